This design comes from an exercise in tuning for small area on the open sky130 flow, not from production work. Where RTL was checked, it was by simulation tests only, not by an equivalence proof against the original. Runs are listed by start time; runs that overlapped did not see each other's results, and the first one shown may already differ from the original design. The series may have gaps, and a smaller design here may also do less where the tests do not look. Function not checked in runs 5, 6, 10, 17, 22, 28 and 29: the RTL went through the layout flow alone. No activity file was given, so power comes from the tool's default toggle rates. No driver is modelled on the clock port, so clocking that relies on it looks cheaper here than on a real chip.

## design/flow/config.mk

```make
export PLATFORM = sky130hd
export DESIGN_NAME = ddr_stat_top
export DESIGN_NICKNAME = ddr_stat_top
export VERILOG_FILES = /design/flow/design.v
export SDC_FILE = /design/flow/constraint.sdc
export NUM_CORES = 4
export LEC_CHECK = 0
export CAP_MARGIN = 20
export CORE_MARGIN = 2
export CORE_UTILIZATION = 40
export SLEW_MARGIN = 20
```

## design/flow/constraint.sdc

```tcl
create_clock -name core_clock -period 4.0 [get_ports {clk}]
set_input_delay 0.8000 -clock core_clock [delete_from_list [all_inputs] [get_ports {clk}]]
set_output_delay 0.8000 -clock core_clock [all_outputs]
set_load 0.01 [all_outputs]
```

## design/flow/design.v

```verilog
`timescale 1ns/100ps
package stat_bus_pkg;
   typedef struct packed {
      logic                    wr;
      logic                    rd;
      logic [8-1:0] addr;
      logic [32-1:0] wdata;
   } stat_req_t;
   typedef struct packed {
      logic                    ack;
      logic [8-1:0]  intr;
      logic [32-1:0] rdata;
   } stat_ack_t;
   localparam int STAT_REQ_W = 2 + 8 + 32;
   localparam int STAT_ACK_W = 1 + 8 + 32;
endpackage
`timescale 1ns/100ps
package stat_reg_pkg;
   typedef logic [8-1:0] reg_addr_t;
   localparam reg_addr_t REG_ID         = 'h00;
   localparam reg_addr_t REG_SCRATCH    = 'h04;
   localparam reg_addr_t REG_READY      = 'h08;
   localparam reg_addr_t REG_WR_COUNT   = 'h0C;
   localparam reg_addr_t REG_INT_STATUS = 'h10;
   localparam reg_addr_t REG_INT_SET    = 'h14;
   typedef logic [8-1:0]  int_bits_t;
   typedef logic [3-1:0] ready_bits_t;
endpackage
`timescale 1ns/100ps
module stat_pipe #(
   parameter int WIDTH  = 8,
   parameter int STAGES = 4
) (
   input  logic             clk,
   input  logic             pipe_rst_n,
   input  logic [WIDTH-1:0] in_bus,
   output logic [WIDTH-1:0] out_bus
);
   generate
      if (STAGES == 0)
      begin : g_bypass
         assign out_bus = in_bus;
      end
      else
      begin : g_chain
         logic [WIDTH-1:0] stage_q [STAGES];
         always_ff @(posedge clk)
         begin
            if (!pipe_rst_n)
            begin
               for (int i = 0; i < STAGES; i++)
                  stage_q[i] <= '0;
            end
            else
            begin
               stage_q[0] <= in_bus;
               for (int i = 1; i < STAGES; i++)
                  stage_q[i] <= stage_q[i-1];
            end
         end
         assign out_bus = stage_q[STAGES-1];
      end
   endgenerate
endmodule
`timescale 1ns/100ps
module stat_host_port (
   input  logic                         clk,
   input  logic                         pipe_rst_n,
   input  logic                         sh_ddr_stat_wr,
   input  logic                         sh_ddr_stat_rd,
   input  logic [8-1:0]      sh_ddr_stat_addr,
   input  logic [32-1:0]      sh_ddr_stat_wdata,
   output logic                         req_wr,
   output logic                         req_rd,
   output logic [8-1:0]      req_addr,
   output logic [32-1:0]      req_wdata,
   input  stat_bus_pkg::stat_ack_t      rsp,
   output logic                         ddr_sh_stat_ack,
   output logic [32-1:0]      ddr_sh_stat_rdata,
   output logic [8-1:0]       ddr_sh_stat_int
);
   always_ff @(posedge clk)
   begin
      if (!pipe_rst_n)
      begin
         req_wr    <= 1'b0;
         req_rd    <= 1'b0;
         req_addr  <= '0;
         req_wdata <= '0;
      end
      else
      begin
         req_wr    <= sh_ddr_stat_wr;
         req_rd    <= sh_ddr_stat_rd & ~sh_ddr_stat_wr;
         req_addr  <= sh_ddr_stat_addr;
         req_wdata <= sh_ddr_stat_wr ? sh_ddr_stat_wdata : '0;
      end
   end
   always_ff @(posedge clk)
   begin
      if (!pipe_rst_n)
      begin
         ddr_sh_stat_ack   <= 1'b0;
         ddr_sh_stat_rdata <= '0;
         ddr_sh_stat_int   <= '0;
      end
      else
      begin
         ddr_sh_stat_ack   <= rsp.ack;
         ddr_sh_stat_rdata <= rsp.ack ? rsp.rdata : '0;
         ddr_sh_stat_int   <= rsp.intr;
      end
   end
endmodule
`timescale 1ns/100ps
module ddr_stat_regs (
   input  logic                             clk,
   input  logic                             pipe_rst_n,
   input  logic                             req_wr,
   input  logic                             req_rd,
   input  logic [8-1:0]          req_addr,
   input  logic [32-1:0]          req_wdata,
   input  stat_reg_pkg::ready_bits_t        sh_cl_ddr_is_ready,
   output stat_bus_pkg::stat_ack_t          rsp
);
   logic [32-1:0] scratch_q;
   logic [32-1:0] wr_count_q;
   stat_reg_pkg::int_bits_t int_status_q;
   stat_reg_pkg::int_bits_t int_set;
   stat_reg_pkg::int_bits_t int_clr;
   logic                    ack_q;
   logic [32-1:0] rdata_q;
   logic [32-1:0] rd_mux;
   assign int_set = (req_wr && req_addr == stat_reg_pkg::REG_INT_SET) ?
                    req_wdata[8-1:0] : '0;
   assign int_clr = (req_wr && req_addr == stat_reg_pkg::REG_INT_STATUS) ?
                    req_wdata[8-1:0] : '0;
   always_ff @(posedge clk)
   begin
      if (!pipe_rst_n)
      begin
         scratch_q    <= '0;
         wr_count_q   <= '0;
         int_status_q <= '0;
      end
      else
      begin
         if (req_wr && req_addr == stat_reg_pkg::REG_SCRATCH)
            scratch_q <= req_wdata;
         if (req_wr && req_addr == stat_reg_pkg::REG_WR_COUNT)
            wr_count_q <= req_wdata;
         else if (req_wr)
            wr_count_q <= wr_count_q + 1;
         int_status_q <= (int_status_q & ~int_clr) | int_set;
      end
   end
   always_comb
   begin
      case (req_addr)
         stat_reg_pkg::REG_ID:         rd_mux = 32'h5d1a_0a01;
         stat_reg_pkg::REG_SCRATCH:    rd_mux = scratch_q;
         stat_reg_pkg::REG_READY:
            rd_mux = {{(32-3){1'b0}}, sh_cl_ddr_is_ready};
         stat_reg_pkg::REG_WR_COUNT:   rd_mux = wr_count_q;
         stat_reg_pkg::REG_INT_STATUS:
            rd_mux = {{(32-8){1'b0}}, int_status_q};
         stat_reg_pkg::REG_INT_SET:    rd_mux = '0;
         default:                      rd_mux = 32'hdead_da7a;
      endcase
   end
   always_ff @(posedge clk)
   begin
      if (!pipe_rst_n)
      begin
         ack_q   <= 1'b0;
         rdata_q <= '0;
      end
      else
      begin
         ack_q   <= req_wr | req_rd;
         rdata_q <= (req_rd && !req_wr) ? rd_mux : '0;
      end
   end
   assign rsp.ack   = ack_q;
   assign rsp.rdata = rdata_q;
   assign rsp.intr  = int_status_q;
endmodule
`timescale 1ns/100ps
module ddr_stat_top (
   input  logic                        clk,
   input  logic                        pipe_rst_n,
   input  logic                        sh_ddr_stat_wr,
   input  logic                        sh_ddr_stat_rd,
   input  logic [8-1:0]     sh_ddr_stat_addr,
   input  logic [32-1:0]     sh_ddr_stat_wdata,
   input  stat_reg_pkg::ready_bits_t   sh_cl_ddr_is_ready,
   output logic                        ddr_sh_stat_ack,
   output logic [32-1:0]     ddr_sh_stat_rdata,
   output stat_reg_pkg::int_bits_t     ddr_sh_stat_int
);
   logic                    req_host_wr;
   logic                    req_host_rd;
   logic [8-1:0] req_host_addr;
   logic [32-1:0] req_host_wdata;
   logic                    req_regs_wr;
   logic                    req_regs_rd;
   logic [8-1:0] req_regs_addr;
   logic [32-1:0] req_regs_wdata;
   stat_bus_pkg::stat_req_t req_pipe_in;
   stat_bus_pkg::stat_req_t req_pipe_out;
   stat_bus_pkg::stat_ack_t ack_pipe_in;
   stat_bus_pkg::stat_ack_t ack_pipe_out;
   stat_host_port u_host_port (
      .clk               (clk),
      .pipe_rst_n        (pipe_rst_n),
      .sh_ddr_stat_wr    (sh_ddr_stat_wr),
      .sh_ddr_stat_rd    (sh_ddr_stat_rd),
      .sh_ddr_stat_addr  (sh_ddr_stat_addr),
      .sh_ddr_stat_wdata (sh_ddr_stat_wdata),
      .req_wr            (req_host_wr),
      .req_rd            (req_host_rd),
      .req_addr          (req_host_addr),
      .req_wdata         (req_host_wdata),
      .rsp               (ack_pipe_out),
      .ddr_sh_stat_ack   (ddr_sh_stat_ack),
      .ddr_sh_stat_rdata (ddr_sh_stat_rdata),
      .ddr_sh_stat_int   (ddr_sh_stat_int)
   );
   assign req_pipe_in.wr    = req_host_wr;
   assign req_pipe_in.rd    = req_host_rd;
   assign req_pipe_in.addr  = req_host_addr;
   assign req_pipe_in.wdata = req_host_wdata;
   stat_pipe #(
      .WIDTH  (stat_bus_pkg::STAT_REQ_W),
      .STAGES (8)
   ) u_req_pipe (
      .clk        (clk),
      .pipe_rst_n (pipe_rst_n),
      .in_bus     (req_pipe_in),
      .out_bus    (req_pipe_out)
   );
   assign req_regs_wr    = req_pipe_out.wr;
   assign req_regs_rd    = req_pipe_out.rd;
   assign req_regs_addr  = req_pipe_out.addr;
   assign req_regs_wdata = req_pipe_out.wdata;
   stat_pipe #(
      .WIDTH  (stat_bus_pkg::STAT_ACK_W),
      .STAGES (8)
   ) u_ack_pipe (
      .clk        (clk),
      .pipe_rst_n (pipe_rst_n),
      .in_bus     (ack_pipe_in),
      .out_bus    (ack_pipe_out)
   );
   ddr_stat_regs u_regs (
      .clk                (clk),
      .pipe_rst_n         (pipe_rst_n),
      .req_wr             (req_regs_wr),
      .req_rd             (req_regs_rd),
      .req_addr           (req_regs_addr),
      .req_wdata          (req_regs_wdata),
      .sh_cl_ddr_is_ready (sh_cl_ddr_is_ready),
      .rsp                (ack_pipe_in)
   );
endmodule
```

## design/flow/run.sh

```bash
#!/bin/bash
# synth_recipe.tcl (not shown) runs the flow's synth.tcl, then flattens the netlist and writes it again
# the make line also repeats each setting of config.mk as NAME=value (left out here)
make -C /OpenROAD-flow-scripts/flow DESIGN_CONFIG=/design/flow/config.mk WORK_HOME=/design/flow/orfs CLKGATE_MAP_FILE= SYNTH_SCRIPT=/design/flow/synth_recipe.tcl finish
```

==> run summary, run 1 <==
* Status: timing/DRC/antenna clean
* Post-CTS setup buffer count at 0
* Setup TNS Final at 0 ns
* Crit Path Class: reg2reg
* Gate power share at 1.2%
* Syn Area/Cell at 11.17 um^2
* CTS tree: done
* Antenna violations before repair at 0
* P per Cell Area at about 560 nW/um^2
* Yosys top cell by area: dfxtp_1
* Routed vias at 13780
* Pleak at between 10 and 15 nW
* Maximum clock rate at 0.3651 GHz
* Final Max Slew Viols at 0
* Vias in the first global route at 13049
* Post-DP HPWL at ~22000 um
* Gr ovfl total at 0
* Data required, critical path at 4.53 ns
* Die X at approximately 250 um
* Main synth FF type: dfxtp_1
* Crit path DAT at 3.27 ns
* IO buf count at 87
* Area of the multi-input gates at 7273 um^2
* Layout cell share with drive strength beyond 1 at under 10%
* Final Hold Slack at 0.4157 ns
* Sequential share of power at a little over half
* Rows at 91
* Number of non-filler instances in the completed layout at ~3200
* Crit Path Max Fanout at 27
* First-pass GRT wire length at 63590 um
* Most common cell after layout, fill and taps aside: dfxtp_1
* Seq/Total Area, Yosys at 68.43%
* Via density at 4.339
* Netlist cell types at between 50 and 60
* Number of flops mapped to enable cells by yosys at 0
* Final setup fails at 0
* Hold Crit Class: reg2reg
* Post-Syn Area at 24920 um^2
* Switching power at 3.186 mW
* Overall routed net length at around 38000 um
* Fin crit period at 2.739 ns
* Maxcap violations at 0
* Ports at 88
* Clock buffer depth at 3
* Placed Cells incl. Taps at 3029
* Die footprint at 64320 um^2
* Area grow syn2layout at 17.15%
* Syn Inst Count at about 2200
* Crit path top cell by count: buf_4
* All-Layer GR Usage at 12.12%
* Synth Warn # at 6
* Final hold vios at 0
* RSZ-0062 raised after global routing: no
* Die Y at 253.6 um
* Clock Sinks at 852
* Root Buffer: clkbuf_16
* Crit end category: register
* Placer congestion estimate at 0.7862
* #FFs+latches synth at 852
* CP peak stage delay at 0.82 ns
* Clock transition at the registers of the reported paths at 0.06 ns
* Register area at between 15000 and 20000 um^2
* H-tree levels at 3
* Post-CTS sizing at 0
* Diode count at 0
* Critical Path, Cell by Cell: nand2b_1 > nor4_4 > buf_4 > and2_1 > buf_4 > nand2_1 > a21oi_1
* Slowest CP cell: dfxtp_1
* Worst Max-Slew Pin Slew at between 0.7 and 0.8 ns
* Sw frac at 19.43%
* Most frequent cells in the layout: dfxtp_1, and2_1, nand2_1
* Skew-Pair Late Insertion Delay at 0.61 ns
* Design Power at between 15 and 20 mW
* Period utilization at 68.48%
* Cts bufs inserted at 82
* First-pass DRT Iterations at 6
* Final nets at about 2300
* Initial Util at between 40 and 50%
* Top cells by area, synth: dfxtp_1, and2_1, nand2_1, and3_1, clkbuf_1
* Worst rel slew slack at 46.64%
* Post-DRT Antenna Nets at 0
* Clk_skew at 0.01401 ns
* Avg WL per Cell at 11.94 um
* Drt drc at 0
* Core area at 61710 um^2
* Ys async rst share at 0%
* Largest net degree at the start of global routing at 221
* Top cell type's share of synthesized area at 68.43%
* Hold_buf cts at 0
* Startpoint types: register
* Post-synthesis net count at 2279
* Worst IR Drop VDD at approximately 0.00036 V
* Clock power share at a little under half
* Initial detailed-routing violation count at 723
* Pint at about 13 mW
* Fillcell total at 5663
[layer usage]
layer  track usage [%]  part of all wire [%]  up-vias  wire length, um
li1                  -                     -     7226                -
met1             15.48                    48     6216            18120
met2             19.41                    44      257            16810
met3             3.308                   4.9       81             1855
met4             4.941                   3.0        0             1134
met5                 0                     0        -                0
[worst max-delay path, delay by kind of cell (launching register included)]
| kind | cells | cell delay [ns] |
|---|---|---|
| AOI/OAI and AO/OA | 1 | 0.12 |
| and+or+nand+nor | 4 | 0.95 |
| DFF | 1 | 0.82 |
| buffers and inverters | 2 | 0.73 |
[layout make-up]
| class | count | area share [%] |
|---|---|---|
| clock buffers | 121 | 8.262 |
| well taps | 837 | 3.587 |
| multi-input cells | 1228 | 24.91 |
| clock inverters | 26 | 1.183 |
| repair buffers | 102 | 3.514 |
| inverters | 10 | 0.1286 |
| flip-flops and latches | 852 | 58.42 |
[state kept, by name (all words and copies together), names as in the netlist]
name	flops
u_regs.ack_q	1
u_regs.scratch_q	32
u_host_port.ddr_sh_stat_ack	1
u_host_port.req_addr	8
u_req_pipe.g_chain.stage_q	336
u_host_port.req_wr	1
u_regs.wr_count_q	32
u_host_port.req_rd	1
u_ack_pipe.g_chain.stage_q	328
u_host_port.ddr_sh_stat_rdata	32
u_host_port.ddr_sh_stat_int	8
u_host_port.req_wdata	32
u_regs.int_status_q	8
u_regs.rdata_q	32
[kinds of logic after synthesis]
| logic type | Yosys count | share of synthesized area, % |
|---|---|---|
| fa+ha+maj | 1 | 0.05019 |
| compound gates | 180 | 4.433 |
| simple gates | 1040 | 24.36 |
| flops | 852 | 68.43 |
| buf+inv | 151 | 2.420 |
| mux | 7 | 0.3012 |
[stage by stage]
step                      setup WS [ns]  instance area, um^2  utilization, %
after global placement            1.016                26440           42.84
after global routing              1.005                29200           47.31
after CTS                         1.020                29200           47.31
after detailed placement          1.037                26440           42.84
after floorplan                   1.947                24920               -
final                             1.261                29200           47.31
[power groups by stage]
| stage | Clock (mW) | Combinational [mW] | Sequential (mW) |
|---|---|---|---|
| 2_1_floorplan | 0 | 0.132 | 8.74 |
| 3_3_place_gp | 0 | 0.203 | 8.75 |
| 3_5_place_dp | 0 | 0.206 | 8.75 |
| 4_1_cts | 7.90 | 0.206 | 8.56 |
| 5_1_grt | 8.27 | 0.230 | 8.56 |
| 6_report | 7.63 | 0.198 | 8.56 |
[cells in the mapped netlist (2+ instances only)]
cell / count
dfxtp_1: 852
and2_1: 685
nand2_1: 145
clkbuf_1: 118
a21oi_1: 83
and3_1: 76
nor2_1: 39
nand3_1: 27
o21ai_0: 25
a221oi_1: 18
buf_2: 17
a31oi_1: 15
nand4_1: 13
nor3_1: 12
inv_1: 10
or3_1: 10
a22oi_1: 8
nor4_1: 7
a21o_1: 5
nand2b_1: 5
o21a_1: 5
or4_1: 5
buf_4: 4
mux2_2: 4
a32o_1: 3
mux2i_1: 3
nor4_4: 3
o31ai_1: 3
a211oi_1: 2
buf_1: 2
nor4b_1: 2
o22a_1: 2
or2_1: 2
or2_2: 2
or4_4: 2
[worst paths after layout]
| kind | from | endpoint | depth (start not counted) | slack, ns |
|---|---|---|---|---|
| worst max-delay path | u_req_pipe.g_chain.stage_q[7][34] | u_regs.scratch_q[16] | 7 | 1.26 |
| worst min-delay path | u_ack_pipe.g_chain.stage_q[1][15] | u_ack_pipe.g_chain.stage_q[2][15] | 1 | 0.42 |
| worst max register to register | u_req_pipe.g_chain.stage_q[7][34] | u_regs.scratch_q[16] | 7 | 1.26 |
| worst min register to register | u_ack_pipe.g_chain.stage_q[1][15] | u_ack_pipe.g_chain.stage_q[2][15] | 1 | 0.42 |
==> run 2, diff against run 1 <==
==> design/flow/design.v (replaced) <==
`timescale 1ns/100ps
package stat_bus_pkg;
   typedef struct packed {
      logic                    wr;
      logic                    rd;
      logic [8-1:0] addr;
      logic [32-1:0] wdata;
   } stat_req_t;
   typedef struct packed {
      logic                    ack;
      logic [8-1:0]  intr;
      logic [32-1:0] rdata;
   } stat_ack_t;
   localparam int STAT_REQ_W = 2 + 8 + 32;
   localparam int STAT_ACK_W = 1 + 8 + 32;
endpackage
`timescale 1ns/100ps
package stat_reg_pkg;
   typedef logic [8-1:0] reg_addr_t;
   localparam reg_addr_t REG_ID         = 'h00;
   localparam reg_addr_t REG_SCRATCH    = 'h04;
   localparam reg_addr_t REG_READY      = 'h08;
   localparam reg_addr_t REG_WR_COUNT   = 'h0C;
   localparam reg_addr_t REG_INT_STATUS = 'h10;
   localparam reg_addr_t REG_INT_SET    = 'h14;
   typedef logic [8-1:0]  int_bits_t;
   typedef logic [3-1:0] ready_bits_t;
endpackage
`timescale 1ns/100ps
`timescale 1ns/100ps
`timescale 1ns/100ps
`timescale 1ns/100ps
module ddr_stat_top (
   input  logic                        clk,
   input  logic                        pipe_rst_n,
   input  logic                        sh_ddr_stat_wr,
   input  logic                        sh_ddr_stat_rd,
   input  logic [8-1:0]     sh_ddr_stat_addr,
   input  logic [32-1:0]     sh_ddr_stat_wdata,
   input  stat_reg_pkg::ready_bits_t   sh_cl_ddr_is_ready,
   output logic                        ddr_sh_stat_ack,
   output logic [32-1:0]     ddr_sh_stat_rdata,
   output stat_reg_pkg::int_bits_t     ddr_sh_stat_int
);
   localparam int STAGES = 2 * 8 + 3;    
   localparam int LAST   = STAGES - 1;                   
   localparam int APPLY  = STAGES - 2;                   
   localparam int READY  = 8 + 1;        
   localparam logic [2:0] OP_NONE  = 3'b000;
   localparam logic [2:0] OP_W_SCR = 3'b001;    
   localparam logic [2:0] OP_W_CNT = 3'b010;    
   localparam logic [2:0] OP_W_INT = 3'b011;    
   localparam logic [2:0] OP_R_OTH = 3'b100;    
   localparam logic [2:0] OP_R_SCR = 3'b101;
   localparam logic [2:0] OP_R_CNT = 3'b110;
   localparam logic [2:0] OP_R_INT = 3'b111;
   localparam logic [1:0] SEL_BAD  = 2'b00;
   localparam logic [1:0] SEL_ID   = 2'b01;
   localparam logic [1:0] SEL_RDY  = 2'b10;
   localparam logic [1:0] SEL_ZERO = 2'b11;
   logic [2:0]              op_q   [STAGES];
   logic [32-1:0] data_q [LAST];
   logic [4:0]              last_q;              
   logic [32-1:0] scratch_q;
   logic [32-1:0] wr_count_q;
   stat_reg_pkg::int_bits_t int_status_q;
   logic                    is_id, is_scr, is_rdy, is_cnt, is_ist, is_iset;
   logic [2:0]              op_in;
   logic [1:0]              sel_in;
   logic [32-1:0] data_in;
   assign is_id   = sh_ddr_stat_addr == stat_reg_pkg::REG_ID;
   assign is_scr  = sh_ddr_stat_addr == stat_reg_pkg::REG_SCRATCH;
   assign is_rdy  = sh_ddr_stat_addr == stat_reg_pkg::REG_READY;
   assign is_cnt  = sh_ddr_stat_addr == stat_reg_pkg::REG_WR_COUNT;
   assign is_ist  = sh_ddr_stat_addr == stat_reg_pkg::REG_INT_STATUS;
   assign is_iset = sh_ddr_stat_addr == stat_reg_pkg::REG_INT_SET;
   always_comb
   begin
      sel_in = is_id  ? SEL_ID  :
               is_rdy ? SEL_RDY :
               is_iset ? SEL_ZERO : SEL_BAD;
      data_in = sh_ddr_stat_wdata;
      if (sh_ddr_stat_wr)
      begin
         op_in = is_scr ? OP_W_SCR :
                 is_cnt ? OP_W_CNT : OP_W_INT;
         if (!is_scr && !is_cnt)
            data_in[9:8] = {is_ist, is_iset};
      end
      else if (sh_ddr_stat_rd)
      begin
         op_in = is_scr ? OP_R_SCR :
                 is_cnt ? OP_R_CNT :
                 is_ist ? OP_R_INT : OP_R_OTH;
         data_in[9:8] = sel_in;
      end
      else
         op_in = OP_NONE;
   end
   always_ff @(posedge clk)
   begin
      if (!pipe_rst_n)
      begin
         for (int i = 0; i < STAGES; i++)
            op_q[i] <= OP_NONE;
      end
      else
      begin
         op_q[0] <= op_in;
         for (int i = 1; i < STAGES; i++)
            op_q[i] <= op_q[i-1];
      end
   end
   always_ff @(posedge clk)
   begin
      data_q[0] <= data_in;
      for (int i = 1; i < LAST; i++)
         data_q[i] <= data_q[i-1];
      if (op_q[READY-1][2])
         data_q[READY][2:0] <= sh_cl_ddr_is_ready;
      last_q <= {data_q[LAST-1][9:8], data_q[LAST-1][2:0]};
   end
   logic [2:0]              op_a;
   logic [32-1:0] data_a;
   assign op_a   = op_q[APPLY];
   assign data_a = data_q[APPLY];
   always_ff @(posedge clk)
   begin
      if (!pipe_rst_n)
      begin
         scratch_q    <= '0;
         wr_count_q   <= '0;
         int_status_q <= '0;
      end
      else
      begin
         if (op_a == OP_W_SCR)
            scratch_q <= data_a;
         if (op_a == OP_W_CNT)
            wr_count_q <= data_a;
         else if (op_a == OP_W_SCR || op_a == OP_W_INT)
            wr_count_q <= wr_count_q + 1;
         if (op_a == OP_W_INT)
            int_status_q <= (int_status_q & ~(data_a[9] ? data_a[7:0] : 8'h00)) |
                            (data_a[8] ? data_a[7:0] : 8'h00);
      end
   end
   logic [2:0] op_l;
   assign op_l = op_q[LAST];
   always_comb
   begin
      case (op_l)
         OP_R_SCR: ddr_sh_stat_rdata = scratch_q;
         OP_R_CNT: ddr_sh_stat_rdata = wr_count_q;
         OP_R_INT: ddr_sh_stat_rdata = {{(32-8){1'b0}}, int_status_q};
         OP_R_OTH:
            case (last_q[4:3])
               SEL_ID:   ddr_sh_stat_rdata = 32'h5d1a_0a01;
               SEL_RDY:  ddr_sh_stat_rdata = {{(32-3){1'b0}}, last_q[2:0]};
               SEL_ZERO: ddr_sh_stat_rdata = '0;
               default:  ddr_sh_stat_rdata = 32'hdead_da7a;
            endcase
         default:  ddr_sh_stat_rdata = '0;
      endcase
   end
   assign ddr_sh_stat_ack = op_l != OP_NONE;
   assign ddr_sh_stat_int = int_status_q;
endmodule
==> run 2 against run 1 <==
Net effect: sequential power is 13% lower; largest power group unchanged; sequential cell count decreased by 142; final area fell by 27%; maximum frequency fell by 24%; worst setup slack worse by 0.89 ns; clock power fell by 13%.
==> run summary, run 2 <==
* Fin crit period at 3.627 ns (was 2.739 ns)
* Seq/Total Area, Yosys at 81.85% (was 68.43%)
* Final nets at 1412 (was 2324)
* Worst IR Drop VDD at 0.0004161 V (was 0.0003649 V)
* Data required, critical path at 3.20 ns (was 4.53 ns)
* Crit path DAT at 2.83 ns (was 3.27 ns)
* Area grow syn2layout at 22.42% (was 17.15%)
* Ports at 88 (unchanged)
* Post-CTS setup buffer count at 0 (unchanged)
* Cts bufs inserted at 69 (was 82)
* R2r setup slk at 1.72 ns (was 1.26 ns)
* Initial Util at 40.40% (was 40.39%)
* Final Max Slew Viols at 0 (unchanged)
* Largest registers: data_q x576, op_q x57 (was u_req_pipe.g_chain.stage_q x336, u_ack_pipe.g_chain.stage_q x328)
* Maxcap violations at 0 (unchanged)
* Rows at 76 (was 91)
* Clock buffer depth at 3 (unchanged)
* P per Cell Area at 666.4 nW/um^2 (was 561.5 nW/um^2)
* Gr ovfl total at 0 (unchanged)
* Crit end category: output pin (was register)
* First-pass DRT Iterations at 5 (was 6)
* IO buf count at 87 (unchanged)
* First-pass GRT wire length at 43700 um (was 63590 um)
* Ys async rst share at 0% (unchanged)
* Status: timing/DRC/antenna clean (unchanged)
* H-tree levels at 3 (unchanged)
* Slowest CP cell: dfxtp_1 (unchanged)
* Max FFs per register at 576 (was 336)
* Core area at 42980 um^2 (was 61710 um^2)
* Post-CTS sizing at 0 (unchanged)
* Yosys top cell by area: dfxtp_1 (unchanged)
* Via density at 4.385 (was 4.339)
* Post-Syn Area at 17370 um^2 (was 24920 um^2)
* Syn Area/Cell at 13.90 um^2 (was 11.17 um^2)
* Placer congestion estimate at 0.8149 (was 0.7862)
* Antenna violations before repair at 0 (unchanged)
* Pleak at 8.303 nW (was 11.59 nW)
* Maximum clock rate at 0.2757 GHz (was 0.3651 GHz)
* Hold Crit Class: reg2reg (unchanged)
* Clk_skew at 0.01355 ns (was 0.01401 ns)
* Crit Path Max Fanout at 19 (was 27)
* Main synth FF type: dfxtp_1 (unchanged)
* Final setup fails at 0 (unchanged)
* Biggest register: data_q (was u_req_pipe.g_chain.stage_q)
* Largest net degree at the start of global routing at 76 (was 221)
* Most common cell after layout, fill and taps aside: dfxtp_1 (unchanged)
* All-Layer GR Usage at 12.41% (was 12.12%)
* Synth Warn # at 3 (was 6)
* Worst Max-Slew Pin Slew at 0.8378 ns (was 0.7960 ns)
* Diode count at 0 (unchanged)
* Die X at 212.4 um (was 253.6 um)
* Setup TNS Final at 0 ns (unchanged)
* Post-DP HPWL at 16340 um (was 21720 um)
* Top cell type's share of synthesized area at 81.85% (was 68.43%)
* Post-synthesis net count at 1297 (was 2279)
* Clock transition at the registers of the reported paths at 0.06 ns (about the same)
* Initial detailed-routing violation count at 520 (was 723)
* Buffers & Inverters on Critical Path at 2 (unchanged)
* Netlist cell types at 57 (was 52)
* Avg WL per Cell at 13.51 um (was 11.94 um)
* Syn Inst Count at 1249 (was 2231)
* CTS tree: done (unchanged)
* Startpoint types: register (unchanged)
* Post-DRT Antenna Nets at 0 (unchanged)
* Top cells by area, synth: dfxtp_1, and2_1, nand2_1, a21oi_1, a22oi_1 (was dfxtp_1, and2_1, nand2_1, and3_1, clkbuf_1)
* Drt drc at 0 (unchanged)
* Routed vias at 8783 (was 13780)
* Die footprint at 45100 um^2 (was 64320 um^2)
* Die Y at 212.4 um (was 253.6 um)
* Period utilization at 90.66% (was 68.48%)
* Count leader, synth: dfxtp_1 (unchanged)
* Critical Path, Cell by Cell: nor2b_1 > buf_4 > and2_2 > a221o_1 > clkdlybuf4s50_1 (was nand2b_1 > nor4_4 > buf_4 > and2_1 > buf_4 > nand2_1 > a21oi_1)
* Worst rel slew slack at 44.09% (was 46.64%)
* Vias in the first global route at 8267 (was 13049)
* Hold_buf cts at 0 (unchanged)
* Skew-Pair Late Insertion Delay at 0.58 ns (was 0.61 ns)
* Clock Sinks at 710 (was 852)
* Overall routed net length at 27050 um (was 37920 um)
* #FFs+latches synth at 710 (was 852)
* Number of flops mapped to enable cells by yosys at 0 (unchanged)
* Final hold vios at 0 (unchanged)
* Critical path's top delay family: buffers and inverters (was simple AND/OR/NAND/NOR gates)
* RSZ-0062 raised after global routing: no (unchanged)
* Crit Path Class: reg2out (was reg2reg)
* Synth top cells by count: dfxtp_1, nand2_1, and2_1 (was dfxtp_1, and2_1, nand2_1)
* Setup ws final at 0.3735 ns (was 1.261 ns)
* Layout cell share with drive strength beyond 1 at 10.65% (was 6.712%)
* Placement Setup Slack at 0.6867 ns (was 1.037 ns)
* CP peak stage delay at 0.61 ns (was 0.82 ns)
* Most frequent cells in the layout: dfxtp_1, nand2_1, clkdlybuf4s50_1 (was dfxtp_1, and2_1, nand2_1)
* Root Buffer: clkbuf_16 (unchanged)
[run 2: cell type report]
| type | instances | area [um^2] |
|---|---|---|
| flip-flops and latches | 710 | 14210 |
| fillers | 3782 | 21720 |
| clock buffers | 95 | 2027 |
| well taps | 585 | 732.0 |
| inverters | 8 | 30.03 |
| repair buffers | 96 | 933.4 |
| multi-input cells | 479 | 2923 |
| clock inverters | 30 | 399.1 |
[run 2: path summary, 6_finish.rpt]
| path | cells past startpoint | end | from |
|---|---|---|---|
| max | 5 | ddr_sh_stat_rdata[23] | op_q[18][1] |
| min | 0 | data_q[8][30] | data_q[7][30] |
| max reg2reg | 5 | wr_count_q[13] | wr_count_q[3] |
| min reg2reg | 0 | data_q[8][30] | data_q[7][30] |
[run 2: cells by family after synthesis]
logic type | count (synthesis) | share of synthesized area, %
mux | 13 | 1.023
xor+xnor | 11 | 0.5548
simple gates | 280 | 8.300
flops | 710 | 81.85
buf+inv | 60 | 1.362
compound gates | 174 | 6.838
fa+ha+maj | 1 | 0.07204
[run 2: layer usage]
layer | vias to the layer above | GRT usage (%) | wire length [um]
li1 | 4432 | - | -
met1 | 4064 | 15.85 | 12410
met2 | 220 | 19.43 | 12220
met3 | 67 | 3.619 | 1715
met4 | 0 | 5.739 | 710
met5 | - | 0 | 0
[run 2: stage by stage]
| step | hold WS [ns] | total power, mW | cell area [um^2] | std cells | utilization, % |
|---|---|---|---|---|---|
| after floorplan | 0.3096 | 7.637 | 17370 | 1249 | - |
| after global placement | 0.3097 | 7.716 | 18830 | 1878 | 43.80 |
| after detailed placement | 0.3121 | 7.729 | 18830 | 1878 | 43.81 |
| after CTS | 0.3193 | 14.41 | 21260 | 2003 | 49.45 |
| after global routing | 0.3185 | 14.74 | 21260 | 2003 | 49.46 |
| final | 0.3146 | 14.17 | 21260 | 2003 | 49.46 |
[run 2: where the power goes]
part	internal [mW]	total (mW)	switching (mW)
clock network	3.99	6.60	2.61
registers	7.40	7.47	0.0777
logic	0.0539	0.0925	0.0386
==> run 3, diff against run 2 <==
--- a/design/flow/config.mk
+++ b/design/flow/config.mk
@@ -10,2 +10,3 @@
 export CORE_UTILIZATION = 40
+export CTS_BUF_LIST = sky130_fd_sc_hd__clkbuf_4
 export SLEW_MARGIN = 20
==> run 3 against run 2 <==
Net effect: register-to-register slack got worse by 0.04 ns; non-clock buffer count stayed put; clock skew is 0.022 ns higher; clock power fell by about 20%; maximum frequency fell by 2.4%; critical path type unchanged; largest power group unchanged.
==> run summary, run 3 <==
* Status: timing/DRC/antenna clean (unchanged)
* Gr ovfl total at 0 (unchanged)
* Mux contribution to synthesized area at 1.023% (unchanged)
* Clk_skew at 0.03508 ns (was 0.01355 ns)
* Reg2reg start: op_q[17][0] (was wr_count_q[3])
* Max FFs per register at 576 (unchanged)
* R2R Path End: wr_count_q[14] (was wr_count_q[13])
* P per Cell Area at 616.1 nW/um^2 (was 666.4 nW/um^2)
* Clock Sinks at 710 (unchanged)
* Placer congestion estimate at 0.8149 (unchanged)
* Hold Crit Class: reg2reg (unchanged)
* Pint at 10.22 mW (was 11.44 mW)
* Post-Syn Area at 17370 um^2 (unchanged)
* Placement Setup Slack at 0.6867 ns (unchanged)
* H-tree levels at 4 (was 3)
* Avg WL per Cell at 12.68 um (was 13.51 um)
* Data required, critical path at 3.20 ns (about the same)
* Number of flops mapped to enable cells by yosys at 0 (unchanged)
* Crit Path Max Fanout at 19 (unchanged)
* Post-DRT Antenna Nets at 0 (unchanged)
* Syn Inst Count at 1249 (unchanged)
* Post-synthesis net count at 1297 (unchanged)
* Worst rel slew slack at 43.15% (was 44.09%)
* Clock transition at the registers of the reported paths at 0.06 ns (about the same)
* Final nets at 1509 (was 1412)
* Crit path DAT at 2.92 ns (was 2.83 ns)
* Core area at 42980 um^2 (unchanged)
* CTS tree: done (unchanged)
* Crit path launch: op_q[18][1] (unchanged)
* Main combinational cell family by area after synthesis: simple AND/OR/NAND/NOR gates (unchanged)
* Clock buffer depth at 3 (unchanged)
* Initial Util at 40.40% (unchanged)
* Ports at 88 (unchanged)
* Ys async rst share at 0% (unchanged)
* Via density at 4.352 (was 4.385)
* Rows at 76 (unchanged)
* Crit Path Class: reg2out (unchanged)
* Die footprint at 45100 um^2 (unchanged)
* Sw frac at 20.43% (was 19.26%)
* Antenna violations before repair at 1 (was 0)
* Placed Instance Area at 18830 um^2 (unchanged)
* Skew-Pair Late Insertion Delay at 0.84 ns (was 0.58 ns)
* Root Buffer: clkbuf_4 (was clkbuf_16)
* Worst IR Drop VDD at 0.0003250 V (was 0.0004161 V)
* Final hold vios at 0 (unchanged)
* Gate power share at 0.7% (about the same)
* Layout cell share with drive strength beyond 1 at 18.73% (was 10.65%)
* #FFs+latches synth at 710 (unchanged)
* Sequential share of power at 58.2% (was 52.8%)
* Setup TNS Final at 0 ns (unchanged)
* Simple logic cell fraction of the synthesized area at 8.300% (unchanged)
* Most common cell after layout, fill and taps aside: dfxtp_1 (unchanged)
* First-pass GRT wire length at 44570 um (was 43700 um)
* Overall routed net length at 27260 um (was 27050 um)
* Startpoint types: register (unchanged)
* Die Y at 212.4 um (unchanged)
* Pleak at 8.320 nW (was 8.303 nW)
* Worst Max-Slew Pin Slew at 0.8517 ns (was 0.8378 ns)
* Top cells by area, synth: dfxtp_1, and2_1, nand2_1, a21oi_1, a22oi_1 (unchanged)
* Final Max Slew Viols at 0 (unchanged)
* Post-synthesis compound-gate area fraction at 6.838% (unchanged)
* Routed vias at 9356 (was 8783)
* Hold_buf cts at 0 (unchanged)
* Post-route cell area at 20850 um^2 (was 21260 um^2)
* All-Layer GR Usage at 12.65% (was 12.41%)
* Main synth FF type: dfxtp_1 (unchanged)
* Maximum clock rate at 0.2691 GHz (was 0.2757 GHz)
* Yosys top cell by area: dfxtp_1 (unchanged)
* Worst setup path endpoint: ddr_sh_stat_rdata[23] (unchanged)
* Count leader, synth: dfxtp_1 (unchanged)
* Largest registers: data_q x576, op_q x57 (unchanged)
* IO buf count at 87 (unchanged)
* Fraction of the mapped netlist area in adder cells at 0.07205% (unchanged)
* Syn Area/Cell at 13.90 um^2 (unchanged)
* Reg2reg path depth at 4 (was 5)
* Fin crit period at 3.716 ns (was 3.627 ns)
* Area grow syn2layout at 20.04% (was 22.42%)
* Post-DP HPWL at 16340 um (unchanged)
* Synth top cells by count: dfxtp_1, nand2_1, and2_1 (unchanged)
* Switching power at 2.623 mW (was 2.729 mW)
* Netlist cell types at 57 (unchanged)
* Initial detailed-routing violation count at 391 (was 520)
* Die X at 212.4 um (unchanged)
* Clock power share at 41.1% (was 46.6%)
* RSZ-0062 raised after global routing: no (unchanged)
* Crit end category: output pin (unchanged)
* Largest net degree at the start of global routing at 76 (unchanged)
* Cts bufs inserted at 166 (was 69)
* Post-CTS setup buffer count at 0 (unchanged)
* Drt drc at 0 (unchanged)
* Vias in the first global route at 9141 (was 8267)
* Synth Warn # at 3 (unchanged)
* Setup ws final at 0.2840 ns (was 0.3735 ns)
* Final setup fails at 0 (unchanged)
* XOR/XNOR Fraction of Synth Area at 0.5548% (unchanged)
* Top cell type's share of synthesized area at 81.85% (unchanged)
* Maxcap violations at 0 (unchanged)
* R2r setup slk at 1.68 ns (was 1.72 ns)
* Seq/Total Area, Yosys at 81.85% (unchanged)
* Biggest register: data_q (unchanged)
* First-pass DRT Iterations at 5 (unchanged)
* Period utilization at 92.90% (was 90.66%)
* Most frequent cells in the layout: dfxtp_1, clkbuf_4, nand2_1 (was dfxtp_1, nand2_1, clkdlybuf4s50_1)
run 3: cell counts after synthesis:
Identical to the previous run, type by type.
run 3: layout make-up:
cell class	count	area, um^2
clock inverters	31	205.2
repair buffers	96	933.4
multi-input cells	479	2923
flip-flops and latches	710	14220
inverters	8	30.03
fillers	3935	22140
clock buffers	240	1802
diodes	1	2.502
well taps	585	732.0
run 3: logic make-up (layout without fill, tap and decap cells):
family | after synthesis | in the layout
flops | 710 | 710
simple gates | 280 | 280
mux | 13 | 13
other cells | 0 | 1
compound gates | 174 | 174
buf+inv | 60 | 375
fa+ha+maj | 1 | 1
xor+xnor | 11 | 11
run 3: metal layers:
layer | GRT usage (%) | up-vias | part of all wire [%]
met5 | 0 | - | 0
met4 | 8.512 | 0 | 3.2
met3 | 4.313 | 72 | 5.6
met2 | 19.68 | 253 | 47
met1 | 14.80 | 4304 | 45
li1 | - | 4727 | -
run 3: timing repair:
item	CTS	global route
cloned	0	0
setup endpoints to repair	23	23
gates resized for setup	2	3
run 3: worst min-delay path by stage:
stage,startpoint,to,cells after the start
global placement,data_q[8][22],data_q[9][22],0
global route,data_q[10][7],data_q[11][7],0
finish,data_q[2][10],data_q[3][10],0
floorplan,data_q[9][0],data_q[10][0],0
detailed placement,data_q[9][16],data_q[10][16],0
CTS,sh_ddr_stat_wdata[25],data_q[0][25],1
run 3: metrics by stage:
step           instances  hold WS [ns]  util [%]  power [mW]
2_1_floorplan       1249        0.3096         -       7.637
3_3_place_gp        1878        0.3097     43.80       7.716
3_5_place_dp        1878        0.3121     43.81       7.729
4_1_cts             2149        0.2678     48.48       13.14
5_1_grt             2150        0.2883     48.50       13.53
6_report            2150        0.2920     48.50       12.84
run 3: critical path: stages (launching register included):
cell and delay (ns):
dfxtp_2 0.49, nor2b_1 0.18, buf_4 0.19, and2_2 0.44, a221o_1 0.24, clkdlybuf4s50_1 0.54
run 3: power groups by stage:
stage	Sequential [mW]	Combinational [mW]	Clock, mW
2_1_floorplan	7.60	0.0358	0
3_3_place_gp	7.62	0.0917	0
3_5_place_dp	7.63	0.0943	0
4_1_cts	7.48	0.0943	5.57
5_1_grt	7.50	0.102	5.92
6_report	7.47	0.0930	5.28
==> run 4, diff against run 3 <==
==> design/flow/flow/run.sh (new file) <==
#!/bin/bash
# The standard layout (standard.sh, the standard flow's own ORFS run) with two changes to
# how it is built: the port buffers are the smallest buffer instead of the
# one buffer_ports picks, and clock tree synthesis uses small clock buffers
# and inserts no dummy loads. Every tool's output is in flow.log and in ORFS's
# own logs under orfs/logs.
set -euo pipefail
bash standard.sh \
  BUFFER_PORTS_ARGS="-buffer_cell sky130_fd_sc_hd__buf_1" \
  CTS_ARGS="-sink_clustering_enable -repair_clock_nets -dont_use_dummy_load -buf_list sky130_fd_sc_hd__clkbuf_4" \
  finish > flow.log 2>&1
==> design/flow/standard.sh (new file) <==
#!/bin/bash
# synth_recipe.tcl (not shown) runs the flow's synth.tcl, then flattens the netlist and writes it again
# the make line also repeats each setting of config.mk as NAME=value (left out here)
make -C /OpenROAD-flow-scripts/flow DESIGN_CONFIG=/design/flow/config.mk WORK_HOME=/design/flow/orfs CLKGATE_MAP_FILE= SYNTH_SCRIPT=/design/flow/synth_recipe.tcl "${@:-finish}"
--- a/design/flow/config.mk
+++ b/design/flow/config.mk
@@ -10,3 +10,2 @@
 export CORE_UTILIZATION = 40
-export CTS_BUF_LIST = sky130_fd_sc_hd__clkbuf_4
 export SLEW_MARGIN = 20
removed: design/flow/run.sh
==> run 4 against run 3 <==
Net effect: highest routed layer unchanged; sequential power hardly changed; final area is 4.8% lower; register-to-register slack worse by 0.14 ns; non-clock buffer count is 29 higher; critical path depth stayed put; critical path type unchanged; count of clock-buffer cells in the layout is 72 lower.
==> run summary, run 4 <==
* #FFs+latches synth at 710 (unchanged)
* Post-DRT Antenna Nets at 0 (unchanged)
* Seq/Total Area, Yosys at 81.85% (unchanged)
* Syn Inst Count at 1249 (unchanged)
* Clock Sinks at 710 (unchanged)
* Worst Max-Slew Pin Slew at 0.7294 ns (was 0.8517 ns)
* Die X at 212.4 um (unchanged)
* Final Max Slew Viols at 0 (unchanged)
* Crit Path Max Fanout at 17 (was 19)
* Synth top cells by count: dfxtp_1, nand2_1, and2_1 (unchanged)
* Number of flops mapped to enable cells by yosys at 0 (unchanged)
* Netlist cell types at 57 (unchanged)
* Count leader, synth: dfxtp_1 (unchanged)
* Placer congestion estimate at 0.8024 (was 0.8149)
* Period utilization at 92.37% (was 92.90%)
* Startpoint types: register (unchanged)
* Core area at 42980 um^2 (unchanged)
* R2R Path End: scratch_q[10] (was wr_count_q[14])
* Area grow syn2layout at 14.32% (was 20.04%)
* Top cells by area, synth: dfxtp_1, and2_1, nand2_1, a21oi_1, a22oi_1 (unchanged)
* Design Power at 11.66 mW (was 12.84 mW)
* Top cell type's share of synthesized area at 81.85% (unchanged)
* Via density at 4.485 (was 4.352)
* Maxcap violations at 0 (unchanged)
* Util after Layout at 46.19% (was 48.50%)
* Drt drc at 0 (unchanged)
* R2r setup slk at 1.54 ns (was 1.68 ns)
* Crit Path Class: reg2out (unchanged)
* Overall routed net length at 27860 um (was 27260 um)
* Antenna violations before repair at 1 (unchanged)
* Number of non-filler instances in the completed layout at 2076 (was 2150)
* Fillcell total at 3922 (was 3935)
* P per Cell Area at 587.1 nW/um^2 (was 616.1 nW/um^2)
* Ys async rst share at 0% (unchanged)
* CTS tree: done (unchanged)
* Fin crit period at 3.695 ns (was 3.716 ns)
* Worst IR Drop VDD at 0.0002902 V (was 0.0003250 V)
* Cts bufs inserted at 168 (was 166)
* Hold Crit Class: in2reg (was reg2reg)
* Most common cell after layout, fill and taps aside: dfxtp_1 (unchanged)
* Synth Warn # at 3 (unchanged)
* Final nets at 1540 (was 1509)
* Largest registers: data_q x576, op_q x57 (unchanged)
* Biggest register: data_q (unchanged)
* Clk_skew at 0.06781 ns (was 0.03508 ns)
* Main synth FF type: dfxtp_1 (unchanged)
* Routed vias at 9311 (was 9356)
* Rows at 76 (unchanged)
* Skew-Pair Late Insertion Delay at 0.88 ns (was 0.84 ns)
* Pleak at 7.800 nW (was 8.320 nW)
* RSZ-0062 raised after global routing: no (unchanged)
* Yosys top cell by area: dfxtp_1 (unchanged)
* First-pass GRT wire length at 44810 um (was 44570 um)
* Post-DP HPWL at 16760 um (was 16340 um)
* Final setup fails at 0 (unchanged)
* Gr ovfl total at 0 (unchanged)
* Post-Syn Area at 17370 um^2 (unchanged)
* H-tree levels at 4 (unchanged)
* First-pass DRT Iterations at 5 (unchanged)
* Largest net degree at the start of global routing at 67 (was 76)
* All-Layer GR Usage at 13.01% (was 12.65%)
* Status: timing/DRC/antenna clean (unchanged)
* Most frequent cells in the layout: dfxtp_1, clkbuf_4, nand2_1 (unchanged)
* Layout cell share with drive strength beyond 1 at 13.56% (was 18.73%)
* Max FFs per register at 576 (unchanged)
* Setup TNS Final at 0 ns (unchanged)
* Maximum clock rate at 0.2707 GHz (was 0.2691 GHz)
* Initial Util at 40.40% (unchanged)
* Die footprint at 45100 um^2 (unchanged)
* Clock buffer depth at 3 (unchanged)
* Worst setup path endpoint: ddr_sh_stat_rdata[23] (unchanged)
* Root Buffer: clkbuf_4 (unchanged)
* Crit path DAT at 2.89 ns (was 2.92 ns)
* Initial detailed-routing violation count at 470 (was 391)
* Vias in the first global route at 9275 (was 9141)
* Avg WL per Cell at 13.42 um (was 12.68 um)
* Clock transition at the registers of the reported paths at 0.06 ns (about the same)
* Syn Area/Cell at 13.90 um^2 (unchanged)
* Worst rel slew slack at 51.37% (was 43.15%)
* IO buf count at 87 (unchanged)
* Reg2reg path depth at 5 (was 4)
* Ports at 88 (unchanged)
* Final hold vios at 0 (unchanged)
* Crit end category: output pin (unchanged)
* Reg2reg start: op_q[17][0] (unchanged)
* Post-synthesis net count at 1297 (unchanged)
* Die Y at 212.4 um (unchanged)
* Data required, critical path at 3.20 ns (about the same)
* Placed Cells incl. Taps at 1877 (was 1878)
* Crit path launch: op_q[18][2] (was op_q[18][1])
run 4: cell types whose count changed in the layout (fill, tap and decap cells not counted), sizes merged:
cell and change:
clkdlybuf4s50 -86, dlygate4sd3 +30, buf +84, clkinv -21, clkbuf -71, inv -8
clkinvlp -2
run 4: layer usage:
layer  vias to the layer above  global-route usage [%]  part of all wire (%)
li1                       4685                       -                     -
met1                      4287                   14.83                    44
met2                       280                   19.71                    46
met3                        59                   6.041                   7.4
met4                         0                   8.247                   2.9
met5                         -                       0                     0
run 4: cell type report:
class                   instances  area [um^2]  share of cell area (%)
diodes                          1        2.502                 0.01260
repair buffers                125        688.2                   3.466
clock buffers                 168         1261                   6.353
flip-flops and latches        710        14210                   71.59
multi-input cells             479         2925                   14.73
well taps                     585        732.0                   3.687
inverters                       8        30.03                  0.1513
run 4: how the worst min path moves through the flow:
stage | from | end | slack (ns) | cells past startpoint
final | sh_cl_ddr_is_ready[0] | data_q[9][0] | 0.19 | 2
after global routing | sh_cl_ddr_is_ready[0] | data_q[9][0] | 0.05 | 2
after CTS | sh_cl_ddr_is_ready[0] | data_q[9][0] | 0.03 | 2
after detailed placement | data_q[9][11] | data_q[10][11] | 0.31 | 0
after global placement | data_q[6][14] | data_q[7][14] | 0.31 | 0
after floorplan | data_q[9][0] | data_q[10][0] | 0.31 | 0
run 4: report_power, final:
part | switching [mW] | internal, mW | leakage (nW) | total, mW
combinational | 0.0445 | 0.0453 | 1.09 | 0.0897
clock | 2.19 | 1.90 | 0.773 | 4.08
sequential | 0.0791 | 7.40 | 5.94 | 7.48
run 4: through the flow:
stage,instance area [um^2],worst slack (ns),hold WS [ns]
3_5_place_dp,18280,0.8096,0.3121
6_report,19850,0.3052,0.1891
4_1_cts,19850,0.03481,0.02900
5_1_grt,19850,0.03635,0.05253
3_3_place_gp,18280,0.9621,0.3098
2_1_floorplan,17370,1.372,0.3096
run 4: cell families after synthesis:
group                      after synthesis  share of synthesized area [%]
xor gates and xnor gates                11                         0.5548
adders and majority gates                1                        0.07204
muxes                                   13                          1.023
DFF                                    710                          81.85
and+or+nand+nor                        280                          8.300
buffers and inverters                   60                          1.362
AOI/OAI and AO/OA                      174                          6.838
run 4: critical path, stage by stage, from the launching register on:
cell     delay [ns]
dfxtp_1        0.58
nor4b_2        0.27
buf_4          0.23
and2_1         0.57
a221o_1        0.21
buf_1          0.17
run 4: timing repair:
| item | CTS | global route |
|---|---|---|
| resized for setup | 1 | 2 |
| setup endpoints to repair | 19 | 19 |
| endpoints found under the hold margin | 30 | 0 |
| hold buffers | 30 | 0 |
| setup buffers | 0 | 0 |
==> run 5, diff against run 4 <==
--- a/design/flow/design.v
+++ b/design/flow/design.v
@@ -99,2 +99,5 @@
    end
+   logic [4:0] since_rst_q;
+   logic       apply_ok;
+   logic       last_ok;
    always_ff @(posedge clk)
@@ -102,12 +105,13 @@
       if (!pipe_rst_n)
-      begin
-         for (int i = 0; i < STAGES; i++)
-            op_q[i] <= OP_NONE;
-      end
-      else
-      begin
-         op_q[0] <= op_in;
-         for (int i = 1; i < STAGES; i++)
-            op_q[i] <= op_q[i-1];
-      end
+         since_rst_q <= '0;
+      else if (since_rst_q != 5'(LAST + 1))
+         since_rst_q <= since_rst_q + 5'd1;
+   end
+   assign apply_ok = since_rst_q >= 5'(APPLY + 1);
+   assign last_ok  = since_rst_q == 5'(LAST + 1);
+   always_ff @(posedge clk)
+   begin
+      op_q[0] <= op_in;
+      for (int i = 1; i < STAGES; i++)
+         op_q[i] <= op_q[i-1];
    end
@@ -124,3 +128,3 @@
    logic [32-1:0] data_a;
-   assign op_a   = op_q[APPLY];
+   assign op_a   = apply_ok ? op_q[APPLY] : OP_NONE;
    assign data_a = data_q[APPLY];
@@ -148,3 +152,3 @@
    logic [2:0] op_l;
-   assign op_l = op_q[LAST];
+   assign op_l = last_ok ? op_q[LAST] : OP_NONE;
    always_comb
==> design/flow/flow/run.sh (replaced) <==
#!/bin/bash
# The standard layout (standard.sh, the standard flow's own ORFS run) with two changes to
# how it is built: the port buffers are the smallest buffer instead of the
# one buffer_ports picks, and clock tree synthesis uses its own buffer list and
# clustering and inserts no dummy loads. Every tool's output is in flow.log and
# in ORFS's own logs under orfs/logs.
set -euo pipefail
bash standard.sh \
  BUFFER_PORTS_ARGS="-buffer_cell sky130_fd_sc_hd__buf_1" \
  CTS_ARGS="-sink_clustering_enable -repair_clock_nets -dont_use_dummy_load -buf_list sky130_fd_sc_hd__clkbuf_16 -sink_clustering_size 25 -sink_clustering_max_diameter 80" \
  finish > flow.log 2>&1
==> run 5 against run 4 <==
Net effect: still clean; clock skew decreased by 0.028 ns; first-iteration DRC count decreased by 6.0%; sequential share of layout area is 3.1 points higher; register-to-register slack got worse by 0.10 ns; critical path type unchanged; highest routed layer unchanged.
==> run summary, run 5 <==
* Die footprint at 45010 um^2 (was 45100 um^2)
* Synth top cells by count: dfxtp_1, nand2_1, a21oi_1 (was dfxtp_1, nand2_1, and2_1)
* Most frequent cells in the layout: dfxtp_1, nand2_1, buf_1 (was dfxtp_1, clkbuf_4, nand2_1)
* Seq/Total Area, Yosys at 82.58% (was 81.85%)
* Biggest register: data_q (unchanged)
* First-pass DRT Iterations at 5 (unchanged)
* Main synth FF type: dfxtp_1 (unchanged)
* Reg2reg start: since_rst_q[1] (was op_q[17][0])
* Hold Startpoint: data_q[3][18] (was sh_cl_ddr_is_ready[0])
* Post-DRT Antenna Nets at 0 (unchanged)
* Drt drc at 0 (unchanged)
* Worst rel slew slack at 30.85% (was 51.37%)
* Count leader, synth: dfxtp_1 (unchanged)
* Antenna violations before repair at 0 (was 1)
* Routed vias at 8492 (was 9311)
* Crit path DAT at 2.51 ns (was 2.89 ns)
* Crit Path Max Fanout at 33 (was 17)
* Crit end category: output pin (unchanged)
* Die Y at 212.2 um (was 212.4 um)
* Synth Warn # at 3 (unchanged)
* Final Max Slew Viols at 0 (unchanged)
* Clock Sinks at 715 (was 710)
* Util after Layout at 44.70% (was 46.19%)
* Ys async rst share at 0% (unchanged)
* Clock buffer depth at 3 (unchanged)
* R2R Path End: scratch_q[14] (was scratch_q[10])
* CTS tree: done (unchanged)
* Top cells by area, synth: dfxtp_1, nand2_1, a21oi_1, a22oi_1, nor2_1 (was dfxtp_1, and2_1, nand2_1, a21oi_1, a22oi_1)
* Fillcell total at 3882 (was 3922)
* Ports at 88 (unchanged)
* Post-Syn Area at 17330 um^2 (was 17370 um^2)
* P per Cell Area at 588.3 nW/um^2 (was 587.1 nW/um^2)
* Avg WL per Cell at 13.34 um (was 13.42 um)
* Root Buffer: clkbuf_16 (was clkbuf_4)
* Vias in the first global route at 7871 (was 9275)
* Number of flops mapped to enable cells by yosys at 0 (unchanged)
* Setup TNS Final at 0 ns (unchanged)
* Final hold vios at 0 (unchanged)
* Post-synthesis net count at 1296 (was 1297)
* Gr ovfl total at 0 (unchanged)
* Crit Path Class: reg2out (unchanged)
* RSZ-0062 raised after global routing: no (unchanged)
* Final nets at 1388 (was 1540)
* Hold Path End: data_q[4][18] (was data_q[9][0])
* Max FFs per register at 576 (unchanged)
* Diode count at 0 (was 1)
* Clk_skew at 0.03949 ns (was 0.06781 ns)
* Clock transition at the registers of the reported paths at 0.09 ns (was 0.06 ns)
* Maximum clock rate at 0.3017 GHz (was 0.2707 GHz)
* Largest registers: data_q x576, op_q x57 (unchanged)
* Worst IR Drop VDD at 0.0003198 V (was 0.0002902 V)
* Most common cell after layout, fill and taps aside: dfxtp_1 (unchanged)
* Hold path depth at 0 (was 2)
* H-tree levels at 2 (was 4)
* Top cell type's share of synthesized area at 82.58% (was 81.85%)
* Final setup fails at 0 (unchanged)
* Netlist cell types at 56 (was 57)
* Initial Util at 40.42% (was 40.40%)
* Largest net degree at the start of global routing at 36 (was 67)
* Overall routed net length at 25630 um (was 27860 um)
* Status: timing/DRC/antenna clean (unchanged)
* Data required, critical path at 3.20 ns (about the same)
* Maxcap violations at 0 (unchanged)
* Yosys top cell by area: dfxtp_1 (unchanged)
* Cts bufs inserted at 36 (was 168)
* Core area at 42890 um^2 (was 42980 um^2)
* Die X at 212.2 um (was 212.4 um)
* Fin crit period at 3.315 ns (was 3.695 ns)
* Initial detailed-routing violation count at 442 (was 470)
* Area grow syn2layout at 10.59% (was 14.32%)
* Post-DP HPWL at 16210 um (was 16760 um)
* Rows at 76 (unchanged)
* Hold_buf cts at 0 (was 30)
* Startpoint types: register (unchanged)
* R2r setup slk at 1.44 ns (was 1.54 ns)
* Via density at 4.421 (was 4.485)
* Skew-Pair Late Insertion Delay at 0.55 ns (was 0.88 ns)
* All-Layer GR Usage at 11.46% (was 13.01%)
* IO buf count at 87 (unchanged)
* Worst Max-Slew Pin Slew at 1.032 ns (was 0.7294 ns)
* Syn Area/Cell at 13.91 um^2 (was 13.90 um^2)
* Pleak at 7.318 nW (was 7.800 nW)
* Reg2reg path depth at 7 (was 5)
* Placer congestion estimate at 0.8336 (was 0.8024)
* Hold Crit Class: reg2reg (was in2reg)
* Post-CTS setup buffer count at 0 (unchanged)
* Period utilization at 82.87% (was 92.37%)
* Layout cell share with drive strength beyond 1 at 5.464% (was 13.56%)
* First-pass GRT wire length at 40110 um (was 44810 um)
* Final Hold Slack at 0.3022 ns (was 0.1891 ns)
* Syn Inst Count at 1246 (was 1249)
* #FFs+latches synth at 715 (was 710)
* Post-CTS sizing at 0 (was 1)
==> run 5: cell types whose count changed after synthesis, sizes merged, moves of 8 or more <==
cell,delta
nor2b,-8
nor2,+14
and2,-59
a32o,+9
nand3,+11
xor2,+8
nand2,+18
o22ai,-11
a221o,-16
o21ai,+8
a21oi,+19
a31oi,+8
==> run 5: cell families (layout without fill, tap and decap cells) <==
group                      Yosys count  count (layout)  share of synthesized area (%)
AOI/OAI and AO/OA                  187             187                          6.880
xor gates and xnor gates            17              17                         0.8591
adders and majority gates            3               3                         0.2166
buffers and inverters               59             149                          1.667
DFF                                715             715                          82.58
muxes                               14              14                         0.8663
and+or+nand+nor                    251             251                          6.930
==> run 5: area by class of cell <==
cell class                 count  area [um^2]  share of cell area [%]
sequential                   715        14310                   74.67
multi-input combinational    472         2741                   14.30
tap                          585        732.0                   3.819
clock buffer                  36        900.9                   4.700
timing repair buffer         102        439.2                   2.291
inverter                      11        41.29                  0.2154
==> run 5: how the worst max path moves through the flow <==
stage                        start                    end  slack (ns)  cells after the start
finish              since_rst_q[1]  ddr_sh_stat_rdata[15]        0.69                      7
global route        since_rst_q[1]  ddr_sh_stat_rdata[18]        0.28                      7
CTS                 since_rst_q[1]  ddr_sh_stat_rdata[18]        0.62                      7
detailed placement  since_rst_q[1]  ddr_sh_stat_rdata[18]        1.24                      7
global placement       op_q[18][0]  ddr_sh_stat_rdata[31]        1.29                      5
floorplan              op_q[18][1]   ddr_sh_stat_rdata[0]        1.55                      5
==> run 5: stage by stage <==
step / power [mW] / std cells / instance area, um^2 / worst slack [ns]
after global placement: 7.849 / 1885 / 18270 / 1.294
final: 11.28 / 1921 / 19170 / 0.6851
after global routing: 11.78 / 1921 / 19170 / 0.2841
after floorplan: 7.781 / 1246 / 17330 / 1.552
after detailed placement: 7.868 / 1885 / 18270 / 1.238
after CTS: 11.49 / 1921 / 19170 / 0.6178
==> run 5: critical path, cell delays in order (launching register included) <==
cell and delay [ns]:
dfxtp_1 0.43, ha_1 0.27, nand4_1 0.11, buf_4 0.25, nor4_1 0.28, nand2b_1 0.29, o21ai_0 0.16, buf_1 0.17
==> run 5: routing by layer <==
layer | track usage, % | part of all wire [%]
met4 | 5.294 | 3.7
met3 | 2.954 | 5.8
met5 | 0 | 0
met2 | 18.38 | 44
met1 | 14.52 | 47
==> run 5: power breakdown <==
| group | internal, mW | switching (mW) | total (mW) |
|---|---|---|---|
| sequential | 7.47 | 0.106 | 7.57 |
| combinational | 0.0479 | 0.0710 | 0.119 |
| clock | 1.61 | 1.97 | 3.58 |
==> run 6, diff against run 5 <==
--- a/design/flow/flow/run.sh
+++ b/design/flow/flow/run.sh
@@ -9,3 +9,3 @@
   BUFFER_PORTS_ARGS="-buffer_cell sky130_fd_sc_hd__buf_1" \
-  CTS_ARGS="-sink_clustering_enable -repair_clock_nets -dont_use_dummy_load -buf_list sky130_fd_sc_hd__clkbuf_16 -sink_clustering_size 25 -sink_clustering_max_diameter 80" \
+  CTS_ARGS="-sink_clustering_enable -repair_clock_nets -dont_use_dummy_load -buf_list sky130_fd_sc_hd__clkbuf_8 -sink_clustering_size 16 -sink_clustering_max_diameter 60" \
   finish > flow.log 2>&1
==> run 6 against run 5 <==
Net effect: via count grew 1.4%; utilization shrank 0.37 points; worst hold slack lost 0.081 ns; count of clock-buffer cells in the layout grew 18; sequential share of layout area grew 0.62 points; total power shrank 3.6%; clock power shrank 11%; worst setup slack lost 0.084 ns; synthesized cell count is the same; final area shrank 0.82%; sequential power is essentially flat.
==> run summary, run 6 <==
* Status: timing/DRC/antenna clean (unchanged)
* Yosys top cell by area: dfxtp_1 (unchanged)
* Skew-Pair Late Insertion Delay at 0.67 ns (was 0.55 ns)
* Layout cell share with drive strength beyond 1 at 6.721% (was 5.464%)
* Post-DP HPWL at 16210 um (unchanged)
* Count leader, synth: dfxtp_1 (unchanged)
* Ys async rst share at 0% (unchanged)
* Period utilization at 84.97% (was 82.87%)
* Crit end category: output pin (unchanged)
* Critical Path, Cell by Cell: nor2b_1 > buf_4 > a22oi_1 > o21ai_0 > buf_1 (was ha_1 > nand4_1 > buf_4 > nor4_1 > nand2b_1 > o21ai_0 > buf_1)
* Setup TNS Final at 0 ns (unchanged)
* Max FFs per register at 576 (unchanged)
* Final setup fails at 0 (unchanged)
* RSZ-0062 raised after global routing: no (unchanged)
* Reg2reg path depth at 7 (unchanged)
* Post-synthesis net count at 1296 (unchanged)
* IO buf count at 87 (unchanged)
* Overall routed net length at 25880 um (was 25630 um)
* Final hold vios at 0 (unchanged)
* Number of flops mapped to enable cells by yosys at 0 (unchanged)
* Worst rel slew slack at 31.28% (was 30.85%)
* First-pass GRT wire length at 40650 um (was 40110 um)
* CP Depth at 5 (was 7)
* Top cells by area, synth: dfxtp_1, nand2_1, a21oi_1, a22oi_1, nor2_1 (unchanged)
* Data required, critical path at 3.20 ns (about the same)
* Main synth FF type: dfxtp_1 (unchanged)
* R2r setup slk at 1.45 ns (was 1.44 ns)
* Antenna violations before repair at 0 (unchanged)
* Maxcap violations at 0 (unchanged)
* Syn Area/Cell at 13.91 um^2 (unchanged)
* Crit path DAT at 2.60 ns (was 2.51 ns)
* Drt drc at 0 (unchanged)
* Ports at 88 (unchanged)
* Startpoint types: register (unchanged)
* Synth top cells by count: dfxtp_1, nand2_1, a21oi_1 (unchanged)
* Diode count at 0 (unchanged)
* P per Cell Area at 571.9 nW/um^2 (was 588.3 nW/um^2)
* XOR/XNOR Fraction of Synth Area at 0.8590% (unchanged)
* Maximum clock rate at 0.2942 GHz (was 0.3017 GHz)
* Worst IR Drop VDD at 0.0002935 V (was 0.0003198 V)
* Post-CTS setup buffer count at 0 (unchanged)
* Final nets at 1406 (was 1388)
* Top cell type's share of synthesized area at 82.58% (unchanged)
* Crit Path Max Fanout at 22 (was 33)
* Slowest CP cell: dfxtp_1 (unchanged)
* Initial detailed-routing violation count at 431 (was 442)
* Die footprint at 45010 um^2 (unchanged)
* Post-Syn Area at 17330 um^2 (unchanged)
* Core area at 42890 um^2 (unchanged)
* Netlist cell types at 56 (unchanged)
* Hold_buf cts at 0 (unchanged)
* Main combinational cell family by area after synthesis: simple AND/OR/NAND/NOR gates (unchanged)
* Post-DRT Antenna Nets at 0 (unchanged)
* Largest net degree at the start of global routing at 36 (unchanged)
* Via density at 4.439 (was 4.421)
* Simple logic cell fraction of the synthesized area at 6.930% (unchanged)
* Final Max Slew Viols at 0 (unchanged)
* Area grow syn2layout at 9.680% (was 10.59%)
* First-pass DRT Iterations at 5 (unchanged)
* Largest registers: data_q x576, op_q x57 (unchanged)
* H-tree levels at 2 (unchanged)
* Most frequent cells in the layout: dfxtp_1, nand2_1, buf_1 (unchanged)
* Avg WL per Cell at 13.35 um (was 13.34 um)
* Placement Setup Slack at 1.238 ns (unchanged)
* Post-CTS sizing at 0 (unchanged)
* Die Y at 212.2 um (unchanged)
* Syn Inst Count at 1246 (unchanged)
* Area of the multi-input gates at 2741 um^2 (unchanged)
* Util after Layout at 44.33% (was 44.70%)
* Die X at 212.2 um (unchanged)
* Clk_skew at 0.05154 ns (was 0.03949 ns)
* Initial Util at 40.42% (unchanged)
* Hold Crit Class: in2reg (was reg2reg)
* Vias in the first global route at 8040 (was 7871)
* Worst Max-Slew Pin Slew at 1.025 ns (was 1.032 ns)
* Hold path depth at 1 (was 0)
* CP peak stage delay at 0.87 ns (was 0.43 ns)
* Biggest register: data_q (unchanged)
* Buffers & Inverters on Critical Path at 2 (unchanged)
* Post-synthesis compound-gate area fraction at 6.879% (unchanged)
* Setup ws final at 0.6011 ns (was 0.6851 ns)
* Clock buffer depth at 3 (unchanged)
* Root Buffer: clkbuf_8 (was clkbuf_16)
* Fin crit period at 3.399 ns (was 3.315 ns)
* #FFs+latches synth at 715 (unchanged)
* Routed vias at 8608 (was 8492)
* Fraction of the mapped netlist area in adder cells at 0.2166% (unchanged)
* Design Power at 10.87 mW (was 11.28 mW)
* All-Layer GR Usage at 11.61% (was 11.46%)
* Clock transition at the registers of the reported paths at 0.09 ns (about the same)
* Most common cell after layout, fill and taps aside: dfxtp_1 (unchanged)
* CTS tree: done (unchanged)
* Pleak at 7.262 nW (was 7.318 nW)
* Crit Path Class: reg2out (unchanged)
* Register area at 14310 um^2 (unchanged)
* Critical path's top delay family: flip-flops (was simple AND/OR/NAND/NOR gates)
* Synth Warn # at 3 (unchanged)
* Mux contribution to synthesized area at 0.8662% (unchanged)
* Seq/Total Area, Yosys at 82.58% (unchanged)
* Placer congestion estimate at 0.8336 (unchanged)
* Cts bufs inserted at 54 (was 36)
* Gr ovfl total at 0 (unchanged)
* Fillcell total at 3910 (was 3882)
* Clock Sinks at 715 (unchanged)
* Rows at 76 (unchanged)
run 6: path summary, 6_finish.rpt:
| path | startpoint | endpoint |
|---|---|---|
| worst max-delay path | op_q[18][0] | ddr_sh_stat_rdata[31] |
| worst min-delay path | sh_ddr_stat_wdata[13] | data_q[0][13] |
| worst max register to register | since_rst_q[1] | scratch_q[14] |
| worst min register to register | data_q[1][18] | data_q[2][18] |
run 6: cell type report:
class,count,area share [%]
flip-flops and latches,715,75.29
multi-input cells,472,14.42
clock buffers,54,3.909
well taps,585,3.850
repair buffers,102,2.310
inverters,11,0.2172
run 6: kinds of logic (layout without fill, tap and decap cells):
group | after synthesis | after routing
AND/OR/NAND/NOR | 251 | 251
buffers and inverters | 59 | 167
XOR/XNOR | 17 | 17
AO/OA/AOI/OAI | 187 | 187
flip-flops | 715 | 715
adder cells (fa/ha/maj) | 3 | 3
multiplexers | 14 | 14
run 6: power by group:
part / switching, mW / internal [mW] / total (mW)
Clock: 1.98 / 1.20 / 3.18
Combinational: 0.0707 / 0.0479 / 0.119
Sequential: 0.105 / 7.47 / 7.57
Total: 2.15 / 8.72 / 10.9
run 6: routing by layer:
metal  track usage [%]  share of wire [%]  vias to the layer above
met2             18.25                 43                      229
met5                 0                  0                        -
li1                  -                  -                     4338
met1             14.56                 46                     3963
met4             6.727                4.5                        0
met3             2.866                6.4                       78
run 6: worst register-to-register path, cell delays in order, from the launching register on:
cell and delay (ns):
dfxtp_1 0.43, ha_1 0.22, or4_2 0.14, nand3_1 0.29, nor2_1 0.72, buf_4 0.44
nand2_1 0.11, a21oi_1 0.15
run 6: stage by stage:
step                area, um^2  std cells  hold WS (ns)
finish                   19010       1939        0.2212
global route             19010       1939        0.1752
CTS                      19010       1939        0.1426
detailed placement       18270       1885        0.3121
global placement         18270       1885        0.3096
floorplan                17330       1246        0.3096
==> run 7, diff against run 6 <==
==> design/flow/design.v (replaced) <==
`timescale 1ns/100ps
package stat_bus_pkg;
   typedef struct packed {
      logic                    wr;
      logic                    rd;
      logic [8-1:0] addr;
      logic [32-1:0] wdata;
   } stat_req_t;
   typedef struct packed {
      logic                    ack;
      logic [8-1:0]  intr;
      logic [32-1:0] rdata;
   } stat_ack_t;
   localparam int STAT_REQ_W = 2 + 8 + 32;
   localparam int STAT_ACK_W = 1 + 8 + 32;
endpackage
`timescale 1ns/100ps
package stat_reg_pkg;
   typedef logic [8-1:0] reg_addr_t;
   localparam reg_addr_t REG_ID         = 'h00;
   localparam reg_addr_t REG_SCRATCH    = 'h04;
   localparam reg_addr_t REG_READY      = 'h08;
   localparam reg_addr_t REG_WR_COUNT   = 'h0C;
   localparam reg_addr_t REG_INT_STATUS = 'h10;
   localparam reg_addr_t REG_INT_SET    = 'h14;
   typedef logic [8-1:0]  int_bits_t;
   typedef logic [3-1:0] ready_bits_t;
endpackage
`timescale 1ns/100ps
`timescale 1ns/100ps
`timescale 1ns/100ps
`timescale 1ns/100ps
module ddr_stat_top (
   input  logic                        clk,
   input  logic                        pipe_rst_n,
   input  logic                        sh_ddr_stat_wr,
   input  logic                        sh_ddr_stat_rd,
   input  logic [8-1:0]     sh_ddr_stat_addr,
   input  logic [32-1:0]     sh_ddr_stat_wdata,
   input  stat_reg_pkg::ready_bits_t   sh_cl_ddr_is_ready,
   output logic                        ddr_sh_stat_ack,
   output logic [32-1:0]     ddr_sh_stat_rdata,
   output stat_reg_pkg::int_bits_t     ddr_sh_stat_int
);
   localparam int STAGES = 2 * 8 + 3;    
   localparam int LAST   = STAGES - 1;                   
   localparam int APPLY  = STAGES - 2;                   
   localparam int READY  = 8 + 1;        
   localparam logic [2:0] KIND_NONE = 3'b000;
   localparam logic [2:0] KIND_ACK0 = 3'b001;    
   localparam logic [2:0] KIND_ID   = 3'b010;
   localparam logic [2:0] KIND_BAD  = 3'b011;
   localparam logic [2:0] KIND_RDY  = 3'b100;
   localparam logic [2:0] KIND_SCR  = 3'b101;
   localparam logic [2:0] KIND_CNT  = 3'b110;
   localparam logic [2:0] KIND_INT  = 3'b111;
   logic                    big_q   [LAST];
   logic                    which_q [LAST];
   logic [32-1:0] data_q  [LAST];
   logic [2:0]              code_q;              
   logic [2:0]              rdy_q;               
   logic [32-1:0] scratch_q;
   logic                    scratch_set_q;       
   logic [32-1:0] wr_count_q;
   stat_reg_pkg::int_bits_t int_status_q;
   logic                    is_id, is_scr, is_rdy, is_cnt, is_ist, is_iset;
   logic                    big_in;
   logic [2:0]              kind_in;
   logic [32-1:0] data_in;
   assign is_id   = sh_ddr_stat_addr == stat_reg_pkg::REG_ID;
   assign is_scr  = sh_ddr_stat_addr == stat_reg_pkg::REG_SCRATCH;
   assign is_rdy  = sh_ddr_stat_addr == stat_reg_pkg::REG_READY;
   assign is_cnt  = sh_ddr_stat_addr == stat_reg_pkg::REG_WR_COUNT;
   assign is_ist  = sh_ddr_stat_addr == stat_reg_pkg::REG_INT_STATUS;
   assign is_iset = sh_ddr_stat_addr == stat_reg_pkg::REG_INT_SET;
   always_comb
   begin
      big_in  = sh_ddr_stat_wr && (is_scr || is_cnt);
      kind_in = !sh_ddr_stat_wr && !sh_ddr_stat_rd ? KIND_NONE :
                sh_ddr_stat_wr ? KIND_ACK0 :
                is_scr  ? KIND_SCR :
                is_cnt  ? KIND_CNT :
                is_ist  ? KIND_INT :
                is_id   ? KIND_ID  :
                is_rdy  ? KIND_RDY :
                is_iset ? KIND_ACK0 : KIND_BAD;
      data_in = sh_ddr_stat_wdata;
      if (!big_in)
      begin
         data_in[31:29] = kind_in;
         data_in[13]    = !sh_ddr_stat_wr;
         data_in[9:8]   = {is_ist, is_iset};
      end
   end
   logic [4:0] since_rst_q;
   logic       apply_ok;
   logic       last_ok;
   always_ff @(posedge clk)
   begin
      if (!pipe_rst_n)
         since_rst_q <= '0;
      else if (since_rst_q != 5'(LAST + 1))
         since_rst_q <= since_rst_q + 5'd1;
   end
   assign apply_ok = since_rst_q >= 5'(APPLY + 1);
   assign last_ok  = since_rst_q == 5'(LAST + 1);
   always_ff @(posedge clk)
   begin
      big_q[0]   <= big_in;
      which_q[0] <= is_cnt;
      data_q[0]  <= data_in;
      for (int i = 1; i < LAST; i++)
      begin
         big_q[i]   <= big_q[i-1];
         which_q[i] <= which_q[i-1];
         data_q[i]  <= data_q[i-1];
      end
      if (!big_q[READY-1])
         data_q[READY][12:10] <= sh_cl_ddr_is_ready;
      code_q <= big_q[LAST-1] ? KIND_ACK0 : data_q[LAST-1][31:29];
      rdy_q  <= data_q[LAST-1][12:10];
   end
   logic                    big_a, which_a;
   logic [32-1:0] data_a;
   logic                    w_scr, w_cnt, w_int;
   assign big_a   = big_q[APPLY];
   assign which_a = which_q[APPLY];
   assign data_a  = data_q[APPLY];
   assign w_scr   = apply_ok && big_a && !which_a;
   assign w_cnt   = apply_ok && big_a && which_a;
   assign w_int   = apply_ok && !big_a && data_a[31:29] == KIND_ACK0 && !data_a[13];
   always_ff @(posedge clk)
   begin
      if (w_scr)
         scratch_q <= data_a;
   end
   always_ff @(posedge clk)
   begin
      if (!pipe_rst_n)
      begin
         scratch_set_q <= 1'b0;
         wr_count_q    <= '0;
         int_status_q  <= '0;
      end
      else
      begin
         if (w_scr)
            scratch_set_q <= 1'b1;
         if (w_cnt)
            wr_count_q <= data_a;
         else if (w_scr || w_int)
            wr_count_q <= wr_count_q + 1;
         if (w_int)
            int_status_q <= (int_status_q & ~(data_a[9] ? data_a[7:0] : 8'h00)) |
                            (data_a[8] ? data_a[7:0] : 8'h00);
      end
   end
   logic [2:0] code_l;
   assign code_l = last_ok ? code_q : KIND_NONE;
   always_comb
   begin
      case (code_l)
         KIND_ID:  ddr_sh_stat_rdata = 32'h5d1a_0a01;
         KIND_BAD: ddr_sh_stat_rdata = 32'hdead_da7a;
         KIND_RDY: ddr_sh_stat_rdata = {{(32-3){1'b0}}, rdy_q};
         KIND_SCR: ddr_sh_stat_rdata = scratch_set_q ? scratch_q : '0;
         KIND_CNT: ddr_sh_stat_rdata = wr_count_q;
         KIND_INT: ddr_sh_stat_rdata = {{(32-8){1'b0}}, int_status_q};
         default:  ddr_sh_stat_rdata = '0;
      endcase
   end
   assign ddr_sh_stat_ack = code_l != KIND_NONE;
   assign ddr_sh_stat_int = int_status_q;
endmodule
--- a/design/flow/flow/run.sh
+++ b/design/flow/flow/run.sh
@@ -9,3 +9,3 @@
   BUFFER_PORTS_ARGS="-buffer_cell sky130_fd_sc_hd__buf_1" \
-  CTS_ARGS="-sink_clustering_enable -repair_clock_nets -dont_use_dummy_load -buf_list sky130_fd_sc_hd__clkbuf_8 -sink_clustering_size 16 -sink_clustering_max_diameter 60" \
+  CTS_ARGS="-sink_clustering_enable -repair_clock_nets -dont_use_dummy_load -buf_list sky130_fd_sc_hd__clkbuf_16 -sink_clustering_size 35 -sink_clustering_max_diameter 90" \
   finish > flow.log 2>&1
==> run 7 against run 6 <==
Net effect: die area fell by 3.4%; global-route usage is 0.90 points lower; worst hold slack better by 0.051 ns; cell count decreased by 12%; sequential share of layout area rose by 2.8 points; register-to-register slack improved by 0.12 ns; largest cell class unchanged; non-clock buffer count down 7; clock power fell by 6.9%; count of clock-buffer cells in the layout decreased by 29; via count shrank 13%; final area down 4.0%; worst setup slack worse by 0.23 ns.
==> run summary, run 7 <==
* Most frequent cells in the layout: dfxtp_1, buf_1, nand2_1 (was dfxtp_1, nand2_1, buf_1)
* Count leader, synth: dfxtp_1 (unchanged)
* Biggest register: data_q (unchanged)
* Placer congestion estimate at 0.8189 (was 0.8336)
* Maxcap violations at 0 (unchanged)
* Yosys top cell by area: dfxtp_1 (unchanged)
* Final nets at 1233 (was 1406)
* Rows at 74 (was 76)
* First-pass GRT wire length at 37180 um (was 40650 um)
* Diode count at 0 (unchanged)
* Main synth FF type: dfxtp_1 (unchanged)
* Area grow syn2layout at 9.049% (was 9.680%)
* Ys async rst share at 0% (unchanged)
* Fin crit period at 3.634 ns (was 3.399 ns)
* Die footprint at 43480 um^2 (was 45010 um^2)
* Clock Sinks at 696 (was 715)
* Setup TNS Final at 0 ns (unchanged)
* Hold_buf cts at 0 (unchanged)
* Top cells by area, synth: dfxtp_1, edfxtp_1, nand2_1, a221o_1, a22oi_1 (was dfxtp_1, nand2_1, a21oi_1, a22oi_1, nor2_1)
* P per Cell Area at 571.7 nW/um^2 (was 571.9 nW/um^2)
* Initial detailed-routing violation count at 374 (was 431)
* Post-route cell area at 18240 um^2 (was 19010 um^2)
* Maximum clock rate at 0.2752 GHz (was 0.2942 GHz)
* Slowest CP cell: nor2_1 (was dfxtp_1)
* Layout cell share with drive strength beyond 1 at 4.318% (was 6.721%)
* Data required, critical path at 3.20 ns (about the same)
* Post-DP HPWL at 15150 um (was 16210 um)
* Vias in the first global route at 6959 (was 8040)
* Hold Crit Class: reg2reg (was in2reg)
* Drt drc at 0 (unchanged)
* Clk_skew at 0.04637 ns (was 0.05154 ns)
* Post-synthesis net count at 1142 (was 1296)
* Worst IR Drop VDD at 0.0003528 V (was 0.0002935 V)
* Buffers & Inverters on Critical Path at 1 (was 2)
* Syn Area/Cell at 15.32 um^2 (was 13.91 um^2)
* Crit Path Class: reg2out (unchanged)
* CTS tree: done (unchanged)
* Core area at 41020 um^2 (was 42890 um^2)
* IO buf count at 87 (unchanged)
* Pleak at 6.964 nW (was 7.262 nW)
* RSZ-0062 raised after global routing: no (unchanged)
* Largest registers: data_q x576, scratch_q x32, wr_count_q x32 (was data_q x576, op_q x57)
* Number of non-filler instances in the completed layout at 1713 (was 1939)
* Avg WL per Cell at 13.81 um (was 13.35 um)
* Syn Inst Count at 1092 (was 1246)
* Crit end category: output pin (unchanged)
* Synth Warn # at 4 (was 3)
* Placed Instance Area at 17620 um^2 (was 18270 um^2)
* Top cell type's share of synthesized area at 79.46% (was 82.58%)
* Status: timing/DRC/antenna clean (unchanged)
* Post-Syn Area at 16730 um^2 (was 17330 um^2)
* First-pass DRT Iterations at 5 (unchanged)
* Post-CTS setup buffer count at 0 (unchanged)
* Final setup fails at 0 (unchanged)
* Number of flops mapped to enable cells by yosys at 32 (was 0)
* Max FFs per register at 576 (unchanged)
* Largest net degree at the start of global routing at 36 (unchanged)
* Period utilization at 90.85% (was 84.97%)
* Most common cell after layout, fill and taps aside: dfxtp_1 (unchanged)
* Worst Max-Slew Pin Slew at 1.024 ns (was 1.025 ns)
* Crit Path Max Fanout at 7 (was 22)
* Netlist cell types at 59 (was 56)
* Seq/Total Area, Yosys at 85.20% (was 82.58%)
* Root Buffer: clkbuf_16 (was clkbuf_8)
* #FFs+latches synth at 696 (was 715)
* Routed vias at 7496 (was 8608)
* Skew-Pair Late Insertion Delay at 0.58 ns (was 0.67 ns)
* Placed Cells incl. Taps at 1688 (was 1885)
* Crit path DAT at 2.83 ns (was 2.60 ns)
* Overall routed net length at 23660 um (was 25880 um)
* CP peak stage delay at 0.65 ns (was 0.87 ns)
* Ports at 88 (unchanged)
* Critical Path, Cell by Cell: ha_1 > and4bb_2 > nand2_1 > nor2_1 > a221o_1 > buf_1 (was nor2b_1 > buf_4 > a22oi_1 > o21ai_0 > buf_1)
* Die Y at 208.5 um (was 212.2 um)
* Via density at 4.376 (was 4.439)
* Final hold vios at 0 (unchanged)
* Startpoint types: register (unchanged)
* Worst rel slew slack at 31.73% (was 31.28%)
* Post-CTS sizing at 0 (unchanged)
* Clock transition at the registers of the reported paths at 0.11 ns (was 0.09 ns)
* All-Layer GR Usage at 10.71% (was 11.61%)
* Antenna violations before repair at 0 (unchanged)
* Gr ovfl total at 0 (unchanged)
* Final Max Slew Viols at 0 (unchanged)
* Clock buffer depth at 3 (unchanged)
* Post-DRT Antenna Nets at 0 (unchanged)
* H-tree levels at 1 (was 2)
* Synth top cells by count: dfxtp_1, nand2_1, nor2_1 (was dfxtp_1, nand2_1, a21oi_1)
* Cts bufs inserted at 25 (was 54)
* Die X at 208.5 um (was 212.2 um)
* Critical path's top delay family: simple AND/OR/NAND/NOR gates (was flip-flops)
* Initial Util at 40.79% (was 40.42%)
[run 7: cell types whose count changed after synthesis, moves of 13 or more]
cell / change
nand2_1: -60
a221o_1: +19
edfxtp_1: +32
clkbuf_1: -13
o21ai_0: -14
dfxtp_1: -51
a21oi_1: -47
[run 7: layout make-up]
type,count,area [um^2]
Fill cell,3654,22770
Sequential cell,696,14250
Multi-Input combinational cell,355,2275
Tap cell,532,665.6
Clock buffer,25,625.6
Timing Repair Buffer,95,386.6
Inverter,10,37.54
[run 7: per-stage QoR]
stage          setup slack, ns  util [%]  hold WS [ns]  power [mW]
4_1_cts                 0.3147     44.48        0.2549       10.62
2_1_floorplan           0.6362         -        0.3096       7.557
5_1_grt                 0.1331     44.48        0.2565       10.88
3_3_place_gp             1.028     42.95        0.3096       7.619
6_report                0.3661     44.48        0.2727       10.43
3_5_place_dp            0.9649     42.95        0.3121       7.631
[run 7: worst reg2reg max path, stage by stage (launching register included)]
cell,delay [ns]
dfxtp_1,0.39
inv_1,0.07
ha_1,0.22
o41ai_1,0.66
nor2_1,0.31
buf_4,0.27
a22o_1,0.19
o31a_1,0.23
[run 7: worst paths after layout]
check,startpoint,end,slack (ns),cells past startpoint
max,since_rst_q[1],ddr_sh_stat_rdata[19],0.37,6
min,big_q[1],big_q[2],0.27,0
max reg2reg,since_rst_q[0],wr_count_q[21],1.57,7
min reg2reg,big_q[1],big_q[2],0.27,0
[run 7: power by group]
group / internal, mW / leakage, nW / switching (mW)
clock: 1.13 / 0.308 / 1.83
combinational: 0.0428 / 0.819 / 0.0432
sequential: 7.28 / 5.84 / 0.0996
[run 7: kinds of logic after synthesis]
| family | after synthesis | share of synthesized area (%) |
|---|---|---|
| and+or+nand+nor | 194 | 6.125 |
| buffers and inverters | 41 | 1.301 |
| AOI/OAI and AO/OA | 136 | 5.931 |
| adders and majority gates | 3 | 0.2244 |
| DFF | 696 | 85.20 |
| xor gates and xnor gates | 16 | 0.8377 |
| muxes | 6 | 0.3814 |
[run 7: metal layers]
layer  part of all wire (%)  up-vias  global-route usage, %
met5                      0        -                      0
met4                    2.0        0                  3.175
met3                    5.5       35                  2.053
met2                     45      149                  17.73
met1                     47     3459                  14.27
li1                       -     3853                      -
==> run 8, diff against run 7 <==
--- a/design/flow/flow/run.sh
+++ b/design/flow/flow/run.sh
@@ -9,3 +9,3 @@
   BUFFER_PORTS_ARGS="-buffer_cell sky130_fd_sc_hd__buf_1" \
-  CTS_ARGS="-sink_clustering_enable -repair_clock_nets -dont_use_dummy_load -buf_list sky130_fd_sc_hd__clkbuf_16 -sink_clustering_size 35 -sink_clustering_max_diameter 90" \
+  CTS_ARGS="-sink_clustering_enable -repair_clock_nets -dont_use_dummy_load -buf_list sky130_fd_sc_hd__clkbuf_8 -sink_clustering_size 16 -sink_clustering_max_diameter 60" \
   finish > flow.log 2>&1
==> run 8 against run 7 <==
Net effect: still clean; synthesized area unchanged; sequential share of layout area is 0.44 points lower; utilization rose by 0.25 points.
==> run summary, run 8 <==
* Skew-Pair Late Insertion Delay at 0.63 ns (was 0.58 ns)
* Startpoint types: register (unchanged)
* Antenna violations before repair at 0 (unchanged)
* Most common cell after layout, fill and taps aside: dfxtp_1 (unchanged)
* Fin crit period at 3.694 ns (was 3.634 ns)
* Post-CTS setup buffer count at 0 (unchanged)
* Clock Sinks at 696 (unchanged)
* Yosys top cell by area: dfxtp_1 (unchanged)
* Placed Instance Area at 17620 um^2 (unchanged)
* Diode count at 0 (unchanged)
* Die footprint at 43480 um^2 (unchanged)
* Sw frac at 19.47% (was 18.94%)
* Initial detailed-routing violation count at 398 (was 374)
* Hold Path End: data_q[0][4] (was big_q[2])
* Avg WL per Cell at 13.85 um (was 13.81 um)
* First-pass GRT wire length at 38040 um (was 37180 um)
* Setup TNS Final at 0 ns (unchanged)
* Syn Area/Cell at 15.32 um^2 (unchanged)
* Worst rel slew slack at 32.39% (was 31.73%)
* R2r setup slk at 1.60 ns (was 1.57 ns)
* Final Hold Slack at 0.2530 ns (was 0.2727 ns)
* Post-route cell area at 18350 um^2 (was 18240 um^2)
* Placer congestion estimate at 0.8189 (unchanged)
* CTS tree: done (unchanged)
* Final hold vios at 0 (unchanged)
* Hold_buf cts at 0 (unchanged)
* Routed vias at 7702 (was 7496)
* Largest registers: data_q x576, scratch_q x32, wr_count_q x32 (unchanged)
* Count leader, synth: dfxtp_1 (unchanged)
* Seq/Total Area, Yosys at 85.20% (unchanged)
* Pint at 8.503 mW (was 8.454 mW)
* Clk_skew at 0.03613 ns (was 0.04637 ns)
* Hold Startpoint: sh_ddr_stat_wdata[4] (was big_q[1])
* Fillcell total at 3687 (was 3654)
* Post-DRT Antenna Nets at 0 (unchanged)
* Most frequent cells in the layout: dfxtp_1, buf_1, nand2_1 (unchanged)
* Top cell type's share of synthesized area at 79.46% (unchanged)
* Switching power at 2.056 mW (was 1.975 mW)
* Vias in the first global route at 7254 (was 6959)
* Synth top cells by count: dfxtp_1, nand2_1, nor2_1 (unchanged)
* Die Y at 208.5 um (unchanged)
* Post-DP HPWL at 15150 um (unchanged)
* Layout cell share with drive strength beyond 1 at 6.534% (was 4.318%)
* Status: timing/DRC/antenna clean (unchanged)
* Crit path launch: since_rst_q[1] (unchanged)
* Cts bufs inserted at 53 (was 25)
* Top cells by area, synth: dfxtp_1, edfxtp_1, nand2_1, a221o_1, a22oi_1 (unchanged)
* Area of the multi-input gates at 2275 um^2 (unchanged)
* Ports at 88 (unchanged)
* IO buf count at 87 (unchanged)
* Biggest register: data_q (unchanged)
* Via density at 4.424 (was 4.376)
* Max FFs per register at 576 (unchanged)
* Ys async rst share at 0% (unchanged)
* P per Cell Area at 575.5 nW/um^2 (was 571.7 nW/um^2)
* Root Buffer: clkbuf_8 (was clkbuf_16)
* Maximum clock rate at 0.2707 GHz (was 0.2752 GHz)
* Netlist cell types at 59 (unchanged)
* Die X at 208.5 um (unchanged)
* Gate power share at 0.8% (about the same)
* RSZ-0062 raised after global routing: no (unchanged)
* Crit end category: output pin (unchanged)
* Data required, critical path at 3.20 ns (about the same)
* Final setup fails at 0 (unchanged)
* Register area at 14250 um^2 (unchanged)
* Worst IR Drop VDD at 0.0003348 V (was 0.0003528 V)
* Crit Path Class: reg2out (unchanged)
* Synth Warn # at 4 (unchanged)
* Period utilization at 92.36% (was 90.85%)
* Reg2reg start: since_rst_q[0] (unchanged)
* Pleak at 7.037 nW (was 6.964 nW)
* Reg2reg path depth at 7 (unchanged)
* #FFs+latches synth at 696 (unchanged)
* Post-CTS sizing at 0 (unchanged)
* Clock transition at the registers of the reported paths at 0.09 ns (was 0.11 ns)
* Area grow syn2layout at 9.670% (was 9.049%)
* All-Layer GR Usage at 11.12% (was 10.71%)
* Largest net degree at the start of global routing at 31 (was 36)
* Final nets at 1261 (was 1233)
* Crit path DAT at 2.89 ns (was 2.83 ns)
* Hold Crit Class: in2reg (was reg2reg)
* Core area at 41020 um^2 (unchanged)
* Final Max Slew Viols at 0 (unchanged)
* Initial Util at 40.79% (unchanged)
* Post-Syn Area at 16730 um^2 (unchanged)
* Overall routed net length at 24110 um (was 23660 um)
* H-tree levels at 2 (was 1)
* Clock power share at 29.3% (was 28.4%)
* Drt drc at 0 (unchanged)
* Hold path depth at 1 (was 0)
* Sequential share of power at 69.9% (was 70.8%)
* Syn Inst Count at 1092 (unchanged)
* Clock buffer depth at 3 (unchanged)
* Rows at 74 (unchanged)
* Post-synthesis net count at 1142 (unchanged)
* R2R Path End: wr_count_q[21] (unchanged)
* Maxcap violations at 0 (unchanged)
* First-pass DRT Iterations at 5 (unchanged)
* Number of flops mapped to enable cells by yosys at 32 (unchanged)
* Worst Max-Slew Pin Slew at 1.014 ns (was 1.024 ns)
* Crit Path Max Fanout at 7 (unchanged)
* Gr ovfl total at 0 (unchanged)
* Main synth FF type: dfxtp_1 (unchanged)
-- run 8: cell counts after synthesis --
No cell type changed its count.
-- run 8: metal layers --
| layer | GRT usage (%) | wire (um) | vias to the layer above |
|---|---|---|---|
| met3 | 2.913 | 1421 | 52 |
| met2 | 17.89 | 10890 | 183 |
| met5 | 0 | 0 | - |
| met1 | 14.02 | 11070 | 3560 |
| met4 | 5.210 | 722 | 0 |
| li1 | - | - | 3907 |
-- run 8: how the worst max path moves through the flow --
stage,slack [ns],depth (start not counted),endpoint
after global routing,0.07,6,ddr_sh_stat_rdata[19]
after CTS,0.24,6,ddr_sh_stat_rdata[19]
after floorplan,0.64,3,scratch_q[0]
after detailed placement,0.96,7,ddr_sh_stat_rdata[26]
after global placement,1.03,7,ddr_sh_stat_rdata[26]
final,0.31,6,ddr_sh_stat_rdata[19]
-- run 8: kinds of logic (layout without fill, tap and decap cells) --
kind of cell,Yosys count,count (layout),share of synthesized area [%]
DFF,696,696,85.20
adders and majority gates,3,3,0.2244
and+or+nand+nor,194,194,6.125
xor gates and xnor gates,16,16,0.8377
muxes,6,6,0.3814
AOI/OAI and AO/OA,136,136,5.931
buffers and inverters,41,158,1.301
-- run 8: layout make-up --
type | count | area share, %
sequential | 696 | 77.69
multi-input combinational | 355 | 12.40
clock buffer | 53 | 3.976
tap | 532 | 3.628
timing repair buffer | 95 | 2.107
inverter | 10 | 0.2046
-- run 8: per-stage QoR --
step / worst slack (ns) / std cells / power, mW / utilization, %
after floorplan: 0.6362 / 1092 / 7.557 / -
after global placement: 1.028 / 1688 / 7.619 / 42.95
after detailed placement: 0.9649 / 1688 / 7.631 / 42.95
after CTS: 0.2446 / 1741 / 10.77 / 44.73
after global routing: 0.06893 / 1741 / 11.05 / 44.73
final: 0.3057 / 1741 / 10.56 / 44.73
-- run 8: power by group through the flow --
stage / registers, mW / logic [mW] / clock network (mW)
after floorplan: 7.50 / 0.0613 / 0
after global placement: 7.54 / 0.0837 / 0
after detailed placement: 7.54 / 0.0864 / 0
after CTS: 7.38 / 0.0867 / 3.30
after global routing: 7.41 / 0.0967 / 3.54
final: 7.38 / 0.0856 / 3.10
-- run 8: critical path, cell delays in order (launching register included) --
cell and delay (ns):
dfxtp_1 0.42, ha_1 0.28, and4bb_2 0.34, nand2_1 0.21, nor2_1 0.64, a221o_1 0.23, buf_1 0.16
==> run 9, diff against run 8 <==
--- a/design/flow/flow/run.sh
+++ b/design/flow/flow/run.sh
@@ -9,3 +9,3 @@
   BUFFER_PORTS_ARGS="-buffer_cell sky130_fd_sc_hd__buf_1" \
-  CTS_ARGS="-sink_clustering_enable -repair_clock_nets -dont_use_dummy_load -buf_list sky130_fd_sc_hd__clkbuf_8 -sink_clustering_size 16 -sink_clustering_max_diameter 60" \
+  CTS_ARGS="-sink_clustering_enable -repair_clock_nets -dont_use_dummy_load -buf_list sky130_fd_sc_hd__clkbuf_4 -sink_clustering_size 10 -sink_clustering_max_diameter 40" \
   finish > flow.log 2>&1
==> run 9 against run 8 <==
Net effect: final area decreased by 0.35%; sequential share of layout area grew 0.27 points; largest cell class unchanged; total power decreased by 1.6%.
==> run summary, run 9 <==
* Status: timing/DRC/antenna clean (unchanged)
* Biggest register: data_q (unchanged)
* Period utilization at 93.79% (was 92.36%)
* Most common cell after layout, fill and taps aside: dfxtp_1 (unchanged)
* Ports at 88 (unchanged)
* H-tree levels at 3 (was 2)
* Final nets at 1296 (was 1261)
* Ys async rst share at 0% (unchanged)
* Routed vias at 7930 (was 7702)
* Syn Inst Count at 1092 (unchanged)
* Critical Path, Cell by Cell: ha_1 > and4bb_2 > nand2_1 > nor2_1 > a221o_1 > buf_1 (unchanged)
* Root Buffer: clkbuf_4 (was clkbuf_8)
* Post-DRT Antenna Nets at 0 (unchanged)
* Placement Setup Slack at 0.9649 ns (unchanged)
* Hold Path End: data_q[0][6] (was data_q[0][4])
* Maximum clock rate at 0.2666 GHz (was 0.2707 GHz)
* Post-DP HPWL at 15150 um (unchanged)
* Via density at 4.460 (was 4.424)
* Initial Util at 40.79% (unchanged)
* Post-CTS setup buffer count at 0 (unchanged)
* Netlist cell types at 59 (unchanged)
* Crit Path Max Fanout at 7 (unchanged)
* Clock buffer depth at 3 (unchanged)
* Final Max Slew Viols at 0 (unchanged)
* Largest registers: data_q x576, scratch_q x32, wr_count_q x32 (unchanged)
* IO buf count at 87 (unchanged)
* RSZ-0062 raised after global routing: yes (was no)
* Most frequent cells in the layout: dfxtp_1, clkbuf_4, buf_1 (was dfxtp_1, buf_1, nand2_1)
* CP peak stage delay at 0.65 ns (was 0.64 ns)
* Yosys top cell by area: dfxtp_1 (unchanged)
* Core area at 41020 um^2 (unchanged)
* P per Cell Area at 568.3 nW/um^2 (was 575.5 nW/um^2)
* Crit Path Class: reg2out (unchanged)
* Design Power at 10.39 mW (was 10.56 mW)
* Crit end category: output pin (unchanged)
* Worst Max-Slew Pin Slew at 1.030 ns (was 1.014 ns)
* Sequential share of power at 71.0% (was 69.9%)
* Gate power share at 0.8% (about the same)
* Placer congestion estimate at 0.8189 (unchanged)
* Startpoint types: register (unchanged)
* Gr ovfl total at 0 (unchanged)
* Vias in the first global route at 7562 (was 7254)
* Number of flops mapped to enable cells by yosys at 32 (unchanged)
* Post-CTS sizing at 0 (unchanged)
* Critical path's top delay family: simple AND/OR/NAND/NOR gates (unchanged)
* Setup ws final at 0.2485 ns (was 0.3057 ns)
* Data required, critical path at 3.20 ns (about the same)
* Top cells by area, synth: dfxtp_1, edfxtp_1, nand2_1, a221o_1, a22oi_1 (unchanged)
* First-pass GRT wire length at 38440 um (was 38040 um)
* Worst IR Drop VDD at 0.0002740 V (was 0.0003348 V)
* Hold_buf cts at 0 (unchanged)
* Seq/Total Area, Yosys at 85.20% (unchanged)
* CTS tree: done (unchanged)
* Clock transition at the registers of the reported paths at 0.10 ns (was 0.09 ns)
* All-Layer GR Usage at 11.27% (was 11.12%)
* Final hold vios at 0 (unchanged)
* Rows at 74 (unchanged)
* R2R Path End: wr_count_q[26] (was wr_count_q[21])
* Clock Sinks at 696 (unchanged)
* Layout cell share with drive strength beyond 1 at 9.164% (was 6.534%)
* Synth Warn # at 4 (unchanged)
* Top cell type's share of synthesized area at 79.46% (unchanged)
* Final setup fails at 0 (unchanged)
* Slowest CP cell: nor2_1 (unchanged)
* Count leader, synth: dfxtp_1 (unchanged)
* Clk_skew at 0.07932 ns (was 0.03613 ns)
* Initial detailed-routing violation count at 390 (was 398)
* Largest net degree at the start of global routing at 31 (unchanged)
* Reg2reg path depth at 6 (was 7)
* Antenna violations before repair at 2 (was 0)
* #FFs+latches synth at 696 (unchanged)
* Skew-Pair Late Insertion Delay at 0.73 ns (was 0.63 ns)
* Buffers & Inverters on Critical Path at 1 (unchanged)
* Pleak at 7.061 nW (was 7.037 nW)
* Clock power share at 28.2% (was 29.3%)
* Post-Syn Area at 16730 um^2 (unchanged)
* Post-synthesis net count at 1142 (unchanged)
* Switching power at 2.058 mW (was 2.056 mW)
* Hold Startpoint: sh_ddr_stat_wdata[6] (was sh_ddr_stat_wdata[4])
* Fillcell total at 3705 (was 3687)
* Setup TNS Final at 0 ns (unchanged)
* Area grow syn2layout at 9.289% (was 9.670%)
* Die Y at 208.5 um (unchanged)
* Sw frac at 19.80% (was 19.47%)
* Main synth FF type: dfxtp_1 (unchanged)
* Avg WL per Cell at 13.61 um (was 13.85 um)
* Pint at 8.333 mW (was 8.503 mW)
* First-pass DRT Iterations at 4 (was 5)
* Die footprint at 43480 um^2 (unchanged)
* Fin crit period at 3.752 ns (was 3.694 ns)
* Hold Crit Class: in2reg (unchanged)
* Util after Layout at 44.58% (was 44.73%)
* Drt drc at 0 (unchanged)
* Max FFs per register at 576 (unchanged)
* Hold path depth at 1 (unchanged)
* Die X at 208.5 um (unchanged)
* Reg2reg start: since_rst_q[1] (was since_rst_q[0])
* Worst rel slew slack at 31.34% (was 32.39%)
* Syn Area/Cell at 15.32 um^2 (unchanged)
* Maxcap violations at 0 (unchanged)
* R2r setup slk at 1.58 ns (was 1.60 ns)
* Synth top cells by count: dfxtp_1, nand2_1, nor2_1 (unchanged)
* Crit path DAT at 2.95 ns (was 2.89 ns)
* Cts bufs inserted at 88 (was 53)
* Overall routed net length at 24200 um (was 24110 um)
==> run 9: cell counts after synthesis <==
Identical to the previous run, type by type.
==> run 9: kinds of logic (layout without fill, tap and decap cells) <==
kind of cell | count (synthesis) | in the layout | share of synthesized area [%]
DFF | 696 | 696 | 85.20
and+or+nand+nor | 194 | 194 | 6.125
AOI/OAI and AO/OA | 136 | 136 | 5.931
buffers and inverters | 41 | 193 | 1.301
xor gates and xnor gates | 16 | 16 | 0.8377
muxes | 6 | 6 | 0.3814
adders and majority gates | 3 | 3 | 0.2244
other | 0 | 2 | 0
==> run 9: metal layers <==
metal  GRT usage, %  part of all wire (%)
met1          13.70                    45
met2          17.90                    45
met3          3.668                   7.3
met4          5.830                   2.4
met5              0                     0
==> run 9: layout make-up <==
| class | instances | area (um^2) | share of cell area, % |
|---|---|---|---|
| sequential | 696 | 14250 | 77.96 |
| multi-input combinational | 355 | 2275 | 12.44 |
| tap | 532 | 665.6 | 3.641 |
| clock buffer | 88 | 660.6 | 3.613 |
| timing repair buffer | 95 | 386.6 | 2.115 |
| inverter | 10 | 37.54 | 0.2053 |
| antenna | 2 | 5.005 | 0.02737 |
==> run 9: worst max path at each step <==
stage                        start               endpoint  slack (ns)  depth (start not counted)
floorplan           since_rst_q[1]           scratch_q[0]        0.64                          3
global placement    since_rst_q[1]  ddr_sh_stat_rdata[26]        1.03                          7
detailed placement  since_rst_q[1]  ddr_sh_stat_rdata[26]        0.96                          7
CTS                 since_rst_q[1]  ddr_sh_stat_rdata[19]        0.14                          6
global route        since_rst_q[1]  ddr_sh_stat_rdata[19]       -0.02                          6
finish              since_rst_q[1]  ddr_sh_stat_rdata[19]        0.25                          6
==> run 9: power groups by stage <==
stage               Clock, mW  Sequential (mW)  Combinational, mW
global placement            0             7.54             0.0837
CTS                      3.15             7.38             0.0868
detailed placement          0             7.54             0.0864
floorplan                   0             7.50             0.0613
finish                   2.93             7.38             0.0858
global route             3.43             7.41             0.0969
==> run 9: worst reg2reg max path, stage by stage (launching register included) <==
cell and delay (ns):
dfxtp_1 0.41, ha_1 0.22, o41a_1 0.35, o21a_1 0.37, nand2_1 0.29, or4_1 0.55, a31oi_1 0.16
==> run 9: metrics by stage <==
step / hold slack [ns] / instance area [um^2] / std cells
after floorplan: 0.3096 / 16730 / 1092
after global placement: 0.3096 / 17620 / 1688
after detailed placement: 0.3121 / 17620 / 1688
after CTS: 0.008816 / 18280 / 1776
after global routing: 0.03530 / 18280 / 1778
final: 0.1440 / 18280 / 1778
==> run 10, diff against run 9 <==
--- a/design/flow/design.v
+++ b/design/flow/design.v
@@ -131,2 +131,20 @@
    assign w_int   = apply_ok && !big_a && data_a[31:29] == KIND_ACK0 && !data_a[13];
+   logic                    cnt_inc;
+   logic [32:0]   cnt_carry;
+   logic [32-1:0] wr_count_inc;
+   assign cnt_inc = w_scr || w_int;
+   always_comb
+   begin
+      for (int i = 0; i < 32; i++)
+      begin
+         if (i == 0)
+            cnt_carry[i] = cnt_inc;
+         else if (i == 32 / 2)
+            cnt_carry[i] = cnt_inc && &wr_count_q[32/2-1:0];
+         else
+            cnt_carry[i] = cnt_carry[i-1] && wr_count_q[i-1];
+         wr_count_inc[i] = wr_count_q[i] ^ cnt_carry[i];
+      end
+      cnt_carry[32] = 1'b0;
+   end
    always_ff @(posedge clk)
@@ -150,4 +168,4 @@
             wr_count_q <= data_a;
-         else if (w_scr || w_int)
-            wr_count_q <= wr_count_q + 1;
+         else
+            wr_count_q <= wr_count_inc;
          if (w_int)
--- a/design/flow/flow/run.sh
+++ b/design/flow/flow/run.sh
@@ -9,3 +9,3 @@
   BUFFER_PORTS_ARGS="-buffer_cell sky130_fd_sc_hd__buf_1" \
-  CTS_ARGS="-sink_clustering_enable -repair_clock_nets -dont_use_dummy_load -buf_list sky130_fd_sc_hd__clkbuf_4 -sink_clustering_size 10 -sink_clustering_max_diameter 40" \
+  CTS_ARGS="-sink_clustering_enable -repair_clock_nets -dont_use_dummy_load -buf_list sky130_fd_sc_hd__clkbuf_16 -sink_clustering_size 30 -sink_clustering_max_diameter 70" \
   finish > flow.log 2>&1
==> run 10 against run 9 <==
Net effect: total power rose by 2.6%; cell count fell by 6.4%; sequential share of layout area fell by 2.2 points; first-iteration DRC count fell by 3.8%; synthesized cell count fell by 6.3%; count of clock-buffer cells in the layout fell by 57; critical path depth rose by 16; synthesized area fell by 0.70%; worst setup slack got worse by 0.15 ns; critical path type is now reg2reg; critical endpoint is now wr_count_q[31]; highest routed layer unchanged.
==> run summary, run 10 <==
* Status: timing/DRC/antenna clean (unchanged)
* Data required, critical path at 4.45 ns (was 3.20 ns)
* Clock power share at 30.4% (was 28.2%)
* First-pass DRT Iterations at 4 (unchanged)
* Placed Cells incl. Taps at 1633 (was 1688)
* H-tree levels at 1 (was 3)
* Crit path launch: since_rst_q[0] (was since_rst_q[1])
* Crit path DAT at 4.35 ns (was 2.95 ns)
* Largest net degree at the start of global routing at 76 (was 31)
* R2r setup slk at 0.1 ns (was 1.58 ns)
* Post-CTS setup buffer count at 0 (unchanged)
* Maximum clock rate at 0.2564 GHz (was 0.2666 GHz)
* Clk_skew at 0.05076 ns (was 0.07932 ns)
* Crit end category: register (was output pin)
* First-pass GRT wire length at 33980 um (was 38440 um)
* Crit Path Class: reg2reg (was reg2out)
* Initial Util at 40.59% (was 40.79%)
* Via density at 4.220 (was 4.460)
* Worst IR Drop VDD at 0.0003657 V (was 0.0002740 V)
* R2R Path End: wr_count_q[31] (was wr_count_q[26])
* Reg2reg path depth at 22 (was 6)
* Period utilization at 97.52% (was 93.79%)
* Drt drc at 0 (unchanged)
* Post-DRT Antenna Nets at 0 (unchanged)
* Skew-Pair Late Insertion Delay at 0.59 ns (was 0.73 ns)
* Diode count at 0 (was 2)
* Design Power at 10.66 mW (was 10.39 mW)
* Vias in the first global route at 6698 (was 7562)
* Crit Path Max Fanout at 4 (was 7)
* Final setup fails at 0 (unchanged)
* Sw frac at 18.57% (was 19.80%)
* CP peak stage delay at 0.40 ns (was 0.65 ns)
* Seq/Total Area, Yosys at 85.80% (was 85.20%)
* Post-synthesis net count at 1102 (was 1142)
* Switching power at 1.979 mW (was 2.058 mW)
* Main synth FF type: dfxtp_1 (unchanged)
* Final nets at 1213 (was 1296)
* Yosys top cell by area: dfxtp_1 (unchanged)
* Most common cell after layout, fill and taps aside: dfxtp_1 (unchanged)
* Rows at 74 (unchanged)
* Util after Layout at 46.01% (was 44.58%)
* Clock buffer depth at 3 (unchanged)
* Die footprint at 43180 um^2 (was 43480 um^2)
* Biggest register: data_q (unchanged)
* Hold Crit Class: in2reg (unchanged)
* CTS tree: done (unchanged)
* Ys async rst share at 0% (unchanged)
* RSZ-0062 raised after global routing: yes (unchanged)
* Gate power share at 0.8% (about the same)
* IO buf count at 87 (unchanged)
* Placer congestion estimate at 0.7740 (was 0.8189)
* Worst rel slew slack at 38.11% (was 31.34%)
* Crit path top cell by count: ha_4
* Layout cell share with drive strength beyond 1 at 9.806% (was 9.164%)
* Slowest CP cell: o41ai_4 (was nor2_1)
* Synth Warn # at 4 (unchanged)
* Reg2reg start: since_rst_q[0] (was since_rst_q[1])
* Gr ovfl total at 0 (unchanged)
* Ports at 88 (unchanged)
* Core area at 40920 um^2 (was 41020 um^2)
* Area grow syn2layout at 13.34% (was 9.289%)
* Synth top cells by count: dfxtp_1, nand2_1, edfxtp_1, ha_1, mux2i_1 (was dfxtp_1, nand2_1, nor2_1)
* Fin crit period at 3.901 ns (was 3.752 ns)
* Top cells by area, synth: dfxtp_1, edfxtp_1, ha_1, mux2i_1, nand2_1 (was dfxtp_1, edfxtp_1, nand2_1, a221o_1, a22oi_1)
* Number of non-filler instances in the completed layout at 1664 (was 1778)
* Clock transition at the registers of the reported paths at 0.10 ns (about the same)
* Root Buffer: clkbuf_16 (was clkbuf_4)
* Syn Inst Count at 1023 (was 1092)
* Maxcap violations at 0 (unchanged)
* Final hold vios at 0 (unchanged)
* Die Y at 207.8 um (was 208.5 um)
* Post-DP HPWL at 12530 um (was 15150 um)
* All-Layer GR Usage at 9.607% (was 11.27%)
* Pint at 8.677 mW (was 8.333 mW)
* Netlist cell types at 59 (unchanged)
* Hold_buf cts at 0 (unchanged)
* Routed vias at 7022 (was 7930)
* Die X at 207.8 um (was 208.5 um)
* Largest registers: data_q x576, scratch_q x32, wr_count_q x32 (unchanged)
* Number of flops mapped to enable cells by yosys at 32 (unchanged)
* #FFs+latches synth at 696 (unchanged)
* Hold path depth at 1 (unchanged)
* Most frequent cells in the layout: dfxtp_1, buf_1, nand2_1 (was dfxtp_1, clkbuf_4, buf_1)
* Antenna violations before repair at 0 (was 2)
* Worst setup path endpoint: wr_count_q[31] (was ddr_sh_stat_rdata[19])
* Post-Syn Area at 16610 um^2 (was 16730 um^2)
* Initial detailed-routing violation count at 375 (was 390)
* Clock Sinks at 696 (unchanged)
* Max FFs per register at 576 (unchanged)
* Sequential share of power at 68.8% (was 71.0%)
* Critical Path, Cell by Cell: inv_4 > ha_4 > o41ai_4 > a211oi_4 > ha_2 > ha_4 > ha_4 > ha_4 > ha_4 > ha_4 > ha_4 > ha_4 > ha_4 > ha_4 > ha_4 > ha_4 > ha_4 > ha_4 > ha_4 > xnor2_1 > o21ai_1 > o311a_1 (was ha_1 > and4bb_2 > nand2_1 > nor2_1 > a221o_1 > buf_1)
* Cts bufs inserted at 31 (was 88)
* Top cell type's share of synthesized area at 80.02% (was 79.46%)
* Count leader, synth: dfxtp_1 (unchanged)
* Overall routed net length at 20620 um (was 24200 um)
* Startpoint types: register (unchanged)
* Pleak at 7.238 nW (was 7.061 nW)
* P per Cell Area at 566.0 nW/um^2 (was 568.3 nW/um^2)
* Syn Area/Cell at 16.24 um^2 (was 15.32 um^2)
* Final Hold Slack at 0.2891 ns (was 0.1440 ns)
* Avg WL per Cell at 12.39 um (was 13.61 um)
* Final Max Slew Viols at 0 (unchanged)
* Worst Max-Slew Pin Slew at 0.9274 ns (was 1.030 ns)
==> run 10: cell count changes in the layout (fill, tap and decap cells not counted), sizes merged, moves of 12 or more <==
cell    previous run  this run
nand2             54        74
o21ai             19         4
nand3             24         4
mux2i              3        32
a21oi             22         5
ha                 3        32
nor2              39        11
clkbuf            88        32
a22oi             21         1
xor2              13         1
==> run 10: stage by stage <==
stage	area, um^2	setup WS, ns	setup TNS (ns)
5_1_grt	18830	-0.02396	-0.03400
4_1_cts	18700	0.005040	0
3_5_place_dp	17910	0.01661	0
2_1_floorplan	16860	0.001674	0
3_3_place_gp	17880	0.07253	0
6_report	18830	0.09928	0
==> run 10: kinds of logic (layout without fill, tap and decap cells) <==
family	after synthesis	after routing	share of synthesized area, %
flops	696	696	85.80
simple gates	147	147	4.662
compound gates	71	71	3.751
mux	36	36	2.199
buf+inv	36	145	0.9114
fa+ha+maj	32	32	2.410
xor+xnor	5	5	0.2636
==> run 10: layer usage <==
layer	GRT usage (%)	routed length, um	vias to the layer above
li1	-	-	3609
met1	12.74	9809	3219
met2	15.25	8987	145
met3	2.088	1177	49
met4	4.035	644	0
met5	0	0	-
==> run 10: cell type report <==
cell class,instances,area [um^2]
Fill cell,3567,22100
Sequential cell,696,14260
Multi-Input combinational cell,291,2600
Clock buffer,31,775.7
Tap cell,532,665.6
Timing Repair Buffer,106,490.5
Inverter,8,32.53
==> run 10: how the worst min path moves through the flow <==
stage	to	slack, ns	from
2_1_floorplan	big_q[10]	0.31	big_q[9]
3_3_place_gp	data_q[15][8]	0.31	data_q[14][8]
3_5_place_dp	big_q[3]	0.31	big_q[2]
4_1_cts	data_q[0][10]	0.24	sh_ddr_stat_wdata[10]
5_1_grt	data_q[0][1]	0.24	sh_ddr_stat_wdata[1]
6_report	data_q[0][10]	0.29	sh_ddr_stat_wdata[10]
==> run 10: timing repair <==
item,4_1_cts,5_1_grt
pin swaps,3,0
endpoints found under the setup margin,1,3
resized for setup,6,16
==> run 10: critical path: cells and delay by family, from the launching register on <==
family          cells  cell delay, ns
compound gates      4            0.71
xor+xnor            1            0.13
fa+ha+maj          16            2.51
buf+inv             1            0.05
flops               1            0.37
==> run 10: power by group through the flow <==
stage               Sequential [mW]  Clock, mW  Combinational [mW]
floorplan                      7.47          0              0.0515
global placement               7.49          0              0.0758
detailed placement             7.50          0              0.0796
CTS                            7.34       3.43              0.0814
global route                   7.37       3.68              0.0907
finish                         7.34       3.24              0.0805
==> run 11, diff against run 10 <==
--- a/design/flow/design.v
+++ b/design/flow/design.v
@@ -131,6 +131,13 @@
    assign w_int   = apply_ok && !big_a && data_a[31:29] == KIND_ACK0 && !data_a[13];
+   localparam int SEG  = 8;
+   localparam int NSEG = 32 / SEG;
    logic                    cnt_inc;
-   logic [32:0]   cnt_carry;
+   logic [NSEG-1:0]         seg_ones;            
+   logic [32-1:0] cnt_carry;
    logic [32-1:0] wr_count_inc;
    assign cnt_inc = w_scr || w_int;
+   for (genvar j = 0; j < NSEG; j++)
+   begin : g_seg_ones
+      assign seg_ones[j] = &wr_count_q[j*SEG +: SEG];
+   end
    always_comb
@@ -139,6 +146,8 @@
       begin
-         if (i == 0)
+         if (i % SEG == 0)
+         begin
             cnt_carry[i] = cnt_inc;
-         else if (i == 32 / 2)
-            cnt_carry[i] = cnt_inc && &wr_count_q[32/2-1:0];
+            for (int j = 0; j < i / SEG; j++)
+               cnt_carry[i] = cnt_carry[i] && seg_ones[j];
+         end
          else
@@ -147,3 +156,2 @@
       end
-      cnt_carry[32] = 1'b0;
    end
--- a/design/flow/flow/run.sh
+++ b/design/flow/flow/run.sh
@@ -9,3 +9,3 @@
   BUFFER_PORTS_ARGS="-buffer_cell sky130_fd_sc_hd__buf_1" \
-  CTS_ARGS="-sink_clustering_enable -repair_clock_nets -dont_use_dummy_load -buf_list sky130_fd_sc_hd__clkbuf_16 -sink_clustering_size 30 -sink_clustering_max_diameter 70" \
+  CTS_ARGS="-sink_clustering_enable -repair_clock_nets -dont_use_dummy_load -buf_list sky130_fd_sc_hd__clkbuf_8 -sink_clustering_size 22 -sink_clustering_max_diameter 50" \
   finish > flow.log 2>&1
==> run 11 against run 10 <==
Net effect: via count down 0.26%; final area fell by 3.5%; count of clock-buffer cells in the layout rose by 16; critical path depth down 16; utilization is 1.5 points lower; sequential cell count did not move; cell count is 0.24% lower; critical path type is now reg2out; still clean on timing, DRC and antenna; worst setup slack improved by 0.26 ns; register-to-register slack better by 0.67 ns; global-route usage increased by 0.087 points; worst hold slack got worse by 0.032 ns.
==> run summary, run 11 <==
* Biggest register: data_q (unchanged)
* Maximum clock rate at 0.2745 GHz (was 0.2564 GHz)
* Netlist cell types at 55 (was 59)
* Core area at 40830 um^2 (was 40920 um^2)
* Main combinational cell family by area after synthesis: simple AND/OR/NAND/NOR gates (unchanged)
* Synth Warn # at 4 (unchanged)
* Startpoint types: register (unchanged)
* XOR/XNOR Fraction of Synth Area at 0.4232% (was 0.2636%)
* Gr ovfl total at 0 (unchanged)
* Via density at 4.219 (was 4.220)
* Simple logic cell fraction of the synthesized area at 4.708% (was 4.662%)
* Ys async rst share at 0% (unchanged)
* Data required, critical path at 3.20 ns (was 4.45 ns)
* Top cells by area, synth: dfxtp_1, edfxtp_1, ha_1, mux2i_1, nand2_1 (unchanged)
* Crit end category: output pin (was register)
* Largest net degree at the start of global routing at 74 (was 76)
* Mux contribution to synthesized area at 2.086% (was 2.199%)
* Maxcap violations at 0 (unchanged)
* Initial detailed-routing violation count at 448 (was 375)
* Number of non-filler instances in the completed layout at 1660 (was 1664)
* Layout cell share with drive strength beyond 1 at 5.940% (was 9.806%)
* Hold path depth at 0 (was 1)
* Top cell type's share of synthesized area at 80.28% (was 80.02%)
* Worst IR Drop VDD at 0.0003296 V (was 0.0003657 V)
* Period utilization at 91.07% (was 97.52%)
* Post-DP HPWL at 12580 um (was 12530 um)
* Routed vias at 7004 (was 7022)
* Rows at 74 (unchanged)
* Crit Path Max Fanout at 29 (was 4)
* Final hold vios at 0 (unchanged)
* RSZ-0062 raised after global routing: no (was yes)
* Largest registers: data_q x576, scratch_q x32, wr_count_q x32 (unchanged)
* Synth top cells by count: dfxtp_1, nand2_1, edfxtp_1 (was dfxtp_1, nand2_1, edfxtp_1, ha_1, mux2i_1)
* Most common cell after layout, fill and taps aside: dfxtp_1 (unchanged)
* Root Buffer: clkbuf_8 (was clkbuf_16)
* Reg2reg path depth at 13 (was 22)
* Crit path DAT at 2.84 ns (was 4.35 ns)
* Final setup fails at 0 (unchanged)
* Most frequent cells in the layout: dfxtp_1, buf_1, nand2_1 (unchanged)
* First-pass GRT wire length at 33400 um (was 33980 um)
* Clock Sinks at 696 (unchanged)
* Area grow syn2layout at 9.672% (was 13.34%)
* Drt drc at 0 (unchanged)
* Util after Layout at 44.48% (was 46.01%)
* Final Max Slew Viols at 0 (unchanged)
* Diode count at 0 (unchanged)
* Ports at 88 (unchanged)
* Main synth FF type: dfxtp_1 (unchanged)
* CTS tree: done (unchanged)
* Post-DRT Antenna Nets at 0 (unchanged)
* Fin crit period at 3.643 ns (was 3.901 ns)
* Clock buffer depth at 3 (unchanged)
* P per Cell Area at 569.1 nW/um^2 (was 566.0 nW/um^2)
* Pleak at 7.198 nW (was 7.238 nW)
* Post-Syn Area at 16560 um^2 (was 16610 um^2)
* Placer congestion estimate at 0.8380 (was 0.7740)
* Post-synthesis compound-gate area fraction at 3.589% (was 3.751%)
* Vias in the first global route at 6673 (was 6698)
* Worst Max-Slew Pin Slew at 0.8547 ns (was 0.9274 ns)
* First-pass DRT Iterations at 5 (was 4)
* IO buf count at 87 (unchanged)
* Yosys top cell by area: dfxtp_1 (unchanged)
* Status: timing/DRC/antenna clean (unchanged)
* Crit Path Class: reg2out (was reg2reg)
* Initial Util at 40.55% (was 40.59%)
* Skew-Pair Late Insertion Delay at 0.63 ns (was 0.59 ns)
* Post-synthesis net count at 1089 (was 1102)
* Die footprint at 43040 um^2 (was 43180 um^2)
* Max FFs per register at 576 (unchanged)
* Post-CTS setup buffer count at 0 (unchanged)
* Setup TNS Final at 0 ns (unchanged)
* Antenna violations before repair at 0 (unchanged)
* Number of flops mapped to enable cells by yosys at 32 (unchanged)
* Seq/Total Area, Yosys at 86.08% (was 85.80%)
* Post-CTS sizing at 0 (was 6)
* Die Y at 207.5 um (was 207.8 um)
* Clock transition at the registers of the reported paths at 0.11 ns (was 0.10 ns)
* All-Layer GR Usage at 9.694% (was 9.607%)
* Syn Area/Cell at 16.36 um^2 (was 16.24 um^2)
* Overall routed net length at 20930 um (was 20620 um)
* Worst rel slew slack at 42.77% (was 38.11%)
* Fraction of the mapped netlist area in adder cells at 2.267% (was 2.410%)
* Hold Crit Class: reg2reg (was in2reg)
* Clk_skew at 0.05843 ns (was 0.05076 ns)
* Final nets at 1207 (was 1213)
* Placed Cells incl. Taps at 1612 (was 1633)
* Count leader, synth: dfxtp_1 (unchanged)
* H-tree levels at 2 (was 1)
* Die X at 207.5 um (was 207.8 um)
* Syn Inst Count at 1012 (was 1023)
* #FFs+latches synth at 696 (unchanged)
* Avg WL per Cell at 12.61 um (was 12.39 um)
* Cts bufs inserted at 47 (was 31)
* Hold_buf cts at 0 (unchanged)
[run 11: changes by cell type after synthesis, sizes merged, moves of 4 or more]
cell,change
nor2b,+6
clkbuf,-5
nor2,-4
nand3b,-4
[run 11: report_power, final]
group / switching (mW) / internal [mW]
clock network: 1.87 / 1.06
logic: 0.0398 / 0.0286
registers: 0.0723 / 7.27
[run 11: cell type report]
class,instances,area [um^2]
repair buffers,94,405.4
inverters,5,18.77
clock buffers,47,646.9
flip-flops and latches,696,14250
well taps,532,665.6
fillers,3588,22670
multi-input cells,286,2170
[run 11: logic make-up (layout without fill, tap and decap cells)]
group | Yosys count | count (layout)
XOR/XNOR | 8 | 8
AO/OA/AOI/OAI | 66 | 66
adder cells (fa/ha/maj) | 30 | 30
AND/OR/NAND/NOR | 148 | 148
multiplexers | 34 | 34
flip-flops | 696 | 696
buffers and inverters | 30 | 146
[run 11: worst max-delay path: stages, from the launching register on]
cell,delay [ns]
dfxtp_1,0.47
ha_1,0.30
and4bb_1,0.51
and2_1,0.19
buf_4,0.34
a221o_1,0.27
buf_1,0.17
[run 11: path summary, 6_finish.rpt]
kind | slack (ns) | endpoint | from
min reg2reg | 0.26 | data_q[13][26] | data_q[12][26]
min | 0.26 | data_q[13][26] | data_q[12][26]
max | 0.36 | ddr_sh_stat_rdata[15] | since_rst_q[1]
max reg2reg | 0.77 | wr_count_q[31] | big_q[17]
[run 11: layer usage]
| layer | track usage [%] | vias to the layer above | part of all wire, % |
|---|---|---|---|
| met4 | 5.000 | 0 | 3.8 |
| met5 | 0 | - | 0 |
| met3 | 2.965 | 53 | 7.8 |
| li1 | - | 3583 | - |
| met2 | 15.49 | 199 | 44 |
| met1 | 11.84 | 3169 | 45 |
[run 11: per-stage QoR]
step	area (um^2)	worst slack, ns	hold WS [ns]	power, mW
detailed placement	17490	0.7983	0.3121	7.572
floorplan	16560	0.06234	0.3096	7.515
global route	18160	0.1800	0.1922	10.81
finish	18160	0.3572	0.2575	10.34
global placement	17490	0.9262	0.3098	7.559
CTS	18140	0.2895	0.1778	10.53
==> run 12, diff against run 11 <==
--- a/design/flow/flow/run.sh
+++ b/design/flow/flow/run.sh
@@ -9,3 +9,3 @@
   BUFFER_PORTS_ARGS="-buffer_cell sky130_fd_sc_hd__buf_1" \
-  CTS_ARGS="-sink_clustering_enable -repair_clock_nets -dont_use_dummy_load -buf_list sky130_fd_sc_hd__clkbuf_8 -sink_clustering_size 22 -sink_clustering_max_diameter 50" \
+  CTS_ARGS="-sink_clustering_enable -repair_clock_nets -dont_use_dummy_load -buf_list sky130_fd_sc_hd__clkbuf_4 -sink_clustering_size 10 -sink_clustering_max_diameter 40" \
   finish > flow.log 2>&1
==> run 12 against run 11 <==
Net effect: worst setup slack lost 0.13 ns; count of clock-buffer cells in the layout grew 41; utilization is essentially flat; global-route usage grew 0.19 points; first-iteration DRC count shrank 9.8%; non-clock buffer count is the same; worst hold slack lost 0.089 ns; total power shrank 0.29%; critical path type unchanged; largest cell class unchanged.
==> run summary, run 12 <==
* RSZ-0062 raised after global routing: no (unchanged)
* Buffers & Inverters on Critical Path at 2 (unchanged)
* Data required, critical path at 3.20 ns (about the same)
* Via density at 4.256 (was 4.219)
* Hold Crit Class: in2reg (was reg2reg)
* Worst Max-Slew Pin Slew at 0.8300 ns (was 0.8547 ns)
* Most common cell after layout, fill and taps aside: dfxtp_1 (unchanged)
* Pint at 8.306 mW (was 8.351 mW)
* Sequential share of power at 71.2% (was 71.0%)
* Main synth FF type: dfxtp_1 (unchanged)
* First-pass GRT wire length at 34040 um (was 33400 um)
* First-pass DRT Iterations at 6 (was 5)
* Crit Path Class: reg2out (unchanged)
* CP peak stage delay at 0.52 ns (was 0.51 ns)
* Setup TNS Final at 0 ns (unchanged)
* Pleak at 7.265 nW (was 7.198 nW)
* Top cell type's share of synthesized area at 80.28% (unchanged)
* Reg2reg path depth at 13 (unchanged)
* Biggest register: data_q (unchanged)
* Reg2reg start: big_q[17] (unchanged)
* Sw frac at 19.41% (was 19.20%)
* Clock transition at the registers of the reported paths at 0.09 ns (was 0.11 ns)
* Post-CTS setup buffer count at 0 (unchanged)
* Antenna violations before repair at 1 (was 0)
* Netlist cell types at 55 (unchanged)
* IO buf count at 87 (unchanged)
* Post-synthesis net count at 1089 (unchanged)
* Period utilization at 94.20% (was 91.07%)
* Placer congestion estimate at 0.8380 (unchanged)
* Post-DP HPWL at 12580 um (unchanged)
* Slowest CP cell: and4bb_1 (unchanged)
* Worst setup path endpoint: ddr_sh_stat_rdata[31] (was ddr_sh_stat_rdata[15])
* Cts bufs inserted at 88 (was 47)
* Synth Warn # at 4 (unchanged)
* Switching power at 2.000 mW (was 1.985 mW)
* Crit path DAT at 2.97 ns (was 2.84 ns)
* Count leader, synth: dfxtp_1 (unchanged)
* #FFs+latches synth at 696 (unchanged)
* Area grow syn2layout at 9.785% (was 9.672%)
* Hold_buf cts at 0 (unchanged)
* Core area at 40830 um^2 (unchanged)
* CTS tree: done (unchanged)
* Post-CTS sizing at 0 (unchanged)
* Final Max Slew Viols at 0 (unchanged)
* Avg WL per Cell at 12.34 um (was 12.61 um)
* Ports at 88 (unchanged)
* R2r setup slk at 0.80 ns (was 0.77 ns)
* Vias in the first global route at 7121 (was 6673)
* Die Y at 207.5 um (unchanged)
* Seq/Total Area, Yosys at 86.08% (unchanged)
* Max FFs per register at 576 (unchanged)
* Post-DRT Antenna Nets at 0 (unchanged)
* Final Hold Slack at 0.1684 ns (was 0.2575 ns)
* Crit path launch: since_rst_q[1] (unchanged)
* Crit Path Max Fanout at 29 (unchanged)
* CP Depth at 6 (unchanged)
* Skew-Pair Late Insertion Delay at 0.71 ns (was 0.63 ns)
* R2R Path End: wr_count_q[31] (unchanged)
* Clock Sinks at 696 (unchanged)
* Root Buffer: clkbuf_4 (was clkbuf_8)
* Post-Syn Area at 16560 um^2 (unchanged)
* Crit end category: output pin (unchanged)
* Hold Startpoint: sh_ddr_stat_wdata[5] (was data_q[12][26])
* Worst rel slew slack at 44.42% (was 42.77%)
* Startpoint types: register (unchanged)
* H-tree levels at 3 (was 2)
* Largest net degree at the start of global routing at 74 (unchanged)
* Ys async rst share at 0% (unchanged)
* Critical path's top delay family: simple AND/OR/NAND/NOR gates (unchanged)
* Rows at 74 (unchanged)
* Gate power share at 0.7% (about the same)
* All-Layer GR Usage at 9.888% (was 9.694%)
* Initial detailed-routing violation count at 404 (was 448)
* Yosys top cell by area: dfxtp_1 (unchanged)
* Status: timing/DRC/antenna clean (unchanged)
* Die X at 207.5 um (unchanged)
* Clock buffer depth at 3 (unchanged)
* Number of flops mapped to enable cells by yosys at 32 (unchanged)
* Clock power share at 28.2% (was 28.3%)
* Final hold vios at 0 (unchanged)
* Overall routed net length at 21020 um (was 20930 um)
* Routed vias at 7248 (was 7004)
* Layout cell share with drive strength beyond 1 at 9.239% (was 5.940%)
* Critical Path, Cell by Cell: ha_1 > and4bb_1 > and2_1 > buf_4 > a221o_1 > buf_1 (unchanged)
* Fin crit period at 3.768 ns (was 3.643 ns)
* Maxcap violations at 0 (unchanged)
* Clk_skew at 0.06260 ns (was 0.05843 ns)
* Initial Util at 40.55% (unchanged)
* Die footprint at 43040 um^2 (unchanged)
* Synth top cells by count: dfxtp_1, nand2_1, edfxtp_1 (unchanged)
* Maximum clock rate at 0.2654 GHz (was 0.2745 GHz)
* Largest registers: data_q x576, scratch_q x32, wr_count_q x32 (unchanged)
* Final setup fails at 0 (unchanged)
* Final nets at 1248 (was 1207)
* Drt drc at 0 (unchanged)
* Top cells by area, synth: dfxtp_1, edfxtp_1, ha_1, mux2i_1, nand2_1 (unchanged)
* Syn Inst Count at 1012 (unchanged)
* Gr ovfl total at 0 (unchanged)
* P per Cell Area at 566.9 nW/um^2 (was 569.1 nW/um^2)
* Util after Layout at 44.52% (was 44.48%)
* Most frequent cells in the layout: dfxtp_1, clkbuf_4, buf_1 (was dfxtp_1, buf_1, nand2_1)
* Syn Area/Cell at 16.36 um^2 (unchanged)
* Worst IR Drop VDD at 0.0002407 V (was 0.0003296 V)
[run 12: cell counts after synthesis]
Identical to the previous run, type by type.
[run 12: layer usage]
metal	vias to the layer above	track usage, %	routed length (um)
met5	-	0	0
met1	3291	11.60	9109
met2	213	15.64	9505
met3	41	3.495	1785
li1	3703	-	-
met4	0	5.887	616
[run 12: final cells by class]
type	count	area, um^2
flip-flops and latches	696	14250
multi-input cells	286	2170
fillers	3632	22650
clock buffers	88	660.6
well taps	532	665.6
diodes	2	5.005
inverters	5	18.77
repair buffers	94	405.4
[run 12: power by group through the flow]
stage	clock network, mW	logic [mW]	registers, mW
2_1_floorplan	0	0.0439	7.47
3_3_place_gp	0	0.0649	7.49
3_5_place_dp	0	0.0686	7.50
4_1_cts	3.13	0.0689	7.34
5_1_grt	3.40	0.0764	7.37
6_report	2.90	0.0681	7.34
[run 12: worst min-delay path by stage]
stage | endpoint | slack, ns | cells past startpoint
detailed placement | big_q[16] | 0.31 | 0
finish | data_q[0][5] | 0.17 | 1
floorplan | big_q[10] | 0.31 | 0
global route | data_q[0][6] | 0.04 | 1
CTS | data_q[0][26] | 0.04 | 1
global placement | data_q[5][28] | 0.31 | 0
[run 12: through the flow]
step / power [mW] / instance area [um^2] / std cells / setup slack [ns]
floorplan: 7.515 / 16560 / 1012 / 0.06234
global placement: 7.559 / 17490 / 1612 / 0.9262
detailed placement: 7.572 / 17490 / 1612 / 0.7983
CTS: 10.54 / 18150 / 1700 / 0.1355
global route: 10.84 / 18180 / 1703 / 0.03060
finish: 10.31 / 18180 / 1703 / 0.2319
[run 12: kinds of logic (layout without fill, tap and decap cells)]
logic type,Yosys count,after routing,share of synthesized area [%]
buffers and inverters,30,187,0.8463
DFF,696,696,86.08
other,0,2,0
adders and majority gates,30,30,2.267
xor gates and xnor gates,8,8,0.4232
AOI/OAI and AO/OA,66,66,3.589
muxes,34,34,2.086
and+or+nand+nor,148,148,4.708
==> run 13, diff against run 12 <==
--- a/design/flow/config.mk
+++ b/design/flow/config.mk
@@ -9,3 +9,4 @@
 export CORE_MARGIN = 2
-export CORE_UTILIZATION = 40
+export CORE_UTILIZATION = 65
+export PLACE_DENSITY = 0.8
 export SLEW_MARGIN = 20
==> run 13 against run 12 <==
Net effect: global-route usage grew 5.8 points; synthesized area is the same; still clean; worst setup slack gained 0.065 ns; critical path type unchanged; highest routed layer unchanged; cell count shrank 12%.
==> run summary, run 13 <==
* Core area at 25110 um^2 (was 40830 um^2)
* Clock transition at the registers of the reported paths at 0.09 ns (about the same)
* Hold Startpoint: sh_ddr_stat_wdata[11] (was sh_ddr_stat_wdata[5])
* Gr ovfl total at 0 (unchanged)
* Area grow syn2layout at 7.738% (was 9.785%)
* Final nets at 1240 (was 1248)
* H-tree levels at 3 (unchanged)
* Top cell type's share of synthesized area at 80.28% (unchanged)
* Hold Crit Class: in2reg (unchanged)
* Seq/Total Area, Yosys at 86.08% (unchanged)
* Netlist cell types at 55 (unchanged)
* Hold path depth at 1 (unchanged)
* Period utilization at 92.59% (was 94.20%)
* Yosys top cell by area: dfxtp_1 (unchanged)
* All-Layer GR Usage at 15.68% (was 9.888%)
* CTS tree: done (unchanged)
* Number of flops mapped to enable cells by yosys at 32 (unchanged)
* Placed Cells incl. Taps at 1410 (was 1612)
* Post-DRT Antenna Nets at 0 (unchanged)
* Worst IR Drop VDD at 0.0003701 V (was 0.0002407 V)
* #FFs+latches synth at 696 (unchanged)
* Initial Util at 65.95% (was 40.55%)
* GRT busiest layer: met2 (unchanged)
* Post-Syn Area at 16560 um^2 (unchanged)
* Number of non-filler instances in the completed layout at 1492 (was 1703)
* Reg2reg path depth at 14 (was 13)
* Initial detailed-routing violation count at 411 (was 404)
* Hold_buf cts at 0 (unchanged)
* Hold Path End: data_q[0][11] (was data_q[0][5])
* Fin crit period at 3.704 ns (was 3.768 ns)
* Fillcell total at 1718 (was 3632)
* Reg2reg start: since_rst_q[1] (was big_q[17])
* Crit Path Class: reg2out (unchanged)
* Vias in the first global route at 7143 (was 7121)
* R2r setup slk at 0.91 ns (was 0.80 ns)
* Grt met3 use at 4.063% (was 3.495%)
* Final setup fails at 0 (unchanged)
* Ports at 88 (unchanged)
* Clk_skew at 0.04757 ns (was 0.06260 ns)
* Largest net degree at the start of global routing at 74 (unchanged)
* Synth top cells by count: dfxtp_1, nand2_1, edfxtp_1 (unchanged)
* First-pass DRT Iterations at 5 (was 6)
* Via density at 4.894 (was 4.256)
* Final Max Slew Viols at 0 (unchanged)
* Syn Area/Cell at 16.36 um^2 (unchanged)
* Main synth FF type: dfxtp_1 (unchanged)
* Biggest register: data_q (unchanged)
* Crit path DAT at 2.90 ns (was 2.97 ns)
* Maxcap violations at 0 (unchanged)
* Avg WL per Cell at 13.46 um (was 12.34 um)
* Drt drc at 0 (unchanged)
* Overall routed net length at 20080 um (was 21020 um)
* Status: timing/DRC/antenna clean (unchanged)
* Die X at 163.6 um (was 207.5 um)
* Pleak at 7.221 nW (was 7.265 nW)
* Clock buffer depth at 3 (unchanged)
* Crit Path Max Fanout at 20 (was 29)
* RSZ-0062 raised after global routing: no (unchanged)
* Met1 GRT Util at 18.24% (was 11.60%)
* Synth Warn # at 4 (unchanged)
* Worst Max-Slew Pin Slew at 1.078 ns (was 0.8300 ns)
* Post-DP HPWL at 12970 um (was 12580 um)
* P per Cell Area at 568.7 nW/um^2 (was 566.9 nW/um^2)
* Die Y at 163.6 um (was 207.5 um)
* Max FFs per register at 576 (unchanged)
* Rows at 58 (was 74)
* Final hold vios at 0 (unchanged)
* Crit path launch: since_rst_q[1] (unchanged)
* Cts bufs inserted at 81 (was 88)
* Placer congestion estimate at 0.8430 (was 0.8380)
* Syn Inst Count at 1012 (unchanged)
* Most common cell after layout, fill and taps aside: dfxtp_1 (unchanged)
* Top cells by area, synth: dfxtp_1, edfxtp_1, ha_1, mux2i_1, nand2_1 (unchanged)
* Clock Sinks at 696 (unchanged)
* Setup TNS Final at 0 ns (unchanged)
* First-pass GRT wire length at 32830 um (was 34040 um)
* Ys async rst share at 0% (unchanged)
* Root Buffer: clkbuf_4 (unchanged)
* Routing usage on met2 at 26.85% (was 15.64%)
* Post-synthesis net count at 1089 (unchanged)
* Most frequent cells in the layout: dfxtp_1, buf_1, clkbuf_4 (was dfxtp_1, clkbuf_4, buf_1)
* Layout cell share with drive strength beyond 1 at 8.699% (was 9.239%)
* IO buf count at 87 (unchanged)
* Skew-Pair Late Insertion Delay at 0.66 ns (was 0.71 ns)
* Maximum clock rate at 0.2700 GHz (was 0.2654 GHz)
* Antenna violations before repair at 1 (unchanged)
* Startpoint types: register (unchanged)
* Crit end category: output pin (unchanged)
* Largest registers: data_q x576, scratch_q x32, wr_count_q x32 (unchanged)
* Worst rel slew slack at 27.95% (was 44.42%)
* R2R Path End: wr_count_q[23] (was wr_count_q[31])
* Count leader, synth: dfxtp_1 (unchanged)
* Data required, critical path at 3.20 ns (about the same)
* Die footprint at 26770 um^2 (was 43040 um^2)
* Routed vias at 7302 (was 7248)
-- run 13: cell counts after synthesis --
No cell type changed its count.
-- run 13: how the worst max path moves through the flow --
stage                     cells after the start                     to
after floorplan                               5           scratch_q[0]
after global placement                        5  ddr_sh_stat_rdata[31]
after detailed placement                      5  ddr_sh_stat_rdata[31]
after CTS                                     5  ddr_sh_stat_rdata[10]
after global routing                          5  ddr_sh_stat_rdata[10]
final                                         5  ddr_sh_stat_rdata[10]
-- run 13: what timing repair did --
action | CTS | global route
setup buffers | 0 | 0
setup endpoints to repair | 19 | 0
resized for setup | 1 | 0
-- run 13: worst max-delay path, stage by stage, from the launching register on --
cell and delay, ns:
dfxtp_1 0.46, ha_1 0.27, and4bb_1 0.53, and3_2 0.57, a22o_1 0.24, buf_1 0.17
-- run 13: layer usage --
| metal | part of all wire (%) | up-vias | routed length [um] |
|---|---|---|---|
| met5 | 0 | - | 0 |
| met4 | 2.4 | 0 | 483 |
| met3 | 5.9 | 43 | 1190 |
| met2 | 49 | 222 | 9837 |
| met1 | 43 | 3350 | 8566 |
| li1 | - | 3687 | - |
-- run 13: per-stage QoR --
step / util [%] / hold slack (ns) / power (mW) / cell area (um^2) / setup slack (ns)
after floorplan: - / 0.3096 / 7.515 / 16560 / 0.06234
after global placement: 68.61 / 0.3096 / 7.555 / 17230 / 0.7803
after detailed placement: 68.61 / 0.3121 / 7.577 / 17230 / 0.7265
after CTS: 71.04 / 0.1329 / 10.31 / 17840 / 0.1927
after global routing: 71.05 / 0.1388 / 10.64 / 17840 / 0.07869
final: 71.05 / 0.2213 / 10.14 / 17840 / 0.2964
-- run 13: logic make-up (layout without fill, tap and decap cells) --
kind of cell | Yosys count | count (layout) | share of synthesized area [%]
flip-flops | 696 | 696 | 86.08
AND/OR/NAND/NOR | 148 | 148 | 4.708
AO/OA/AOI/OAI | 66 | 66 | 3.589
multiplexers | 34 | 34 | 2.086
adder cells (fa/ha/maj) | 30 | 30 | 2.267
buffers and inverters | 30 | 179 | 0.8463
XOR/XNOR | 8 | 8 | 0.4232
other | 0 | 1 | 0
-- run 13: where the power goes --
group          switching [mW]  internal (mW)  total, mW
Combinational          0.0388         0.0286     0.0674
Clock                    1.80          0.938       2.74
Sequential             0.0763           7.26       7.34
-- run 13: cell type report --
class	instances	area [um^2]	share of cell area, %
antenna	1	2.502	0.01403
timing repair buffer	93	372.9	2.090
inverter	5	18.77	0.1052
sequential	696	14250	79.90
clock buffer	81	608.1	3.409
multi-input combinational	286	2171	12.17
tap	330	412.9	2.314
==> run 14, diff against run 13 <==
--- a/design/flow/design.v
+++ b/design/flow/design.v
@@ -164,3 +164,3 @@
    begin
-      if (!pipe_rst_n)
+      if (!apply_ok)
       begin
@@ -168,3 +168,2 @@
          wr_count_q    <= '0;
-         int_status_q  <= '0;
       end
@@ -178,6 +177,11 @@
             wr_count_q <= wr_count_inc;
-         if (w_int)
-            int_status_q <= (int_status_q & ~(data_a[9] ? data_a[7:0] : 8'h00)) |
-                            (data_a[8] ? data_a[7:0] : 8'h00);
-      end
+      end
+   end
+   always_ff @(posedge clk)
+   begin
+      if (!pipe_rst_n)
+         int_status_q <= '0;
+      else if (w_int)
+         int_status_q <= (int_status_q & ~(data_a[9] ? data_a[7:0] : 8'h00)) |
+                         (data_a[8] ? data_a[7:0] : 8'h00);
    end
==> run 14 against run 13 <==
Net effect: critical path type unchanged; synthesized area fell by 1.6%; sequential cell count unchanged; synthesized cell count is the same; non-clock buffer count decreased by 2; first-iteration DRC count is 34% lower.
==> run summary, run 14 <==
* Util after Layout at 71.94% (was 71.05%)
* #FFs+latches synth at 696 (unchanged)
* Worst IR Drop VDD at 0.0003821 V (was 0.0003701 V)
* First-pass DRT Iterations at 5 (unchanged)
* Crit path DAT at 2.91 ns (was 2.90 ns)
* Status: timing/DRC/antenna clean (unchanged)
* Placer congestion estimate at 0.8246 (was 0.8430)
* Data required, critical path at 3.20 ns (about the same)
* Post-synthesis net count at 1089 (unchanged)
* Period utilization at 92.71% (was 92.59%)
* Initial detailed-routing violation count at 271 (was 411)
* Design Power at 10.16 mW (was 10.14 mW)
* Via density at 4.850 (was 4.894)
* Maxcap violations at 0 (unchanged)
* Overall routed net length at 19140 um (was 20080 um)
* Top cell type's share of synthesized area at 81.62% (was 80.28%)
* Post-DRT Antenna Nets at 0 (unchanged)
* Layout cell share with drive strength beyond 1 at 8.856% (was 8.699%)
* Die footprint at 26340 um^2 (was 26770 um^2)
* IO buf count at 87 (unchanged)
* Largest registers: data_q x576, scratch_q x32, wr_count_q x32 (unchanged)
* Netlist cell types at 49 (was 55)
* CTS tree: done (unchanged)
* Crit Path Max Fanout at 27 (was 20)
* Clock transition at the registers of the reported paths at 0.10 ns (was 0.09 ns)
* Largest net degree at the start of global routing at 38 (was 74)
* Ys async rst share at 0% (unchanged)
* P per Cell Area at 577.5 nW/um^2 (was 568.7 nW/um^2)
* Fillcell total at 1568 (was 1718)
* RSZ-0062 raised after global routing: no (unchanged)
* Hold Crit Class: in2reg (unchanged)
* Area of the multi-input gates at 1946 um^2 (was 2171 um^2)
* Top cells by area, synth: dfxtp_1, edfxtp_1, ha_1, nand2_1, a21oi_1 (was dfxtp_1, edfxtp_1, ha_1, mux2i_1, nand2_1)
* Worst Max-Slew Pin Slew at 1.027 ns (was 1.078 ns)
* Antenna violations before repair at 1 (unchanged)
* Synth top cells by count: dfxtp_1, nand2_1, a21oi_1 (was dfxtp_1, nand2_1, edfxtp_1)
* Count leader, synth: dfxtp_1 (unchanged)
* Crit Path Class: reg2out (unchanged)
* Post-Syn Area at 16290 um^2 (was 16560 um^2)
* First-pass GRT wire length at 32000 um (was 32830 um)
* Final Max Slew Viols at 0 (unchanged)
* Rows at 57 (was 58)
* H-tree levels at 3 (unchanged)
* Yosys top cell by area: dfxtp_1 (unchanged)
* Critical Path, Cell by Cell: ha_1 > nand4bb_2 > nor4b_4 > buf_4 > a221oi_1 > nor2_1 > buf_1 (was ha_1 > and4bb_1 > and3_2 > a22o_1 > buf_1)
* Clock Sinks at 696 (unchanged)
* Crit end category: output pin (unchanged)
* Clock buffer depth at 3 (unchanged)
* Most frequent cells in the layout: dfxtp_1, buf_1, clkbuf_4 (unchanged)
* Die Y at 162.3 um (was 163.6 um)
* Routed vias at 7217 (was 7302)
* Buffers & Inverters on Critical Path at 2 (was 1)
* Most common cell after layout, fill and taps aside: dfxtp_1 (unchanged)
* Die X at 162.3 um (was 163.6 um)
* Seq/Total Area, Yosys at 87.52% (was 86.08%)
* Post-CTS sizing at 0 (was 1)
* Initial Util at 66.57% (was 65.95%)
* Synth Warn # at 4 (unchanged)
* Area grow syn2layout at 8.059% (was 7.738%)
* Post-DP HPWL at 12150 um (was 12970 um)
* Slowest CP cell: dfxtp_1 (was and3_2)
* Vias in the first global route at 7153 (was 7143)
* Worst rel slew slack at 31.51% (was 27.95%)
* Core area at 24460 um^2 (was 25110 um^2)
* Ports at 88 (unchanged)
* CP peak stage delay at 0.46 ns (was 0.57 ns)
* Register area at 14250 um^2 (unchanged)
* Final setup fails at 0 (unchanged)
* Root Buffer: clkbuf_4 (unchanged)
* Pleak at 7.130 nW (was 7.221 nW)
* Final hold vios at 0 (unchanged)
* Biggest register: data_q (unchanged)
* Setup TNS Final at 0 ns (unchanged)
* Final nets at 1242 (was 1240)
* Critical path's top delay family: simple AND/OR/NAND/NOR gates (unchanged)
* Fin crit period at 3.708 ns (was 3.704 ns)
* Avg WL per Cell at 12.86 um (was 13.46 um)
* Syn Area/Cell at 16.09 um^2 (was 16.36 um^2)
* Drt drc at 0 (unchanged)
* Syn Inst Count at 1012 (unchanged)
* Gr ovfl total at 0 (unchanged)
* Final Hold Slack at 0.1911 ns (was 0.2213 ns)
* Maximum clock rate at 0.2697 GHz (was 0.2700 GHz)
* All-Layer GR Usage at 15.36% (was 15.68%)
* Skew-Pair Late Insertion Delay at 0.70 ns (was 0.66 ns)
* Startpoint types: register (unchanged)
* Number of flops mapped to enable cells by yosys at 32 (unchanged)
* Main synth FF type: dfxtp_1 (unchanged)
* Clk_skew at 0.05406 ns (was 0.04757 ns)
* Hold_buf cts at 0 (unchanged)
* Post-CTS setup buffer count at 0 (unchanged)
* Max FFs per register at 576 (unchanged)
* Cts bufs inserted at 82 (was 81)
-- run 14: cell types whose count changed after synthesis, sizes merged, moves of 4 or more --
| cell | before | now |
|---|---|---|
| a21oi | 4 | 34 |
| a221o | 19 | 11 |
| a221oi | 1 | 8 |
| mux2i | 30 | 3 |
| nand2 | 72 | 82 |
| nand2b | 5 | 1 |
| nor2 | 7 | 26 |
| o311a | 4 | 0 |
| o31ai | 0 | 4 |
| or4 | 10 | 2 |
-- run 14: per-layer routing --
metal  share of wire, %  global-route usage (%)  vias to the layer above
li1                   -                       -                     3639
met1                 42                   17.68                     3313
met2                 49                   26.09                      201
met3                5.8                   4.009                       64
met4                3.8                   8.890                        0
met5                  0                       0                        -
-- run 14: through the flow --
step           instance area, um^2  instances  worst slack [ns]
2_1_floorplan                16290       1012             1.023
3_3_place_gp                 16970       1405            0.9006
3_5_place_dp                 16970       1405            0.7715
4_1_cts                      17590       1487           0.05057
5_1_grt                      17600       1488           0.02135
6_report                     17600       1488            0.2918
-- run 14: path summary, 6_finish.rpt --
check                              from                     to  slack (ns)  cells after the start
hold reg to reg           data_q[0][11]          data_q[1][11]        0.26                      0
setup / recovery         since_rst_q[1]  ddr_sh_stat_rdata[27]        0.29                      7
setup reg to reg         since_rst_q[0]          wr_count_q[7]        0.84                     14
hold / removal    sh_ddr_stat_wdata[24]          data_q[0][24]        0.19                      1
-- run 14: logic make-up (layout without fill, tap and decap cells) --
logic type / Yosys count / after routing / synth area share, %
flops: 696 / 696 / 87.52
simple gates: 155 / 155 / 4.587
compound gates: 90 / 90 / 4.049
fa+ha+maj: 30 / 30 / 2.305
buf+inv: 27 / 178 / 0.7145
xor+xnor: 8 / 8 / 0.4303
mux: 6 / 6 / 0.3918
other cells: 0 / 1 / 0
-- run 14: cell type report --
class	instances	area share [%]
multi-input combinational	289	11.06
inverter	5	0.1066
timing repair buffer	91	2.026
tap	324	2.304
antenna	1	0.01422
sequential	696	81.00
clock buffer	82	3.498
-- run 14: worst register-to-register path, delay by kind of cell (launching register included) --
| family | cells | cell delay (ns) |
|---|---|---|
| AND/OR/NAND/NOR | 1 | 0.10 |
| AO/OA/AOI/OAI | 2 | 0.45 |
| XOR/XNOR | 1 | 0.12 |
| adder cells (fa/ha/maj) | 8 | 1.53 |
| flip-flops | 1 | 0.38 |
| buffers and inverters | 2 | 0.51 |
-- run 14: power by group --
part | total [mW] | internal [mW] | switching (mW)
Sequential | 7.34 | 7.26 | 0.0765
Clock | 2.78 | 0.947 | 1.83
Combinational | 0.0474 | 0.0243 | 0.0231
Total | 10.2 | 8.24 | 1.93
==> run 15, diff against run 14 <==
--- a/design/flow/design.v
+++ b/design/flow/design.v
@@ -59,4 +59,6 @@
    logic [32-1:0] data_q  [LAST];
-   logic [2:0]              code_q;              
-   logic [2:0]              rdy_q;               
+   logic                    ack_q;
+   logic                    sel_id_q, sel_bad_q, sel_rdy_q;
+   logic                    sel_scr_q, sel_cnt_q, sel_int_q;
+   logic [2:0]              rdy_q;
    logic [32-1:0] scratch_q;
@@ -96,3 +98,2 @@
    logic       apply_ok;
-   logic       last_ok;
    always_ff @(posedge clk)
@@ -101,7 +102,9 @@
          since_rst_q <= '0;
-      else if (since_rst_q != 5'(LAST + 1))
+      else if (since_rst_q != 5'(APPLY + 1))
          since_rst_q <= since_rst_q + 5'd1;
    end
-   assign apply_ok = since_rst_q >= 5'(APPLY + 1);
-   assign last_ok  = since_rst_q == 5'(LAST + 1);
+   assign apply_ok = since_rst_q == 5'(APPLY + 1);
+   logic [2:0] last_in;
+   assign last_in = !pipe_rst_n || !apply_ok ? KIND_NONE :
+                    big_q[LAST-1] ? KIND_ACK0 : data_q[LAST-1][31:29];
    always_ff @(posedge clk)
@@ -119,4 +122,10 @@
          data_q[READY][12:10] <= sh_cl_ddr_is_ready;
-      code_q <= big_q[LAST-1] ? KIND_ACK0 : data_q[LAST-1][31:29];
-      rdy_q  <= data_q[LAST-1][12:10];
+      ack_q     <= last_in != KIND_NONE;
+      sel_id_q  <= last_in == KIND_ID;
+      sel_bad_q <= last_in == KIND_BAD;
+      sel_rdy_q <= last_in == KIND_RDY;
+      sel_scr_q <= last_in == KIND_SCR;
+      sel_cnt_q <= last_in == KIND_CNT;
+      sel_int_q <= last_in == KIND_INT;
+      rdy_q     <= data_q[LAST-1][12:10];
    end
@@ -187,17 +196,19 @@
    end
-   logic [2:0] code_l;
-   assign code_l = last_ok ? code_q : KIND_NONE;
    always_comb
    begin
-      case (code_l)
-         KIND_ID:  ddr_sh_stat_rdata = 32'h5d1a_0a01;
-         KIND_BAD: ddr_sh_stat_rdata = 32'hdead_da7a;
-         KIND_RDY: ddr_sh_stat_rdata = {{(32-3){1'b0}}, rdy_q};
-         KIND_SCR: ddr_sh_stat_rdata = scratch_set_q ? scratch_q : '0;
-         KIND_CNT: ddr_sh_stat_rdata = wr_count_q;
-         KIND_INT: ddr_sh_stat_rdata = {{(32-8){1'b0}}, int_status_q};
-         default:  ddr_sh_stat_rdata = '0;
-      endcase
-   end
-   assign ddr_sh_stat_ack = code_l != KIND_NONE;
+      ddr_sh_stat_rdata = '0;
+      if (sel_id_q)
+         ddr_sh_stat_rdata = ddr_sh_stat_rdata | 32'h5d1a_0a01;
+      if (sel_bad_q)
+         ddr_sh_stat_rdata = ddr_sh_stat_rdata | 32'hdead_da7a;
+      if (sel_rdy_q)
+         ddr_sh_stat_rdata[3-1:0] = ddr_sh_stat_rdata[3-1:0] | rdy_q;
+      if (sel_scr_q && scratch_set_q)
+         ddr_sh_stat_rdata = ddr_sh_stat_rdata | scratch_q;
+      if (sel_cnt_q)
+         ddr_sh_stat_rdata = ddr_sh_stat_rdata | wr_count_q;
+      if (sel_int_q)
+         ddr_sh_stat_rdata[8-1:0] = ddr_sh_stat_rdata[8-1:0] | int_status_q;
+   end
+   assign ddr_sh_stat_ack = ack_q;
    assign ddr_sh_stat_int = int_status_q;
==> run 15 against run 14 <==
Net effect: highest routed layer unchanged; die area about the same; via count is 1.1% lower; utilization down 0.19 points; critical path type unchanged; sequential power is essentially flat; clock skew decreased by 0.0089 ns; still clean on timing, DRC and antenna.
==> run summary, run 15 <==
* Status: timing/DRC/antenna clean (unchanged)
* Worst rel slew slack at 41.47% (was 31.51%)
* Routing usage on met2 at 25.42% (was 26.09%)
* Hold Crit Class: in2reg (unchanged)
* Antenna violations before repair at 1 (unchanged)
* Main synth FF type: dfxtp_1 (unchanged)
* Biggest register: data_q (unchanged)
* Initial Util at 66.60% (was 66.57%)
* Post-DRT Antenna Nets at 0 (unchanged)
* Post-DP HPWL at 11720 um (was 12150 um)
* Reg2reg start: data_q[17][29] (was since_rst_q[0])
* Maxcap violations at 0 (unchanged)
* CTS tree: done (unchanged)
* Met1 GRT Util at 17.22% (was 17.68%)
* Hold path depth at 1 (unchanged)
* Initial detailed-routing violation count at 378 (was 271)
* First-pass DRT Iterations at 5 (unchanged)
* Fraction of the mapped netlist area in adder cells at 2.304% (was 2.305%)
* Skew-Pair Late Insertion Delay at 0.67 ns (was 0.70 ns)
* Placed Cells incl. Taps at 1395 (was 1405)
* All-Layer GR Usage at 14.88% (was 15.36%)
* Switching power at 1.901 mW (was 1.928 mW)
* Synth Warn # at 4 (unchanged)
* Netlist cell types at 49 (unchanged)
* Period utilization at 73.59% (was 92.71%)
* #FFs+latches synth at 700 (was 696)
* Die footprint at 26340 um^2 (about the same)
* Final setup fails at 0 (unchanged)
* Gr ovfl total at 0 (unchanged)
* Syn Inst Count at 1005 (was 1012)
* Max FFs per register at 576 (unchanged)
* Design Power at 10.15 mW (was 10.16 mW)
* Post-CTS sizing at 0 (unchanged)
* Via density at 4.837 (was 4.850)
* Synth top cells by count: dfxtp_1, nand2_1, nand3_1 (was dfxtp_1, nand2_1, a21oi_1)
* Post-route cell area at 17550 um^2 (was 17600 um^2)
* Fin crit period at 2.943 ns (was 3.708 ns)
* Core area at 24460 um^2 (unchanged)
* Final nets at 1230 (was 1242)
* H-tree levels at 3 (unchanged)
* Crit end category: output pin (unchanged)
* Clock buffer depth at 3 (unchanged)
* Top cell type's share of synthesized area at 82.09% (was 81.62%)
* Final Hold Slack at 0.2057 ns (was 0.1911 ns)
* Hold_buf cts at 0 (unchanged)
* Cts bufs inserted at 80 (was 82)
* Setup TNS Final at 0 ns (unchanged)
* Clock transition at the registers of the reported paths at 0.10 ns (about the same)
* Largest registers: data_q x576, scratch_q x32, wr_count_q x32 (unchanged)
* Gate power share at 0.4% (was 0.5%)
* Ys async rst share at 0% (unchanged)
* IO buf count at 87 (unchanged)
* Clk_skew at 0.04517 ns (was 0.05406 ns)
* Reg2reg path depth at 13 (was 14)
* Avg WL per Cell at 12.90 um (was 12.86 um)
* Hold Startpoint: sh_ddr_stat_wdata[28] (was sh_ddr_stat_wdata[24])
* P per Cell Area at 578.3 nW/um^2 (was 577.5 nW/um^2)
* R2r setup slk at 1.08 ns (was 0.84 ns)
* Pint at 8.250 mW (was 8.236 mW)
* XOR/XNOR Fraction of Synth Area at 0.3763% (was 0.4302%)
* Drt drc at 0 (unchanged)
* Sequential share of power at 72.6% (was 72.2%)
* First-pass GRT wire length at 31150 um (was 32000 um)
* Seq/Total Area, Yosys at 87.99% (was 87.52%)
* Grt met3 use at 4.265% (was 4.009%)
* Top cells by area, synth: dfxtp_1, edfxtp_1, ha_1, nand2_1, a221o_1 (was dfxtp_1, edfxtp_1, ha_1, nand2_1, a21oi_1)
* Crit Path Max Fanout at 15 (was 27)
* Die Y at 162.3 um (about the same)
* Placer congestion estimate at 0.8083 (was 0.8246)
* Worst Max-Slew Pin Slew at 0.8780 ns (was 1.027 ns)
* Simple logic cell fraction of the synthesized area at 5.200% (was 4.587%)
* Most common cell after layout, fill and taps aside: dfxtp_1 (unchanged)
* Most frequent cells in the layout: dfxtp_1, buf_1, nand2_1 (was dfxtp_1, buf_1, clkbuf_4)
* Area grow syn2layout at 7.742% (was 8.059%)
* Crit path launch: sel_bad_q (was since_rst_q[1])
* Crit path DAT at 2.14 ns (was 2.91 ns)
* Mux contribution to synthesized area at 0.2074% (was 0.3918%)
* Die X at 162.3 um (about the same)
* Clock Sinks at 700 (was 696)
* Post-synthesis compound-gate area fraction at 3.111% (was 4.049%)
* Yosys top cell by area: dfxtp_1 (unchanged)
* Final Max Slew Viols at 0 (unchanged)
* Rows at 57 (unchanged)
* Startpoint types: register (unchanged)
* Crit Path Class: reg2out (unchanged)
* Post-synthesis net count at 1082 (was 1089)
* Worst IR Drop VDD at 0.0003681 V (was 0.0003821 V)
* Fillcell total at 1604 (was 1568)
* Vias in the first global route at 6970 (was 7153)
* Overall routed net length at 19040 um (was 19140 um)
* Number of non-filler instances in the completed layout at 1476 (was 1488)
* Main combinational cell family by area after synthesis: simple AND/OR/NAND/NOR gates (unchanged)
* Root Buffer: clkbuf_4 (unchanged)
* Placed Instance Area at 16950 um^2 (was 16970 um^2)
* Routed vias at 7140 (was 7217)
* Sw frac at 18.73% (was 18.97%)
* Ports at 88 (unchanged)
* Syn Area/Cell at 16.21 um^2 (was 16.09 um^2)
* Largest net degree at the start of global routing at 38 (unchanged)
* Number of flops mapped to enable cells by yosys at 32 (unchanged)
* Maximum clock rate at 0.3397 GHz (was 0.2697 GHz)
* Layout cell share with drive strength beyond 1 at 8.341% (was 8.856%)
* Clock power share at 26.9% (was 27.3%)
* Post-Syn Area at 16290 um^2 (about the same)
* RSZ-0062 raised after global routing: no (unchanged)
* Count leader, synth: dfxtp_1 (unchanged)
* Pleak at 7.328 nW (was 7.130 nW)
* Data required, critical path at 3.20 ns (about the same)
* Post-CTS setup buffer count at 0 (unchanged)
* GRT busiest layer: met2 (unchanged)
* Final hold vios at 0 (unchanged)
[run 15: per-stage QoR]
| stage | utilization, % | worst slack [ns] |
|---|---|---|
| after detailed placement | 69.28 | 1.101 |
| after global routing | 71.75 | 0.8049 |
| after CTS | 71.74 | 0.7535 |
| after floorplan | - | 1.353 |
| after global placement | 69.26 | 1.177 |
| final | 71.75 | 1.057 |
[run 15: critical path, cell delays in order (launching register included)]
cell and delay [ns]:
dfxtp_1 0.56, or2_2 0.50, a221o_1 0.31, buf_1 0.13
[run 15: per-layer routing]
metal / up-vias / routed length [um]
met4: 0 / 544
met5: - / 0
met2: 209 / 9108
li1: 3622 / -
met1: 3260 / 8116
met3: 49 / 1268
[run 15: path summary, 6_finish.rpt]
check                                       endpoint
worst max register to register        wr_count_q[23]
worst min-delay path                   data_q[0][28]
worst max-delay path            ddr_sh_stat_rdata[9]
worst min register to register          data_q[7][6]
[run 15: power groups by stage]
stage	combinational [mW]	clock, mW	sequential (mW)
after global routing	0.0498	3.18	7.41
after global placement	0.0417	0	7.52
after CTS	0.0445	2.89	7.38
final	0.0438	2.73	7.37
after detailed placement	0.0443	0	7.54
after floorplan	0.0209	0	7.51
[run 15: cell type report]
class / count / area, um^2 / share of cell area (%)
Antenna cell: 1 / 2.502 / 0.01426
Clock buffer: 80 / 600.6 / 3.422
Inverter: 4 / 15.01 / 0.08554
Multi-Input combinational cell: 275 / 1829 / 10.42
Sequential cell: 700 / 14340 / 81.67
Tap cell: 324 / 405.4 / 2.310
Timing Repair Buffer: 92 / 364.1 / 2.074
[run 15: kinds of logic after synthesis]
group,count (synthesis)
AND/OR/NAND/NOR,177
AO/OA/AOI/OAI,58
multiplexers,3
XOR/XNOR,7
flip-flops,700
buffers and inverters,30
adder cells (fa/ha/maj),30
==> run 16, diff against run 15 <==
==> design/flow/design.v: back to that of run 14 <==
--- a/design/flow/flow/run.sh
+++ b/design/flow/flow/run.sh
@@ -9,3 +9,3 @@
   BUFFER_PORTS_ARGS="-buffer_cell sky130_fd_sc_hd__buf_1" \
-  CTS_ARGS="-sink_clustering_enable -repair_clock_nets -dont_use_dummy_load -buf_list sky130_fd_sc_hd__clkbuf_4 -sink_clustering_size 10 -sink_clustering_max_diameter 40" \
+  CTS_ARGS="-sink_clustering_enable -repair_clock_nets -dont_use_dummy_load -buf_list sky130_fd_sc_hd__clkbuf_4 -sink_clustering_size 12 -sink_clustering_max_diameter 40" \
   finish > flow.log 2>&1
==> run 16 against run 15 <==
Net effect: clock power decreased by 5%; synthesized cell count grew 0.70%; critical endpoint is now ddr_sh_stat_rdata[27]; maximum frequency is 21% lower; synthesized area about the same; via count grew 0.21%; cell count did not move; final area shrank 0.25%; first-iteration DRC count shrank 24%; count of clock-buffer cells in the layout down 10; sequential share of layout area shrank 0.26 points; highest routed layer unchanged; non-clock buffer count down 1.
==> run summary, run 16 <==
* Synth top cells by count: dfxtp_1, nand2_1, a21oi_1 (was dfxtp_1, nand2_1, nand3_1)
* Final Max Slew Viols at 0 (unchanged)
* Ys async rst share at 0% (unchanged)
* Die X at 162.3 um (about the same)
* First-pass GRT wire length at 31350 um (was 31150 um)
* Final nets at 1230 (unchanged)
* Period utilization at 92.58% (was 73.59%)
* Rows at 57 (unchanged)
* Clk_skew at 0.06037 ns (was 0.04517 ns)
* Crit Path Max Fanout at 27 (was 15)
* Number of flops mapped to enable cells by yosys at 32 (unchanged)
* Netlist cell types at 49 (unchanged)
* Cts bufs inserted at 70 (was 80)
* Syn Area/Cell at 16.09 um^2 (was 16.21 um^2)
* Avg WL per Cell at 12.73 um (was 12.90 um)
* Crit end category: output pin (unchanged)
* Skew-Pair Late Insertion Delay at 0.66 ns (was 0.67 ns)
* Data required, critical path at 3.20 ns (about the same)
* Overall routed net length at 18800 um (was 19040 um)
* Drt drc at 0 (unchanged)
* Main synth FF type: dfxtp_1 (unchanged)
* H-tree levels at 3 (unchanged)
* Startpoint types: register (unchanged)
* Initial Util at 66.57% (was 66.60%)
* Vias in the first global route at 6972 (was 6970)
* Synth Warn # at 4 (unchanged)
* Routed vias at 7155 (was 7140)
* Maxcap violations at 0 (unchanged)
* Syn Inst Count at 1012 (was 1005)
* Final hold vios at 0 (unchanged)
* Worst rel slew slack at 30.46% (was 41.47%)
* Seq/Total Area, Yosys at 87.52% (was 87.99%)
* Hold Crit Class: in2reg (unchanged)
* Final setup fails at 0 (unchanged)
* Switching power at 1.880 mW (was 1.901 mW)
* Fin crit period at 3.703 ns (was 2.943 ns)
* Design Power at 9.984 mW (was 10.15 mW)
* Clock power share at 26.0% (was 26.9%)
* Die Y at 162.3 um (about the same)
* Yosys top cell by area: dfxtp_1 (unchanged)
* Setup ws final at 0.2967 ns (was 1.057 ns)
* Count leader, synth: dfxtp_1 (unchanged)
* Largest net degree at the start of global routing at 38 (unchanged)
* Pleak at 7.075 nW (was 7.328 nW)
* Post-DP HPWL at 12150 um (was 11720 um)
* Status: timing/DRC/antenna clean (unchanged)
* Top cells by area, synth: dfxtp_1, edfxtp_1, ha_1, nand2_1, a21oi_1 (was dfxtp_1, edfxtp_1, ha_1, nand2_1, a221o_1)
* Clock Sinks at 696 (was 700)
* Layout cell share with drive strength beyond 1 at 7.906% (was 8.341%)
* Most frequent cells in the layout: dfxtp_1, buf_1, nand2_1 (unchanged)
* Via density at 4.848 (was 4.837)
* IO buf count at 87 (unchanged)
* Largest registers: data_q x576, scratch_q x32, wr_count_q x32 (unchanged)
* Area grow syn2layout at 7.506% (was 7.742%)
* Core area at 24460 um^2 (unchanged)
* Maximum clock rate at 0.2700 GHz (was 0.3397 GHz)
* R2r setup slk at 0.83 ns (was 1.08 ns)
* Number of non-filler instances in the completed layout at 1476 (unchanged)
* Worst Max-Slew Pin Slew at 1.043 ns (was 0.8780 ns)
* Gate power share at 0.5% (was 0.4%)
* Antenna violations before repair at 1 (unchanged)
* #FFs+latches synth at 696 (was 700)
* Placed Cells incl. Taps at 1405 (was 1395)
* Root Buffer: clkbuf_4 (unchanged)
* Pint at 8.104 mW (was 8.250 mW)
* Die footprint at 26340 um^2 (about the same)
* Crit path DAT at 2.90 ns (was 2.14 ns)
* First-pass DRT Iterations at 5 (unchanged)
* Post-DRT Antenna Nets at 0 (unchanged)
* Gr ovfl total at 0 (unchanged)
* Final Hold Slack at 0.1983 ns (was 0.2057 ns)
* Placer congestion estimate at 0.8246 (was 0.8083)
* Post-Syn Area at 16290 um^2 (about the same)
* Fillcell total at 1602 (was 1604)
* Post-synthesis net count at 1089 (was 1082)
* Top cell type's share of synthesized area at 81.62% (was 82.09%)
* Clock transition at the registers of the reported paths at 0.11 ns (was 0.10 ns)
* Sequential share of power at 73.5% (was 72.6%)
* Initial detailed-routing violation count at 286 (was 378)
* P per Cell Area at 570.3 nW/um^2 (was 578.3 nW/um^2)
* Sw frac at 18.83% (was 18.73%)
* Setup TNS Final at 0 ns (unchanged)
* Max FFs per register at 576 (unchanged)
* Worst IR Drop VDD at 0.0003630 V (was 0.0003681 V)
* Biggest register: data_q (unchanged)
* RSZ-0062 raised after global routing: no (unchanged)
* Ports at 88 (unchanged)
* All-Layer GR Usage at 14.97% (was 14.88%)
* Placement Setup Slack at 0.7715 ns (was 1.101 ns)
* Crit Path Class: reg2out (unchanged)
* CTS tree: done (unchanged)
* Most common cell after layout, fill and taps aside: dfxtp_1 (unchanged)
* Clock buffer depth at 3 (unchanged)
[run 16: cell count changes in the layout (fill, tap and decap cells not counted), moves of 4 or more]
cell	delta
clkbuf_4	-10
nor2_1	+11
a21oi_1	+29
nand2_1	-5
a222oi_1	-4
a221o_1	-8
nor2b_1	+5
a221oi_1	+4
nand3_1	-29
[run 16: final cells by class]
cell class	count	area, um^2	area share (%)
diodes	1	2.502	0.01429
clock buffers	70	525.5	3.002
inverters	5	18.77	0.1072
multi-input cells	289	1946	11.11
flip-flops and latches	696	14250	81.41
well taps	324	405.4	2.315
repair buffers	91	356.6	2.037
[run 16: what timing repair did]
action	CTS	global route
gates resized for setup	0	1
setup endpoints to repair	0	27
setup buffers	0	0
hold buffers	0	0
[run 16: cells by family after synthesis]
kind of cell	share of synthesized area [%]
mux	0.3918
xor+xnor	0.4303
simple gates	4.587
flops	87.52
compound gates	4.049
buf+inv	0.7145
fa+ha+maj	2.305
[run 16: stage by stage]
| stage | util [%] | instance area (um^2) |
|---|---|---|
| CTS | 71.53 | 17500 |
| global route | 71.57 | 17510 |
| global placement | 69.38 | 16970 |
| floorplan | - | 16290 |
| finish | 71.57 | 17510 |
| detailed placement | 69.38 | 16970 |
[run 16: metal layers]
metal / GRT usage (%) / vias to the layer above / part of all wire, %
li1: - / 3623 / -
met1: 17.48 / 3290 / 42
met4: 6.959 / 0 / 2.8
met5: 0 / - / 0
met2: 25.55 / 196 / 49
met3: 4.443 / 46 / 5.8
[run 16: final timing paths]
check,endpoint,depth (start not counted),from
max,ddr_sh_stat_rdata[27],7,since_rst_q[1]
min,data_q[0][24],1,sh_ddr_stat_wdata[24]
max reg2reg,wr_count_q[7],14,since_rst_q[0]
min reg2reg,data_q[17][24],0,data_q[16][24]
[run 16: power groups by stage]
| stage | sequential (mW) | clock [mW] | combinational (mW) |
|---|---|---|---|
| 2_1_floorplan | 7.47 | 0 | 0.0268 |
| 3_3_place_gp | 7.49 | 0 | 0.0441 |
| 3_5_place_dp | 7.51 | 0 | 0.0470 |
| 4_1_cts | 7.35 | 2.73 | 0.0472 |
| 5_1_grt | 7.38 | 3.02 | 0.0533 |
| 6_report | 7.34 | 2.59 | 0.0475 |
[run 16: worst max-delay path: stages, from the launching register on]
cell       delay (ns)
dfxtp_1          0.46
ha_1             0.28
nand4bb_2        0.31
nor4b_4          0.44
buf_4            0.35
a221oi_1         0.14
nor2_1           0.13
buf_1            0.16
==> run 17, diff against run 16 <==
--- a/design/flow/design.v
+++ b/design/flow/design.v
@@ -56,7 +56,9 @@
    localparam logic [2:0] KIND_INT  = 3'b111;
-   logic                    big_q   [LAST];
-   logic                    which_q [LAST];
+   logic                    big_q   [APPLY];
+   logic                    which_q [APPLY];
    logic [32-1:0] data_q  [LAST];
-   logic [2:0]              code_q;              
-   logic [2:0]              rdy_q;               
+   logic                    ack_q;
+   logic                    sel_id_q, sel_bad_q, sel_rdy_q;
+   logic                    sel_scr_q, sel_cnt_q, sel_int_q;
+   logic [2:0]              rdy_q;
    logic [32-1:0] scratch_q;
@@ -95,4 +97,2 @@
    logic [4:0] since_rst_q;
-   logic       apply_ok;
-   logic       last_ok;
    always_ff @(posedge clk)
@@ -101,7 +101,5 @@
          since_rst_q <= '0;
-      else if (since_rst_q != 5'(LAST + 1))
+      else if (since_rst_q != 5'(APPLY))
          since_rst_q <= since_rst_q + 5'd1;
    end
-   assign apply_ok = since_rst_q >= 5'(APPLY + 1);
-   assign last_ok  = since_rst_q == 5'(LAST + 1);
    always_ff @(posedge clk)
@@ -111,3 +109,3 @@
       data_q[0]  <= data_in;
-      for (int i = 1; i < LAST; i++)
+      for (int i = 1; i < APPLY; i++)
       begin
@@ -115,18 +113,41 @@
          which_q[i] <= which_q[i-1];
-         data_q[i]  <= data_q[i-1];
       end
+      for (int i = 1; i < LAST; i++)
+         data_q[i] <= data_q[i-1];
       if (!big_q[READY-1])
          data_q[READY][12:10] <= sh_cl_ddr_is_ready;
-      code_q <= big_q[LAST-1] ? KIND_ACK0 : data_q[LAST-1][31:29];
-      rdy_q  <= data_q[LAST-1][12:10];
-   end
-   logic                    big_a, which_a;
+      ack_q     <= last_in != KIND_NONE;
+      sel_id_q  <= last_in == KIND_ID;
+      sel_bad_q <= last_in == KIND_BAD;
+      sel_rdy_q <= last_in == KIND_RDY;
+      sel_scr_q <= last_in == KIND_SCR;
+      sel_cnt_q <= last_in == KIND_CNT;
+      sel_int_q <= last_in == KIND_INT;
+      rdy_q     <= data_q[LAST-1][12:10];
+   end
+   logic                    ok_in;               
+   logic                    nw_in;               
+   logic                    a_scr_q;             
+   logic                    a_cnt_q;             
+   logic                    a_keep_q;            
+   logic                    a_inc_q;             
+   logic                    a_clr_q;             
+   logic                    a_set_q;             
    logic [32-1:0] data_a;
-   logic                    w_scr, w_cnt, w_int;
-   assign big_a   = big_q[APPLY];
-   assign which_a = which_q[APPLY];
-   assign data_a  = data_q[APPLY];
-   assign w_scr   = apply_ok && big_a && !which_a;
-   assign w_cnt   = apply_ok && big_a && which_a;
-   assign w_int   = apply_ok && !big_a && data_a[31:29] == KIND_ACK0 && !data_a[13];
+   assign ok_in = pipe_rst_n && since_rst_q == 5'(APPLY);
+   assign nw_in = !big_q[APPLY-1] && data_q[APPLY-1][31:29] == KIND_ACK0 &&
+                  !data_q[APPLY-1][13];
+   always_ff @(posedge clk)
+   begin
+      a_scr_q  <= ok_in && big_q[APPLY-1] && !which_q[APPLY-1];
+      a_cnt_q  <= ok_in && big_q[APPLY-1] && which_q[APPLY-1];
+      a_keep_q <= ok_in && !(big_q[APPLY-1] && which_q[APPLY-1]);
+      a_inc_q  <= ok_in && (big_q[APPLY-1] ? !which_q[APPLY-1] : nw_in);
+      a_clr_q  <= ok_in && nw_in && data_q[APPLY-1][9];
+      a_set_q  <= ok_in && nw_in && data_q[APPLY-1][8];
+   end
+   assign data_a = data_q[APPLY];
+   logic [2:0] last_in;
+   assign last_in = !pipe_rst_n || !(a_keep_q || a_cnt_q) ? KIND_NONE :
+                    a_scr_q || a_cnt_q ? KIND_ACK0 : data_a[31:29];
    localparam int SEG  = 8;
@@ -137,3 +158,3 @@
    logic [32-1:0] wr_count_inc;
-   assign cnt_inc = w_scr || w_int;
+   assign cnt_inc = a_inc_q;
    for (genvar j = 0; j < NSEG; j++)
@@ -159,3 +180,3 @@
    begin
-      if (w_scr)
+      if (a_scr_q)
          scratch_q <= data_a;
@@ -164,16 +185,5 @@
    begin
-      if (!apply_ok)
-      begin
-         scratch_set_q <= 1'b0;
-         wr_count_q    <= '0;
-      end
-      else
-      begin
-         if (w_scr)
-            scratch_set_q <= 1'b1;
-         if (w_cnt)
-            wr_count_q <= data_a;
-         else
-            wr_count_q <= wr_count_inc;
-      end
+      scratch_set_q <= a_scr_q || ((a_keep_q || a_cnt_q) && scratch_set_q);
+      wr_count_q    <= ({32{a_cnt_q}} & data_a) |
+                       ({32{a_keep_q}} & wr_count_inc);
    end
@@ -183,21 +193,23 @@
          int_status_q <= '0;
-      else if (w_int)
-         int_status_q <= (int_status_q & ~(data_a[9] ? data_a[7:0] : 8'h00)) |
-                         (data_a[8] ? data_a[7:0] : 8'h00);
-   end
-   logic [2:0] code_l;
-   assign code_l = last_ok ? code_q : KIND_NONE;
+      else
+         int_status_q <= (int_status_q & ~({8{a_clr_q}} & data_a[7:0])) |
+                         ({8{a_set_q}} & data_a[7:0]);
+   end
    always_comb
    begin
-      case (code_l)
-         KIND_ID:  ddr_sh_stat_rdata = 32'h5d1a_0a01;
-         KIND_BAD: ddr_sh_stat_rdata = 32'hdead_da7a;
-         KIND_RDY: ddr_sh_stat_rdata = {{(32-3){1'b0}}, rdy_q};
-         KIND_SCR: ddr_sh_stat_rdata = scratch_set_q ? scratch_q : '0;
-         KIND_CNT: ddr_sh_stat_rdata = wr_count_q;
-         KIND_INT: ddr_sh_stat_rdata = {{(32-8){1'b0}}, int_status_q};
-         default:  ddr_sh_stat_rdata = '0;
-      endcase
-   end
-   assign ddr_sh_stat_ack = code_l != KIND_NONE;
+      ddr_sh_stat_rdata = '0;
+      if (sel_id_q)
+         ddr_sh_stat_rdata = ddr_sh_stat_rdata | 32'h5d1a_0a01;
+      if (sel_bad_q)
+         ddr_sh_stat_rdata = ddr_sh_stat_rdata | 32'hdead_da7a;
+      if (sel_rdy_q)
+         ddr_sh_stat_rdata[3-1:0] = ddr_sh_stat_rdata[3-1:0] | rdy_q;
+      if (sel_scr_q && scratch_set_q)
+         ddr_sh_stat_rdata = ddr_sh_stat_rdata | scratch_q;
+      if (sel_cnt_q)
+         ddr_sh_stat_rdata = ddr_sh_stat_rdata | wr_count_q;
+      if (sel_int_q)
+         ddr_sh_stat_rdata[8-1:0] = ddr_sh_stat_rdata[8-1:0] | int_status_q;
+   end
+   assign ddr_sh_stat_ack = ack_q;
    assign ddr_sh_stat_int = int_status_q;
--- a/design/flow/flow/run.sh
+++ b/design/flow/flow/run.sh
@@ -9,3 +9,3 @@
   BUFFER_PORTS_ARGS="-buffer_cell sky130_fd_sc_hd__buf_1" \
-  CTS_ARGS="-sink_clustering_enable -repair_clock_nets -dont_use_dummy_load -buf_list sky130_fd_sc_hd__clkbuf_4 -sink_clustering_size 12 -sink_clustering_max_diameter 40" \
+  CTS_ARGS="-sink_clustering_enable -repair_clock_nets -dont_use_dummy_load -buf_list sky130_fd_sc_hd__clkbuf_4 -sink_clustering_size 10 -sink_clustering_max_diameter 40" \
   finish > flow.log 2>&1
==> run 17 against run 16 <==
Net effect: worst hold slack improved by 0.0014 ns; synthesized area decreased by 0.12%; global-route usage fell by 0.37 points; first-iteration DRC count rose by 52%; die area fell by 0.11%; total power increased by 2.5%; routed wire length down 2.8%; sequential share of layout area is 0.68 points higher; clock power up 7%; critical endpoint is now ddr_sh_stat_rdata[19]; largest cell class unchanged.
==> run summary, run 17 <==
* R2r setup slk at 1.50 ns (was 0.83 ns)
* IO buf count at 87 (unchanged)
* Crit Path Class: reg2out (unchanged)
* Area grow syn2layout at 7.945% (was 7.506%)
* Post-synthesis net count at 1030 (was 1089)
* Initial Util at 66.50% (was 66.57%)
* RSZ-0062 raised after global routing: no (unchanged)
* First-pass DRT Iterations at 6 (was 5)
* Seq/Total Area, Yosys at 88.61% (was 87.52%)
* Gr ovfl total at 0 (unchanged)
* Max FFs per register at 576 (unchanged)
* Final nets at 1182 (was 1230)
* Count leader, synth: dfxtp_1 (unchanged)
* Crit end category: output pin (unchanged)
* Reg2reg path depth at 11 (was 14)
* Syn Area/Cell at 17.07 um^2 (was 16.09 um^2)
* CP peak stage delay at 0.83 ns (was 0.46 ns)
* Reg2reg start: wr_count_q[5] (was since_rst_q[0])
* Crit path DAT at 2.12 ns (was 2.90 ns)
* Synth Warn # at 4 (unchanged)
* Number of non-filler instances in the completed layout at 1428 (was 1476)
* Area of the multi-input gates at 1757 um^2 (was 1946 um^2)
* Skew-Pair Late Insertion Delay at 0.67 ns (was 0.66 ns)
* All-Layer GR Usage at 14.60% (was 14.97%)
* Final Hold Slack at 0.1997 ns (was 0.1983 ns)
* Startpoint types: register (unchanged)
* Register area at 14420 um^2 (was 14250 um^2)
* Biggest register: data_q (unchanged)
* Post-CTS sizing at 0 (unchanged)
* Period utilization at 73.00% (was 92.58%)
* Hold Path End: data_q[0][26] (was data_q[0][24])
* Rows at 57 (unchanged)
* Drt drc at 0 (unchanged)
* Final setup fails at 0 (unchanged)
* Final Max Slew Viols at 0 (unchanged)
* Worst IR Drop VDD at 0.0004090 V (was 0.0003630 V)
* Clk_skew at 0.05216 ns (was 0.06037 ns)
* Yosys top cell by area: dfxtp_1 (unchanged)
* Post-CTS setup buffer count at 0 (unchanged)
* Ys async rst share at 0% (unchanged)
* Worst Max-Slew Pin Slew at 0.7623 ns (was 1.043 ns)
* Die footprint at 26310 um^2 (was 26340 um^2)
* Final hold vios at 0 (unchanged)
* Most frequent cells in the layout: dfxtp_1, buf_1, clkbuf_4 (was dfxtp_1, buf_1, nand2_1)
* Clock transition at the registers of the reported paths at 0.09 ns (was 0.11 ns)
* Clock buffer depth at 3 (unchanged)
* Hold_buf cts at 0 (unchanged)
* Hold path depth at 1 (unchanged)
* Post-DP HPWL at 11200 um (was 12150 um)
* Maximum clock rate at 0.3425 GHz (was 0.2700 GHz)
* Root Buffer: clkbuf_4 (unchanged)
* Avg WL per Cell at 12.79 um (was 12.73 um)
* Most common cell after layout, fill and taps aside: dfxtp_1 (unchanged)
* Die Y at 162.2 um (was 162.3 um)
* Largest net degree at the start of global routing at 36 (was 38)
* Top cells by area, synth: dfxtp_1, edfxtp_1, ha_1, a22o_1, a221o_1 (was dfxtp_1, edfxtp_1, ha_1, nand2_1, a21oi_1)
* CTS tree: done (unchanged)
* Worst rel slew slack at 49.11% (was 30.46%)
* Maxcap violations at 0 (unchanged)
* Buffers & Inverters on Critical Path at 1 (was 2)
* Die X at 162.2 um (was 162.3 um)
* Layout cell share with drive strength beyond 1 at 8.794% (was 7.906%)
* Fin crit period at 2.920 ns (was 3.703 ns)
* Critical path's top delay family: flip-flops (was simple AND/OR/NAND/NOR gates)
* Antenna violations before repair at 1 (unchanged)
* First-pass GRT wire length at 30750 um (was 31350 um)
* Via density at 4.826 (was 4.848)
* Status: timing/DRC/antenna clean (unchanged)
* Crit Path Max Fanout at 15 (was 27)
* Pleak at 7.235 nW (was 7.075 nW)
* Setup TNS Final at 0 ns (unchanged)
* Post-Syn Area at 16270 um^2 (was 16290 um^2)
* H-tree levels at 3 (unchanged)
* Vias in the first global route at 6751 (was 6972)
* P per Cell Area at 582.8 nW/um^2 (was 570.3 nW/um^2)
* Clock Sinks at 704 (was 696)
* Ports at 88 (unchanged)
* Util after Layout at 71.78% (was 71.57%)
* Slowest CP cell: dfxtp_1 (unchanged)
* Data required, critical path at 3.20 ns (about the same)
* Main synth FF type: dfxtp_1 (unchanged)
* Top cell type's share of synthesized area at 82.70% (was 81.62%)
* Hold Crit Class: in2reg (unchanged)
* Syn Inst Count at 953 (was 1012)
* Placer congestion estimate at 0.8357 (was 0.8246)
* Routed vias at 6891 (was 7155)
* R2R Path End: wr_count_q[30] (was wr_count_q[7])
* Post-route cell area at 17560 um^2 (was 17510 um^2)
* Largest registers: data_q x576, scratch_q x32, wr_count_q x32 (unchanged)
* Post-DRT Antenna Nets at 0 (unchanged)
* Netlist cell types at 43 (was 49)
* #FFs+latches synth at 704 (was 696)
* Number of flops mapped to enable cells by yosys at 32 (unchanged)
* Hold Startpoint: sh_ddr_stat_wdata[26] (was sh_ddr_stat_wdata[24])
* Fillcell total at 1574 (was 1602)
* Core area at 24460 um^2 (unchanged)
* Synth top cells by count: dfxtp_1, a22o_1, edfxtp_1 (was dfxtp_1, nand2_1, a21oi_1)
* Placed Instance Area at 16940 um^2 (was 16970 um^2)
* Initial detailed-routing violation count at 434 (was 286)
* Placed Cells incl. Taps at 1345 (was 1405)
* Overall routed net length at 18270 um (was 18800 um)
* Critical Path, Cell by Cell: or2_2 > a221o_1 > buf_1 (was ha_1 > nand4bb_2 > nor4b_4 > buf_4 > a221oi_1 > nor2_1 > buf_1)
* Cts bufs inserted at 82 (was 70)
run 17: worst max-delay path by stage:
| stage | start | to | cells past startpoint |
|---|---|---|---|
| after floorplan | wr_count_q[7] | wr_count_q[31] | 12 |
| after global placement | wr_count_q[7] | wr_count_q[30] | 11 |
| after detailed placement | scratch_set_q | ddr_sh_stat_rdata[1] | 4 |
| after CTS | scratch_set_q | ddr_sh_stat_rdata[1] | 4 |
| after global routing | sel_bad_q | ddr_sh_stat_rdata[9] | 3 |
| final | sel_bad_q | ddr_sh_stat_rdata[19] | 3 |
run 17: report_power, final:
group,internal (mW),leakage (nW),switching [mW]
clock,0.948,0.377,1.83
sequential,7.34,5.91,0.0713
combinational,0.0229,0.951,0.0193
run 17: cell type report:
type                    instances  area share, %
multi-input cells             223          10.00
flip-flops and latches        704          82.09
clock buffers                  82          3.506
well taps                     324          2.309
diodes                          1        0.01425
inverters                       4        0.08551
repair buffers                 90          1.988
run 17: metrics by stage:
step / setup slack (ns) / power (mW)
floorplan: 1.716 / 7.570
global placement: 1.547 / 7.603
detailed placement: 1.468 / 7.626
CTS: 0.7453 / 10.39
global route: 0.9776 / 10.74
finish: 1.080 / 10.23
run 17: logic make-up after synthesis:
group	count (synthesis)	synth area share, %
multiplexers	3	0.2077
flip-flops	704	88.61
adder cells (fa/ha/maj)	30	2.308
AND/OR/NAND/NOR	93	3.169
AO/OA/AOI/OAI	89	4.677
XOR/XNOR	8	0.4308
buffers and inverters	26	0.5999
run 17: metal layers:
| metal | wire length (um) | up-vias | GRT usage, % |
|---|---|---|---|
| li1 | - | 3506 | - |
| met1 | 7956 | 3131 | 17.67 |
| met2 | 8592 | 220 | 24.20 |
| met3 | 1247 | 34 | 4.035 |
| met4 | 474 | 0 | 7.361 |
| met5 | 0 | - | 0 |
run 17: worst reg2reg max path, stage by stage, from the launching register on:
cell and delay [ns]:
dfxtp_1 0.39, nand3_1 0.20, nor2_1 0.15, nor4bb_1 0.31
ha_1 0.21, ha_1 0.15, ha_1 0.15, ha_1 0.14
ha_1 0.14, ha_1 0.14, ha_1 0.22, a22o_1 0.17
==> run 18, diff against run 17 <==
==> design/flow/design.v: back to that of run 15 <==
--- a/design/flow/flow/run.sh
+++ b/design/flow/flow/run.sh
@@ -9,3 +9,3 @@
   BUFFER_PORTS_ARGS="-buffer_cell sky130_fd_sc_hd__buf_1" \
-  CTS_ARGS="-sink_clustering_enable -repair_clock_nets -dont_use_dummy_load -buf_list sky130_fd_sc_hd__clkbuf_4 -sink_clustering_size 10 -sink_clustering_max_diameter 40" \
+  CTS_ARGS="-sink_clustering_enable -repair_clock_nets -dont_use_dummy_load -buf_list sky130_fd_sc_hd__clkbuf_8 -sink_clustering_size 24 -sink_clustering_max_diameter 45" \
   finish > flow.log 2>&1
==> run 18 against run 17 <==
Net effect: via count fell by 0.29%; die area is 0.14% higher; total power down 1.0%; synthesized cell count up 5.5%; clock skew increased by 0.010 ns; final area down 0.26%.
==> run summary, run 18 <==
* Status: timing/DRC/antenna clean (unchanged)
* Gr ovfl total at 0 (unchanged)
* Ports at 88 (unchanged)
* Most frequent cells in the layout: dfxtp_1, buf_1, nand2_1 (was dfxtp_1, buf_1, clkbuf_4)
* Clk_skew at 0.06218 ns (was 0.05216 ns)
* Max FFs per register at 576 (unchanged)
* Synth Warn # at 4 (unchanged)
* Setup ws final at 1.085 ns (was 1.080 ns)
* Syn Area/Cell at 16.21 um^2 (was 17.07 um^2)
* Die X at 162.3 um (was 162.2 um)
* XOR/XNOR Fraction of Synth Area at 0.3763% (was 0.4307%)
* Initial detailed-routing violation count at 390 (was 434)
* Post-DRT Antenna Nets at 0 (unchanged)
* #FFs+latches synth at 700 (was 704)
* Avg WL per Cell at 13.17 um (was 12.79 um)
* Fraction of the mapped netlist area in adder cells at 2.304% (was 2.308%)
* Netlist cell types at 49 (was 43)
* Ys async rst share at 0% (unchanged)
* Fillcell total at 1575 (was 1574)
* Final setup fails at 0 (unchanged)
* Number of non-filler instances in the completed layout at 1436 (was 1428)
* Overall routed net length at 18910 um (was 18270 um)
* Buffers & Inverters on Critical Path at 0 (was 1)
* Top cell type's share of synthesized area at 82.09% (was 82.70%)
* Top cells by area, synth: dfxtp_1, edfxtp_1, ha_1, nand2_1, a221o_1 (was dfxtp_1, edfxtp_1, ha_1, a22o_1, a221o_1)
* Core area at 24460 um^2 (unchanged)
* Setup TNS Final at 0 ns (unchanged)
* Drt drc at 0 (unchanged)
* Post-route cell area at 17510 um^2 (was 17560 um^2)
* Worst IR Drop VDD at 0.0003933 V (was 0.0004090 V)
* Post-CTS sizing at 0 (unchanged)
* Largest registers: data_q x576, scratch_q x32, wr_count_q x32 (unchanged)
* P per Cell Area at 578.4 nW/um^2 (was 582.8 nW/um^2)
* Rows at 57 (unchanged)
* Diode count at 0 (was 1)
* Slowest CP cell: dfxtp_1 (unchanged)
* Clock Sinks at 700 (was 704)
* Routed vias at 6871 (was 6891)
* RSZ-0062 raised after global routing: no (unchanged)
* Cts bufs inserted at 41 (was 82)
* Antenna violations before repair at 0 (was 1)
* Worst setup path endpoint: wr_count_q[23] (was ddr_sh_stat_rdata[19])
* CTS tree: done (unchanged)
* Critical Path, Cell by Cell: nor4b_2 > and2b_1 > o21ai_1 > nor2_1 > ha_1 > ha_1 > ha_1 > ha_1 > ha_1 > ha_1 > ha_1 > xnor2_1 > a211oi_1 (was or2_2 > a221o_1 > buf_1)
* Hold_buf cts at 0 (unchanged)
* First-pass DRT Iterations at 5 (was 6)
* Most common cell after layout, fill and taps aside: dfxtp_1 (unchanged)
* Critical path's top delay family: adder cells (was flip-flops)
* Startpoint types: register (unchanged)
* Crit path launch: data_q[17][29] (was sel_bad_q)
* Yosys top cell by area: dfxtp_1 (unchanged)
* Post-DP HPWL at 11720 um (was 11200 um)
* Root Buffer: clkbuf_8 (was clkbuf_4)
* Number of flops mapped to enable cells by yosys at 32 (unchanged)
* Die Y at 162.3 um (was 162.2 um)
* Post-synthesis compound-gate area fraction at 3.111% (was 4.677%)
* Skew-Pair Late Insertion Delay at 0.58 ns (was 0.67 ns)
* H-tree levels at 2 (was 3)
* Vias in the first global route at 6579 (was 6751)
* Maxcap violations at 0 (unchanged)
* Simple logic cell fraction of the synthesized area at 5.200% (was 3.169%)
* Placed Cells incl. Taps at 1395 (was 1345)
* Main synth FF type: dfxtp_1 (unchanged)
* Largest net degree at the start of global routing at 38 (was 36)
* Mux contribution to synthesized area at 0.2074% (was 0.2077%)
* Clock buffer depth at 3 (unchanged)
* Worst rel slew slack at 42.23% (was 49.11%)
* Placement Setup Slack at 1.101 ns (was 1.468 ns)
* R2r setup slk at 1.09 ns (was 1.50 ns)
* All-Layer GR Usage at 14.45% (was 14.60%)
* Biggest register: data_q (unchanged)
* First-pass GRT wire length at 30430 um (was 30750 um)
* Via density at 4.785 (was 4.826)
* Area grow syn2layout at 7.504% (was 7.945%)
* Post-Syn Area at 16290 um^2 (was 16270 um^2)
* Count leader, synth: dfxtp_1 (unchanged)
* Final nets at 1191 (was 1182)
* IO buf count at 87 (unchanged)
* Design Power at 10.13 mW (was 10.23 mW)
* Crit path DAT at 3.39 ns (was 2.12 ns)
* Crit Path Max Fanout at 9 (was 15)
* Placer congestion estimate at 0.8083 (was 0.8357)
* Fin crit period at 2.915 ns (was 2.920 ns)
* Data required, critical path at 4.47 ns (was 3.20 ns)
* Die footprint at 26340 um^2 (was 26310 um^2)
* Reg2reg start: data_q[17][29] (was wr_count_q[5])
* Pleak at 7.255 nW (was 7.235 nW)
* Crit path top cell by count: ha_1
* Hold Crit Class: reg2reg (was in2reg)
* Worst Max-Slew Pin Slew at 0.8665 ns (was 0.7623 ns)
* Period utilization at 72.86% (was 73.00%)
* Post-CTS setup buffer count at 0 (unchanged)
* Reg2reg path depth at 13 (was 11)
* Maximum clock rate at 0.3431 GHz (was 0.3425 GHz)
* Seq/Total Area, Yosys at 87.99% (was 88.61%)
* Syn Inst Count at 1005 (was 953)
* Crit Path Class: reg2reg (was reg2out)
* Placed Instance Area at 16950 um^2 (was 16940 um^2)
* Synth top cells by count: dfxtp_1, nand2_1, nand3_1 (was dfxtp_1, a22o_1, edfxtp_1)
* R2R Path End: wr_count_q[23] (was wr_count_q[30])
* Final hold vios at 0 (unchanged)
* Crit end category: register (was output pin)
* CP Depth at 13 (was 3)
* Main combinational cell family by area after synthesis: simple AND/OR/NAND/NOR gates (was compound AO/OA/AOI/OAI gates)
* Clock transition at the registers of the reported paths at 0.12 ns (was 0.09 ns)
* CP peak stage delay at 0.40 ns (was 0.83 ns)
* Post-synthesis net count at 1082 (was 1030)
* Initial Util at 66.60% (was 66.50%)
* Final Max Slew Viols at 0 (unchanged)
* Layout cell share with drive strength beyond 1 at 5.126% (was 8.794%)
[run 18: cell count changes after synthesis, sizes merged, moves of 8 or more]
cell and change:
nand2 +58, a22o -32, nand3 +25, buf +10, nor2b -9, a22oi -8, nor2 +8
[run 18: how the worst min path moves through the flow]
stage | from | end | slack [ns] | cells past startpoint
6_report | data_q[14][18] | data_q[15][18] | 0.27 | 0
5_1_grt | sh_ddr_stat_wdata[5] | data_q[0][5] | 0.25 | 1
4_1_cts | sh_ddr_stat_wdata[4] | data_q[0][4] | 0.25 | 1
3_5_place_dp | big_q[3] | big_q[4] | 0.31 | 0
3_3_place_gp | data_q[14][18] | data_q[15][18] | 0.31 | 0
2_1_floorplan | big_q[9] | big_q[10] | 0.31 | 0
[run 18: worst reg2reg max path, cell delays in order, from the launching register on]
cell	delay [ns]
dfxtp_1	0.40
nor4b_2	0.20
and2b_1	0.19
o21ai_1	0.30
nor2_1	0.10
ha_1	0.19
ha_1	0.18
ha_1	0.18
ha_1	0.18
ha_1	0.18
ha_1	0.19
ha_1	0.20
xnor2_1	0.13
a211oi_1	0.24
[run 18: final cells by class]
cell class,count,area (um^2),share of cell area [%]
clock buffer,41,564.3,3.222
inverter,4,15.01,0.08573
multi-input combinational,275,1829,10.45
sequential,700,14340,81.85
tap,324,405.4,2.315
timing repair buffer,92,364.1,2.079
[run 18: per-layer routing]
metal / part of all wire (%) / routed length (um) / vias up / GRT usage (%)
met4: 2.6 / 493 / 0 / 5.632
met5: 0 / 0 / - / 0
met1: 45 / 8458 / 3141 / 17.59
met3: 6.0 / 1132 / 44 / 3.550
met2: 47 / 8826 / 187 / 24.95
li1: - / - / 3499 / -
[run 18: cell families (layout without fill, tap and decap cells)]
| family | count (synthesis) | after routing |
|---|---|---|
| adders and majority gates | 30 | 30 |
| DFF | 700 | 700 |
| xor gates and xnor gates | 7 | 7 |
| AOI/OAI and AO/OA | 58 | 58 |
| buffers and inverters | 30 | 137 |
| muxes | 3 | 3 |
| and+or+nand+nor | 177 | 177 |
[run 18: metrics by stage]
stage               util (%)  hold WS (ns)
floorplan                  -        0.3096
global placement       69.26        0.3096
detailed placement     69.28        0.3121
CTS                    71.59        0.2461
global route           71.59        0.2470
finish                 71.59        0.2746
[run 18: where the power goes]
| part | internal [mW] | switching [mW] | total [mW] |
|---|---|---|---|
| sequential | 7.30 | 0.0714 | 7.38 |
| clock | 0.930 | 1.78 | 2.71 |
| combinational | 0.0222 | 0.0216 | 0.0438 |
==> run 19, diff against run 18 <==
--- a/design/flow/flow/run.sh
+++ b/design/flow/flow/run.sh
@@ -9,3 +9,3 @@
   BUFFER_PORTS_ARGS="-buffer_cell sky130_fd_sc_hd__buf_1" \
-  CTS_ARGS="-sink_clustering_enable -repair_clock_nets -dont_use_dummy_load -buf_list sky130_fd_sc_hd__clkbuf_8 -sink_clustering_size 24 -sink_clustering_max_diameter 45" \
+  CTS_ARGS="-sink_clustering_enable -repair_clock_nets -dont_use_dummy_load -buf_list sky130_fd_sc_hd__clkbuf_4 -sink_clustering_size 12 -sink_clustering_max_diameter 30" \
   finish > flow.log 2>&1
==> run 19 against run 18 <==
Net effect: still clean on timing, DRC and antenna; first-iteration DRC count down 14%; final area is 0.39% higher; total power grew 0.71%; synthesized cell count stayed put; synthesized area unchanged; maximum frequency grew 0.54%; routed wire length grew 0.47%.
==> run summary, run 19 <==
* Status: timing/DRC/antenna clean (unchanged)
* Top cells by area, synth: dfxtp_1, edfxtp_1, ha_1, nand2_1, a221o_1 (unchanged)
* Reg2reg start: data_q[17][29] (unchanged)
* P per Cell Area at 580.3 nW/um^2 (was 578.4 nW/um^2)
* Via density at 4.759 (was 4.785)
* Startpoint types: register (unchanged)
* Most frequent cells in the layout: dfxtp_1, buf_1, nand2_1 (unchanged)
* Worst Max-Slew Pin Slew at 0.8755 ns (was 0.8665 ns)
* All-Layer GR Usage at 14.79% (was 14.45%)
* Final Max Slew Viols at 0 (unchanged)
* Rows at 57 (unchanged)
* Die X at 162.3 um (unchanged)
* Worst rel slew slack at 41.63% (was 42.23%)
* Die Y at 162.3 um (unchanged)
* #FFs+latches synth at 700 (unchanged)
* Maximum clock rate at 0.3450 GHz (was 0.3431 GHz)
* Avg WL per Cell at 12.84 um (was 13.17 um)
* IO buf count at 87 (unchanged)
* Clock transition at the registers of the reported paths at 0.10 ns (was 0.12 ns)
* Largest registers: data_q x576, scratch_q x32, wr_count_q x32 (unchanged)
* Clock buffer depth at 3 (unchanged)
* Ports at 88 (unchanged)
* Crit end category: register (unchanged)
* Placer congestion estimate at 0.8083 (unchanged)
* Final setup fails at 0 (unchanged)
* Overall routed net length at 19000 um (was 18910 um)
* Yosys top cell by area: dfxtp_1 (unchanged)
* Final hold vios at 0 (unchanged)
* Fin crit period at 2.899 ns (was 2.915 ns)
* Final nets at 1234 (was 1191)
* Synth Warn # at 4 (unchanged)
* Util after Layout at 71.87% (was 71.59%)
* Max FFs per register at 576 (unchanged)
* H-tree levels at 3 (was 2)
* Initial detailed-routing violation count at 334 (was 390)
* Antenna violations before repair at 1 (was 0)
* CTS tree: done (unchanged)
* RSZ-0062 raised after global routing: no (unchanged)
* Maxcap violations at 0 (unchanged)
* Crit Path Class: reg2reg (unchanged)
* Area grow syn2layout at 7.926% (was 7.504%)
* Largest net degree at the start of global routing at 38 (unchanged)
* Hold_buf cts at 0 (unchanged)
* Reg2reg path depth at 13 (unchanged)
* Post-synthesis net count at 1082 (unchanged)
* Post-DRT Antenna Nets at 0 (unchanged)
* Syn Area/Cell at 16.21 um^2 (unchanged)
* Setup TNS Final at 0 ns (unchanged)
* Syn Inst Count at 1005 (unchanged)
* First-pass DRT Iterations at 5 (unchanged)
* Routed vias at 7043 (was 6871)
* Clk_skew at 0.07856 ns (was 0.06218 ns)
* Hold path depth at 1 (was 0)
* Top cell type's share of synthesized area at 82.09% (unchanged)
* Core area at 24460 um^2 (unchanged)
* Layout cell share with drive strength beyond 1 at 8.658% (was 5.126%)
* Ys async rst share at 0% (unchanged)
* Pleak at 7.347 nW (was 7.255 nW)
* Worst IR Drop VDD at 0.0004292 V (was 0.0003933 V)
* Vias in the first global route at 7003 (was 6579)
* Post-Syn Area at 16290 um^2 (unchanged)
* Biggest register: data_q (unchanged)
* Data required, critical path at 4.51 ns (was 4.47 ns)
* Period utilization at 72.47% (was 72.86%)
* Drt drc at 0 (unchanged)
* Cts bufs inserted at 84 (was 41)
* Netlist cell types at 49 (unchanged)
* Root Buffer: clkbuf_4 (was clkbuf_8)
* First-pass GRT wire length at 31200 um (was 30430 um)
* Hold Startpoint: sh_ddr_stat_wdata[21] (was data_q[14][18])
* Seq/Total Area, Yosys at 87.99% (unchanged)
* Most common cell after layout, fill and taps aside: dfxtp_1 (unchanged)
* Gr ovfl total at 0 (unchanged)
* Hold Crit Class: in2reg (was reg2reg)
* Count leader, synth: dfxtp_1 (unchanged)
* Skew-Pair Late Insertion Delay at 0.66 ns (was 0.58 ns)
* Initial Util at 66.60% (unchanged)
* Post-DP HPWL at 11720 um (unchanged)
* Synth top cells by count: dfxtp_1, nand2_1, nand3_1 (unchanged)
* Main synth FF type: dfxtp_1 (unchanged)
* Crit path DAT at 3.41 ns (was 3.39 ns)
* Crit Path Max Fanout at 9 (unchanged)
* Die footprint at 26340 um^2 (unchanged)
* Crit path launch: data_q[17][29] (unchanged)
* Number of flops mapped to enable cells by yosys at 32 (unchanged)
* Post-CTS setup buffer count at 0 (unchanged)
* Post-CTS sizing at 0 (unchanged)
* Clock Sinks at 700 (unchanged)
## run 19: metrics by stage
step	area, um^2	cells	setup WS (ns)	power (mW)	hold slack (ns)
floorplan	16290	1005	1.353	7.530	0.3096
global placement	16940	1395	1.177	7.564	0.3096
detailed placement	16950	1395	1.101	7.588	0.3121
CTS	17580	1479	0.8038	10.36	0.1178
global route	17580	1480	0.8411	10.68	0.1283
finish	17580	1480	1.101	10.20	0.2088
## run 19: kinds of logic after synthesis
group | synth area share, %
xor gates and xnor gates | 0.3764
AOI/OAI and AO/OA | 3.111
muxes | 0.2074
buffers and inverters | 0.8141
and+or+nand+nor | 5.200
DFF | 87.99
adders and majority gates | 2.304
## run 19: final cells by class
| class | instances | area (um^2) |
|---|---|---|
| Antenna cell | 1 | 2.502 |
| Tap cell | 324 | 405.4 |
| Clock buffer | 84 | 630.6 |
| Timing Repair Buffer | 92 | 364.1 |
| Fill cell | 1588 | 6880 |
| Sequential cell | 700 | 14340 |
| Multi-Input combinational cell | 275 | 1829 |
| Inverter | 4 | 15.01 |
## run 19: metal layers
| layer | routed length (um) | vias to the layer above | share of wire, % | track usage, % |
|---|---|---|---|---|
| met5 | 0 | - | 0 | 0 |
| met4 | 297 | 0 | 1.6 | 7.562 |
| met3 | 1343 | 28 | 7.1 | 4.316 |
| met2 | 9112 | 196 | 48 | 25.11 |
| met1 | 8246 | 3200 | 43 | 17.17 |
| li1 | - | 3619 | - | - |
## run 19: final timing paths
check                                      end  slack [ns]
worst min-delay path             data_q[0][21]        0.21
worst max register to register  wr_count_q[23]        1.10
worst max-delay path            wr_count_q[23]        1.10
worst min register to register    data_q[7][6]        0.28
## run 19: power by group
part           switching [mW]  leakage (nW)  internal, mW  total (mW)
Clock                    1.81         0.386         0.971        2.78
Sequential             0.0715          5.88          7.30        7.37
Combinational          0.0216          1.09        0.0222      0.0438
## run 19: critical path, stage by stage, from the launching register on
cell	delay (ns)
dfxtp_1	0.39
nor4b_2	0.20
and2b_1	0.19
o21ai_1	0.29
nor2_1	0.10
ha_1	0.19
ha_1	0.18
ha_1	0.18
ha_1	0.18
ha_1	0.18
ha_1	0.18
ha_1	0.20
xnor2_1	0.13
a211oi_1	0.23
==> run 20, diff against run 19 <==
--- a/design/flow/flow/run.sh
+++ b/design/flow/flow/run.sh
@@ -9,3 +9,3 @@
   BUFFER_PORTS_ARGS="-buffer_cell sky130_fd_sc_hd__buf_1" \
-  CTS_ARGS="-sink_clustering_enable -repair_clock_nets -dont_use_dummy_load -buf_list sky130_fd_sc_hd__clkbuf_4 -sink_clustering_size 12 -sink_clustering_max_diameter 30" \
+  CTS_ARGS="-sink_clustering_enable -repair_clock_nets -dont_use_dummy_load -buf_list sky130_fd_sc_hd__clkbuf_4 -sink_clustering_size 11 -sink_clustering_max_diameter 40" \
   finish > flow.log 2>&1
==> run 20 against run 19 <==
Net effect: sequential power barely moved; via count increased by 0.48%; highest routed layer unchanged; count of clock-buffer cells in the layout is 10 lower; still clean on timing, DRC and antenna; clock power shrank 5%; routed wire length shrank 0.32%; worst setup slack got worse by 0.042 ns; largest cell class unchanged; synthesized area stayed put.
==> run summary, run 20 <==
* Status: timing/DRC/antenna clean (unchanged)
* H-tree levels at 3 (unchanged)
* Crit Path Class: reg2out (was reg2reg)
* Worst IR Drop VDD at 0.0003545 V (was 0.0004292 V)
* Maximum clock rate at 0.3400 GHz (was 0.3450 GHz)
* Startpoint types: register (unchanged)
* Final Hold Slack at 0.2192 ns (was 0.2088 ns)
* Fillcell total at 1608 (was 1588)
* Hold path depth at 1 (unchanged)
* Worst Max-Slew Pin Slew at 0.9136 ns (was 0.8755 ns)
* Number of flops mapped to enable cells by yosys at 32 (unchanged)
* Hold_buf cts at 0 (unchanged)
* RSZ-0062 raised after global routing: no (unchanged)
* First-pass DRT Iterations at 8 (was 5)
* Hold Crit Class: in2reg (unchanged)
* Final Max Slew Viols at 0 (unchanged)
* Ys async rst share at 0% (unchanged)
* Placer congestion estimate at 0.8083 (unchanged)
* Reg2reg start: data_q[17][29] (unchanged)
* Post-DRT Antenna Nets at 0 (unchanged)
* Pleak at 7.301 nW (was 7.347 nW)
* Drt drc at 0 (unchanged)
* Overall routed net length at 18940 um (was 19000 um)
* First-pass GRT wire length at 31240 um (was 31200 um)
* Most common cell after layout, fill and taps aside: dfxtp_1 (unchanged)
* Largest registers: data_q x576, scratch_q x32, wr_count_q x32 (unchanged)
* Initial detailed-routing violation count at 358 (was 334)
* Post-synthesis net count at 1082 (unchanged)
* R2R Path End: wr_count_q[15] (was wr_count_q[23])
* Crit Path Max Fanout at 15 (was 9)
* All-Layer GR Usage at 14.90% (was 14.79%)
* Ports at 88 (unchanged)
* Final hold vios at 0 (unchanged)
* Root Buffer: clkbuf_4 (unchanged)
* P per Cell Area at 575.3 nW/um^2 (was 580.3 nW/um^2)
* Syn Area/Cell at 16.21 um^2 (unchanged)
* Post-route cell area at 17510 um^2 (was 17580 um^2)
* Top cell type's share of synthesized area at 82.09% (unchanged)
* Clk_skew at 0.06245 ns (was 0.07856 ns)
* Gr ovfl total at 0 (unchanged)
* Area grow syn2layout at 7.465% (was 7.926%)
* Hold Startpoint: sh_ddr_stat_wdata[7] (was sh_ddr_stat_wdata[21])
* Area of the multi-input gates at 1829 um^2 (unchanged)
* Skew-Pair Late Insertion Delay at 0.67 ns (was 0.66 ns)
* Most frequent cells in the layout: dfxtp_1, buf_1, nand2_1 (unchanged)
* Synth top cells by count: dfxtp_1, nand2_1, nand3_1 (unchanged)
* Synth Warn # at 4 (unchanged)
* Initial Util at 66.60% (unchanged)
* Design Power at 10.07 mW (was 10.20 mW)
* Final setup fails at 0 (unchanged)
* Via density at 4.814 (was 4.759)
* Core area at 24460 um^2 (unchanged)
* Yosys top cell by area: dfxtp_1 (unchanged)
* Routed vias at 7077 (was 7043)
* Biggest register: data_q (unchanged)
* Avg WL per Cell at 12.88 um (was 12.84 um)
* Maxcap violations at 0 (unchanged)
* Top cells by area, synth: dfxtp_1, edfxtp_1, ha_1, nand2_1, a221o_1 (unchanged)
* Post-Syn Area at 16290 um^2 (unchanged)
* Die Y at 162.3 um (unchanged)
* Clock buffer depth at 3 (unchanged)
* Hold Path End: data_q[0][7] (was data_q[0][21])
* Cts bufs inserted at 74 (was 84)
* Data required, critical path at 3.20 ns (was 4.51 ns)
* Layout cell share with drive strength beyond 1 at 7.860% (was 8.658%)
* Die X at 162.3 um (unchanged)
* CTS tree: done (unchanged)
* Setup TNS Final at 0 ns (unchanged)
* Count leader, synth: dfxtp_1 (unchanged)
* Fin crit period at 2.941 ns (was 2.899 ns)
* Rows at 57 (unchanged)
* Die footprint at 26340 um^2 (unchanged)
* Max FFs per register at 576 (unchanged)
* Clock transition at the registers of the reported paths at 0.11 ns (was 0.10 ns)
* IO buf count at 87 (unchanged)
* Post-CTS setup buffer count at 0 (unchanged)
* Worst rel slew slack at 39.09% (was 41.63%)
* Reg2reg path depth at 13 (unchanged)
* Register area at 14340 um^2 (unchanged)
* Main synth FF type: dfxtp_1 (unchanged)
* Post-CTS sizing at 0 (unchanged)
* Seq/Total Area, Yosys at 87.99% (unchanged)
* Final nets at 1224 (was 1234)
* Largest net degree at the start of global routing at 38 (unchanged)
* R2r setup slk at 1.08 ns (was 1.10 ns)
* Crit path DAT at 2.14 ns (was 3.41 ns)
* Placed Instance Area at 16950 um^2 (unchanged)
* Antenna violations before repair at 1 (unchanged)
* Crit end category: output pin (was register)
* Post-DP HPWL at 11720 um (unchanged)
* Syn Inst Count at 1005 (unchanged)
* #FFs+latches synth at 700 (unchanged)
* Period utilization at 73.52% (was 72.47%)
* Clock Sinks at 700 (unchanged)
* Vias in the first global route at 6920 (was 7003)
* Netlist cell types at 49 (unchanged)
run 20: worst max-delay path, stage by stage (launching register included):
cell and delay, ns:
dfxtp_1 0.56, or2_2 0.50, a221o_1 0.31, buf_1 0.13
run 20: kinds of logic (layout without fill, tap and decap cells):
family | Yosys count | in the layout | synth area share (%)
DFF | 700 | 700 | 87.99
and+or+nand+nor | 177 | 177 | 5.200
AOI/OAI and AO/OA | 58 | 58 | 3.111
adders and majority gates | 30 | 30 | 2.304
buffers and inverters | 30 | 170 | 0.8141
xor gates and xnor gates | 7 | 7 | 0.3764
muxes | 3 | 3 | 0.2074
other | 0 | 1 | 0
run 20: report_power, final:
group          leakage, nW  internal, mW  switching (mW)  total, mW
Clock                0.340         0.859            1.79       2.65
Sequential            5.88          7.30          0.0717       7.37
Combinational         1.09        0.0222          0.0217     0.0438
run 20: worst max path at each step:
stage / from / end / slack, ns / cells after the start
after floorplan: since_rst_q[0] / wr_count_q[7] / 1.35 / 14
after global placement: since_rst_q[0] / wr_count_q[31] / 1.18 / 15
after detailed placement: data_q[17][29] / wr_count_q[23] / 1.10 / 13
after CTS: sel_cnt_q / ddr_sh_stat_rdata[4] / 0.77 / 3
after global routing: data_q[17][29] / wr_count_q[23] / 0.87 / 13
final: sel_bad_q / ddr_sh_stat_rdata[9] / 1.06 / 3
run 20: routing by layer:
metal	GRT usage, %	vias to the layer above	share of wire, %
met3	4.316	41	6.5
met5	0	-	0
met4	7.361	0	2.5
met2	25.18	210	48
met1	17.50	3230	43
li1	-	3596	-
run 20: final cells by class:
cell class,instances,area share [%]
Multi-Input combinational cell,275,10.45
Tap cell,324,2.316
Inverter,4,0.08576
Sequential cell,700,81.88
Clock buffer,74,3.173
Timing Repair Buffer,92,2.080
Antenna cell,1,0.01429
run 20: metrics by stage:
stage,setup slack [ns],instances,util (%)
global placement,1.177,1395,69.26
global route,0.8686,1470,71.57
finish,1.059,1470,71.57
CTS,0.7729,1469,71.55
floorplan,1.353,1005,-
detailed placement,1.101,1395,69.28
==> run 21, diff against run 20 <==
--- a/design/flow/flow/run.sh
+++ b/design/flow/flow/run.sh
@@ -9,3 +9,3 @@
   BUFFER_PORTS_ARGS="-buffer_cell sky130_fd_sc_hd__buf_1" \
-  CTS_ARGS="-sink_clustering_enable -repair_clock_nets -dont_use_dummy_load -buf_list sky130_fd_sc_hd__clkbuf_4 -sink_clustering_size 11 -sink_clustering_max_diameter 40" \
+  CTS_ARGS="-sink_clustering_enable -repair_clock_nets -dont_use_dummy_load -buf_list sky130_fd_sc_hd__clkbuf_4 -sink_clustering_size 12 -sink_clustering_max_diameter 40" \
   finish > flow.log 2>&1
==> run 21 against run 20 <==
Net effect: routed wire length is 0.31% lower; non-clock buffer count stayed put; synthesized area did not move; clock power decreased by 2%; critical endpoint unchanged; worst hold slack lost 0.0088 ns; cell count decreased by 0.34%; via count decreased by 0.21%; register-to-register slack is essentially flat; sequential power is essentially flat; clock skew increased by 0.013 ns.
==> run summary, run 21 <==
* Post-route cell area at 17470 um^2 (was 17510 um^2)
* Clock power share at 25.8% (was 26.3%)
* Worst Max-Slew Pin Slew at 0.8563 ns (was 0.9136 ns)
* Crit path DAT at 2.12 ns (was 2.14 ns)
* Clock transition at the registers of the reported paths at 0.11 ns (about the same)
* Vias in the first global route at 6901 (was 6920)
* Pint at 8.129 mW (was 8.184 mW)
* Die X at 162.3 um (unchanged)
* Switching power at 1.876 mW (was 1.887 mW)
* Netlist cell types at 49 (unchanged)
* Most common cell after layout, fill and taps aside: dfxtp_1 (unchanged)
* Area grow syn2layout at 7.235% (was 7.465%)
* Gr ovfl total at 0 (unchanged)
* Largest net degree at the start of global routing at 38 (unchanged)
* Setup TNS Final at 0 ns (unchanged)
* Worst IR Drop VDD at 0.0003621 V (was 0.0003545 V)
* Count leader, synth: dfxtp_1 (unchanged)
* Post-DRT Antenna Nets at 0 (unchanged)
* CTS tree: done (unchanged)
* Synth top cells by count: dfxtp_1, nand2_1, nand3_1 (unchanged)
* Hold Crit Class: in2reg (unchanged)
* Die Y at 162.3 um (unchanged)
* Drt drc at 0 (unchanged)
* Pleak at 7.278 nW (was 7.301 nW)
* Biggest register: data_q (unchanged)
* Initial detailed-routing violation count at 408 (was 358)
* Data required, critical path at 3.20 ns (about the same)
* Top cell type's share of synthesized area at 82.09% (unchanged)
* Top cells by area, synth: dfxtp_1, edfxtp_1, ha_1, nand2_1, a221o_1 (unchanged)
* Post-synthesis compound-gate area fraction at 3.111% (unchanged)
* Syn Area/Cell at 16.21 um^2 (unchanged)
* Crit Path Class: reg2out (unchanged)
* Period utilization at 73.08% (was 73.52%)
* Placer congestion estimate at 0.8083 (unchanged)
* Skew-Pair Late Insertion Delay at 0.66 ns (was 0.67 ns)
* Status: timing/DRC/antenna clean (unchanged)
* Startpoint types: register (unchanged)
* Largest registers: data_q x576, scratch_q x32, wr_count_q x32 (unchanged)
* Fraction of the mapped netlist area in adder cells at 2.304% (unchanged)
* #FFs+latches synth at 700 (unchanged)
* Post-Syn Area at 16290 um^2 (unchanged)
* Crit end category: output pin (unchanged)
* Synth Warn # at 4 (unchanged)
* Clock Sinks at 700 (unchanged)
* All-Layer GR Usage at 14.74% (was 14.90%)
* Die footprint at 26340 um^2 (unchanged)
* Number of flops mapped to enable cells by yosys at 32 (unchanged)
* Post-DP HPWL at 11720 um (unchanged)
* Grt met3 use at 4.111% (was 4.316%)
* Final setup fails at 0 (unchanged)
* Ys async rst share at 0% (unchanged)
* Root Buffer: clkbuf_4 (unchanged)
* Antenna violations before repair at 1 (unchanged)
* Ports at 88 (unchanged)
* Core area at 24460 um^2 (unchanged)
* Routing usage on met2 at 25.15% (was 25.18%)
* Avg WL per Cell at 12.89 um (was 12.88 um)
* Sequential share of power at 73.7% (was 73.2%)
* RSZ-0062 raised after global routing: no (unchanged)
* GRT busiest layer: met2 (unchanged)
* P per Cell Area at 572.7 nW/um^2 (was 575.3 nW/um^2)
* Max FFs per register at 576 (unchanged)
* Seq/Total Area, Yosys at 87.99% (unchanged)
* Overall routed net length at 18880 um (was 18940 um)
* Final Max Slew Viols at 0 (unchanged)
* Yosys top cell by area: dfxtp_1 (unchanged)
* IO buf count at 87 (unchanged)
* Maxcap violations at 0 (unchanged)
* Met1 GRT Util at 17.29% (was 17.50%)
* Most frequent cells in the layout: dfxtp_1, buf_1, nand2_1 (unchanged)
* Layout cell share with drive strength beyond 1 at 7.456% (was 7.860%)
* Final nets at 1219 (was 1224)
* Main combinational cell family by area after synthesis: simple AND/OR/NAND/NOR gates (unchanged)
* Routed vias at 7062 (was 7077)
* Mux contribution to synthesized area at 0.2074% (unchanged)
* Final hold vios at 0 (unchanged)
* Post-CTS setup buffer count at 0 (unchanged)
* First-pass GRT wire length at 30950 um (was 31240 um)
* Rows at 57 (unchanged)
* Maximum clock rate at 0.3421 GHz (was 0.3400 GHz)
* Clk_skew at 0.07542 ns (was 0.06245 ns)
* Fin crit period at 2.923 ns (was 2.941 ns)
* First-pass DRT Iterations at 4 (was 8)
* Setup ws final at 1.077 ns (was 1.059 ns)
* Simple logic cell fraction of the synthesized area at 5.200% (unchanged)
* R2r setup slk at 1.09 ns (was 1.08 ns)
* Worst rel slew slack at 42.91% (was 39.09%)
* Hold_buf cts at 0 (unchanged)
* Main synth FF type: dfxtp_1 (unchanged)
* Syn Inst Count at 1005 (unchanged)
* Placement Setup Slack at 1.101 ns (unchanged)
* Post-synthesis net count at 1082 (unchanged)
* Clock buffer depth at 3 (unchanged)
* Gate power share at 0.4% (about the same)
* Post-CTS sizing at 0 (unchanged)
* Via density at 4.820 (was 4.814)
* Placed Instance Area at 16950 um^2 (unchanged)
* H-tree levels at 3 (unchanged)
* Cts bufs inserted at 69 (was 74)
* XOR/XNOR Fraction of Synth Area at 0.3763% (unchanged)
* Sw frac at 18.75% (was 18.74%)
* Crit Path Max Fanout at 15 (unchanged)
* Initial Util at 66.60% (unchanged)
run 21: layer usage:
layer | share of wire (%) | vias up
met2 | 47 | 202
met5 | 0 | -
met1 | 43 | 3228
li1 | - | 3585
met4 | 2.8 | 0
met3 | 6.9 | 47
run 21: worst paths after layout:
check | startpoint | to | cells after the start
setup / recovery | sel_bad_q | ddr_sh_stat_rdata[9] | 3
setup reg to reg | data_q[17][29] | wr_count_q[23] | 13
hold / removal | sh_ddr_stat_wdata[7] | data_q[0][7] | 1
hold reg to reg | data_q[0][12] | data_q[1][12] | 0
run 21: cell families after synthesis:
| family | after synthesis |
|---|---|
| simple gates | 177 |
| compound gates | 58 |
| buf+inv | 30 |
| xor+xnor | 7 |
| flops | 700 |
| fa+ha+maj | 30 |
| mux | 3 |
run 21: final cells by class:
class	instances	area [um^2]
sequential	700	14340
fill	1615	6993
multi-input combinational	275	1829
clock buffer	69	518.0
tap	324	405.4
timing repair buffer	92	364.1
inverter	4	15.01
antenna	1	2.502
run 21: power by group through the flow:
stage	clock network (mW)	registers, mW	logic (mW)
after floorplan	0	7.51	0.0209
after global placement	0	7.52	0.0417
after detailed placement	0	7.54	0.0443
after CTS	2.72	7.38	0.0445
after global routing	3.00	7.41	0.0498
final	2.59	7.38	0.0437
run 21: per-stage QoR:
step                total power [mW]  std cells  hold WS [ns]  util [%]
floorplan                      7.530       1005        0.3096         -
global placement               7.564       1395        0.3096     69.26
detailed placement             7.588       1395        0.3121     69.28
CTS                            10.15       1464        0.1316     71.40
global route                   10.46       1465        0.1223     71.41
finish                         10.01       1465        0.2104     71.41
run 21: worst max-delay path, cell delays in order, from the launching register on:
cell,delay (ns)
dfxtp_1,0.56
or2_2,0.50
a221o_1,0.31
buf_1,0.13
==> run 22, diff against run 21 <==
--- a/design/flow/design.v
+++ b/design/flow/design.v
@@ -56,4 +56,4 @@
    localparam logic [2:0] KIND_INT  = 3'b111;
-   logic                    big_q   [LAST];
-   logic                    which_q [LAST];
+   logic                    big_q   [APPLY];
+   logic                    which_q [APPLY];
    logic [32-1:0] data_q  [LAST];
@@ -97,3 +97,2 @@
    logic [4:0] since_rst_q;
-   logic       apply_ok;
    always_ff @(posedge clk)
@@ -102,9 +101,5 @@
          since_rst_q <= '0;
-      else if (since_rst_q != 5'(APPLY + 1))
+      else if (since_rst_q != 5'(APPLY))
          since_rst_q <= since_rst_q + 5'd1;
    end
-   assign apply_ok = since_rst_q == 5'(APPLY + 1);
-   logic [2:0] last_in;
-   assign last_in = !pipe_rst_n || !apply_ok ? KIND_NONE :
-                    big_q[LAST-1] ? KIND_ACK0 : data_q[LAST-1][31:29];
    always_ff @(posedge clk)
@@ -114,3 +109,3 @@
       data_q[0]  <= data_in;
-      for (int i = 1; i < LAST; i++)
+      for (int i = 1; i < APPLY; i++)
       begin
@@ -118,4 +113,5 @@
          which_q[i] <= which_q[i-1];
-         data_q[i]  <= data_q[i-1];
       end
+      for (int i = 1; i < LAST; i++)
+         data_q[i] <= data_q[i-1];
       if (!big_q[READY-1])
@@ -131,11 +127,27 @@
    end
-   logic                    big_a, which_a;
+   logic                    ok_in;               
+   logic                    nw_in;               
+   logic                    a_scr_q;             
+   logic                    a_cnt_q;             
+   logic                    a_keep_q;            
+   logic                    a_inc_q;             
    logic [32-1:0] data_a;
-   logic                    w_scr, w_cnt, w_int;
-   assign big_a   = big_q[APPLY];
-   assign which_a = which_q[APPLY];
-   assign data_a  = data_q[APPLY];
-   assign w_scr   = apply_ok && big_a && !which_a;
-   assign w_cnt   = apply_ok && big_a && which_a;
-   assign w_int   = apply_ok && !big_a && data_a[31:29] == KIND_ACK0 && !data_a[13];
+   assign ok_in = pipe_rst_n && since_rst_q == 5'(APPLY);
+   assign nw_in = !big_q[APPLY-1] && data_q[APPLY-1][31:29] == KIND_ACK0 &&
+                  !data_q[APPLY-1][13];
+   always_ff @(posedge clk)
+   begin
+      a_scr_q  <= ok_in && big_q[APPLY-1] && !which_q[APPLY-1];
+      a_cnt_q  <= ok_in && big_q[APPLY-1] && which_q[APPLY-1];
+      a_keep_q <= ok_in && !(big_q[APPLY-1] && which_q[APPLY-1]);
+      a_inc_q  <= ok_in && (big_q[APPLY-1] ? !which_q[APPLY-1] : nw_in);
+   end
+   assign data_a = data_q[APPLY];
+   logic a_nw, a_clr, a_set;
+   assign a_nw  = a_inc_q && !a_scr_q;
+   assign a_clr = a_nw && data_a[9];
+   assign a_set = a_nw && data_a[8];
+   logic [2:0] last_in;
+   assign last_in = !pipe_rst_n || !(a_keep_q || a_cnt_q) ? KIND_NONE :
+                    a_scr_q || a_cnt_q ? KIND_ACK0 : data_a[31:29];
    localparam int SEG  = 8;
@@ -146,3 +158,3 @@
    logic [32-1:0] wr_count_inc;
-   assign cnt_inc = w_scr || w_int;
+   assign cnt_inc = a_inc_q;
    for (genvar j = 0; j < NSEG; j++)
@@ -168,3 +180,3 @@
    begin
-      if (w_scr)
+      if (a_scr_q)
          scratch_q <= data_a;
@@ -173,16 +185,5 @@
    begin
-      if (!apply_ok)
-      begin
-         scratch_set_q <= 1'b0;
-         wr_count_q    <= '0;
-      end
-      else
-      begin
-         if (w_scr)
-            scratch_set_q <= 1'b1;
-         if (w_cnt)
-            wr_count_q <= data_a;
-         else
-            wr_count_q <= wr_count_inc;
-      end
+      scratch_set_q <= a_scr_q || ((a_keep_q || a_cnt_q) && scratch_set_q);
+      wr_count_q    <= ({32{a_cnt_q}} & data_a) |
+                       ({32{a_keep_q}} & wr_count_inc);
    end
@@ -192,5 +193,5 @@
          int_status_q <= '0;
-      else if (w_int)
-         int_status_q <= (int_status_q & ~(data_a[9] ? data_a[7:0] : 8'h00)) |
-                         (data_a[8] ? data_a[7:0] : 8'h00);
+      else
+         int_status_q <= (int_status_q & ~({8{a_clr}} & data_a[7:0])) |
+                         ({8{a_set}} & data_a[7:0]);
    end
==> run 22 against run 21 <==
Net effect: maximum frequency is 0.76% lower; register-to-register slack better by 0.14 ns; synthesized cell count shrank 4.9%; utilization about the same; sequential power is essentially flat.
==> run summary, run 22 <==
* Status: timing/DRC/antenna clean (unchanged)
* Syn Inst Count at 956 (was 1005)
* Util after Layout at 71.39% (was 71.41%)
* Crit end category: output pin (unchanged)
* Die Y at 162.2 um (was 162.3 um)
* Initial Util at 66.50% (was 66.60%)
* Crit Path Max Fanout at 15 (unchanged)
* Maxcap violations at 0 (unchanged)
* Post-CTS sizing at 0 (unchanged)
* Post-synthesis net count at 1033 (was 1082)
* Setup TNS Final at 0 ns (unchanged)
* Post-DRT Antenna Nets at 0 (unchanged)
* Cts bufs inserted at 69 (unchanged)
* Synth Warn # at 4 (unchanged)
* Hold_buf cts at 0 (unchanged)
* IO buf count at 87 (unchanged)
* First-pass DRT Iterations at 8 (was 4)
* Largest net degree at the start of global routing at 39 (was 38)
* CTS tree: done (unchanged)
* Initial detailed-routing violation count at 364 (was 408)
* Skew-Pair Late Insertion Delay at 0.65 ns (was 0.66 ns)
* Seq/Total Area, Yosys at 88.36% (was 87.99%)
* Number of flops mapped to enable cells by yosys at 32 (unchanged)
* Worst rel slew slack at 47.07% (was 42.91%)
* Clk_skew at 0.05153 ns (was 0.07542 ns)
* Data required, critical path at 3.20 ns (about the same)
* Top cells by area, synth: dfxtp_1, edfxtp_1, ha_1, a22o_1, a221o_1 (was dfxtp_1, edfxtp_1, ha_1, nand2_1, a221o_1)
* Final setup fails at 0 (unchanged)
* CP peak stage delay at 0.79 ns (was 0.56 ns)
* Die footprint at 26310 um^2 (was 26340 um^2)
* Max FFs per register at 576 (unchanged)
* Clock buffer depth at 3 (unchanged)
* Post-CTS setup buffer count at 0 (unchanged)
* Hold Crit Class: in2reg (unchanged)
* Avg WL per Cell at 12.58 um (was 12.89 um)
* Slowest CP cell: dfxtp_1 (unchanged)
* Most common cell after layout, fill and taps aside: dfxtp_1 (unchanged)
* Gr ovfl total at 0 (unchanged)
* Yosys top cell by area: dfxtp_1 (unchanged)
* Clock transition at the registers of the reported paths at 0.11 ns (about the same)
* Rows at 57 (unchanged)
* Synth top cells by count: dfxtp_1, a22o_1, edfxtp_1 (was dfxtp_1, nand2_1, nand3_1)
* Period utilization at 73.65% (was 73.08%)
* Post-DP HPWL at 10770 um (was 11720 um)
* Fin crit period at 2.946 ns (was 2.923 ns)
* Antenna violations before repair at 1 (unchanged)
* Core area at 24460 um^2 (unchanged)
* Maximum clock rate at 0.3395 GHz (was 0.3421 GHz)
* Critical Path, Cell by Cell: or2_1 > a221o_1 > buf_1 (was or2_2 > a221o_1 > buf_1)
* Clock Sinks at 702 (was 700)
* Area grow syn2layout at 7.353% (was 7.235%)
* Worst Max-Slew Pin Slew at 0.7939 ns (was 0.8563 ns)
* Final Max Slew Viols at 0 (unchanged)
* Overall routed net length at 17860 um (was 18880 um)
* Most frequent cells in the layout: dfxtp_1, buf_1, clkbuf_4 (was dfxtp_1, buf_1, nand2_1)
* Syn Area/Cell at 17.02 um^2 (was 16.21 um^2)
* Routed vias at 6798 (was 7062)
* Final nets at 1173 (was 1219)
* First-pass GRT wire length at 28750 um (was 30950 um)
* Crit path DAT at 2.15 ns (was 2.12 ns)
* Largest registers: data_q x576, scratch_q x32, wr_count_q x32 (unchanged)
* Layout cell share with drive strength beyond 1 at 7.313% (was 7.456%)
* Pleak at 7.211 nW (was 7.278 nW)
* Final hold vios at 0 (unchanged)
* Vias in the first global route at 6435 (was 6901)
* RSZ-0062 raised after global routing: no (unchanged)
* Count leader, synth: dfxtp_1 (unchanged)
* Main synth FF type: dfxtp_1 (unchanged)
* Via density at 4.791 (was 4.820)
* Post-route cell area at 17460 um^2 (was 17470 um^2)
* Worst IR Drop VDD at 0.0003619 V (was 0.0003621 V)
* Drt drc at 0 (unchanged)
* All-Layer GR Usage at 13.67% (was 14.74%)
* Biggest register: data_q (unchanged)
* Post-Syn Area at 16270 um^2 (was 16290 um^2)
* Startpoint types: register (unchanged)
* #FFs+latches synth at 702 (was 700)
* Placed Instance Area at 16940 um^2 (was 16950 um^2)
* Netlist cell types at 51 (was 49)
* Ports at 88 (unchanged)
* Top cell type's share of synthesized area at 82.46% (was 82.09%)
* Crit Path Class: reg2out (unchanged)
* P per Cell Area at 574.2 nW/um^2 (was 572.7 nW/um^2)
* Ys async rst share at 0% (unchanged)
* H-tree levels at 3 (unchanged)
* Die X at 162.2 um (was 162.3 um)
* Placer congestion estimate at 0.8617 (was 0.8083)
* Root Buffer: clkbuf_4 (unchanged)
[run 22: changes by cell type in the layout (fill, tap and decap cells not counted), moves of 4 or more]
cell,delta
and3_1,-4
a21boi_0,+5
nand3_1,-30
a22o_1,+32
xor2_1,+4
nor3_1,-5
a32o_1,-8
nand2_1,-58
nor2_1,-8
o21ai_0,+7
inv_1,+9
[run 22: worst max-delay path: cells and delay by family, from the launching register on]
kind	cells	cell delay, ns
AO/OA/AOI/OAI	1	0.18
buffers and inverters	1	0.15
AND/OR/NAND/NOR	1	0.38
flip-flops	1	0.79
[run 22: through the flow]
step / hold WS (ns) / cells / power [mW] / setup WS (ns)
after CTS: 0.1351 / 1418 / 10.16 / 0.6426
final: 0.2269 / 1419 / 10.03 / 1.054
after global placement: 0.3096 / 1349 / 7.583 / 1.417
after floorplan: 0.3096 / 956 / 7.551 / 1.582
after global routing: 0.1421 / 1419 / 10.49 / 0.9000
after detailed placement: 0.3121 / 1349 / 7.607 / 1.269
[run 22: cell families (layout without fill, tap and decap cells)]
group	count (synthesis)	after routing	synth area share, %
AOI/OAI and AO/OA	97	97	4.938
xor gates and xnor gates	8	8	0.4308
and+or+nand+nor	83	83	2.992
buffers and inverters	33	171	0.7615
muxes	3	3	0.2077
DFF	702	702	88.36
adders and majority gates	30	30	2.308
other	0	1	0
[run 22: path summary, 6_finish.rpt]
| kind | slack [ns] | start | cells after the start | end |
|---|---|---|---|---|
| max | 1.05 | sel_bad_q | 3 | ddr_sh_stat_rdata[26] |
| min | 0.23 | sh_ddr_stat_wdata[15] | 1 | data_q[0][15] |
| max reg2reg | 1.23 | wr_count_q[2] | 12 | wr_count_q[31] |
| min reg2reg | 0.29 | data_q[16][28] | 0 | data_q[17][28] |
[run 22: layout make-up]
cell class | instances | area, um^2
Antenna cell | 1 | 2.502
Inverter | 13 | 48.80
Fill cell | 1553 | 6999
Clock buffer | 69 | 518.0
Timing Repair Buffer | 89 | 341.6
Sequential cell | 702 | 14380
Tap cell | 324 | 405.4
Multi-Input combinational cell | 221 | 1770
[run 22: layer usage]
layer | GRT usage (%) | wire length, um
met5 | 0 | 0
met4 | 7.965 | 649
met3 | 3.907 | 1141
met2 | 22.94 | 8454
met1 | 15.74 | 7612
[run 22: report_power, final]
part	switching [mW]	internal, mW
Clock	1.78	0.804
Combinational	0.0227	0.0239
Sequential	0.0691	7.32
==> run 23, diff against run 22 <==
==> design/flow/design.v: back to that of run 15 <==
--- a/design/flow/flow/run.sh
+++ b/design/flow/flow/run.sh
@@ -9,3 +9,3 @@
   BUFFER_PORTS_ARGS="-buffer_cell sky130_fd_sc_hd__buf_1" \
-  CTS_ARGS="-sink_clustering_enable -repair_clock_nets -dont_use_dummy_load -buf_list sky130_fd_sc_hd__clkbuf_4 -sink_clustering_size 12 -sink_clustering_max_diameter 40" \
+  CTS_ARGS="-sink_clustering_enable -repair_clock_nets -dont_use_dummy_load -buf_list sky130_fd_sc_hd__clkbuf_16 -sink_clustering_size 40 -sink_clustering_max_diameter 60" \
   finish > flow.log 2>&1
==> run 23 against run 22 <==
Net effect: still clean; global-route usage increased by 1.4 points; final area increased by 0.92%; via count increased by 1.2%; count of clock-buffer cells in the layout decreased by 42; total power increased by 4.1%; sequential cell count decreased by 2; synthesized cell count increased by 5.1%; routed wire length increased by 12%; clock skew decreased by 0.014 ns; worst setup slack improved by 0.017 ns; worst hold slack improved by 0.074 ns; critical endpoint is now wr_count_q[23]; largest power group unchanged.
==> run summary, run 23 <==
* Final Max Slew Viols at 0 (unchanged)
* Post-synthesis net count at 1082 (was 1033)
* Placed Cells incl. Taps at 1395 (was 1349)
* CTS tree: done (unchanged)
* Hold Crit Class: reg2reg (was in2reg)
* Crit end category: register (was output pin)
* Design Power at 10.44 mW (was 10.03 mW)
* First-pass GRT wire length at 31720 um (was 28750 um)
* Reg2reg start: data_q[17][29] (was wr_count_q[2])
* Gr ovfl total at 0 (unchanged)
* Crit Path Class: reg2reg (was reg2out)
* Root Buffer: clkbuf_16 (was clkbuf_4)
* Number of non-filler instances in the completed layout at 1422 (was 1419)
* Post-CTS sizing at 0 (unchanged)
* Ports at 88 (unchanged)
* Status: timing/DRC/antenna clean (unchanged)
* Placement Setup Slack at 1.101 ns (was 1.269 ns)
* Post-DRT Antenna Nets at 0 (unchanged)
* Avg WL per Cell at 14.05 um (was 12.58 um)
* Vias in the first global route at 6665 (was 6435)
* Hold path depth at 0 (was 1)
* Initial Util at 66.60% (was 66.50%)
* Maxcap violations at 0 (unchanged)
* Final Hold Slack at 0.3011 ns (was 0.2269 ns)
* Synth top cells by count: dfxtp_1, nand2_1, nand3_1 (was dfxtp_1, a22o_1, edfxtp_1)
* Worst rel slew slack at 39.83% (was 47.07%)
* Post-DP HPWL at 11720 um (was 10770 um)
* Setup TNS Final at 0 ns (unchanged)
* Hold Path End: data_q[4][24] (was data_q[0][15])
* Main synth FF type: dfxtp_1 (unchanged)
* Hold_buf cts at 0 (unchanged)
* Antenna violations before repair at 0 (was 1)
* R2R Path End: wr_count_q[23] (was wr_count_q[31])
* Top cells by area, synth: dfxtp_1, edfxtp_1, ha_1, nand2_1, a221o_1 (was dfxtp_1, edfxtp_1, ha_1, a22o_1, a221o_1)
* Util after Layout at 72.05% (was 71.39%)
* Slowest CP cell: dfxtp_1 (unchanged)
* Overall routed net length at 19980 um (was 17860 um)
* Startpoint types: register (unchanged)
* Final setup fails at 0 (unchanged)
* Clk_skew at 0.03788 ns (was 0.05153 ns)
* Placed Instance Area at 16950 um^2 (was 16940 um^2)
* Layout cell share with drive strength beyond 1 at 3.916% (was 7.313%)
* Worst IR Drop VDD at 0.0004816 V (was 0.0003619 V)
* Area grow syn2layout at 8.187% (was 7.353%)
* Number of flops mapped to enable cells by yosys at 32 (unchanged)
* R2r setup slk at 1.07 ns (was 1.23 ns)
* Pleak at 7.293 nW (was 7.211 nW)
* Most frequent cells in the layout: dfxtp_1, buf_1, nand2_1 (was dfxtp_1, buf_1, clkbuf_4)
* Crit path launch: data_q[17][29] (was sel_bad_q)
* Drt drc at 0 (unchanged)
* Post-route cell area at 17620 um^2 (was 17460 um^2)
* First-pass DRT Iterations at 4 (was 8)
* Final hold vios at 0 (unchanged)
* Fillcell total at 1560 (was 1553)
* Via density at 4.838 (was 4.791)
* Placer congestion estimate at 0.8083 (was 0.8617)
* CP peak stage delay at 0.40 ns (was 0.79 ns)
* Crit path top cell by count: ha_1
* Largest registers: data_q x576, scratch_q x32, wr_count_q x32 (unchanged)
* Setup ws final at 1.071 ns (was 1.054 ns)
* Max FFs per register at 576 (unchanged)
* Routed vias at 6880 (was 6798)
* #FFs+latches synth at 700 (was 702)
* Cts bufs inserted at 27 (was 69)
* P per Cell Area at 592.1 nW/um^2 (was 574.2 nW/um^2)
* Worst Max-Slew Pin Slew at 0.9025 ns (was 0.7939 ns)
* Die Y at 162.3 um (was 162.2 um)
* Most common cell after layout, fill and taps aside: dfxtp_1 (unchanged)
* Die X at 162.3 um (was 162.2 um)
* Synth Warn # at 4 (unchanged)
* Final nets at 1177 (was 1173)
* Crit Path Max Fanout at 9 (was 15)
* RSZ-0062 raised after global routing: no (unchanged)
* Core area at 24460 um^2 (unchanged)
* All-Layer GR Usage at 15.03% (was 13.67%)
* Biggest register: data_q (unchanged)
* Die footprint at 26340 um^2 (was 26310 um^2)
* Data required, critical path at 4.46 ns (was 3.20 ns)
* Syn Area/Cell at 16.21 um^2 (was 17.02 um^2)
* Rows at 57 (unchanged)
* Seq/Total Area, Yosys at 87.99% (was 88.36%)
* Ys async rst share at 0% (unchanged)
* Clock transition at the registers of the reported paths at 0.12 ns (was 0.11 ns)
* Clock buffer depth at 3 (unchanged)
* Reg2reg path depth at 13 (was 12)
* Top cell type's share of synthesized area at 82.09% (was 82.46%)
* Post-CTS setup buffer count at 0 (unchanged)
* Diode count at 0 (was 1)
* Hold Startpoint: data_q[3][24] (was sh_ddr_stat_wdata[15])
* Critical Path, Cell by Cell: nor4b_2 > and2b_1 > o21ai_1 > nor2_1 > ha_1 > ha_1 > ha_1 > ha_1 > ha_1 > ha_1 > ha_1 > xnor2_1 > a211oi_1 (was or2_1 > a221o_1 > buf_1)
* Period utilization at 73.21% (was 73.65%)
* Netlist cell types at 49 (was 51)
* Initial detailed-routing violation count at 417 (was 364)
* Maximum clock rate at 0.3415 GHz (was 0.3395 GHz)
* Post-Syn Area at 16290 um^2 (was 16270 um^2)
* Largest net degree at the start of global routing at 41 (was 39)
* Fin crit period at 2.929 ns (was 2.946 ns)
* Clock Sinks at 700 (was 702)
* Syn Inst Count at 1005 (was 956)
* Yosys top cell by area: dfxtp_1 (unchanged)
* H-tree levels at 1 (was 3)
* Count leader, synth: dfxtp_1 (unchanged)
* Skew-Pair Late Insertion Delay at 0.56 ns (was 0.65 ns)
* Crit path DAT at 3.39 ns (was 2.15 ns)
* IO buf count at 87 (unchanged)
==> run 23: cell count changes after synthesis, sizes merged, moves of 8 or more <==
cell    delta
inv        -9
buf       +10
nor2       +9
a32o       +8
a22o      -32
nand3     +31
a21boi     -8
nand2     +58
==> run 23: layer usage <==
metal | track usage, % | vias up | routed length, um
li1 | - | 3481 | -
met1 | 18.41 | 3181 | 8787
met2 | 27.23 | 183 | 9657
met3 | 2.809 | 35 | 1171
met4 | 4.304 | 0 | 364
met5 | 0 | - | 0
==> run 23: worst max-delay path: cells and delay by family, from the launching register on <==
family	cells	cell delay, ns
AO/OA/AOI/OAI	2	0.52
adder cells (fa/ha/maj)	7	1.30
XOR/XNOR	1	0.13
AND/OR/NAND/NOR	3	0.49
flip-flops	1	0.40
==> run 23: cell type report <==
class / count / area [um^2] / share of cell area, %
Clock buffer: 27 / 675.6 / 3.834
Inverter: 4 / 15.01 / 0.08519
Multi-Input combinational cell: 275 / 1829 / 10.38
Sequential cell: 700 / 14340 / 81.34
Tap cell: 324 / 405.4 / 2.300
Timing Repair Buffer: 92 / 364.1 / 2.066
==> run 23: how the worst max path moves through the flow <==
stage	end	slack [ns]	cells after the start
global placement	wr_count_q[31]	1.18	15
finish	wr_count_q[23]	1.07	13
CTS	ddr_sh_stat_rdata[4]	0.87	3
detailed placement	wr_count_q[23]	1.10	13
global route	wr_count_q[23]	0.81	13
floorplan	wr_count_q[7]	1.35	14
==> run 23: cell families (layout without fill, tap and decap cells) <==
kind of cell,Yosys count,after routing,synth area share (%)
fa+ha+maj,30,30,2.304
mux,3,3,0.2074
xor+xnor,7,7,0.3764
compound gates,58,58,3.111
simple gates,177,177,5.200
flops,700,700,87.99
buf+inv,30,123,0.8141
==> run 23: report_power, final <==
part / internal, mW / switching, mW / total, mW
registers: 7.30 / 0.0776 / 7.38
logic: 0.0222 / 0.0223 / 0.0444
clock network: 1.21 / 1.80 / 3.01
==> run 24, diff against run 23 <==
--- a/design/flow/design.v
+++ b/design/flow/design.v
@@ -56,4 +56,4 @@
    localparam logic [2:0] KIND_INT  = 3'b111;
-   logic                    big_q   [LAST];
-   logic                    which_q [LAST];
+   logic                    big_q   [APPLY];
+   logic                    which_q [APPLY];
    logic [32-1:0] data_q  [LAST];
@@ -96,4 +96,6 @@
    end
-   logic [4:0] since_rst_q;
-   logic       apply_ok;
+   localparam logic [4:0] LFSR_START = 5'b00001;
+   localparam logic [4:0] LFSR_DONE  = 5'b11000;
+   logic [4:0] rst_lfsr_q;
+   logic       rst_done_q;                       
    always_ff @(posedge clk)
@@ -101,10 +103,13 @@
       if (!pipe_rst_n)
-         since_rst_q <= '0;
-      else if (since_rst_q != 5'(APPLY + 1))
-         since_rst_q <= since_rst_q + 5'd1;
-   end
-   assign apply_ok = since_rst_q == 5'(APPLY + 1);
-   logic [2:0] last_in;
-   assign last_in = !pipe_rst_n || !apply_ok ? KIND_NONE :
-                    big_q[LAST-1] ? KIND_ACK0 : data_q[LAST-1][31:29];
+      begin
+         rst_lfsr_q <= LFSR_START;
+         rst_done_q <= 1'b0;
+      end
+      else
+      begin
+         rst_lfsr_q <= {rst_lfsr_q[3:0], rst_lfsr_q[4] ^ rst_lfsr_q[2]};
+         if (rst_lfsr_q == LFSR_DONE)
+            rst_done_q <= 1'b1;
+      end
+   end
    always_ff @(posedge clk)
@@ -114,3 +119,3 @@
       data_q[0]  <= data_in;
-      for (int i = 1; i < LAST; i++)
+      for (int i = 1; i < APPLY; i++)
       begin
@@ -118,4 +123,5 @@
          which_q[i] <= which_q[i-1];
-         data_q[i]  <= data_q[i-1];
-      end
+      end
+      for (int i = 1; i < LAST; i++)
+         data_q[i] <= data_q[i-1];
       if (!big_q[READY-1])
@@ -131,11 +137,27 @@
    end
-   logic                    big_a, which_a;
+   logic                    ok_in;               
+   logic                    nw_in;               
+   logic                    a_scr_q;             
+   logic                    a_cnt_q;             
+   logic                    a_keep_q;            
+   logic                    a_inc_q;             
    logic [32-1:0] data_a;
-   logic                    w_scr, w_cnt, w_int;
-   assign big_a   = big_q[APPLY];
-   assign which_a = which_q[APPLY];
-   assign data_a  = data_q[APPLY];
-   assign w_scr   = apply_ok && big_a && !which_a;
-   assign w_cnt   = apply_ok && big_a && which_a;
-   assign w_int   = apply_ok && !big_a && data_a[31:29] == KIND_ACK0 && !data_a[13];
+   assign ok_in = pipe_rst_n && rst_done_q;
+   assign nw_in = !big_q[APPLY-1] && data_q[APPLY-1][31:29] == KIND_ACK0 &&
+                  !data_q[APPLY-1][13];
+   always_ff @(posedge clk)
+   begin
+      a_scr_q  <= ok_in && big_q[APPLY-1] && !which_q[APPLY-1];
+      a_cnt_q  <= ok_in && big_q[APPLY-1] && which_q[APPLY-1];
+      a_keep_q <= ok_in && !(big_q[APPLY-1] && which_q[APPLY-1]);
+      a_inc_q  <= ok_in && (big_q[APPLY-1] ? !which_q[APPLY-1] : nw_in);
+   end
+   assign data_a = data_q[APPLY];
+   logic a_nw, a_clr, a_set;
+   assign a_nw  = a_inc_q && !a_scr_q;
+   assign a_clr = a_nw && data_a[9];
+   assign a_set = a_nw && data_a[8];
+   logic [2:0] last_in;
+   assign last_in = !pipe_rst_n || !(a_keep_q || a_cnt_q) ? KIND_NONE :
+                    a_scr_q || a_cnt_q ? KIND_ACK0 : data_a[31:29];
    localparam int SEG  = 8;
@@ -146,3 +168,3 @@
    logic [32-1:0] wr_count_inc;
-   assign cnt_inc = w_scr || w_int;
+   assign cnt_inc = a_inc_q;
    for (genvar j = 0; j < NSEG; j++)
@@ -168,3 +190,3 @@
    begin
-      if (w_scr)
+      if (a_scr_q)
          scratch_q <= data_a;
@@ -173,16 +195,5 @@
    begin
-      if (!apply_ok)
-      begin
-         scratch_set_q <= 1'b0;
-         wr_count_q    <= '0;
-      end
-      else
-      begin
-         if (w_scr)
-            scratch_set_q <= 1'b1;
-         if (w_cnt)
-            wr_count_q <= data_a;
-         else
-            wr_count_q <= wr_count_inc;
-      end
+      scratch_set_q <= a_scr_q || ((a_keep_q || a_cnt_q) && scratch_set_q);
+      wr_count_q    <= ({32{a_cnt_q}} & data_a) |
+                       ({32{a_keep_q}} & wr_count_inc);
    end
@@ -192,5 +203,5 @@
          int_status_q <= '0;
-      else if (w_int)
-         int_status_q <= (int_status_q & ~(data_a[9] ? data_a[7:0] : 8'h00)) |
-                         (data_a[8] ? data_a[7:0] : 8'h00);
+      else
+         int_status_q <= (int_status_q & ~({8{a_clr}} & data_a[7:0])) |
+                         ({8{a_set}} & data_a[7:0]);
    end
--- a/design/flow/flow/run.sh
+++ b/design/flow/flow/run.sh
@@ -9,3 +9,3 @@
   BUFFER_PORTS_ARGS="-buffer_cell sky130_fd_sc_hd__buf_1" \
-  CTS_ARGS="-sink_clustering_enable -repair_clock_nets -dont_use_dummy_load -buf_list sky130_fd_sc_hd__clkbuf_16 -sink_clustering_size 40 -sink_clustering_max_diameter 60" \
+  CTS_ARGS="-sink_clustering_enable -repair_clock_nets -dont_use_dummy_load -buf_list sky130_fd_sc_hd__clkbuf_4 -sink_clustering_size 12 -sink_clustering_max_diameter 40" \
   finish > flow.log 2>&1
==> run 24 against run 23 <==
Net effect: critical path type unchanged; register-to-register slack better by 0.08 ns; largest cell class unchanged; routed wire length down 13%; count of clock-buffer cells in the layout is 42 higher; sequential cell count grew 3.
==> run summary, run 24 <==
* Startpoint types: register (unchanged)
* Antenna violations before repair at 1 (was 0)
* Placer congestion estimate at 0.8250 (was 0.8083)
* Hold path depth at 1 (was 0)
* Die footprint at 26150 um^2 (was 26340 um^2)
* Avg WL per Cell at 12.36 um (was 14.05 um)
* Buffers & Inverters on Critical Path at 0 (unchanged)
* Final Hold Slack at 0.2125 ns (was 0.3011 ns)
* Main combinational cell family by area after synthesis: compound AO/OA/AOI/OAI gates (was simple AND/OR/NAND/NOR gates)
* Largest net degree at the start of global routing at 40 (was 41)
* Largest registers: data_q x576, scratch_q x32, wr_count_q x32 (unchanged)
* Most frequent cells in the layout: dfxtp_1, buf_1, clkbuf_4 (was dfxtp_1, buf_1, nand2_1)
* Post-DRT Antenna Nets at 0 (unchanged)
* Gr ovfl total at 0 (unchanged)
* Crit path DAT at 3.37 ns (was 3.39 ns)
* Final setup fails at 0 (unchanged)
* Mux contribution to synthesized area at 0.2089% (was 0.2074%)
* Die X at 161.7 um (was 162.3 um)
* All-Layer GR Usage at 13.51% (was 15.03%)
* H-tree levels at 3 (was 1)
* Syn Inst Count at 944 (was 1005)
* Crit end category: register (unchanged)
* #FFs+latches synth at 703 (was 700)
* Fillcell total at 1603 (was 1560)
* Via density at 4.809 (was 4.838)
* Syn Area/Cell at 17.13 um^2 (was 16.21 um^2)
* Vias in the first global route at 6569 (was 6665)
* Worst IR Drop VDD at 0.0003583 V (was 0.0004816 V)
* Critical Path, Cell by Cell: nand4_1 > or3_1 > nor4b_1 > ha_1 > ha_1 > ha_1 > ha_1 > ha_1 > ha_1 > ha_1 > a22o_1 (was nor4b_2 > and2b_1 > o21ai_1 > nor2_1 > ha_1 > ha_1 > ha_1 > ha_1 > ha_1 > ha_1 > ha_1 > xnor2_1 > a211oi_1)
* Placed Cells incl. Taps at 1338 (was 1395)
* Design Power at 10.03 mW (was 10.44 mW)
* Placed Instance Area at 16850 um^2 (was 16950 um^2)
* Simple logic cell fraction of the synthesized area at 2.484% (was 5.200%)
* Area of the multi-input gates at 1644 um^2 (was 1829 um^2)
* Routed vias at 6771 (was 6880)
* CP peak stage delay at 0.45 ns (was 0.40 ns)
* Skew-Pair Late Insertion Delay at 0.67 ns (was 0.56 ns)
* Fin crit period at 2.851 ns (was 2.929 ns)
* Crit Path Class: reg2reg (unchanged)
* Critical path's top delay family: adder cells (unchanged)
* Netlist cell types at 43 (was 49)
* Seq/Total Area, Yosys at 89.02% (was 87.99%)
* Pleak at 7.179 nW (was 7.293 nW)
* Post-route cell area at 17370 um^2 (was 17620 um^2)
* Hold Crit Class: in2reg (was reg2reg)
* Hold_buf cts at 0 (unchanged)
* Number of non-filler instances in the completed layout at 1408 (was 1422)
* Worst rel slew slack at 55.03% (was 39.83%)
* Crit Path Max Fanout at 3 (was 9)
* Clock Sinks at 703 (was 700)
* Max FFs per register at 576 (unchanged)
* Post-CTS setup buffer count at 0 (unchanged)
* Cts bufs inserted at 69 (was 27)
* Yosys top cell by area: dfxtp_1 (unchanged)
* RSZ-0062 raised after global routing: no (unchanged)
* Reg2reg path depth at 11 (was 13)
* Die Y at 161.7 um (was 162.3 um)
* Register area at 14400 um^2 (was 14340 um^2)
* Crit path top cell by count: ha_1 (unchanged)
* Post-synthesis compound-gate area fraction at 4.976% (was 3.111%)
* Synth top cells by count: dfxtp_1, a22o_1, edfxtp_1 (was dfxtp_1, nand2_1, nand3_1)
* R2R Path End: wr_count_q[30] (was wr_count_q[23])
* Initial Util at 66.29% (was 66.60%)
* Layout cell share with drive strength beyond 1 at 7.849% (was 3.916%)
* Clk_skew at 0.05745 ns (was 0.03788 ns)
* Count leader, synth: dfxtp_1 (unchanged)
* Fraction of the mapped netlist area in adder cells at 2.167% (was 2.304%)
* IO buf count at 87 (unchanged)
* Setup TNS Final at 0 ns (unchanged)
* Post-CTS sizing at 0 (unchanged)
* Hold Path End: data_q[0][19] (was data_q[4][24])
* Biggest register: data_q (unchanged)
* Final Max Slew Viols at 0 (unchanged)
* Ys async rst share at 0% (unchanged)
* Slowest CP cell: or3_1 (was dfxtp_1)
* Final hold vios at 0 (unchanged)
* Data required, critical path at 4.52 ns (was 4.46 ns)
* Rows at 57 (unchanged)
* XOR/XNOR Fraction of Synth Area at 0.3250% (was 0.3763%)
* Final nets at 1160 (was 1177)
* Maximum clock rate at 0.3507 GHz (was 0.3415 GHz)
* Initial detailed-routing violation count at 341 (was 417)
* R2r setup slk at 1.15 ns (was 1.07 ns)
* Worst Max-Slew Pin Slew at 0.6736 ns (was 0.9025 ns)
* Top cell type's share of synthesized area at 83.08% (was 82.09%)
* Post-Syn Area at 16170 um^2 (was 16290 um^2)
* First-pass DRT Iterations at 5 (was 4)
* Period utilization at 71.29% (was 73.21%)
* First-pass GRT wire length at 28550 um (was 31720 um)
* Most common cell after layout, fill and taps aside: dfxtp_1 (unchanged)
* Clock transition at the registers of the reported paths at 0.11 ns (was 0.12 ns)
* Root Buffer: clkbuf_4 (was clkbuf_16)
* Synth Warn # at 4 (unchanged)
* Main synth FF type: dfxtp_1 (unchanged)
* Reg2reg start: wr_count_q[0] (was data_q[17][29])
* Clock buffer depth at 3 (unchanged)
* Drt drc at 0 (unchanged)
* Core area at 24390 um^2 (was 24460 um^2)
* Post-synthesis net count at 1019 (was 1082)
* Ports at 88 (unchanged)
* Number of flops mapped to enable cells by yosys at 32 (unchanged)
* Maxcap violations at 0 (unchanged)
* Overall routed net length at 17410 um (was 19980 um)
* Top cells by area, synth: dfxtp_1, edfxtp_1, ha_1, a22o_1, a221o_1 (was dfxtp_1, edfxtp_1, ha_1, nand2_1, a221o_1)
* Post-DP HPWL at 10390 um (was 11720 um)
* P per Cell Area at 577.2 nW/um^2 (was 592.1 nW/um^2)
* CTS tree: done (unchanged)
* Area grow syn2layout at 7.452% (was 8.187%)
* Hold Startpoint: sh_ddr_stat_wdata[19] (was data_q[3][24])
* Status: timing/DRC/antenna clean (unchanged)
[run 24: cell count changes after synthesis, sizes merged, moves of 7 or more]
| cell | delta |
|---|---|
| a21boi | +9 |
| inv | +10 |
| buf | -10 |
| nor2 | -8 |
| nand3 | -31 |
| a22o | +33 |
| o21ai | +7 |
| a32o | -7 |
| nand2 | -60 |
[run 24: worst max-delay path by stage]
stage,startpoint,end,slack [ns],depth (start not counted)
CTS,sel_cnt_q,ddr_sh_stat_rdata[0],0.81,3
finish,wr_count_q[0],wr_count_q[30],1.15,11
floorplan,wr_count_q[0],wr_count_q[30],1.58,11
global placement,wr_count_q[1],wr_count_q[30],1.22,11
global route,scratch_set_q,ddr_sh_stat_rdata[0],0.98,4
detailed placement,wr_count_q[0],wr_count_q[30],1.14,11
[run 24: layout make-up]
type | instances | share of cell area (%)
multi-input combinational | 206 | 9.463
inverter | 14 | 0.3025
clock buffer | 69 | 2.981
sequential | 703 | 82.85
timing repair buffer | 91 | 2.052
antenna | 1 | 0.01440
tap | 324 | 2.333
[run 24: kinds of logic after synthesis]
| logic type | after synthesis |
|---|---|
| xor gates and xnor gates | 6 |
| buffers and inverters | 35 |
| and+or+nand+nor | 74 |
| muxes | 3 |
| AOI/OAI and AO/OA | 95 |
| adders and majority gates | 28 |
| DFF | 703 |
[run 24: layer usage]
layer | up-vias | share of wire [%] | GRT usage (%)
li1 | 3444 | - | -
met1 | 3085 | 42 | 15.46
met2 | 206 | 49 | 23.56
met3 | 36 | 6.6 | 3.703
met4 | 0 | 2.4 | 6.597
met5 | - | 0 | 0
[run 24: through the flow]
| stage | worst slack, ns | util, % |
|---|---|---|
| floorplan | 1.582 | - |
| global placement | 1.215 | 69.09 |
| detailed placement | 1.141 | 69.09 |
| CTS | 0.8104 | 71.22 |
| global route | 0.9753 | 71.23 |
| finish | 1.149 | 71.23 |
[run 24: power breakdown]
group | switching, mW | total [mW] | internal [mW] | leakage, nW
registers | 0.0679 | 7.40 | 7.33 | 5.90
clock network | 1.78 | 2.59 | 0.804 | 0.317
logic | 0.0180 | 0.0384 | 0.0204 | 0.962
total | 1.87 | 10.0 | 8.16 | 7.18
==> run 25, diff against run 24 <==
--- a/design/flow/config.mk
+++ b/design/flow/config.mk
@@ -9,4 +9,4 @@
 export CORE_MARGIN = 2
-export CORE_UTILIZATION = 65
-export PLACE_DENSITY = 0.8
+export CORE_UTILIZATION = 73
+export PLACE_DENSITY = 0.85
 export SLEW_MARGIN = 20
==> run 25 against run 24 <==
Net effect: sequential cell count is the same; clock power is essentially flat; register-to-register slack worse by 0.03 ns; worst hold slack better by 0.0054 ns; clock skew is 0.0015 ns higher; via count increased by 0.99%; non-clock buffer count decreased by 1; synthesized area did not move; sequential share of layout area grew 0.21 points; synthesized cell count stayed put; final area decreased by 0.25%; critical endpoint is now ddr_sh_stat_rdata[7]; largest power group unchanged.
==> run summary, run 25 <==
* Status: timing/DRC/antenna clean (unchanged)
* Most frequent cells in the layout: dfxtp_1, buf_1, clkbuf_4 (unchanged)
* Util after Layout at 79.66% (was 71.23%)
* Crit path DAT at 2.11 ns (was 3.37 ns)
* Yosys top cell by area: dfxtp_1 (unchanged)
* Hold_buf cts at 0 (unchanged)
* Crit path launch: scratch_set_q (was wr_count_q[0])
* Layout cell share with drive strength beyond 1 at 7.763% (was 7.849%)
* Cts bufs inserted at 69 (unchanged)
* Ports at 88 (unchanged)
* Fin crit period at 2.915 ns (was 2.851 ns)
* Syn Area/Cell at 17.13 um^2 (unchanged)
* Synth Warn # at 4 (unchanged)
* Post-synthesis net count at 1019 (unchanged)
* Final Max Slew Viols at 0 (unchanged)
* P per Cell Area at 578.7 nW/um^2 (was 577.2 nW/um^2)
* Netlist cell types at 43 (unchanged)
* Pleak at 7.180 nW (was 7.179 nW)
* Placer congestion estimate at 0.8097 (was 0.8250)
* Post-DP HPWL at 11840 um (was 10390 um)
* Gr ovfl total at 0 (unchanged)
* Maxcap violations at 0 (unchanged)
* Top cells by area, synth: dfxtp_1, edfxtp_1, ha_1, a22o_1, a221o_1 (unchanged)
* Skew-Pair Late Insertion Delay at 0.67 ns (about the same)
* Worst IR Drop VDD at 0.0004799 V (was 0.0003583 V)
* First-pass GRT wire length at 29320 um (was 28550 um)
* Worst Max-Slew Pin Slew at 0.7677 ns (was 0.6736 ns)
* Maximum clock rate at 0.3431 GHz (was 0.3507 GHz)
* Setup ws final at 1.086 ns (was 1.149 ns)
* Data required, critical path at 3.20 ns (was 4.52 ns)
* Critical Path, Cell by Cell: and2_1 > buf_16 > a222oi_1 > inv_1 > buf_1 (was nand4_1 > or3_1 > nor4b_1 > ha_1 > ha_1 > ha_1 > ha_1 > ha_1 > ha_1 > ha_1 > a22o_1)
* CTS tree: done (unchanged)
* Final hold vios at 0 (unchanged)
* Slowest CP cell: a222oi_1 (was or3_1)
* RSZ-0062 raised after global routing: no (unchanged)
* Gate power share at 0.4% (about the same)
* Core area at 21760 um^2 (was 24390 um^2)
* Clock transition at the registers of the reported paths at 0.11 ns (about the same)
* Root Buffer: clkbuf_4 (unchanged)
* Sequential share of power at 73.8% (about the same)
* Hold Crit Class: in2reg (unchanged)
* Period utilization at 72.86% (was 71.29%)
* Clock power share at 25.8% (about the same)
* Avg WL per Cell at 13.66 um (was 12.36 um)
* Syn Inst Count at 944 (unchanged)
* Reg2reg start: wr_count_q[0] (unchanged)
* All-Layer GR Usage at 15.66% (was 13.51%)
* Number of flops mapped to enable cells by yosys at 32 (unchanged)
* Drt drc at 0 (unchanged)
* Crit Path Class: reg2out (was reg2reg)
* Post-CTS setup buffer count at 0 (unchanged)
* Placed Cells incl. Taps at 1293 (was 1338)
* Main synth FF type: dfxtp_1 (unchanged)
* IO buf count at 87 (unchanged)
* #FFs+latches synth at 703 (unchanged)
* Clock buffer depth at 3 (unchanged)
* Max FFs per register at 576 (unchanged)
* Biggest register: data_q (unchanged)
* Routed vias at 6838 (was 6771)
* Synth top cells by count: dfxtp_1, a22o_1, edfxtp_1 (unchanged)
* Post-CTS sizing at 0 (unchanged)
* Vias in the first global route at 6662 (was 6569)
* R2r setup slk at 1.12 ns (was 1.15 ns)
* CP peak stage delay at 0.35 ns (was 0.45 ns)
* Number of non-filler instances in the completed layout at 1363 (was 1408)
* Die Y at 152.8 um (was 161.7 um)
* Largest net degree at the start of global routing at 40 (unchanged)
* Crit end category: output pin (was register)
* Count leader, synth: dfxtp_1 (unchanged)
* Startpoint types: register (unchanged)
* Most common cell after layout, fill and taps aside: dfxtp_1 (unchanged)
* Final setup fails at 0 (unchanged)
* Setup TNS Final at 0 ns (unchanged)
* Largest registers: data_q x576, scratch_q x32, wr_count_q x32 (unchanged)
* Antenna violations before repair at 1 (unchanged)
* Switching power at 1.872 mW (was 1.870 mW)
* Placement Setup Slack at 1.125 ns (was 1.141 ns)
* Die X at 152.8 um (was 161.7 um)
* H-tree levels at 3 (unchanged)
* Clk_skew at 0.05893 ns (was 0.05745 ns)
* Post-DRT Antenna Nets at 0 (unchanged)
* Hold Startpoint: sh_ddr_stat_wdata[6] (was sh_ddr_stat_wdata[19])
* Top cell type's share of synthesized area at 83.08% (unchanged)
* Rows at 54 (was 57)
* Post-Syn Area at 16170 um^2 (unchanged)
* Initial detailed-routing violation count at 315 (was 341)
* First-pass DRT Iterations at 4 (was 5)
* Area grow syn2layout at 7.189% (was 7.452%)
* Initial Util at 74.32% (was 66.29%)
* Seq/Total Area, Yosys at 89.02% (unchanged)
* Overall routed net length at 18610 um (was 17410 um)
* Design Power at 10.03 mW (about the same)
* Sw frac at 18.67% (was 18.65%)
* Pint at 8.158 mW (about the same)
* Die footprint at 23360 um^2 (was 26150 um^2)
* Crit Path Max Fanout at 21 (was 3)
* Ys async rst share at 0% (unchanged)
* Clock Sinks at 703 (unchanged)
* Via density at 5.017 (was 4.809)
* Worst rel slew slack at 48.82% (was 55.03%)
* Final nets at 1159 (was 1160)
==> run 25: kinds of logic (layout without fill, tap and decap cells) <==
group / Yosys count / after routing / synth area share, %
AO/OA/AOI/OAI: 95 / 95 / 4.975
buffers and inverters: 35 / 173 / 0.8202
XOR/XNOR: 6 / 6 / 0.3250
AND/OR/NAND/NOR: 74 / 74 / 2.484
other: 0 / 1 / 0
flip-flops: 703 / 703 / 89.02
multiplexers: 3 / 3 / 0.2089
adder cells (fa/ha/maj): 28 / 28 / 2.167
==> run 25: stage by stage <==
step	hold WS (ns)	cell area (um^2)
3_5_place_dp	0.3121	16810
4_1_cts	0.1386	17330
5_1_grt	0.1209	17330
3_3_place_gp	0.3095	16780
6_report	0.2179	17330
2_1_floorplan	0.3096	16170
==> run 25: routing by layer <==
layer	global-route usage [%]	wire [um]
met1	16.78	7283
met2	28.42	9701
met3	5.245	1326
met4	6.349	301
met5	0	0
==> run 25: worst paths after layout <==
path         cells after the start                    to
max                              5  ddr_sh_stat_rdata[7]
min                              1          data_q[0][6]
max reg2reg                     11        wr_count_q[30]
min reg2reg                      0              big_q[8]
==> run 25: cell type report <==
cell class              instances  area [um^2]
fillers                      1219         4424
clock buffers                  69        518.0
well taps                     280        350.3
multi-input cells             206         1643
repair buffers                 90        369.1
inverters                      14        52.55
flip-flops and latches        703        14400
diodes                          1        2.502
==> run 25: power by group through the flow <==
stage,registers [mW],clock network (mW),logic (mW)
after global routing,7.44,2.97,0.0443
after detailed placement,7.58,0,0.0404
final,7.41,2.58,0.0399
after global placement,7.55,0,0.0356
after floorplan,7.54,0,0.0156
after CTS,7.41,2.70,0.0404
==> run 25: critical path: cells and delay by family, from the launching register on <==
family,cells,cell delay [ns]
compound gates,1,0.35
flops,1,0.33
buf+inv,3,0.45
simple gates,1,0.34
==> run 26, diff against run 25 <==
--- a/design/flow/config.mk
+++ b/design/flow/config.mk
@@ -9,4 +9,4 @@
 export CORE_MARGIN = 2
-export CORE_UTILIZATION = 73
-export PLACE_DENSITY = 0.85
+export CORE_UTILIZATION = 70
+export PLACE_DENSITY = 0.82
 export SLEW_MARGIN = 20
==> run 26 against run 25 <==
Net effect: highest routed layer unchanged; critical path depth is 2 lower; maximum frequency is 1.7% higher; largest power group unchanged; clock skew is 0.00088 ns higher; worst setup slack better by 0.050 ns; routed wire length is 1.7% lower; sequential cell count stayed put.
==> run summary, run 26 <==
* Drt drc at 0 (unchanged)
* Placed Cells incl. Taps at 1297 (was 1293)
* Final Hold Slack at 0.2083 ns (was 0.2179 ns)
* Fraction of the mapped netlist area in adder cells at 2.167% (unchanged)
* RSZ-0062 raised after global routing: no (unchanged)
* Initial detailed-routing violation count at 316 (was 315)
* All-Layer GR Usage at 15.48% (was 15.66%)
* Ports at 88 (unchanged)
* Clock Sinks at 703 (unchanged)
* Vias in the first global route at 6722 (was 6662)
* Synth Warn # at 4 (unchanged)
* Largest registers: data_q x576, scratch_q x32, wr_count_q x32 (unchanged)
* Die footprint at 24330 um^2 (was 23360 um^2)
* Post-CTS setup buffer count at 0 (unchanged)
* Yosys top cell by area: dfxtp_1 (unchanged)
* Cts bufs inserted at 70 (was 69)
* Placement Setup Slack at 1.295 ns (was 1.125 ns)
* Final setup fails at 0 (unchanged)
* Die Y at 156.0 um (was 152.8 um)
* Ys async rst share at 0% (unchanged)
* Top cells by area, synth: dfxtp_1, edfxtp_1, ha_1, a22o_1, a221o_1 (unchanged)
* Final hold vios at 0 (unchanged)
* Post-DP HPWL at 11240 um (was 11840 um)
* Syn Area/Cell at 17.13 um^2 (unchanged)
* Antenna violations before repair at 1 (unchanged)
* Mux contribution to synthesized area at 0.2089% (unchanged)
* Final nets at 1159 (unchanged)
* Synth top cells by count: dfxtp_1, a22o_1, edfxtp_1 (unchanged)
* First-pass DRT Iterations at 5 (was 4)
* Crit end category: output pin (unchanged)
* Clock buffer depth at 3 (unchanged)
* Routed vias at 6771 (was 6838)
* Post-DRT Antenna Nets at 0 (unchanged)
* Maxcap violations at 0 (unchanged)
* Main combinational cell family by area after synthesis: compound AO/OA/AOI/OAI gates (unchanged)
* Netlist cell types at 43 (unchanged)
* Worst Max-Slew Pin Slew at 0.7473 ns (was 0.7677 ns)
* Hold_buf cts at 0 (unchanged)
* Number of flops mapped to enable cells by yosys at 32 (unchanged)
* Biggest register: data_q (unchanged)
* Post-synthesis compound-gate area fraction at 4.976% (unchanged)
* Worst IR Drop VDD at 0.0003548 V (was 0.0004799 V)
* Number of non-filler instances in the completed layout at 1368 (was 1363)
* Setup ws final at 1.135 ns (was 1.086 ns)
* Hold Crit Class: in2reg (unchanged)
* Die X at 156.0 um (was 152.8 um)
* Crit Path Max Fanout at 15 (was 21)
* #FFs+latches synth at 703 (unchanged)
* Skew-Pair Late Insertion Delay at 0.67 ns (about the same)
* Status: timing/DRC/antenna clean (unchanged)
* Most common cell after layout, fill and taps aside: dfxtp_1 (unchanged)
* Area grow syn2layout at 7.119% (was 7.189%)
* Reg2reg path depth at 11 (unchanged)
* Avg WL per Cell at 13.38 um (was 13.66 um)
* IO buf count at 87 (unchanged)
* Pleak at 7.174 nW (was 7.180 nW)
* Design Power at 10.05 mW (was 10.03 mW)
* Max FFs per register at 576 (unchanged)
* Crit Path Class: reg2out (unchanged)
* Most frequent cells in the layout: dfxtp_1, buf_1, clkbuf_4 (unchanged)
* Data required, critical path at 3.20 ns (about the same)
* Fin crit period at 2.865 ns (was 2.915 ns)
* CTS tree: done (unchanged)
* Clock transition at the registers of the reported paths at 0.11 ns (about the same)
* Simple logic cell fraction of the synthesized area at 2.484% (unchanged)
* P per Cell Area at 580.5 nW/um^2 (was 578.7 nW/um^2)
* Maximum clock rate at 0.3491 GHz (was 0.3431 GHz)
* Main synth FF type: dfxtp_1 (unchanged)
* Startpoint types: register (unchanged)
* Layout cell share with drive strength beyond 1 at 7.948% (was 7.763%)
* Worst rel slew slack at 50.18% (was 48.82%)
* Syn Inst Count at 944 (unchanged)
* Clk_skew at 0.05981 ns (was 0.05893 ns)
* Via density at 4.950 (was 5.017)
* Top cell type's share of synthesized area at 83.08% (unchanged)
* Placer congestion estimate at 0.8509 (was 0.8097)
* Root Buffer: clkbuf_4 (unchanged)
* Period utilization at 71.62% (was 72.86%)
* XOR/XNOR Fraction of Synth Area at 0.3250% (unchanged)
* Final Max Slew Viols at 0 (unchanged)
* Core area at 22640 um^2 (was 21760 um^2)
* Gr ovfl total at 0 (unchanged)
* Rows at 55 (was 54)
* Seq/Total Area, Yosys at 89.02% (unchanged)
* Post-synthesis net count at 1019 (unchanged)
* Crit path DAT at 2.06 ns (was 2.11 ns)
* Fillcell total at 1321 (was 1219)
* Setup TNS Final at 0 ns (unchanged)
* Largest net degree at the start of global routing at 40 (unchanged)
* Overall routed net length at 18300 um (was 18610 um)
* Hold path depth at 1 (unchanged)
* First-pass GRT wire length at 29580 um (was 29320 um)
* Post-CTS sizing at 0 (unchanged)
* Post-Syn Area at 16170 um^2 (unchanged)
* H-tree levels at 3 (unchanged)
* Initial Util at 71.42% (was 74.32%)
* Count leader, synth: dfxtp_1 (unchanged)
==> run 26: cells by family after synthesis <==
logic type | after synthesis
AND/OR/NAND/NOR | 74
multiplexers | 3
flip-flops | 703
adder cells (fa/ha/maj) | 28
AO/OA/AOI/OAI | 95
buffers and inverters | 35
XOR/XNOR | 6
==> run 26: final cells by class <==
| type | instances | area (um^2) | share of cell area [%] |
|---|---|---|---|
| sequential | 703 | 14400 | 83.13 |
| antenna | 1 | 2.502 | 0.01445 |
| multi-input combinational | 206 | 1644 | 9.492 |
| tap | 285 | 356.6 | 2.059 |
| inverter | 14 | 52.55 | 0.3034 |
| clock buffer | 70 | 525.5 | 3.034 |
| timing repair buffer | 89 | 341.6 | 1.972 |
==> run 26: per-layer routing <==
metal	track usage, %	part of all wire, %
met1	16.72	40
met5	0	0
met4	8.082	2.4
met3	3.750	5.7
met2	28.15	51
==> run 26: final timing paths <==
kind                      endpoint  slack, ns                   from
max          ddr_sh_stat_rdata[26]       1.14              sel_bad_q
max reg2reg         wr_count_q[30]       1.29          wr_count_q[0]
min                  data_q[0][27]       0.21  sh_ddr_stat_wdata[27]
min reg2reg         data_q[16][21]       0.29         data_q[15][21]
==> run 26: where the power goes <==
part	switching [mW]	leakage [nW]	internal [mW]	total (mW)
registers	0.0714	5.90	7.33	7.41
clock network	1.80	0.322	0.815	2.61
logic	0.0190	0.951	0.0204	0.0394
==> run 26: per-stage QoR <==
| step | cell area (um^2) | utilization, % |
|---|---|---|
| after global placement | 16790 | 74.15 |
| after floorplan | 16170 | - |
| final | 17320 | 76.50 |
| after global routing | 17320 | 76.50 |
| after CTS | 17320 | 76.49 |
| after detailed placement | 16790 | 74.16 |
==> run 26: critical path: stages (launching register included) <==
cell and delay [ns]:
dfxtp_1 0.53, or2_2 0.47, a221o_1 0.30, buf_1 0.13
==> run 27, diff against run 26 <==
--- a/design/flow/flow/run.sh
+++ b/design/flow/flow/run.sh
@@ -10,2 +10,3 @@
   CTS_ARGS="-sink_clustering_enable -repair_clock_nets -dont_use_dummy_load -buf_list sky130_fd_sc_hd__clkbuf_4 -sink_clustering_size 12 -sink_clustering_max_diameter 40" \
+  RECOVER_POWER=100 \
   finish > flow.log 2>&1
==> run 27 against run 26 <==
Net effect: maximum frequency fell by 5.5%; non-clock buffer count did not move; critical endpoint unchanged; sequential power about the same; routed wire length about the same; count of clock-buffer cells in the layout stayed put; worst setup slack got worse by 0.17 ns; highest routed layer unchanged; now fails the layout checks on max-capacitance violations, max-slew violations.
==> run summary, run 27 <==
* Status: failed layout checks (was timing/DRC/antenna clean)
* Layout Check Fail Reasons: max-capacitance violations, max-slew violations
* Placement Setup Slack at 1.295 ns (unchanged)
* Fillcell total at 1323 (was 1321)
* Routed vias at 6777 (was 6771)
* Post-Syn Area at 16170 um^2 (unchanged)
* Post-CTS sizing at 0 (unchanged)
* Die X at 156.0 um (unchanged)
* Post-CTS setup buffer count at 0 (unchanged)
* Design Power at 10.05 mW (about the same)
* Ports at 88 (unchanged)
* Largest net degree at the start of global routing at 40 (unchanged)
* H-tree levels at 3 (unchanged)
* Skew-Pair Late Insertion Delay at 0.67 ns (about the same)
* Die Y at 156.0 um (unchanged)
* First-pass DRT Iterations at 5 (unchanged)
* Area grow syn2layout at 7.026% (was 7.119%)
* Syn Inst Count at 944 (unchanged)
* Via density at 4.954 (was 4.950)
* CTS tree: done (unchanged)
* Count leader, synth: dfxtp_1 (unchanged)
* First-pass GRT wire length at 29580 um (unchanged)
* Top cells by area, synth: dfxtp_1, edfxtp_1, ha_1, a22o_1, a221o_1 (unchanged)
* Worst IR Drop VDD at 0.0003541 V (was 0.0003548 V)
* Pleak at 7.159 nW (was 7.174 nW)
* Avg WL per Cell at 13.39 um (was 13.38 um)
* Crit end category: output pin (unchanged)
* Netlist cell types at 43 (unchanged)
* All-Layer GR Usage at 15.48% (unchanged)
* Maxcap violations at 1 (was 0)
* Final Max Slew Viols at 40 (was 0)
* Period utilization at 75.81% (was 71.62%)
* Final hold vios at 0 (unchanged)
* Drt drc at 0 (unchanged)
* Setup ws final at 0.9675 ns (was 1.135 ns)
* Syn Area/Cell at 17.13 um^2 (unchanged)
* R2r setup slk at 1.27 ns (was 1.29 ns)
* Final nets at 1159 (unchanged)
* Overall routed net length at 18310 um (was 18300 um)
* Hold Crit Class: in2reg (unchanged)
* Final Hold Slack at 0.2095 ns (was 0.2083 ns)
* Rows at 55 (unchanged)
* Main synth FF type: dfxtp_1 (unchanged)
* Top cell type's share of synthesized area at 83.08% (unchanged)
* Cts bufs inserted at 70 (unchanged)
* #FFs+latches synth at 703 (unchanged)
* Clk_skew at 0.05831 ns (was 0.05981 ns)
* Vias in the first global route at 6722 (unchanged)
* Max FFs per register at 576 (unchanged)
* Fin crit period at 3.033 ns (was 2.865 ns)
* Yosys top cell by area: dfxtp_1 (unchanged)
* P per Cell Area at 581.0 nW/um^2 (was 580.5 nW/um^2)
* Final setup fails at 0 (unchanged)
* Crit path DAT at 2.23 ns (was 2.06 ns)
* Synth Warn # at 4 (unchanged)
* Root Buffer: clkbuf_4 (unchanged)
* Most frequent cells in the layout: dfxtp_1, buf_1, clkbuf_4 (unchanged)
* Biggest register: data_q (unchanged)
* Maximum clock rate at 0.3298 GHz (was 0.3491 GHz)
* Reg2reg start: wr_count_q[0] (unchanged)
* Most common cell after layout, fill and taps aside: dfxtp_1 (unchanged)
* RSZ-0062 raised after global routing: no (unchanged)
* Largest registers: data_q x576, scratch_q x32, wr_count_q x32 (unchanged)
* Number of flops mapped to enable cells by yosys at 32 (unchanged)
* Core area at 22640 um^2 (unchanged)
* Data required, critical path at 3.20 ns (about the same)
* Clock Sinks at 703 (unchanged)
* Worst Max-Slew Pin Slew at 2.064 ns (was 0.7473 ns)
* Antenna violations before repair at 1 (unchanged)
* Synth top cells by count: dfxtp_1, a22o_1, edfxtp_1 (unchanged)
* Initial detailed-routing violation count at 326 (was 316)
* IO buf count at 87 (unchanged)
* Layout cell share with drive strength beyond 1 at 7.486% (was 7.948%)
* Initial Util at 71.42% (unchanged)
* Setup TNS Final at 0 ns (unchanged)
* Ys async rst share at 0% (unchanged)
* Placer congestion estimate at 0.8509 (unchanged)
* Post-DRT Antenna Nets at 0 (unchanged)
* Crit Path Max Fanout at 15 (unchanged)
* Die footprint at 24330 um^2 (unchanged)
* Startpoint types: register (unchanged)
* Post-synthesis net count at 1019 (unchanged)
* Clock buffer depth at 3 (unchanged)
* Clock transition at the registers of the reported paths at 0.11 ns (about the same)
* Seq/Total Area, Yosys at 89.02% (unchanged)
* Gr ovfl total at 0 (unchanged)
* Crit path launch: sel_bad_q (unchanged)
* Hold Startpoint: sh_ddr_stat_wdata[27] (unchanged)
* Crit Path Class: reg2out (unchanged)
* Worst rel slew slack at -37.63% (was 50.18%)
* Post-DP HPWL at 11240 um (unchanged)
* Hold_buf cts at 0 (unchanged)
## run 27: changes by cell type in the layout (fill, tap and decap cells not counted), moves of 2 or more
cell	before	now
and2_1	4	2
clkbuf_1	0	2
buf_4	2	0
and2_0	0	2
## run 27: logic make-up after synthesis
logic type / synth area share [%]
muxes: 0.2089
adders and majority gates: 2.167
and+or+nand+nor: 2.484
buffers and inverters: 0.8202
DFF: 89.02
AOI/OAI and AO/OA: 4.975
xor gates and xnor gates: 0.3250
## run 27: per-layer routing
metal | vias up | global-route usage [%] | wire length (um)
met4 | 0 | 8.082 | 474
met5 | - | 0 | 0
met3 | 39 | 3.750 | 1023
met2 | 192 | 28.15 | 9501
met1 | 3102 | 16.72 | 7315
li1 | 3444 | - | -
## run 27: layout make-up
| type | count | area (um^2) | share of cell area, % |
|---|---|---|---|
| antenna | 1 | 2.502 | 0.01446 |
| clock buffer | 70 | 525.5 | 3.037 |
| inverter | 14 | 52.55 | 0.3037 |
| multi-input combinational | 206 | 1638 | 9.464 |
| sequential | 703 | 14400 | 83.19 |
| tap | 285 | 356.6 | 2.061 |
| timing repair buffer | 89 | 334.1 | 1.930 |
## run 27: where the power goes
group	switching (mW)	total (mW)	internal [mW]	leakage, nW
clock network	1.80	2.61	0.815	0.322
registers	0.0713	7.41	7.33	5.90
logic	0.0188	0.0384	0.0196	0.937
total	1.89	10.1	8.17	7.16
## run 27: worst max-delay path, stage by stage, from the launching register on
cell,delay [ns]
dfxtp_1,0.75
or2_0,0.49
a221o_1,0.20
buf_1,0.15
## run 27: final timing paths
check,to,cells after the start
max,ddr_sh_stat_rdata[26],3
min,data_q[0][27],1
max reg2reg,wr_count_q[30],11
min reg2reg,data_q[16][21],0
## run 27: per-stage QoR
stage                     util, %  cells  cell area, um^2
after floorplan                 -    944            16170
after global placement      74.15   1297            16790
after detailed placement    74.16   1297            16790
after CTS                   76.49   1367            17320
after global routing        76.44   1368            17310
final                       76.44   1368            17310
==> run 28, diff against run 27 <==
--- a/design/flow/design.v
+++ b/design/flow/design.v
@@ -60,5 +60,5 @@
    logic                    ack_q;
-   logic                    sel_id_q, sel_bad_q, sel_rdy_q;
+   logic                    sel_id_q, sel_bad_q;
    logic                    sel_scr_q, sel_cnt_q, sel_int_q;
-   logic [2:0]              rdy_q;
+   logic [2:0]              rdy_q;               
    logic [32-1:0] scratch_q;
@@ -131,7 +131,6 @@
       sel_bad_q <= last_in == KIND_BAD;
-      sel_rdy_q <= last_in == KIND_RDY;
-      sel_scr_q <= last_in == KIND_SCR;
+      sel_scr_q <= last_in == KIND_SCR && scratch_set_q;
       sel_cnt_q <= last_in == KIND_CNT;
       sel_int_q <= last_in == KIND_INT;
-      rdy_q     <= data_q[LAST-1][12:10];
+      rdy_q     <= last_in == KIND_RDY ? data_q[LAST-1][12:10] : '0;
    end
@@ -214,5 +213,4 @@
          ddr_sh_stat_rdata = ddr_sh_stat_rdata | 32'hdead_da7a;
-      if (sel_rdy_q)
-         ddr_sh_stat_rdata[3-1:0] = ddr_sh_stat_rdata[3-1:0] | rdy_q;
-      if (sel_scr_q && scratch_set_q)
+      ddr_sh_stat_rdata[3-1:0] = ddr_sh_stat_rdata[3-1:0] | rdy_q;
+      if (sel_scr_q)
          ddr_sh_stat_rdata = ddr_sh_stat_rdata | scratch_q;
--- a/design/flow/flow/run.sh
+++ b/design/flow/flow/run.sh
@@ -10,3 +10,2 @@
   CTS_ARGS="-sink_clustering_enable -repair_clock_nets -dont_use_dummy_load -buf_list sky130_fd_sc_hd__clkbuf_4 -sink_clustering_size 12 -sink_clustering_max_diameter 40" \
-  RECOVER_POWER=100 \
   finish > flow.log 2>&1
==> run 28 against run 27 <==
Net effect: now clean on timing, DRC and antenna; critical path depth is the same; critical path type unchanged; clock skew grew 0.00078 ns; non-clock buffer count grew 1.
==> run summary, run 28 <==
* Status: timing/DRC/antenna clean (was failed layout checks)
* Final nets at 1168 (was 1159)
* Post-CTS setup buffer count at 0 (unchanged)
* First-pass GRT wire length at 30060 um (was 29580 um)
* Clock buffer depth at 3 (unchanged)
* Hold Crit Class: in2reg (unchanged)
* Max FFs per register at 576 (unchanged)
* CTS tree: done (unchanged)
* Clock power share at 25.7% (was 26.0%)
* Critical path's top delay family: flip-flops (unchanged)
* IO buf count at 87 (unchanged)
* H-tree levels at 3 (unchanged)
* #FFs+latches synth at 702 (was 703)
* Data required, critical path at 3.20 ns (about the same)
* Setup ws final at 1.240 ns (was 0.9675 ns)
* Crit path DAT at 1.96 ns (was 2.23 ns)
* Maximum clock rate at 0.3623 GHz (was 0.3298 GHz)
* Post-synthesis net count at 1026 (was 1019)
* Worst IR Drop VDD at 0.0003379 V (was 0.0003541 V)
* Seq/Total Area, Yosys at 88.77% (was 89.02%)
* Overall routed net length at 18190 um (was 18310 um)
* Biggest register: data_q (unchanged)
* Crit path launch: sel_bad_q (unchanged)
* Setup TNS Final at 0 ns (unchanged)
* Number of flops mapped to enable cells by yosys at 32 (unchanged)
* Slowest CP cell: dfxtp_1 (unchanged)
* Clk_skew at 0.05910 ns (was 0.05831 ns)
* Die Y at 156.1 um (was 156.0 um)
* First-pass DRT Iterations at 4 (was 5)
* Die X at 156.1 um (was 156.0 um)
* Area grow syn2layout at 7.125% (was 7.026%)
* Switching power at 1.864 mW (was 1.886 mW)
* Final setup fails at 0 (unchanged)
* Worst rel slew slack at 45.30% (was -37.63%)
* Layout cell share with drive strength beyond 1 at 7.699% (was 7.486%)
* XOR/XNOR Fraction of Synth Area at 0.3245% (was 0.3250%)
* Crit Path Class: reg2out (unchanged)
* Pleak at 7.192 nW (was 7.159 nW)
* Initial detailed-routing violation count at 246 (was 326)
* Vias in the first global route at 6733 (was 6722)
* Hold_buf cts at 0 (unchanged)
* Sequential share of power at 73.8% (was 73.7%)
* All-Layer GR Usage at 15.63% (was 15.48%)
* Ys async rst share at 0% (unchanged)
* WL met1 at 7202 um (was 7315 um)
* Placer congestion estimate at 0.7918 (was 0.8509)
* Top cell type's share of synthesized area at 82.84% (was 83.08%)
* Mux contribution to synthesized area at 0.2086% (was 0.2089%)
* Crit Path Max Fanout at 15 (unchanged)
* Fraction of the mapped netlist area in adder cells at 2.164% (was 2.167%)
* Maxcap violations at 0 (was 1)
* Syn Inst Count at 951 (was 944)
* Main combinational cell family by area after synthesis: compound AO/OA/AOI/OAI gates (unchanged)
* Largest registers: data_q x576, scratch_q x32, wr_count_q x32 (unchanged)
* Final Max Slew Viols at 0 (was 40)
* Register area at 14380 um^2 (was 14400 um^2)
* Crit end category: output pin (unchanged)
* Top Metal Used: met4 (unchanged)
* Cts bufs inserted at 69 (was 70)
* Post-DP HPWL at 11460 um (was 11240 um)
* Largest net degree at the start of global routing at 39 (was 40)
* Clock Sinks at 702 (was 703)
* Post-CTS sizing at 0 (unchanged)
* Syn Area/Cell at 17.03 um^2 (was 17.13 um^2)
* Initial Util at 71.52% (was 71.42%)
* Avg WL per Cell at 13.21 um (was 13.39 um)
* Most common cell after layout, fill and taps aside: dfxtp_1 (unchanged)
* R2r setup slk at 1.27 ns (about the same)
* Buffers & Inverters on Critical Path at 1 (unchanged)
* Gate power share at 0.4% (about the same)
* Placement Setup Slack at 1.300 ns (was 1.295 ns)
* Gr ovfl total at 0 (unchanged)
* Routed vias at 6823 (was 6777)
* Antenna violations before repair at 1 (unchanged)
* Root Buffer: clkbuf_4 (unchanged)
* Via density at 4.955 (was 4.954)
* Met2 wire length at 9348 um (was 9501 um)
* Period utilization at 69.00% (was 75.81%)
* Netlist cell types at 43 (unchanged)
* Yosys top cell by area: dfxtp_1 (unchanged)
* Core area at 22640 um^2 (unchanged)
* Post-Syn Area at 16190 um^2 (was 16170 um^2)
* Most frequent cells in the layout: dfxtp_1, buf_1, clkbuf_4 (unchanged)
* Pint at 8.147 mW (was 8.168 mW)
* Top cells by area, synth: dfxtp_1, edfxtp_1, ha_1, a22o_1, a221o_1 (unchanged)
* Fillcell total at 1358 (was 1323)
* P per Cell Area at 577.2 nW/um^2 (was 581.0 nW/um^2)
* Critical Path, Cell by Cell: nor2_1 > nand3_1 > buf_1 (was or2_0 > a221o_1 > buf_1)
* Skew-Pair Late Insertion Delay at 0.65 ns (was 0.67 ns)
* Ports at 88 (unchanged)
* Worst Max-Slew Pin Slew at 0.8205 ns (was 2.064 ns)
* Sw frac at 18.62% (was 18.76%)
* Routed wl met3 at 1149 um (was 1023 um)
* Startpoint types: register (unchanged)
* Synth Warn # at 4 (unchanged)
* Final hold vios at 0 (unchanged)
* Post-DRT Antenna Nets at 0 (unchanged)
* Drt drc at 0 (unchanged)
* Clock transition at the registers of the reported paths at 0.11 ns (about the same)
* Hold Startpoint: sh_ddr_stat_wdata[26] (was sh_ddr_stat_wdata[27])
* Post-synthesis compound-gate area fraction at 4.961% (was 4.976%)
* Synth top cells by count: dfxtp_1, a22o_1, edfxtp_1 (unchanged)
* RSZ-0062 raised after global routing: no (unchanged)
* CP peak stage delay at 0.78 ns (was 0.75 ns)
* Main synth FF type: dfxtp_1 (unchanged)
* Area of the multi-input gates at 1698 um^2 (was 1638 um^2)
* Count leader, synth: dfxtp_1 (unchanged)
* Reg2reg start: wr_count_q[0] (unchanged)
* Fin crit period at 2.760 ns (was 3.033 ns)
* Simple logic cell fraction of the synthesized area at 2.828% (was 2.484%)
* Die footprint at 24360 um^2 (was 24330 um^2)
* Rows at 55 (unchanged)
## run 28: cell types whose count changed in the layout (fill, tap and decap cells not counted), sizes merged, moves of 4 or more
cell	previous run	this run
a221o	19	12
nand2	26	31
a22oi	0	13
a221oi	4	0
## run 28: path summary, 6_finish.rpt
check,to,cells past startpoint
hold reg to reg,data_q[17][19],0
setup / recovery,ddr_sh_stat_rdata[30],3
hold / removal,data_q[0][26],1
setup reg to reg,wr_count_q[31],12
## run 28: logic make-up (layout without fill, tap and decap cells)
family,after synthesis,count (layout)
buffers and inverters,31,171
muxes,3,3
DFF,702,702
other,0,1
AOI/OAI and AO/OA,100,100
and+or+nand+nor,81,81
xor gates and xnor gates,6,6
adders and majority gates,28,28
## run 28: final cells by class
class | instances | area share, %
diodes | 1 | 0.01443
clock buffers | 69 | 2.986
inverters | 12 | 0.2597
multi-input cells | 218 | 9.789
flip-flops and latches | 702 | 82.88
well taps | 285 | 2.056
repair buffers | 90 | 2.013
## run 28: through the flow
stage	power, mW	area, um^2	hold slack (ns)	cells	util (%)
finish	10.01	17350	0.2219	1377	76.61
global route	10.46	17350	0.1360	1377	76.61
detailed placement	7.604	16820	0.3121	1307	74.30
floorplan	7.544	16190	0.3096	951	-
CTS	10.16	17340	0.1477	1376	76.59
global placement	7.573	16820	0.3095	1307	74.30
## run 28: layer usage
metal	vias up	global-route usage (%)
li1	3458	-
met1	3131	16.84
met2	195	28.36
met3	39	4.028
met4	0	8.038
met5	-	0
## run 28: power by group through the flow
| stage | Sequential [mW] | Combinational (mW) | Clock, mW |
|---|---|---|---|
| 2_1_floorplan | 7.53 | 0.0177 | 0 |
| 3_3_place_gp | 7.54 | 0.0374 | 0 |
| 3_5_place_dp | 7.56 | 0.0410 | 0 |
| 4_1_cts | 7.40 | 0.0413 | 2.72 |
| 5_1_grt | 7.42 | 0.0456 | 2.99 |
| 6_report | 7.39 | 0.0407 | 2.58 |
==> run 29, diff against run 28 <==
--- a/design/flow/design.v
+++ b/design/flow/design.v
@@ -60,5 +60,5 @@
    logic                    ack_q;
-   logic                    sel_id_q, sel_bad_q;
+   logic                    sel_id_q, sel_bad_q, sel_rdy_q;
    logic                    sel_scr_q, sel_cnt_q, sel_int_q;
-   logic [2:0]              rdy_q;               
+   logic [2:0]              rdy_q;
    logic [32-1:0] scratch_q;
@@ -131,6 +131,7 @@
       sel_bad_q <= last_in == KIND_BAD;
-      sel_scr_q <= last_in == KIND_SCR && scratch_set_q;
+      sel_rdy_q <= last_in == KIND_RDY;
+      sel_scr_q <= last_in == KIND_SCR;
       sel_cnt_q <= last_in == KIND_CNT;
       sel_int_q <= last_in == KIND_INT;
-      rdy_q     <= last_in == KIND_RDY ? data_q[LAST-1][12:10] : '0;
+      rdy_q     <= data_q[LAST-1][12:10];
    end
@@ -161,3 +162,3 @@
                     a_scr_q || a_cnt_q ? KIND_ACK0 : data_a[31:29];
-   localparam int SEG  = 8;
+   localparam int SEG  = 16;
    localparam int NSEG = 32 / SEG;
@@ -213,4 +214,5 @@
          ddr_sh_stat_rdata = ddr_sh_stat_rdata | 32'hdead_da7a;
-      ddr_sh_stat_rdata[3-1:0] = ddr_sh_stat_rdata[3-1:0] | rdy_q;
-      if (sel_scr_q)
+      if (sel_rdy_q)
+         ddr_sh_stat_rdata[3-1:0] = ddr_sh_stat_rdata[3-1:0] | rdy_q;
+      if (sel_scr_q && scratch_set_q)
          ddr_sh_stat_rdata = ddr_sh_stat_rdata | scratch_q;
==> run 29 against run 28 <==
Net effect: worst setup slack lost 1.0 ns; worst hold slack lost 0.0028 ns; die area shrank 0.20%; clock skew grew 0.0067 ns; total power grew 0.38%; synthesized area shrank 0.20%; critical path depth grew 17; synthesized cell count shrank 1.7%; non-clock buffer count is the same; sequential share of layout area grew 0.16 points.
==> run summary, run 29 <==
* Final hold vios at 0 (unchanged)
* Gr ovfl total at 0 (unchanged)
* Clk_skew at 0.06580 ns (was 0.05910 ns)
* Largest net degree at the start of global routing at 36 (was 39)
* Netlist cell types at 44 (was 43)
* Routed wl met3 at 1129 um (was 1149 um)
* Via density at 4.963 (was 4.955)
* Rows at 55 (unchanged)
* Top cells by area, synth: dfxtp_1, edfxtp_1, ha_1, a22o_1, a221o_1 (unchanged)
* H-tree levels at 3 (unchanged)
* Top Metal Used: met4 (unchanged)
* Ys async rst share at 0% (unchanged)
* Final nets at 1154 (was 1168)
* Hold Crit Class: in2reg (unchanged)
* Die Y at 155.9 um (was 156.1 um)
* Pleak at 7.192 nW (about the same)
* Max FFs per register at 576 (unchanged)
* CP peak stage delay at 0.35 ns (was 0.78 ns)
* Overall routed net length at 17680 um (was 18190 um)
* IO buf count at 87 (unchanged)
* Sw frac at 18.70% (was 18.62%)
* Number of flops mapped to enable cells by yosys at 32 (unchanged)
* Crit path DAT at 4.34 ns (was 1.96 ns)
* Sequential share of power at 73.7% (was 73.8%)
* Clock transition at the registers of the reported paths at 0.12 ns (was 0.11 ns)
* Clock Sinks at 703 (was 702)
* Fin crit period at 3.800 ns (was 2.760 ns)
* Post-DRT Antenna Nets at 0 (unchanged)
* Top cell type's share of synthesized area at 83.13% (was 82.84%)
* WL met1 at 7366 um (was 7202 um)
* Post-synthesis net count at 1012 (was 1026)
* Final setup fails at 0 (unchanged)
* Post-DP HPWL at 10910 um (was 11460 um)
* Synth Warn # at 4 (unchanged)
* #FFs+latches synth at 703 (was 702)
* Clock buffer depth at 3 (unchanged)
* Root Buffer: clkbuf_4 (unchanged)
* Main synth FF type: dfxtp_1 (unchanged)
* Met2 wire length at 8690 um (was 9348 um)
* Drt drc at 0 (unchanged)
* Buffers & Inverters on Critical Path at 0 (was 1)
* Seq/Total Area, Yosys at 89.07% (was 88.77%)
* Crit path top cell by count: ha_1
* Period utilization at 95.01% (was 69.00%)
* Most frequent cells in the layout: dfxtp_1, buf_1, clkbuf_4 (unchanged)
* Gate power share at 0.4% (about the same)
* Data required, critical path at 4.54 ns (was 3.20 ns)
* Status: timing/DRC/antenna clean (unchanged)
* Core area at 22640 um^2 (unchanged)
* Placement Setup Slack at 0.08427 ns (was 1.300 ns)
* Final Max Slew Viols at 0 (unchanged)
* Placed Instance Area at 16780 um^2 (was 16820 um^2)
* Synth top cells by count: dfxtp_1, a22o_1, edfxtp_1 (unchanged)
* Post-route cell area at 17340 um^2 (was 17350 um^2)
* Antenna violations before repair at 1 (unchanged)
* Clock power share at 25.9% (was 25.7%)
* Layout cell share with drive strength beyond 1 at 8.651% (was 7.699%)
* Post-Syn Area at 16160 um^2 (was 16190 um^2)
* Worst rel slew slack at 29.48% (was 45.30%)
* Largest registers: data_q x576, scratch_q x32, wr_count_q x32 (unchanged)
* Worst IR Drop VDD at 0.0003570 V (was 0.0003379 V)
* Placer congestion estimate at 0.8034 (was 0.7918)
* First-pass GRT wire length at 28550 um (was 30060 um)
* Crit Path Class: reg2reg (was reg2out)
* Skew-Pair Late Insertion Delay at 0.67 ns (was 0.65 ns)
* Critical path's top delay family: adder cells (was flip-flops)
* CTS tree: done (unchanged)
* Avg WL per Cell at 12.99 um (was 13.21 um)
* Initial Util at 71.37% (was 71.52%)
* Maxcap violations at 0 (unchanged)
* Setup ws final at 0.1995 ns (was 1.240 ns)
* Ports at 88 (unchanged)
* Vias in the first global route at 6536 (was 6733)
* Pint at 8.169 mW (was 8.147 mW)
* Final Hold Slack at 0.2191 ns (was 0.2219 ns)
* Initial detailed-routing violation count at 317 (was 246)
* Critical Path, Cell by Cell: and4_4 > nand3_2 > nor4_2 > ha_2 > ha_1 > ha_1 > ha_1 > ha_1 > ha_1 > ha_1 > ha_1 > ha_1 > ha_1 > ha_1 > ha_1 > ha_1 > ha_2 > ha_1 > xor2_1 > a22o_1 (was nor2_1 > nand3_1 > buf_1)
* Startpoint types: register (unchanged)
* Biggest register: data_q (unchanged)
* Yosys top cell by area: dfxtp_1 (unchanged)
* Maximum clock rate at 0.2631 GHz (was 0.3623 GHz)
* Most common cell after layout, fill and taps aside: dfxtp_1 (unchanged)
* Cts bufs inserted at 70 (was 69)
* Die footprint at 24320 um^2 (was 24360 um^2)
* Syn Inst Count at 935 (was 951)
* Die X at 155.9 um (was 156.1 um)
* Area grow syn2layout at 7.317% (was 7.125%)
* Routed vias at 6754 (was 6823)
* All-Layer GR Usage at 14.91% (was 15.63%)
* Worst Max-Slew Pin Slew at 1.056 ns (was 0.8205 ns)
* Count leader, synth: dfxtp_1 (unchanged)
* First-pass DRT Iterations at 4 (unchanged)
* Hold_buf cts at 0 (unchanged)
* Crit Path Max Fanout at 3 (was 15)
* P per Cell Area at 579.5 nW/um^2 (was 577.2 nW/um^2)
* Syn Area/Cell at 17.28 um^2 (was 17.03 um^2)
* Slowest CP cell: dfxtp_2 (was dfxtp_1)
* Crit end category: register (was output pin)
* Switching power at 1.879 mW (was 1.864 mW)
[run 29: changes by cell type after synthesis, sizes merged, moves of 2 or more]
| cell | before | now |
|---|---|---|
| nand4 | 6 | 3 |
| nor2 | 7 | 5 |
| nand2 | 31 | 27 |
| and2 | 7 | 5 |
| ha | 28 | 30 |
| a211oi | 2 | 0 |
| a21oi | 6 | 3 |
| a221o | 12 | 19 |
| nor2b | 3 | 1 |
| a221oi | 0 | 4 |
| and4b | 0 | 2 |
| a222oi | 1 | 4 |
| xor2 | 4 | 2 |
| a22oi | 13 | 0 |
[run 29: cells by family after synthesis]
logic type / after synthesis / share of synthesized area, %
flops: 703 / 89.07
compound gates: 94 / 4.940
simple gates: 69 / 2.478
buf+inv: 32 / 0.7588
fa+ha+maj: 30 / 2.323
xor+xnor: 4 / 0.2168
mux: 3 / 0.2090
[run 29: routing by layer]
layer  vias up  track usage [%]
li1       3411                -
met1      3089            16.62
met2       203            25.96
met3        51            3.944
met4         0            8.563
met5         -                0
[run 29: stage by stage]
step / std cells / TNS (ns) / utilization [%] / power (mW)
floorplan: 935 / 0 / - / 7.556
global placement: 1289 / 0 / 74.11 / 7.587
detailed placement: 1289 / 0 / 74.13 / 7.614
CTS: 1359 / 0 / 76.45 / 10.20
global route: 1361 / -0.03332 / 76.60 / 10.48
finish: 1361 / 0 / 76.60 / 10.05
[run 29: power groups by stage]
stage | Combinational, mW | Sequential [mW] | Clock, mW
floorplan | 0.0174 | 7.54 | 0
global placement | 0.0385 | 7.55 | 0
detailed placement | 0.0415 | 7.57 | 0
CTS | 0.0416 | 7.41 | 2.74
global route | 0.0461 | 7.43 | 3.00
finish | 0.0411 | 7.40 | 2.60
[run 29: path summary, 6_finish.rpt]
path                            cells past startpoint        endpoint                 start  slack (ns)
worst min-delay path                                1    data_q[0][7]  sh_ddr_stat_wdata[7]        0.22
worst max-delay path                               20  wr_count_q[31]        wr_count_q[12]        0.20
worst min register to register                      0  data_q[16][28]        data_q[15][28]        0.29
worst max register to register                     20  wr_count_q[31]        wr_count_q[12]        0.20
[run 29: layout make-up]
class | count | area, um^2
Clock buffer | 70 | 525.5
Tap cell | 285 | 356.6
Multi-Input combinational cell | 200 | 1663
Timing Repair Buffer | 90 | 349.1
Inverter | 12 | 45.04
Antenna cell | 1 | 2.502
Sequential cell | 703 | 14400
Fill cell | 1298 | 5299
[run 29: worst reg2reg max path, stage by stage (launching register included)]
cell	delay [ns]
dfxtp_2	0.35
and4_4	0.17
nand3_2	0.09
nor4_2	0.07
ha_2	0.17
ha_1	0.18
ha_1	0.18
ha_1	0.18
ha_1	0.18
ha_1	0.18
ha_1	0.18
ha_1	0.18
ha_1	0.18
ha_1	0.18
ha_1	0.18
ha_1	0.18
ha_1	0.18
ha_2	0.17
ha_1	0.18
xor2_1	0.17
a22o_1	0.17
[run 29: repair_timing]
| item | CTS | global route |
|---|---|---|
| setup endpoints to repair | 0 | 2 |
| setup buffers | 0 | 1 |
| gates resized for setup | 0 | 8 |

static timing again, ports no longer ideal:
In the flow no input, the clock included, has a driving cell. The finished layouts below were timed again as built, in two steps. Step 1 (the two cells are an assumption about what drives the block):
set clk [get_ports {clk}]
set_driving_cell -lib_cell sky130_fd_sc_hd__clkbuf_16 $clk
set_driving_cell -lib_cell sky130_fd_sc_hd__buf_2 [delete_from_list [all_inputs] $clk]
Step 2 adds t to the input delays and takes it off the output delays; t is the mean of the earliest and latest rising clock arrival at the registers after step 1. Input paths then give back, and output paths get back, about the clock's delay inside the block. Slacks: ideal ports / drivers / drivers and shift; pairs: ideal ports / drivers.
run | t, ns | slack for setup (ns) | hold WS [ns] | worst setup path after step 2
run 1 | 0.663 | 1.261 / 1.261 / 1.261 | 0.416 / 0.416 / 0.416 | register to register
run 2 | 0.624 | 0.373 / 0.324 / 0.948 | 0.315 / 0.315 / 0.315 | register to output
run 3 | 0.847 | 0.284 / 0.242 / 1.089 | 0.292 / 0.292 / 0.292 | register to output
run 4 | 0.888 | 0.305 / 0.261 / 1.149 | 0.189 / 0.167 / 0.266 | register to output
run 5 | 0.583 | 0.685 / 0.636 / 1.219 | 0.302 / 0.302 / 0.302 | register to output
run 6 | 0.670 | 0.601 / 0.557 / 1.227 | 0.221 / 0.199 / 0.273 | register to output
run 7 | 0.601 | 0.366 / 0.318 / 0.919 | 0.273 / 0.273 / 0.273 | register to output
run 8 | 0.654 | 0.306 / 0.262 / 0.916 | 0.253 / 0.235 / 0.293 | register to output
run 9 | 0.738 | 0.248 / 0.203 / 0.941 | 0.144 / 0.122 / 0.286 | register to output
run 10 | 0.615 | 0.099 / 0.099 / 0.099 | 0.289 / 0.263 / 0.309 | register to register
run 11 | 0.639 | 0.357 / 0.313 / 0.765 | 0.257 / 0.238 / 0.257 | register to register
run 12 | 0.731 | 0.232 / 0.184 / 0.798 | 0.168 / 0.142 / 0.270 | register to register
run 13 | 0.677 | 0.296 / 0.256 / 0.906 | 0.221 / 0.203 / 0.284 | register to register
run 14 | 0.690 | 0.292 / 0.253 / 0.841 | 0.191 / 0.177 / 0.262 | register to register
run 15 | 0.690 | 1.057 / 1.018 / 1.076 | 0.206 / 0.191 / 0.300 | register to register
run 16 | 0.677 | 0.297 / 0.259 / 0.830 | 0.198 / 0.185 / 0.300 | register to register
run 17 | 0.689 | 1.080 / 1.042 / 1.498 | 0.200 / 0.184 / 0.261 | register to register
run 18 | 0.590 | 1.085 / 1.085 / 1.085 | 0.275 / 0.275 / 0.275 | register to register
run 19 | 0.660 | 1.101 / 1.069 / 1.101 | 0.209 / 0.194 / 0.279 | register to register
run 20 | 0.676 | 1.059 / 1.023 / 1.084 | 0.219 / 0.206 / 0.275 | register to register
run 21 | 0.662 | 1.077 / 1.040 / 1.094 | 0.210 / 0.196 / 0.280 | register to register
run 22 | 0.667 | 1.054 / 1.014 / 1.228 | 0.227 / 0.209 / 0.294 | register to register
run 23 | 0.593 | 1.071 / 1.071 / 1.071 | 0.301 / 0.284 / 0.301 | register to register
run 24 | 0.673 | 1.149 / 1.126 / 1.149 | 0.212 / 0.195 / 0.280 | register to register
run 25 | 0.677 | 1.086 / 1.044 / 1.119 | 0.218 / 0.198 / 0.297 | register to register
run 26 | 0.680 | 1.135 / 1.096 / 1.288 | 0.208 / 0.193 / 0.292 | register to register
run 27 | 0.678 | 0.967 / 0.929 / 1.270 | 0.209 / 0.194 / 0.293 | register to register
run 28 | 0.668 | 1.240 / 1.198 / 1.265 | 0.222 / 0.200 / 0.297 | register to register
run 29 | 0.671 | 0.200 / 0.200 / 0.200 | 0.219 / 0.205 / 0.291 | register to register
